Background: an optimization exercise with open tools, aiming at small area. Do not read the settings as production practice. Where RTL was checked, it was by simulation tests only, not by an equivalence proof against the original. The runs stand in the order in which they began. Some may have run side by side, so a run need not build on the results above it, and the first need not be the original design. Some runs may be left out. An edit can pass the tests and still lose a function that they never use. For runs 11, 13 and 18, only the layout was checked, not whether the RTL still works. In runs 6 to 26 the design's own scripts or RTL, not TritonCTS, make the clock network. The clock input has no modelled driver; a real chip could not lean on it and would need a root buffer or a full tree. Power figures rest on the tool's default switching activity, not on a simulated workload.

--- design/flow/run.sh ---
#!/bin/bash
# synth_recipe.tcl (not shown) runs the flow's synth.tcl, then flattens the netlist and writes it again
# the make line also repeats each setting of config.mk as NAME=value (left out here)
make -C /OpenROAD-flow-scripts/flow DESIGN_CONFIG=/design/flow/config.mk WORK_HOME=/design/flow/orfs CLKGATE_MAP_FILE= SYNTH_SCRIPT=/design/flow/synth_recipe.tcl finish
--- design/flow/config.mk ---
export PLATFORM = sky130hd
export DESIGN_NAME = analogizer_top
export DESIGN_NICKNAME = analogizer_top
export VERILOG_FILES = /design/flow/design.v
export SDC_FILE = /design/flow/constraint.sdc
export NUM_CORES = 4
export LEC_CHECK = 0
export CAP_MARGIN = 20
export CORE_MARGIN = 2
export CORE_UTILIZATION = 40
export SLEW_MARGIN = 20
--- design/flow/constraint.sdc ---
create_clock -name core_clock -period 10.0 [get_ports {i_clk}]
set_input_delay 2.0000 -clock core_clock [delete_from_list [all_inputs] [get_ports {i_clk}]]
set_output_delay 2.0000 -clock core_clock [all_outputs]
set_load 0.01 [all_outputs]
--- design/flow/design.v ---
`timescale 1ns/1ps
package analogizer_video_pkg;
	typedef logic [7:0] pixel_t;  
	typedef logic [5:0] dac_t;    
	typedef enum logic [1:0] {
		MODE_RGBS  = 2'd0,  
		MODE_RGSB  = 2'd1,  
		MODE_YPBPR = 2'd2,  
		MODE_TEST  = 2'd3   
	} video_mode_t;
	localparam int VIDEO_LATENCY = 3;  
	localparam logic signed [9:0] Y_R  = 10'sd77;
	localparam logic signed [9:0] Y_G  = 10'sd150;
	localparam logic signed [9:0] Y_B  = 10'sd29;
	localparam logic signed [9:0] PB_R = -10'sd43;
	localparam logic signed [9:0] PB_G = -10'sd85;
	localparam logic signed [9:0] PB_B = 10'sd128;
	localparam logic signed [9:0] PR_R = 10'sd128;
	localparam logic signed [9:0] PR_G = -10'sd107;
	localparam logic signed [9:0] PR_B = -10'sd21;
	localparam logic signed [9:0] CHROMA_OFFSET = 10'sd128;  
endpackage
`timescale 1ns/1ps
package analogizer_snac_pkg;
	typedef logic [15:0] pad_word_t;  
	localparam int PAD_BITS = 16;  
	localparam int MASTER_CLK_FREQ = 50_000_000;
	localparam int SERIAL_CLK_FREQ = 6_250_000;
	localparam int HALF_BIT_CYCLES = MASTER_CLK_FREQ / (2 * SERIAL_CLK_FREQ);  
	localparam int LATCH_CYCLES = 8;  
	typedef enum logic [2:0] {
		ST_IDLE,      
		ST_LATCH,     
		ST_CLK_LOW,   
		ST_CLK_HIGH,  
		ST_DONE       
	} snac_state_t;
endpackage
`timescale 1ns/1ps
module ypbpr_converter (
	input  logic   i_clk,
	input  logic   i_rst,
	input  logic [7:0] i_r,
	input  logic [7:0] i_g,
	input  logic [7:0] i_b,
	input  logic   i_csync,
	output logic [7:0] o_y,
	output logic [7:0] o_pb,
	output logic [7:0] o_pr,
	output logic   o_csync
);
	logic signed [8:0] r_s;  
	logic signed [8:0] g_s;
	logic signed [8:0] b_s;
	logic signed [17:0] prod_y [3];   
	logic signed [17:0] prod_pb [3];
	logic signed [17:0] prod_pr [3];
	logic signed [19:0] sum_y;
	logic signed [19:0] sum_pb;
	logic signed [19:0] sum_pr;
	logic [1:0] csync_sr;  
	function automatic logic [7:0] clamp_pixel(input logic signed [19:0] v);
		if (v < 0)
			clamp_pixel = 8'd0;
		else if (v > 255)
			clamp_pixel = 8'd255;
		else
			clamp_pixel = v[7:0];
	endfunction
	assign r_s = $signed({1'b0, i_r});
	assign g_s = $signed({1'b0, i_g});
	assign b_s = $signed({1'b0, i_b});
	always_ff @(posedge i_clk) begin
		prod_y[0] <= 18'(analogizer_video_pkg::Y_R) * 18'(r_s);
		prod_y[1] <= 18'(analogizer_video_pkg::Y_G) * 18'(g_s);
		prod_y[2] <= 18'(analogizer_video_pkg::Y_B) * 18'(b_s);
		prod_pb[0] <= 18'(analogizer_video_pkg::PB_R) * 18'(r_s);
		prod_pb[1] <= 18'(analogizer_video_pkg::PB_G) * 18'(g_s);
		prod_pb[2] <= 18'(analogizer_video_pkg::PB_B) * 18'(b_s);
		prod_pr[0] <= 18'(analogizer_video_pkg::PR_R) * 18'(r_s);
		prod_pr[1] <= 18'(analogizer_video_pkg::PR_G) * 18'(g_s);
		prod_pr[2] <= 18'(analogizer_video_pkg::PR_B) * 18'(b_s);
	end
	assign sum_y  = 20'(prod_y[0]) + 20'(prod_y[1]) + 20'(prod_y[2]);
	assign sum_pb = 20'(prod_pb[0]) + 20'(prod_pb[1]) + 20'(prod_pb[2]);
	assign sum_pr = 20'(prod_pr[0]) + 20'(prod_pr[1]) + 20'(prod_pr[2]);
	always_ff @(posedge i_clk) begin
		o_y  <= clamp_pixel(sum_y >>> 8);
		o_pb <= clamp_pixel((sum_pb >>> 8) + 20'(analogizer_video_pkg::CHROMA_OFFSET));
		o_pr <= clamp_pixel((sum_pr >>> 8) + 20'(analogizer_video_pkg::CHROMA_OFFSET));
	end
	always_ff @(posedge i_clk) begin
		if (i_rst)
			csync_sr <= '0;
		else
			csync_sr <= {csync_sr[0], i_csync};
	end
	assign o_csync = csync_sr[1];
endmodule
`timescale 1ns/1ps
module video_mode_encoder (
	input  logic        i_clk,
	input  logic        i_rst,
	input  logic [1:0] i_video_mode,
	input  logic [7:0]      i_r,
	input  logic [7:0]      i_g,
	input  logic [7:0]      i_b,
	input  logic        i_hsync,
	input  logic        i_vsync,
	input  logic        i_csync,
	input  logic        i_blank_n,
	input  logic        i_ce_pix,
	output logic [5:0] o_dac_r,
	output logic [5:0] o_dac_g,
	output logic [5:0] o_dac_b,
	output logic        o_dac_hsync,    
	output logic        o_dac_vsync,    
	output logic        o_dac_blank_n,
	output logic        o_dac_pix_stb   
);
	typedef struct packed {
		logic [1:0]  mode;
		logic [5:0]  r;
		logic [5:0]  g;
		logic [5:0]  b;
		logic        hsync;
		logic        vsync;
		logic        csync;
		logic        blank_n;
		logic        ce_pix;
	} vid_stage_t;
	logic [7:0] r_bl;  
	logic [7:0] g_bl;
	logic [7:0] b_bl;
	logic [7:0] y_conv;
	logic [7:0] pb_conv;
	logic [7:0] pr_conv;
	logic csync_conv;
	vid_stage_t stage_in;
	vid_stage_t stage_q0;  
	vid_stage_t stage_q1;
	vid_stage_t stage_out;
	assign r_bl = i_blank_n ? i_r : '0;
	assign g_bl = i_blank_n ? i_g : '0;
	assign b_bl = i_blank_n ? i_b : '0;
	ypbpr_converter u_ypbpr (
		.i_clk   (i_clk),
		.i_rst   (i_rst),
		.i_r     (r_bl),
		.i_g     (g_bl),
		.i_b     (b_bl),
		.i_csync (i_csync),
		.o_y     (y_conv),
		.o_pb    (pb_conv),
		.o_pr    (pr_conv),
		.o_csync (csync_conv)
	);
	assign stage_in = {i_video_mode, r_bl[7:2], g_bl[7:2], b_bl[7:2],
		i_hsync, i_vsync, i_csync, i_blank_n, i_ce_pix};
	always_ff @(posedge i_clk) begin
		if (i_rst) begin
			stage_q0 <= '0;
			stage_q1 <= '0;
		end else begin
			stage_q0 <= stage_in;
			stage_q1 <= stage_q0;
		end
	end
	assign stage_out = stage_q1;
	assign o_dac_pix_stb = stage_out.ce_pix;
	always_comb begin
		o_dac_r = stage_out.r;
		o_dac_g = stage_out.g;
		o_dac_b = stage_out.b;
		o_dac_hsync = stage_out.csync;  
		o_dac_vsync = 1'b1;
		o_dac_blank_n = stage_out.blank_n;
		case (stage_out.mode)
			analogizer_video_pkg::MODE_RGSB: begin
				o_dac_hsync = 1'b1;
				o_dac_vsync = stage_out.csync;  
			end
			analogizer_video_pkg::MODE_YPBPR: begin
				o_dac_r = pr_conv[7:2];
				o_dac_g = y_conv[7:2];
				o_dac_b = pb_conv[7:2];
				o_dac_hsync = 1'b1;
				o_dac_vsync = csync_conv;
				o_dac_blank_n = 1'b1;  
			end
			analogizer_video_pkg::MODE_TEST: begin
				o_dac_r = '0;
				o_dac_g = '0;
				o_dac_b = 6'd63;
				o_dac_hsync = stage_out.hsync;  
				o_dac_vsync = stage_out.vsync;
			end
			default: ;
		endcase
	end
endmodule
`timescale 1ns/1ps
module snac_gamepad_reader (
	input  logic      i_clk,
	input  logic      i_rst,
	input  logic      i_poll_req,
	output logic      o_poll_ack,
	output logic      o_busy,
	output logic [15:0] o_p1_buttons,
	output logic [15:0] o_p2_buttons,
	output logic      o_snac_latch,    
	output logic      o_snac_pad_clk,  
	input  logic      i_snac_data1,    
	input  logic      i_snac_data2     
);
	analogizer_snac_pkg::snac_state_t state;
	logic [$clog2(analogizer_snac_pkg::LATCH_CYCLES)-1:0] phase_cnt;  
	logic [$clog2(analogizer_snac_pkg::PAD_BITS)-1:0] bit_cnt;        
	logic [15:0] shift1;  
	logic [15:0] shift2;
	logic phase_end;    
	logic last_bit;
	assign phase_end = (state == analogizer_snac_pkg::ST_LATCH) ? (int'(phase_cnt) == analogizer_snac_pkg::LATCH_CYCLES - 1)
		: (int'(phase_cnt) == analogizer_snac_pkg::HALF_BIT_CYCLES - 1);
	assign last_bit = int'(bit_cnt) == analogizer_snac_pkg::PAD_BITS - 1;
	assign o_snac_latch = state == analogizer_snac_pkg::ST_LATCH;
	assign o_snac_pad_clk = state == analogizer_snac_pkg::ST_CLK_HIGH;  
	assign o_poll_ack = state == analogizer_snac_pkg::ST_DONE;
	assign o_busy = (state == analogizer_snac_pkg::ST_LATCH) || (state == analogizer_snac_pkg::ST_CLK_LOW) || (state == analogizer_snac_pkg::ST_CLK_HIGH);
	always_ff @(posedge i_clk) begin
		if (i_rst) begin
			state <= analogizer_snac_pkg::ST_IDLE;
			phase_cnt <= '0;
			bit_cnt <= '0;
			o_p1_buttons <= '0;
			o_p2_buttons <= '0;
		end else begin
			case (state)
				analogizer_snac_pkg::ST_IDLE: begin
					phase_cnt <= '0;
					bit_cnt <= '0;
					if (i_poll_req && !o_poll_ack)  
						state <= analogizer_snac_pkg::ST_LATCH;
				end
				analogizer_snac_pkg::ST_LATCH: begin
					phase_cnt <= phase_end ? '0 : phase_cnt + 1'b1;
					if (phase_end)
						state <= analogizer_snac_pkg::ST_CLK_LOW;  
				end
				analogizer_snac_pkg::ST_CLK_LOW: begin
					phase_cnt <= phase_end ? '0 : phase_cnt + 1'b1;
					if (phase_end)
						state <= analogizer_snac_pkg::ST_CLK_HIGH;
				end
				analogizer_snac_pkg::ST_CLK_HIGH: begin
					phase_cnt <= phase_end ? '0 : phase_cnt + 1'b1;
					if (phase_end && last_bit) begin
						o_p1_buttons <= shift1;  
						o_p2_buttons <= shift2;
						state <= analogizer_snac_pkg::ST_DONE;
					end else if (phase_end) begin
						bit_cnt <= bit_cnt + 1'b1;
						state <= analogizer_snac_pkg::ST_CLK_LOW;
					end
				end
				analogizer_snac_pkg::ST_DONE: begin
					if (!i_poll_req)  
						state <= analogizer_snac_pkg::ST_IDLE;
				end
				default: state <= analogizer_snac_pkg::ST_IDLE;
			endcase
		end
	end
	always_ff @(posedge i_clk) begin
		if (state == analogizer_snac_pkg::ST_CLK_LOW && phase_end) begin
			shift1 <= {~i_snac_data1, shift1[analogizer_snac_pkg::PAD_BITS-1:1]};
			shift2 <= {~i_snac_data2, shift2[analogizer_snac_pkg::PAD_BITS-1:1]};
		end
	end
endmodule
`timescale 1ns/1ps
module cart_pin_mapper (
	input  logic       i_clk,
	input  logic       i_rst,
	input  logic       i_ena,
	input  logic [7:4] i_bank0_in,  
	output logic [7:0] o_bank1_out,
	output logic [7:0] o_bank2_out,
	output logic [7:0] o_bank3_out,
	output logic       o_bank1_dir,
	output logic       o_bank2_dir,
	output logic       o_bank3_dir,
	input  logic [5:0] i_dac_r,
	input  logic [5:0] i_dac_g,
	input  logic [5:0] i_dac_b,
	input  logic       i_dac_hsync,
	input  logic       i_dac_vsync,
	input  logic       i_dac_blank_n,
	input  logic       i_dac_pix_stb,
	input  logic       i_snac_latch,
	input  logic       i_snac_pad_clk,
	output logic       o_snac_data1,
	output logic       o_snac_data2
);
	logic [5:0] blue;     
	logic pins_on;  
	assign blue = i_dac_b;
	assign o_snac_data1 = i_bank0_in[6];  
	assign o_snac_data2 = i_bank0_in[5];  
	always_ff @(posedge i_clk) begin
		if (i_rst || !i_ena) begin
			o_bank3_out <= '0;
			o_bank2_out <= '0;
			o_bank1_out <= '0;
			pins_on <= 1'b0;
		end else begin
			o_bank3_out <= {i_dac_r, i_dac_hsync, i_dac_vsync};
			o_bank2_out <= {blue[0], i_dac_blank_n, i_dac_g};
			o_bank1_out <= {i_snac_pad_clk, i_snac_latch, i_dac_pix_stb, blue[5:1]};
			pins_on <= 1'b1;
		end
	end
	assign o_bank1_dir = pins_on;
	assign o_bank2_dir = pins_on;
	assign o_bank3_dir = pins_on;
endmodule
`timescale 1ns/1ps
module analogizer_top (
	input  logic       i_clk,
	input  logic       i_rst,
	input  logic       i_ena,
	input  logic [1:0] i_video_mode,
	input  logic [7:0] i_r,
	input  logic [7:0] i_g,
	input  logic [7:0] i_b,
	input  logic       i_hsync,
	input  logic       i_vsync,
	input  logic       i_csync,
	input  logic       i_blank_n,
	input  logic       i_ce_pix,
	input  logic       i_poll_req,
	input  logic [7:4] i_bank0_in,
	output logic       o_poll_ack,
	output logic       o_busy,
	output logic [15:0] o_p1_buttons,
	output logic [15:0] o_p2_buttons,
	output logic [7:0] o_bank1_out,
	output logic [7:0] o_bank2_out,
	output logic [7:0] o_bank3_out,
	output logic       o_bank1_dir,
	output logic       o_bank2_dir,
	output logic       o_bank3_dir
);
	logic [5:0] dac_r;
	logic [5:0] dac_g;
	logic [5:0] dac_b;
	logic dac_hsync;
	logic dac_vsync;
	logic dac_blank_n;
	logic dac_pix_stb;
	logic snac_latch;
	logic snac_pad_clk;
	logic snac_data1;
	logic snac_data2;
	video_mode_encoder u_video (
		.i_clk(i_clk), .i_rst(i_rst),
		.i_video_mode(i_video_mode),
		.i_r(i_r), .i_g(i_g), .i_b(i_b),
		.i_hsync(i_hsync), .i_vsync(i_vsync), .i_csync(i_csync),
		.i_blank_n(i_blank_n), .i_ce_pix(i_ce_pix),
		.o_dac_r(dac_r), .o_dac_g(dac_g), .o_dac_b(dac_b),
		.o_dac_hsync(dac_hsync), .o_dac_vsync(dac_vsync),
		.o_dac_blank_n(dac_blank_n), .o_dac_pix_stb(dac_pix_stb)
	);
	snac_gamepad_reader u_snac (
		.i_clk(i_clk), .i_rst(i_rst),
		.i_poll_req(i_poll_req), .o_poll_ack(o_poll_ack), .o_busy(o_busy),
		.o_p1_buttons(o_p1_buttons), .o_p2_buttons(o_p2_buttons),
		.o_snac_latch(snac_latch), .o_snac_pad_clk(snac_pad_clk),
		.i_snac_data1(snac_data1), .i_snac_data2(snac_data2)
	);
	cart_pin_mapper u_pins (
		.i_clk(i_clk), .i_rst(i_rst), .i_ena(i_ena), .i_bank0_in(i_bank0_in),
		.o_bank1_out(o_bank1_out), .o_bank2_out(o_bank2_out), .o_bank3_out(o_bank3_out),
		.o_bank1_dir(o_bank1_dir), .o_bank2_dir(o_bank2_dir), .o_bank3_dir(o_bank3_dir),
		.i_dac_r(dac_r), .i_dac_g(dac_g), .i_dac_b(dac_b),
		.i_dac_hsync(dac_hsync), .i_dac_vsync(dac_vsync),
		.i_dac_blank_n(dac_blank_n), .i_dac_pix_stb(dac_pix_stb),
		.i_snac_latch(snac_latch), .i_snac_pad_clk(snac_pad_clk),
		.o_snac_data1(snac_data1), .o_snac_data2(snac_data2)
	);
endmodule
==> results.py, run 1 <==
metrics = {
    "grt": {
        "grt_use_total_pct": 17.0,
        "grt.overflow.total": 0,
        "antenna_found_initial": 2,
        "grt_pass1_vias": 12415,
        "grt_pass1_wl_um": 63500,
        "grt_max_degree": 76,
    },
    "sta": {
        "period_share_pct": 71.1,
        "max_freq_mhz": 141,
        "finalHoldViolCount": 0,
        "fin_crit_ns": 7.11,
        "worst_pin_slew_ns": 0.994,
        "max_slew_margin_pct": 33.5,
        "fin_ws_ns": 2.89,
        "tns_ns": 0,
        "slew_violations": 0,
        "fin_skew_ns": 0.0230,
        "rsz0062_at_grt": "no",
        "setup_viol": 0,
    },
    "power_and_ir_drop": {
        "ir_drop_mv": 0.188,
        "total_power_mw": 5.44,
        "p_per_area_mw_per_mm2": 263,
        "leakage_nw": 9.74,
    },
    "yosys": {
        "yosysTopAreaCellShare_pct": 27.5,
        "synth.area.top_cells": "dfxtp_1 (27%), ha_1 (24%), fa_1 (9.6%)",
        "syn_avg_cell_area_um2": 9.95,
        "synth-edff-count": 32,
        "yosysWarnings": 7,
        "synth.ff_latch_count": 279,
        "ys_types": 79,
        "async_flop_share_pct": 0,
        "synth_cells": 1810,
        "yosysSeqAreaShare_pct": 32.8,
        "ys.flop_type": "dfxtp_1",
        "synth_top_area_cell": "dfxtp_1",
        "synth_area_mm2": 0.0180,
    },
    "setup_path": {
        "startpoint_type": "input port",
        "worstPathMaxFanout": 16,
        "arrival_ns": 7.58,
        "rr_endpoint": "u_video.u_ypbpr.o_pr[3]",
        "required_ns": 10.47,
        "r2r_start": "u_video.u_ypbpr.prod_pb[0][0]",
        "critPathKind": "input port to flop",
        "ff2ff_setup_slack_ns": 5.88,
        "crit_path_end_kind": "flop",
        "rr_worst_depth": 15,
    },
    "die": {
        "core_area_mm2": 0.0443,
        "die_w_um": 216,
        "start_util_pct": 40.6,
        "io-pin-count": 100,
        "fp.dieH_um": 216,
        "rows": 77,
        "dieArea_mm2": 0.0467,
    },
    "final_layout": {
        "utilization_pct": 46.6,
        "layout.nets": 2376,
        "final_common_cell": "ha_1",
        "instances_no_fill": 2526,
        "syn2layout_area_growth_pct": 14.8,
        "fillCellCount": 4154,
        "layout-drive-gt1-share_pct": 4.29,
        "n_antenna_cell": 0,
        "final_cell_mix": "ha_1 (340), inv_1 (255), dfxtp_1 (247)",
    },
    "clocking": {
        "cts.sinks": 279,
        "clk_latency_ns": 0.56,
        "clk_pin_slew_worst_paths_ns": 0.06,
        "cts_buffers": 29,
        "cts_resized": 0,
        "clockRootBuffer": "clkbuf_16",
        "htreeDepth": 1,
        "cts_tree": "built",
        "cts_buffer_depth": 3,
        "cts_hold_buf": 0,
        "post_cts_buffers": 0,
    },
    "hold_path": {
        "hold_path.class": "flop to flop",
        "worst_hold_path.num_cells": 1,
        "hold_start": "u_video.stage_q0[9]",
        "hold_path_end": "u_video.stage_q1[9]",
    },
    "routing": {
        "firstDrtPassIters": 5,
        "routed_via_density": 4.95,
        "drt-total-wl_um": 39300,
        "drtIter0Drc": 564,
        "ant_nets": 0,
        "detail_route.wl_per_cell_um": 15.6,
        "dr_total_vias": 12500,
        "drc": 0,
    },
    "place": {
        "dp.cells": 2472,
        "routabilityCongestion": 0.849,
        "io_buffers": 97,
        "dp_slack_ns": 2.35,
        "hpwl_um": 31700,
    },
    "flow_run": {
        "drv_cap": 0,
    },
    "run_status": {
        "outcome": "timing/DRC/antenna clean",
    },
}
worst max path at each step:
stage | to | start | cells after the start
after floorplan | u_video.u_ypbpr.prod_pb[1][16] | i_blank_n | 19
after global placement | u_video.u_ypbpr.prod_pb[1][16] | i_blank_n | 18
after detailed placement | u_video.u_ypbpr.prod_pb[1][16] | i_blank_n | 18
after CTS | u_video.u_ypbpr.prod_pb[1][16] | i_blank_n | 18
after global routing | u_video.u_ypbpr.prod_pb[1][16] | i_blank_n | 18
final | u_video.u_ypbpr.prod_pb[1][16] | i_blank_n | 18
power breakdown:
part,internal (mW),switching [mW]
Clock,0.711,0.437
Sequential,1.34,0.121
Combinational,1.24,1.59
kinds of logic (layout without fill, tap and decap cells):
family / count (synthesis) / after routing / share of synthesized area, %
AO/OA/AOI/OAI: 316 / 316 / 12.0
XOR/XNOR: 89 / 89 / 4.37
adder cells (fa/ha/maj): 426 / 426 / 33.2
buffers and inverters: 289 / 413 / 6.07
AND/OR/NAND/NOR: 405 / 405 / 11.2
flip-flops: 279 / 279 / 32.8
multiplexers: 6 / 6 / 0.341
layout make-up:
cell class	count	area [um^2]	area share, %
multi-input combinational	1242	11000	53.3
sequential	279	5910	28.6
timing repair buffer	104	1020	4.93
inverter	255	957	4.63
clock buffer	41	801	3.88
tap	592	741	3.59
clock inverter	13	223	1.08
cell usage after synthesis, types with 7 or more instances:
library cell / instances
xnor2_1: 62
a31oi_1: 7
and3_1: 8
fa_1: 86
nand3_1: 22
nand2_1: 133
edfxtp_1: 32
and2_1: 27
inv_1: 255
nor2b_1: 52
o21bai_1: 29
or3_1: 8
a21oi_1: 114
ha_1: 340
xor2_1: 26
nor2_1: 76
dfxtp_1: 247
a22oi_1: 13
o21a_1: 11
clkbuf_1: 31
nand2b_1: 9
nor3_1: 33
nor4_1: 7
a211oi_1: 22
a21o_1: 21
o21ai_0: 34
critical path, cell delays in order:
cell and delay, ns:
clkdlybuf4s50_1 1.04, nand2_1 0.45, inv_1 0.41, ha_1 0.31
ha_1 0.32, fa_1 0.48, inv_1 0.05, fa_1 0.52
inv_1 0.04, ha_1 0.32, nor2b_1 0.14, o21ai_0 0.19
a21boi_0 0.14, o21ai_0 0.23, a21oi_1 0.13, a41o_1 0.26
o41ai_1 0.33, xnor2_1 0.20
metal layers:
| metal | vias to the layer above | global-route usage, % | routed length [um] |
|---|---|---|---|
| met5 | - | 0 | 12 |
| met4 | 2 | 4.22 | 800 |
| met3 | 46 | 2.51 | 1970 |
| met2 | 220 | 28.1 | 17600 |
| met1 | 5892 | 23.4 | 18900 |
| li1 | 6340 | - | - |
flip-flops by register name, indices dropped and copies added, names as in the netlist:
signal	count
u_snac.o_p2_buttons	16
u_pins.o_bank3_out	8
u_snac.state	3
u_video.stage_q1	25
u_snac.o_p1_buttons	16
u_snac.bit_cnt	4
u_snac.shift2	16
u_video.u_ypbpr.o_y	6
u_video.u_ypbpr.csync_sr	1
u_video.stage_q0	24
u_snac.shift1	16
u_video.u_ypbpr.o_pr	6
u_pins.o_bank1_out	8
u_pins.o_bank2_out	8
u_video.u_ypbpr.prod_pr	36
u_video.u_ypbpr.o_pb	6
u_snac.phase_cnt	3
u_video.u_ypbpr.prod_y	37
u_video.u_ypbpr.prod_pb	39
u_pins.pins_on	1
stage by stage:
step                      cell area [um^2]  hold WS [ns]
after detailed placement             19600         0.418
after floorplan                      18000         0.406
after CTS                            20700         0.426
after global routing                 20700         0.431
final                                20700         0.428
after global placement               19600         0.413
==> run 2: changes to the inputs <==
==> design/flow/design.v (replaced) <==
`timescale 1ns/1ps
package analogizer_video_pkg;
	typedef logic [7:0] pixel_t;  
	typedef logic [5:0] dac_t;    
	typedef enum logic [1:0] {
		MODE_RGBS  = 2'd0,  
		MODE_RGSB  = 2'd1,  
		MODE_YPBPR = 2'd2,  
		MODE_TEST  = 2'd3   
	} video_mode_t;
	localparam int VIDEO_LATENCY = 3;  
	localparam logic signed [9:0] Y_R  = 10'sd77;
	localparam logic signed [9:0] Y_G  = 10'sd150;
	localparam logic signed [9:0] Y_B  = 10'sd29;
	localparam logic signed [9:0] PB_R = -10'sd43;
	localparam logic signed [9:0] PB_G = -10'sd85;
	localparam logic signed [9:0] PB_B = 10'sd128;
	localparam logic signed [9:0] PR_R = 10'sd128;
	localparam logic signed [9:0] PR_G = -10'sd107;
	localparam logic signed [9:0] PR_B = -10'sd21;
	localparam logic signed [9:0] CHROMA_OFFSET = 10'sd128;  
endpackage
`timescale 1ns/1ps
package analogizer_snac_pkg;
	typedef logic [15:0] pad_word_t;  
	localparam int PAD_BITS = 16;  
	localparam int MASTER_CLK_FREQ = 50_000_000;
	localparam int SERIAL_CLK_FREQ = 6_250_000;
	localparam int HALF_BIT_CYCLES = MASTER_CLK_FREQ / (2 * SERIAL_CLK_FREQ);  
	localparam int LATCH_CYCLES = 8;  
	typedef enum logic [2:0] {
		ST_IDLE,      
		ST_LATCH,     
		ST_CLK_LOW,   
		ST_CLK_HIGH,  
		ST_DONE       
	} snac_state_t;
endpackage
`timescale 1ns/1ps
module ypbpr_converter (
	input  logic [8:0] i_a,  
	input  logic [8:0] i_b,  
	input  logic [7:0] i_g,
	output logic [5:0] o_y,
	output logic [5:0] o_pb,
	output logic [5:0] o_pr
);
	wire ty_0 = i_a[6] ^ i_a[4];
	wire ty_1 = i_a[6] & i_a[4];
	wire ty_2 = i_a[7] ^ i_a[5] ^ i_a[4];
	wire ty_3 = (i_a[7] & i_a[5]) | (i_a[7] & i_a[4]) | (i_a[5] & i_a[4]);
	wire ty_4 = i_g[0] ^ ~i_a[8] ^ i_a[6];
	wire ty_5 = (i_g[0] & ~i_a[8]) | (i_g[0] & i_a[6]) | (~i_a[8] & i_a[6]);
	wire ty_6 = i_a[5] ^ i_a[2];
	wire ty_7 = i_a[5] & i_a[2];
	wire ty_8 = i_g[1] ^ i_a[7] ^ i_a[6];
	wire ty_9 = (i_g[1] & i_a[7]) | (i_g[1] & i_a[6]) | (i_a[7] & i_a[6]);
	wire ty_10 = i_a[3] ^ i_b[4];
	wire ty_11 = i_a[3] & i_b[4];
	wire ty_12 = i_g[2] ^ ~i_a[8] ^ i_a[7];
	wire ty_13 = (i_g[2] & ~i_a[8]) | (i_g[2] & i_a[7]) | (~i_a[8] & i_a[7]);
	wire ty_14 = i_a[4] ^ i_b[5];
	wire ty_15 = i_a[4] & i_b[5];
	wire ty_16 = i_g[3] ^ ~i_a[8];
	wire ty_17 = i_g[3] & ~i_a[8];
	wire ty_18 = i_a[2] ^ i_a[0];
	wire ty_19 = i_a[2] & i_a[0];
	wire ty_20 = i_a[3] ^ i_a[1] ^ i_a[0];
	wire ty_21 = (i_a[3] & i_a[1]) | (i_a[3] & i_a[0]) | (i_a[1] & i_a[0]);
	wire ty_22 = i_a[4] ^ i_a[2] ^ i_a[1];
	wire ty_23 = (i_a[4] & i_a[2]) | (i_a[4] & i_a[1]) | (i_a[2] & i_a[1]);
	wire ty_24 = i_a[5] ^ i_a[3] ^ i_a[2];
	wire ty_25 = (i_a[5] & i_a[3]) | (i_a[5] & i_a[2]) | (i_a[3] & i_a[2]);
	wire ty_26 = i_b[0] ^ ~i_b[3];
	wire ty_27 = i_b[0] & ~i_b[3];
	wire ty_28 = ty_0 ^ i_a[3] ^ i_a[0];
	wire ty_29 = (ty_0 & i_a[3]) | (ty_0 & i_a[0]) | (i_a[3] & i_a[0]);
	wire ty_30 = i_b[1] ^ ~i_b[4] ^ i_b[6];
	wire ty_31 = (i_b[1] & ~i_b[4]) | (i_b[1] & i_b[6]) | (~i_b[4] & i_b[6]);
	wire ty_32 = ty_1 ^ ty_2 ^ i_a[1];
	wire ty_33 = (ty_1 & ty_2) | (ty_1 & i_a[1]) | (ty_2 & i_a[1]);
	wire ty_34 = i_b[2] ^ ~i_b[5] ^ i_b[7];
	wire ty_35 = (i_b[2] & ~i_b[5]) | (i_b[2] & i_b[7]) | (~i_b[5] & i_b[7]);
	wire ty_36 = ty_3 ^ ty_4 ^ ty_6;
	wire ty_37 = (ty_3 & ty_4) | (ty_3 & ty_6) | (ty_4 & ty_6);
	wire ty_38 = i_b[3] ^ ~i_b[6] ^ ~i_b[8];
	wire ty_39 = (i_b[3] & ~i_b[6]) | (i_b[3] & ~i_b[8]) | (~i_b[6] & ~i_b[8]);
	wire ty_40 = ty_5 ^ ty_7 ^ ty_8;
	wire ty_41 = (ty_5 & ty_7) | (ty_5 & ty_8) | (ty_7 & ty_8);
	wire ty_42 = ty_10 ^ ~i_b[7] ^ 1'b1;
	wire ty_43 = (ty_10 & ~i_b[7]) | (ty_10 & 1'b1) | (~i_b[7] & 1'b1);
	wire ty_44 = ty_9 ^ ty_11 ^ ty_12;
	wire ty_45 = (ty_9 & ty_11) | (ty_9 & ty_12) | (ty_11 & ty_12);
	wire ty_46 = ty_14 ^ i_b[8] ^ 1'b1;
	wire ty_47 = (ty_14 & i_b[8]) | (ty_14 & 1'b1) | (i_b[8] & 1'b1);
	wire ty_48 = ty_13 ^ ty_15 ^ ty_16;
	wire ty_49 = (ty_13 & ty_15) | (ty_13 & ty_16) | (ty_15 & ty_16);
	wire ty_50 = i_a[5] ^ i_b[6] ^ 1'b1;
	wire ty_51 = (i_a[5] & i_b[6]) | (i_a[5] & 1'b1) | (i_b[6] & 1'b1);
	wire ty_52 = ty_17 ^ i_g[4] ^ i_a[6];
	wire ty_53 = (ty_17 & i_g[4]) | (ty_17 & i_a[6]) | (i_g[4] & i_a[6]);
	wire ty_54 = ty_18 ^ ~i_b[0];
	wire ty_55 = ty_18 & ~i_b[0];
	wire ty_56 = ty_19 ^ ty_20 ^ ~i_b[1];
	wire ty_57 = (ty_19 & ty_20) | (ty_19 & ~i_b[1]) | (ty_20 & ~i_b[1]);
	wire ty_58 = ty_21 ^ ty_22 ^ ~i_b[2];
	wire ty_59 = (ty_21 & ty_22) | (ty_21 & ~i_b[2]) | (ty_22 & ~i_b[2]);
	wire ty_60 = ty_23 ^ ty_24 ^ ty_26;
	wire ty_61 = (ty_23 & ty_24) | (ty_23 & ty_26) | (ty_24 & ty_26);
	wire ty_62 = ty_25 ^ ty_27 ^ ty_28;
	wire ty_63 = (ty_25 & ty_27) | (ty_25 & ty_28) | (ty_27 & ty_28);
	wire ty_64 = ty_29 ^ ty_31 ^ ty_32;
	wire ty_65 = (ty_29 & ty_31) | (ty_29 & ty_32) | (ty_31 & ty_32);
	wire ty_66 = ty_33 ^ ty_35 ^ ty_36;
	wire ty_67 = (ty_33 & ty_35) | (ty_33 & ty_36) | (ty_35 & ty_36);
	wire ty_68 = ty_37 ^ ty_39 ^ ty_40;
	wire ty_69 = (ty_37 & ty_39) | (ty_37 & ty_40) | (ty_39 & ty_40);
	wire ty_70 = ty_41 ^ ty_43 ^ ty_44;
	wire ty_71 = (ty_41 & ty_43) | (ty_41 & ty_44) | (ty_43 & ty_44);
	wire ty_72 = ty_45 ^ ty_47 ^ ty_48;
	wire ty_73 = (ty_45 & ty_47) | (ty_45 & ty_48) | (ty_47 & ty_48);
	wire ty_74 = ty_49 ^ ty_51 ^ ty_52;
	wire ty_75 = (ty_49 & ty_51) | (ty_49 & ty_52) | (ty_51 & ty_52);
	wire ty_76 = ty_53 ^ i_g[5] ^ i_a[7];
	wire ty_77 = (ty_53 & i_g[5]) | (ty_53 & i_a[7]) | (i_g[5] & i_a[7]);
	wire ty_78 = ty_54 ^ i_b[2];
	wire ty_79 = ty_54 & i_b[2];
	wire ty_80 = ty_55 ^ ty_56 ^ i_b[3];
	wire ty_81 = (ty_55 & ty_56) | (ty_55 & i_b[3]) | (ty_56 & i_b[3]);
	wire ty_82 = ty_57 ^ ty_58 ^ i_b[4];
	wire ty_83 = (ty_57 & ty_58) | (ty_57 & i_b[4]) | (ty_58 & i_b[4]);
	wire ty_84 = ty_59 ^ ty_60 ^ i_b[5];
	wire ty_85 = (ty_59 & ty_60) | (ty_59 & i_b[5]) | (ty_60 & i_b[5]);
	wire ty_86 = ty_61 ^ ty_62 ^ ty_30;
	wire ty_87 = (ty_61 & ty_62) | (ty_61 & ty_30) | (ty_62 & ty_30);
	wire ty_88 = ty_63 ^ ty_64 ^ ty_34;
	wire ty_89 = (ty_63 & ty_64) | (ty_63 & ty_34) | (ty_64 & ty_34);
	wire ty_90 = ty_65 ^ ty_66 ^ ty_38;
	wire ty_91 = (ty_65 & ty_66) | (ty_65 & ty_38) | (ty_66 & ty_38);
	wire ty_92 = ty_67 ^ ty_68 ^ ty_42;
	wire ty_93 = (ty_67 & ty_68) | (ty_67 & ty_42) | (ty_68 & ty_42);
	wire ty_94 = ty_69 ^ ty_70 ^ ty_46;
	wire ty_95 = (ty_69 & ty_70) | (ty_69 & ty_46) | (ty_70 & ty_46);
	wire ty_96 = ty_71 ^ ty_72 ^ ty_50;
	wire ty_97 = (ty_71 & ty_72) | (ty_71 & ty_50) | (ty_72 & ty_50);
	wire ty_98 = ty_73 ^ ty_74 ^ i_b[7];
	wire ty_99 = (ty_73 & ty_74) | (ty_73 & i_b[7]) | (ty_74 & i_b[7]);
	wire ty_100 = ty_75 ^ ty_76 ^ ~i_b[8];
	wire ty_101 = (ty_75 & ty_76) | (ty_75 & ~i_b[8]) | (ty_76 & ~i_b[8]);
	wire ty_102 = ty_77 ^ i_g[6] ^ ~i_a[8];
	wire ty_103 = (ty_77 & i_g[6]) | (ty_77 & ~i_a[8]) | (i_g[6] & ~i_a[8]);
	wire ty_104 = i_g[7] ^ 1'b1;
	wire ty_105 = i_a[0] & i_b[0];
	wire ty_106 = (i_a[1] & i_b[1]) | (i_a[1] & ty_105) | (i_b[1] & ty_105);
	wire ty_107 = (ty_78 & 1'b1) | (ty_78 & ty_106) | (1'b1 & ty_106);
	wire ty_108 = (ty_79 & ty_80) | (ty_79 & ty_107) | (ty_80 & ty_107);
	wire ty_109 = (ty_81 & ty_82) | (ty_81 & ty_108) | (ty_82 & ty_108);
	wire ty_110 = (ty_83 & ty_84) | (ty_83 & ty_109) | (ty_84 & ty_109);
	wire ty_111 = (ty_85 & ty_86) | (ty_85 & ty_110) | (ty_86 & ty_110);
	wire ty_112 = (ty_87 & ty_88) | (ty_87 & ty_111) | (ty_88 & ty_111);
	wire ty_113 = (ty_89 & ty_90) | (ty_89 & ty_112) | (ty_90 & ty_112);
	wire ty_114 = (ty_91 & ty_92) | (ty_91 & ty_113) | (ty_92 & ty_113);
	wire ty_115 = ty_93 ^ ty_94 ^ ty_114;
	wire ty_116 = (ty_93 & ty_94) | (ty_93 & ty_114) | (ty_94 & ty_114);
	wire ty_117 = ty_95 ^ ty_96 ^ ty_116;
	wire ty_118 = (ty_95 & ty_96) | (ty_95 & ty_116) | (ty_96 & ty_116);
	wire ty_119 = ty_97 ^ ty_98 ^ ty_118;
	wire ty_120 = (ty_97 & ty_98) | (ty_97 & ty_118) | (ty_98 & ty_118);
	wire ty_121 = ty_99 ^ ty_100 ^ ty_120;
	wire ty_122 = (ty_99 & ty_100) | (ty_99 & ty_120) | (ty_100 & ty_120);
	wire ty_123 = ty_101 ^ ty_102 ^ ty_122;
	wire ty_124 = (ty_101 & ty_102) | (ty_101 & ty_122) | (ty_102 & ty_122);
	wire ty_125 = ty_103 ^ ty_104 ^ ty_124;
	wire tb_0 = ~i_a[0] ^ i_a[2];
	wire tb_1 = ~i_a[0] & i_a[2];
	wire tb_2 = i_b[0] ^ ~i_a[1] ^ i_a[3];
	wire tb_3 = (i_b[0] & ~i_a[1]) | (i_b[0] & i_a[3]) | (~i_a[1] & i_a[3]);
	wire tb_4 = i_b[1] ^ ~i_a[2] ^ i_a[4];
	wire tb_5 = (i_b[1] & ~i_a[2]) | (i_b[1] & i_a[4]) | (~i_a[2] & i_a[4]);
	wire tb_6 = i_a[6] ^ ~i_a[8];
	wire tb_7 = i_a[6] & ~i_a[8];
	wire tb_8 = i_b[2] ^ ~i_a[3] ^ i_a[5];
	wire tb_9 = (i_b[2] & ~i_a[3]) | (i_b[2] & i_a[5]) | (~i_a[3] & i_a[5]);
	wire tb_10 = i_a[7] ^ 1'b1;
	wire tb_11 = i_a[7] & 1'b1;
	wire tb_12 = i_b[3] ^ ~i_a[4] ^ i_a[6];
	wire tb_13 = (i_b[3] & ~i_a[4]) | (i_b[3] & i_a[6]) | (~i_a[4] & i_a[6]);
	wire tb_14 = i_b[4] ^ ~i_a[5];
	wire tb_15 = i_b[4] & ~i_a[5];
	wire tb_16 = tb_0 ^ i_a[4];
	wire tb_17 = tb_0 & i_a[4];
	wire tb_18 = tb_1 ^ tb_2 ^ i_a[5];
	wire tb_19 = (tb_1 & tb_2) | (tb_1 & i_a[5]) | (tb_2 & i_a[5]);
	wire tb_20 = tb_3 ^ tb_4 ^ tb_6;
	wire tb_21 = (tb_3 & tb_4) | (tb_3 & tb_6) | (tb_4 & tb_6);
	wire tb_22 = tb_5 ^ tb_7 ^ tb_8;
	wire tb_23 = (tb_5 & tb_7) | (tb_5 & tb_8) | (tb_7 & tb_8);
	wire tb_24 = tb_9 ^ tb_11 ^ tb_12;
	wire tb_25 = (tb_9 & tb_11) | (tb_9 & tb_12) | (tb_11 & tb_12);
	wire tb_26 = tb_13 ^ tb_14 ^ i_a[7];
	wire tb_27 = (tb_13 & tb_14) | (tb_13 & i_a[7]) | (tb_14 & i_a[7]);
	wire tb_28 = tb_15 ^ i_b[5] ^ ~i_a[6];
	wire tb_29 = (tb_15 & i_b[5]) | (tb_15 & ~i_a[6]) | (i_b[5] & ~i_a[6]);
	wire tb_30 = i_b[6] ^ ~i_a[7];
	wire tb_31 = i_b[6] & ~i_a[7];
	wire tb_32 = i_a[0] ^ i_a[2];
	wire tb_33 = i_a[0] & i_a[2];
	wire tb_34 = i_a[1] ^ i_a[3] ^ i_a[5];
	wire tb_35 = (i_a[1] & i_a[3]) | (i_a[1] & i_a[5]) | (i_a[3] & i_a[5]);
	wire tb_36 = tb_16 ^ i_a[6] ^ 1'b1;
	wire tb_37 = (tb_16 & i_a[6]) | (tb_16 & 1'b1) | (i_a[6] & 1'b1);
	wire tb_38 = tb_17 ^ tb_18 ^ i_a[7];
	wire tb_39 = (tb_17 & tb_18) | (tb_17 & i_a[7]) | (tb_18 & i_a[7]);
	wire tb_40 = tb_19 ^ tb_20 ^ 1'b1;
	wire tb_41 = (tb_19 & tb_20) | (tb_19 & 1'b1) | (tb_20 & 1'b1);
	wire tb_42 = tb_21 ^ tb_22 ^ tb_10;
	wire tb_43 = (tb_21 & tb_22) | (tb_21 & tb_10) | (tb_22 & tb_10);
	wire tb_44 = tb_23 ^ tb_24 ^ ~i_a[8];
	wire tb_45 = (tb_23 & tb_24) | (tb_23 & ~i_a[8]) | (tb_24 & ~i_a[8]);
	wire tb_46 = tb_25 ^ tb_26 ^ 1'b1;
	wire tb_47 = (tb_25 & tb_26) | (tb_25 & 1'b1) | (tb_26 & 1'b1);
	wire tb_48 = tb_27 ^ tb_28 ^ ~i_a[8];
	wire tb_49 = (tb_27 & tb_28) | (tb_27 & ~i_a[8]) | (tb_28 & ~i_a[8]);
	wire tb_50 = tb_29 ^ tb_30 ^ 1'b1;
	wire tb_51 = (tb_29 & tb_30) | (tb_29 & 1'b1) | (tb_30 & 1'b1);
	wire tb_52 = tb_31 ^ i_b[7] ^ i_a[8];
	wire tb_53 = (tb_31 & i_b[7]) | (tb_31 & i_a[8]) | (i_b[7] & i_a[8]);
	wire tb_54 = ~i_b[8] ^ 1'b1;
	wire tb_55 = i_a[0] & i_a[2];
	wire tb_56 = (i_a[1] & i_a[3]) | (i_a[1] & tb_55) | (i_a[3] & tb_55);
	wire tb_57 = (tb_32 & i_a[4]) | (tb_32 & tb_56) | (i_a[4] & tb_56);
	wire tb_58 = (tb_33 & tb_34) | (tb_33 & tb_57) | (tb_34 & tb_57);
	wire tb_59 = (tb_35 & tb_36) | (tb_35 & tb_58) | (tb_36 & tb_58);
	wire tb_60 = (tb_37 & tb_38) | (tb_37 & tb_59) | (tb_38 & tb_59);
	wire tb_61 = (tb_39 & tb_40) | (tb_39 & tb_60) | (tb_40 & tb_60);
	wire tb_62 = (tb_41 & tb_42) | (tb_41 & tb_61) | (tb_42 & tb_61);
	wire tb_63 = tb_43 ^ tb_44 ^ tb_62;
	wire tb_64 = (tb_43 & tb_44) | (tb_43 & tb_62) | (tb_44 & tb_62);
	wire tb_65 = tb_45 ^ tb_46 ^ tb_64;
	wire tb_66 = (tb_45 & tb_46) | (tb_45 & tb_64) | (tb_46 & tb_64);
	wire tb_67 = tb_47 ^ tb_48 ^ tb_66;
	wire tb_68 = (tb_47 & tb_48) | (tb_47 & tb_66) | (tb_48 & tb_66);
	wire tb_69 = tb_49 ^ tb_50 ^ tb_68;
	wire tb_70 = (tb_49 & tb_50) | (tb_49 & tb_68) | (tb_50 & tb_68);
	wire tb_71 = tb_51 ^ tb_52 ^ tb_70;
	wire tb_72 = (tb_51 & tb_52) | (tb_51 & tb_70) | (tb_52 & tb_70);
	wire tb_73 = tb_53 ^ tb_54 ^ tb_72;
	wire tr_0 = i_a[1] ^ ~i_b[4];
	wire tr_1 = i_a[1] & ~i_b[4];
	wire tr_2 = i_a[2] ^ ~i_b[5];
	wire tr_3 = i_a[2] & ~i_b[5];
	wire tr_4 = ~i_b[0] ^ ~i_b[2];
	wire tr_5 = ~i_b[0] & ~i_b[2];
	wire tr_6 = ~i_b[1] ^ ~i_b[3];
	wire tr_7 = ~i_b[1] & ~i_b[3];
	wire tr_8 = ~i_b[2] ^ ~i_b[4];
	wire tr_9 = ~i_b[2] & ~i_b[4];
	wire tr_10 = i_a[0] ^ ~i_b[3] ^ ~i_b[5];
	wire tr_11 = (i_a[0] & ~i_b[3]) | (i_a[0] & ~i_b[5]) | (~i_b[3] & ~i_b[5]);
	wire tr_12 = tr_0 ^ ~i_b[6] ^ i_b[8];
	wire tr_13 = (tr_0 & ~i_b[6]) | (tr_0 & i_b[8]) | (~i_b[6] & i_b[8]);
	wire tr_14 = tr_1 ^ tr_2 ^ ~i_b[7];
	wire tr_15 = (tr_1 & tr_2) | (tr_1 & ~i_b[7]) | (tr_2 & ~i_b[7]);
	wire tr_16 = tr_3 ^ i_a[3] ^ ~i_b[6];
	wire tr_17 = (tr_3 & i_a[3]) | (tr_3 & ~i_b[6]) | (i_a[3] & ~i_b[6]);
	wire tr_18 = i_a[4] ^ ~i_b[7];
	wire tr_19 = i_a[4] & ~i_b[7];
	wire tr_20 = ~i_b[0] ^ ~i_b[2];
	wire tr_21 = ~i_b[0] & ~i_b[2];
	wire tr_22 = ~i_b[1] ^ ~i_b[3];
	wire tr_23 = ~i_b[1] & ~i_b[3];
	wire tr_24 = tr_4 ^ ~i_b[4] ^ 1'b1;
	wire tr_25 = (tr_4 & ~i_b[4]) | (tr_4 & 1'b1) | (~i_b[4] & 1'b1);
	wire tr_26 = tr_5 ^ tr_6 ^ ~i_b[5];
	wire tr_27 = (tr_5 & tr_6) | (tr_5 & ~i_b[5]) | (tr_6 & ~i_b[5]);
	wire tr_28 = tr_7 ^ tr_8 ^ ~i_b[6];
	wire tr_29 = (tr_7 & tr_8) | (tr_7 & ~i_b[6]) | (tr_8 & ~i_b[6]);
	wire tr_30 = tr_9 ^ tr_10 ^ ~i_b[7];
	wire tr_31 = (tr_9 & tr_10) | (tr_9 & ~i_b[7]) | (tr_10 & ~i_b[7]);
	wire tr_32 = tr_11 ^ tr_12 ^ 1'b1;
	wire tr_33 = (tr_11 & tr_12) | (tr_11 & 1'b1) | (tr_12 & 1'b1);
	wire tr_34 = tr_13 ^ tr_14 ^ 1'b1;
	wire tr_35 = (tr_13 & tr_14) | (tr_13 & 1'b1) | (tr_14 & 1'b1);
	wire tr_36 = tr_15 ^ tr_16 ^ i_b[8];
	wire tr_37 = (tr_15 & tr_16) | (tr_15 & i_b[8]) | (tr_16 & i_b[8]);
	wire tr_38 = tr_17 ^ tr_18 ^ 1'b1;
	wire tr_39 = (tr_17 & tr_18) | (tr_17 & 1'b1) | (tr_18 & 1'b1);
	wire tr_40 = tr_19 ^ i_a[5] ^ i_b[8];
	wire tr_41 = (tr_19 & i_a[5]) | (tr_19 & i_b[8]) | (i_a[5] & i_b[8]);
	wire tr_42 = i_a[6] ^ 1'b1;
	wire tr_43 = i_a[6] & 1'b1;
	wire tr_44 = i_a[7] ^ 1'b1;
	wire tr_45 = i_a[7] & 1'b1;
	wire tr_46 = ~i_a[8] ^ 1'b1;
	wire tr_47 = ~i_b[0] & 1'b1;
	wire tr_48 = ~i_b[1] & tr_47;
	wire tr_49 = (tr_20 & 1'b1) | (tr_20 & tr_48) | (1'b1 & tr_48);
	wire tr_50 = (tr_21 & tr_22) | (tr_21 & tr_49) | (tr_22 & tr_49);
	wire tr_51 = (tr_23 & tr_24) | (tr_23 & tr_50) | (tr_24 & tr_50);
	wire tr_52 = (tr_25 & tr_26) | (tr_25 & tr_51) | (tr_26 & tr_51);
	wire tr_53 = (tr_27 & tr_28) | (tr_27 & tr_52) | (tr_28 & tr_52);
	wire tr_54 = (tr_29 & tr_30) | (tr_29 & tr_53) | (tr_30 & tr_53);
	wire tr_55 = (tr_31 & tr_32) | (tr_31 & tr_54) | (tr_32 & tr_54);
	wire tr_56 = (tr_33 & tr_34) | (tr_33 & tr_55) | (tr_34 & tr_55);
	wire tr_57 = tr_35 ^ tr_36 ^ tr_56;
	wire tr_58 = (tr_35 & tr_36) | (tr_35 & tr_56) | (tr_36 & tr_56);
	wire tr_59 = tr_37 ^ tr_38 ^ tr_58;
	wire tr_60 = (tr_37 & tr_38) | (tr_37 & tr_58) | (tr_38 & tr_58);
	wire tr_61 = tr_39 ^ tr_40 ^ tr_60;
	wire tr_62 = (tr_39 & tr_40) | (tr_39 & tr_60) | (tr_40 & tr_60);
	wire tr_63 = tr_41 ^ tr_42 ^ tr_62;
	wire tr_64 = (tr_41 & tr_42) | (tr_41 & tr_62) | (tr_42 & tr_62);
	wire tr_65 = tr_43 ^ tr_44 ^ tr_64;
	wire tr_66 = (tr_43 & tr_44) | (tr_43 & tr_64) | (tr_44 & tr_64);
	wire tr_67 = tr_45 ^ tr_46 ^ tr_66;
	assign o_y = {ty_125, ty_123, ty_121, ty_119, ty_117, ty_115};
	assign o_pb = {tb_73, tb_71, tb_69, tb_67, tb_65, tb_63};
	assign o_pr = {tr_67, tr_65, tr_63, tr_61, tr_59, tr_57};
endmodule
`timescale 1ns/1ps
module video_mode_encoder (
	input  logic        i_clk,
	input  logic        i_rst,
	input  logic [1:0]  i_video_mode,
	input  logic [7:0]  i_r,
	input  logic [7:0]  i_g,
	input  logic [7:0]  i_b,
	input  logic        i_hsync,
	input  logic        i_vsync,
	input  logic        i_csync,
	input  logic        i_blank_n,
	input  logic        i_ce_pix,
	output logic [5:0]  o_dac_r,
	output logic [5:0]  o_dac_g,
	output logic [5:0]  o_dac_b,
	output logic        o_dac_hsync,    
	output logic        o_dac_vsync,    
	output logic        o_dac_blank_n,
	output logic        o_dac_pix_stb   
);
	logic m0, m2, m3;
	logic [7:0] r_in, g_in, b_in, g_sub;
	logic [8:0] a_in, b_diff;
	assign m0 = i_video_mode == 2'd0;
	assign m2 = i_video_mode == 2'd2;
	assign m3 = i_video_mode == 2'd3;
	assign r_in  = (i_blank_n && !m3) ? i_r : 8'd0;
	assign g_in  = (i_blank_n && !m3) ? i_g : 8'd0;
	assign b_in  = m3 ? 8'hff : (i_blank_n ? i_b : 8'd0);
	assign g_sub = (i_blank_n && m2) ? i_g : 8'd0;
	assign a_in   = {1'b0, r_in} - {1'b0, g_sub};
	assign b_diff = {1'b0, b_in} - {1'b0, g_sub};
	logic [8:0] s1_a, s1_b;
	logic [7:0] s1_g;
	logic s1_m2, s1_hs, s1_vs, s1_bl, s1_pix;
	always_ff @(posedge i_clk) begin
		s1_a   <= a_in;
		s1_b   <= b_diff;
		s1_g   <= g_in;
		s1_m2  <= m2;
		s1_hs  <= m0 ? i_csync : (m3 ? i_hsync : 1'b1);
		s1_vs  <= m0 ? 1'b1 : (m3 ? i_vsync : i_csync);
		s1_bl  <= i_blank_n || m2;
		s1_pix <= i_ce_pix;
	end
	logic [5:0] y6, pb6, pr6;
	ypbpr_converter u_ypbpr (
		.i_a(s1_a), .i_b(s1_b), .i_g(s1_g),
		.o_y(y6), .o_pb(pb6), .o_pr(pr6)
	);
	logic [5:0] s2_r, s2_g, s2_b;
	logic s2_hs, s2_vs, s2_bl, s2_pix;
	logic rst_q, rst_seen;
	always_ff @(posedge i_clk) begin
		s2_r   <= s1_m2 ? pr6 : s1_a[7:2];
		s2_g   <= s1_m2 ? y6  : s1_g[7:2];
		s2_b   <= s1_m2 ? pb6 : s1_b[7:2];
		s2_hs  <= s1_hs;
		s2_vs  <= s1_vs;
		s2_bl  <= s1_bl;
		s2_pix <= s1_pix;
		rst_q    <= i_rst;
		rst_seen <= i_rst || rst_q;
	end
	assign o_dac_r       = rst_seen ? 6'd0 : s2_r;
	assign o_dac_g       = rst_seen ? 6'd0 : s2_g;
	assign o_dac_b       = rst_seen ? 6'd0 : s2_b;
	assign o_dac_hsync   = !rst_seen && s2_hs;
	assign o_dac_vsync   = rst_seen || s2_vs;
	assign o_dac_blank_n = !rst_seen && s2_bl;
	assign o_dac_pix_stb = !rst_seen && s2_pix;
endmodule
`timescale 1ns/1ps
module snac_gamepad_reader (
	input  logic      i_clk,
	input  logic      i_rst,
	input  logic      i_poll_req,
	output logic      o_poll_ack,
	output logic      o_busy,
	output logic [15:0] o_p1_buttons,
	output logic [15:0] o_p2_buttons,
	output logic      o_snac_latch,    
	output logic      o_snac_pad_clk,  
	input  logic      i_snac_data1,    
	input  logic      i_snac_data2     
);
	logic [7:0] step;
	logic idle, done, busy, in_bits;
	logic [15:0] shift1, shift2;
	assign idle    = &step;
	assign done    = step == 8'd136;
	assign busy    = !step[7] || (step[6:3] == 4'd0);
	assign in_bits = busy && (step[7:3] != 5'd0);
	assign o_snac_latch   = step[7:3] == 5'd0;
	assign o_snac_pad_clk = in_bits && step[2];
	assign o_poll_ack     = done;
	assign o_busy         = busy;
	always_ff @(posedge i_clk) begin
		if (i_rst)
			step <= 8'hff;
		else if (busy || (idle && i_poll_req))
			step <= step + 8'd1;
		else if (done && !i_poll_req)
			step <= 8'hff;
	end
	always_ff @(posedge i_clk) begin
		if (i_rst) begin
			o_p1_buttons <= '0;
			o_p2_buttons <= '0;
		end else if (step == 8'd135) begin
			o_p1_buttons <= shift1;
			o_p2_buttons <= shift2;
		end
	end
	always_ff @(posedge i_clk) begin
		if (in_bits && step[2:0] == 3'd3) begin
			shift1 <= {~i_snac_data1, shift1[15:1]};
			shift2 <= {~i_snac_data2, shift2[15:1]};
		end
	end
endmodule
`timescale 1ns/1ps
module cart_pin_mapper (
	input  logic       i_clk,
	input  logic       i_rst,
	input  logic       i_ena,
	input  logic [7:4] i_bank0_in,  
	output logic [7:0] o_bank1_out,
	output logic [7:0] o_bank2_out,
	output logic [7:0] o_bank3_out,
	output logic       o_bank1_dir,
	output logic       o_bank2_dir,
	output logic       o_bank3_dir,
	input  logic [5:0] i_dac_r,
	input  logic [5:0] i_dac_g,
	input  logic [5:0] i_dac_b,
	input  logic       i_dac_hsync,
	input  logic       i_dac_vsync,
	input  logic       i_dac_blank_n,
	input  logic       i_dac_pix_stb,
	input  logic       i_snac_latch,
	input  logic       i_snac_pad_clk,
	output logic       o_snac_data1,
	output logic       o_snac_data2
);
	logic [5:0] blue;     
	logic pins_on;  
	assign blue = i_dac_b;
	assign o_snac_data1 = i_bank0_in[6];  
	assign o_snac_data2 = i_bank0_in[5];  
	always_ff @(posedge i_clk) begin
		if (i_rst || !i_ena) begin
			o_bank3_out <= '0;
			o_bank2_out <= '0;
			o_bank1_out <= '0;
			pins_on <= 1'b0;
		end else begin
			o_bank3_out <= {i_dac_r, i_dac_hsync, i_dac_vsync};
			o_bank2_out <= {blue[0], i_dac_blank_n, i_dac_g};
			o_bank1_out <= {i_snac_pad_clk, i_snac_latch, i_dac_pix_stb, blue[5:1]};
			pins_on <= 1'b1;
		end
	end
	assign o_bank1_dir = pins_on;
	assign o_bank2_dir = pins_on;
	assign o_bank3_dir = pins_on;
endmodule
`timescale 1ns/1ps
module analogizer_top (
	input  logic       i_clk,
	input  logic       i_rst,
	input  logic       i_ena,
	input  logic [1:0] i_video_mode,
	input  logic [7:0] i_r,
	input  logic [7:0] i_g,
	input  logic [7:0] i_b,
	input  logic       i_hsync,
	input  logic       i_vsync,
	input  logic       i_csync,
	input  logic       i_blank_n,
	input  logic       i_ce_pix,
	input  logic       i_poll_req,
	input  logic [7:4] i_bank0_in,
	output logic       o_poll_ack,
	output logic       o_busy,
	output logic [15:0] o_p1_buttons,
	output logic [15:0] o_p2_buttons,
	output logic [7:0] o_bank1_out,
	output logic [7:0] o_bank2_out,
	output logic [7:0] o_bank3_out,
	output logic       o_bank1_dir,
	output logic       o_bank2_dir,
	output logic       o_bank3_dir
);
	logic [5:0] dac_r;
	logic [5:0] dac_g;
	logic [5:0] dac_b;
	logic dac_hsync;
	logic dac_vsync;
	logic dac_blank_n;
	logic dac_pix_stb;
	logic snac_latch;
	logic snac_pad_clk;
	logic snac_data1;
	logic snac_data2;
	video_mode_encoder u_video (
		.i_clk(i_clk), .i_rst(i_rst),
		.i_video_mode(i_video_mode),
		.i_r(i_r), .i_g(i_g), .i_b(i_b),
		.i_hsync(i_hsync), .i_vsync(i_vsync), .i_csync(i_csync),
		.i_blank_n(i_blank_n), .i_ce_pix(i_ce_pix),
		.o_dac_r(dac_r), .o_dac_g(dac_g), .o_dac_b(dac_b),
		.o_dac_hsync(dac_hsync), .o_dac_vsync(dac_vsync),
		.o_dac_blank_n(dac_blank_n), .o_dac_pix_stb(dac_pix_stb)
	);
	snac_gamepad_reader u_snac (
		.i_clk(i_clk), .i_rst(i_rst),
		.i_poll_req(i_poll_req), .o_poll_ack(o_poll_ack), .o_busy(o_busy),
		.o_p1_buttons(o_p1_buttons), .o_p2_buttons(o_p2_buttons),
		.o_snac_latch(snac_latch), .o_snac_pad_clk(snac_pad_clk),
		.i_snac_data1(snac_data1), .i_snac_data2(snac_data2)
	);
	cart_pin_mapper u_pins (
		.i_clk(i_clk), .i_rst(i_rst), .i_ena(i_ena), .i_bank0_in(i_bank0_in),
		.o_bank1_out(o_bank1_out), .o_bank2_out(o_bank2_out), .o_bank3_out(o_bank3_out),
		.o_bank1_dir(o_bank1_dir), .o_bank2_dir(o_bank2_dir), .o_bank3_dir(o_bank3_dir),
		.i_dac_r(dac_r), .i_dac_g(dac_g), .i_dac_b(dac_b),
		.i_dac_hsync(dac_hsync), .i_dac_vsync(dac_vsync),
		.i_dac_blank_n(dac_blank_n), .i_dac_pix_stb(dac_pix_stb),
		.i_snac_latch(snac_latch), .i_snac_pad_clk(snac_pad_clk),
		.o_snac_data1(snac_data1), .o_snac_data2(snac_data2)
	);
endmodule
==> run 2 against run 1 <==
Synthesized area shrank 54%. Non-clock buffer count shrank 3. Via count down 56%. Largest cell class unchanged. Largest power group unchanged. Highest routed layer is now met4.
==> results.py, run 2 <==
metrics = {
    "run_status": {
        "outcome": "timing/DRC/antenna clean",
    },
    "yosys": {
        "synth_top_area_cell": "dfxtp_1",
        "synth_common_cells": "inv_1 (131), dfxtp_1 (120), nand2_1 (115), fa_1 (82), ha_1 (56)",
        "ys_types": 60,
        "syn_avg_cell_area_um2": 10.3,
        "async_flop_share_pct": 0,
        "yosysWarnings": 3,
        "synth.ff_latch_count": 152,
        "yosysTopAreaCellShare_pct": 29.1,
        "synth.most_common_cell": "inv_1",
        "synth.area.top_cells": "dfxtp_1 (29%), fa_1 (20%), edfxtp_1 (12%)",
        "yosysSeqAreaShare_pct": 40.7,
        "synth_cells": 801,
        "ys.flop_type": "dfxtp_1",
        "synth-edff-count": 32,
        "synth_area_mm2": 0.00827,
    },
    "setup_path": {
        "worstPathMaxFanout": 7,
        "required_ns": 10.31,
        "critPathKind": "flop to flop",
        "crit_slowest_cell": "dfxtp_1",
        "ff2ff_setup_slack_ns": 3.74,
        "startpoint_type": "flop",
        "crit_path_max_incr_delay_ns": 0.60,
        "path_cells": "inv_1 > fa_1 > inv_1 > fa_1 > inv_1 > fa_1 > inv_1 > fa_1 > nand2_1 > nand3_1 > a2111oi_0 > nor2_1 > fa_1 > fa_1 > fa_1 > fa_1 > fa_1 > xor2_1 > nand2_1 > xnor2_1",
        "crit_path_end_kind": "flop",
        "cpMostUsedCell": "fa_1",
        "arrival_ns": 6.56,
    },
    "clocking": {
        "htreeDepth": 4,
        "clk_latency_ns": 0.41,
        "post_cts_buffers": 0,
        "clk_pin_slew_worst_paths_ns": 0.06,
        "cts_buffers": 17,
        "clockRootBuffer": "clkbuf_16",
        "cts_tree": "built",
        "cts_resized": 0,
        "cts_buffer_depth": 2,
        "cts_hold_buf": 0,
        "cts.sinks": 152,
    },
    "sta": {
        "fin_skew_ns": 0.00913,
        "tns_ns": 0,
        "finalHoldViolCount": 0,
        "max_freq_mhz": 160,
        "fin_ws_ns": 3.74,
        "fin_crit_ns": 6.26,
        "period_share_pct": 62.6,
        "rsz0062_at_grt": "no",
        "slew_violations": 0,
        "max_slew_margin_pct": 50.0,
        "worst_pin_slew_ns": 0.748,
        "setup_viol": 0,
    },
    "routing": {
        "firstDrtPassIters": 5,
        "drtIter0Drc": 196,
        "drt-total-wl_um": 16100,
        "wl_met1_um": 7810,
        "dr_wl_met2_um": 7410,
        "top_layer": "met4",
        "detail_route.wl_per_cell_um": 13.6,
        "drc": 0,
        "ant_nets": 0,
        "met3_length_um": 564,
        "dr_total_vias": 5522,
        "routed_via_density": 4.68,
    },
    "die": {
        "start_util_pct": 40.9,
        "rows": 52,
        "io-pin-count": 100,
        "dieArea_mm2": 0.0218,
        "die_w_um": 148,
        "fp.dieH_um": 148,
        "core_area_mm2": 0.0202,
    },
    "final_layout": {
        "utilization_pct": 50.0,
        "final_cell_mix": "inv_1 (131), dfxtp_1 (119), nand2_1 (115)",
        "layout-drive-gt1-share_pct": 5.60,
        "layout.nets": 1074,
        "fillCellCount": 1880,
        "syn2layout_area_growth_pct": 22.3,
        "n_antenna_cell": 0,
        "final_common_cell": "inv_1",
    },
    "flow_run": {
        "drv_cap": 0,
    },
    "power_and_ir_drop": {
        "total_power_mw": 2.73,
        "ir_drop_mv": 0.150,
        "p_per_area_mw_per_mm2": 270,
        "leakage_nw": 4.28,
    },
    "place": {
        "io_buffers": 97,
        "routabilityCongestion": 0.817,
        "dp_slack_ns": 3.66,
        "hpwl_um": 12400,
    },
    "grt": {
        "grt.overflow.total": 0,
        "grt_max_degree": 37,
        "grt_pass1_vias": 5579,
        "grt_pass1_wl_um": 27400,
        "antenna_found_initial": 0,
        "grt_use_total_pct": 16.0,
    },
    "hold_path": {
        "hold_path.class": "flop to flop",
    },
}
run 2: changes by cell type in the layout (fill, tap and decap cells not counted), moves of 29 or more:
| cell | change |
|---|---|
| inv_1 | -124 |
| xnor2_1 | -50 |
| dfxtp_1 | -128 |
| ha_1 | -284 |
| o21bai_1 | -29 |
| nor2b_1 | -43 |
| a21oi_1 | -69 |
| nor3_1 | -29 |
| nor2_1 | -55 |
run 2: kinds of logic after synthesis:
group           count (synthesis)  synth area share, %
compound gates                111                 8.36
xor+xnor                       18                 1.91
simple gates                  223                 12.8
fa+ha+maj                     138                 28.3
flops                         152                 40.7
mux                             3                0.394
buf+inv                       156                 7.49
run 2: critical path: cells and delay by family (launching register included):
| family | cells | cell delay (ns) |
|---|---|---|
| DFF | 1 | 0.60 |
| AOI/OAI and AO/OA | 1 | 0.39 |
| adders and majority gates | 9 | 3.96 |
| and+or+nand+nor | 4 | 0.40 |
| buffers and inverters | 4 | 0.49 |
| xor gates and xnor gates | 2 | 0.31 |
run 2: metrics by stage:
stage	hold WS [ns]	instance area (um^2)	std cells
floorplan	0.310	8270	801
global placement	0.313	9470	1147
detailed placement	0.315	9490	1148
CTS	0.323	10100	1180
global route	0.328	10100	1180
finish	0.322	10100	1180
run 2: routing by layer:
layer,global-route usage [%],vias to the layer above
li1,-,2762
met1,22.0,2635
met2,25.4,104
met3,3.09,21
met4,5.77,0
met5,0,-
run 2: path summary, 6_finish.rpt:
kind,startpoint,to,cells past startpoint
setup / recovery,u_video.s1_a[7],u_video.s2_g[5],20
hold / removal,u_video.s1_hs,u_video.s2_hs,0
setup reg to reg,u_video.s1_a[7],u_video.s2_g[5],20
hold reg to reg,u_video.s1_hs,u_video.s2_hs,0
run 2: report_power, final:
part	leakage, nW	switching, mW	total, mW	internal [mW]
combinational	2.70	0.706	1.32	0.619
sequential	1.28	0.0587	0.758	0.700
clock	0.304	0.249	0.648	0.399
run 2: layout make-up:
| type | count | area, um^2 | share of cell area [%] |
|---|---|---|---|
| multi-input cells | 493 | 4290 | 42.4 |
| flip-flops and latches | 152 | 3360 | 33.3 |
| repair buffers | 101 | 1010 | 9.98 |
| inverters | 132 | 495 | 4.90 |
| clock buffers | 20 | 478 | 4.73 |
| well taps | 270 | 338 | 3.34 |
| clock inverters | 12 | 138 | 1.36 |
==> run 3: changes to the inputs <==
==> design/flow/design.v (replaced) <==
`timescale 1ns/1ps
module analogizer_fa (
	input  logic i_a,
	input  logic i_b,
	input  logic i_c,
	output logic o_s,
	output logic o_c
);
	assign o_s = i_a ^ i_b ^ i_c;
	assign o_c = (i_a & i_b) | (i_a & i_c) | (i_b & i_c);
endmodule
module ypbpr_converter (
	input  logic [8:0] i_a,  
	input  logic [8:0] i_b,  
	input  logic [7:0] i_g,
	output logic [5:0] o_y,
	output logic [5:0] o_pb,
	output logic [5:0] o_pr
);
	logic [8:0] na;
	assign na = ~i_a;
	logic [8:0] nb;
	assign nb = ~i_b;
	logic [7:0] ng;
	assign ng = ~i_g;
	logic ys0, yc0;
	analogizer_fa u_y0 (.i_a(i_a[2]), .i_b(nb[0]), .i_c(i_b[2]), .o_s(ys0), .o_c(yc0));
	logic ys1, yc1;
	analogizer_fa u_y1 (.i_a(i_a[1]), .i_b(i_a[3]), .i_c(nb[1]), .o_s(ys1), .o_c(yc1));
	logic ys2, yc2;
	analogizer_fa u_y2 (.i_a(i_b[3]), .i_b(i_a[0]), .i_c(na[0]), .o_s(ys2), .o_c(yc2));
	logic ys3, yc3;
	analogizer_fa u_y3 (.i_a(i_a[1]), .i_b(i_a[2]), .i_c(i_a[4]), .o_s(ys3), .o_c(yc3));
	logic ys4, yc4;
	analogizer_fa u_y4 (.i_a(nb[2]), .i_b(i_b[4]), .i_c(i_a[0]), .o_s(ys4), .o_c(yc4));
	logic ys5, yc5;
	analogizer_fa u_y5 (.i_a(i_a[3]), .i_b(i_a[5]), .i_c(i_b[0]), .o_s(ys5), .o_c(yc5));
	logic ys6, yc6;
	analogizer_fa u_y6 (.i_a(nb[3]), .i_b(i_b[5]), .i_c(na[2]), .o_s(ys6), .o_c(yc6));
	logic ys7, yc7;
	analogizer_fa u_y7 (.i_a(i_a[3]), .i_b(i_a[4]), .i_c(i_a[6]), .o_s(ys7), .o_c(yc7));
	logic ys8, yc8;
	analogizer_fa u_y8 (.i_a(i_b[1]), .i_b(nb[4]), .i_c(i_b[6]), .o_s(ys8), .o_c(yc8));
	logic ys9, yc9;
	analogizer_fa u_y9 (.i_a(i_a[1]), .i_b(i_a[4]), .i_c(i_a[5]), .o_s(ys9), .o_c(yc9));
	logic ys10, yc10;
	analogizer_fa u_y10 (.i_a(i_a[7]), .i_b(i_b[2]), .i_c(nb[5]), .o_s(ys10), .o_c(yc10));
	logic ys11, yc11;
	analogizer_fa u_y11 (.i_a(i_g[0]), .i_b(i_a[2]), .i_c(i_a[5]), .o_s(ys11), .o_c(yc11));
	logic ys12, yc12;
	analogizer_fa u_y12 (.i_a(i_a[6]), .i_b(i_a[8]), .i_c(i_b[3]), .o_s(ys12), .o_c(yc12));
	logic ys13, yc13;
	analogizer_fa u_y13 (.i_a(i_g[1]), .i_b(i_a[6]), .i_c(i_a[7]), .o_s(ys13), .o_c(yc13));
	logic ys14, yc14;
	analogizer_fa u_y14 (.i_a(i_b[4]), .i_b(nb[7]), .i_c(na[3]), .o_s(ys14), .o_c(yc14));
	logic ys15, yc15;
	analogizer_fa u_y15 (.i_a(i_g[2]), .i_b(i_a[7]), .i_c(i_a[8]), .o_s(ys15), .o_c(yc15));
	logic ys16, yc16;
	analogizer_fa u_y16 (.i_a(i_b[5]), .i_b(nb[8]), .i_c(i_a[3]), .o_s(ys16), .o_c(yc16));
	logic ys17, yc17;
	analogizer_fa u_y17 (.i_a(i_g[3]), .i_b(i_a[8]), .i_c(i_b[6]), .o_s(ys17), .o_c(yc17));
	logic ys18, yc18;
	analogizer_fa u_y18 (.i_a(i_g[4]), .i_b(i_a[6]), .i_c(i_b[7]), .o_s(ys18), .o_c(yc18));
	logic ys19, yc19;
	analogizer_fa u_y19 (.i_a(i_g[5]), .i_b(i_a[7]), .i_c(i_b[8]), .o_s(ys19), .o_c(yc19));
	logic ys20, yc20;
	analogizer_fa u_y20 (.i_a(ys0), .i_b(i_a[1]), .i_c(na[0]), .o_s(ys20), .o_c(yc20));
	logic ys21, yc21;
	analogizer_fa u_y21 (.i_a(yc0), .i_b(ys1), .i_c(ys2), .o_s(ys21), .o_c(yc21));
	logic ys22, yc22;
	analogizer_fa u_y22 (.i_a(yc1), .i_b(yc2), .i_c(ys3), .o_s(ys22), .o_c(yc22));
	logic ys23, yc23;
	analogizer_fa u_y23 (.i_a(yc3), .i_b(yc4), .i_c(ys5), .o_s(ys23), .o_c(yc23));
	logic ys24, yc24;
	analogizer_fa u_y24 (.i_a(yc5), .i_b(yc6), .i_c(ys7), .o_s(ys24), .o_c(yc24));
	logic ys25, yc25;
	analogizer_fa u_y25 (.i_a(ys8), .i_b(i_a[2]), .i_c(na[0]), .o_s(ys25), .o_c(yc25));
	logic ys26, yc26;
	analogizer_fa u_y26 (.i_a(yc7), .i_b(yc8), .i_c(ys9), .o_s(ys26), .o_c(yc26));
	logic ys27, yc27;
	analogizer_fa u_y27 (.i_a(ys10), .i_b(i_b[7]), .i_c(i_a[0]), .o_s(ys27), .o_c(yc27));
	logic ys28, yc28;
	analogizer_fa u_y28 (.i_a(yc9), .i_b(yc10), .i_c(ys11), .o_s(ys28), .o_c(yc28));
	logic ys29, yc29;
	analogizer_fa u_y29 (.i_a(ys12), .i_b(nb[6]), .i_c(i_b[8]), .o_s(ys29), .o_c(yc29));
	logic ys30, yc30;
	analogizer_fa u_y30 (.i_a(yc11), .i_b(yc12), .i_c(ys13), .o_s(ys30), .o_c(yc30));
	logic ys31, yc31;
	analogizer_fa u_y31 (.i_a(yc13), .i_b(yc14), .i_c(ys15), .o_s(ys31), .o_c(yc31));
	logic ys32, yc32;
	analogizer_fa u_y32 (.i_a(yc15), .i_b(yc16), .i_c(ys17), .o_s(ys32), .o_c(yc32));
	logic ys33, yc33;
	analogizer_fa u_y33 (.i_a(yc17), .i_b(ys18), .i_c(i_a[5]), .o_s(ys33), .o_c(yc33));
	logic ys34, yc34;
	analogizer_fa u_y34 (.i_a(yc19), .i_b(i_g[6]), .i_c(i_a[8]), .o_s(ys34), .o_c(yc34));
	logic ys35, yc35;
	analogizer_fa u_y35 (.i_a(yc21), .i_b(ys22), .i_c(ys4), .o_s(ys35), .o_c(yc35));
	logic ys36, yc36;
	analogizer_fa u_y36 (.i_a(yc22), .i_b(ys23), .i_c(ys6), .o_s(ys36), .o_c(yc36));
	logic ys37, yc37;
	analogizer_fa u_y37 (.i_a(yc23), .i_b(ys24), .i_c(ys25), .o_s(ys37), .o_c(yc37));
	logic ys38, yc38;
	analogizer_fa u_y38 (.i_a(yc24), .i_b(yc25), .i_c(ys26), .o_s(ys38), .o_c(yc38));
	logic ys39, yc39;
	analogizer_fa u_y39 (.i_a(yc26), .i_b(yc27), .i_c(ys28), .o_s(ys39), .o_c(yc39));
	logic ys40, yc40;
	analogizer_fa u_y40 (.i_a(yc28), .i_b(yc29), .i_c(ys30), .o_s(ys40), .o_c(yc40));
	logic ys41, yc41;
	analogizer_fa u_y41 (.i_a(yc30), .i_b(ys31), .i_c(ys16), .o_s(ys41), .o_c(yc41));
	logic ys42, yc42;
	analogizer_fa u_y42 (.i_a(yc31), .i_b(ys32), .i_c(i_a[4]), .o_s(ys42), .o_c(yc42));
	logic ys43, yc43;
	analogizer_fa u_y43 (.i_a(yc33), .i_b(yc18), .i_c(ys19), .o_s(ys43), .o_c(yc43));
	logic ys44, yc44;
	analogizer_fa u_y44 (.i_a(yc37), .i_b(ys38), .i_c(ys27), .o_s(ys44), .o_c(yc44));
	logic ys45, yc45;
	analogizer_fa u_y45 (.i_a(yc38), .i_b(ys39), .i_c(ys29), .o_s(ys45), .o_c(yc45));
	logic ys46, yc46;
	analogizer_fa u_y46 (.i_a(yc39), .i_b(ys40), .i_c(ys14), .o_s(ys46), .o_c(yc46));
	logic ys47, yc47;
	analogizer_fa u_y47 (.i_a(yc40), .i_b(ys41), .i_c(na[4]), .o_s(ys47), .o_c(yc47));
	logic ys48, yc48;
	analogizer_fa u_y48 (.i_a(yc41), .i_b(ys42), .i_c(na[5]), .o_s(ys48), .o_c(yc48));
	logic ys49, yc49;
	analogizer_fa u_y49 (.i_a(yc42), .i_b(yc32), .i_c(ys33), .o_s(ys49), .o_c(yc49));
	wire y0 = i_a[0] & i_b[0];
	wire y1 = (i_b[1] & na[1]) | (i_b[1] & y0) | (na[1] & y0);
	wire y2 = ys20 & y1;
	wire y3 = (yc20 & ys21) | (yc20 & y2) | (ys21 & y2);
	wire y4 = ys35 & y3;
	wire y5 = (yc35 & ys36) | (yc35 & y4) | (ys36 & y4);
	wire y6 = (yc36 & ys37) | (yc36 & y5) | (ys37 & y5);
	wire y7 = ys44 & y6;
	wire y8 = (yc44 & ys45) | (yc44 & y7) | (ys45 & y7);
	wire y9 = (yc45 & ys46) | (yc45 & y8) | (ys46 & y8);
	logic ys50, yc50;
	analogizer_fa u_y50 (.i_a(yc46), .i_b(ys47), .i_c(y9), .o_s(ys50), .o_c(yc50));
	logic ys51, yc51;
	analogizer_fa u_y51 (.i_a(yc47), .i_b(ys48), .i_c(yc50), .o_s(ys51), .o_c(yc51));
	logic ys52, yc52;
	analogizer_fa u_y52 (.i_a(yc48), .i_b(ys49), .i_c(yc51), .o_s(ys52), .o_c(yc52));
	logic ys53, yc53;
	analogizer_fa u_y53 (.i_a(yc49), .i_b(ys43), .i_c(yc52), .o_s(ys53), .o_c(yc53));
	logic ys54, yc54;
	analogizer_fa u_y54 (.i_a(yc43), .i_b(ys34), .i_c(yc53), .o_s(ys54), .o_c(yc54));
	logic ys55, yc55;
	analogizer_fa u_y55 (.i_a(yc34), .i_b(ng[7]), .i_c(yc54), .o_s(ys55), .o_c(yc55));
	assign o_y = {ys55, ys54, ys53, ys52, ys51, ys50};
	logic pbs0, pbc0;
	analogizer_fa u_pb0 (.i_a(i_a[1]), .i_b(i_a[3]), .i_c(i_a[0]), .o_s(pbs0), .o_c(pbc0));
	logic pbs1, pbc1;
	analogizer_fa u_pb1 (.i_a(i_a[2]), .i_b(i_a[4]), .i_c(na[0]), .o_s(pbs1), .o_c(pbc1));
	logic pbs2, pbc2;
	analogizer_fa u_pb2 (.i_a(i_a[1]), .i_b(i_a[3]), .i_c(i_a[5]), .o_s(pbs2), .o_c(pbc2));
	logic pbs3, pbc3;
	analogizer_fa u_pb3 (.i_a(na[0]), .i_b(i_a[2]), .i_c(i_a[4]), .o_s(pbs3), .o_c(pbc3));
	logic pbs4, pbc4;
	analogizer_fa u_pb4 (.i_a(na[1]), .i_b(i_a[3]), .i_c(i_a[5]), .o_s(pbs4), .o_c(pbc4));
	logic pbs5, pbc5;
	analogizer_fa u_pb5 (.i_a(na[2]), .i_b(i_a[4]), .i_c(i_a[6]), .o_s(pbs5), .o_c(pbc5));
	logic pbs6, pbc6;
	analogizer_fa u_pb6 (.i_a(i_a[8]), .i_b(i_b[0]), .i_c(nb[1]), .o_s(pbs6), .o_c(pbc6));
	logic pbs7, pbc7;
	analogizer_fa u_pb7 (.i_a(na[3]), .i_b(i_a[5]), .i_c(i_a[7]), .o_s(pbs7), .o_c(pbc7));
	logic pbs8, pbc8;
	analogizer_fa u_pb8 (.i_a(i_b[3]), .i_b(na[4]), .i_c(i_a[6]), .o_s(pbs8), .o_c(pbc8));
	logic pbs9, pbc9;
	analogizer_fa u_pb9 (.i_a(na[5]), .i_b(i_a[7]), .i_c(nb[4]), .o_s(pbs9), .o_c(pbc9));
	logic pbs10, pbc10;
	analogizer_fa u_pb10 (.i_a(i_b[5]), .i_b(na[6]), .i_c(i_a[8]), .o_s(pbs10), .o_c(pbc10));
	logic pbs11, pbc11;
	analogizer_fa u_pb11 (.i_a(i_b[7]), .i_b(na[8]), .i_c(i_b[6]), .o_s(pbs11), .o_c(pbc11));
	logic pbs12, pbc12;
	analogizer_fa u_pb12 (.i_a(pbc1), .i_b(pbs2), .i_c(i_a[0]), .o_s(pbs12), .o_c(pbc12));
	logic pbs13, pbc13;
	analogizer_fa u_pb13 (.i_a(pbc2), .i_b(pbs3), .i_c(i_a[6]), .o_s(pbs13), .o_c(pbc13));
	logic pbs14, pbc14;
	analogizer_fa u_pb14 (.i_a(pbc3), .i_b(pbs4), .i_c(i_a[7]), .o_s(pbs14), .o_c(pbc14));
	logic pbs15, pbc15;
	analogizer_fa u_pb15 (.i_a(pbc4), .i_b(pbs5), .i_c(pbs6), .o_s(pbs15), .o_c(pbc15));
	logic pbs16, pbc16;
	analogizer_fa u_pb16 (.i_a(pbc5), .i_b(pbc6), .i_c(pbs7), .o_s(pbs16), .o_c(pbc16));
	logic pbs17, pbc17;
	analogizer_fa u_pb17 (.i_a(pbc7), .i_b(pbs8), .i_c(i_a[8]), .o_s(pbs17), .o_c(pbc17));
	logic pbs18, pbc18;
	analogizer_fa u_pb18 (.i_a(pbc9), .i_b(pbs10), .i_c(i_b[4]), .o_s(pbs18), .o_c(pbc18));
	logic pbs19, pbc19;
	analogizer_fa u_pb19 (.i_a(pbc10), .i_b(na[7]), .i_c(nb[6]), .o_s(pbs19), .o_c(pbc19));
	logic pbs20, pbc20;
	analogizer_fa u_pb20 (.i_a(pbc13), .i_b(pbs14), .i_c(nb[0]), .o_s(pbs20), .o_c(pbc20));
	logic pbs21, pbc21;
	analogizer_fa u_pb21 (.i_a(pbc15), .i_b(pbs16), .i_c(i_b[1]), .o_s(pbs21), .o_c(pbc21));
	logic pbs22, pbc22;
	analogizer_fa u_pb22 (.i_a(pbc16), .i_b(pbs17), .i_c(i_b[2]), .o_s(pbs22), .o_c(pbc22));
	logic pbs23, pbc23;
	analogizer_fa u_pb23 (.i_a(pbc17), .i_b(pbc8), .i_c(pbs9), .o_s(pbs23), .o_c(pbc23));
	logic pbs24, pbc24;
	analogizer_fa u_pb24 (.i_a(pbc20), .i_b(pbc14), .i_c(pbs15), .o_s(pbs24), .o_c(pbc24));
	logic pbs25, pbc25;
	analogizer_fa u_pb25 (.i_a(pbc24), .i_b(pbs21), .i_c(nb[2]), .o_s(pbs25), .o_c(pbc25));
	logic pbs26, pbc26;
	analogizer_fa u_pb26 (.i_a(pbc25), .i_b(pbc21), .i_c(pbs22), .o_s(pbs26), .o_c(pbc26));
	logic pbs27, pbc27;
	analogizer_fa u_pb27 (.i_a(pbc26), .i_b(pbc22), .i_c(pbs23), .o_s(pbs27), .o_c(pbc27));
	logic pbs28, pbc28;
	analogizer_fa u_pb28 (.i_a(pbc27), .i_b(pbc23), .i_c(pbs18), .o_s(pbs28), .o_c(pbc28));
	logic pbs29, pbc29;
	analogizer_fa u_pb29 (.i_a(pbc28), .i_b(pbc18), .i_c(pbs19), .o_s(pbs29), .o_c(pbc29));
	logic pbs30, pbc30;
	analogizer_fa u_pb30 (.i_a(pbc29), .i_b(pbc19), .i_c(pbs11), .o_s(pbs30), .o_c(pbc30));
	logic pbs31, pbc31;
	analogizer_fa u_pb31 (.i_a(pbc30), .i_b(pbc11), .i_c(nb[8]), .o_s(pbs31), .o_c(pbc31));
	wire pb0 = i_a[1] & i_a[0];
	wire pb1 = (i_a[2] & na[0]) | (i_a[2] & pb0) | (na[0] & pb0);
	wire pb2 = pbs0 & pb1;
	wire pb3 = (pbc0 & pbs1) | (pbc0 & pb2) | (pbs1 & pb2);
	wire pb4 = pbs12 & pb3;
	wire pb5 = (pbc12 & pbs13) | (pbc12 & pb4) | (pbs13 & pb4);
	wire pb6 = pbs20 & pb5;
	wire pb7 = pbs24 & pb6;
	wire pb8 = pbs25 & pb7;
	wire pb9 = pbs26 ^ pb8;
	wire pb10 = pbs26 & pb8;
	wire pb11 = pbs27 ^ pb10;
	wire pb12 = pbs27 & pb10;
	wire pb13 = pbs28 ^ pb12;
	wire pb14 = pbs28 & pb12;
	wire pb15 = pbs29 ^ pb14;
	wire pb16 = pbs29 & pb14;
	wire pb17 = pbs30 ^ pb16;
	wire pb18 = pbs30 & pb16;
	wire pb19 = pbs31 ^ pb18;
	assign o_pb = {pb19, pb17, pb15, pb13, pb11, pb9};
	logic prs0, prc0;
	analogizer_fa u_pr0 (.i_a(nb[0]), .i_b(nb[2]), .i_c(nb[4]), .o_s(prs0), .o_c(prc0));
	logic prs1, prc1;
	analogizer_fa u_pr1 (.i_a(nb[1]), .i_b(nb[3]), .i_c(nb[5]), .o_s(prs1), .o_c(prc1));
	logic prs2, prc2;
	analogizer_fa u_pr2 (.i_a(nb[2]), .i_b(nb[4]), .i_c(nb[6]), .o_s(prs2), .o_c(prc2));
	logic prs3, prc3;
	analogizer_fa u_pr3 (.i_a(nb[3]), .i_b(nb[5]), .i_c(nb[7]), .o_s(prs3), .o_c(prc3));
	logic prs4, prc4;
	analogizer_fa u_pr4 (.i_a(nb[4]), .i_b(nb[6]), .i_c(nb[8]), .o_s(prs4), .o_c(prc4));
	logic prs5, prc5;
	analogizer_fa u_pr5 (.i_a(nb[5]), .i_b(nb[7]), .i_c(i_a[1]), .o_s(prs5), .o_c(prc5));
	logic prs6, prc6;
	analogizer_fa u_pr6 (.i_a(i_a[3]), .i_b(nb[6]), .i_c(nb[8]), .o_s(prs6), .o_c(prc6));
	logic prs7, prc7;
	analogizer_fa u_pr7 (.i_a(i_a[5]), .i_b(nb[8]), .i_c(i_a[4]), .o_s(prs7), .o_c(prc7));
	logic prs8, prc8;
	analogizer_fa u_pr8 (.i_a(prc2), .i_b(prs3), .i_c(na[0]), .o_s(prs8), .o_c(prc8));
	logic prs9, prc9;
	analogizer_fa u_pr9 (.i_a(prc3), .i_b(prs4), .i_c(i_a[0]), .o_s(prs9), .o_c(prc9));
	logic prs10, prc10;
	analogizer_fa u_pr10 (.i_a(prc4), .i_b(prs5), .i_c(na[2]), .o_s(prs10), .o_c(prc10));
	logic prs11, prc11;
	analogizer_fa u_pr11 (.i_a(prc5), .i_b(prs6), .i_c(i_a[2]), .o_s(prs11), .o_c(prc11));
	logic prs12, prc12;
	analogizer_fa u_pr12 (.i_a(prc6), .i_b(nb[7]), .i_c(na[4]), .o_s(prs12), .o_c(prc12));
	logic prs13, prc13;
	analogizer_fa u_pr13 (.i_a(prc8), .i_b(prs9), .i_c(na[1]), .o_s(prs13), .o_c(prc13));
	logic prs14, prc14;
	analogizer_fa u_pr14 (.i_a(prc13), .i_b(prc9), .i_c(prs10), .o_s(prs14), .o_c(prc14));
	logic prs15, prc15;
	analogizer_fa u_pr15 (.i_a(prc14), .i_b(prc10), .i_c(prs11), .o_s(prs15), .o_c(prc15));
	logic prs16, prc16;
	analogizer_fa u_pr16 (.i_a(prc15), .i_b(prc11), .i_c(prs12), .o_s(prs16), .o_c(prc16));
	logic prs17, prc17;
	analogizer_fa u_pr17 (.i_a(prc16), .i_b(prc12), .i_c(prs7), .o_s(prs17), .o_c(prc17));
	logic prs18, prc18;
	analogizer_fa u_pr18 (.i_a(prc17), .i_b(prc7), .i_c(na[6]), .o_s(prs18), .o_c(prc18));
	logic prs19, prc19;
	analogizer_fa u_pr19 (.i_a(prc18), .i_b(i_a[6]), .i_c(na[7]), .o_s(prs19), .o_c(prc19));
	logic prs20, prc20;
	analogizer_fa u_pr20 (.i_a(prc19), .i_b(i_a[7]), .i_c(na[8]), .o_s(prs20), .o_c(prc20));
	wire pr0 = nb[0] & nb[2];
	wire pr1 = (nb[1] & nb[3]) | (nb[1] & pr0) | (nb[3] & pr0);
	wire pr2 = prs0 & pr1;
	wire pr3 = (prc0 & prs1) | (prc0 & pr2) | (prs1 & pr2);
	wire pr4 = (prc1 & prs2) | (prc1 & pr3) | (prs2 & pr3);
	wire pr5 = prs8 & pr4;
	wire pr6 = prs13 & pr5;
	wire pr7 = prs14 & pr6;
	wire pr8 = prs15 ^ pr7;
	wire pr9 = prs15 & pr7;
	wire pr10 = prs16 ^ pr9;
	wire pr11 = prs16 & pr9;
	wire pr12 = prs17 ^ pr11;
	wire pr13 = prs17 & pr11;
	wire pr14 = prs18 ^ pr13;
	wire pr15 = prs18 & pr13;
	wire pr16 = prs19 ^ pr15;
	wire pr17 = prs19 & pr15;
	wire pr18 = prs20 ^ pr17;
	assign o_pr = {pr18, pr16, pr14, pr12, pr10, pr8};
endmodule
`timescale 1ns/1ps
module analogizer_top (
	input  logic       i_clk,
	input  logic       i_rst,
	input  logic       i_ena,
	input  logic [1:0] i_video_mode,
	input  logic [7:0] i_r,
	input  logic [7:0] i_g,
	input  logic [7:0] i_b,
	input  logic       i_hsync,
	input  logic       i_vsync,
	input  logic       i_csync,
	input  logic       i_blank_n,
	input  logic       i_ce_pix,
	input  logic       i_poll_req,
	input  logic [7:4] i_bank0_in,
	output logic       o_poll_ack,
	output logic       o_busy,
	output logic [15:0] o_p1_buttons,
	output logic [15:0] o_p2_buttons,
	output logic [7:0] o_bank1_out,
	output logic [7:0] o_bank2_out,
	output logic [7:0] o_bank3_out,
	output logic       o_bank1_dir,
	output logic       o_bank2_dir,
	output logic       o_bank3_dir
);
	logic m0, m2, m3;
	logic [7:0] r_in, g_in, b_in, g_sub;
	logic [8:0] a_in, b_diff, a_c, b_c;
	assign m0 = i_video_mode == 2'd0;
	assign m2 = i_video_mode == 2'd2;
	assign m3 = i_video_mode == 2'd3;
	assign r_in  = (i_blank_n && !m3) ? i_r : 8'd0;
	assign g_in  = (i_blank_n && !m3) ? i_g : 8'd0;
	assign b_in  = m3 ? 8'hff : (i_blank_n ? i_b : 8'd0);
	assign g_sub = m2 ? ~g_in : 8'h00;
	assign a_c[0] = 1'b0;
	assign b_c[0] = 1'b0;
	genvar gi;
	generate
		for (gi = 0; gi < 8; gi++) begin : g_sub_ripple
			analogizer_fa u_fa_a (.i_a(r_in[gi]), .i_b(g_sub[gi]), .i_c(a_c[gi]), .o_s(a_in[gi]), .o_c(a_c[gi + 1]));
			analogizer_fa u_fa_b (.i_a(b_in[gi]), .i_b(g_sub[gi]), .i_c(b_c[gi]), .o_s(b_diff[gi]), .o_c(b_c[gi + 1]));
		end
	endgenerate
	assign a_in[8]   = a_c[8];
	assign b_diff[8] = b_c[8];
	logic [8:0] s1_a, s1_b;
	logic [7:0] s1_g;
	logic s1_m2, s1_hs, s1_vs, s1_bl, s1_pix;
	always_ff @(posedge i_clk) begin
		s1_a   <= a_in;
		s1_b   <= b_diff;
		s1_g   <= g_in;
		s1_m2  <= m2;
		s1_hs  <= m0 ? i_csync : (m3 ? i_hsync : 1'b1);
		s1_vs  <= m0 ? 1'b1 : (m3 ? i_vsync : i_csync);
		s1_bl  <= i_blank_n || m2;
		s1_pix <= i_ce_pix;
	end
	logic [5:0] y6, pb6, pr6;
	ypbpr_converter u_ypbpr (
		.i_a(s1_a), .i_b(s1_b), .i_g(s1_g),
		.o_y(y6), .o_pb(pb6), .o_pr(pr6)
	);
	logic [5:0] s2_r, s2_g, s2_b;
	logic s2_hs, s2_vs, s2_bl, s2_pix;
	logic rst_q, rst_seen;
	always_ff @(posedge i_clk) begin
		s2_r   <= s1_m2 ? pr6 : s1_a[7:2];
		s2_g   <= s1_m2 ? y6  : s1_g[7:2];
		s2_b   <= s1_m2 ? pb6 : s1_b[7:2];
		s2_hs  <= s1_hs;
		s2_vs  <= s1_vs;
		s2_bl  <= s1_bl;
		s2_pix <= s1_pix;
		rst_q    <= i_rst;
		rst_seen <= i_rst || rst_q;
	end
	logic [7:0] step;
	logic idle, done, busy, in_bits, sample, snac_latch, snac_pad_clk;
	logic [16:0] ring1, ring2;
	assign idle    = &step;
	assign done    = step == 8'd136;
	assign busy    = !step[7] || (step[6:3] == 4'd0);
	assign in_bits = busy && (step[7:3] != 5'd0);
	assign sample  = in_bits && (step[2:0] == 3'd3);
	assign snac_latch   = step[7:3] == 5'd0;
	assign snac_pad_clk = in_bits && step[2];
	assign o_poll_ack   = done;
	assign o_busy       = busy;
	always_ff @(posedge i_clk) begin
		if (i_rst)
			step <= 8'hff;
		else if (busy || (idle && i_poll_req))
			step <= step + 8'd1;
		else if (done && !i_poll_req)
			step <= 8'hff;
	end
	always_ff @(posedge i_clk) begin
		ring1 <= {ring1[15:0], sample ? ~i_bank0_in[6] : ring1[16]};
		ring2 <= {ring2[15:0], sample ? ~i_bank0_in[5] : ring2[16]};
	end
	always_ff @(posedge i_clk) begin
		if (i_rst) begin
			o_p1_buttons <= '0;
			o_p2_buttons <= '0;
		end else if (step == 8'd135) begin
			for (int k = 0; k < 16; k++) begin
				o_p1_buttons[k] <= ring1[(123 - 8 * k) % 17];
				o_p2_buttons[k] <= ring2[(123 - 8 * k) % 17];
			end
		end
	end
	logic pins_on, pins_next, vid_on;
	assign pins_next = !i_rst && i_ena;
	assign vid_on    = pins_next && !rst_seen;
	always_ff @(posedge i_clk) begin
		pins_on <= pins_next;
		o_bank3_out <= {s2_r & {6{vid_on}}, s2_hs & vid_on, pins_next & (rst_seen | s2_vs)};
		o_bank2_out <= {s2_b[0] & vid_on, s2_bl & vid_on, s2_g & {6{vid_on}}};
		o_bank1_out <= {snac_pad_clk & pins_next, snac_latch & pins_next, s2_pix & vid_on, s2_b[5:1] & {5{vid_on}}};
	end
	assign o_bank1_dir = pins_on;
	assign o_bank2_dir = pins_on;
	assign o_bank3_dir = pins_on;
endmodule
--- a/design/flow/config.mk
+++ b/design/flow/config.mk
@@ -10,2 +10,3 @@
 export CORE_UTILIZATION = 40
 export SLEW_MARGIN = 20
+export SYNTH_HIERARCHICAL = 1
==> run 3 against run 2 <==
First-iteration DRC count decreased by 0.51%. Register-to-register slack lost 0.34 ns. Wire length down 5.1%. Still clean. Cell area shrank 7.4%. Critical endpoint is now s2_g[5]. Clock-buffer cell count is 2 lower. Flip-flop and latch count up 2. Combinational power is essentially flat. Global-route usage grew 0.17 points. Clock power up 1%.
==> results.py, run 3 <==
metrics = {
    "sta": {
        "finalHoldViolCount": 0,
        "period_share_pct": 66.0,
        "tns_ns": 0,
        "fin_ws_ns": 3.40,
        "rsz0062_at_grt": "no",
        "max_freq_mhz": 151,
        "max_slew_margin_pct": 46.1,
        "fin_skew_ns": 0.0129,
        "slew_violations": 0,
        "fin_crit_ns": 6.60,
        "worst_pin_slew_ns": 0.807,
        "timing.hold.ws_ns": 0.333,
        "setup_viol": 0,
    },
    "setup_path": {
        "required_ns": 10.31,
        "arrival_ns": 6.91,
        "r2r_start": "s1_a[2]",
        "critPathKind": "flop to flop",
        "crit_path_end_kind": "flop",
        "rr_endpoint": "s2_g[5]",
        "ff2ff_setup_slack_ns": 3.40,
        "critPathCapture": "s2_g[5]",
        "setup.worst_path.start": "s1_a[2]",
        "worstPathMaxFanout": 10,
        "startpoint_type": "flop",
        "rr_worst_depth": 17,
    },
    "flow_run": {
        "drv_cap": 0,
    },
    "place": {
        "dp_slack_ns": 3.24,
        "routabilityCongestion": 0.866,
        "dp.cells": 950,
        "io_buffers": 97,
        "hpwl_um": 11500,
        "placed_cell_area_mm2": 0.00875,
    },
    "run_status": {
        "outcome": "timing/DRC/antenna clean",
    },
    "clocking": {
        "clk_latency_ns": 0.42,
        "cts.sinks": 154,
        "cts_resized": 0,
        "cts_buffers": 17,
        "cts_tree": "built",
        "clk_pin_slew_worst_paths_ns": 0.06,
        "cts_hold_buf": 0,
        "post_cts_buffers": 0,
        "htreeDepth": 4,
        "cts_buffer_depth": 2,
        "clockRootBuffer": "clkbuf_16",
    },
    "routing": {
        "firstDrtPassIters": 4,
        "dr_total_vias": 4590,
        "drtIter0Drc": 195,
        "drt-total-wl_um": 15200,
        "routed_via_density": 4.67,
        "detail_route.wl_per_cell_um": 15.5,
        "ant_nets": 0,
        "drc": 0,
    },
    "die": {
        "die_w_um": 143,
        "dieArea_mm2": 0.0204,
        "io-pin-count": 100,
        "rows": 50,
        "core_area_mm2": 0.0188,
        "fp.dieH_um": 143,
        "start_util_pct": 40.9,
    },
    "yosys": {
        "synth_cells": 632,
        "muxShareOfSynthArea_pct": 2.76,
        "synth.most_common_cell": "dfxtp_1",
        "syn_avg_cell_area_um2": 12.2,
        "synth-simple-area-share_pct": 11.0,
        "synth.area.top_cells": "dfxtp_1 (40%), fa_1 (32%), nand2_1 (4.1%)",
        "yosysWarnings": 7,
        "synth_common_cells": "dfxtp_1 (154), fa_1 (125), nand2_1 (84), a21oi_1 (42), inv_1 (28)",
        "synth_fa_ha_area_share_pct": 35.2,
        "synth_compound_area_share_pct": 5.91,
        "yosysSeqAreaShare_pct": 40.0,
        "synth-edff-count": 0,
        "ys_types": 51,
        "synth_area_mm2": 0.00770,
        "synth_comb_area_leader": "adder cells",
        "synth_xor_area_share_pct": 0.227,
        "yosysTopAreaCellShare_pct": 40.0,
        "synth.ff_latch_count": 154,
        "async_flop_share_pct": 0,
        "synth_top_area_cell": "dfxtp_1",
        "ys.flop_type": "dfxtp_1",
    },
    "power_and_ir_drop": {
        "total_power_mw": 2.81,
        "leakage_nw": 3.75,
        "p_per_area_mw_per_mm2": 300,
        "ir_drop_mv": 0.157,
    },
    "final_layout": {
        "reg_top3": "ring1: 17 flops, ring2: 17 flops",
        "n_antenna_cell": 0,
        "layout-drive-gt1-share_pct": 8.73,
        "instances_no_fill": 982,
        "layout.nets": 888,
        "final_area_mm2": 0.00936,
        "utilization_pct": 49.7,
        "final_common_cell": "dfxtp_1",
        "syn2layout_area_growth_pct": 21.5,
        "final_cell_mix": "dfxtp_1 (154), fa_1 (125), clkdlybuf4s50_1 (97)",
    },
    "grt": {
        "grt_pass1_wl_um": 25400,
        "antenna_found_initial": 0,
        "grt_pass1_vias": 4980,
        "grt_max_degree": 42,
        "grt.overflow.total": 0,
        "grt_use_total_pct": 16.2,
    },
    "hold_path": {
        "hold_path.class": "flop to flop",
    },
}
run 3: cell count changes after synthesis, sizes merged, moves of 7 or more:
cell / previous run / this run
inv: 131 / 29
fa: 82 / 125
ha: 56 / 15
dfxtp: 120 / 154
edfxtp: 32 / 0
nand2: 115 / 84
buf: 6 / 27
o21ai: 22 / 5
mux2: 2 / 18
xnor2: 12 / 0
nor2b: 9 / 2
run 3: cell type report:
class,instances,area [um^2]
multi-input cells,408,4250
clock buffers,18,429
inverters,29,109
repair buffers,99,986
well taps,260,325
fillers,1670,9470
clock inverters,14,175
flip-flops and latches,154,3080
run 3: per-module statistics from Yosys, one instance, submodules excluded:
module / times used / area [um^2] / flops+latches / cells inside
ypbpr_converter: 1 / 543 / 0 / 76
analogizer_top: 1 / 4660 / 154 / 431
analogizer_fa: 125 / 20.0 / 0 / 1
run 3: worst max-delay path: stages, from the launching register on:
cell and delay (ns):
dfxtp_1 0.80, inv_1 0.27, fa_1 0.46, fa_1 0.46
fa_1 0.52, fa_1 0.49, o221ai_1 0.29, nor2_1 0.08
a21oi_1 0.11, o31ai_1 0.09, a32o_1 0.24, fa_1 0.40
fa_1 0.39, fa_1 0.38, fa_1 0.39, fa_1 0.38
fa_1 0.43, mux2_2 0.28
run 3: metal layers:
layer | GRT usage [%] | vias up | routed length [um]
li1 | - | 2189 | -
met1 | 22.3 | 2284 | 7110
met2 | 26.1 | 104 | 7330
met3 | 3.69 | 13 | 646
met4 | 4.27 | 0 | 141
met5 | 0 | - | 0
run 3: cell families after synthesis:
kind of cell	Yosys count
AOI/OAI and AO/OA	71
xor gates and xnor gates	2
adders and majority gates	142
buffers and inverters	71
DFF	154
muxes	19
other	1
and+or+nand+nor	172
run 3: worst min-delay path by stage:
| stage | start | endpoint | depth (start not counted) |
|---|---|---|---|
| finish | s1_vs | s2_vs | 0 |
| global placement | s1_pix | s2_pix | 0 |
| global route | ring2[12] | ring2[13] | 0 |
| floorplan | ring1[12] | ring1[13] | 0 |
| CTS | s1_pix | s2_pix | 0 |
| detailed placement | s1_bl | s2_bl | 0 |
run 3: power breakdown:
part / switching, mW / internal (mW) / total (mW)
Sequential: 0.0978 / 0.710 / 0.807
Clock: 0.277 / 0.378 / 0.655
Combinational: 0.681 / 0.663 / 1.34
==> run 4: changes to the inputs <==
==> design/flow/design.v (replaced) <==
`timescale 1ns/1ps
module analogizer_fa (
	input  logic i_a,
	input  logic i_b,
	input  logic i_c,
	output logic o_s,
	output logic o_c
);
	assign o_s = i_a ^ i_b ^ i_c;
	assign o_c = (i_a & i_b) | (i_a & i_c) | (i_b & i_c);
endmodule
module ypbpr_converter (
	input  logic [8:0] i_a,  
	input  logic [8:0] i_b,  
	input  logic [7:0] i_g,
	output logic [5:0] o_y,
	output logic [5:0] o_pb,
	output logic [5:0] o_pr
);
	logic [8:0] na;
	assign na = ~i_a;
	logic [8:0] nb;
	assign nb = ~i_b;
	logic [7:0] ng;
	assign ng = ~i_g;
	logic ys0, yc0;
	analogizer_fa u_y0 (.i_a(i_a[1]), .i_b(nb[1]), .i_c(nb[0]), .o_s(ys0), .o_c(yc0));
	logic ys1, yc1;
	analogizer_fa u_y1 (.i_a(i_a[2]), .i_b(i_a[0]), .i_c(nb[2]), .o_s(ys1), .o_c(yc1));
	logic ys2, yc2;
	analogizer_fa u_y2 (.i_a(i_a[3]), .i_b(i_a[1]), .i_c(i_a[0]), .o_s(ys2), .o_c(yc2));
	logic ys3, yc3;
	analogizer_fa u_y3 (.i_a(i_a[4]), .i_b(i_a[2]), .i_c(i_a[1]), .o_s(ys3), .o_c(yc3));
	logic ys4, yc4;
	analogizer_fa u_y4 (.i_a(i_a[3]), .i_b(i_a[2]), .i_c(nb[5]), .o_s(ys4), .o_c(yc4));
	logic ys5, yc5;
	analogizer_fa u_y5 (.i_a(nb[4]), .i_b(i_b[0]), .i_c(na[5]), .o_s(ys5), .o_c(yc5));
	logic ys6, yc6;
	analogizer_fa u_y6 (.i_a(i_a[6]), .i_b(i_a[4]), .i_c(i_a[3]), .o_s(ys6), .o_c(yc6));
	logic ys7, yc7;
	analogizer_fa u_y7 (.i_a(i_a[0]), .i_b(nb[6]), .i_c(nb[5]), .o_s(ys7), .o_c(yc7));
	logic ys8, yc8;
	analogizer_fa u_y8 (.i_a(i_a[7]), .i_b(i_a[5]), .i_c(i_a[4]), .o_s(ys8), .o_c(yc8));
	logic ys9, yc9;
	analogizer_fa u_y9 (.i_a(i_a[1]), .i_b(nb[7]), .i_c(nb[6]), .o_s(ys9), .o_c(yc9));
	logic ys10, yc10;
	analogizer_fa u_y10 (.i_a(i_g[0]), .i_b(i_a[8]), .i_c(i_a[6]), .o_s(ys10), .o_c(yc10));
	logic ys11, yc11;
	analogizer_fa u_y11 (.i_a(i_a[5]), .i_b(i_a[2]), .i_c(nb[8]), .o_s(ys11), .o_c(yc11));
	logic ys12, yc12;
	analogizer_fa u_y12 (.i_a(i_g[1]), .i_b(i_a[7]), .i_c(i_a[6]), .o_s(ys12), .o_c(yc12));
	logic ys13, yc13;
	analogizer_fa u_y13 (.i_a(i_a[3]), .i_b(nb[8]), .i_c(i_b[4]), .o_s(ys13), .o_c(yc13));
	logic ys14, yc14;
	analogizer_fa u_y14 (.i_a(i_g[2]), .i_b(i_a[8]), .i_c(i_a[7]), .o_s(ys14), .o_c(yc14));
	logic ys15, yc15;
	analogizer_fa u_y15 (.i_a(i_g[3]), .i_b(i_a[8]), .i_c(i_a[5]), .o_s(ys15), .o_c(yc15));
	logic ys16, yc16;
	analogizer_fa u_y16 (.i_a(i_g[4]), .i_b(i_b[7]), .i_c(na[6]), .o_s(ys16), .o_c(yc16));
	logic ys17, yc17;
	analogizer_fa u_y17 (.i_a(i_g[5]), .i_b(i_a[7]), .i_c(i_b[8]), .o_s(ys17), .o_c(yc17));
	logic ys18, yc18;
	analogizer_fa u_y18 (.i_a(yc0), .i_b(ys1), .i_c(nb[1]), .o_s(ys18), .o_c(yc18));
	logic ys19, yc19;
	analogizer_fa u_y19 (.i_a(yc1), .i_b(ys2), .i_c(nb[3]), .o_s(ys19), .o_c(yc19));
	logic ys20, yc20;
	analogizer_fa u_y20 (.i_a(yc2), .i_b(ys3), .i_c(nb[4]), .o_s(ys20), .o_c(yc20));
	logic ys21, yc21;
	analogizer_fa u_y21 (.i_a(yc3), .i_b(ys4), .i_c(ys5), .o_s(ys21), .o_c(yc21));
	logic ys22, yc22;
	analogizer_fa u_y22 (.i_a(yc4), .i_b(yc5), .i_c(ys6), .o_s(ys22), .o_c(yc22));
	logic ys23, yc23;
	analogizer_fa u_y23 (.i_a(ys7), .i_b(i_b[1]), .i_c(i_a[5]), .o_s(ys23), .o_c(yc23));
	logic ys24, yc24;
	analogizer_fa u_y24 (.i_a(yc6), .i_b(yc7), .i_c(ys8), .o_s(ys24), .o_c(yc24));
	logic ys25, yc25;
	analogizer_fa u_y25 (.i_a(yc8), .i_b(yc9), .i_c(ys10), .o_s(ys25), .o_c(yc25));
	logic ys26, yc26;
	analogizer_fa u_y26 (.i_a(ys11), .i_b(nb[7]), .i_c(i_b[3]), .o_s(ys26), .o_c(yc26));
	logic ys27, yc27;
	analogizer_fa u_y27 (.i_a(yc10), .i_b(yc11), .i_c(ys12), .o_s(ys27), .o_c(yc27));
	logic ys28, yc28;
	analogizer_fa u_y28 (.i_a(yc12), .i_b(yc13), .i_c(ys14), .o_s(ys28), .o_c(yc28));
	logic ys29, yc29;
	analogizer_fa u_y29 (.i_a(yc14), .i_b(ys15), .i_c(i_b[6]), .o_s(ys29), .o_c(yc29));
	logic ys30, yc30;
	analogizer_fa u_y30 (.i_a(yc16), .i_b(ys17), .i_c(i_a[6]), .o_s(ys30), .o_c(yc30));
	logic ys31, yc31;
	analogizer_fa u_y31 (.i_a(yc17), .i_b(i_g[6]), .i_c(i_a[8]), .o_s(ys31), .o_c(yc31));
	logic ys32, yc32;
	analogizer_fa u_y32 (.i_a(yc18), .i_b(ys19), .i_c(nb[2]), .o_s(ys32), .o_c(yc32));
	logic ys33, yc33;
	analogizer_fa u_y33 (.i_a(yc19), .i_b(ys20), .i_c(nb[3]), .o_s(ys33), .o_c(yc33));
	logic ys34, yc34;
	analogizer_fa u_y34 (.i_a(yc21), .i_b(ys22), .i_c(ys23), .o_s(ys34), .o_c(yc34));
	logic ys35, yc35;
	analogizer_fa u_y35 (.i_a(yc22), .i_b(yc23), .i_c(ys24), .o_s(ys35), .o_c(yc35));
	logic ys36, yc36;
	analogizer_fa u_y36 (.i_a(yc24), .i_b(ys25), .i_c(ys26), .o_s(ys36), .o_c(yc36));
	logic ys37, yc37;
	analogizer_fa u_y37 (.i_a(yc25), .i_b(yc26), .i_c(ys27), .o_s(ys37), .o_c(yc37));
	logic ys38, yc38;
	analogizer_fa u_y38 (.i_a(yc27), .i_b(ys28), .i_c(i_a[4]), .o_s(ys38), .o_c(yc38));
	logic ys39, yc39;
	analogizer_fa u_y39 (.i_a(yc29), .i_b(yc15), .i_c(ys16), .o_s(ys39), .o_c(yc39));
	logic ys40, yc40;
	analogizer_fa u_y40 (.i_a(yc33), .i_b(yc20), .i_c(ys21), .o_s(ys40), .o_c(yc40));
	logic ys41, yc41;
	analogizer_fa u_y41 (.i_a(yc34), .i_b(ys35), .i_c(ys9), .o_s(ys41), .o_c(yc41));
	logic ys42, yc42;
	analogizer_fa u_y42 (.i_a(yc36), .i_b(ys37), .i_c(ys13), .o_s(ys42), .o_c(yc42));
	logic ys43, yc43;
	analogizer_fa u_y43 (.i_a(yc37), .i_b(ys38), .i_c(i_b[5]), .o_s(ys43), .o_c(yc43));
	logic ys44, yc44;
	analogizer_fa u_y44 (.i_a(yc38), .i_b(yc28), .i_c(ys29), .o_s(ys44), .o_c(yc44));
	logic ys45, yc45;
	analogizer_fa u_y45 (.i_a(yc41), .i_b(yc35), .i_c(ys36), .o_s(ys45), .o_c(yc45));
	wire y0 = i_a[0] & nb[0];
	wire y1 = ys0 & y0;
	wire y2 = ys18 & y1;
	wire y3 = ys32 & y2;
	wire y4 = (yc32 & ys33) | (yc32 & y3) | (ys33 & y3);
	wire y5 = ys40 & y4;
	wire y6 = (yc40 & ys34) | (yc40 & y5) | (ys34 & y5);
	wire y7 = (ys41 & i_b[2]) | (ys41 & y6) | (i_b[2] & y6);
	wire y8 = ys45 & y7;
	wire y9 = (yc45 & ys42) | (yc45 & y8) | (ys42 & y8);
	logic ys46, yc46;
	analogizer_fa u_y46 (.i_a(yc42), .i_b(ys43), .i_c(y9), .o_s(ys46), .o_c(yc46));
	logic ys47, yc47;
	analogizer_fa u_y47 (.i_a(yc43), .i_b(ys44), .i_c(yc46), .o_s(ys47), .o_c(yc47));
	logic ys48, yc48;
	analogizer_fa u_y48 (.i_a(yc44), .i_b(ys39), .i_c(yc47), .o_s(ys48), .o_c(yc48));
	logic ys49, yc49;
	analogizer_fa u_y49 (.i_a(yc39), .i_b(ys30), .i_c(yc48), .o_s(ys49), .o_c(yc49));
	logic ys50, yc50;
	analogizer_fa u_y50 (.i_a(yc30), .i_b(ys31), .i_c(yc49), .o_s(ys50), .o_c(yc50));
	logic ys51, yc51;
	analogizer_fa u_y51 (.i_a(yc31), .i_b(ng[7]), .i_c(yc50), .o_s(ys51), .o_c(yc51));
	assign o_y = {ys51, ys50, ys49, ys48, ys47, ys46};
	logic pbs0, pbc0;
	analogizer_fa u_pb0 (.i_a(i_a[4]), .i_b(i_a[2]), .i_c(i_a[0]), .o_s(pbs0), .o_c(pbc0));
	logic pbs1, pbc1;
	analogizer_fa u_pb1 (.i_a(i_a[5]), .i_b(i_a[3]), .i_c(i_a[1]), .o_s(pbs1), .o_c(pbc1));
	logic pbs2, pbc2;
	analogizer_fa u_pb2 (.i_a(i_a[4]), .i_b(i_a[2]), .i_c(na[0]), .o_s(pbs2), .o_c(pbc2));
	logic pbs3, pbc3;
	analogizer_fa u_pb3 (.i_a(i_a[7]), .i_b(i_a[5]), .i_c(i_a[3]), .o_s(pbs3), .o_c(pbc3));
	logic pbs4, pbc4;
	analogizer_fa u_pb4 (.i_a(na[1]), .i_b(i_a[6]), .i_c(nb[0]), .o_s(pbs4), .o_c(pbc4));
	logic pbs5, pbc5;
	analogizer_fa u_pb5 (.i_a(i_a[8]), .i_b(i_a[6]), .i_c(i_a[4]), .o_s(pbs5), .o_c(pbc5));
	logic pbs6, pbc6;
	analogizer_fa u_pb6 (.i_a(na[2]), .i_b(i_b[0]), .i_c(nb[1]), .o_s(pbs6), .o_c(pbc6));
	logic pbs7, pbc7;
	analogizer_fa u_pb7 (.i_a(i_a[7]), .i_b(i_a[5]), .i_c(na[3]), .o_s(pbs7), .o_c(pbc7));
	logic pbs8, pbc8;
	analogizer_fa u_pb8 (.i_a(i_b[3]), .i_b(i_a[8]), .i_c(i_a[6]), .o_s(pbs8), .o_c(pbc8));
	logic pbs9, pbc9;
	analogizer_fa u_pb9 (.i_a(i_a[7]), .i_b(na[5]), .i_c(nb[4]), .o_s(pbs9), .o_c(pbc9));
	logic pbs10, pbc10;
	analogizer_fa u_pb10 (.i_a(i_b[5]), .i_b(i_a[8]), .i_c(na[6]), .o_s(pbs10), .o_c(pbc10));
	logic pbs11, pbc11;
	analogizer_fa u_pb11 (.i_a(i_b[7]), .i_b(na[8]), .i_c(i_b[6]), .o_s(pbs11), .o_c(pbc11));
	logic pbs12, pbc12;
	analogizer_fa u_pb12 (.i_a(pbc1), .i_b(pbs2), .i_c(na[6]), .o_s(pbs12), .o_c(pbc12));
	logic pbs13, pbc13;
	analogizer_fa u_pb13 (.i_a(pbc2), .i_b(pbs3), .i_c(pbs4), .o_s(pbs13), .o_c(pbc13));
	logic pbs14, pbc14;
	analogizer_fa u_pb14 (.i_a(pbc3), .i_b(pbc4), .i_c(pbs5), .o_s(pbs14), .o_c(pbc14));
	logic pbs15, pbc15;
	analogizer_fa u_pb15 (.i_a(pbc5), .i_b(pbc6), .i_c(pbs7), .o_s(pbs15), .o_c(pbc15));
	logic pbs16, pbc16;
	analogizer_fa u_pb16 (.i_a(pbc7), .i_b(pbs8), .i_c(na[4]), .o_s(pbs16), .o_c(pbc16));
	logic pbs17, pbc17;
	analogizer_fa u_pb17 (.i_a(pbc9), .i_b(pbs10), .i_c(i_b[4]), .o_s(pbs17), .o_c(pbc17));
	logic pbs18, pbc18;
	analogizer_fa u_pb18 (.i_a(pbc10), .i_b(na[7]), .i_c(nb[6]), .o_s(pbs18), .o_c(pbc18));
	logic pbs19, pbc19;
	analogizer_fa u_pb19 (.i_a(pbc13), .i_b(pbs14), .i_c(pbs6), .o_s(pbs19), .o_c(pbc19));
	logic pbs20, pbc20;
	analogizer_fa u_pb20 (.i_a(pbc14), .i_b(pbs15), .i_c(i_b[1]), .o_s(pbs20), .o_c(pbc20));
	logic pbs21, pbc21;
	analogizer_fa u_pb21 (.i_a(pbc15), .i_b(pbs16), .i_c(i_b[2]), .o_s(pbs21), .o_c(pbc21));
	logic pbs22, pbc22;
	analogizer_fa u_pb22 (.i_a(pbc16), .i_b(pbc8), .i_c(pbs9), .o_s(pbs22), .o_c(pbc22));
	logic pbs23, pbc23;
	analogizer_fa u_pb23 (.i_a(pbc19), .i_b(pbs20), .i_c(nb[2]), .o_s(pbs23), .o_c(pbc23));
	logic pbs24, pbc24;
	analogizer_fa u_pb24 (.i_a(pbc23), .i_b(pbc20), .i_c(pbs21), .o_s(pbs24), .o_c(pbc24));
	logic pbs25, pbc25;
	analogizer_fa u_pb25 (.i_a(pbc24), .i_b(pbc21), .i_c(pbs22), .o_s(pbs25), .o_c(pbc25));
	logic pbs26, pbc26;
	analogizer_fa u_pb26 (.i_a(pbc25), .i_b(pbc22), .i_c(pbs17), .o_s(pbs26), .o_c(pbc26));
	logic pbs27, pbc27;
	analogizer_fa u_pb27 (.i_a(pbc26), .i_b(pbc17), .i_c(pbs18), .o_s(pbs27), .o_c(pbc27));
	logic pbs28, pbc28;
	analogizer_fa u_pb28 (.i_a(pbc27), .i_b(pbc18), .i_c(pbs11), .o_s(pbs28), .o_c(pbc28));
	logic pbs29, pbc29;
	analogizer_fa u_pb29 (.i_a(pbc28), .i_b(pbc11), .i_c(nb[8]), .o_s(pbs29), .o_c(pbc29));
	wire pb0 = i_a[2] & i_a[0];
	wire pb1 = (i_a[3] & i_a[1]) | (i_a[3] & pb0) | (i_a[1] & pb0);
	wire pb2 = pbs0 & pb1;
	wire pb3 = (pbc0 & pbs1) | (pbc0 & pb2) | (pbs1 & pb2);
	wire pb4 = pbs12 & pb3;
	wire pb5 = (pbc12 & pbs13) | (pbc12 & pb4) | (pbs13 & pb4);
	wire pb6 = pbs19 & pb5;
	wire pb7 = pbs23 & pb6;
	wire pb8 = pbs24 ^ pb7;
	wire pb9 = pbs24 & pb7;
	wire pb10 = pbs25 ^ pb9;
	wire pb11 = pbs25 & pb9;
	wire pb12 = pbs26 ^ pb11;
	wire pb13 = pbs26 & pb11;
	wire pb14 = pbs27 ^ pb13;
	wire pb15 = pbs27 & pb13;
	wire pb16 = pbs28 ^ pb15;
	wire pb17 = pbs28 & pb15;
	wire pb18 = pbs29 ^ pb17;
	assign o_pb = {pb18, pb16, pb14, pb12, pb10, pb8};
	logic prs0, prc0;
	analogizer_fa u_pr0 (.i_a(nb[4]), .i_b(nb[2]), .i_c(nb[0]), .o_s(prs0), .o_c(prc0));
	logic prs1, prc1;
	analogizer_fa u_pr1 (.i_a(nb[5]), .i_b(nb[3]), .i_c(nb[1]), .o_s(prs1), .o_c(prc1));
	logic prs2, prc2;
	analogizer_fa u_pr2 (.i_a(nb[6]), .i_b(nb[4]), .i_c(nb[2]), .o_s(prs2), .o_c(prc2));
	logic prs3, prc3;
	analogizer_fa u_pr3 (.i_a(i_a[0]), .i_b(nb[7]), .i_c(nb[5]), .o_s(prs3), .o_c(prc3));
	logic prs4, prc4;
	analogizer_fa u_pr4 (.i_a(nb[8]), .i_b(nb[6]), .i_c(nb[4]), .o_s(prs4), .o_c(prc4));
	logic prs5, prc5;
	analogizer_fa u_pr5 (.i_a(nb[7]), .i_b(nb[5]), .i_c(i_a[1]), .o_s(prs5), .o_c(prc5));
	logic prs6, prc6;
	analogizer_fa u_pr6 (.i_a(i_a[3]), .i_b(nb[8]), .i_c(nb[6]), .o_s(prs6), .o_c(prc6));
	logic prs7, prc7;
	analogizer_fa u_pr7 (.i_a(i_a[5]), .i_b(nb[8]), .i_c(i_a[4]), .o_s(prs7), .o_c(prc7));
	logic prs8, prc8;
	analogizer_fa u_pr8 (.i_a(prc2), .i_b(prs3), .i_c(nb[3]), .o_s(prs8), .o_c(prc8));
	logic prs9, prc9;
	analogizer_fa u_pr9 (.i_a(prc3), .i_b(prs4), .i_c(na[1]), .o_s(prs9), .o_c(prc9));
	logic prs10, prc10;
	analogizer_fa u_pr10 (.i_a(prc4), .i_b(prs5), .i_c(na[2]), .o_s(prs10), .o_c(prc10));
	logic prs11, prc11;
	analogizer_fa u_pr11 (.i_a(prc5), .i_b(prs6), .i_c(i_a[2]), .o_s(prs11), .o_c(prc11));
	logic prs12, prc12;
	analogizer_fa u_pr12 (.i_a(prc6), .i_b(nb[7]), .i_c(na[4]), .o_s(prs12), .o_c(prc12));
	wire pr0 = nb[2] & nb[0];
	wire pr1 = (nb[3] & nb[1]) | (nb[3] & pr0) | (nb[1] & pr0);
	wire pr2 = prs0 & pr1;
	wire pr3 = (prc0 & prs1) | (prc0 & pr2) | (prs1 & pr2);
	wire pr4 = (prc1 & prs2) | (prc1 & pr3) | (prs2 & pr3);
	wire pr5 = prs8 & pr4;
	wire pr6 = (prc8 & prs9) | (prc8 & pr5) | (prs9 & pr5);
	wire pr7 = (prc9 & prs10) | (prc9 & pr6) | (prs10 & pr6);
	logic prs13, prc13;
	analogizer_fa u_pr13 (.i_a(prc10), .i_b(prs11), .i_c(pr7), .o_s(prs13), .o_c(prc13));
	logic prs14, prc14;
	analogizer_fa u_pr14 (.i_a(prc11), .i_b(prs12), .i_c(prc13), .o_s(prs14), .o_c(prc14));
	logic prs15, prc15;
	analogizer_fa u_pr15 (.i_a(prc12), .i_b(prs7), .i_c(prc14), .o_s(prs15), .o_c(prc15));
	logic prs16, prc16;
	analogizer_fa u_pr16 (.i_a(prc7), .i_b(na[6]), .i_c(prc15), .o_s(prs16), .o_c(prc16));
	logic prs17, prc17;
	analogizer_fa u_pr17 (.i_a(i_a[6]), .i_b(na[7]), .i_c(prc16), .o_s(prs17), .o_c(prc17));
	logic prs18, prc18;
	analogizer_fa u_pr18 (.i_a(i_a[7]), .i_b(na[8]), .i_c(prc17), .o_s(prs18), .o_c(prc18));
	assign o_pr = {prs18, prs17, prs16, prs15, prs14, prs13};
endmodule
`timescale 1ns/1ps
module analogizer_top (
	input  logic       i_clk,
	input  logic       i_rst,
	input  logic       i_ena,
	input  logic [1:0] i_video_mode,
	input  logic [7:0] i_r,
	input  logic [7:0] i_g,
	input  logic [7:0] i_b,
	input  logic       i_hsync,
	input  logic       i_vsync,
	input  logic       i_csync,
	input  logic       i_blank_n,
	input  logic       i_ce_pix,
	input  logic       i_poll_req,
	input  logic [7:4] i_bank0_in,
	output logic       o_poll_ack,
	output logic       o_busy,
	output logic [15:0] o_p1_buttons,
	output logic [15:0] o_p2_buttons,
	output logic [7:0] o_bank1_out,
	output logic [7:0] o_bank2_out,
	output logic [7:0] o_bank3_out,
	output logic       o_bank1_dir,
	output logic       o_bank2_dir,
	output logic       o_bank3_dir
);
	logic m0, m2, m3;
	logic [7:0] r_in, g_in, b_in, g_sub;
	logic [8:0] a_in, b_diff, a_c, b_c;
	assign m0 = i_video_mode == 2'd0;
	assign m2 = i_video_mode == 2'd2;
	assign m3 = i_video_mode == 2'd3;
	assign r_in  = (i_blank_n && !m3) ? i_r : 8'd0;
	assign g_in  = (i_blank_n && !m3) ? i_g : 8'd0;
	assign b_in  = m3 ? 8'hff : (i_blank_n ? i_b : 8'd0);
	assign g_sub = m2 ? ~g_in : 8'h00;
	assign a_c[0] = m2;
	assign b_c[0] = 1'b0;
	genvar gi;
	generate
		for (gi = 0; gi < 8; gi++) begin : g_sub_ripple
			analogizer_fa u_fa_a (.i_a(r_in[gi]), .i_b(g_sub[gi]), .i_c(a_c[gi]), .o_s(a_in[gi]), .o_c(a_c[gi + 1]));
			analogizer_fa u_fa_b (.i_a(b_in[gi]), .i_b(g_sub[gi]), .i_c(b_c[gi]), .o_s(b_diff[gi]), .o_c(b_c[gi + 1]));
		end
	endgenerate
	assign a_in[8]   = a_c[8];
	assign b_diff[8] = b_c[8];
	logic [8:0] s1_a, s1_b;
	logic [7:0] s1_g;
	logic s1_m2, s1_hs, s1_vs, s1_bl, s1_pix;
	always_ff @(posedge i_clk) begin
		s1_a   <= a_in;
		s1_b   <= b_diff;
		s1_g   <= g_in;
		s1_m2  <= m2;
		s1_hs  <= m0 ? i_csync : (m3 ? i_hsync : 1'b1);
		s1_vs  <= m0 ? 1'b1 : (m3 ? i_vsync : i_csync);
		s1_bl  <= i_blank_n || m2;
		s1_pix <= i_ce_pix;
	end
	logic [5:0] y6, pb6, pr6;
	ypbpr_converter u_ypbpr (
		.i_a(s1_a), .i_b(s1_b), .i_g(s1_g),
		.o_y(y6), .o_pb(pb6), .o_pr(pr6)
	);
	logic [5:0] s2_r_n, s2_g_n, s2_b_n;
	logic s2_hs, s2_vs, s2_bl, s2_pix;
	logic rst_q, rst_seen;
	always_ff @(posedge i_clk) begin
		s2_r_n <= ~(s1_m2 ? pr6 : s1_a[7:2]);
		s2_g_n <= ~(s1_m2 ? y6  : s1_g[7:2]);
		s2_b_n <= ~(s1_m2 ? pb6 : s1_b[7:2]);
		s2_hs  <= s1_hs;
		s2_vs  <= s1_vs;
		s2_bl  <= s1_bl;
		s2_pix <= s1_pix;
		rst_q    <= i_rst;
		rst_seen <= i_rst || rst_q;
	end
	logic [7:0] step;
	logic idle, done, busy, in_bits, sample, snac_latch, snac_pad_clk;
	logic [16:0] ring1, ring2;
	assign idle    = &step;
	assign done    = step == 8'd136;
	assign busy    = !step[7] || (step[6:3] == 4'd0);
	assign in_bits = busy && (step[7:3] != 5'd0);
	assign sample  = in_bits && (step[2:0] == 3'd3);
	assign snac_latch   = step[7:3] == 5'd0;
	assign snac_pad_clk = in_bits && step[2];
	assign o_poll_ack   = done;
	assign o_busy       = busy;
	always_ff @(posedge i_clk) begin
		if (i_rst)
			step <= 8'hff;
		else if (busy || (idle && i_poll_req))
			step <= step + 8'd1;
		else if (done && !i_poll_req)
			step <= 8'hff;
	end
	always_ff @(posedge i_clk) begin
		ring1 <= {ring1[15:0], sample ? ~i_bank0_in[6] : ring1[16]};
		ring2 <= {ring2[15:0], sample ? ~i_bank0_in[5] : ring2[16]};
	end
	always_ff @(posedge i_clk) begin
		if (i_rst) begin
			o_p1_buttons <= '0;
			o_p2_buttons <= '0;
		end else if (step == 8'd135) begin
			for (int k = 0; k < 16; k++) begin
				o_p1_buttons[k] <= ring1[(123 - 8 * k) % 17];
				o_p2_buttons[k] <= ring2[(123 - 8 * k) % 17];
			end
		end
	end
	logic pins_on, pins_next, vid_on;
	assign pins_next = !i_rst && i_ena;
	assign vid_on    = pins_next && !rst_seen;
	always_ff @(posedge i_clk) begin
		pins_on <= pins_next;
		o_bank3_out <= {~(s2_r_n | {6{!vid_on}}), s2_hs & vid_on, pins_next & (rst_seen | s2_vs)};
		o_bank2_out <= {~(s2_b_n[0] | !vid_on), s2_bl & vid_on, ~(s2_g_n | {6{!vid_on}})};
		o_bank1_out <= {snac_pad_clk & pins_next, snac_latch & pins_next, s2_pix & vid_on, ~(s2_b_n[5:1] | {5{!vid_on}})};
	end
	assign o_bank1_dir = pins_on;
	assign o_bank2_dir = pins_on;
	assign o_bank3_dir = pins_on;
endmodule
==> design/flow/flow/run.sh (new file) <==
#!/bin/bash
# The standard layout, with the smallest buffer on every port and a clock
# tree of smaller buffers without dummy loads. Each tool's output is in the
# ORFS logs under orfs/logs; make's own output is in flow.log.
set -euo pipefail
export BUFFER_PORTS_ARGS="-buffer_cell sky130_fd_sc_hd__buf_1"
export CTS_ARGS="-sink_clustering_enable -repair_clock_nets -dont_use_dummy_load -root_buf sky130_fd_sc_hd__clkbuf_8 -buf_list sky130_fd_sc_hd__clkbuf_8"
bash standard.sh > flow.log 2>&1
==> design/flow/standard.sh (new file) <==
#!/bin/bash
# synth_recipe.tcl (not shown) runs the flow's synth.tcl, then flattens the netlist and writes it again
# the make line also repeats each setting of config.mk as NAME=value (left out here)
make -C /OpenROAD-flow-scripts/flow DESIGN_CONFIG=/design/flow/config.mk WORK_HOME=/design/flow/orfs CLKGATE_MAP_FILE= SYNTH_SCRIPT=/design/flow/synth_recipe.tcl "${@:-finish}"
removed: design/flow/run.sh
==> run 4 against run 3 <==
Total power decreased by 21%. Still clean. Critical path type unchanged. Clock power decreased by 49%. Final cell count decreased by 5.6%. Critical path depth decreased by 2. Largest power group unchanged. Utilization decreased by 5.2 points. Global-route usage decreased by 0.65 points. Cell area decreased by 14%.
==> results.py, run 4 <==
metrics = {
    "setup_path": {
        "critPathKind": "flop to flop",
        "startpoint_type": "flop",
        "worstPathMaxFanout": 10,
        "required_ns": 10.26,
        "crit_path_end_kind": "flop",
        "arrival_ns": 6.68,
    },
    "sta": {
        "period_share_pct": 64.2,
        "setup_viol": 0,
        "fin_skew_ns": 0.0379,
        "max_freq_mhz": 156,
        "fin_crit_ns": 6.42,
        "rsz0062_at_grt": "no",
        "tns_ns": 0,
        "max_slew_margin_pct": 24.5,
        "finalHoldViolCount": 0,
        "worst_pin_slew_ns": 1.13,
        "slew_violations": 0,
    },
    "final_layout": {
        "utilization_pct": 44.5,
        "n_antenna_cell": 0,
        "layout-drive-gt1-share_pct": 4.44,
        "multi_input_area_mm2": 0.00395,
        "final_common_cell": "dfxtp_1",
        "seq_area_mm2": 0.00308,
        "final_cell_mix": "dfxtp_1 (154), fa_1 (117), buf_1 (96)",
        "syn2layout_area_growth_pct": 8.51,
        "final_area_mm2": 0.00805,
        "fillCellCount": 1684,
        "layout.nets": 866,
        "reg_top3": "ring1: 17 flops, ring2: 17 flops",
    },
    "power_and_ir_drop": {
        "p_sw_uw": 827,
        "p_int_mw": 1.38,
        "leakage_nw": 3.24,
        "clockPowerShare_pct": 15.2,
        "p_per_area_mw_per_mm2": 274,
        "pwr-share-seq_pct": 36.1,
        "switching_share_pct": 37.4,
        "p_comb_share_pct": 48.8,
        "ir_drop_mv": 0.118,
    },
    "clocking": {
        "cts_hold_buf": 0,
        "cts.sinks": 154,
        "htreeDepth": 4,
        "cts_tree": "built",
        "cts_buffers": 17,
        "clk_latency_ns": 0.45,
        "post_cts_buffers": 0,
        "cts_buffer_depth": 2,
        "clockRootBuffer": "clkbuf_8",
        "cts_resized": 0,
        "clk_pin_slew_worst_paths_ns": 0.09,
    },
    "yosys": {
        "synth_cells": 624,
        "synth.area.top_cells": "dfxtp_1 (42%), fa_1 (32%), nand2_1 (4.2%)",
        "syn_avg_cell_area_um2": 11.9,
        "yosysSeqAreaShare_pct": 41.5,
        "yosysWarnings": 7,
        "synth-edff-count": 0,
        "ys.flop_type": "dfxtp_1",
        "synth_common_cells": "dfxtp_1 (154), fa_1 (117), nand2_1 (83), a21oi_1 (41), nor2_1 (39)",
        "ys_types": 51,
        "synth.most_common_cell": "dfxtp_1",
        "synth_top_area_cell": "dfxtp_1",
        "yosysTopAreaCellShare_pct": 41.5,
        "synth.ff_latch_count": 154,
        "async_flop_share_pct": 0,
        "synth_area_mm2": 0.00742,
    },
    "routing": {
        "ant_nets": 0,
        "drc": 0,
        "drt-total-wl_um": 14100,
        "detail_route.wl_per_cell_um": 15.2,
        "routed_via_density": 4.87,
        "firstDrtPassIters": 4,
        "dr_total_vias": 4513,
        "drtIter0Drc": 249,
    },
    "grt": {
        "grt_max_degree": 43,
        "antenna_found_initial": 0,
        "grt_pass1_vias": 4979,
        "grt_pass1_wl_um": 24200,
        "grt_use_total_pct": 15.6,
        "grt.overflow.total": 0,
    },
    "die": {
        "dieArea_mm2": 0.0197,
        "die_w_um": 140,
        "fp.dieH_um": 140,
        "rows": 49,
        "start_util_pct": 41.0,
        "core_area_mm2": 0.0181,
        "io-pin-count": 100,
    },
    "hold_path": {
        "hold_path.class": "flop to flop",
    },
    "place": {
        "placed_cell_area_mm2": 0.00782,
        "routabilityCongestion": 0.815,
        "hpwl_um": 11000,
        "io_buffers": 97,
    },
    "flow_run": {
        "drv_cap": 0,
    },
    "run_status": {
        "outcome": "timing/DRC/antenna clean",
    },
}
-- run 4: layer usage --
layer / GRT usage [%] / share of wire (%)
met1: 20.8 / 47
met2: 25.3 / 47
met3: 3.76 / 4.3
met4: 4.73 / 1.7
met5: 0 / 0
-- run 4: critical path, stage by stage, from the launching register on --
cell	delay, ns
dfxtp_1	0.73
inv_1	0.22
fa_1	0.44
fa_1	0.46
fa_1	0.50
fa_1	0.47
fa_1	0.47
o211a_1	0.16
maj3_2	0.31
fa_1	0.38
fa_1	0.39
fa_1	0.39
fa_1	0.39
fa_1	0.39
fa_1	0.48
mux2i_1	0.07
-- run 4: modules after synthesis (local to each module, per instance) --
module,cells,flip-flops and latches,area [um^2]
analogizer_fa,1,0,20.0
analogizer_top,434,154,4600
ypbpr_converter,73,0,482
-- run 4: worst paths after layout --
kind / startpoint / to / slack, ns / depth (start not counted)
setup / recovery: s1_a[5] / s2_g_n[5] / 3.58 / 15
setup reg to reg: s1_a[5] / s2_g_n[5] / 3.58 / 15
hold / removal: ring1[6] / ring1[7] / 0.32 / 0
hold reg to reg: ring1[6] / ring1[7] / 0.32 / 0
-- run 4: through the flow --
stage	std cells	hold WS, ns	setup slack (ns)	total power [mW]
floorplan	624	0.310	3.89	1.92
global placement	910	0.311	3.60	1.84
detailed placement	910	0.314	3.49	1.90
CTS	927	0.325	3.49	2.24
global route	927	0.331	3.31	2.44
finish	927	0.322	3.58	2.21
-- run 4: cells by family (layout without fill, tap and decap cells) --
| kind of cell | Yosys count | count (layout) | synth area share (%) |
|---|---|---|---|
| XOR/XNOR | 1 | 1 | 0.118 |
| multiplexers | 19 | 19 | 2.56 |
| buffers and inverters | 74 | 148 | 5.26 |
| other | 1 | 1 | 0.0505 |
| adder cells (fa/ha/maj) | 129 | 129 | 33.5 |
| AO/OA/AOI/OAI | 71 | 71 | 6.04 |
| flip-flops | 154 | 154 | 41.5 |
| AND/OR/NAND/NOR | 175 | 175 | 10.9 |
-- run 4: layout make-up --
type | instances | area share (%)
clock buffers | 17 | 2.91
inverters | 32 | 1.49
multi-input cells | 396 | 49.0
flip-flops and latches | 154 | 38.3
well taps | 229 | 3.56
repair buffers | 99 | 4.72
-- run 4: power by group through the flow --
stage | clock (mW) | combinational, mW | sequential (mW)
final | 0.335 | 1.08 | 0.797
after global routing | 0.372 | 1.26 | 0.815
after CTS | 0.346 | 1.10 | 0.799
after detailed placement | 0 | 1.09 | 0.812
after global placement | 0 | 1.03 | 0.810
after floorplan | 0 | 1.14 | 0.780
==> run 5: changes to the inputs <==
==> design/flow/flow/run.sh (replaced) <==
#!/bin/bash
# The standard layout, with the smallest buffer on every port and a clock
# tree of smaller buffers without dummy loads. Each tool's output is in the
# ORFS logs under orfs/logs; make's own output is in flow.log.
set -euo pipefail
export BUFFER_PORTS_ARGS="-buffer_cell sky130_fd_sc_hd__buf_1"
export CTS_ARGS="-sink_clustering_enable -repair_clock_nets -dont_use_dummy_load -root_buf sky130_fd_sc_hd__clkbuf_8 -buf_list sky130_fd_sc_hd__clkbuf_8 -sink_clustering_size 40 -sink_clustering_max_diameter 300"
bash standard.sh > flow.log 2>&1
==> run 5 against run 4 <==
Clock power about the same. Sequential share of layout area unchanged. Global-route usage did not move. Final cell count unchanged. Utilization unchanged. First-iteration DRC count is the same. Sequential power is essentially flat. Flip-flop and latch count unchanged. Non-clock buffer count unchanged.
==> results.py, run 5 <==
metrics = {
    "run_status": {
        "outcome": "timing/DRC/antenna clean",
    },
    "final_layout": {
        "final_cell_mix": "dfxtp_1 (154), fa_1 (117), buf_1 (96)",
        "reg_top3": "ring1: 17 flops, ring2: 17 flops",
        "layout.nets": 866,
        "final_area_mm2": 0.00805,
        "utilization_pct": 44.5,
        "syn2layout_area_growth_pct": 8.51,
        "fillCellCount": 1684,
        "layout-drive-gt1-share_pct": 4.44,
        "final_common_cell": "dfxtp_1",
        "n_antenna_cell": 0,
        "instances_no_fill": 927,
    },
    "yosys": {
        "synth.most_common_cell": "dfxtp_1",
        "yosysTopAreaCellShare_pct": 41.5,
        "syn_avg_cell_area_um2": 11.9,
        "synth_cells": 624,
        "synth_xor_area_share_pct": 0.118,
        "synth.ff_latch_count": 154,
        "synth-edff-count": 0,
        "muxShareOfSynthArea_pct": 2.56,
        "ys.flop_type": "dfxtp_1",
        "yosysSeqAreaShare_pct": 41.5,
        "async_flop_share_pct": 0,
        "synth_comb_area_leader": "adder cells",
        "synth.area.top_cells": "dfxtp_1 (42%), fa_1 (32%), nand2_1 (4.2%)",
        "synth_common_cells": "dfxtp_1 (154), fa_1 (117), nand2_1 (83), a21oi_1 (41), nor2_1 (39)",
        "ys_types": 51,
        "synth_compound_area_share_pct": 6.04,
        "synth-simple-area-share_pct": 10.9,
        "yosysWarnings": 7,
        "synth_area_mm2": 0.00742,
        "synth_top_area_cell": "dfxtp_1",
        "synth_fa_ha_area_share_pct": 33.5,
    },
    "grt": {
        "met1_usage_pct": 20.8,
        "use_met3_pct": 3.76,
        "grt_pass1_wl_um": 24200,
        "grt_max_degree": 43,
        "grt_use_total_pct": 15.6,
        "busiest_layer": "met2",
        "grt_util_met2_pct": 25.3,
        "grt_pass1_vias": 4979,
        "antenna_found_initial": 0,
        "grt.overflow.total": 0,
    },
    "place": {
        "routabilityCongestion": 0.815,
        "hpwl_um": 11000,
        "dp.cells": 910,
        "dp_slack_ns": 3.49,
        "placed_cell_area_mm2": 0.00782,
        "io_buffers": 97,
    },
    "routing": {
        "firstDrtPassIters": 4,
        "drc": 0,
        "ant_nets": 0,
        "detail_route.wl_per_cell_um": 15.2,
        "dr_total_vias": 4513,
        "routed_via_density": 4.87,
        "drt-total-wl_um": 14100,
        "drtIter0Drc": 249,
    },
    "power_and_ir_drop": {
        "total_power_mw": 2.21,
        "p_per_area_mw_per_mm2": 274,
        "leakage_nw": 3.24,
        "ir_drop_mv": 0.118,
    },
    "die": {
        "die_w_um": 140,
        "fp.dieH_um": 140,
        "dieArea_mm2": 0.0197,
        "io-pin-count": 100,
        "start_util_pct": 41.0,
        "core_area_mm2": 0.0181,
        "rows": 49,
    },
    "sta": {
        "fin_crit_ns": 6.42,
        "fin_skew_ns": 0.0379,
        "period_share_pct": 64.2,
        "tns_ns": 0,
        "rsz0062_at_grt": "no",
        "finalHoldViolCount": 0,
        "setup_viol": 0,
        "max_slew_margin_pct": 24.5,
        "fin_ws_ns": 3.58,
        "timing.hold.ws_ns": 0.322,
        "max_freq_mhz": 156,
        "worst_pin_slew_ns": 1.13,
        "slew_violations": 0,
    },
    "clocking": {
        "clockRootBuffer": "clkbuf_8",
        "cts_resized": 0,
        "cts_buffers": 17,
        "cts.sinks": 154,
        "htreeDepth": 4,
        "cts_hold_buf": 0,
        "post_cts_buffers": 0,
        "cts_tree": "built",
        "cts_buffer_depth": 2,
        "clk_latency_ns": 0.45,
        "clk_pin_slew_worst_paths_ns": 0.09,
    },
    "setup_path": {
        "crit_path_end_kind": "flop",
        "worstPathMaxFanout": 10,
        "arrival_ns": 6.68,
        "startpoint_type": "flop",
        "required_ns": 10.26,
        "critPathKind": "flop to flop",
    },
    "hold_path": {
        "hold_path.class": "flop to flop",
    },
    "flow_run": {
        "drv_cap": 0,
    },
}
==> run 5: modules after synthesis (local to each module, per instance) <==
| module | flops+latches | area (um^2) | times used | cells |
|---|---|---|---|---|
| analogizer_top | 154 | 4600 | 1 | 434 |
| analogizer_fa | 0 | 20.0 | 117 | 1 |
| ypbpr_converter | 0 | 482 | 1 | 73 |
==> run 5: routing by layer <==
layer	vias up	routed length [um]
li1	2134	-
met1	2248	6690
met2	112	6560
met3	19	604
met4	0	239
met5	-	0
==> run 5: critical path, cell delays in order, from the launching register on <==
cell,delay (ns)
dfxtp_1,0.73
inv_1,0.22
fa_1,0.44
fa_1,0.46
fa_1,0.50
fa_1,0.47
fa_1,0.47
o211a_1,0.16
maj3_2,0.31
fa_1,0.38
fa_1,0.39
fa_1,0.39
fa_1,0.39
fa_1,0.39
fa_1,0.48
mux2i_1,0.07
==> run 5: worst paths after layout <==
kind	startpoint	to	slack, ns	cells after the start
min reg2reg	ring1[6]	ring1[7]	0.32	0
min	ring1[6]	ring1[7]	0.32	0
max	s1_a[5]	s2_g_n[5]	3.58	15
max reg2reg	s1_a[5]	s2_g_n[5]	3.58	15
==> run 5: power by group <==
part	switching (mW)	total, mW	internal, mW
combinational	0.553	1.08	0.524
sequential	0.0888	0.797	0.708
clock	0.185	0.335	0.150
==> run 5: layout make-up <==
type,instances,area (um^2),area share (%)
Multi-Input combinational cell,396,3950,49.0
Sequential cell,154,3080,38.3
Timing Repair Buffer,99,380,4.72
Tap cell,229,287,3.56
Clock buffer,17,234,2.91
Inverter,32,120,1.49
==> run 5: cells by family (layout without fill, tap and decap cells) <==
group	after synthesis	count (layout)
mux	19	19
compound gates	71	71
buf+inv	74	148
flops	154	154
xor+xnor	1	1
fa+ha+maj	129	129
other cells	1	1
simple gates	175	175
==> run 6: changes to the inputs <==
==> design/flow/flow/run.sh (replaced) <==
#!/bin/bash
# The standard layout, with the smallest buffer on every port and a clock
# tree built by hand (flow/manual_cts.tcl) in place of TritonCTS. Each tool's
# output is in the ORFS logs under orfs/logs; make's own output is in flow.log.
set -euo pipefail
export BUFFER_PORTS_ARGS="-buffer_cell sky130_fd_sc_hd__buf_1"
export PRE_CTS_TCL="$PWD/flow/manual_cts.tcl"
export CLK_TREE_N=6
export CLK_ROOT_BUF=sky130_fd_sc_hd__clkbuf_8
export CLK_TREE_BUF=sky130_fd_sc_hd__clkbuf_16
bash standard.sh > flow.log 2>&1
==> design/flow/flow/manual_cts.tcl (new file) <==
# Hand-built clock tree: the clock port drives a root buffer (CLK_ROOT_BUF), or
# with none the leaf buffers directly; CLK_TREE_N leaf buffers (CLK_TREE_BUF)
# each drive one balanced cluster of the clock sinks (recursive median
# bisection of the placed sinks). TritonCTS is then skipped.
set ntree [expr {[info exists ::env(CLK_TREE_N)] ? $::env(CLK_TREE_N) : 4}]
set bufname [expr {[info exists ::env(CLK_TREE_BUF)] ? $::env(CLK_TREE_BUF) : "sky130_fd_sc_hd__clkbuf_16"}]

set block [ord::get_db_block]
set db [ord::get_db]
set clk [$block findNet i_clk]
set master [$db findMaster $bufname]

set sinks {}
foreach it [$clk getITerms] {
  set inst [$it getInst]
  set loc [$inst getLocation]
  lappend sinks [list [lindex $loc 0] [lindex $loc 1] $it]
}
puts "manual clock tree: [llength $sinks] sinks, $ntree x $bufname"

proc split_sinks { items n axis } {
  if { $n <= 1 } { return [list $items] }
  set sorted [lsort -integer -index $axis $items]
  set n1 [expr {$n / 2}]
  set k [expr {([llength $sorted] * $n1) / $n}]
  set a [lrange $sorted 0 [expr {$k - 1}]]
  set b [lrange $sorted $k end]
  set next [expr {1 - $axis}]
  return [concat [split_sinks $a $n1 $next] [split_sinks $b [expr {$n - $n1}] $next]]
}

set clusters [split_sinks $sinks $ntree 0]
set src $clk
if { [info exists ::env(CLK_ROOT_BUF)] && $::env(CLK_ROOT_BUF) != "" } {
  set root [odb::dbInst_create $block [$db findMaster $::env(CLK_ROOT_BUF)] "clkbuf_manual_root"]
  set src [odb::dbNet_create $block "clknet_manual_root"]
  $src setSigType CLOCK
  [$root findITerm A] connect $clk
  [$root findITerm X] connect $src
  set sx 0; set sy 0
  foreach s $sinks { incr sx [lindex $s 0]; incr sy [lindex $s 1] }
  $root setLocation [expr {$sx / [llength $sinks]}] [expr {$sy / [llength $sinks]}]
  $root setPlacementStatus PLACED
  puts "  root buffer $::env(CLK_ROOT_BUF)"
}
set i 0
foreach cl $clusters {
  set sx 0; set sy 0
  foreach s $cl { incr sx [lindex $s 0]; incr sy [lindex $s 1] }
  set cx [expr {$sx / [llength $cl]}]
  set cy [expr {$sy / [llength $cl]}]
  set buf [odb::dbInst_create $block $master "clkbuf_manual_$i"]
  set net [odb::dbNet_create $block "clknet_manual_$i"]
  $net setSigType CLOCK
  [$buf findITerm A] connect $src
  [$buf findITerm X] connect $net
  foreach s $cl {
    set it [lindex $s 2]
    $it disconnect
    $it connect $net
  }
  $buf setLocation $cx $cy
  $buf setPlacementStatus PLACED
  puts "  cluster $i: [llength $cl] sinks, buffer at $cx $cy"
  incr i
}

set_propagated_clock [all_clocks]

proc clock_tree_synthesis { args } {
  puts "clock_tree_synthesis skipped: the clock tree was built by hand"
}
==> run 6 against run 5 <==
Still clean. Sequential power barely moved. Total power shrank 2.1%. Sequential share of layout area up 0.34 points. Combinational power about the same. Flip-flop and latch count unchanged. Clock power down 14%.
==> results.py, run 6 <==
metrics = {
    "routing": {
        "firstDrtPassIters": 4,
        "routed_via_density": 4.84,
        "drc": 0,
        "dr_total_vias": 4435,
        "drtIter0Drc": 243,
        "dr_wl_met2_um": 6540,
        "top_layer": "met4",
        "ant_nets": 0,
        "drt-total-wl_um": 13900,
        "wl_met1_um": 6580,
        "detail_route.wl_per_cell_um": 15.2,
        "met3_length_um": 570,
    },
    "setup_path": {
        "cpMostUsedCell": "fa_1",
        "critPathKind": "flop to flop",
        "rr_worst_depth": 15,
        "required_ns": 10.24,
        "path_cells": "inv_1 > fa_1 > fa_1 > fa_1 > fa_1 > fa_1 > o211a_1 > maj3_2 > fa_1 > fa_1 > fa_1 > fa_1 > fa_1 > fa_1 > mux2i_1",
        "crit_slowest_cell": "dfxtp_1",
        "crit_path_max_incr_delay_ns": 0.75,
        "startpoint_type": "flop",
        "crit_path_end_kind": "flop",
        "worstPathMaxFanout": 10,
        "arrival_ns": 6.68,
    },
    "die": {
        "start_util_pct": 41.0,
        "die_w_um": 140,
        "fp.dieH_um": 140,
        "io-pin-count": 100,
        "rows": 49,
        "dieArea_mm2": 0.0197,
        "core_area_mm2": 0.0181,
    },
    "place": {
        "placed_cell_area_mm2": 0.00782,
        "routabilityCongestion": 0.815,
        "hpwl_um": 11000,
        "io_buffers": 97,
    },
    "final_layout": {
        "final_common_cell": "dfxtp_1",
        "final_area_mm2": 0.00798,
        "layout-drive-gt1-share_pct": 3.05,
        "fillCellCount": 1687,
        "syn2layout_area_growth_pct": 7.57,
        "layout.nets": 856,
        "reg_top3": "ring1: 17 flops, ring2: 17 flops",
        "final_cell_mix": "dfxtp_1 (154), fa_1 (117), buf_1 (96)",
        "n_antenna_cell": 0,
    },
    "power_and_ir_drop": {
        "leakage_nw": 3.20,
        "p_per_area_mw_per_mm2": 271,
        "ir_drop_mv": 0.120,
    },
    "sta": {
        "fin_crit_ns": 6.44,
        "tns_ns": 0,
        "worst_pin_slew_ns": 1.13,
        "slew_violations": 0,
        "period_share_pct": 64.4,
        "fin_skew_ns": 0.00805,
        "rsz0062_at_grt": "no",
        "max_freq_mhz": 155,
        "finalHoldViolCount": 0,
        "max_slew_margin_pct": 24.8,
        "setup_viol": 0,
    },
    "yosys": {
        "synth_cells": 624,
        "async_flop_share_pct": 0,
        "synth_area_mm2": 0.00742,
        "yosysTopAreaCellShare_pct": 41.5,
        "yosysWarnings": 7,
        "synth.most_common_cell": "dfxtp_1",
        "yosysSeqAreaShare_pct": 41.5,
        "syn_avg_cell_area_um2": 11.9,
        "synth.ff_latch_count": 154,
        "ys_types": 51,
        "synth_top_area_cell": "dfxtp_1",
        "synth.area.top_cells": "dfxtp_1 (42%), fa_1 (32%), nand2_1 (4.2%)",
        "synth-edff-count": 0,
        "ys.flop_type": "dfxtp_1",
        "synth_common_cells": "dfxtp_1 (154), fa_1 (117), nand2_1 (83), a21oi_1 (41), nor2_1 (39)",
    },
    "grt": {
        "grt_max_degree": 43,
        "grt_pass1_vias": 4894,
        "grt_pass1_wl_um": 23900,
        "antenna_found_initial": 0,
        "grt.overflow.total": 0,
        "grt_use_total_pct": 14.6,
    },
    "clocking": {
        "post_cts_buffers": 0,
        "clk_latency_ns": 0.40,
        "cts_hold_buf": 0,
        "cts_resized": 0,
        "clk_pin_slew_worst_paths_ns": 0.09,
    },
    "hold_path": {
        "hold_path.class": "flop to flop",
        "worst_hold_path.num_cells": 0,
    },
    "run_status": {
        "outcome": "timing/DRC/antenna clean",
    },
    "flow_run": {
        "drv_cap": 0,
    },
}
-- run 6: worst paths after layout --
kind              startpoint         to  slack [ns]
setup / recovery     s1_a[5]  s2_g_n[5]        3.56
hold / removal     ring1[12]  ring1[13]        0.33
setup reg to reg     s1_a[5]  s2_g_n[5]        3.56
hold reg to reg    ring1[12]  ring1[13]        0.33
-- run 6: routing by layer --
metal	global-route usage, %	vias up
li1	-	2116
met1	20.5	2205
met2	25.2	98
met3	1.74	16
met4	1.59	0
met5	0	-
-- run 6: per-module statistics from Yosys (local to each module, per instance) --
module	flip-flops and latches	times used	cells	cell area, um^2
analogizer_top	154	1	434	4600
analogizer_fa	0	117	1	20.0
ypbpr_converter	0	1	73	482
-- run 6: stage by stage --
step / util, % / hold slack (ns) / power, mW / setup WS [ns] / cells
CTS: 44.1 / 0.337 / 2.20 / 3.48 / 917
floorplan: - / 0.310 / 1.92 / 3.89 / 624
global placement: 43.2 / 0.311 / 1.84 / 3.60 / 910
global route: 44.1 / 0.342 / 2.39 / 3.30 / 917
finish: 44.1 / 0.334 / 2.16 / 3.56 / 917
detailed placement: 43.2 / 0.314 / 1.90 / 3.49 / 910
-- run 6: cell families (layout without fill, tap and decap cells) --
family	count (synthesis)	in the layout	share of synthesized area, %
multiplexers	19	19	2.56
other	1	1	0.0505
flip-flops	154	154	41.5
AND/OR/NAND/NOR	175	175	10.9
XOR/XNOR	1	1	0.118
buffers and inverters	74	138	5.26
AO/OA/AOI/OAI	71	71	6.04
adder cells (fa/ha/maj)	129	129	33.5
-- run 6: cell type report --
type | instances | area (um^2) | share of cell area (%)
Timing Repair Buffer | 99 | 380 | 4.76
Inverter | 32 | 120 | 1.50
Multi-Input combinational cell | 396 | 3950 | 49.5
Buffer | 7 | 164 | 2.05
Sequential cell | 154 | 3080 | 38.6
Tap cell | 229 | 287 | 3.59
-- run 6: power breakdown --
group,internal (mW),switching (mW)
sequential,0.708,0.0889
combinational,0.525,0.554
clock,0.117,0.170
total,1.35,0.813
-- run 6: critical path, delay by kind of cell (launching register included) --
family                   cells  cell delay (ns)
buffers and inverters        1             0.22
flip-flops                   1             0.75
adder cells (fa/ha/maj)     12             5.07
multiplexers                 1             0.08
AO/OA/AOI/OAI                1             0.16
==> run 7: changes to the inputs <==
--- a/design/flow/flow/run.sh
+++ b/design/flow/flow/run.sh
@@ -6,6 +6,6 @@
 export BUFFER_PORTS_ARGS="-buffer_cell sky130_fd_sc_hd__buf_1"
 export PRE_CTS_TCL="$PWD/flow/manual_cts.tcl"
-export CLK_TREE_N=6
+export CLK_TREE_N=8
 export CLK_ROOT_BUF=sky130_fd_sc_hd__clkbuf_8
-export CLK_TREE_BUF=sky130_fd_sc_hd__clkbuf_16
+export CLK_TREE_BUF=sky130_fd_sc_hd__clkbuf_8
 bash standard.sh > flow.log 2>&1
==> run 7 against run 6 <==
Total power fell by 1.5%. Flip-flop and latch count did not move. Highest routed layer unchanged. Cell area fell by 0.50%. Largest power group unchanged. Via count down 0.34%.
==> results.py, run 7 <==
metrics = {
    "run_status": {
        "outcome": "timing/DRC/antenna clean",
    },
    "grt": {
        "grt_pass1_wl_um": 24000,
        "grt.overflow.total": 0,
        "grt_max_degree": 43,
        "grt_use_total_pct": 14.6,
        "antenna_found_initial": 0,
        "grt_pass1_vias": 4912,
    },
    "setup_path": {
        "critPathKind": "flop to flop",
        "crit_path_max_incr_delay_ns": 0.75,
        "cp_top_family": "adder cells",
        "crit_slowest_cell": "dfxtp_1",
        "crit_path_end_kind": "flop",
        "startpoint_type": "flop",
        "critPathBufInv": 1,
        "cpMostUsedCell": "fa_1",
        "required_ns": 10.24,
        "worstPathMaxFanout": 10,
        "arrival_ns": 6.69,
        "path_cells": "inv_1 > fa_1 > fa_1 > fa_1 > fa_1 > fa_1 > o211a_1 > maj3_2 > fa_1 > fa_1 > fa_1 > fa_1 > fa_1 > fa_1 > mux2i_1",
    },
    "die": {
        "fp.dieH_um": 140,
        "die_w_um": 140,
        "start_util_pct": 41.0,
        "rows": 49,
        "io-pin-count": 100,
        "core_area_mm2": 0.0181,
        "dieArea_mm2": 0.0197,
    },
    "clocking": {
        "clk_latency_ns": 0.41,
        "cts_hold_buf": 0,
        "clk_pin_slew_worst_paths_ns": 0.11,
        "post_cts_buffers": 0,
        "cts_resized": 0,
    },
    "sta": {
        "setup_viol": 0,
        "slew_violations": 0,
        "timing.hold.ws_ns": 0.337,
        "rsz0062_at_grt": "no",
        "period_share_pct": 64.5,
        "fin_crit_ns": 6.45,
        "tns_ns": 0,
        "fin_ws_ns": 3.55,
        "max_freq_mhz": 155,
        "worst_pin_slew_ns": 1.14,
        "finalHoldViolCount": 0,
        "max_slew_margin_pct": 23.9,
        "fin_skew_ns": 0.0168,
    },
    "yosys": {
        "syn_avg_cell_area_um2": 11.9,
        "synth_top_area_cell": "dfxtp_1",
        "synth.ff_latch_count": 154,
        "yosysSeqAreaShare_pct": 41.5,
        "synth.area.top_cells": "dfxtp_1 (42%), fa_1 (32%), nand2_1 (4.2%)",
        "synth_cells": 624,
        "synth_area_mm2": 0.00742,
        "synth.most_common_cell": "dfxtp_1",
        "yosysWarnings": 7,
        "yosysTopAreaCellShare_pct": 41.5,
        "ys_types": 51,
        "ys.flop_type": "dfxtp_1",
        "synth-edff-count": 0,
        "synth_common_cells": "dfxtp_1 (154), fa_1 (117), nand2_1 (83), a21oi_1 (41), nor2_1 (39)",
        "async_flop_share_pct": 0,
    },
    "place": {
        "placed_cell_area_mm2": 0.00782,
        "routabilityCongestion": 0.815,
        "dp.cells": 910,
        "hpwl_um": 11000,
        "io_buffers": 97,
        "dp_slack_ns": 3.49,
    },
    "power_and_ir_drop": {
        "total_power_mw": 2.13,
        "p_per_area_mw_per_mm2": 268,
        "ir_drop_mv": 0.120,
        "leakage_nw": 3.18,
    },
    "final_layout": {
        "n_antenna_cell": 0,
        "reg_top3": "ring1: 17 flops, ring2: 17 flops",
        "layout-drive-gt1-share_pct": 3.33,
        "instances_no_fill": 919,
        "seq_area_mm2": 0.00308,
        "fillCellCount": 1700,
        "syn2layout_area_growth_pct": 7.03,
        "final_common_cell": "dfxtp_1",
        "layout.nets": 858,
        "final_cell_mix": "dfxtp_1 (154), fa_1 (117), buf_1 (96)",
        "multi_input_area_mm2": 0.00395,
        "final_area_mm2": 0.00794,
        "utilization_pct": 43.9,
    },
    "flow_run": {
        "drv_cap": 0,
    },
    "routing": {
        "dr_total_vias": 4420,
        "ant_nets": 0,
        "drtIter0Drc": 236,
        "detail_route.wl_per_cell_um": 15.3,
        "drt-total-wl_um": 14000,
        "drc": 0,
        "firstDrtPassIters": 4,
        "routed_via_density": 4.81,
    },
    "hold_path": {
        "hold_path.class": "flop to flop",
    },
}
## run 7: power breakdown
part / internal, mW / leakage [nW] / switching (mW) / total (mW)
logic: 0.525 / 1.85 / 0.554 / 1.08
clock network: 0.0821 / 0.0647 / 0.172 / 0.254
registers: 0.708 / 1.27 / 0.0890 / 0.797
## run 7: metal layers
metal / global-route usage, % / wire length [um] / up-vias
met5: 0 / 0 / -
met4: 2.18 / 227 / 0
met2: 25.5 / 6620 / 98
li1: - / - / 2117
met1: 20.3 / 6570 / 2190
met3: 1.57 / 618 / 15
## run 7: final timing paths
check	end	depth (start not counted)	from	slack [ns]
max reg2reg	s2_g_n[5]	15	s1_a[5]	3.55
min reg2reg	s2_hs	0	s1_hs	0.34
max	s2_g_n[5]	15	s1_a[5]	3.55
min	s2_hs	0	s1_hs	0.34
## run 7: area by class of cell
| cell class | count | area share [%] |
|---|---|---|
| tap | 229 | 3.61 |
| multi-input combinational | 396 | 49.7 |
| buffer | 9 | 1.56 |
| sequential | 154 | 38.8 |
| inverter | 32 | 1.51 |
| timing repair buffer | 99 | 4.79 |
## run 7: per-module statistics from Yosys (local to each module, per instance)
module           area [um^2]  cells  flip-flops and latches
analogizer_top          4600    434                     154
ypbpr_converter          482     73                       0
analogizer_fa           20.0      1                       0
## run 7: worst register-to-register path, stage by stage, from the launching register on
cell,delay [ns]
dfxtp_1,0.75
inv_1,0.22
fa_1,0.44
fa_1,0.46
fa_1,0.50
fa_1,0.47
fa_1,0.48
o211a_1,0.16
maj3_2,0.32
fa_1,0.38
fa_1,0.39
fa_1,0.39
fa_1,0.39
fa_1,0.39
fa_1,0.48
mux2i_1,0.07
## run 7: cells by family (layout without fill, tap and decap cells)
kind of cell	count (synthesis)	count (layout)	synth area share, %
buf+inv	74	140	5.26
flops	154	154	41.5
other cells	1	1	0.0505
compound gates	71	71	6.04
fa+ha+maj	129	129	33.5
mux	19	19	2.56
xor+xnor	1	1	0.118
simple gates	175	175	10.9
==> run 8: changes to the inputs <==
--- a/design/flow/flow/run.sh
+++ b/design/flow/flow/run.sh
@@ -6,5 +6,5 @@
 export BUFFER_PORTS_ARGS="-buffer_cell sky130_fd_sc_hd__buf_1"
 export PRE_CTS_TCL="$PWD/flow/manual_cts.tcl"
-export CLK_TREE_N=8
+export CLK_TREE_N=10
 export CLK_ROOT_BUF=sky130_fd_sc_hd__clkbuf_8
 export CLK_TREE_BUF=sky130_fd_sc_hd__clkbuf_8
==> run 8 against run 7 <==
Still clean. Total power up 0.88%. Die area did not move. Utilization is 0.15 points higher. Synthesized area did not move. Largest cell class unchanged. Highest routed layer unchanged.
==> results.py, run 8 <==
metrics = {
    "sta": {
        "fin_crit_ns": 6.43,
        "max_slew_margin_pct": 25.2,
        "fin_skew_ns": 0.0109,
        "finalHoldViolCount": 0,
        "tns_ns": 0,
        "max_freq_mhz": 155,
        "setup_viol": 0,
        "period_share_pct": 64.3,
        "timing.hold.ws_ns": 0.333,
        "worst_pin_slew_ns": 1.12,
        "slew_violations": 0,
        "rsz0062_at_grt": "no",
    },
    "run_status": {
        "outcome": "timing/DRC/antenna clean",
    },
    "power_and_ir_drop": {
        "switching_share_pct": 38.1,
        "p_int_mw": 1.33,
        "p_comb_share_pct": 50.1,
        "ir_drop_mv": 0.120,
        "clockPowerShare_pct": 12.8,
        "leakage_nw": 3.20,
        "pwr-share-seq_pct": 37.1,
        "p_sw_uw": 818,
        "p_per_area_mw_per_mm2": 270,
    },
    "hold_path": {
        "hold_start": "ring1[12]",
        "hold_path.class": "flop to flop",
        "hold_path_end": "ring1[13]",
        "worst_hold_path.num_cells": 0,
    },
    "yosys": {
        "yosysTopAreaCellShare_pct": 41.5,
        "synth_common_cells": "dfxtp_1 (154), fa_1 (117), nand2_1 (83), a21oi_1 (41), nor2_1 (39)",
        "synth_cells": 624,
        "yosysWarnings": 7,
        "syn_avg_cell_area_um2": 11.9,
        "synth.area.top_cells": "dfxtp_1 (42%), fa_1 (32%), nand2_1 (4.2%)",
        "synth_area_mm2": 0.00742,
        "ys.flop_type": "dfxtp_1",
        "synth.most_common_cell": "dfxtp_1",
        "ys_types": 51,
        "synth-edff-count": 0,
        "yosysSeqAreaShare_pct": 41.5,
        "synth_top_area_cell": "dfxtp_1",
        "async_flop_share_pct": 0,
        "synth.ff_latch_count": 154,
    },
    "routing": {
        "firstDrtPassIters": 4,
        "detail_route.wl_per_cell_um": 15.3,
        "dr_total_vias": 4440,
        "ant_nets": 0,
        "drt-total-wl_um": 14100,
        "drtIter0Drc": 195,
        "routed_via_density": 4.82,
        "drc": 0,
    },
    "grt": {
        "antenna_found_initial": 0,
        "grt_max_degree": 43,
        "grt_use_total_pct": 14.7,
        "grt_pass1_vias": 4937,
        "grt.overflow.total": 0,
        "grt_pass1_wl_um": 24100,
    },
    "final_layout": {
        "reg_top3": "ring1: 17 flops, ring2: 17 flops",
        "syn2layout_area_growth_pct": 7.40,
        "seq_area_mm2": 0.00308,
        "multi_input_area_mm2": 0.00395,
        "final_common_cell": "dfxtp_1",
        "layout-drive-gt1-share_pct": 3.61,
        "fillCellCount": 1693,
        "instances_no_fill": 921,
        "n_antenna_cell": 0,
        "layout.nets": 860,
        "final_cell_mix": "dfxtp_1 (154), fa_1 (117), buf_1 (96)",
    },
    "setup_path": {
        "startpoint_type": "flop",
        "arrival_ns": 6.69,
        "crit_path_end_kind": "flop",
        "worstPathMaxFanout": 10,
        "r2r_start": "s1_a[5]",
        "rr_endpoint": "s2_g_n[5]",
        "rr_worst_depth": 15,
        "required_ns": 10.26,
        "ff2ff_setup_slack_ns": 3.57,
        "critPathKind": "flop to flop",
    },
    "place": {
        "routabilityCongestion": 0.815,
        "dp.cells": 910,
        "hpwl_um": 11000,
        "io_buffers": 97,
    },
    "clocking": {
        "clk_latency_ns": 0.42,
        "post_cts_buffers": 0,
        "cts_hold_buf": 0,
        "clk_pin_slew_worst_paths_ns": 0.09,
        "cts_resized": 0,
    },
    "die": {
        "dieArea_mm2": 0.0197,
        "io-pin-count": 100,
        "rows": 49,
        "core_area_mm2": 0.0181,
        "start_util_pct": 41.0,
        "die_w_um": 140,
        "fp.dieH_um": 140,
    },
    "flow_run": {
        "drv_cap": 0,
    },
}
-- run 8: cell types whose count changed in the layout (fill, tap and decap cells not counted) --
cell      change
clkbuf_8      +2
-- run 8: cell type report --
class | instances | share of cell area (%)
multi-input combinational | 396 | 49.5
sequential | 154 | 38.7
timing repair buffer | 99 | 4.77
tap | 229 | 3.59
buffer | 11 | 1.90
inverter | 32 | 1.51
-- run 8: per-layer routing --
metal	wire length, um	share of wire, %	vias to the layer above	GRT usage, %
met1	6520	46	2193	20.5
met3	623	4.4	23	1.57
li1	-	-	2124	-
met5	0	0	-	0
met4	306	2.2	0	2.87
met2	6630	47	100	25.2
-- run 8: worst max-delay path by stage --
stage          startpoint        end
2_1_floorplan     s1_a[5]  s2_g_n[5]
3_3_place_gp      s1_a[5]  s2_g_n[5]
3_5_place_dp      s1_a[5]  s2_g_n[5]
4_1_cts           s1_a[5]  s2_g_n[5]
5_1_grt           s1_a[5]  s2_g_n[5]
6_report          s1_a[5]  s2_g_n[5]
-- run 8: logic make-up (layout without fill, tap and decap cells) --
logic type	Yosys count	count (layout)	synth area share (%)
AOI/OAI and AO/OA	71	71	6.04
xor gates and xnor gates	1	1	0.118
adders and majority gates	129	129	33.5
buffers and inverters	74	142	5.26
DFF	154	154	41.5
muxes	19	19	2.56
other	1	1	0.0505
and+or+nand+nor	175	175	10.9
-- run 8: per-stage QoR --
stage	setup WS, ns	utilization, %	area (um^2)	power [mW]
5_1_grt	3.30	44.1	7970	2.38
3_3_place_gp	3.60	43.2	7820	1.84
3_5_place_dp	3.49	43.2	7820	1.90
6_report	3.57	44.1	7970	2.15
4_1_cts	3.48	44.1	7970	2.18
2_1_floorplan	3.89	-	7420	1.92
-- run 8: per-module statistics from Yosys, one instance, submodules excluded --
module           flops+latches  cells  cell area [um^2]
analogizer_fa                0      1              20.0
ypbpr_converter              0     73               482
analogizer_top             154    434              4600
-- run 8: critical path: stages, from the launching register on --
cell	delay, ns
dfxtp_1	0.74
inv_1	0.22
fa_1	0.44
fa_1	0.46
fa_1	0.50
fa_1	0.47
fa_1	0.47
o211a_1	0.16
maj3_2	0.32
fa_1	0.38
fa_1	0.38
fa_1	0.39
fa_1	0.39
fa_1	0.39
fa_1	0.48
mux2i_1	0.07
-- run 8: power by group through the flow --
| stage | clock network [mW] | registers (mW) | logic (mW) |
|---|---|---|---|
| floorplan | 0 | 0.780 | 1.14 |
| global placement | 0 | 0.810 | 1.03 |
| detailed placement | 0 | 0.812 | 1.09 |
| CTS | 0.288 | 0.798 | 1.10 |
| global route | 0.310 | 0.814 | 1.26 |
| finish | 0.275 | 0.797 | 1.08 |
==> run 9: changes to the inputs <==
--- a/design/flow/flow/run.sh
+++ b/design/flow/flow/run.sh
@@ -6,6 +6,7 @@
 export BUFFER_PORTS_ARGS="-buffer_cell sky130_fd_sc_hd__buf_1"
 export PRE_CTS_TCL="$PWD/flow/manual_cts.tcl"
-export CLK_TREE_N=10
+export CLK_TREE_N=8
 export CLK_ROOT_BUF=sky130_fd_sc_hd__clkbuf_8
 export CLK_TREE_BUF=sky130_fd_sc_hd__clkbuf_8
+export POST_CTS_TCL="$PWD/flow/post_cts.tcl"
 bash standard.sh > flow.log 2>&1
==> design/flow/flow/post_cts.tcl (new file) <==
# Downsize cells on paths with timing slack to spare, then legalize again
repair_timing -recover_power 100
detailed_placement
check_placement -verbose
==> run 9 against run 8 <==
Still clean on timing, DRC and antenna. Cell area down 0.66%. Sequential power about the same. Flip-flop and latch count unchanged. Synthesized area unchanged. Hold slack better by 0.0045 ns. Global-route usage down 0.074 points. Clock power down 7.6%. Combinational power about the same. Utilization down 0.29 points. Critical endpoint unchanged. Largest power group unchanged.
==> results.py, run 9 <==
metrics = {
    "setup_path": {
        "critPathKind": "flop to flop",
        "arrival_ns": 6.75,
        "startpoint_type": "flop",
        "cp_top_family": "adder cells",
        "crit_cells": 15,
        "crit_path_end_kind": "flop",
        "path_cells": "inv_1 > fa_1 > fa_1 > fa_1 > fa_1 > fa_1 > o211a_1 > maj3_1 > fa_1 > fa_1 > fa_1 > fa_1 > fa_1 > fa_1 > mux2i_1",
        "setup.worst_path.start": "s1_a[5]",
        "r2r_start": "s1_a[5]",
        "worstPathMaxFanout": 10,
        "cpMostUsedCell": "fa_1",
        "rr_worst_depth": 15,
        "ff2ff_setup_slack_ns": 3.48,
        "crit_path_max_incr_delay_ns": 0.75,
        "crit_slowest_cell": "dfxtp_1",
        "rr_endpoint": "s2_g_n[5]",
        "critPathBufInv": 1,
        "required_ns": 10.24,
        "critPathCapture": "s2_g_n[5]",
    },
    "yosys": {
        "synth_top_area_cell": "dfxtp_1",
        "yosysWarnings": 7,
        "synth.area.top_cells": "dfxtp_1 (42%), fa_1 (32%), nand2_1 (4.2%)",
        "synth_common_cells": "dfxtp_1 (154), fa_1 (117), nand2_1 (83), a21oi_1 (41), nor2_1 (39)",
        "syn_avg_cell_area_um2": 11.9,
        "synth.most_common_cell": "dfxtp_1",
        "yosysSeqAreaShare_pct": 41.5,
        "synth_cells": 624,
        "async_flop_share_pct": 0,
        "yosysTopAreaCellShare_pct": 41.5,
        "synth.ff_latch_count": 154,
        "synth_area_mm2": 0.00742,
        "ys_types": 51,
        "synth-edff-count": 0,
        "ys.flop_type": "dfxtp_1",
    },
    "run_status": {
        "outcome": "timing/DRC/antenna clean",
    },
    "routing": {
        "detail_route.wl_per_cell_um": 15.3,
        "drtIter0Drc": 236,
        "firstDrtPassIters": 4,
        "drt-total-wl_um": 14100,
        "dr_total_vias": 4421,
        "drc": 0,
        "routed_via_density": 4.81,
        "ant_nets": 0,
    },
    "power_and_ir_drop": {
        "p_per_area_mw_per_mm2": 268,
        "leakage_nw": 3.17,
        "switching_share_pct": 38.2,
        "p_sw_uw": 810,
        "ir_drop_mv": 0.120,
        "clockPowerShare_pct": 12.0,
        "p_comb_share_pct": 50.5,
        "pwr-share-seq_pct": 37.5,
        "p_int_mw": 1.31,
    },
    "final_layout": {
        "fillCellCount": 1702,
        "n_antenna_cell": 0,
        "syn2layout_area_growth_pct": 6.69,
        "reg_top3": "ring1: 17 flops, ring2: 17 flops",
        "final_area_mm2": 0.00792,
        "final_cell_mix": "dfxtp_1 (154), fa_1 (117), buf_1 (95)",
        "final_common_cell": "dfxtp_1",
        "layout.nets": 859,
        "layout-drive-gt1-share_pct": 2.75,
    },
    "hold_path": {
        "worst_hold_path.num_cells": 0,
        "hold_path.class": "flop to flop",
        "hold_start": "s1_hs",
    },
    "sta": {
        "setup_viol": 0,
        "fin_skew_ns": 0.0171,
        "fin_ws_ns": 3.48,
        "max_slew_margin_pct": 24.9,
        "tns_ns": 0,
        "finalHoldViolCount": 0,
        "max_freq_mhz": 153,
        "worst_pin_slew_ns": 1.12,
        "rsz0062_at_grt": "no",
        "slew_violations": 0,
        "period_share_pct": 65.2,
        "fin_crit_ns": 6.52,
    },
    "place": {
        "placed_cell_area_mm2": 0.00782,
        "hpwl_um": 11000,
        "routabilityCongestion": 0.815,
        "io_buffers": 97,
        "dp_slack_ns": 3.49,
    },
    "die": {
        "rows": 49,
        "start_util_pct": 41.0,
        "core_area_mm2": 0.0181,
        "die_w_um": 140,
        "io-pin-count": 100,
        "dieArea_mm2": 0.0197,
        "fp.dieH_um": 140,
    },
    "grt": {
        "grt_use_total_pct": 14.6,
        "grt_pass1_wl_um": 24000,
        "antenna_found_initial": 0,
        "grt.overflow.total": 0,
        "grt_pass1_vias": 4904,
        "grt_max_degree": 43,
    },
    "clocking": {
        "clk_latency_ns": 0.41,
        "clk_pin_slew_worst_paths_ns": 0.11,
    },
    "flow_run": {
        "drv_cap": 0,
    },
}
[run 9: cell counts after synthesis]
No cell type changed its count.
[run 9: power by group through the flow]
stage	Combinational (mW)	Clock, mW	Sequential [mW]
3_5_place_dp	1.09	0	0.812
2_1_floorplan	1.14	0	0.780
5_1_grt	1.25	0.286	0.811
3_3_place_gp	1.03	0	0.810
6_report	1.07	0.254	0.794
[run 9: logic make-up after synthesis]
| group | after synthesis | synth area share (%) |
|---|---|---|
| adders and majority gates | 129 | 33.5 |
| muxes | 19 | 2.56 |
| DFF | 154 | 41.5 |
| buffers and inverters | 74 | 5.26 |
| xor gates and xnor gates | 1 | 0.118 |
| other | 1 | 0.0505 |
| AOI/OAI and AO/OA | 71 | 6.04 |
| and+or+nand+nor | 175 | 10.9 |
[run 9: modules after synthesis (local to each module, per instance)]
module           cells  area, um^2  copies in the design
analogizer_top     434        4600                     1
analogizer_fa        1        20.0                   117
ypbpr_converter     73         482                     1
[run 9: worst min-delay path by stage]
stage,to,slack (ns)
6_report,s2_hs,0.34
5_1_grt,s2_hs,0.35
3_5_place_dp,ring1[13],0.31
3_3_place_gp,ring1[13],0.31
2_1_floorplan,ring1[13],0.31
[run 9: area by class of cell]
| cell class | instances | area, um^2 | share of cell area, % |
|---|---|---|---|
| Multi-Input combinational cell | 396 | 3910 | 49.3 |
| Sequential cell | 154 | 3080 | 38.9 |
| Timing Repair Buffer | 100 | 398 | 5.03 |
| Tap cell | 229 | 287 | 3.62 |
| Buffer | 9 | 124 | 1.56 |
| Inverter | 32 | 120 | 1.52 |
[run 9: through the flow]
stage	std cells	power (mW)	hold slack [ns]	util, %
global route	920	2.35	0.346	43.8
detailed placement	910	1.90	0.314	43.2
floorplan	624	1.92	0.310	-
global placement	910	1.84	0.311	43.2
finish	920	2.12	0.337	43.8
[run 9: per-layer routing]
layer | up-vias | share of wire, % | track usage, %
met5 | - | 0 | 0
met2 | 95 | 47 | 25.5
met3 | 15 | 4.4 | 1.57
met1 | 2192 | 47 | 20.3
li1 | 2119 | - | -
met4 | 0 | 1.6 | 2.18
==> run 10: changes to the inputs <==
==> design/flow/design.v (replaced) <==
`timescale 1ns/1ps
module analogizer_fa (
	input  logic i_a,
	input  logic i_b,
	input  logic i_c,
	output logic o_s,
	output logic o_c
);
	assign o_s = i_a ^ i_b ^ i_c;
	assign o_c = (i_a & i_b) | (i_a & i_c) | (i_b & i_c);
endmodule
module ypbpr_converter (
	input  logic [8:0] i_an,  
	input  logic [8:0] i_bn,  
	input  logic [7:0] i_g,
	output logic [5:0] o_y,
	output logic [5:0] o_pb_n,
	output logic [5:0] o_pr
);
	logic [8:0] n_i_an;
	assign n_i_an = ~i_an;
	logic [8:0] n_i_bn;
	assign n_i_bn = ~i_bn;
	logic [7:0] n_i_g;
	assign n_i_g = ~i_g;
	logic ys0, yc0;
	analogizer_fa u_y0 (.i_a(n_i_an[1]), .i_b(i_bn[1]), .i_c(i_bn[0]), .o_s(ys0), .o_c(yc0));
	logic ys1, yc1;
	analogizer_fa u_y1 (.i_a(n_i_an[2]), .i_b(n_i_an[0]), .i_c(i_bn[2]), .o_s(ys1), .o_c(yc1));
	logic ys2, yc2;
	analogizer_fa u_y2 (.i_a(n_i_an[3]), .i_b(n_i_an[1]), .i_c(n_i_an[0]), .o_s(ys2), .o_c(yc2));
	logic ys3, yc3;
	analogizer_fa u_y3 (.i_a(n_i_an[4]), .i_b(n_i_an[2]), .i_c(n_i_an[1]), .o_s(ys3), .o_c(yc3));
	logic ys4, yc4;
	analogizer_fa u_y4 (.i_a(n_i_an[5]), .i_b(n_i_an[3]), .i_c(n_i_an[2]), .o_s(ys4), .o_c(yc4));
	logic ys5, yc5;
	analogizer_fa u_y5 (.i_a(i_bn[4]), .i_b(n_i_bn[0]), .i_c(n_i_bn[5]), .o_s(ys5), .o_c(yc5));
	logic ys6, yc6;
	analogizer_fa u_y6 (.i_a(n_i_an[6]), .i_b(n_i_an[4]), .i_c(n_i_an[3]), .o_s(ys6), .o_c(yc6));
	logic ys7, yc7;
	analogizer_fa u_y7 (.i_a(n_i_an[0]), .i_b(i_bn[6]), .i_c(i_bn[5]), .o_s(ys7), .o_c(yc7));
	logic ys8, yc8;
	analogizer_fa u_y8 (.i_a(n_i_an[7]), .i_b(n_i_an[5]), .i_c(n_i_an[4]), .o_s(ys8), .o_c(yc8));
	logic ys9, yc9;
	analogizer_fa u_y9 (.i_a(n_i_an[1]), .i_b(i_bn[7]), .i_c(i_bn[6]), .o_s(ys9), .o_c(yc9));
	logic ys10, yc10;
	analogizer_fa u_y10 (.i_a(i_g[0]), .i_b(n_i_an[8]), .i_c(n_i_an[6]), .o_s(ys10), .o_c(yc10));
	logic ys11, yc11;
	analogizer_fa u_y11 (.i_a(n_i_an[5]), .i_b(n_i_an[2]), .i_c(i_bn[8]), .o_s(ys11), .o_c(yc11));
	logic ys12, yc12;
	analogizer_fa u_y12 (.i_a(i_g[1]), .i_b(n_i_an[7]), .i_c(n_i_an[6]), .o_s(ys12), .o_c(yc12));
	logic ys13, yc13;
	analogizer_fa u_y13 (.i_a(n_i_an[3]), .i_b(i_bn[8]), .i_c(n_i_bn[4]), .o_s(ys13), .o_c(yc13));
	logic ys14, yc14;
	analogizer_fa u_y14 (.i_a(i_g[2]), .i_b(n_i_an[8]), .i_c(n_i_an[7]), .o_s(ys14), .o_c(yc14));
	logic ys15, yc15;
	analogizer_fa u_y15 (.i_a(i_g[3]), .i_b(n_i_an[8]), .i_c(n_i_an[5]), .o_s(ys15), .o_c(yc15));
	logic ys16, yc16;
	analogizer_fa u_y16 (.i_a(n_i_an[6]), .i_b(n_i_bn[7]), .i_c(n_i_g[4]), .o_s(ys16), .o_c(yc16));
	logic ys17, yc17;
	analogizer_fa u_y17 (.i_a(i_g[5]), .i_b(n_i_an[7]), .i_c(n_i_bn[8]), .o_s(ys17), .o_c(yc17));
	logic ys18, yc18;
	analogizer_fa u_y18 (.i_a(yc0), .i_b(ys1), .i_c(i_bn[1]), .o_s(ys18), .o_c(yc18));
	logic ys19, yc19;
	analogizer_fa u_y19 (.i_a(yc1), .i_b(ys2), .i_c(i_bn[3]), .o_s(ys19), .o_c(yc19));
	logic ys20, yc20;
	analogizer_fa u_y20 (.i_a(yc2), .i_b(ys3), .i_c(i_bn[4]), .o_s(ys20), .o_c(yc20));
	logic ys21, yc21;
	analogizer_fa u_y21 (.i_a(yc3), .i_b(ys4), .i_c(ys5), .o_s(ys21), .o_c(yc21));
	logic ys22, yc22;
	analogizer_fa u_y22 (.i_a(yc4), .i_b(yc5), .i_c(ys6), .o_s(ys22), .o_c(yc22));
	logic ys23, yc23;
	analogizer_fa u_y23 (.i_a(ys7), .i_b(n_i_bn[1]), .i_c(i_bn[5]), .o_s(ys23), .o_c(yc23));
	logic ys24, yc24;
	analogizer_fa u_y24 (.i_a(yc6), .i_b(yc7), .i_c(ys8), .o_s(ys24), .o_c(yc24));
	logic ys25, yc25;
	analogizer_fa u_y25 (.i_a(yc8), .i_b(yc9), .i_c(ys10), .o_s(ys25), .o_c(yc25));
	logic ys26, yc26;
	analogizer_fa u_y26 (.i_a(ys11), .i_b(i_bn[7]), .i_c(n_i_bn[3]), .o_s(ys26), .o_c(yc26));
	logic ys27, yc27;
	analogizer_fa u_y27 (.i_a(yc10), .i_b(yc11), .i_c(ys12), .o_s(ys27), .o_c(yc27));
	logic ys28, yc28;
	analogizer_fa u_y28 (.i_a(yc12), .i_b(yc13), .i_c(ys14), .o_s(ys28), .o_c(yc28));
	logic ys29, yc29;
	analogizer_fa u_y29 (.i_a(yc14), .i_b(ys15), .i_c(n_i_bn[6]), .o_s(ys29), .o_c(yc29));
	logic ys30, yc30;
	analogizer_fa u_y30 (.i_a(yc16), .i_b(ys17), .i_c(i_g[4]), .o_s(ys30), .o_c(yc30));
	logic ys31, yc31;
	analogizer_fa u_y31 (.i_a(yc17), .i_b(i_g[6]), .i_c(n_i_an[8]), .o_s(ys31), .o_c(yc31));
	logic ys32, yc32;
	analogizer_fa u_y32 (.i_a(yc18), .i_b(ys19), .i_c(i_bn[2]), .o_s(ys32), .o_c(yc32));
	logic ys33, yc33;
	analogizer_fa u_y33 (.i_a(yc19), .i_b(ys20), .i_c(i_bn[3]), .o_s(ys33), .o_c(yc33));
	logic ys34, yc34;
	analogizer_fa u_y34 (.i_a(yc21), .i_b(ys22), .i_c(ys23), .o_s(ys34), .o_c(yc34));
	logic ys35, yc35;
	analogizer_fa u_y35 (.i_a(yc22), .i_b(yc23), .i_c(ys24), .o_s(ys35), .o_c(yc35));
	logic ys36, yc36;
	analogizer_fa u_y36 (.i_a(yc24), .i_b(ys25), .i_c(ys26), .o_s(ys36), .o_c(yc36));
	logic ys37, yc37;
	analogizer_fa u_y37 (.i_a(yc25), .i_b(yc26), .i_c(ys27), .o_s(ys37), .o_c(yc37));
	logic ys38, yc38;
	analogizer_fa u_y38 (.i_a(yc27), .i_b(ys28), .i_c(n_i_an[4]), .o_s(ys38), .o_c(yc38));
	logic ys39, yc39;
	analogizer_fa u_y39 (.i_a(yc29), .i_b(yc15), .i_c(ys16), .o_s(ys39), .o_c(yc39));
	logic ys40, yc40;
	analogizer_fa u_y40 (.i_a(yc33), .i_b(yc20), .i_c(ys21), .o_s(ys40), .o_c(yc40));
	logic ys41, yc41;
	analogizer_fa u_y41 (.i_a(yc34), .i_b(ys35), .i_c(ys9), .o_s(ys41), .o_c(yc41));
	logic ys42, yc42;
	analogizer_fa u_y42 (.i_a(yc36), .i_b(ys37), .i_c(ys13), .o_s(ys42), .o_c(yc42));
	logic ys43, yc43;
	analogizer_fa u_y43 (.i_a(yc37), .i_b(ys38), .i_c(n_i_bn[5]), .o_s(ys43), .o_c(yc43));
	logic ys44, yc44;
	analogizer_fa u_y44 (.i_a(yc38), .i_b(yc28), .i_c(ys29), .o_s(ys44), .o_c(yc44));
	logic ys45, yc45;
	analogizer_fa u_y45 (.i_a(yc41), .i_b(yc35), .i_c(ys36), .o_s(ys45), .o_c(yc45));
	wire y0 = n_i_an[0] & i_bn[0];
	wire y1 = ys0 & y0;
	wire y2 = ys18 & y1;
	wire y3 = ys32 & y2;
	wire y4 = (yc32 & ys33) | (yc32 & y3) | (ys33 & y3);
	wire y5 = ys40 & y4;
	wire y6 = (yc40 & ys34) | (yc40 & y5) | (ys34 & y5);
	wire y7 = (ys41 & n_i_bn[2]) | (ys41 & y6) | (n_i_bn[2] & y6);
	wire y8 = ys45 & y7;
	wire y9 = (yc45 & ys42) | (yc45 & y8) | (ys42 & y8);
	logic ys46, yc46;
	analogizer_fa u_y46 (.i_a(yc42), .i_b(ys43), .i_c(y9), .o_s(ys46), .o_c(yc46));
	logic ys47, yc47;
	analogizer_fa u_y47 (.i_a(yc43), .i_b(ys44), .i_c(yc46), .o_s(ys47), .o_c(yc47));
	logic ys48, yc48;
	analogizer_fa u_y48 (.i_a(yc44), .i_b(ys39), .i_c(yc47), .o_s(ys48), .o_c(yc48));
	logic ys49, yc49;
	analogizer_fa u_y49 (.i_a(yc39), .i_b(ys30), .i_c(yc48), .o_s(ys49), .o_c(yc49));
	logic ys50, yc50;
	analogizer_fa u_y50 (.i_a(yc30), .i_b(ys31), .i_c(yc49), .o_s(ys50), .o_c(yc50));
	logic ys51, yc51;
	analogizer_fa u_y51 (.i_a(yc31), .i_b(n_i_g[7]), .i_c(yc50), .o_s(ys51), .o_c(yc51));
	assign o_y = {ys51, ys50, ys49, ys48, ys47, ys46};
	logic pbs0, pbc0;
	analogizer_fa u_pb0 (.i_a(i_an[3]), .i_b(n_i_an[1]), .i_c(n_i_an[0]), .o_s(pbs0), .o_c(pbc0));
	logic pbs1, pbc1;
	analogizer_fa u_pb1 (.i_a(i_an[4]), .i_b(n_i_an[2]), .i_c(n_i_an[1]), .o_s(pbs1), .o_c(pbc1));
	logic pbs2, pbc2;
	analogizer_fa u_pb2 (.i_a(i_an[5]), .i_b(n_i_an[3]), .i_c(n_i_an[2]), .o_s(pbs2), .o_c(pbc2));
	logic pbs3, pbc3;
	analogizer_fa u_pb3 (.i_a(i_an[6]), .i_b(n_i_an[4]), .i_c(n_i_an[3]), .o_s(pbs3), .o_c(pbc3));
	logic pbs4, pbc4;
	analogizer_fa u_pb4 (.i_a(i_bn[0]), .i_b(i_an[7]), .i_c(n_i_an[5]), .o_s(pbs4), .o_c(pbc4));
	logic pbs5, pbc5;
	analogizer_fa u_pb5 (.i_a(i_bn[1]), .i_b(n_i_an[6]), .i_c(n_i_an[5]), .o_s(pbs5), .o_c(pbc5));
	logic pbs6, pbc6;
	analogizer_fa u_pb6 (.i_a(i_bn[2]), .i_b(n_i_an[7]), .i_c(n_i_an[6]), .o_s(pbs6), .o_c(pbc6));
	logic pbs7, pbc7;
	analogizer_fa u_pb7 (.i_a(i_bn[3]), .i_b(n_i_an[8]), .i_c(n_i_an[7]), .o_s(pbs7), .o_c(pbc7));
	logic pbs8, pbc8;
	analogizer_fa u_pb8 (.i_a(i_bn[4]), .i_b(n_i_an[8]), .i_c(n_i_an[6]), .o_s(pbs8), .o_c(pbc8));
	logic pbs9, pbc9;
	analogizer_fa u_pb9 (.i_a(i_bn[6]), .i_b(n_i_an[8]), .i_c(i_bn[5]), .o_s(pbs9), .o_c(pbc9));
	logic pbs10, pbc10;
	analogizer_fa u_pb10 (.i_a(pbc1), .i_b(pbs2), .i_c(n_i_an[0]), .o_s(pbs10), .o_c(pbc10));
	logic pbs11, pbc11;
	analogizer_fa u_pb11 (.i_a(pbc2), .i_b(pbs3), .i_c(n_i_an[1]), .o_s(pbs11), .o_c(pbc11));
	logic pbs12, pbc12;
	analogizer_fa u_pb12 (.i_a(pbc3), .i_b(pbs4), .i_c(n_i_an[4]), .o_s(pbs12), .o_c(pbc12));
	logic pbs13, pbc13;
	analogizer_fa u_pb13 (.i_a(pbc4), .i_b(pbs5), .i_c(n_i_an[3]), .o_s(pbs13), .o_c(pbc13));
	logic pbs14, pbc14;
	analogizer_fa u_pb14 (.i_a(pbc5), .i_b(pbs6), .i_c(n_i_an[4]), .o_s(pbs14), .o_c(pbc14));
	logic pbs15, pbc15;
	analogizer_fa u_pb15 (.i_a(pbc6), .i_b(pbs7), .i_c(n_i_an[5]), .o_s(pbs15), .o_c(pbc15));
	logic pbs16, pbc16;
	analogizer_fa u_pb16 (.i_a(pbc8), .i_b(n_i_an[7]), .i_c(n_i_bn[5]), .o_s(pbs16), .o_c(pbc16));
	logic pbs17, pbc17;
	analogizer_fa u_pb17 (.i_a(pbc11), .i_b(pbs12), .i_c(n_i_an[2]), .o_s(pbs17), .o_c(pbc17));
	logic pbs18, pbc18;
	analogizer_fa u_pb18 (.i_a(pbc12), .i_b(pbs13), .i_c(n_i_an[8]), .o_s(pbs18), .o_c(pbc18));
	logic pbs19, pbc19;
	analogizer_fa u_pb19 (.i_a(pbc13), .i_b(pbs14), .i_c(n_i_an[8]), .o_s(pbs19), .o_c(pbc19));
	logic pbs20, pbc20;
	analogizer_fa u_pb20 (.i_a(pbc14), .i_b(pbs15), .i_c(i_an[8]), .o_s(pbs20), .o_c(pbc20));
	logic pbs21, pbc21;
	analogizer_fa u_pb21 (.i_a(pbc15), .i_b(pbc7), .i_c(pbs8), .o_s(pbs21), .o_c(pbc21));
	wire pb0 = i_an[2] & n_i_an[0];
	wire pb1 = pbs0 & pb0;
	wire pb2 = (pbc0 & pbs1) | (pbc0 & pb1) | (pbs1 & pb1);
	wire pb3 = pbs10 & pb2;
	wire pb4 = (pbc10 & pbs11) | (pbc10 & pb3) | (pbs11 & pb3);
	wire pb5 = pbs17 & pb4;
	wire pb6 = (pbc17 & pbs18) | (pbc17 & pb5) | (pbs18 & pb5);
	wire pb7 = (pbc18 & pbs19) | (pbc18 & pb6) | (pbs19 & pb6);
	logic pbs22, pbc22;
	analogizer_fa u_pb22 (.i_a(pbc19), .i_b(pbs20), .i_c(pb7), .o_s(pbs22), .o_c(pbc22));
	logic pbs23, pbc23;
	analogizer_fa u_pb23 (.i_a(pbc20), .i_b(pbs21), .i_c(pbc22), .o_s(pbs23), .o_c(pbc23));
	logic pbs24, pbc24;
	analogizer_fa u_pb24 (.i_a(pbc21), .i_b(pbs16), .i_c(pbc23), .o_s(pbs24), .o_c(pbc24));
	logic pbs25, pbc25;
	analogizer_fa u_pb25 (.i_a(pbc16), .i_b(pbs9), .i_c(pbc24), .o_s(pbs25), .o_c(pbc25));
	logic pbs26, pbc26;
	analogizer_fa u_pb26 (.i_a(pbc9), .i_b(n_i_bn[7]), .i_c(pbc25), .o_s(pbs26), .o_c(pbc26));
	logic pbs27, pbc27;
	analogizer_fa u_pb27 (.i_a(i_bn[8]), .i_b(n_i_bn[7]), .i_c(pbc26), .o_s(pbs27), .o_c(pbc27));
	assign o_pb_n = {pbs27, pbs26, pbs25, pbs24, pbs23, pbs22};
	logic prs0, prc0;
	analogizer_fa u_pr0 (.i_a(i_bn[4]), .i_b(i_bn[2]), .i_c(i_bn[0]), .o_s(prs0), .o_c(prc0));
	logic prs1, prc1;
	analogizer_fa u_pr1 (.i_a(i_bn[5]), .i_b(i_bn[3]), .i_c(i_bn[1]), .o_s(prs1), .o_c(prc1));
	logic prs2, prc2;
	analogizer_fa u_pr2 (.i_a(i_bn[6]), .i_b(i_bn[4]), .i_c(i_bn[2]), .o_s(prs2), .o_c(prc2));
	logic prs3, prc3;
	analogizer_fa u_pr3 (.i_a(n_i_an[0]), .i_b(i_bn[7]), .i_c(i_bn[5]), .o_s(prs3), .o_c(prc3));
	logic prs4, prc4;
	analogizer_fa u_pr4 (.i_a(i_bn[8]), .i_b(i_bn[6]), .i_c(i_bn[4]), .o_s(prs4), .o_c(prc4));
	logic prs5, prc5;
	analogizer_fa u_pr5 (.i_a(i_bn[7]), .i_b(i_bn[5]), .i_c(n_i_an[1]), .o_s(prs5), .o_c(prc5));
	logic prs6, prc6;
	analogizer_fa u_pr6 (.i_a(n_i_an[3]), .i_b(i_bn[8]), .i_c(i_bn[6]), .o_s(prs6), .o_c(prc6));
	logic prs7, prc7;
	analogizer_fa u_pr7 (.i_a(n_i_an[5]), .i_b(i_bn[8]), .i_c(n_i_an[4]), .o_s(prs7), .o_c(prc7));
	logic prs8, prc8;
	analogizer_fa u_pr8 (.i_a(prc2), .i_b(prs3), .i_c(i_bn[3]), .o_s(prs8), .o_c(prc8));
	logic prs9, prc9;
	analogizer_fa u_pr9 (.i_a(prc3), .i_b(prs4), .i_c(i_an[1]), .o_s(prs9), .o_c(prc9));
	logic prs10, prc10;
	analogizer_fa u_pr10 (.i_a(prc4), .i_b(prs5), .i_c(i_an[2]), .o_s(prs10), .o_c(prc10));
	logic prs11, prc11;
	analogizer_fa u_pr11 (.i_a(prc5), .i_b(prs6), .i_c(n_i_an[2]), .o_s(prs11), .o_c(prc11));
	logic prs12, prc12;
	analogizer_fa u_pr12 (.i_a(prc6), .i_b(i_bn[7]), .i_c(i_an[4]), .o_s(prs12), .o_c(prc12));
	wire pr0 = i_bn[2] & i_bn[0];
	wire pr1 = (i_bn[3] & i_bn[1]) | (i_bn[3] & pr0) | (i_bn[1] & pr0);
	wire pr2 = prs0 & pr1;
	wire pr3 = (prc0 & prs1) | (prc0 & pr2) | (prs1 & pr2);
	wire pr4 = (prc1 & prs2) | (prc1 & pr3) | (prs2 & pr3);
	wire pr5 = prs8 & pr4;
	wire pr6 = (prc8 & prs9) | (prc8 & pr5) | (prs9 & pr5);
	wire pr7 = (prc9 & prs10) | (prc9 & pr6) | (prs10 & pr6);
	logic prs13, prc13;
	analogizer_fa u_pr13 (.i_a(prc10), .i_b(prs11), .i_c(pr7), .o_s(prs13), .o_c(prc13));
	logic prs14, prc14;
	analogizer_fa u_pr14 (.i_a(prc11), .i_b(prs12), .i_c(prc13), .o_s(prs14), .o_c(prc14));
	logic prs15, prc15;
	analogizer_fa u_pr15 (.i_a(prc12), .i_b(prs7), .i_c(prc14), .o_s(prs15), .o_c(prc15));
	logic prs16, prc16;
	analogizer_fa u_pr16 (.i_a(prc7), .i_b(i_an[6]), .i_c(prc15), .o_s(prs16), .o_c(prc16));
	logic prs17, prc17;
	analogizer_fa u_pr17 (.i_a(n_i_an[6]), .i_b(i_an[7]), .i_c(prc16), .o_s(prs17), .o_c(prc17));
	logic prs18, prc18;
	analogizer_fa u_pr18 (.i_a(n_i_an[7]), .i_b(i_an[8]), .i_c(prc17), .o_s(prs18), .o_c(prc18));
	assign o_pr = {prs18, prs17, prs16, prs15, prs14, prs13};
endmodule
`timescale 1ns/1ps
module analogizer_top (
	input  logic       i_clk,
	input  logic       i_rst,
	input  logic       i_ena,
	input  logic [1:0] i_video_mode,
	input  logic [7:0] i_r,
	input  logic [7:0] i_g,
	input  logic [7:0] i_b,
	input  logic       i_hsync,
	input  logic       i_vsync,
	input  logic       i_csync,
	input  logic       i_blank_n,
	input  logic       i_ce_pix,
	input  logic       i_poll_req,
	input  logic [7:4] i_bank0_in,
	output logic       o_poll_ack,
	output logic       o_busy,
	output logic [15:0] o_p1_buttons,
	output logic [15:0] o_p2_buttons,
	output logic [7:0] o_bank1_out,
	output logic [7:0] o_bank2_out,
	output logic [7:0] o_bank3_out,
	output logic       o_bank1_dir,
	output logic       o_bank2_dir,
	output logic       o_bank3_dir
);
	logic m0, m2, m3, pass_rg;
	logic [7:0] r_in_n, g_in, b_in_n, g_sub_n;
	logic [8:0] a_n, b_n, a_cn, b_cn;
	assign m0 = i_video_mode == 2'd0;
	assign m2 = i_video_mode == 2'd2;
	assign m3 = i_video_mode == 2'd3;
	assign pass_rg = i_blank_n && !m3;
	assign r_in_n  = ~(pass_rg ? i_r : 8'd0);
	assign g_in    = pass_rg ? i_g : 8'd0;
	assign b_in_n  = ~(m3 ? 8'hff : (i_blank_n ? i_b : 8'd0));
	assign g_sub_n = ~(m2 ? ~g_in : 8'h00);
	assign a_cn[0] = !m2;
	assign b_cn[0] = 1'b1;
	genvar gi;
	generate
		for (gi = 0; gi < 8; gi++) begin : g_sub_ripple
			analogizer_fa u_fa_a (.i_a(r_in_n[gi]), .i_b(g_sub_n[gi]), .i_c(a_cn[gi]), .o_s(a_n[gi]), .o_c(a_cn[gi + 1]));
			analogizer_fa u_fa_b (.i_a(b_in_n[gi]), .i_b(g_sub_n[gi]), .i_c(b_cn[gi]), .o_s(b_n[gi]), .o_c(b_cn[gi + 1]));
		end
	endgenerate
	assign a_n[8] = a_cn[8];
	assign b_n[8] = b_cn[8];
	logic [8:0] s1_an, s1_bn;
	logic [7:0] s1_g;
	logic s1_m2, s1_hs, s1_vs, s1_bl, s1_pix;
	always_ff @(posedge i_clk) begin
		s1_an  <= a_n;
		s1_bn  <= b_n;
		s1_g   <= g_in;
		s1_m2  <= m2;
		s1_hs  <= m0 ? i_csync : (m3 ? i_hsync : 1'b1);
		s1_vs  <= m0 ? 1'b1 : (m3 ? i_vsync : i_csync);
		s1_bl  <= i_blank_n || m2;
		s1_pix <= i_ce_pix;
	end
	logic [5:0] y6, pb6_n, pr6;
	ypbpr_converter u_ypbpr (
		.i_an(s1_an), .i_bn(s1_bn), .i_g(s1_g),
		.o_y(y6), .o_pb_n(pb6_n), .o_pr(pr6)
	);
	logic [5:0] s2_r_n, s2_g_n, s2_b_n;
	logic s2_hs, s2_vs, s2_bl, s2_pix;
	logic rst_q, rst_seen;
	always_ff @(posedge i_clk) begin
		s2_r_n <= s1_m2 ? ~pr6 : s1_an[7:2];
		s2_g_n <= ~(s1_m2 ? y6 : s1_g[7:2]);
		s2_b_n <= s1_m2 ? pb6_n : s1_bn[7:2];
		s2_hs  <= s1_hs;
		s2_vs  <= s1_vs;
		s2_bl  <= s1_bl;
		s2_pix <= s1_pix;
		rst_q    <= i_rst;
		rst_seen <= i_rst || rst_q;
	end
	logic [7:0] step;
	logic idle, done, busy, in_bits, sample, snac_latch, snac_pad_clk;
	logic [16:0] ring1, ring2;
	assign idle    = &step;
	assign done    = step == 8'd136;
	assign busy    = !step[7] || (step[6:3] == 4'd0);
	assign in_bits = busy && (step[7:3] != 5'd0);
	assign sample  = in_bits && (step[2:0] == 3'd3);
	assign snac_latch   = step[7:3] == 5'd0;
	assign snac_pad_clk = in_bits && step[2];
	assign o_poll_ack   = done;
	assign o_busy       = busy;
	always_ff @(posedge i_clk) begin
		if (i_rst)
			step <= 8'hff;
		else if (busy || (idle && i_poll_req))
			step <= step + 8'd1;
		else if (done && !i_poll_req)
			step <= 8'hff;
	end
	always_ff @(posedge i_clk) begin
		ring1 <= {ring1[15:0], sample ? ~i_bank0_in[6] : ring1[16]};
		ring2 <= {ring2[15:0], sample ? ~i_bank0_in[5] : ring2[16]};
	end
	always_ff @(posedge i_clk) begin
		if (i_rst) begin
			o_p1_buttons <= '0;
			o_p2_buttons <= '0;
		end else if (step == 8'd135) begin
			for (int k = 0; k < 16; k++) begin
				o_p1_buttons[k] <= ring1[(123 - 8 * k) % 17];
				o_p2_buttons[k] <= ring2[(123 - 8 * k) % 17];
			end
		end
	end
	logic pins_on, pins_next, vid_on;
	assign pins_next = !i_rst && i_ena;
	assign vid_on    = pins_next && !rst_seen;
	always_ff @(posedge i_clk) begin
		pins_on <= pins_next;
		o_bank3_out <= {~(s2_r_n | {6{!vid_on}}), s2_hs & vid_on, pins_next & (rst_seen | s2_vs)};
		o_bank2_out <= {~(s2_b_n[0] | !vid_on), s2_bl & vid_on, ~(s2_g_n | {6{!vid_on}})};
		o_bank1_out <= {snac_pad_clk & pins_next, snac_latch & pins_next, s2_pix & vid_on, ~(s2_b_n[5:1] | {5{!vid_on}})};
	end
	assign o_bank1_dir = pins_on;
	assign o_bank2_dir = pins_on;
	assign o_bank3_dir = pins_on;
endmodule
==> run 10 against run 9 <==
Still clean on timing, DRC and antenna. Register-to-register slack gained 0.12 ns. Via count grew 1.4%. First-iteration DRC count shrank 20%. Critical path depth grew 2. Flip-flop and latch count is the same. Wire length shrank 0.36%. Setup slack gained 0.12 ns. Global-route usage shrank 0.29 points. Combinational power is essentially flat. Critical path type unchanged. Largest cell class unchanged.
==> results.py, run 10 <==
metrics = {
    "power_and_ir_drop": {
        "p_per_area_mw_per_mm2": 264,
        "leakage_nw": 3.05,
        "ir_drop_mv": 0.148,
        "switching_share_pct": 38.1,
        "pwr-share-seq_pct": 37.7,
        "p_int_mw": 1.29,
        "clockPowerShare_pct": 12.0,
        "p_comb_share_pct": 50.3,
        "p_sw_uw": 791,
    },
    "yosys": {
        "synth_area_mm2": 0.00736,
        "synth-edff-count": 0,
        "synth_top_area_cell": "dfxtp_1",
        "synth_cells": 619,
        "synth.ff_latch_count": 154,
        "synth_common_cells": "dfxtp_1 (154), fa_1 (115), nand2_1 (78), a21oi_1 (49), inv_1 (38)",
        "synth.area.top_cells": "dfxtp_1 (42%), fa_1 (31%), nand2_1 (4.0%)",
        "syn_avg_cell_area_um2": 11.9,
        "yosysWarnings": 7,
        "synth.most_common_cell": "dfxtp_1",
        "ys_types": 54,
        "yosysTopAreaCellShare_pct": 41.9,
        "yosysSeqAreaShare_pct": 41.9,
        "ys.flop_type": "dfxtp_1",
        "async_flop_share_pct": 0,
    },
    "setup_path": {
        "worstPathMaxFanout": 8,
        "startpoint_type": "flop",
        "crit_path_end_kind": "flop",
        "required_ns": 10.24,
        "ff2ff_setup_slack_ns": 3.60,
        "critPathKind": "flop to flop",
        "arrival_ns": 6.64,
    },
    "sta": {
        "tns_ns": 0,
        "worst_pin_slew_ns": 1.00,
        "setup_viol": 0,
        "slew_violations": 0,
        "fin_crit_ns": 6.40,
        "period_share_pct": 64.0,
        "finalHoldViolCount": 0,
        "max_freq_mhz": 156,
        "max_slew_margin_pct": 33.0,
        "rsz0062_at_grt": "no",
        "fin_skew_ns": 0.00911,
    },
    "routing": {
        "drt-total-wl_um": 14000,
        "drtIter0Drc": 188,
        "firstDrtPassIters": 4,
        "detail_route.wl_per_cell_um": 15.3,
        "routed_via_density": 4.90,
        "ant_nets": 0,
        "dr_total_vias": 4482,
        "drc": 0,
    },
    "grt": {
        "grt_pass1_vias": 4726,
        "grt.overflow.total": 0,
        "antenna_found_initial": 0,
        "grt_pass1_wl_um": 23500,
        "grt_max_degree": 43,
        "grt_use_total_pct": 14.3,
    },
    "final_layout": {
        "n_antenna_cell": 0,
        "layout-drive-gt1-share_pct": 4.52,
        "final_common_cell": "dfxtp_1",
        "final_cell_mix": "dfxtp_1 (154), fa_1 (115), buf_1 (95)",
        "layout.nets": 847,
        "instances_no_fill": 915,
        "reg_top3": "ring1: 17 flops, ring2: 17 flops",
        "syn2layout_area_growth_pct": 6.95,
    },
    "die": {
        "fp.dieH_um": 140,
        "core_area_mm2": 0.0180,
        "die_w_um": 140,
        "dieArea_mm2": 0.0195,
        "rows": 49,
        "start_util_pct": 40.9,
        "io-pin-count": 100,
    },
    "clocking": {
        "clk_pin_slew_worst_paths_ns": 0.11,
        "clk_latency_ns": 0.40,
    },
    "place": {
        "routabilityCongestion": 0.854,
        "hpwl_um": 11000,
        "io_buffers": 97,
        "dp.cells": 905,
    },
    "hold_path": {
        "hold_path.class": "flop to flop",
    },
    "run_status": {
        "outcome": "timing/DRC/antenna clean",
    },
    "flow_run": {
        "drv_cap": 0,
    },
}
-- run 10: cell types whose count changed after synthesis, sizes merged, moves of 5 or more --
cell    change
nand2       -5
a21oi      +10
nor2       -13
nand2b      +6
and3        -6
mux2        +6
inv         +6
mux2i       -6
ha          -5
-- run 10: logic make-up (layout without fill, tap and decap cells) --
| group | count (synthesis) | after routing | synth area share, % |
|---|---|---|---|
| AOI/OAI and AO/OA | 83 | 83 | 7.03 |
| adders and majority gates | 121 | 121 | 32.3 |
| other | 1 | 1 | 0.0509 |
| muxes | 19 | 19 | 2.68 |
| DFF | 154 | 154 | 41.9 |
| and+or+nand+nor | 161 | 161 | 10.4 |
| buffers and inverters | 80 | 147 | 5.69 |
-- run 10: per-module statistics from Yosys, one instance, submodules excluded --
| module | times used | cells inside | flip-flops and latches |
|---|---|---|---|
| analogizer_top | 1 | 432 | 154 |
| ypbpr_converter | 1 | 72 | 0 |
| analogizer_fa | 115 | 1 | 0 |
-- run 10: final timing paths --
kind / from / to / depth (start not counted)
hold / removal: ring2[12] / ring2[13] / 0
hold reg to reg: ring2[12] / ring2[13] / 0
setup / recovery: s1_an[4] / s2_g_n[5] / 17
setup reg to reg: s1_an[4] / s2_g_n[5] / 17
-- run 10: per-layer routing --
layer / wire length [um] / vias up / GRT usage [%] / part of all wire [%]
met1: 6200 / 2243 / 19.8 / 44
met5: 0 / - / 0 / 0
met4: 210 / 0 / 2.05 / 1.5
met3: 661 / 15 / 1.58 / 4.7
met2: 6940 / 118 / 25.1 / 50
li1: - / 2106 / - / -
-- run 10: per-stage QoR --
step	area [um^2]	hold WS (ns)	total power, mW	utilization, %	setup WS [ns]
finish	7880	0.329	2.08	43.7	3.60
global route	7880	0.346	2.30	43.7	3.32
detailed placement	7750	0.314	1.86	43.0	3.46
global placement	7750	0.311	1.81	43.0	3.56
floorplan	7360	0.310	1.87	-	4.01
-- run 10: power groups by stage --
stage	clock (mW)	sequential, mW	combinational (mW)
floorplan	0	0.771	1.10
detailed placement	0	0.800	1.06
global placement	0	0.799	1.01
global route	0.286	0.797	1.22
finish	0.249	0.784	1.05
-- run 10: final cells by class --
class                           instances  area, um^2
Inverter                               38         143
Timing Repair Buffer                  100         405
Tap cell                              229         287
Multi-Input combinational cell        385        3830
Fill cell                            1734       10100
Sequential cell                       154        3080
Buffer                                  9         124
-- run 10: critical path: stages (launching register included) --
cell and delay, ns:
dfxtp_1 0.50, inv_1 0.32, fa_1 0.60, fa_1 0.44, fa_1 0.48, fa_1 0.45, fa_1 0.49, o211ai_1 0.10
a21oi_1 0.06, o221ai_1 0.10, nand3_1 0.15, fa_1 0.41, fa_1 0.39, fa_1 0.39, fa_1 0.40, fa_1 0.40
fa_1 0.49, mux2i_1 0.08
==> run 11: changes to the inputs <==
--- a/design/flow/design.v
+++ b/design/flow/design.v
@@ -334,22 +334,19 @@
 	end
 	logic [7:0] step;
-	logic idle, done, busy, in_bits, sample, snac_latch, snac_pad_clk;
+	logic idle, done, busy, sample, snac_latch, snac_pad_clk;
 	logic [16:0] ring1, ring2;
-	assign idle    = &step;
-	assign done    = step == 8'd136;
-	assign busy    = !step[7] || (step[6:3] == 4'd0);
-	assign in_bits = busy && (step[7:3] != 5'd0);
-	assign sample  = in_bits && (step[2:0] == 3'd3);
-	assign snac_latch   = step[7:3] == 5'd0;
-	assign snac_pad_clk = in_bits && step[2];
+	assign idle    = !step[7] && step[6] && !step[3];
+	assign done    = !step[7] && !step[6];
+	assign busy    = step[7] || (step[6] && step[3]);
+	assign sample  = step[7] && (step[2:0] == 3'd3);
+	assign snac_latch   = !step[7] && step[3];
+	assign snac_pad_clk = step[7] && step[2];
 	assign o_poll_ack   = done;
 	assign o_busy       = busy;
 	always_ff @(posedge i_clk) begin
-		if (i_rst)
-			step <= 8'hff;
+		if (i_rst || (done && !i_poll_req))
+			step <= 8'd119;
 		else if (busy || (idle && i_poll_req))
 			step <= step + 8'd1;
-		else if (done && !i_poll_req)
-			step <= 8'hff;
 	end
 	always_ff @(posedge i_clk) begin
@@ -361,5 +358,5 @@
 			o_p1_buttons <= '0;
 			o_p2_buttons <= '0;
-		end else if (step == 8'd135) begin
+		end else if (&step) begin
 			for (int k = 0; k < 16; k++) begin
 				o_p1_buttons[k] <= ring1[(123 - 8 * k) % 17];
==> run 11 against run 10 <==
Still clean. Synthesized cell count is 1.6% lower. Synthesized area increased by 1.2%. Setup slack worse by 0.027 ns. Critical endpoint unchanged. Largest power group unchanged.
==> results.py, run 11 <==
metrics = {
    "final_layout": {
        "layout.nets": 834,
        "fillCellCount": 1730,
        "n_antenna_cell": 0,
        "final_common_cell": "dfxtp_1",
        "final_area_mm2": 0.00795,
        "seq_area_mm2": 0.00308,
        "multi_input_area_mm2": 0.00392,
        "layout-drive-gt1-share_pct": 3.99,
        "final_cell_mix": "dfxtp_1 (154), fa_1 (115), buf_1 (95)",
        "reg_top3": "ring1: 17 flops, ring2: 17 flops",
        "utilization_pct": 43.8,
        "syn2layout_area_growth_pct": 6.68,
    },
    "sta": {
        "max_slew_margin_pct": 33.8,
        "rsz0062_at_grt": "no",
        "finalHoldViolCount": 0,
        "max_freq_mhz": 156,
        "tns_ns": 0,
        "fin_skew_ns": 0.0157,
        "slew_violations": 0,
        "period_share_pct": 64.2,
        "fin_crit_ns": 6.42,
        "fin_ws_ns": 3.58,
        "worst_pin_slew_ns": 0.992,
        "setup_viol": 0,
    },
    "die": {
        "dieArea_mm2": 0.0197,
        "core_area_mm2": 0.0181,
        "io-pin-count": 100,
        "fp.dieH_um": 141,
        "start_util_pct": 41.1,
        "die_w_um": 141,
        "rows": 49,
    },
    "yosys": {
        "synth_top_area_cell": "dfxtp_1",
        "yosysWarnings": 7,
        "yosysSeqAreaShare_pct": 41.3,
        "yosysTopAreaCellShare_pct": 41.3,
        "synth_cells": 609,
        "async_flop_share_pct": 0,
        "synth_area_mm2": 0.00746,
        "synth.area.top_cells": "dfxtp_1 (41%), fa_1 (31%), mux2i_1 (6.2%)",
        "ys_types": 48,
        "synth-edff-count": 0,
        "syn_avg_cell_area_um2": 12.2,
        "synth.ff_latch_count": 154,
        "ys.flop_type": "dfxtp_1",
        "synth_common_cells": "dfxtp_1 (154), fa_1 (115), nand2_1 (83), mux2i_1 (46), inv_1 (34)",
        "synth.most_common_cell": "dfxtp_1",
    },
    "setup_path": {
        "crit_slowest_cell": "fa_1",
        "setup.worst_path.start": "s1_an[7]",
        "startpoint_type": "flop",
        "worstPathMaxFanout": 8,
        "critPathKind": "flop to flop",
        "cp_top_family": "adder cells",
        "crit_path_end_kind": "flop",
        "path_cells": "inv_1 > fa_1 > fa_1 > fa_1 > fa_1 > fa_1 > o211ai_1 > a21oi_1 > o221ai_1 > nand3_1 > fa_1 > fa_1 > fa_1 > fa_1 > fa_1 > fa_1 > mux2i_1",
        "critPathBufInv": 1,
        "r2r_start": "s1_an[7]",
        "required_ns": 10.25,
        "crit_path_max_incr_delay_ns": 0.61,
        "cpMostUsedCell": "fa_1",
        "arrival_ns": 6.68,
    },
    "grt": {
        "met1_usage_pct": 19.6,
        "grt_use_total_pct": 14.5,
        "grt_max_degree": 66,
        "grt_pass1_vias": 4753,
        "grt.overflow.total": 0,
        "antenna_found_initial": 0,
        "use_met3_pct": 1.95,
        "grt_util_met2_pct": 25.7,
        "grt_pass1_wl_um": 23700,
        "busiest_layer": "met2",
    },
    "flow_run": {
        "drv_cap": 0,
    },
    "hold_path": {
        "hold_path.class": "flop to flop",
        "hold_start": "s1_pix",
    },
    "place": {
        "placed_cell_area_mm2": 0.00780,
        "io_buffers": 97,
        "routabilityCongestion": 0.842,
        "hpwl_um": 11000,
        "dp_slack_ns": 3.43,
    },
    "routing": {
        "drc": 0,
        "firstDrtPassIters": 6,
        "routed_via_density": 4.83,
        "drt-total-wl_um": 14200,
        "dr_total_vias": 4369,
        "ant_nets": 0,
        "drtIter0Drc": 190,
        "detail_route.wl_per_cell_um": 15.7,
    },
    "power_and_ir_drop": {
        "p_per_area_mw_per_mm2": 265,
        "leakage_nw": 3.02,
        "ir_drop_mv": 0.127,
    },
    "clocking": {
        "clk_latency_ns": 0.40,
        "clk_pin_slew_worst_paths_ns": 0.12,
    },
    "run_status": {
        "outcome": "timing/DRC/antenna clean",
    },
}
[run 11: area by class of cell]
cell class	instances	area share (%)
Timing Repair Buffer	100	5.11
Multi-Input combinational cell	378	49.3
Sequential cell	154	38.8
Inverter	35	1.65
Buffer	9	1.56
Tap cell	229	3.60
[run 11: kinds of logic after synthesis]
logic type	after synthesis	synth area share (%)
mux	53	7.23
compound gates	47	4.03
simple gates	158	9.92
fa+ha+maj	118	31.4
other cells	1	0.0503
xor+xnor	1	0.117
buf+inv	77	5.94
flops	154	41.3
[run 11: per-stage QoR]
| stage | hold slack [ns] | total power [mW] | instances |
|---|---|---|---|
| 2_1_floorplan | 0.310 | 1.87 | 609 |
| 3_3_place_gp | 0.312 | 1.81 | 894 |
| 3_5_place_dp | 0.313 | 1.87 | 894 |
| 6_report | 0.338 | 2.11 | 905 |
| 5_1_grt | 0.343 | 2.33 | 905 |
[run 11: metal layers]
metal | vias up | wire length, um
met5 | - | 0
met4 | 0 | 229
met3 | 16 | 660
met2 | 108 | 6930
met1 | 2194 | 6390
li1 | 2051 | -
[run 11: path summary, 6_finish.rpt]
kind               end  slack [ns]  cells past startpoint
max          s2_g_n[5]        3.58                     17
min             s2_pix        0.34                      0
max reg2reg  s2_g_n[5]        3.58                     17
min reg2reg     s2_pix        0.34                      0
[run 11: per-module statistics from Yosys, one instance, submodules excluded]
module | flip-flops and latches | area, um^2 | times used
ypbpr_converter | 0 | 438 | 1
analogizer_fa | 0 | 20.0 | 115
analogizer_top | 154 | 4720 | 1
[run 11: power by group]
group          internal [mW]  switching (mW)
combinational          0.509           0.565
clock                 0.0822           0.172
sequential             0.699          0.0828
total                   1.29           0.820
==> run 12: changes to the inputs <==
--- a/design/flow/design.v
+++ b/design/flow/design.v
@@ -354,15 +354,16 @@
 		ring2 <= {ring2[15:0], sample ? ~i_bank0_in[5] : ring2[16]};
 	end
-	always_ff @(posedge i_clk) begin
-		if (i_rst) begin
-			o_p1_buttons <= '0;
-			o_p2_buttons <= '0;
-		end else if (&step) begin
-			for (int k = 0; k < 16; k++) begin
-				o_p1_buttons[k] <= ring1[(123 - 8 * k) % 17];
-				o_p2_buttons[k] <= ring2[(123 - 8 * k) % 17];
-			end
+	logic [15:0] word1, word2;
+	always_comb begin
+		for (int k = 0; k < 16; k++) begin
+			word1[k] = ring1[(123 - 8 * k) % 17];
+			word2[k] = ring2[(123 - 8 * k) % 17];
 		end
 	end
+	logic take, hold;
+	assign take = (&step) && !i_rst;
+	assign hold = !(&step) && !i_rst;
+	analogizer_word_reg u_p1 (.i_clk(i_clk), .i_take(take), .i_hold(hold), .i_d(word1), .o_q(o_p1_buttons));
+	analogizer_word_reg u_p2 (.i_clk(i_clk), .i_take(take), .i_hold(hold), .i_d(word2), .o_q(o_p2_buttons));
 	logic pins_on, pins_next, vid_on;
 	assign pins_next = !i_rst && i_ena;
@@ -378,2 +379,12 @@
 	assign o_bank3_dir = pins_on;
 endmodule
+module analogizer_word_reg (
+	input  logic        i_clk,
+	input  logic        i_take,
+	input  logic        i_hold,
+	input  logic [15:0] i_d,
+	output logic [15:0] o_q
+);
+	always_ff @(posedge i_clk)
+		o_q <= (i_d & {16{i_take}}) | (o_q & {16{i_hold}});
+endmodule
==> run 12 against run 11 <==
Setup slack improved by 0.044 ns. Critical path depth is the same. Critical path type unchanged. Final cell count shrank 7.2%. Utilization decreased by 0.86 points. Largest cell class unchanged. Sequential power is 1% lower. Still clean on timing, DRC and antenna. Cell area is 3.6% lower. Hold slack gained 0.0027 ns. Global-route usage shrank 0.41 points. Die area is 2.8% lower. Combinational power about the same.
==> results.py, run 12 <==
metrics = {
    "run_status": {
        "outcome": "timing/DRC/antenna clean",
    },
    "clocking": {
        "clk_pin_slew_worst_paths_ns": 0.12,
        "clk_latency_ns": 0.42,
    },
    "yosys": {
        "ys_types": 53,
        "synth_area_mm2": 0.00724,
        "ys.flop_type": "dfxtp_1",
        "synth_top_area_cell": "dfxtp_1",
        "yosysTopAreaCellShare_pct": 42.6,
        "synth_common_cells": "dfxtp_1 (154), fa_1 (115), inv_1 (35), a22o_1 (32), nor2_1 (26)",
        "yosysSeqAreaShare_pct": 42.6,
        "synth_cells": 543,
        "syn_avg_cell_area_um2": 13.3,
        "synth.area.top_cells": "dfxtp_1 (43%), fa_1 (32%), a22o_1 (3.9%)",
        "synth-edff-count": 0,
        "yosysWarnings": 8,
        "async_flop_share_pct": 0,
        "synth.most_common_cell": "dfxtp_1",
        "synth.ff_latch_count": 154,
    },
    "die": {
        "fp.dieH_um": 139,
        "start_util_pct": 40.6,
        "rows": 49,
        "core_area_mm2": 0.0178,
        "dieArea_mm2": 0.0192,
        "die_w_um": 139,
        "io-pin-count": 100,
    },
    "setup_path": {
        "worstPathMaxFanout": 8,
        "crit_slowest_cell": "dfxtp_1",
        "crit_path_end_kind": "flop",
        "path_cells": "inv_1 > fa_1 > fa_1 > fa_1 > fa_1 > fa_1 > o211ai_1 > a21oi_1 > o221ai_1 > nand3_1 > fa_1 > fa_1 > fa_1 > fa_1 > fa_1 > fa_1 > mux2i_1",
        "critPathKind": "flop to flop",
        "cpMostUsedCell": "fa_1",
        "crit_path_max_incr_delay_ns": 0.67,
        "startpoint_type": "flop",
        "required_ns": 10.27,
        "arrival_ns": 6.65,
    },
    "routing": {
        "drtIter0Drc": 190,
        "firstDrtPassIters": 4,
        "routed_via_density": 4.79,
        "drt-total-wl_um": 13200,
        "ant_nets": 0,
        "drc": 0,
        "dr_total_vias": 4020,
        "detail_route.wl_per_cell_um": 15.7,
    },
    "sta": {
        "max_freq_mhz": 157,
        "worst_pin_slew_ns": 1.03,
        "rsz0062_at_grt": "no",
        "setup_viol": 0,
        "tns_ns": 0,
        "fin_crit_ns": 6.38,
        "fin_skew_ns": 0.0164,
        "slew_violations": 0,
        "timing.hold.ws_ns": 0.341,
        "finalHoldViolCount": 0,
        "period_share_pct": 63.8,
        "max_slew_margin_pct": 31.0,
    },
    "final_layout": {
        "layout.nets": 769,
        "seq_area_mm2": 0.00308,
        "syn2layout_area_growth_pct": 5.91,
        "final_cell_mix": "dfxtp_1 (154), fa_1 (115), buf_1 (93)",
        "fillCellCount": 1675,
        "multi_input_area_mm2": 0.00367,
        "final_common_cell": "dfxtp_1",
        "reg_top3": "ring1: 17 flops, ring2: 17 flops",
        "n_antenna_cell": 0,
        "layout-drive-gt1-share_pct": 4.75,
    },
    "grt": {
        "grt.overflow.total": 0,
        "antenna_found_initial": 0,
        "grt_max_degree": 33,
        "grt_pass1_wl_um": 22800,
        "grt_use_total_pct": 14.1,
        "grt_pass1_vias": 4523,
    },
    "hold_path": {
        "hold_path.class": "flop to flop",
    },
    "flow_run": {
        "drv_cap": 0,
    },
    "place": {
        "io_buffers": 97,
        "routabilityCongestion": 0.836,
        "hpwl_um": 10400,
    },
    "power_and_ir_drop": {
        "ir_drop_mv": 0.132,
        "p_per_area_mw_per_mm2": 273,
        "leakage_nw": 3.02,
    },
}
-- run 12: cell families after synthesis --
| group | Yosys count | synth area share [%] |
|---|---|---|
| adder cells (fa/ha/maj) | 118 | 32.3 |
| other | 1 | 0.0518 |
| AO/OA/AOI/OAI | 78 | 8.51 |
| AND/OR/NAND/NOR | 94 | 6.81 |
| buffers and inverters | 75 | 6.33 |
| flip-flops | 154 | 42.6 |
| XOR/XNOR | 1 | 0.121 |
| multiplexers | 22 | 3.28 |
-- run 12: path summary, 6_finish.rpt --
| check | depth (start not counted) | slack, ns | start | end |
|---|---|---|---|---|
| worst max-delay path | 17 | 3.62 | s1_bn[5] | s2_g_n[5] |
| worst min-delay path | 0 | 0.34 | ring2[12] | ring2[13] |
| worst max register to register | 17 | 3.62 | s1_bn[5] | s2_g_n[5] |
| worst min register to register | 0 | 0.34 | ring2[12] | ring2[13] |
-- run 12: per-layer routing --
layer	up-vias	share of wire, %	global-route usage [%]
met5	-	0	0
met4	0	1.4	1.93
met3	15	5.9	2.25
met2	127	47	23.9
met1	1994	46	19.8
li1	1884	-	-
-- run 12: critical path: cells and delay by family (launching register included) --
family / cells / cell delay [ns]
fa+ha+maj: 11 / 4.85
flops: 1 / 0.67
compound gates: 3 / 0.27
buf+inv: 1 / 0.23
simple gates: 1 / 0.15
mux: 1 / 0.06
-- run 12: layout make-up --
class | instances | area share [%]
multi-input cells | 314 | 47.8
flip-flops and latches | 154 | 40.2
repair buffers | 99 | 4.90
inverters | 35 | 1.71
well taps | 229 | 3.74
plain buffers | 9 | 1.62
-- run 12: where the power goes --
part | switching, mW | internal (mW)
clock | 0.173 | 0.0820
combinational | 0.553 | 0.513
sequential | 0.0814 | 0.693
-- run 12: per-stage QoR --
| stage | instances | setup slack, ns | total power [mW] | cell area [um^2] | util, % |
|---|---|---|---|---|---|
| after global routing | 840 | 3.34 | 2.32 | 7670 | 43.0 |
| after floorplan | 543 | 4.02 | 1.87 | 7240 | - |
| after detailed placement | 831 | 3.57 | 1.87 | 7580 | 42.5 |
| after global placement | 831 | 3.72 | 1.81 | 7580 | 42.5 |
| final | 840 | 3.62 | 2.09 | 7670 | 43.0 |
-- run 12: modules after synthesis, one instance, submodules excluded --
module,flip-flops and latches,cells
analogizer_fa,0,1
analogizer_word_reg,16,36
analogizer_top,122,284
ypbpr_converter,0,72
==> run 13: changes to the inputs <==
--- a/design/flow/design.v
+++ b/design/flow/design.v
@@ -335,5 +335,5 @@
 	logic [7:0] step;
 	logic idle, done, busy, sample, snac_latch, snac_pad_clk;
-	logic [16:0] ring1, ring2;
+	logic [32:0] ring;
 	assign idle    = !step[7] && step[6] && !step[3];
 	assign done    = !step[7] && !step[6];
@@ -351,12 +351,12 @@
 	end
 	always_ff @(posedge i_clk) begin
-		ring1 <= {ring1[15:0], sample ? ~i_bank0_in[6] : ring1[16]};
-		ring2 <= {ring2[15:0], sample ? ~i_bank0_in[5] : ring2[16]};
+		ring <= {ring[31:4], sample ? ~i_bank0_in[5] : ring[3], ring[2:0],
+			sample ? ~i_bank0_in[6] : ring[32]};
 	end
 	logic [15:0] word1, word2;
 	always_comb begin
 		for (int k = 0; k < 16; k++) begin
-			word1[k] = ring1[(123 - 8 * k) % 17];
-			word2[k] = ring2[(123 - 8 * k) % 17];
+			word1[k] = ring[(123 - 8 * k) % 33];
+			word2[k] = ring[(127 - 8 * k) % 33];
 		end
 	end
==> run 13 against run 12 <==
Setup slack got worse by 0.041 ns. First-iteration DRC count fell by 7.9%. Via count fell by 0.12%. Cell area fell by 0.20%. Wire length rose by 1.6%. Synthesized area fell by 0.28%. Final cell count fell by 0.12%. Clock power fell by 2%. Synthesized cell count fell by 0.18%.
==> results.py, run 13 <==
metrics = {
    "run_status": {
        "outcome": "timing/DRC/antenna clean",
    },
    "setup_path": {
        "critPathCapture": "s2_g_n[5]",
        "startpoint_type": "flop",
        "path_cells": "inv_1 > fa_1 > fa_1 > fa_1 > fa_1 > fa_1 > o211ai_1 > a21oi_1 > o221ai_1 > nand3_1 > fa_1 > fa_1 > fa_1 > fa_1 > fa_1 > fa_1 > mux2i_1",
        "critPathKind": "flop to flop",
        "arrival_ns": 6.68,
        "cpMostUsedCell": "fa_1",
        "ff2ff_setup_slack_ns": 3.58,
        "crit_slowest_cell": "fa_1",
        "setup.worst_path.start": "s1_an[7]",
        "r2r_start": "s1_an[7]",
        "rr_endpoint": "s2_g_n[5]",
        "crit_path_max_incr_delay_ns": 0.62,
        "worstPathMaxFanout": 8,
        "required_ns": 10.26,
        "rr_worst_depth": 17,
        "crit_path_end_kind": "flop",
    },
    "sta": {
        "fin_ws_ns": 3.58,
        "setup_viol": 0,
        "fin_crit_ns": 6.42,
        "period_share_pct": 64.2,
        "worst_pin_slew_ns": 1.04,
        "timing.hold.ws_ns": 0.339,
        "slew_violations": 0,
        "rsz0062_at_grt": "no",
        "max_slew_margin_pct": 30.8,
        "finalHoldViolCount": 0,
        "max_freq_mhz": 156,
        "tns_ns": 0,
        "fin_skew_ns": 0.0188,
    },
    "place": {
        "routabilityCongestion": 0.848,
        "dp_slack_ns": 3.42,
        "hpwl_um": 10500,
        "io_buffers": 97,
    },
    "yosys": {
        "synth_area_mm2": 0.00722,
        "ys.flop_type": "dfxtp_1",
        "synth.area.top_cells": "dfxtp_1 (42%), fa_1 (32%), a22o_1 (3.9%)",
        "synth.ff_latch_count": 153,
        "synth_cells": 542,
        "synth_common_cells": "dfxtp_1 (153), fa_1 (115), inv_1 (35), a22o_1 (32), nor2_1 (26)",
        "ys_types": 53,
        "yosysTopAreaCellShare_pct": 42.4,
        "synth-edff-count": 0,
        "synth.most_common_cell": "dfxtp_1",
        "async_flop_share_pct": 0,
        "synth_top_area_cell": "dfxtp_1",
        "yosysSeqAreaShare_pct": 42.4,
        "yosysWarnings": 8,
        "syn_avg_cell_area_um2": 13.3,
    },
    "final_layout": {
        "layout-drive-gt1-share_pct": 5.08,
        "final_cell_mix": "dfxtp_1 (153), fa_1 (115), buf_1 (94)",
        "layout.nets": 768,
        "n_antenna_cell": 0,
        "largest-register": "ring",
        "syn2layout_area_growth_pct": 6.00,
        "fillCellCount": 1667,
        "multi_input_area_mm2": 0.00367,
        "final_common_cell": "dfxtp_1",
        "seq_area_mm2": 0.00306,
        "largest_reg_flops": 33,
        "reg_top3": "ring: 33 flops, u_p1.o_q: 16 flops, u_p2.o_q: 16 flops",
    },
    "hold_path": {
        "hold_path.class": "flop to flop",
    },
    "grt": {
        "grt_pass1_wl_um": 22800,
        "grt_use_total_pct": 14.2,
        "antenna_found_initial": 0,
        "grt.overflow.total": 0,
        "grt_max_degree": 33,
        "grt_pass1_vias": 4528,
    },
    "routing": {
        "drc": 0,
        "firstDrtPassIters": 4,
        "drtIter0Drc": 175,
        "ant_nets": 0,
        "detail_route.wl_per_cell_um": 16.0,
        "routed_via_density": 4.79,
        "drt-total-wl_um": 13400,
        "dr_total_vias": 4015,
    },
    "flow_run": {
        "drv_cap": 0,
    },
    "clocking": {
        "clk_pin_slew_worst_paths_ns": 0.11,
        "clk_latency_ns": 0.41,
    },
    "power_and_ir_drop": {
        "leakage_nw": 3.02,
        "total_power_mw": 2.09,
        "p_per_area_mw_per_mm2": 273,
        "ir_drop_mv": 0.145,
    },
    "die": {
        "start_util_pct": 40.5,
        "rows": 49,
        "dieArea_mm2": 0.0191,
        "fp.dieH_um": 138,
        "core_area_mm2": 0.0178,
        "die_w_um": 138,
        "io-pin-count": 100,
    },
}
-- run 13: changes by cell type after synthesis, sizes merged --
cell	before	now
dfxtp	154	153
-- run 13: worst max-delay path: cells and delay by family, from the launching register on --
kind            cells  cell delay (ns)
fa+ha+maj          11             4.95
mux                 1             0.07
flops               1             0.50
simple gates        1             0.15
compound gates      3             0.30
buf+inv             1             0.32
-- run 13: worst min path at each step --
stage	from	end	slack, ns	depth (start not counted)
after detailed placement	s1_pix	s2_pix	0.31	0
after floorplan	s1_bl	s2_bl	0.31	0
after global placement	s1_pix	s2_pix	0.31	0
final	s1_pix	s2_pix	0.34	0
after global routing	s1_vs	s2_vs	0.36	0
-- run 13: per-stage QoR --
| stage | util, % | cell area, um^2 | instances |
|---|---|---|---|
| 2_1_floorplan | - | 7220 | 542 |
| 3_3_place_gp | 42.3 | 7550 | 829 |
| 3_5_place_dp | 42.3 | 7550 | 829 |
| 5_1_grt | 42.9 | 7650 | 839 |
| 6_report | 42.9 | 7650 | 839 |
-- run 13: cell type report --
type                       count  area share [%]
buffer                         9            1.62
inverter                      35            1.72
multi-input combinational    314            47.9
sequential                   153            40.0
tap                          229            3.74
timing repair buffer          99            4.96
-- run 13: per-module statistics from Yosys (local to each module, per instance) --
module / times used / flops+latches / cells
analogizer_word_reg: 2 / 16 / 36
analogizer_top: 1 / 121 / 283
ypbpr_converter: 1 / 0 / 72
analogizer_fa: 115 / 0 / 1
-- run 13: cells by family (layout without fill, tap and decap cells) --
group                      count (synthesis)  in the layout  share of synthesized area, %
other                                      1              1                        0.0520
DFF                                      153            153                          42.4
xor gates and xnor gates                   1              1                         0.121
adders and majority gates                118            118                          32.4
buffers and inverters                     75            143                          6.34
and+or+nand+nor                           94             94                          6.83
muxes                                     22             22                          3.29
AOI/OAI and AO/OA                         78             78                          8.53
-- run 13: where the power goes --
part	internal (mW)	total (mW)	leakage [nW]	switching, mW
logic	0.517	1.07	1.70	0.553
registers	0.689	0.770	1.26	0.0816
clock network	0.0820	0.251	0.0647	0.169
total	1.29	2.09	3.02	0.803
-- run 13: layer usage --
metal / share of wire, % / vias up / track usage [%]
met4: 1.8 / 0 / 2.15
li1: - / 1884 / -
met5: 0 / - / 0
met3: 4.7 / 17 / 1.97
met1: 46 / 2011 / 19.8
met2: 47 / 103 / 24.3
==> run 14: changes to the inputs <==
--- a/design/flow/design.v
+++ b/design/flow/design.v
@@ -280,32 +280,14 @@
 );
 	logic m0, m2, m3, pass_rg;
-	logic [7:0] r_in_n, g_in, b_in_n, g_sub_n;
-	logic [8:0] a_n, b_n, a_cn, b_cn;
 	assign m0 = i_video_mode == 2'd0;
 	assign m2 = i_video_mode == 2'd2;
 	assign m3 = i_video_mode == 2'd3;
 	assign pass_rg = i_blank_n && !m3;
-	assign r_in_n  = ~(pass_rg ? i_r : 8'd0);
-	assign g_in    = pass_rg ? i_g : 8'd0;
-	assign b_in_n  = ~(m3 ? 8'hff : (i_blank_n ? i_b : 8'd0));
-	assign g_sub_n = ~(m2 ? ~g_in : 8'h00);
-	assign a_cn[0] = !m2;
-	assign b_cn[0] = 1'b1;
-	genvar gi;
-	generate
-		for (gi = 0; gi < 8; gi++) begin : g_sub_ripple
-			analogizer_fa u_fa_a (.i_a(r_in_n[gi]), .i_b(g_sub_n[gi]), .i_c(a_cn[gi]), .o_s(a_n[gi]), .o_c(a_cn[gi + 1]));
-			analogizer_fa u_fa_b (.i_a(b_in_n[gi]), .i_b(g_sub_n[gi]), .i_c(b_cn[gi]), .o_s(b_n[gi]), .o_c(b_cn[gi + 1]));
-		end
-	endgenerate
-	assign a_n[8] = a_cn[8];
-	assign b_n[8] = b_cn[8];
-	logic [8:0] s1_an, s1_bn;
-	logic [7:0] s1_g;
+	logic [7:0] s1_rn, s1_g, s1_bn;
 	logic s1_m2, s1_hs, s1_vs, s1_bl, s1_pix;
 	always_ff @(posedge i_clk) begin
-		s1_an  <= a_n;
-		s1_bn  <= b_n;
-		s1_g   <= g_in;
+		s1_rn  <= ~(pass_rg ? i_r : 8'd0);
+		s1_g   <= pass_rg ? i_g : 8'd0;
+		s1_bn  <= ~(m3 ? 8'hff : (i_blank_n ? i_b : 8'd0));
 		s1_m2  <= m2;
 		s1_hs  <= m0 ? i_csync : (m3 ? i_hsync : 1'b1);
@@ -314,7 +296,19 @@
 		s1_pix <= i_ce_pix;
 	end
+	logic [8:0] a_n, b_n, a_cn, b_cn;
+	assign a_cn[0] = 1'b0;
+	assign b_cn[0] = 1'b1;
+	genvar gi;
+	generate
+		for (gi = 0; gi < 8; gi++) begin : g_sub_ripple
+			analogizer_fa u_fa_a (.i_a(s1_rn[gi]), .i_b(s1_g[gi]), .i_c(a_cn[gi]), .o_s(a_n[gi]), .o_c(a_cn[gi + 1]));
+			analogizer_fa u_fa_b (.i_a(s1_bn[gi]), .i_b(s1_g[gi]), .i_c(b_cn[gi]), .o_s(b_n[gi]), .o_c(b_cn[gi + 1]));
+		end
+	endgenerate
+	assign a_n[8] = a_cn[8];
+	assign b_n[8] = b_cn[8];
 	logic [5:0] y6, pb6_n, pr6;
 	ypbpr_converter u_ypbpr (
-		.i_an(s1_an), .i_bn(s1_bn), .i_g(s1_g),
+		.i_an(a_n), .i_bn(b_n), .i_g(s1_g),
 		.o_y(y6), .o_pb_n(pb6_n), .o_pr(pr6)
 	);
@@ -323,5 +317,5 @@
 	logic rst_q, rst_seen;
 	always_ff @(posedge i_clk) begin
-		s2_r_n <= s1_m2 ? ~pr6 : s1_an[7:2];
+		s2_r_n <= s1_m2 ? ~pr6 : s1_rn[7:2];
 		s2_g_n <= ~(s1_m2 ? y6 : s1_g[7:2]);
 		s2_b_n <= s1_m2 ? pb6_n : s1_bn[7:2];
==> run 14 against run 13 <==
Utilization up 0.85 points. Synthesized area down 1.9%. Register-to-register slack worse by 3.1 ns. Cell area down 1.1%. Sequential power down 6.5%. Sequential share of layout area down 0.072 points. Still clean on timing, DRC and antenna.
==> results.py, run 14 <==
metrics = {
    "run_status": {
        "outcome": "timing/DRC/antenna clean",
    },
    "final_layout": {
        "reg_top3": "ring: 33 flops, u_p1.o_q: 16 flops, u_p2.o_q: 16 flops",
        "final_common_cell": "dfxtp_1",
        "syn2layout_area_growth_pct": 6.82,
        "largest-register": "ring",
        "final_cell_mix": "dfxtp_1 (151), fa_1 (115), buf_1 (95)",
        "layout.nets": 760,
        "layout-drive-gt1-share_pct": 5.15,
        "final_area_mm2": 0.00756,
        "largest_reg_flops": 33,
        "n_antenna_cell": 0,
    },
    "yosys": {
        "ys.flop_type": "dfxtp_1",
        "ys_types": 51,
        "synth-edff-count": 0,
        "synth.area.top_cells": "dfxtp_1 (43%), fa_1 (33%), a22o_1 (4.0%)",
        "synth_top_area_cell": "dfxtp_1",
        "async_flop_share_pct": 0,
        "yosysTopAreaCellShare_pct": 42.7,
        "synth_common_cells": "dfxtp_1 (151), fa_1 (115), inv_1 (33), a22o_1 (32), nor2_1 (28)",
        "syn_avg_cell_area_um2": 13.4,
        "synth_cells": 530,
        "synth.most_common_cell": "dfxtp_1",
        "yosysWarnings": 8,
        "yosysSeqAreaShare_pct": 42.7,
        "synth.ff_latch_count": 151,
        "synth_area_mm2": 0.00708,
    },
    "grt": {
        "use_met3_pct": 1.52,
        "grt_max_degree": 33,
        "grt_pass1_wl_um": 21900,
        "grt.overflow.total": 0,
        "grt_util_met2_pct": 23.7,
        "grt_pass1_vias": 4310,
        "met1_usage_pct": 21.9,
        "busiest_layer": "met2",
        "antenna_found_initial": 0,
        "grt_use_total_pct": 14.7,
    },
    "setup_path": {
        "required_ns": 10.28,
        "crit_path_end_kind": "flop",
        "critPathKind": "flop to flop",
        "ff2ff_setup_slack_ns": 0.48,
        "startpoint_type": "flop",
        "arrival_ns": 9.80,
        "r2r_start": "s1_g[0]",
        "rr_worst_depth": 23,
        "worstPathMaxFanout": 7,
        "rr_endpoint": "s2_g_n[5]",
    },
    "sta": {
        "tns_ns": 0,
        "max_freq_mhz": 105,
        "fin_skew_ns": 0.0175,
        "fin_crit_ns": 9.52,
        "slew_violations": 0,
        "setup_viol": 0,
        "period_share_pct": 95.2,
        "finalHoldViolCount": 0,
        "rsz0062_at_grt": "no",
        "worst_pin_slew_ns": 0.975,
        "max_slew_margin_pct": 35.0,
    },
    "hold_path": {
        "hold_path_end": "s2_bl",
        "worst_hold_path.num_cells": 0,
        "hold_start": "s1_bl",
        "hold_path.class": "flop to flop",
    },
    "routing": {
        "dr_total_vias": 3955,
        "ant_nets": 0,
        "drc": 0,
        "firstDrtPassIters": 4,
        "routed_via_density": 4.78,
        "drtIter0Drc": 220,
        "detail_route.wl_per_cell_um": 16.3,
        "drt-total-wl_um": 13400,
    },
    "die": {
        "core_area_mm2": 0.0173,
        "die_w_um": 137,
        "rows": 48,
        "dieArea_mm2": 0.0188,
        "io-pin-count": 100,
        "fp.dieH_um": 137,
        "start_util_pct": 40.9,
    },
    "power_and_ir_drop": {
        "p_sw_mw": 1.00,
        "p_comb_share_pct": 60.8,
        "clockPowerShare_pct": 10.1,
        "pwr-share-seq_pct": 29.1,
        "ir_drop_mv": 0.173,
        "leakage_nw": 3.00,
        "p_int_mw": 1.47,
        "switching_share_pct": 40.5,
        "p_per_area_mw_per_mm2": 328,
    },
    "place": {
        "placed_cell_area_mm2": 0.00747,
        "hpwl_um": 10600,
        "io_buffers": 97,
        "routabilityCongestion": 0.837,
    },
    "flow_run": {
        "drv_cap": 0,
    },
    "clocking": {
        "clk_pin_slew_worst_paths_ns": 0.12,
        "clk_latency_ns": 0.42,
    },
}
==> run 14: layout make-up <==
type                            instances  area (um^2)
Inverter                               33          124
Buffer                                  9          124
Multi-Input combinational cell        307         3610
Tap cell                              225          282
Fill cell                            1629         9730
Timing Repair Buffer                  102          398
Sequential cell                       151         3020
==> run 14: power by group through the flow <==
| stage | registers [mW] | clock network [mW] | logic [mW] |
|---|---|---|---|
| after floorplan | 0.717 | 0 | 1.63 |
| after global placement | 0.735 | 0 | 1.48 |
| after detailed placement | 0.736 | 0 | 1.53 |
| after global routing | 0.729 | 0.285 | 1.75 |
| final | 0.720 | 0.250 | 1.51 |
==> run 14: worst max-delay path, stage by stage (launching register included) <==
cell	delay, ns
dfxtp_1	0.41
fa_1	0.47
fa_1	0.39
fa_1	0.38
fa_1	0.38
fa_1	0.39
fa_1	0.39
fa_1	0.38
fa_1	0.55
inv_1	0.14
clkbuf_1	0.54
fa_1	0.53
fa_1	0.51
fa_1	0.44
fa_1	0.56
o221ai_1	0.23
nand3_1	0.17
fa_1	0.41
fa_1	0.39
fa_1	0.39
fa_1	0.38
fa_1	0.38
fa_1	0.49
mux2i_1	0.06
==> run 14: cell families after synthesis <==
| family | share of synthesized area [%] |
|---|---|
| and+or+nand+nor | 6.31 |
| adders and majority gates | 33.0 |
| other | 0.106 |
| xor gates and xnor gates | 0.124 |
| AOI/OAI and AO/OA | 8.36 |
| DFF | 42.7 |
| buffers and inverters | 6.04 |
| muxes | 3.36 |
==> run 14: Yosys stat by module, one instance, submodules excluded <==
module,flip-flops and latches,cells inside,cell area [um^2],times used
analogizer_word_reg,16,36,505,2
ypbpr_converter,0,72,438,1
analogizer_fa,0,1,20.0,115
analogizer_top,119,271,3330,1
==> run 14: worst max-delay path by stage <==
| stage | cells past startpoint | to | startpoint |
|---|---|---|---|
| 5_1_grt | 23 | s2_g_n[5] | s1_g[0] |
| 6_report | 23 | s2_g_n[5] | s1_g[0] |
| 3_3_place_gp | 25 | s2_g_n[5] | s1_g[0] |
| 3_5_place_dp | 25 | s2_g_n[5] | s1_g[0] |
| 2_1_floorplan | 26 | s2_g_n[5] | s1_g[0] |
==> run 14: through the flow <==
step | std cells | hold WS (ns) | utilization, % | power, mW | setup slack [ns]
after floorplan | 530 | 0.310 | - | 2.35 | 0.755
after global placement | 818 | 0.311 | 43.2 | 2.21 | 0.647
after detailed placement | 818 | 0.316 | 43.2 | 2.27 | 0.547
after global routing | 827 | 0.340 | 43.7 | 2.76 | 0.0947
final | 827 | 0.341 | 43.7 | 2.48 | 0.481
==> run 14: per-layer routing <==
| metal | part of all wire, % | vias up |
|---|---|---|
| met3 | 4.6 | 15 |
| li1 | - | 1863 |
| met2 | 46 | 90 |
| met4 | 1.6 | 0 |
| met1 | 48 | 1987 |
| met5 | 0 | - |
==> run 15: changes to the inputs <==
--- a/design/flow/config.mk
+++ b/design/flow/config.mk
@@ -8,5 +8,5 @@
 export CAP_MARGIN = 20
 export CORE_MARGIN = 2
-export CORE_UTILIZATION = 40
+export CORE_UTILIZATION = 60
 export SLEW_MARGIN = 20
 export SYNTH_HIERARCHICAL = 1
==> run 15 against run 14 <==
Flip-flop and latch count stayed put. Setup slack improved by 0.091 ns. Critical path depth unchanged. First-iteration DRC count is 10% lower. Utilization rose by 21 points. Sequential power hardly changed. Clock skew is 0.0046 ns lower. Global-route usage increased by 6.4 points. Wire length decreased by 4.4%. Sequential share of layout area up 0.53 points. Hold slack got worse by 0.0046 ns. Combinational power about the same. Highest routed layer unchanged.
==> results.py, run 15 <==
metrics = {
    "grt": {
        "grt_pass1_wl_um": 21500,
        "grt_max_degree": 33,
        "met1_usage_pct": 33.0,
        "antenna_found_initial": 0,
        "grt_use_total_pct": 21.1,
        "grt_pass1_vias": 4221,
        "grt.overflow.total": 0,
        "use_met3_pct": 1.84,
        "busiest_layer": "met2",
        "grt_util_met2_pct": 33.6,
    },
    "setup_path": {
        "required_ns": 10.25,
        "startpoint_type": "flop",
        "crit_path_end_kind": "flop",
        "critPathKind": "flop to flop",
        "worstPathMaxFanout": 7,
        "arrival_ns": 9.68,
    },
    "final_layout": {
        "instances_no_fill": 746,
        "n_antenna_cell": 0,
        "final_cell_mix": "dfxtp_1 (151), fa_1 (115), buf_1 (95)",
        "layout-drive-gt1-share_pct": 5.14,
        "multi_input_area_mm2": 0.00361,
        "largest_reg_flops": 33,
        "fillCellCount": 916,
        "seq_area_mm2": 0.00302,
        "reg_top3": "ring: 33 flops, u_p1.o_q: 16 flops, u_p2.o_q: 16 flops",
        "largest-register": "ring",
        "layout.nets": 761,
        "syn2layout_area_growth_pct": 5.42,
        "final_common_cell": "dfxtp_1",
    },
    "sta": {
        "worst_pin_slew_ns": 1.06,
        "period_share_pct": 94.3,
        "slew_violations": 0,
        "max_slew_margin_pct": 29.5,
        "setup_viol": 0,
        "fin_skew_ns": 0.0129,
        "finalHoldViolCount": 0,
        "fin_crit_ns": 9.43,
        "rsz0062_at_grt": "no",
        "tns_ns": 0,
        "max_freq_mhz": 106,
    },
    "yosys": {
        "synth.ff_latch_count": 151,
        "synth-edff-count": 0,
        "synth_xor_area_share_pct": 0.124,
        "synth.most_common_cell": "dfxtp_1",
        "synth_compound_area_share_pct": 8.36,
        "synth_area_mm2": 0.00708,
        "synth_fa_ha_area_share_pct": 33.0,
        "yosysWarnings": 8,
        "synth_comb_area_leader": "adder cells",
        "syn_avg_cell_area_um2": 13.4,
        "synth_top_area_cell": "dfxtp_1",
        "synth_cells": 530,
        "yosysTopAreaCellShare_pct": 42.7,
        "ys.flop_type": "dfxtp_1",
        "async_flop_share_pct": 0,
        "synth.area.top_cells": "dfxtp_1 (43%), fa_1 (33%), a22o_1 (4.0%)",
        "muxShareOfSynthArea_pct": 3.36,
        "yosysSeqAreaShare_pct": 42.7,
        "synth-simple-area-share_pct": 6.31,
        "synth_common_cells": "dfxtp_1 (151), fa_1 (115), inv_1 (33), a22o_1 (32), nor2_1 (28)",
        "ys_types": 51,
    },
    "routing": {
        "firstDrtPassIters": 4,
        "dr_total_vias": 3989,
        "detail_route.wl_per_cell_um": 17.2,
        "drtIter0Drc": 197,
        "routed_via_density": 5.35,
        "drt-total-wl_um": 12900,
        "drc": 0,
        "ant_nets": 0,
    },
    "power_and_ir_drop": {
        "switching_share_pct": 40.3,
        "ir_drop_mv": 0.297,
        "p_per_area_mw_per_mm2": 334,
        "p_int_mw": 1.49,
        "clockPowerShare_pct": 9.9,
        "p_sw_mw": 1.00,
        "pwr-share-seq_pct": 28.9,
        "p_comb_share_pct": 61.1,
        "leakage_nw": 3.01,
    },
    "place": {
        "dp.cells": 737,
        "hpwl_um": 10000,
        "routabilityCongestion": 0.840,
        "io_buffers": 97,
    },
    "flow_run": {
        "drv_cap": 0,
    },
    "clocking": {
        "clk_pin_slew_worst_paths_ns": 0.11,
        "clk_latency_ns": 0.39,
    },
    "die": {
        "die_w_um": 113,
        "start_util_pct": 61.8,
        "io-pin-count": 100,
        "rows": 39,
        "core_area_mm2": 0.0115,
        "dieArea_mm2": 0.0127,
        "fp.dieH_um": 113,
    },
    "run_status": {
        "outcome": "timing/DRC/antenna clean",
    },
    "hold_path": {
        "hold_path.class": "flop to flop",
    },
}
## run 15: cell counts after synthesis
Identical to the previous run, type by type.
## run 15: Yosys stat by module (local to each module, per instance)
| module | flops+latches | cells | cell area (um^2) |
|---|---|---|---|
| analogizer_top | 119 | 271 | 3330 |
| analogizer_fa | 0 | 1 | 20.0 |
| ypbpr_converter | 0 | 72 | 438 |
| analogizer_word_reg | 16 | 36 | 505 |
## run 15: worst max-delay path, stage by stage (launching register included)
cell      delay (ns)
dfxtp_1         0.42
fa_1            0.46
fa_1            0.40
fa_1            0.39
fa_1            0.38
fa_1            0.38
fa_1            0.38
fa_1            0.38
fa_1            0.54
inv_1           0.14
clkbuf_1        0.50
fa_1            0.53
fa_1            0.51
fa_1            0.44
fa_1            0.54
o221ai_1        0.21
nand3_1         0.13
fa_1            0.39
fa_1            0.39
fa_1            0.39
fa_1            0.42
fa_1            0.40
fa_1            0.49
mux2i_1         0.06
## run 15: final timing paths
kind         startpoint         to  slack (ns)  cells after the start
max reg2reg     s1_g[0]  s2_g_n[5]        0.57                     23
min               s1_hs      s2_hs        0.34                      0
min reg2reg       s1_hs      s2_hs        0.34                      0
max             s1_g[0]  s2_g_n[5]        0.57                     23
## run 15: cell type report
| cell class | count | area share (%) |
|---|---|---|
| Buffer | 9 | 1.66 |
| Inverter | 33 | 1.66 |
| Multi-Input combinational cell | 307 | 48.4 |
| Sequential cell | 151 | 40.5 |
| Tap cell | 143 | 2.40 |
| Timing Repair Buffer | 103 | 5.38 |
## run 15: layer usage
| metal | share of wire (%) | routed length (um) |
|---|---|---|
| met1 | 48 | 6200 |
| met2 | 46 | 5950 |
| met3 | 4.1 | 522 |
| met4 | 1.4 | 183 |
| met5 | 0 | 0 |
## run 15: power groups by stage
stage	sequential, mW	clock (mW)	combinational [mW]
2_1_floorplan	0.717	0	1.63
3_3_place_gp	0.735	0	1.47
3_5_place_dp	0.736	0	1.54
5_1_grt	0.730	0.276	1.77
6_report	0.721	0.247	1.52
## run 15: stage by stage
| stage | instance area (um^2) | utilization [%] | setup WS, ns | hold slack [ns] | total power [mW] |
|---|---|---|---|---|---|
| 6_report | 7470 | 65.1 | 0.572 | 0.337 | 2.49 |
| 3_3_place_gp | 7370 | 64.3 | 0.661 | 0.313 | 2.21 |
| 2_1_floorplan | 7080 | - | 0.755 | 0.310 | 2.35 |
| 5_1_grt | 7470 | 65.1 | 0.200 | 0.347 | 2.78 |
| 3_5_place_dp | 7370 | 64.3 | 0.574 | 0.313 | 2.27 |
## run 15: cells by family (layout without fill, tap and decap cells)
family,after synthesis,count (layout)
other cells,2,2
flops,151,151
compound gates,76,76
buf+inv,72,145
xor+xnor,1,1
simple gates,88,88
fa+ha+maj,118,118
mux,22,22
==> run 16: changes to the inputs <==
--- a/design/flow/design.v
+++ b/design/flow/design.v
@@ -10,4 +10,13 @@
 	assign o_c = (i_a & i_b) | (i_a & i_c) | (i_b & i_c);
 endmodule
+module analogizer_ha (
+	input  logic i_a,
+	input  logic i_b,
+	output logic o_s,
+	output logic o_c
+);
+	assign o_s = i_a ^ i_b;
+	assign o_c = i_a & i_b;
+endmodule
 module ypbpr_converter (
 	input  logic [8:0] i_an,  
@@ -285,5 +294,5 @@
 	assign pass_rg = i_blank_n && !m3;
 	logic [7:0] s1_rn, s1_g, s1_bn;
-	logic s1_m2, s1_hs, s1_vs, s1_bl, s1_pix;
+	logic s1_m2, s1_hs_n, s1_vs, s1_bl_n, s1_pix;   
 	always_ff @(posedge i_clk) begin
 		s1_rn  <= ~(pass_rg ? i_r : 8'd0);
@@ -291,15 +300,16 @@
 		s1_bn  <= ~(m3 ? 8'hff : (i_blank_n ? i_b : 8'd0));
 		s1_m2  <= m2;
-		s1_hs  <= m0 ? i_csync : (m3 ? i_hsync : 1'b1);
+		s1_hs_n <= ~(m0 ? i_csync : (m3 ? i_hsync : 1'b1));
 		s1_vs  <= m0 ? 1'b1 : (m3 ? i_vsync : i_csync);
-		s1_bl  <= i_blank_n || m2;
+		s1_bl_n <= !(i_blank_n || m2);
 		s1_pix <= i_ce_pix;
 	end
 	logic [8:0] a_n, b_n, a_cn, b_cn;
-	assign a_cn[0] = 1'b0;
 	assign b_cn[0] = 1'b1;
+	analogizer_ha u_ha_a (.i_a(s1_rn[0]), .i_b(s1_g[0]), .o_s(a_n[0]), .o_c(a_cn[1]));
+	analogizer_fa u_fa_b (.i_a(s1_bn[0]), .i_b(s1_g[0]), .i_c(b_cn[0]), .o_s(b_n[0]), .o_c(b_cn[1]));
 	genvar gi;
 	generate
-		for (gi = 0; gi < 8; gi++) begin : g_sub_ripple
+		for (gi = 1; gi < 8; gi++) begin : g_sub_ripple
 			analogizer_fa u_fa_a (.i_a(s1_rn[gi]), .i_b(s1_g[gi]), .i_c(a_cn[gi]), .o_s(a_n[gi]), .o_c(a_cn[gi + 1]));
 			analogizer_fa u_fa_b (.i_a(s1_bn[gi]), .i_b(s1_g[gi]), .i_c(b_cn[gi]), .o_s(b_n[gi]), .o_c(b_cn[gi + 1]));
@@ -314,5 +324,5 @@
 	);
 	logic [5:0] s2_r_n, s2_g_n, s2_b_n;
-	logic s2_hs, s2_vs, s2_bl, s2_pix;
+	logic s2_hs_n, s2_vs, s2_bl_n, s2_pix;
 	logic rst_q, rst_seen;
 	always_ff @(posedge i_clk) begin
@@ -320,7 +330,7 @@
 		s2_g_n <= ~(s1_m2 ? y6 : s1_g[7:2]);
 		s2_b_n <= s1_m2 ? pb6_n : s1_bn[7:2];
-		s2_hs  <= s1_hs;
+		s2_hs_n <= s1_hs_n;
 		s2_vs  <= s1_vs;
-		s2_bl  <= s1_bl;
+		s2_bl_n <= s1_bl_n;
 		s2_pix <= s1_pix;
 		rst_q    <= i_rst;
@@ -365,6 +375,6 @@
 	always_ff @(posedge i_clk) begin
 		pins_on <= pins_next;
-		o_bank3_out <= {~(s2_r_n | {6{!vid_on}}), s2_hs & vid_on, pins_next & (rst_seen | s2_vs)};
-		o_bank2_out <= {~(s2_b_n[0] | !vid_on), s2_bl & vid_on, ~(s2_g_n | {6{!vid_on}})};
+		o_bank3_out <= {~(s2_r_n | {6{!vid_on}}), !(s2_hs_n || !vid_on), pins_next & (rst_seen | s2_vs)};
+		o_bank2_out <= {~(s2_b_n[0] | !vid_on), !(s2_bl_n || !vid_on), ~(s2_g_n | {6{!vid_on}})};
 		o_bank1_out <= {snac_pad_clk & pins_next, snac_latch & pins_next, s2_pix & vid_on, ~(s2_b_n[5:1] | {5{!vid_on}})};
 	end
==> run 16 against run 15 <==
Largest power group unchanged. Register-to-register slack better by 0.21 ns. Synthesized cell count down 1.1%. Critical path depth stayed put. Combinational power decreased by 4%.
==> results.py, run 16 <==
metrics = {
    "yosys": {
        "synth_area_mm2": 0.00706,
        "synth.ff_latch_count": 151,
        "yosysWarnings": 8,
        "ys.flop_type": "dfxtp_1",
        "yosysSeqAreaShare_pct": 42.8,
        "synth-edff-count": 0,
        "syn_avg_cell_area_um2": 13.5,
        "synth_common_cells": "dfxtp_1 (151), fa_1 (114), a22o_1 (32), inv_1 (30), nor2_1 (25)",
        "ys_types": 53,
        "synth.area.top_cells": "dfxtp_1 (43%), fa_1 (32%), a22o_1 (4.0%)",
        "synth_cells": 524,
        "synth_top_area_cell": "dfxtp_1",
        "yosysTopAreaCellShare_pct": 42.8,
        "synth.most_common_cell": "dfxtp_1",
        "async_flop_share_pct": 0,
    },
    "flow_run": {
        "drv_cap": 0,
    },
    "routing": {
        "dr_wl_met2_um": 6000,
        "detail_route.wl_per_cell_um": 17.3,
        "wl_met1_um": 6040,
        "top_layer": "met4",
        "firstDrtPassIters": 4,
        "dr_total_vias": 3912,
        "routed_via_density": 5.29,
        "met3_length_um": 533,
        "drtIter0Drc": 239,
        "drt-total-wl_um": 12800,
        "drc": 0,
        "ant_nets": 0,
    },
    "sta": {
        "fin_ws_ns": 0.786,
        "timing.hold.ws_ns": 0.336,
        "slew_violations": 0,
        "worst_pin_slew_ns": 1.02,
        "fin_crit_ns": 9.21,
        "max_slew_margin_pct": 32.0,
        "finalHoldViolCount": 0,
        "setup_viol": 0,
        "period_share_pct": 92.1,
        "tns_ns": 0,
        "rsz0062_at_grt": "no",
        "max_freq_mhz": 109,
        "fin_skew_ns": 0.0150,
    },
    "final_layout": {
        "utilization_pct": 64.9,
        "reg_top3": "ring: 33 flops, u_p1.o_q: 16 flops, u_p2.o_q: 16 flops",
        "layout.nets": 754,
        "final_common_cell": "dfxtp_1",
        "instances_no_fill": 739,
        "syn2layout_area_growth_pct": 5.39,
        "layout-drive-gt1-share_pct": 5.20,
        "n_antenna_cell": 0,
        "largest_reg_flops": 33,
        "largest-register": "ring",
        "final_cell_mix": "dfxtp_1 (151), fa_1 (114), buf_1 (95)",
        "final_area_mm2": 0.00744,
    },
    "setup_path": {
        "critPathBufInv": 2,
        "startpoint_type": "flop",
        "crit_path_max_incr_delay_ns": 0.54,
        "arrival_ns": 9.47,
        "cp_top_family": "adder cells",
        "crit_path_end_kind": "flop",
        "crit_slowest_cell": "fa_1",
        "path_cells": "ha_1 > fa_1 > fa_1 > fa_1 > fa_1 > fa_1 > fa_1 > fa_1 > inv_1 > clkbuf_1 > fa_1 > fa_1 > fa_1 > fa_1 > o221ai_1 > nand3_1 > fa_1 > fa_1 > fa_1 > fa_1 > fa_1 > fa_1 > mux2i_1",
        "worstPathMaxFanout": 7,
        "cpMostUsedCell": "fa_1",
        "critPathKind": "flop to flop",
        "required_ns": 10.25,
    },
    "die": {
        "die_w_um": 112,
        "dieArea_mm2": 0.0126,
        "io-pin-count": 100,
        "core_area_mm2": 0.0115,
        "rows": 39,
        "fp.dieH_um": 112,
        "start_util_pct": 61.5,
    },
    "place": {
        "dp_slack_ns": 0.811,
        "hpwl_um": 9830,
        "dp.cells": 730,
        "placed_cell_area_mm2": 0.00734,
        "io_buffers": 97,
        "routabilityCongestion": 0.831,
    },
    "power_and_ir_drop": {
        "p_per_area_mw_per_mm2": 326,
        "leakage_nw": 3.01,
        "total_power_mw": 2.43,
        "ir_drop_mv": 0.259,
    },
    "grt": {
        "antenna_found_initial": 0,
        "grt_use_total_pct": 21.0,
        "grt_max_degree": 33,
        "grt_pass1_wl_um": 21300,
        "grt.overflow.total": 0,
        "grt_pass1_vias": 4182,
    },
    "hold_path": {
        "hold_path.class": "flop to flop",
    },
    "run_status": {
        "outcome": "timing/DRC/antenna clean",
    },
    "clocking": {
        "clk_pin_slew_worst_paths_ns": 0.12,
        "clk_latency_ns": 0.39,
    },
}
[run 16: where the power goes]
part	leakage (nW)	switching (mW)	internal (mW)
combinational	1.70	0.758	0.698
sequential	1.24	0.0463	0.674
clock	0.0647	0.168	0.0822
[run 16: area by class of cell]
type | instances | area [um^2]
Tap cell | 143 | 179
Timing Repair Buffer | 102 | 398
Multi-Input combinational cell | 304 | 3600
Fill cell | 916 | 4030
Sequential cell | 151 | 3020
Buffer | 9 | 124
Inverter | 30 | 113
[run 16: Yosys stat by module, one instance, submodules excluded]
module | times used | cells inside
analogizer_top | 1 | 265
analogizer_fa | 114 | 1
analogizer_word_reg | 2 | 36
analogizer_ha | 1 | 1
ypbpr_converter | 1 | 72
[run 16: logic make-up (layout without fill, tap and decap cells)]
| family | after synthesis | count (layout) | share of synthesized area, % |
|---|---|---|---|
| compound gates | 78 | 78 | 8.56 |
| xor+xnor | 1 | 1 | 0.124 |
| fa+ha+maj | 118 | 118 | 33.0 |
| buf+inv | 69 | 141 | 5.90 |
| flops | 151 | 151 | 42.8 |
| mux | 22 | 22 | 3.37 |
| other cells | 1 | 1 | 0.0531 |
| simple gates | 84 | 84 | 6.13 |
[run 16: per-layer routing]
metal  up-vias  global-route usage [%]
met5         -                       0
met4         0                    2.60
met3        14                    2.43
met2        82                    34.4
met1      1969                    31.6
li1       1847                       -
[run 16: worst paths after layout]
check,end,slack (ns),cells after the start,from
worst min-delay path,s2_vs,0.34,0,s1_vs
worst min register to register,s2_vs,0.34,0,s1_vs
worst max-delay path,s2_g_n[5],0.79,23,s1_g[0]
worst max register to register,s2_g_n[5],0.79,23,s1_g[0]
==> run 17: changes to the inputs <==
--- a/design/flow/flow/run.sh
+++ b/design/flow/flow/run.sh
@@ -6,5 +6,5 @@
 export BUFFER_PORTS_ARGS="-buffer_cell sky130_fd_sc_hd__buf_1"
 export PRE_CTS_TCL="$PWD/flow/manual_cts.tcl"
-export CLK_TREE_N=8
+export CLK_TREE_N=7
 export CLK_ROOT_BUF=sky130_fd_sc_hd__clkbuf_8
 export CLK_TREE_BUF=sky130_fd_sc_hd__clkbuf_8
==> run 17 against run 16 <==
Clock skew is 0.0064 ns lower. Synthesized cell count did not move. Cell area shrank 0.18%. Largest cell class unchanged. Clock power is 6% lower.
==> results.py, run 17 <==
metrics = {
    "routing": {
        "drc": 0,
        "routed_via_density": 5.30,
        "wl_met1_um": 5970,
        "firstDrtPassIters": 4,
        "ant_nets": 0,
        "met3_length_um": 595,
        "detail_route.wl_per_cell_um": 17.2,
        "drtIter0Drc": 244,
        "top_layer": "met4",
        "dr_total_vias": 3911,
        "drt-total-wl_um": 12700,
        "dr_wl_met2_um": 5930,
    },
    "sta": {
        "rsz0062_at_grt": "no",
        "tns_ns": 0,
        "fin_skew_ns": 0.00859,
        "worst_pin_slew_ns": 1.06,
        "fin_crit_ns": 9.18,
        "max_slew_margin_pct": 29.0,
        "slew_violations": 0,
        "setup_viol": 0,
        "finalHoldViolCount": 0,
        "period_share_pct": 91.8,
        "max_freq_mhz": 109,
    },
    "setup_path": {
        "rr_worst_depth": 23,
        "worstPathMaxFanout": 7,
        "critPathKind": "flop to flop",
        "crit_path_end_kind": "flop",
        "startpoint_type": "flop",
        "cpMostUsedCell": "fa_1",
        "crit_path_max_incr_delay_ns": 0.54,
        "crit_slowest_cell": "fa_1",
        "required_ns": 10.25,
        "path_cells": "ha_1 > fa_1 > fa_1 > fa_1 > fa_1 > fa_1 > fa_1 > fa_1 > inv_1 > clkbuf_1 > fa_1 > fa_1 > fa_1 > fa_1 > o221ai_1 > nand3_1 > fa_1 > fa_1 > fa_1 > fa_1 > fa_1 > fa_1 > mux2i_1",
        "arrival_ns": 9.43,
    },
    "power_and_ir_drop": {
        "p_comb_share_pct": 60.5,
        "p_per_area_mw_per_mm2": 326,
        "p_sw_uw": 973,
        "p_int_mw": 1.45,
        "total_power_mw": 2.42,
        "ir_drop_mv": 0.261,
        "leakage_nw": 3.00,
        "switching_share_pct": 40.2,
        "clockPowerShare_pct": 9.7,
        "pwr-share-seq_pct": 29.8,
    },
    "final_layout": {
        "largest_reg_flops": 33,
        "layout-drive-gt1-share_pct": 5.04,
        "n_antenna_cell": 0,
        "largest-register": "ring",
        "multi_input_area_mm2": 0.00360,
        "syn2layout_area_growth_pct": 5.19,
        "final_common_cell": "dfxtp_1",
        "seq_area_mm2": 0.00302,
        "layout.nets": 753,
        "final_cell_mix": "dfxtp_1 (151), fa_1 (114), buf_1 (95)",
        "fillCellCount": 919,
        "reg_top3": "ring: 33 flops, u_p1.o_q: 16 flops, u_p2.o_q: 16 flops",
    },
    "grt": {
        "antenna_found_initial": 0,
        "grt_max_degree": 33,
        "grt_use_total_pct": 20.8,
        "grt_pass1_vias": 4184,
        "grt_pass1_wl_um": 21200,
        "grt.overflow.total": 0,
    },
    "yosys": {
        "synth-edff-count": 0,
        "async_flop_share_pct": 0,
        "synth_cells": 524,
        "synth_area_mm2": 0.00706,
        "synth.ff_latch_count": 151,
        "synth.most_common_cell": "dfxtp_1",
        "synth_common_cells": "dfxtp_1 (151), fa_1 (114), a22o_1 (32), inv_1 (30), nor2_1 (25)",
        "yosysWarnings": 8,
        "ys.flop_type": "dfxtp_1",
        "synth.area.top_cells": "dfxtp_1 (43%), fa_1 (32%), a22o_1 (4.0%)",
        "yosysTopAreaCellShare_pct": 42.8,
        "synth_top_area_cell": "dfxtp_1",
        "syn_avg_cell_area_um2": 13.5,
        "ys_types": 53,
        "yosysSeqAreaShare_pct": 42.8,
    },
    "clocking": {
        "clk_pin_slew_worst_paths_ns": 0.12,
        "clk_latency_ns": 0.39,
    },
    "place": {
        "io_buffers": 97,
        "routabilityCongestion": 0.831,
        "hpwl_um": 9830,
    },
    "die": {
        "fp.dieH_um": 112,
        "dieArea_mm2": 0.0126,
        "core_area_mm2": 0.0115,
        "rows": 39,
        "io-pin-count": 100,
        "start_util_pct": 61.5,
        "die_w_um": 112,
    },
    "hold_path": {
        "worst_hold_path.num_cells": 0,
        "hold_path.class": "flop to flop",
    },
    "run_status": {
        "outcome": "timing/DRC/antenna clean",
    },
    "flow_run": {
        "drv_cap": 0,
    },
}
run 17: cell counts after synthesis:
Identical to the previous run, type by type.
run 17: final timing paths:
kind,to,slack (ns),from
worst min register to register,s2_bl_n,0.34,s1_bl_n
worst max-delay path,s2_g_n[5],0.82,s1_g[0]
worst min-delay path,s2_bl_n,0.34,s1_bl_n
worst max register to register,s2_g_n[5],0.82,s1_g[0]
run 17: logic make-up (layout without fill, tap and decap cells):
family | count (synthesis) | after routing | synth area share [%]
flops | 151 | 151 | 42.8
fa+ha+maj | 118 | 118 | 33.0
simple gates | 84 | 84 | 6.13
compound gates | 78 | 78 | 8.56
buf+inv | 69 | 140 | 5.90
mux | 22 | 22 | 3.37
other cells | 1 | 1 | 0.0531
xor+xnor | 1 | 1 | 0.124
run 17: metal layers:
metal	GRT usage (%)	vias to the layer above
li1	-	1845
met1	31.3	1963
met2	34.3	93
met3	2.59	10
met4	2.44	0
met5	0	-
run 17: layout make-up:
type	instances	share of cell area (%)
timing repair buffer	102	5.36
buffer	8	1.48
inverter	30	1.52
multi-input combinational	304	48.5
sequential	151	40.7
tap	143	2.41
run 17: power by group through the flow:
stage,registers [mW],clock network (mW),logic (mW)
6_report,0.721,0.236,1.46
5_1_grt,0.731,0.266,1.70
3_5_place_dp,0.736,0,1.47
3_3_place_gp,0.735,0,1.42
2_1_floorplan,0.717,0,1.56
run 17: critical path, delay by kind of cell, from the launching register on:
family,cells,cell delay [ns]
multiplexers,1,0.06
buffers and inverters,2,0.64
adder cells (fa/ha/maj),18,7.61
AO/OA/AOI/OAI,1,0.22
AND/OR/NAND/NOR,1,0.13
flip-flops,1,0.39
run 17: per-module statistics from Yosys, one instance, submodules excluded:
module,cells inside,flops+latches,area [um^2],times used
analogizer_fa,1,0,20.0,114
analogizer_ha,1,0,12.5,1
analogizer_top,265,119,3310,1
analogizer_word_reg,36,16,505,2
ypbpr_converter,72,0,438,1
run 17: stage by stage:
step,std cells,hold slack [ns],setup WS (ns),util [%],area [um^2]
floorplan,524,0.310,1.00,-,7060
global placement,730,0.311,0.926,64.0,7340
detailed placement,730,0.312,0.811,64.0,7340
global route,738,0.348,0.353,64.7,7420
finish,738,0.341,0.823,64.7,7420
==> run 18: changes to the inputs <==
==> design/flow/design.v (replaced) <==
`timescale 1ns/1ps
module analogizer_fa (
	input  logic i_a,
	input  logic i_b,
	input  logic i_c,
	output logic o_s,
	output logic o_c
);
	assign o_s = i_a ^ i_b ^ i_c;
	assign o_c = (i_a & i_b) | (i_a & i_c) | (i_b & i_c);
endmodule
module analogizer_ha (
	input  logic i_a,
	input  logic i_b,
	output logic o_s,
	output logic o_c
);
	assign o_s = i_a ^ i_b;
	assign o_c = i_a & i_b;
endmodule
module ypbpr_converter (
	input  logic [8:0] i_an,  
	input  logic [8:0] i_bn,  
	input  logic [7:0] i_g,
	output logic [5:0] o_y,
	output logic [5:0] o_pb_n,
	output logic [5:0] o_pr
);
	logic [8:0] n_i_an;
	assign n_i_an = ~i_an;
	logic [8:0] n_i_bn;
	assign n_i_bn = ~i_bn;
	logic [7:0] n_i_g;
	assign n_i_g = ~i_g;
	logic [11:0] t5;
	logic [11:0] t5c;
	assign t5[1:0] = n_i_an[1:0];
	analogizer_ha u_t5_2 (.i_a(n_i_an[2]), .i_b(n_i_an[0]), .o_s(t5[2]), .o_c(t5c[3]));
	analogizer_fa u_t5_3 (.i_a(n_i_an[3]), .i_b(n_i_an[1]), .i_c(t5c[3]), .o_s(t5[3]), .o_c(t5c[4]));
	analogizer_fa u_t5_4 (.i_a(n_i_an[4]), .i_b(n_i_an[2]), .i_c(t5c[4]), .o_s(t5[4]), .o_c(t5c[5]));
	analogizer_fa u_t5_5 (.i_a(n_i_an[5]), .i_b(n_i_an[3]), .i_c(t5c[5]), .o_s(t5[5]), .o_c(t5c[6]));
	analogizer_fa u_t5_6 (.i_a(n_i_an[6]), .i_b(n_i_an[4]), .i_c(t5c[6]), .o_s(t5[6]), .o_c(t5c[7]));
	analogizer_fa u_t5_7 (.i_a(n_i_an[7]), .i_b(n_i_an[5]), .i_c(t5c[7]), .o_s(t5[7]), .o_c(t5c[8]));
	analogizer_fa u_t5_8 (.i_a(n_i_an[8]), .i_b(n_i_an[6]), .i_c(t5c[8]), .o_s(t5[8]), .o_c(t5c[9]));
	analogizer_ha u_t5_9 (.i_a(n_i_an[7]), .i_b(t5c[9]), .o_s(t5[9]), .o_c(t5c[10]));
	analogizer_ha u_t5_10 (.i_a(n_i_an[8]), .i_b(t5c[10]), .o_s(t5[10]), .o_c(t5[11]));
	logic ys0, yc0;
	analogizer_fa u_y0 (.i_a(t5[1]), .i_b(i_bn[1]), .i_c(i_bn[0]), .o_s(ys0), .o_c(yc0));
	logic ys1, yc1;
	analogizer_fa u_y1 (.i_a(t5[2]), .i_b(i_bn[2]), .i_c(i_bn[1]), .o_s(ys1), .o_c(yc1));
	logic ys2, yc2;
	analogizer_fa u_y2 (.i_a(t5[3]), .i_b(n_i_an[0]), .i_c(i_bn[3]), .o_s(ys2), .o_c(yc2));
	logic ys3, yc3;
	analogizer_fa u_y3 (.i_a(t5[4]), .i_b(n_i_an[1]), .i_c(i_bn[4]), .o_s(ys3), .o_c(yc3));
	logic ys4, yc4;
	analogizer_fa u_y4 (.i_a(t5[5]), .i_b(i_bn[5]), .i_c(i_bn[4]), .o_s(ys4), .o_c(yc4));
	logic ys5, yc5;
	analogizer_fa u_y5 (.i_a(t5[6]), .i_b(n_i_an[3]), .i_c(n_i_an[0]), .o_s(ys5), .o_c(yc5));
	logic ys6, yc6;
	analogizer_fa u_y6 (.i_a(i_bn[6]), .i_b(i_bn[5]), .i_c(n_i_bn[1]), .o_s(ys6), .o_c(yc6));
	logic ys7, yc7;
	analogizer_fa u_y7 (.i_a(t5[7]), .i_b(n_i_an[4]), .i_c(n_i_an[1]), .o_s(ys7), .o_c(yc7));
	logic ys8, yc8;
	analogizer_fa u_y8 (.i_a(i_bn[7]), .i_b(i_bn[6]), .i_c(n_i_bn[2]), .o_s(ys8), .o_c(yc8));
	logic ys9, yc9;
	analogizer_fa u_y9 (.i_a(t5[8]), .i_b(n_i_an[5]), .i_c(n_i_an[2]), .o_s(ys9), .o_c(yc9));
	logic ys10, yc10;
	analogizer_fa u_y10 (.i_a(i_bn[8]), .i_b(i_bn[7]), .i_c(n_i_bn[3]), .o_s(ys10), .o_c(yc10));
	logic ys11, yc11;
	analogizer_fa u_y11 (.i_a(t5[9]), .i_b(n_i_an[6]), .i_c(n_i_an[3]), .o_s(ys11), .o_c(yc11));
	logic ys12, yc12;
	analogizer_fa u_y12 (.i_a(i_bn[8]), .i_b(n_i_bn[4]), .i_c(i_g[1]), .o_s(ys12), .o_c(yc12));
	logic ys13, yc13;
	analogizer_fa u_y13 (.i_a(t5[10]), .i_b(n_i_an[7]), .i_c(n_i_an[4]), .o_s(ys13), .o_c(yc13));
	logic ys14, yc14;
	analogizer_fa u_y14 (.i_a(t5[11]), .i_b(n_i_an[8]), .i_c(n_i_an[5]), .o_s(ys14), .o_c(yc14));
	logic ys15, yc15;
	analogizer_fa u_y15 (.i_a(n_i_bn[7]), .i_b(i_g[4]), .i_c(i_an[6]), .o_s(ys15), .o_c(yc15));
	logic ys16, yc16;
	analogizer_fa u_y16 (.i_a(n_i_an[7]), .i_b(n_i_bn[8]), .i_c(i_g[5]), .o_s(ys16), .o_c(yc16));
	logic ys17, yc17;
	analogizer_fa u_y17 (.i_a(yc1), .i_b(ys2), .i_c(i_bn[2]), .o_s(ys17), .o_c(yc17));
	logic ys18, yc18;
	analogizer_fa u_y18 (.i_a(yc2), .i_b(ys3), .i_c(i_bn[3]), .o_s(ys18), .o_c(yc18));
	logic ys19, yc19;
	analogizer_fa u_y19 (.i_a(yc3), .i_b(ys4), .i_c(n_i_bn[0]), .o_s(ys19), .o_c(yc19));
	logic ys20, yc20;
	analogizer_fa u_y20 (.i_a(yc4), .i_b(ys5), .i_c(ys6), .o_s(ys20), .o_c(yc20));
	logic ys21, yc21;
	analogizer_fa u_y21 (.i_a(yc5), .i_b(yc6), .i_c(ys7), .o_s(ys21), .o_c(yc21));
	logic ys22, yc22;
	analogizer_fa u_y22 (.i_a(yc7), .i_b(yc8), .i_c(ys9), .o_s(ys22), .o_c(yc22));
	logic ys23, yc23;
	analogizer_fa u_y23 (.i_a(yc9), .i_b(yc10), .i_c(ys11), .o_s(ys23), .o_c(yc23));
	logic ys24, yc24;
	analogizer_fa u_y24 (.i_a(yc11), .i_b(yc12), .i_c(ys13), .o_s(ys24), .o_c(yc24));
	logic ys25, yc25;
	analogizer_fa u_y25 (.i_a(yc13), .i_b(ys14), .i_c(n_i_bn[6]), .o_s(ys25), .o_c(yc25));
	logic ys26, yc26;
	analogizer_fa u_y26 (.i_a(yc15), .i_b(ys16), .i_c(n_i_an[6]), .o_s(ys26), .o_c(yc26));
	logic ys27, yc27;
	analogizer_fa u_y27 (.i_a(yc16), .i_b(n_i_an[8]), .i_c(i_g[6]), .o_s(ys27), .o_c(yc27));
	logic ys28, yc28;
	analogizer_fa u_y28 (.i_a(yc18), .i_b(ys19), .i_c(i_an[2]), .o_s(ys28), .o_c(yc28));
	logic ys29, yc29;
	analogizer_fa u_y29 (.i_a(yc19), .i_b(ys20), .i_c(n_i_an[2]), .o_s(ys29), .o_c(yc29));
	logic ys30, yc30;
	analogizer_fa u_y30 (.i_a(yc20), .i_b(ys21), .i_c(ys8), .o_s(ys30), .o_c(yc30));
	logic ys31, yc31;
	analogizer_fa u_y31 (.i_a(yc21), .i_b(ys22), .i_c(ys10), .o_s(ys31), .o_c(yc31));
	logic ys32, yc32;
	analogizer_fa u_y32 (.i_a(yc22), .i_b(ys23), .i_c(ys12), .o_s(ys32), .o_c(yc32));
	logic ys33, yc33;
	analogizer_fa u_y33 (.i_a(yc23), .i_b(ys24), .i_c(n_i_bn[5]), .o_s(ys33), .o_c(yc33));
	logic ys34, yc34;
	analogizer_fa u_y34 (.i_a(yc24), .i_b(ys25), .i_c(i_g[3]), .o_s(ys34), .o_c(yc34));
	logic ys35, yc35;
	analogizer_fa u_y35 (.i_a(yc25), .i_b(yc14), .i_c(ys15), .o_s(ys35), .o_c(yc35));
	logic ys36, yc36;
	analogizer_fa u_y36 (.i_a(yc30), .i_b(ys31), .i_c(i_g[0]), .o_s(ys36), .o_c(yc36));
	logic ys37, yc37;
	analogizer_fa u_y37 (.i_a(yc32), .i_b(ys33), .i_c(i_g[2]), .o_s(ys37), .o_c(yc37));
	logic ys38, yc38;
	analogizer_fa u_y38 (.i_a(yc36), .i_b(yc31), .i_c(ys32), .o_s(ys38), .o_c(yc38));
	logic ys39, yc39;
	analogizer_fa u_y39 (.i_a(yc37), .i_b(yc33), .i_c(ys34), .o_s(ys39), .o_c(yc39));
	logic ys40, yc40;
	analogizer_fa u_y40 (.i_a(yc39), .i_b(yc34), .i_c(ys35), .o_s(ys40), .o_c(yc40));
	logic ys41, yc41;
	analogizer_fa u_y41 (.i_a(yc40), .i_b(yc35), .i_c(ys26), .o_s(ys41), .o_c(yc41));
	logic ys42, yc42;
	analogizer_fa u_y42 (.i_a(yc41), .i_b(yc26), .i_c(ys27), .o_s(ys42), .o_c(yc42));
	logic ys43, yc43;
	analogizer_fa u_y43 (.i_a(yc42), .i_b(yc27), .i_c(n_i_g[7]), .o_s(ys43), .o_c(yc43));
	wire y0 = t5[0] & i_bn[0];
	wire y1 = ys0 & y0;
	wire y2 = (yc0 & ys1) | (yc0 & y1) | (ys1 & y1);
	wire y3 = ys17 & y2;
	wire y4 = (yc17 & ys18) | (yc17 & y3) | (ys18 & y3);
	wire y5 = ys28 & y4;
	wire y6 = (yc28 & ys29) | (yc28 & y5) | (ys29 & y5);
	wire y7 = (yc29 & ys30) | (yc29 & y6) | (ys30 & y6);
	wire y8 = ys36 & y7;
	wire y9 = ys38 & y8;
	logic ys44, yc44;
	analogizer_fa u_y44 (.i_a(yc38), .i_b(ys37), .i_c(y9), .o_s(ys44), .o_c(yc44));
	wire y10 = ys39 ^ yc44;
	wire y11 = ys39 & yc44;
	wire y12 = ys40 ^ y11;
	wire y13 = ys40 & y11;
	wire y14 = ys41 ^ y13;
	wire y15 = ys41 & y13;
	wire y16 = ys42 ^ y15;
	wire y17 = ys42 & y15;
	wire y18 = ys43 ^ y17;
	assign o_y = {y18, y16, y14, y12, y10, ys44};
	logic pbs0, pbc0;
	analogizer_fa u_pb0 (.i_a(t5[0]), .i_b(i_an[3]), .i_c(n_i_an[1]), .o_s(pbs0), .o_c(pbc0));
	logic pbs1, pbc1;
	analogizer_fa u_pb1 (.i_a(t5[1]), .i_b(i_an[4]), .i_c(n_i_an[2]), .o_s(pbs1), .o_c(pbc1));
	logic pbs2, pbc2;
	analogizer_fa u_pb2 (.i_a(t5[2]), .i_b(i_an[5]), .i_c(n_i_an[3]), .o_s(pbs2), .o_c(pbc2));
	logic pbs3, pbc3;
	analogizer_fa u_pb3 (.i_a(t5[3]), .i_b(i_an[6]), .i_c(n_i_an[4]), .o_s(pbs3), .o_c(pbc3));
	logic pbs4, pbc4;
	analogizer_fa u_pb4 (.i_a(t5[4]), .i_b(i_an[7]), .i_c(n_i_an[5]), .o_s(pbs4), .o_c(pbc4));
	logic pbs5, pbc5;
	analogizer_fa u_pb5 (.i_a(t5[5]), .i_b(n_i_an[6]), .i_c(i_bn[1]), .o_s(pbs5), .o_c(pbc5));
	logic pbs6, pbc6;
	analogizer_fa u_pb6 (.i_a(t5[6]), .i_b(i_bn[2]), .i_c(i_an[8]), .o_s(pbs6), .o_c(pbc6));
	logic pbs7, pbc7;
	analogizer_fa u_pb7 (.i_a(t5[7]), .i_b(n_i_an[8]), .i_c(i_bn[3]), .o_s(pbs7), .o_c(pbc7));
	logic pbs8, pbc8;
	analogizer_fa u_pb8 (.i_a(t5[10]), .i_b(i_bn[6]), .i_c(i_bn[5]), .o_s(pbs8), .o_c(pbc8));
	logic pbs9, pbc9;
	analogizer_fa u_pb9 (.i_a(pbc3), .i_b(pbs4), .i_c(i_bn[0]), .o_s(pbs9), .o_c(pbc9));
	logic pbs10, pbc10;
	analogizer_fa u_pb10 (.i_a(pbc4), .i_b(pbs5), .i_c(n_i_an[8]), .o_s(pbs10), .o_c(pbc10));
	logic pbs11, pbc11;
	analogizer_fa u_pb11 (.i_a(pbc5), .i_b(pbs6), .i_c(i_an[7]), .o_s(pbs11), .o_c(pbc11));
	logic pbs12, pbc12;
	analogizer_fa u_pb12 (.i_a(pbc6), .i_b(pbs7), .i_c(n_i_an[7]), .o_s(pbs12), .o_c(pbc12));
	logic pbs13, pbc13;
	analogizer_fa u_pb13 (.i_a(pbc7), .i_b(t5[8]), .i_c(i_bn[4]), .o_s(pbs13), .o_c(pbc13));
	logic pbs14, pbc14;
	analogizer_fa u_pb14 (.i_a(pbc8), .i_b(t5[11]), .i_c(n_i_bn[7]), .o_s(pbs14), .o_c(pbc14));
	logic pbs15, pbc15;
	analogizer_fa u_pb15 (.i_a(pbc13), .i_b(t5[9]), .i_c(n_i_bn[5]), .o_s(pbs15), .o_c(pbc15));
	logic pbs16, pbc16;
	analogizer_fa u_pb16 (.i_a(pbc14), .i_b(i_bn[8]), .i_c(n_i_bn[7]), .o_s(pbs16), .o_c(pbc16));
	wire pb0 = i_an[2] & n_i_an[0];
	wire pb1 = pbs0 & pb0;
	wire pb2 = (pbc0 & pbs1) | (pbc0 & pb1) | (pbs1 & pb1);
	wire pb3 = (pbc1 & pbs2) | (pbc1 & pb2) | (pbs2 & pb2);
	wire pb4 = (pbc2 & pbs3) | (pbc2 & pb3) | (pbs3 & pb3);
	wire pb5 = pbs9 & pb4;
	wire pb6 = (pbc9 & pbs10) | (pbc9 & pb5) | (pbs10 & pb5);
	wire pb7 = (pbc10 & pbs11) | (pbc10 & pb6) | (pbs11 & pb6);
	logic pbs17, pbc17;
	analogizer_fa u_pb17 (.i_a(pbc11), .i_b(pbs12), .i_c(pb7), .o_s(pbs17), .o_c(pbc17));
	logic pbs18, pbc18;
	analogizer_fa u_pb18 (.i_a(pbc12), .i_b(pbs13), .i_c(pbc17), .o_s(pbs18), .o_c(pbc18));
	wire pb8 = pbs15 ^ pbc18;
	wire pb9 = pbs15 & pbc18;
	logic pbs19, pbc19;
	analogizer_fa u_pb19 (.i_a(pbc15), .i_b(pbs8), .i_c(pb9), .o_s(pbs19), .o_c(pbc19));
	wire pb10 = pbs14 ^ pbc19;
	wire pb11 = pbs14 & pbc19;
	wire pb12 = pbs16 ^ pb11;
	assign o_pb_n = {pb12, pb10, pbs19, pb8, pbs18, pbs17};
	logic prs0, prc0;
	analogizer_fa u_pr0 (.i_a(i_bn[4]), .i_b(i_bn[2]), .i_c(i_bn[0]), .o_s(prs0), .o_c(prc0));
	logic prs1, prc1;
	analogizer_fa u_pr1 (.i_a(i_bn[5]), .i_b(i_bn[3]), .i_c(i_bn[1]), .o_s(prs1), .o_c(prc1));
	logic prs2, prc2;
	analogizer_fa u_pr2 (.i_a(i_bn[6]), .i_b(i_bn[4]), .i_c(i_bn[2]), .o_s(prs2), .o_c(prc2));
	logic prs3, prc3;
	analogizer_fa u_pr3 (.i_a(n_i_an[0]), .i_b(i_bn[7]), .i_c(i_bn[5]), .o_s(prs3), .o_c(prc3));
	logic prs4, prc4;
	analogizer_fa u_pr4 (.i_a(i_bn[8]), .i_b(i_bn[6]), .i_c(i_bn[4]), .o_s(prs4), .o_c(prc4));
	logic prs5, prc5;
	analogizer_fa u_pr5 (.i_a(i_bn[7]), .i_b(i_bn[5]), .i_c(n_i_an[1]), .o_s(prs5), .o_c(prc5));
	logic prs6, prc6;
	analogizer_fa u_pr6 (.i_a(n_i_an[3]), .i_b(i_bn[8]), .i_c(i_bn[6]), .o_s(prs6), .o_c(prc6));
	logic prs7, prc7;
	analogizer_fa u_pr7 (.i_a(n_i_an[5]), .i_b(i_bn[8]), .i_c(n_i_an[4]), .o_s(prs7), .o_c(prc7));
	logic prs8, prc8;
	analogizer_fa u_pr8 (.i_a(prc2), .i_b(prs3), .i_c(i_bn[3]), .o_s(prs8), .o_c(prc8));
	logic prs9, prc9;
	analogizer_fa u_pr9 (.i_a(prc3), .i_b(prs4), .i_c(i_an[1]), .o_s(prs9), .o_c(prc9));
	logic prs10, prc10;
	analogizer_fa u_pr10 (.i_a(prc4), .i_b(prs5), .i_c(i_an[2]), .o_s(prs10), .o_c(prc10));
	logic prs11, prc11;
	analogizer_fa u_pr11 (.i_a(prc5), .i_b(prs6), .i_c(n_i_an[2]), .o_s(prs11), .o_c(prc11));
	logic prs12, prc12;
	analogizer_fa u_pr12 (.i_a(prc6), .i_b(i_bn[7]), .i_c(i_an[4]), .o_s(prs12), .o_c(prc12));
	wire pr0 = i_bn[2] & i_bn[0];
	wire pr1 = (i_bn[3] & i_bn[1]) | (i_bn[3] & pr0) | (i_bn[1] & pr0);
	wire pr2 = prs0 & pr1;
	wire pr3 = (prc0 & prs1) | (prc0 & pr2) | (prs1 & pr2);
	wire pr4 = (prc1 & prs2) | (prc1 & pr3) | (prs2 & pr3);
	wire pr5 = prs8 & pr4;
	wire pr6 = (prc8 & prs9) | (prc8 & pr5) | (prs9 & pr5);
	wire pr7 = (prc9 & prs10) | (prc9 & pr6) | (prs10 & pr6);
	logic prs13, prc13;
	analogizer_fa u_pr13 (.i_a(prc10), .i_b(prs11), .i_c(pr7), .o_s(prs13), .o_c(prc13));
	logic prs14, prc14;
	analogizer_fa u_pr14 (.i_a(prc11), .i_b(prs12), .i_c(prc13), .o_s(prs14), .o_c(prc14));
	logic prs15, prc15;
	analogizer_fa u_pr15 (.i_a(prc12), .i_b(prs7), .i_c(prc14), .o_s(prs15), .o_c(prc15));
	logic prs16, prc16;
	analogizer_fa u_pr16 (.i_a(prc7), .i_b(i_an[6]), .i_c(prc15), .o_s(prs16), .o_c(prc16));
	logic prs17, prc17;
	analogizer_fa u_pr17 (.i_a(n_i_an[6]), .i_b(i_an[7]), .i_c(prc16), .o_s(prs17), .o_c(prc17));
	logic prs18, prc18;
	analogizer_fa u_pr18 (.i_a(n_i_an[7]), .i_b(i_an[8]), .i_c(prc17), .o_s(prs18), .o_c(prc18));
	assign o_pr = {prs18, prs17, prs16, prs15, prs14, prs13};
endmodule
`timescale 1ns/1ps
module analogizer_top (
	input  logic       i_clk,
	input  logic       i_rst,
	input  logic       i_ena,
	input  logic [1:0] i_video_mode,
	input  logic [7:0] i_r,
	input  logic [7:0] i_g,
	input  logic [7:0] i_b,
	input  logic       i_hsync,
	input  logic       i_vsync,
	input  logic       i_csync,
	input  logic       i_blank_n,
	input  logic       i_ce_pix,
	input  logic       i_poll_req,
	input  logic [7:4] i_bank0_in,
	output logic       o_poll_ack,
	output logic       o_busy,
	output logic [15:0] o_p1_buttons,
	output logic [15:0] o_p2_buttons,
	output logic [7:0] o_bank1_out,
	output logic [7:0] o_bank2_out,
	output logic [7:0] o_bank3_out,
	output logic       o_bank1_dir,
	output logic       o_bank2_dir,
	output logic       o_bank3_dir
);
	logic m0, m2, m3, pass_rg;
	assign m0 = i_video_mode == 2'd0;
	assign m2 = i_video_mode == 2'd2;
	assign m3 = i_video_mode == 2'd3;
	assign pass_rg = i_blank_n && !m3;
	logic [7:0] s1_rn, s1_g, s1_bn;
	logic s1_m2, s1_hs_n, s1_vs, s1_bl_n, s1_pix;   
	always_ff @(posedge i_clk) begin
		s1_rn  <= ~(pass_rg ? i_r : 8'd0);
		s1_g   <= pass_rg ? i_g : 8'd0;
		s1_bn  <= ~(m3 ? 8'hff : (i_blank_n ? i_b : 8'd0));
		s1_m2  <= m2;
		s1_hs_n <= ~(m0 ? i_csync : (m3 ? i_hsync : 1'b1));
		s1_vs  <= m0 ? 1'b1 : (m3 ? i_vsync : i_csync);
		s1_bl_n <= !(i_blank_n || m2);
		s1_pix <= i_ce_pix;
	end
	logic [8:0] a_n, b_n, a_cn, b_cn;
	assign b_cn[0] = 1'b1;
	analogizer_ha u_ha_a (.i_a(s1_rn[0]), .i_b(s1_g[0]), .o_s(a_n[0]), .o_c(a_cn[1]));
	analogizer_fa u_fa_b (.i_a(s1_bn[0]), .i_b(s1_g[0]), .i_c(b_cn[0]), .o_s(b_n[0]), .o_c(b_cn[1]));
	genvar gi;
	generate
		for (gi = 1; gi < 8; gi++) begin : g_sub_ripple
			analogizer_fa u_fa_a (.i_a(s1_rn[gi]), .i_b(s1_g[gi]), .i_c(a_cn[gi]), .o_s(a_n[gi]), .o_c(a_cn[gi + 1]));
			analogizer_fa u_fa_b (.i_a(s1_bn[gi]), .i_b(s1_g[gi]), .i_c(b_cn[gi]), .o_s(b_n[gi]), .o_c(b_cn[gi + 1]));
		end
	endgenerate
	assign a_n[8] = a_cn[8];
	assign b_n[8] = b_cn[8];
	logic [5:0] y6, pb6_n, pr6;
	ypbpr_converter u_ypbpr (
		.i_an(a_n), .i_bn(b_n), .i_g(s1_g),
		.o_y(y6), .o_pb_n(pb6_n), .o_pr(pr6)
	);
	logic [5:0] s2_r_n, s2_g_n, s2_b_n;
	logic s2_hs_n, s2_vs, s2_bl_n, s2_pix;
	logic rst_q, rst_seen;
	always_ff @(posedge i_clk) begin
		s2_r_n <= s1_m2 ? ~pr6 : s1_rn[7:2];
		s2_g_n <= ~(s1_m2 ? y6 : s1_g[7:2]);
		s2_b_n <= s1_m2 ? pb6_n : s1_bn[7:2];
		s2_hs_n <= s1_hs_n;
		s2_vs  <= s1_vs;
		s2_bl_n <= s1_bl_n;
		s2_pix <= s1_pix;
		rst_q    <= i_rst;
		rst_seen <= i_rst || rst_q;
	end
	logic [7:0] step;
	logic idle, done, busy, sample, snac_latch, snac_pad_clk;
	logic [32:0] ring;
	assign idle    = !step[7] && step[6] && !step[3];
	assign done    = !step[7] && !step[6];
	assign busy    = step[7] || (step[6] && step[3]);
	assign sample  = step[7] && (step[2:0] == 3'd3);
	assign snac_latch   = !step[7] && step[3];
	assign snac_pad_clk = step[7] && step[2];
	assign o_poll_ack   = done;
	assign o_busy       = busy;
	always_ff @(posedge i_clk) begin
		if (i_rst || (done && !i_poll_req))
			step <= 8'd119;
		else if (busy || (idle && i_poll_req))
			step <= step + 8'd1;
	end
	always_ff @(posedge i_clk) begin
		ring <= {ring[31:4], sample ? ~i_bank0_in[5] : ring[3], ring[2:0],
			sample ? ~i_bank0_in[6] : ring[32]};
	end
	logic [15:0] word1, word2;
	always_comb begin
		for (int k = 0; k < 16; k++) begin
			word1[k] = ring[(123 - 8 * k) % 33];
			word2[k] = ring[(127 - 8 * k) % 33];
		end
	end
	logic take, hold;
	assign take = (&step) && !i_rst;
	assign hold = !(&step) && !i_rst;
	analogizer_word_reg u_p1 (.i_clk(i_clk), .i_take(take), .i_hold(hold), .i_d(word1), .o_q(o_p1_buttons));
	analogizer_word_reg u_p2 (.i_clk(i_clk), .i_take(take), .i_hold(hold), .i_d(word2), .o_q(o_p2_buttons));
	logic pins_on, pins_next, vid_on;
	assign pins_next = !i_rst && i_ena;
	assign vid_on    = pins_next && !rst_seen;
	always_ff @(posedge i_clk) begin
		pins_on <= pins_next;
		o_bank3_out <= {~(s2_r_n | {6{!vid_on}}), !(s2_hs_n || !vid_on), pins_next & (rst_seen | s2_vs)};
		o_bank2_out <= {~(s2_b_n[0] | !vid_on), !(s2_bl_n || !vid_on), ~(s2_g_n | {6{!vid_on}})};
		o_bank1_out <= {snac_pad_clk & pins_next, snac_latch & pins_next, s2_pix & vid_on, ~(s2_b_n[5:1] | {5{!vid_on}})};
	end
	assign o_bank1_dir = pins_on;
	assign o_bank2_dir = pins_on;
	assign o_bank3_dir = pins_on;
endmodule
module analogizer_word_reg (
	input  logic        i_clk,
	input  logic        i_take,
	input  logic        i_hold,
	input  logic [15:0] i_d,
	output logic [15:0] o_q
);
	always_ff @(posedge i_clk)
		o_q <= (i_d & {16{i_take}}) | (o_q & {16{i_hold}});
endmodule
--- a/design/flow/flow/run.sh
+++ b/design/flow/flow/run.sh
@@ -6,5 +6,5 @@
 export BUFFER_PORTS_ARGS="-buffer_cell sky130_fd_sc_hd__buf_1"
 export PRE_CTS_TCL="$PWD/flow/manual_cts.tcl"
-export CLK_TREE_N=7
+export CLK_TREE_N=8
 export CLK_ROOT_BUF=sky130_fd_sc_hd__clkbuf_8
 export CLK_TREE_BUF=sky130_fd_sc_hd__clkbuf_8
==> run 18 against run 17 <==
Hold slack lost 0.0024 ns. Via count grew 3.6%. Global-route usage grew 0.94 points. Clock power grew 5%. Highest routed layer unchanged. Die area shrank 0.14%. Clock skew grew 0.0080 ns. Critical endpoint unchanged. Synthesized cell count grew 1.7%.
==> results.py, run 18 <==
metrics = {
    "grt": {
        "busiest_layer": "met2",
        "grt.overflow.total": 0,
        "use_met3_pct": 3.51,
        "met1_usage_pct": 32.2,
        "antenna_found_initial": 0,
        "grt_pass1_wl_um": 22200,
        "grt_max_degree": 33,
        "grt_use_total_pct": 21.8,
        "grt_pass1_vias": 4366,
        "grt_util_met2_pct": 35.5,
    },
    "final_layout": {
        "syn2layout_area_growth_pct": 6.04,
        "layout-drive-gt1-share_pct": 6.07,
        "final_common_cell": "dfxtp_1",
        "multi_input_area_mm2": 0.00360,
        "largest_reg_flops": 33,
        "reg_top3": "ring: 33 flops, u_p1.o_q: 16 flops, u_p2.o_q: 16 flops",
        "seq_area_mm2": 0.00302,
        "fillCellCount": 918,
        "layout.nets": 768,
        "utilization_pct": 65.5,
        "n_antenna_cell": 0,
        "final_area_mm2": 0.00747,
        "final_cell_mix": "dfxtp_1 (151), fa_1 (105), buf_1 (96)",
        "largest-register": "ring",
    },
    "sta": {
        "fin_skew_ns": 0.0166,
        "slew_violations": 0,
        "worst_pin_slew_ns": 1.04,
        "period_share_pct": 95.6,
        "max_freq_mhz": 105,
        "max_slew_margin_pct": 30.7,
        "fin_crit_ns": 9.56,
        "finalHoldViolCount": 0,
        "tns_ns": 0,
        "rsz0062_at_grt": "no",
        "setup_viol": 0,
    },
    "clocking": {
        "clk_latency_ns": 0.40,
        "clk_pin_slew_worst_paths_ns": 0.12,
    },
    "yosys": {
        "synth_cells": 533,
        "async_flop_share_pct": 0,
        "ys.flop_type": "dfxtp_1",
        "synth_common_cells": "dfxtp_1 (151), fa_1 (105), a22o_1 (32), inv_1 (29), nor2_1 (28)",
        "yosysSeqAreaShare_pct": 42.9,
        "synth.area.top_cells": "dfxtp_1 (43%), fa_1 (30%), a22o_1 (4.0%)",
        "syn_avg_cell_area_um2": 13.2,
        "synth.ff_latch_count": 151,
        "synth_top_area_cell": "dfxtp_1",
        "ys_types": 53,
        "synth-edff-count": 0,
        "synth.most_common_cell": "dfxtp_1",
        "yosysTopAreaCellShare_pct": 42.9,
        "synth_area_mm2": 0.00705,
        "yosysWarnings": 8,
    },
    "power_and_ir_drop": {
        "leakage_nw": 3.07,
        "p_per_area_mw_per_mm2": 362,
        "ir_drop_mv": 0.233,
    },
    "routing": {
        "detail_route.wl_per_cell_um": 17.3,
        "drc": 0,
        "drtIter0Drc": 220,
        "drt-total-wl_um": 13000,
        "ant_nets": 0,
        "firstDrtPassIters": 4,
        "routed_via_density": 5.38,
        "dr_total_vias": 4050,
    },
    "die": {
        "fp.dieH_um": 112,
        "die_w_um": 112,
        "rows": 39,
        "io-pin-count": 100,
        "core_area_mm2": 0.0114,
        "start_util_pct": 61.7,
        "dieArea_mm2": 0.0126,
    },
    "setup_path": {
        "rr_endpoint": "s2_g_n[5]",
        "critPathBufInv": 1,
        "critPathKind": "flop to flop",
        "worstPathMaxFanout": 3,
        "cpMostUsedCell": "fa_1",
        "r2r_start": "s1_g[0]",
        "arrival_ns": 9.83,
        "rr_worst_depth": 24,
        "ff2ff_setup_slack_ns": 0.44,
        "cp_top_family": "adder cells",
        "path_cells": "ha_1 > fa_1 > fa_1 > fa_1 > fa_1 > inv_1 > fa_1 > fa_1 > fa_1 > fa_1 > fa_1 > ha_1 > ha_1 > fa_1 > fa_1 > fa_1 > fa_1 > fa_1 > fa_1 > fa_1 > fa_1 > fa_1 > xor2_1 > mux2i_1",
        "crit_path_end_kind": "flop",
        "required_ns": 10.26,
        "crit_path_max_incr_delay_ns": 0.58,
        "startpoint_type": "flop",
        "crit_slowest_cell": "fa_1",
    },
    "hold_path": {
        "hold_path_end": "s2_hs_n",
        "hold_path.class": "flop to flop",
        "hold_start": "s1_hs_n",
        "worst_hold_path.num_cells": 0,
    },
    "run_status": {
        "outcome": "timing/DRC/antenna clean",
    },
    "place": {
        "hpwl_um": 10400,
        "placed_cell_area_mm2": 0.00737,
        "routabilityCongestion": 0.884,
        "io_buffers": 97,
    },
    "flow_run": {
        "drv_cap": 0,
    },
}
==> run 18: cell count changes in the layout (fill, tap and decap cells not counted), moves of 3 or more <==
cell | before | now
fa_1 | 114 | 105
ha_1 | 3 | 12
buf_4 | 4 | 10
nand3b_1 | 0 | 3
nor2_1 | 25 | 28
==> run 18: how the worst max path moves through the flow <==
stage | from | to | slack, ns | depth (start not counted)
final | s1_g[0] | s2_g_n[5] | 0.44 | 24
after global placement | s1_g[0] | s2_g_n[5] | 0.50 | 24
after detailed placement | s1_g[0] | s2_g_n[5] | 0.37 | 24
after global routing | s1_g[0] | s2_g_n[5] | 0.05 | 24
after floorplan | s1_g[0] | s2_g_n[5] | 0.49 | 25
==> run 18: logic make-up (layout without fill, tap and decap cells) <==
family | Yosys count | in the layout | share of synthesized area (%)
simple gates | 90 | 90 | 6.50
xor+xnor | 3 | 3 | 0.373
compound gates | 80 | 80 | 8.86
other cells | 1 | 1 | 0.0532
mux | 22 | 22 | 3.37
buf+inv | 68 | 145 | 5.86
flops | 151 | 151 | 42.9
fa+ha+maj | 118 | 118 | 32.1
==> run 18: metrics by stage <==
stage / cells / power, mW / hold slack, ns / setup WS, ns
2_1_floorplan: 533 / 2.59 / 0.310 / 0.491
3_3_place_gp: 744 / 2.43 / 0.311 / 0.496
3_5_place_dp: 744 / 2.51 / 0.313 / 0.368
5_1_grt: 753 / 3.06 / 0.347 / 0.0537
6_report: 753 / 2.71 / 0.338 / 0.438
==> run 18: cell type report <==
cell class,count,area share [%]
Multi-Input combinational cell,314,48.2
Tap cell,143,2.39
Sequential cell,151,40.4
Timing Repair Buffer,107,5.88
Buffer,9,1.66
Inverter,29,1.46
==> run 18: report_power, final <==
part / switching (mW) / internal [mW] / leakage (nW)
clock network: 0.166 / 0.0820 / 0.0647
registers: 0.0461 / 0.677 / 1.24
logic: 0.897 / 0.839 / 1.76
total: 1.11 / 1.60 / 3.07
==> run 18: per-module statistics from Yosys (local to each module, per instance) <==
module	copies in the design	area (um^2)
ypbpr_converter	1	571
analogizer_ha	4	12.5
analogizer_fa	105	20.0
analogizer_top	1	3310
analogizer_word_reg	2	505
==> run 18: routing by layer <==
layer	routed length, um	part of all wire (%)
met5	0	0
met4	172	1.3
met1	5750	44
met2	6190	48
met3	882	6.8
==> run 19: changes to the inputs <==
==> design/flow/design.v: back to that of run 16 <==
--- a/design/flow/flow/run.sh
+++ b/design/flow/flow/run.sh
@@ -6,6 +6,6 @@
 export BUFFER_PORTS_ARGS="-buffer_cell sky130_fd_sc_hd__buf_1"
 export PRE_CTS_TCL="$PWD/flow/manual_cts.tcl"
-export CLK_TREE_N=8
-export CLK_ROOT_BUF=sky130_fd_sc_hd__clkbuf_8
+export CLK_TREE_N=7
+export CLK_ROOT_BUF=sky130_fd_sc_hd__clkbuf_4
 export CLK_TREE_BUF=sky130_fd_sc_hd__clkbuf_8
 export POST_CTS_TCL="$PWD/flow/post_cts.tcl"
==> run 19 against run 18 <==
Still clean on timing, DRC and antenna. Sequential power about the same. Synthesized cell count decreased by 1.7%. Final cell count is 2.0% lower. Critical path depth shrank 1. First-iteration DRC count increased by 11%. Clock power shrank 7%. Utilization down 0.76 points. Fmax up 4.2%. Critical endpoint unchanged. Synthesized area increased by 0.14%. Clock skew down 0.0079 ns. Die area is 0.14% higher.
==> results.py, run 19 <==
metrics = {
    "yosys": {
        "synth_xor_area_share_pct": 0.124,
        "yosysSeqAreaShare_pct": 42.8,
        "async_flop_share_pct": 0,
        "yosysTopAreaCellShare_pct": 42.8,
        "yosysWarnings": 8,
        "synth_top_area_cell": "dfxtp_1",
        "synth-edff-count": 0,
        "synth_cells": 524,
        "muxShareOfSynthArea_pct": 3.37,
        "synth_area_mm2": 0.00706,
        "synth_fa_ha_area_share_pct": 33.0,
        "ys.flop_type": "dfxtp_1",
        "synth_comb_area_leader": "adder cells",
        "synth.most_common_cell": "dfxtp_1",
        "synth.area.top_cells": "dfxtp_1 (43%), fa_1 (32%), a22o_1 (4.0%)",
        "syn_avg_cell_area_um2": 13.5,
        "synth_common_cells": "dfxtp_1 (151), fa_1 (114), a22o_1 (32), inv_1 (30), nor2_1 (25)",
        "synth_compound_area_share_pct": 8.56,
        "synth-simple-area-share_pct": 6.13,
        "synth.ff_latch_count": 151,
        "ys_types": 53,
    },
    "grt": {
        "grt_pass1_vias": 4184,
        "grt.overflow.total": 0,
        "grt_use_total_pct": 20.8,
        "grt_pass1_wl_um": 21200,
        "grt_max_degree": 33,
        "antenna_found_initial": 0,
    },
    "routing": {
        "detail_route.wl_per_cell_um": 17.2,
        "firstDrtPassIters": 4,
        "routed_via_density": 5.30,
        "drtIter0Drc": 244,
        "dr_total_vias": 3910,
        "ant_nets": 0,
        "drc": 0,
        "drt-total-wl_um": 12700,
    },
    "die": {
        "dieArea_mm2": 0.0126,
        "io-pin-count": 100,
        "die_w_um": 112,
        "start_util_pct": 61.5,
        "fp.dieH_um": 112,
        "core_area_mm2": 0.0115,
        "rows": 39,
    },
    "run_status": {
        "outcome": "timing/DRC/antenna clean",
    },
    "final_layout": {
        "largest_reg_flops": 33,
        "fillCellCount": 920,
        "instances_no_fill": 738,
        "utilization_pct": 64.7,
        "largest-register": "ring",
        "final_cell_mix": "dfxtp_1 (151), fa_1 (114), buf_1 (95)",
        "n_antenna_cell": 0,
        "layout-drive-gt1-share_pct": 5.04,
        "reg_top3": "ring: 33 flops, u_p1.o_q: 16 flops, u_p2.o_q: 16 flops",
        "final_common_cell": "dfxtp_1",
        "multi_input_area_mm2": 0.00360,
        "syn2layout_area_growth_pct": 5.11,
        "layout.nets": 753,
        "seq_area_mm2": 0.00302,
    },
    "setup_path": {
        "rr_endpoint": "s2_g_n[5]",
        "rr_worst_depth": 23,
        "crit_path_end_kind": "flop",
        "ff2ff_setup_slack_ns": 0.82,
        "startpoint_type": "flop",
        "arrival_ns": 9.51,
        "r2r_start": "s1_g[0]",
        "setup.worst_path.start": "s1_g[0]",
        "critPathKind": "flop to flop",
        "critPathCapture": "s2_g_n[5]",
        "worstPathMaxFanout": 7,
        "required_ns": 10.34,
    },
    "place": {
        "io_buffers": 97,
        "routabilityCongestion": 0.831,
        "hpwl_um": 9830,
        "dp.cells": 730,
    },
    "sta": {
        "worst_pin_slew_ns": 1.06,
        "max_freq_mhz": 109,
        "fin_skew_ns": 0.00862,
        "fin_crit_ns": 9.18,
        "finalHoldViolCount": 0,
        "setup_viol": 0,
        "tns_ns": 0,
        "rsz0062_at_grt": "no",
        "max_slew_margin_pct": 29.0,
        "period_share_pct": 91.8,
        "slew_violations": 0,
    },
    "clocking": {
        "clk_latency_ns": 0.47,
        "clk_pin_slew_worst_paths_ns": 0.12,
    },
    "power_and_ir_drop": {
        "ir_drop_mv": 0.261,
        "leakage_nw": 3.00,
        "p_per_area_mw_per_mm2": 326,
    },
    "hold_path": {
        "hold_path.class": "flop to flop",
    },
    "flow_run": {
        "drv_cap": 0,
    },
}
## run 19: metrics by stage
stage                     setup WS [ns]  hold slack (ns)  power, mW  cell area, um^2
after floorplan                    1.00            0.310       2.27             7060
after global placement            0.926            0.311       2.15             7340
after detailed placement          0.811            0.312       2.21             7340
after global routing              0.353            0.348       2.70             7420
final                             0.825            0.341       2.42             7420
## run 19: kinds of logic (layout without fill, tap and decap cells)
kind of cell               Yosys count  count (layout)
AOI/OAI and AO/OA                   78              78
xor gates and xnor gates             1               1
adders and majority gates          118             118
buffers and inverters               69             140
DFF                                151             151
muxes                               22              22
other                                1               1
and+or+nand+nor                     84              84
## run 19: cell type report
type,instances,share of cell area (%)
multi-input cells,304,48.6
flip-flops and latches,151,40.7
repair buffers,102,5.36
well taps,143,2.41
inverters,30,1.52
plain buffers,8,1.40
## run 19: worst min path at each step
| stage | startpoint | slack [ns] | cells after the start | endpoint |
|---|---|---|---|---|
| 2_1_floorplan | s1_bl_n | 0.31 | 0 | s2_bl_n |
| 3_3_place_gp | s1_pix | 0.31 | 0 | s2_pix |
| 3_5_place_dp | s1_bl_n | 0.31 | 0 | s2_bl_n |
| 5_1_grt | s1_pix | 0.35 | 0 | s2_pix |
| 6_report | s1_bl_n | 0.34 | 0 | s2_bl_n |
## run 19: routing by layer
| layer | vias to the layer above | GRT usage [%] | wire, um |
|---|---|---|---|
| met2 | 91 | 34.3 | 5930 |
| met5 | - | 0 | 0 |
| met3 | 10 | 2.59 | 592 |
| li1 | 1845 | - | - |
| met1 | 1964 | 31.3 | 5970 |
| met4 | 0 | 2.44 | 173 |
## run 19: modules after synthesis, one instance, submodules excluded
module               times used  area, um^2  cells
analogizer_top                1        3310    265
analogizer_word_reg           2         505     36
ypbpr_converter               1         438     72
analogizer_fa               114        20.0      1
analogizer_ha                 1        12.5      1
## run 19: where the power goes
part	total, mW	internal, mW	leakage [nW]	switching [mW]
Clock	0.231	0.0680	0.0549	0.163
Combinational	1.46	0.701	1.70	0.764
Sequential	0.721	0.674	1.24	0.0463
Total	2.42	1.44	3.00	0.973
## run 19: worst max-delay path: stages, from the launching register on
cell and delay, ns:
dfxtp_1 0.39, ha_1 0.23, fa_1 0.37, fa_1 0.40, fa_1 0.40, fa_1 0.39, fa_1 0.39, fa_1 0.39
fa_1 0.54, inv_1 0.14, clkbuf_1 0.50, fa_1 0.52, fa_1 0.52, fa_1 0.45, fa_1 0.54, o221ai_1 0.22
nand3_1 0.13, fa_1 0.39, fa_1 0.39, fa_1 0.40, fa_1 0.40, fa_1 0.39, fa_1 0.50, mux2i_1 0.06
==> run 20: changes to the inputs <==
--- a/design/flow/design.v
+++ b/design/flow/design.v
@@ -294,13 +294,15 @@
 	assign pass_rg = i_blank_n && !m3;
 	logic [7:0] s1_rn, s1_g, s1_bn;
-	logic s1_m2, s1_hs_n, s1_vs, s1_bl_n, s1_pix;   
+	logic s1_m2, s1_vs, s1_pix;
+	logic hs_lvl;
+	assign hs_lvl = m0 ? i_csync : (m3 ? i_hsync : 1'b1);
 	always_ff @(posedge i_clk) begin
-		s1_rn  <= ~(pass_rg ? i_r : 8'd0);
+		s1_rn[7:2] <= ~(pass_rg ? i_r[7:2] : 6'd0);
+		s1_rn[1]   <= ~(m2 ? (i_blank_n && i_r[1]) : i_blank_n);
+		s1_rn[0]   <= ~(m2 ? (i_blank_n && i_r[0]) : hs_lvl);
 		s1_g   <= pass_rg ? i_g : 8'd0;
 		s1_bn  <= ~(m3 ? 8'hff : (i_blank_n ? i_b : 8'd0));
 		s1_m2  <= m2;
-		s1_hs_n <= ~(m0 ? i_csync : (m3 ? i_hsync : 1'b1));
 		s1_vs  <= m0 ? 1'b1 : (m3 ? i_vsync : i_csync);
-		s1_bl_n <= !(i_blank_n || m2);
 		s1_pix <= i_ce_pix;
 	end
@@ -330,7 +332,7 @@
 		s2_g_n <= ~(s1_m2 ? y6 : s1_g[7:2]);
 		s2_b_n <= s1_m2 ? pb6_n : s1_bn[7:2];
-		s2_hs_n <= s1_hs_n;
+		s2_hs_n <= !s1_m2 && s1_rn[0];
 		s2_vs  <= s1_vs;
-		s2_bl_n <= s1_bl_n;
+		s2_bl_n <= !s1_m2 && s1_rn[1];
 		s2_pix <= s1_pix;
 		rst_q    <= i_rst;
==> run 20 against run 19 <==
Total power shrank 1.3%. Sequential share of layout area shrank 0.47 points. Critical endpoint unchanged. Hold slack lost 0.0011 ns. Largest cell class unchanged. Via count grew 1.8%. Global-route usage grew 0.29 points. Wire length grew 0.84%. Sequential power shrank 1%. Utilization grew 0.16 points.
==> results.py, run 20 <==
metrics = {
    "final_layout": {
        "layout-drive-gt1-share_pct": 5.00,
        "reg_top3": "ring: 33 flops, u_p1.o_q: 16 flops, u_p2.o_q: 16 flops",
        "final_common_cell": "dfxtp_1",
        "layout.nets": 758,
        "n_antenna_cell": 0,
        "largest_reg_flops": 33,
        "largest-register": "ring",
        "utilization_pct": 64.8,
        "final_cell_mix": "dfxtp_1 (149), fa_1 (114), buf_1 (94)",
        "syn2layout_area_growth_pct": 5.49,
        "instances_no_fill": 743,
    },
    "grt": {
        "grt.overflow.total": 0,
        "grt_max_degree": 33,
        "antenna_found_initial": 0,
        "grt_pass1_wl_um": 21400,
        "grt_use_total_pct": 21.1,
        "grt_pass1_vias": 4308,
    },
    "die": {
        "fp.dieH_um": 112,
        "die_w_um": 112,
        "start_util_pct": 61.5,
        "rows": 39,
        "io-pin-count": 100,
        "dieArea_mm2": 0.0126,
        "core_area_mm2": 0.0114,
    },
    "power_and_ir_drop": {
        "pwr-share-seq_pct": 29.8,
        "leakage_nw": 2.98,
        "p_sw_uw": 969,
        "p_per_area_mw_per_mm2": 322,
        "ir_drop_mv": 0.213,
        "p_int_mw": 1.42,
        "total_power_mw": 2.39,
        "clockPowerShare_pct": 9.6,
        "p_comb_share_pct": 60.6,
        "switching_share_pct": 40.6,
    },
    "routing": {
        "routed_via_density": 5.36,
        "drt-total-wl_um": 12800,
        "drtIter0Drc": 261,
        "drc": 0,
        "firstDrtPassIters": 4,
        "ant_nets": 0,
        "detail_route.wl_per_cell_um": 17.2,
        "dr_total_vias": 3982,
    },
    "yosys": {
        "synth_area_mm2": 0.00702,
        "yosysSeqAreaShare_pct": 42.5,
        "syn_avg_cell_area_um2": 13.3,
        "yosysTopAreaCellShare_pct": 42.5,
        "synth.most_common_cell": "dfxtp_1",
        "synth.ff_latch_count": 149,
        "synth.area.top_cells": "dfxtp_1 (42%), fa_1 (33%), a22o_1 (4.0%)",
        "async_flop_share_pct": 0,
        "synth_top_area_cell": "dfxtp_1",
        "ys.flop_type": "dfxtp_1",
        "synth_common_cells": "dfxtp_1 (149), fa_1 (114), a22o_1 (32), inv_1 (30), nor2_1 (24)",
        "synth-edff-count": 0,
        "synth_cells": 529,
        "ys_types": 53,
        "yosysWarnings": 8,
    },
    "sta": {
        "max_slew_margin_pct": 42.8,
        "fin_ws_ns": 0.665,
        "max_freq_mhz": 107,
        "finalHoldViolCount": 0,
        "tns_ns": 0,
        "fin_skew_ns": 0.0113,
        "setup_viol": 0,
        "fin_crit_ns": 9.34,
        "worst_pin_slew_ns": 0.859,
        "slew_violations": 0,
        "rsz0062_at_grt": "no",
        "period_share_pct": 93.4,
    },
    "run_status": {
        "outcome": "timing/DRC/antenna clean",
    },
    "hold_path": {
        "hold_path.class": "flop to flop",
        "worst_hold_path.num_cells": 0,
        "hold_start": "s1_pix",
        "hold_path_end": "s2_pix",
    },
    "place": {
        "io_buffers": 97,
        "hpwl_um": 9870,
        "dp_slack_ns": 0.722,
        "routabilityCongestion": 0.898,
        "dp.cells": 735,
    },
    "setup_path": {
        "critPathKind": "flop to flop",
        "required_ns": 10.35,
        "rr_endpoint": "s2_g_n[5]",
        "r2r_start": "s1_g[0]",
        "arrival_ns": 9.69,
        "rr_worst_depth": 23,
        "startpoint_type": "flop",
        "worstPathMaxFanout": 7,
        "crit_path_end_kind": "flop",
        "ff2ff_setup_slack_ns": 0.66,
    },
    "clocking": {
        "clk_latency_ns": 0.48,
        "clk_pin_slew_worst_paths_ns": 0.12,
    },
    "flow_run": {
        "drv_cap": 0,
    },
}
## run 20: area by class of cell
class / count / area (um^2)
inverters: 30 / 113
repair buffers: 104 / 408
plain buffers: 8 / 104
well taps: 143 / 179
multi-input cells: 309 / 3620
fillers: 956 / 4010
flip-flops and latches: 149 / 2980
## run 20: worst max path at each step
stage / endpoint / from / slack (ns) / cells after the start
final: s2_g_n[5] / s1_g[0] / 0.66 / 23
after global placement: s2_g_n[5] / s1_g[0] / 0.88 / 25
after floorplan: s2_g_n[5] / s1_g[0] / 0.99 / 26
after detailed placement: s2_g_n[5] / s1_g[0] / 0.72 / 25
after global routing: s2_g_n[5] / s1_g[0] / 0.32 / 23
## run 20: layer usage
metal | share of wire (%) | vias to the layer above | global-route usage (%) | routed length, um
met3 | 5.6 | 19 | 2.54 | 716
met1 | 44 | 2002 | 30.3 | 5620
met4 | 1.7 | 0 | 3.09 | 218
met2 | 49 | 93 | 36.1 | 6220
met5 | 0 | - | 0 | 0
li1 | - | 1868 | - | -
## run 20: power groups by stage
stage          combinational [mW]  clock, mW  sequential [mW]
2_1_floorplan                1.53          0            0.708
3_3_place_gp                 1.38          0            0.724
3_5_place_dp                 1.47          0            0.725
5_1_grt                      1.69      0.255            0.722
6_report                     1.45      0.229            0.711
## run 20: logic make-up (layout without fill, tap and decap cells)
family	Yosys count	count (layout)	synth area share, %
AO/OA/AOI/OAI	81	81	8.65
XOR/XNOR	1	1	0.125
adder cells (fa/ha/maj)	118	118	33.2
buffers and inverters	71	142	6.01
flip-flops	149	149	42.5
multiplexers	21	21	3.12
other	1	1	0.0534
AND/OR/NAND/NOR	87	87	6.35
## run 20: modules after synthesis, one instance, submodules excluded
| module | cells | flops+latches | times used | area (um^2) |
|---|---|---|---|---|
| analogizer_top | 270 | 117 | 1 | 3280 |
| analogizer_word_reg | 36 | 16 | 2 | 505 |
| ypbpr_converter | 72 | 0 | 1 | 438 |
| analogizer_fa | 1 | 0 | 114 | 20.0 |
| analogizer_ha | 1 | 0 | 1 | 12.5 |
## run 20: per-stage QoR
step / instance area [um^2] / hold WS, ns
3_3_place_gp: 7310 / 0.313
5_1_grt: 7400 / 0.346
3_5_place_dp: 7310 / 0.315
2_1_floorplan: 7020 / 0.310
6_report: 7400 / 0.340
## run 20: worst max-delay path, stage by stage, from the launching register on
cell,delay [ns]
dfxtp_1,0.38
ha_1,0.22
fa_1,0.42
fa_1,0.41
fa_1,0.39
fa_1,0.39
fa_1,0.39
fa_1,0.38
fa_1,0.55
inv_1,0.16
clkbuf_1,0.52
fa_1,0.53
fa_1,0.52
fa_1,0.45
fa_1,0.56
o221ai_1,0.23
nand3_1,0.14
fa_1,0.43
fa_1,0.41
fa_1,0.40
fa_1,0.40
fa_1,0.39
fa_1,0.49
mux2i_1,0.07
==> run 21: changes to the inputs <==
--- a/design/flow/flow/run.sh
+++ b/design/flow/flow/run.sh
@@ -6,5 +6,5 @@
 export BUFFER_PORTS_ARGS="-buffer_cell sky130_fd_sc_hd__buf_1"
 export PRE_CTS_TCL="$PWD/flow/manual_cts.tcl"
-export CLK_TREE_N=7
+export CLK_TREE_N=8
 export CLK_ROOT_BUF=sky130_fd_sc_hd__clkbuf_4
 export CLK_TREE_BUF=sky130_fd_sc_hd__clkbuf_8
==> run 21 against run 20 <==
Still clean. Register-to-register slack is essentially flat. Utilization grew 0.12 points. First-iteration DRC count shrank 24%. Via count grew 0.35%. Die area is the same. Critical path depth is the same. Critical path type unchanged. Critical endpoint unchanged. Highest routed layer unchanged.
==> results.py, run 21 <==
metrics = {
    "yosys": {
        "synth.ff_latch_count": 149,
        "synth_area_mm2": 0.00702,
        "yosysTopAreaCellShare_pct": 42.5,
        "synth.most_common_cell": "dfxtp_1",
        "ys.flop_type": "dfxtp_1",
        "synth_common_cells": "dfxtp_1 (149), fa_1 (114), a22o_1 (32), inv_1 (30), nor2_1 (24)",
        "synth_top_area_cell": "dfxtp_1",
        "synth_cells": 529,
        "syn_avg_cell_area_um2": 13.3,
        "synth.area.top_cells": "dfxtp_1 (42%), fa_1 (33%), a22o_1 (4.0%)",
        "yosysSeqAreaShare_pct": 42.5,
        "async_flop_share_pct": 0,
        "ys_types": 53,
        "synth-edff-count": 0,
        "yosysWarnings": 8,
    },
    "hold_path": {
        "worst_hold_path.num_cells": 0,
        "hold_start": "s1_pix",
        "hold_path.class": "flop to flop",
        "hold_path_end": "s2_pix",
    },
    "routing": {
        "ant_nets": 0,
        "firstDrtPassIters": 4,
        "drt-total-wl_um": 12700,
        "drtIter0Drc": 198,
        "drc": 0,
        "routed_via_density": 5.37,
        "dr_total_vias": 3996,
        "detail_route.wl_per_cell_um": 17.1,
    },
    "sta": {
        "worst_pin_slew_ns": 0.849,
        "setup_viol": 0,
        "max_freq_mhz": 107,
        "tns_ns": 0,
        "finalHoldViolCount": 0,
        "fin_ws_ns": 0.680,
        "rsz0062_at_grt": "no",
        "fin_crit_ns": 9.32,
        "period_share_pct": 93.2,
        "slew_violations": 0,
        "fin_skew_ns": 0.0168,
        "timing.hold.ws_ns": 0.336,
        "max_slew_margin_pct": 43.4,
    },
    "setup_path": {
        "rr_endpoint": "s2_g_n[5]",
        "arrival_ns": 9.68,
        "r2r_start": "s1_g[0]",
        "worstPathMaxFanout": 7,
        "required_ns": 10.36,
        "ff2ff_setup_slack_ns": 0.68,
        "crit_path_end_kind": "flop",
        "startpoint_type": "flop",
        "critPathKind": "flop to flop",
        "rr_worst_depth": 23,
    },
    "final_layout": {
        "utilization_pct": 65.0,
        "layout-drive-gt1-share_pct": 5.16,
        "syn2layout_area_growth_pct": 5.69,
        "final_cell_mix": "dfxtp_1 (149), fa_1 (114), buf_1 (94)",
        "layout.nets": 759,
        "reg_top3": "ring: 33 flops, u_p1.o_q: 16 flops, u_p2.o_q: 16 flops",
        "largest_reg_flops": 33,
        "largest-register": "ring",
        "final_common_cell": "dfxtp_1",
        "n_antenna_cell": 0,
    },
    "grt": {
        "grt.overflow.total": 0,
        "grt_pass1_vias": 4306,
        "grt_pass1_wl_um": 21400,
        "grt_use_total_pct": 21.1,
        "grt_max_degree": 33,
        "antenna_found_initial": 0,
    },
    "power_and_ir_drop": {
        "p_per_area_mw_per_mm2": 322,
        "leakage_nw": 2.98,
        "ir_drop_mv": 0.204,
    },
    "place": {
        "dp_slack_ns": 0.722,
        "io_buffers": 97,
        "hpwl_um": 9870,
        "routabilityCongestion": 0.898,
    },
    "die": {
        "die_w_um": 112,
        "dieArea_mm2": 0.0126,
        "start_util_pct": 61.5,
        "rows": 39,
        "core_area_mm2": 0.0114,
        "fp.dieH_um": 112,
        "io-pin-count": 100,
    },
    "flow_run": {
        "drv_cap": 0,
    },
    "clocking": {
        "clk_pin_slew_worst_paths_ns": 0.12,
        "clk_latency_ns": 0.48,
    },
    "run_status": {
        "outcome": "timing/DRC/antenna clean",
    },
}
==> run 21: metrics by stage <==
stage	total power [mW]	area [um^2]	cells
2_1_floorplan	2.24	7020	529
3_3_place_gp	2.10	7310	735
3_5_place_dp	2.19	7310	735
5_1_grt	2.68	7420	744
6_report	2.39	7420	744
==> run 21: final cells by class <==
class                      count  area, um^2
buffer                         9         118
fill                         953        4000
inverter                      30         113
multi-input combinational    309        3620
sequential                   149        2980
tap                          143         179
timing repair buffer         104         408
==> run 21: how the worst max path moves through the flow <==
stage / startpoint / end / slack (ns) / cells after the start
after floorplan: s1_g[0] / s2_g_n[5] / 0.99 / 26
after global placement: s1_g[0] / s2_g_n[5] / 0.88 / 25
after detailed placement: s1_g[0] / s2_g_n[5] / 0.72 / 25
after global routing: s1_g[0] / s2_g_n[5] / 0.34 / 23
final: s1_g[0] / s2_g_n[5] / 0.68 / 23
==> run 21: metal layers <==
metal / GRT usage (%) / routed length [um] / up-vias
met5: 0 / 0 / -
met4: 2.85 / 208 / 0
met3: 2.65 / 750 / 17
met2: 36.2 / 6200 / 98
met1: 30.3 / 5580 / 2010
li1: - / - / 1871
==> run 21: per-module statistics from Yosys, one instance, submodules excluded <==
module / cell area (um^2) / flip-flops and latches / cells / copies in the design
analogizer_word_reg: 505 / 16 / 36 / 2
analogizer_ha: 12.5 / 0 / 1 / 1
analogizer_top: 3280 / 117 / 270 / 1
analogizer_fa: 20.0 / 0 / 1 / 114
ypbpr_converter: 438 / 0 / 72 / 1
==> run 21: worst max-delay path: stages, from the launching register on <==
cell and delay, ns:
dfxtp_1 0.37, ha_1 0.22, fa_1 0.42, fa_1 0.41
fa_1 0.39, fa_1 0.39, fa_1 0.39, fa_1 0.38
fa_1 0.55, inv_1 0.16, clkbuf_1 0.52, fa_1 0.53
fa_1 0.52, fa_1 0.45, fa_1 0.56, o221ai_1 0.23
nand3_1 0.14, fa_1 0.43, fa_1 0.40, fa_1 0.39
fa_1 0.40, fa_1 0.39, fa_1 0.49, mux2i_1 0.07
==> run 21: cell families (layout without fill, tap and decap cells) <==
group	Yosys count	after routing	share of synthesized area (%)
xor gates and xnor gates	1	1	0.125
AOI/OAI and AO/OA	81	81	8.65
muxes	21	21	3.12
adders and majority gates	118	118	33.2
other	1	1	0.0534
DFF	149	149	42.5
and+or+nand+nor	87	87	6.35
buffers and inverters	71	143	6.01
==> run 21: where the power goes <==
part	internal (mW)	total (mW)	switching [mW]
logic	0.681	1.44	0.758
clock network	0.0764	0.239	0.162
registers	0.666	0.711	0.0456
==> run 22: changes to the inputs <==
--- a/design/flow/design.v
+++ b/design/flow/design.v
@@ -350,10 +350,17 @@
 	assign o_poll_ack   = done;
 	assign o_busy       = busy;
-	always_ff @(posedge i_clk) begin
-		if (i_rst || (done && !i_poll_req))
-			step <= 8'd119;
-		else if (busy || (idle && i_poll_req))
-			step <= step + 8'd1;
-	end
+	logic step_load;
+	logic [8:0] step_c;
+	logic [7:0] step_inc;
+	assign step_load = i_rst || (done && !i_poll_req);
+	assign step_c[0] = busy || (idle && i_poll_req);
+	genvar si;
+	generate
+		for (si = 0; si < 8; si++) begin : g_step_inc
+			analogizer_ha u_ha (.i_a(step[si]), .i_b(step_c[si]), .o_s(step_inc[si]), .o_c(step_c[si + 1]));
+		end
+	endgenerate
+	always_ff @(posedge i_clk)
+		step <= step_load ? 8'd119 : step_inc;
 	always_ff @(posedge i_clk) begin
 		ring <= {ring[31:4], sample ? ~i_bank0_in[5] : ring[3], ring[2:0],
--- a/design/flow/flow/run.sh
+++ b/design/flow/flow/run.sh
@@ -6,5 +6,5 @@
 export BUFFER_PORTS_ARGS="-buffer_cell sky130_fd_sc_hd__buf_1"
 export PRE_CTS_TCL="$PWD/flow/manual_cts.tcl"
-export CLK_TREE_N=8
+export CLK_TREE_N=7
 export CLK_ROOT_BUF=sky130_fd_sc_hd__clkbuf_4
 export CLK_TREE_BUF=sky130_fd_sc_hd__clkbuf_8
==> run 22 against run 21 <==
Wire length down 2.3%. Utilization down 0.20 points. First-iteration DRC count up 26%. Via count down 4.3%. Register-to-register slack better by 0.098 ns. Synthesized cell count down 4.2%. Final cell count down 2.7%. Setup slack better by 0.098 ns. Critical endpoint unchanged.
==> results.py, run 22 <==
metrics = {
    "die": {
        "fp.dieH_um": 112,
        "die_w_um": 112,
        "io-pin-count": 100,
        "core_area_mm2": 0.0114,
        "rows": 39,
        "start_util_pct": 61.4,
        "dieArea_mm2": 0.0126,
    },
    "sta": {
        "period_share_pct": 92.2,
        "finalHoldViolCount": 0,
        "fin_crit_ns": 9.22,
        "max_freq_mhz": 108,
        "setup_viol": 0,
        "max_slew_margin_pct": 48.7,
        "tns_ns": 0,
        "slew_violations": 0,
        "timing.hold.ws_ns": 0.340,
        "fin_skew_ns": 0.0129,
        "worst_pin_slew_ns": 0.766,
        "rsz0062_at_grt": "no",
    },
    "final_layout": {
        "utilization_pct": 64.8,
        "syn2layout_area_growth_pct": 5.52,
        "final_cell_mix": "dfxtp_1 (148), fa_1 (114), buf_1 (94)",
        "layout-drive-gt1-share_pct": 8.09,
        "largest_reg_flops": 33,
        "final_common_cell": "dfxtp_1",
        "n_antenna_cell": 0,
        "fillCellCount": 898,
        "reg_top3": "ring: 33 flops, u_p1.o_q: 16 flops, u_p2.o_q: 16 flops",
        "layout.nets": 745,
        "largest-register": "ring",
    },
    "grt": {
        "grt_pass1_wl_um": 21200,
        "antenna_found_initial": 0,
        "grt_max_degree": 33,
        "grt_use_total_pct": 20.9,
        "grt.overflow.total": 0,
        "grt_pass1_vias": 4159,
    },
    "run_status": {
        "outcome": "timing/DRC/antenna clean",
    },
    "routing": {
        "routed_via_density": 5.28,
        "drt-total-wl_um": 12500,
        "firstDrtPassIters": 4,
        "drc": 0,
        "dr_total_vias": 3824,
        "ant_nets": 0,
        "drtIter0Drc": 249,
        "detail_route.wl_per_cell_um": 17.2,
    },
    "power_and_ir_drop": {
        "ir_drop_mv": 0.281,
        "p_per_area_mw_per_mm2": 323,
        "leakage_nw": 2.97,
        "total_power_mw": 2.39,
    },
    "setup_path": {
        "ff2ff_setup_slack_ns": 0.78,
        "startpoint_type": "flop",
        "setup.worst_path.start": "s1_g[0]",
        "r2r_start": "s1_g[0]",
        "arrival_ns": 9.55,
        "rr_endpoint": "s2_g_n[5]",
        "required_ns": 10.33,
        "crit_path_end_kind": "flop",
        "critPathCapture": "s2_g_n[5]",
        "rr_worst_depth": 23,
        "worstPathMaxFanout": 7,
        "critPathKind": "flop to flop",
    },
    "yosys": {
        "synth.ff_latch_count": 149,
        "synth_area_mm2": 0.00701,
        "synth_cells": 507,
        "synth.most_common_cell": "dfxtp_1",
        "yosysSeqAreaShare_pct": 42.6,
        "ys.flop_type": "dfxtp_1",
        "async_flop_share_pct": 0,
        "synth.area.top_cells": "dfxtp_1 (43%), fa_1 (33%), a22o_1 (4.0%)",
        "synth-edff-count": 0,
        "syn_avg_cell_area_um2": 13.8,
        "yosysWarnings": 8,
        "ys_types": 49,
        "synth_common_cells": "dfxtp_1 (149), fa_1 (114), a22o_1 (32), inv_1 (31), buf_4 (20)",
        "yosysTopAreaCellShare_pct": 42.6,
        "synth_top_area_cell": "dfxtp_1",
    },
    "place": {
        "hpwl_um": 10000,
        "routabilityCongestion": 0.853,
        "io_buffers": 97,
    },
    "clocking": {
        "clk_latency_ns": 0.45,
        "clk_pin_slew_worst_paths_ns": 0.12,
    },
    "hold_path": {
        "hold_path.class": "flop to flop",
    },
    "flow_run": {
        "drv_cap": 0,
    },
}
==> run 22: cell types whose count changed after synthesis, sizes merged, moves of 2 or more <==
cell	change
and2	+7
and3	-10
buf	+2
clkbuf	-7
ha	+6
nand2	-9
nor3	-3
o2111ai	-3
o211ai	-2
o21a	-4
o21ai	-6
o31ai	-2
or3	+6
==> run 22: how the worst min path moves through the flow <==
| stage | start | to | slack (ns) | depth (start not counted) |
|---|---|---|---|---|
| global placement | s1_pix | s2_pix | 0.31 | 0 |
| finish | s1_pix | s2_pix | 0.34 | 0 |
| floorplan | s1_pix | s2_pix | 0.31 | 0 |
| global route | ring[6] | ring[7] | 0.35 | 0 |
| detailed placement | s1_pix | s2_pix | 0.31 | 0 |
==> run 22: worst max-delay path, cell delays in order, from the launching register on <==
cell and delay (ns):
dfxtp_1 0.39, ha_1 0.23, fa_1 0.42, fa_1 0.40, fa_1 0.39, fa_1 0.39, fa_1 0.38, fa_1 0.38
fa_1 0.54, inv_1 0.14, clkbuf_1 0.52, fa_1 0.52, fa_1 0.51, fa_1 0.44, fa_1 0.54, o221ai_1 0.20
nand3_1 0.13, fa_1 0.43, fa_1 0.41, fa_1 0.39, fa_1 0.40, fa_1 0.40, fa_1 0.49, mux2i_1 0.07
==> run 22: cell type report <==
type / count / area (um^2) / share of cell area, %
Sequential cell: 149 / 2980 / 40.3
Inverter: 31 / 116 / 1.57
Multi-Input combinational cell: 291 / 3610 / 48.9
Tap cell: 143 / 179 / 2.42
Timing Repair Buffer: 102 / 398 / 5.38
Buffer: 8 / 104 / 1.40
==> run 22: routing by layer <==
metal	up-vias	GRT usage, %	wire (um)
li1	1784	-	-
met1	1923	31.6	5750
met2	100	34.1	5840
met3	17	2.43	649
met4	0	3.25	214
met5	-	0	0
==> run 22: Yosys stat by module, one instance, submodules excluded <==
module | times used | flops+latches | cell area [um^2]
analogizer_word_reg | 2 | 16 | 505
analogizer_top | 1 | 117 | 3170
analogizer_fa | 114 | 0 | 20.0
ypbpr_converter | 1 | 0 | 438
analogizer_ha | 9 | 0 | 12.5
==> run 22: where the power goes <==
group	internal [mW]	switching (mW)
clock	0.0682	0.158
combinational	0.692	0.763
sequential	0.666	0.0418
==> run 22: logic make-up (layout without fill, tap and decap cells) <==
family,after synthesis,after routing,synth area share [%]
DFF,149,149,42.6
and+or+nand+nor,79,79,6.84
buffers and inverters,67,141,5.82
adders and majority gates,124,124,34.3
AOI/OAI and AO/OA,66,66,7.30
muxes,21,21,3.11
other,1,1,0.0535
==> run 22: stage by stage <==
step	worst slack, ns	area [um^2]	cells
6_report	0.777	7400	724
5_1_grt	0.444	7400	724
3_5_place_dp	0.748	7300	716
3_3_place_gp	0.941	7300	716
2_1_floorplan	1.00	7010	507
==> run 23: changes to the inputs <==
--- a/design/flow/design.v
+++ b/design/flow/design.v
@@ -325,11 +325,17 @@
 		.o_y(y6), .o_pb_n(pb6_n), .o_pr(pr6)
 	);
+	logic m2_q_n;
+	logic [5:0] r_pick_n, g_pick_n, b_pick_n;
+	assign m2_q_n = !s1_m2;
+	analogizer_pick_r u_pick_r (.i_sel_n(m2_q_n), .i_a(pr6), .i_sel_n2(m2_q_n), .i_b(s1_rn[7:2]), .o_y(r_pick_n));
+	analogizer_pick_g u_pick_g (.i_sel(s1_m2), .i_sel_n(m2_q_n), .i_a(y6), .i_b(s1_g[7:2]), .o_y_n(g_pick_n));
+	analogizer_pick_b u_pick_b (.i_sel(s1_m2), .i_sel_n(m2_q_n), .i_a(pb6_n), .i_b(s1_bn[7:2]), .o_y(b_pick_n));
 	logic [5:0] s2_r_n, s2_g_n, s2_b_n;
 	logic s2_hs_n, s2_vs, s2_bl_n, s2_pix;
 	logic rst_q, rst_seen;
 	always_ff @(posedge i_clk) begin
-		s2_r_n <= s1_m2 ? ~pr6 : s1_rn[7:2];
-		s2_g_n <= ~(s1_m2 ? y6 : s1_g[7:2]);
-		s2_b_n <= s1_m2 ? pb6_n : s1_bn[7:2];
+		s2_r_n <= r_pick_n;
+		s2_g_n <= g_pick_n;
+		s2_b_n <= b_pick_n;
 		s2_hs_n <= !s1_m2 && s1_rn[0];
 		s2_vs  <= s1_vs;
@@ -402,2 +408,29 @@
 		o_q <= (i_d & {16{i_take}}) | (o_q & {16{i_hold}});
 endmodule
+module analogizer_pick_r (
+	input  logic       i_sel_n,
+	input  logic [5:0] i_a,
+	input  logic       i_sel_n2,
+	input  logic [5:0] i_b,
+	output logic [5:0] o_y
+);
+	assign o_y = (~{6{i_sel_n}} & ~i_a) | ({6{i_sel_n2}} & i_b);
+endmodule
+module analogizer_pick_g (
+	input  logic       i_sel,
+	input  logic       i_sel_n,
+	input  logic [5:0] i_a,
+	input  logic [5:0] i_b,
+	output logic [5:0] o_y_n
+);
+	assign o_y_n = ~(({6{i_sel_n}} | i_a) & ({6{i_sel}} | i_b));
+endmodule
+module analogizer_pick_b (
+	input  logic       i_sel,
+	input  logic       i_sel_n,
+	input  logic [5:0] i_a,
+	input  logic [5:0] i_b,
+	output logic [5:0] o_y
+);
+	assign o_y = ({6{i_sel_n}} | i_a) & ({6{i_sel}} | i_b);
+endmodule
==> run 23 against run 22 <==
Total power increased by 4.2%. Critical path depth unchanged. Combinational power increased by 8%. Flip-flop and latch count unchanged. Final cell count decreased by 0.28%. Hold slack improved by 0.014 ns. Register-to-register slack got worse by 0.03 ns. Synthesized area decreased by 1.0%. Sequential share of layout area increased by 0.24 points. Synthesized cell count decreased by 1.4%.
==> results.py, run 23 <==
metrics = {
    "run_status": {
        "outcome": "timing/DRC/antenna clean",
    },
    "setup_path": {
        "ff2ff_setup_slack_ns": 0.75,
        "crit_path_end_kind": "flop",
        "startpoint_type": "flop",
        "critPathKind": "flop to flop",
        "rr_worst_depth": 23,
        "required_ns": 10.35,
        "worstPathMaxFanout": 7,
        "rr_endpoint": "s2_g_n[5]",
        "r2r_start": "s1_g[0]",
        "arrival_ns": 9.61,
    },
    "final_layout": {
        "instances_no_fill": 722,
        "largest-register": "ring",
        "final_cell_mix": "dfxtp_1 (149), fa_1 (114), buf_1 (94)",
        "largest_reg_flops": 33,
        "syn2layout_area_growth_pct": 5.93,
        "layout.nets": 742,
        "reg_top3": "ring: 33 flops, u_p1.o_q: 16 flops, u_p2.o_q: 16 flops",
        "layout-drive-gt1-share_pct": 7.44,
        "final_area_mm2": 0.00735,
        "final_common_cell": "dfxtp_1",
        "fillCellCount": 947,
    },
    "routing": {
        "dr_total_vias": 3878,
        "drc": 0,
        "ant_nets": 0,
        "drtIter0Drc": 247,
        "drt-total-wl_um": 12500,
        "routed_via_density": 5.37,
        "detail_route.wl_per_cell_um": 17.4,
        "firstDrtPassIters": 4,
    },
    "power_and_ir_drop": {
        "p_sw_mw": 1.04,
        "switching_share_pct": 42.0,
        "p_int_mw": 1.44,
        "p_comb_share_pct": 63.0,
        "p_per_area_mw_per_mm2": 339,
        "ir_drop_mv": 0.612,
        "clockPowerShare_pct": 9.0,
        "pwr-share-seq_pct": 28.0,
        "leakage_nw": 2.91,
    },
    "yosys": {
        "synth.ff_latch_count": 149,
        "synth_top_area_cell": "dfxtp_1",
        "yosysWarnings": 8,
        "synth_area_mm2": 0.00694,
        "synth.area.top_cells": "dfxtp_1 (43%), fa_1 (33%), a22o_1 (4.0%)",
        "synth.most_common_cell": "dfxtp_1",
        "ys.flop_type": "dfxtp_1",
        "synth_cells": 500,
        "synth-edff-count": 0,
        "yosysSeqAreaShare_pct": 43.0,
        "async_flop_share_pct": 0,
        "syn_avg_cell_area_um2": 13.9,
        "ys_types": 53,
        "synth_common_cells": "dfxtp_1 (149), fa_1 (114), a22o_1 (32), inv_1 (26), buf_4 (20)",
        "yosysTopAreaCellShare_pct": 43.0,
    },
    "sta": {
        "rsz0062_at_grt": "no",
        "period_share_pct": 92.5,
        "timing.hold.ws_ns": 0.354,
        "max_slew_margin_pct": 50.8,
        "finalHoldViolCount": 0,
        "setup_viol": 0,
        "slew_violations": 0,
        "fin_skew_ns": 0.0129,
        "max_freq_mhz": 108,
        "fin_crit_ns": 9.25,
        "tns_ns": 0,
        "worst_pin_slew_ns": 0.739,
    },
    "place": {
        "placed_cell_area_mm2": 0.00725,
        "hpwl_um": 10100,
        "dp.cells": 712,
        "io_buffers": 97,
        "routabilityCongestion": 0.826,
    },
    "hold_path": {
        "worst_hold_path.num_cells": 0,
        "hold_path_end": "s2_vs",
        "hold_start": "s1_vs",
        "hold_path.class": "flop to flop",
    },
    "grt": {
        "grt_pass1_wl_um": 21100,
        "grt.overflow.total": 0,
        "grt_use_total_pct": 21.2,
        "grt_max_degree": 33,
        "grt_pass1_vias": 4089,
        "antenna_found_initial": 1,
    },
    "die": {
        "rows": 39,
        "fp.dieH_um": 112,
        "io-pin-count": 100,
        "start_util_pct": 61.0,
        "dieArea_mm2": 0.0124,
        "die_w_um": 112,
        "core_area_mm2": 0.0114,
    },
    "clocking": {
        "clk_latency_ns": 0.48,
        "clk_pin_slew_worst_paths_ns": 0.12,
    },
    "flow_run": {
        "drv_cap": 0,
    },
}
[run 23: changes by cell type after synthesis, sizes merged]
cell     before  now
buf          35   33
inv          31   26
mux2          6    0
mux2i        15    3
nand2b        2    1
o22a          0    6
o22ai         0    6
o2bb2ai       0    6
or2b          0    1
[run 23: power groups by stage]
stage / logic [mW] / clock network (mW) / registers, mW
after floorplan: 1.48 / 0 / 0.705
after detailed placement: 1.61 / 0 / 0.711
final: 1.57 / 0.225 / 0.696
after global placement: 1.53 / 0 / 0.711
after global routing: 1.79 / 0.255 / 0.705
[run 23: worst max path at each step]
stage	end	from	cells past startpoint	slack, ns
floorplan	s2_g_n[5]	s1_g[0]	26	0.98
global placement	s2_g_n[5]	s1_g[0]	25	0.87
detailed placement	s2_g_n[5]	s1_g[0]	25	0.77
global route	s2_g_n[5]	s1_g[0]	23	0.28
finish	s2_g_n[5]	s1_g[0]	23	0.75
[run 23: per-layer routing]
metal	up-vias	wire length (um)	GRT usage, %
met1	1959	5320	28.2
met5	-	0	0
met2	87	6420	38.2
li1	1812	-	-
met3	20	563	2.78
met4	0	248	3.46
[run 23: layout make-up]
type | count | area [um^2] | share of cell area [%]
diodes | 1 | 2.50 | 0.0340
plain buffers | 8 | 104 | 1.41
repair buffers | 104 | 413 | 5.62
well taps | 143 | 179 | 2.43
flip-flops and latches | 149 | 2980 | 40.6
multi-input cells | 291 | 3570 | 48.6
inverters | 26 | 97.6 | 1.33
[run 23: critical path, cell delays in order (launching register included)]
cell	delay [ns]
dfxtp_1	0.41
ha_1	0.24
fa_1	0.37
fa_1	0.39
fa_1	0.39
fa_1	0.38
fa_1	0.39
fa_1	0.40
fa_1	0.56
inv_1	0.14
clkbuf_1	0.50
fa_1	0.52
fa_1	0.51
fa_1	0.46
fa_1	0.57
o221ai_1	0.22
nand3_1	0.14
fa_1	0.40
fa_1	0.39
fa_1	0.40
fa_1	0.40
fa_1	0.39
fa_1	0.49
o22ai_1	0.07
[run 23: cell families (layout without fill, tap and decap cells)]
family	after synthesis	count (layout)	synth area share [%]
muxes	3	3	0.433
adders and majority gates	124	124	34.7
DFF	149	149	43.0
other	1	2	0.0541
buffers and inverters	60	138	5.46
AOI/OAI and AO/OA	84	84	9.45
and+or+nand+nor	79	79	6.93
[run 23: per-module statistics from Yosys (local to each module, per instance)]
module,times used,flip-flops and latches
analogizer_top,1,117
analogizer_fa,114,0
analogizer_word_reg,2,16
ypbpr_converter,1,0
analogizer_pick_r,1,0
analogizer_ha,9,0
analogizer_pick_g,1,0
analogizer_pick_b,1,0
[run 23: per-stage QoR]
step	total power, mW	worst slack (ns)	util [%]
finish	2.49	0.748	64.6
global route	2.75	0.282	64.6
floorplan	2.19	0.979	-
detailed placement	2.32	0.775	63.8
global placement	2.24	0.868	63.8
==> run 24: changes to the inputs <==
--- a/design/flow/design.v
+++ b/design/flow/design.v
@@ -388,9 +388,11 @@
 	assign pins_next = !i_rst && i_ena;
 	assign vid_on    = pins_next && !rst_seen;
+	logic [19:0] vid_gated;
+	analogizer_gate_nor u_gate (.i_a({s2_r_n, s2_g_n, s2_b_n, s2_hs_n, s2_bl_n}), .i_off(!vid_on), .o_y(vid_gated));
 	always_ff @(posedge i_clk) begin
 		pins_on <= pins_next;
-		o_bank3_out <= {~(s2_r_n | {6{!vid_on}}), !(s2_hs_n || !vid_on), pins_next & (rst_seen | s2_vs)};
-		o_bank2_out <= {~(s2_b_n[0] | !vid_on), !(s2_bl_n || !vid_on), ~(s2_g_n | {6{!vid_on}})};
-		o_bank1_out <= {snac_pad_clk & pins_next, snac_latch & pins_next, s2_pix & vid_on, ~(s2_b_n[5:1] | {5{!vid_on}})};
+		o_bank3_out <= {vid_gated[19:14], vid_gated[1], pins_next & (rst_seen | s2_vs)};
+		o_bank2_out <= {vid_gated[2], vid_gated[0], vid_gated[13:8]};
+		o_bank1_out <= {snac_pad_clk & pins_next, snac_latch & pins_next, s2_pix & vid_on, vid_gated[7:3]};
 	end
 	assign o_bank1_dir = pins_on;
@@ -435,2 +437,9 @@
 	assign o_y = ({6{i_sel_n}} | i_a) & ({6{i_sel}} | i_b);
 endmodule
+module analogizer_gate_nor (
+	input  logic [19:0] i_a,
+	input  logic        i_off,
+	output logic [19:0] o_y
+);
+	assign o_y = ~(i_a | {20{i_off}});
+endmodule
==> run 24 against run 23 <==
Still clean on timing, DRC and antenna. Die area shrank 0.83%. Clock skew shrank 0.0030 ns. Final cell count shrank 0.42%. Fmax grew 0.13%. Flip-flop and latch count is the same. Total power shrank 8.7%. Clock power grew 2%.
==> results.py, run 24 <==
metrics = {
    "routing": {
        "drtIter0Drc": 267,
        "dr_total_vias": 3835,
        "detail_route.wl_per_cell_um": 18.0,
        "routed_via_density": 5.33,
        "firstDrtPassIters": 4,
        "ant_nets": 0,
        "drt-total-wl_um": 13000,
        "drc": 0,
    },
    "place": {
        "io_buffers": 97,
        "hpwl_um": 10100,
        "routabilityCongestion": 0.854,
        "placed_cell_area_mm2": 0.00718,
        "dp_slack_ns": 0.854,
    },
    "die": {
        "fp.dieH_um": 111,
        "core_area_mm2": 0.0113,
        "io-pin-count": 100,
        "start_util_pct": 60.8,
        "die_w_um": 111,
        "dieArea_mm2": 0.0123,
        "rows": 39,
    },
    "yosys": {
        "async_flop_share_pct": 0,
        "yosysWarnings": 8,
        "synth.area.top_cells": "dfxtp_1 (43%), fa_1 (33%), a22o_1 (4.1%)",
        "yosysTopAreaCellShare_pct": 43.4,
        "ys.flop_type": "dfxtp_1",
        "synth_top_area_cell": "dfxtp_1",
        "synth_area_mm2": 0.00688,
        "ys_types": 49,
        "syn_avg_cell_area_um2": 13.8,
        "synth.ff_latch_count": 149,
        "synth_cells": 499,
        "synth.most_common_cell": "dfxtp_1",
        "yosysSeqAreaShare_pct": 43.4,
        "synth_common_cells": "dfxtp_1 (149), fa_1 (114), a22o_1 (32), inv_1 (25), nor2_1 (24)",
        "synth-edff-count": 0,
    },
    "sta": {
        "setup_viol": 0,
        "fin_skew_ns": 0.00984,
        "fin_ws_ns": 0.759,
        "period_share_pct": 92.4,
        "max_freq_mhz": 108,
        "worst_pin_slew_ns": 0.819,
        "rsz0062_at_grt": "no",
        "max_slew_margin_pct": 45.4,
        "fin_crit_ns": 9.24,
        "timing.hold.ws_ns": 0.344,
        "finalHoldViolCount": 0,
        "tns_ns": 0,
        "slew_violations": 0,
    },
    "final_layout": {
        "largest_reg_flops": 33,
        "utilization_pct": 64.3,
        "reg_top3": "ring: 33 flops, u_p1.o_q: 16 flops, u_p2.o_q: 16 flops",
        "final_cell_mix": "dfxtp_1 (149), fa_1 (114), buf_1 (94)",
        "largest-register": "ring",
        "n_antenna_cell": 0,
        "seq_area_mm2": 0.00298,
        "final_area_mm2": 0.00728,
        "final_common_cell": "dfxtp_1",
        "layout-drive-gt1-share_pct": 3.65,
        "syn2layout_area_growth_pct": 5.79,
        "fillCellCount": 903,
        "multi_input_area_mm2": 0.00351,
        "layout.nets": 740,
    },
    "hold_path": {
        "hold_start": "s1_vs",
        "hold_path.class": "flop to flop",
    },
    "grt": {
        "antenna_found_initial": 0,
        "grt_pass1_wl_um": 21800,
        "grt_max_degree": 33,
        "grt_use_total_pct": 22.1,
        "grt_pass1_vias": 4231,
        "grt.overflow.total": 0,
    },
    "setup_path": {
        "startpoint_type": "flop",
        "setup.worst_path.start": "s1_g[0]",
        "crit_path_end_kind": "flop",
        "r2r_start": "s1_g[0]",
        "cpMostUsedCell": "fa_1",
        "arrival_ns": 9.56,
        "crit_path_max_incr_delay_ns": 0.54,
        "crit_slowest_cell": "fa_1",
        "worstPathMaxFanout": 7,
        "critPathKind": "flop to flop",
        "path_cells": "ha_1 > fa_1 > fa_1 > fa_1 > fa_1 > fa_1 > fa_1 > fa_1 > inv_1 > clkbuf_1 > fa_1 > fa_1 > fa_1 > fa_1 > o221ai_1 > nand3_1 > fa_1 > fa_1 > fa_1 > fa_1 > fa_1 > fa_1 > o22ai_1",
        "required_ns": 10.32,
    },
    "power_and_ir_drop": {
        "ir_drop_mv": 0.253,
        "p_per_area_mw_per_mm2": 312,
        "leakage_nw": 2.89,
    },
    "run_status": {
        "outcome": "timing/DRC/antenna clean",
    },
    "clocking": {
        "clk_latency_ns": 0.45,
        "clk_pin_slew_worst_paths_ns": 0.12,
    },
    "flow_run": {
        "drv_cap": 0,
    },
}
==> run 24: cell types whose count changed after synthesis <==
| cell | delta |
|---|---|
| or2b_1 | -1 |
| or3b_4 | -1 |
| nand2b_1 | +1 |
| nor2_4 | -2 |
| buf_2 | -1 |
| or2_2 | +1 |
| nor3b_1 | +1 |
| nor2_1 | +19 |
| inv_1 | -1 |
| nor2_2 | -18 |
| buf_6 | +1 |
==> run 24: through the flow <==
| step | power [mW] | cells |
|---|---|---|
| 2_1_floorplan | 2.18 | 499 |
| 3_3_place_gp | 2.03 | 711 |
| 3_5_place_dp | 2.08 | 711 |
| 5_1_grt | 2.55 | 719 |
| 6_report | 2.27 | 719 |
==> run 24: report_power, final <==
part	total [mW]	leakage, nW	switching, mW	internal (mW)
registers	0.694	1.22	0.0358	0.658
clock network	0.229	0.0549	0.161	0.0683
logic	1.35	1.61	0.708	0.642
==> run 24: area by class of cell <==
type                            instances  share of cell area, %
Multi-Input combinational cell        291                   48.3
Sequential cell                       149                   41.0
Timing Repair Buffer                  103                   5.52
Tap cell                              143                   2.46
Buffer                                  8                   1.43
Inverter                               25                   1.29
==> run 24: logic make-up (layout without fill, tap and decap cells) <==
group | Yosys count | in the layout | synth area share (%)
AO/OA/AOI/OAI | 84 | 84 | 9.53
adder cells (fa/ha/maj) | 124 | 124 | 35.0
buffers and inverters | 59 | 136 | 5.55
flip-flops | 149 | 149 | 43.4
multiplexers | 3 | 3 | 0.437
other | 1 | 1 | 0.0545
AND/OR/NAND/NOR | 79 | 79 | 6.08
==> run 24: worst max-delay path: cells and delay by family, from the launching register on <==
kind / cells / cell delay, ns
adder cells (fa/ha/maj): 18 / 7.64
buffers and inverters: 2 / 0.67
flip-flops: 1 / 0.38
AO/OA/AOI/OAI: 2 / 0.28
AND/OR/NAND/NOR: 1 / 0.13
==> run 24: Yosys stat by module (local to each module, per instance) <==
| module | flip-flops and latches | cell area (um^2) | cells inside |
|---|---|---|---|
| analogizer_gate_nor | 0 | 97.6 | 22 |
| analogizer_pick_g | 0 | 37.5 | 6 |
| ypbpr_converter | 0 | 438 | 72 |
| analogizer_pick_b | 0 | 53.8 | 6 |
| analogizer_ha | 0 | 12.5 | 1 |
| analogizer_top | 117 | 2790 | 192 |
| analogizer_word_reg | 16 | 505 | 36 |
| analogizer_fa | 0 | 20.0 | 1 |
| analogizer_pick_r | 0 | 52.6 | 6 |
==> run 24: path summary, 6_finish.rpt <==
check / to / slack, ns / cells after the start
worst max-delay path: s2_g_n[5] / 0.76 / 23
worst min-delay path: s2_vs / 0.34 / 0
worst max register to register: s2_g_n[5] / 0.76 / 23
worst min register to register: s2_vs / 0.34 / 0
==> run 24: metal layers <==
| metal | wire, um | GRT usage [%] |
|---|---|---|
| met5 | 0 | 0 |
| met2 | 5890 | 34.7 |
| met1 | 6160 | 35.0 |
| met3 | 762 | 2.41 |
| met4 | 167 | 2.55 |
==> run 25: changes to the inputs <==
--- a/design/flow/flow/run.sh
+++ b/design/flow/flow/run.sh
@@ -6,5 +6,5 @@
 export BUFFER_PORTS_ARGS="-buffer_cell sky130_fd_sc_hd__buf_1"
 export PRE_CTS_TCL="$PWD/flow/manual_cts.tcl"
-export CLK_TREE_N=7
+export CLK_TREE_N=8
 export CLK_ROOT_BUF=sky130_fd_sc_hd__clkbuf_4
 export CLK_TREE_BUF=sky130_fd_sc_hd__clkbuf_8
==> run 25 against run 24 <==
Sequential power about the same. Still clean on timing, DRC and antenna. Setup slack gained 0.0022 ns. Global-route usage decreased by 0.057 points. Cell area is 0.40% higher. First-iteration DRC count decreased by 15%. Flip-flop and latch count stayed put.
==> results.py, run 25 <==
metrics = {
    "grt": {
        "grt_pass1_vias": 4239,
        "antenna_found_initial": 0,
        "grt_use_total_pct": 22.0,
        "grt.overflow.total": 0,
        "grt_max_degree": 33,
        "grt_pass1_wl_um": 21700,
    },
    "yosys": {
        "synth_top_area_cell": "dfxtp_1",
        "yosysTopAreaCellShare_pct": 43.4,
        "synth.most_common_cell": "dfxtp_1",
        "syn_avg_cell_area_um2": 13.8,
        "synth_cells": 499,
        "yosysWarnings": 8,
        "async_flop_share_pct": 0,
        "synth_area_mm2": 0.00688,
        "synth.area.top_cells": "dfxtp_1 (43%), fa_1 (33%), a22o_1 (4.1%)",
        "ys.flop_type": "dfxtp_1",
        "synth-edff-count": 0,
        "ys_types": 49,
        "synth.ff_latch_count": 149,
        "synth_common_cells": "dfxtp_1 (149), fa_1 (114), a22o_1 (32), inv_1 (25), nor2_1 (24)",
        "yosysSeqAreaShare_pct": 43.4,
    },
    "place": {
        "hpwl_um": 10100,
        "io_buffers": 97,
        "routabilityCongestion": 0.854,
        "dp_slack_ns": 0.854,
        "dp.cells": 711,
        "placed_cell_area_mm2": 0.00718,
    },
    "setup_path": {
        "rr_worst_depth": 23,
        "startpoint_type": "flop",
        "ff2ff_setup_slack_ns": 0.76,
        "rr_endpoint": "s2_g_n[5]",
        "worstPathMaxFanout": 7,
        "setup.worst_path.start": "s1_g[0]",
        "required_ns": 10.33,
        "r2r_start": "s1_g[0]",
        "crit_path_end_kind": "flop",
        "arrival_ns": 9.57,
        "critPathKind": "flop to flop",
    },
    "clocking": {
        "clk_pin_slew_worst_paths_ns": 0.11,
        "clk_latency_ns": 0.48,
    },
    "sta": {
        "tns_ns": 0,
        "setup_viol": 0,
        "worst_pin_slew_ns": 0.728,
        "max_freq_mhz": 108,
        "finalHoldViolCount": 0,
        "rsz0062_at_grt": "no",
        "fin_skew_ns": 0.0154,
        "fin_ws_ns": 0.761,
        "max_slew_margin_pct": 51.4,
        "period_share_pct": 92.4,
        "fin_crit_ns": 9.24,
        "slew_violations": 0,
    },
    "final_layout": {
        "fillCellCount": 893,
        "final_area_mm2": 0.00730,
        "final_common_cell": "dfxtp_1",
        "n_antenna_cell": 0,
        "largest-register": "ring",
        "reg_top3": "ring: 33 flops, u_p1.o_q: 16 flops, u_p2.o_q: 16 flops",
        "utilization_pct": 64.5,
        "layout-drive-gt1-share_pct": 3.98,
        "layout.nets": 742,
        "largest_reg_flops": 33,
        "instances_no_fill": 721,
        "syn2layout_area_growth_pct": 6.20,
        "final_cell_mix": "dfxtp_1 (149), fa_1 (114), buf_1 (94)",
    },
    "run_status": {
        "outcome": "timing/DRC/antenna clean",
    },
    "routing": {
        "drc": 0,
        "ant_nets": 0,
        "detail_route.wl_per_cell_um": 17.9,
        "dr_total_vias": 3861,
        "firstDrtPassIters": 4,
        "routed_via_density": 5.36,
        "drt-total-wl_um": 12900,
        "drtIter0Drc": 227,
    },
    "hold_path": {
        "worst_hold_path.num_cells": 0,
        "hold_start": "s1_vs",
        "hold_path.class": "flop to flop",
        "hold_path_end": "s2_vs",
    },
    "power_and_ir_drop": {
        "leakage_nw": 2.90,
        "p_per_area_mw_per_mm2": 312,
        "pwr-share-seq_pct": 30.4,
        "p_comb_share_pct": 59.3,
        "switching_share_pct": 39.6,
        "p_int_mw": 1.38,
        "ir_drop_mv": 0.252,
        "clockPowerShare_pct": 10.3,
        "p_sw_uw": 903,
    },
    "die": {
        "core_area_mm2": 0.0113,
        "rows": 39,
        "die_w_um": 111,
        "dieArea_mm2": 0.0123,
        "io-pin-count": 100,
        "start_util_pct": 60.8,
        "fp.dieH_um": 111,
    },
    "flow_run": {
        "drv_cap": 0,
    },
}
==> run 25: cell counts after synthesis <==
No cell type changed its count.
==> run 25: critical path: stages (launching register included) <==
cell and delay (ns):
dfxtp_1 0.38, ha_1 0.23, fa_1 0.43, fa_1 0.40, fa_1 0.39, fa_1 0.39, fa_1 0.39, fa_1 0.39
fa_1 0.54, inv_1 0.13, clkbuf_1 0.53, fa_1 0.53, fa_1 0.51, fa_1 0.44, fa_1 0.53, o221ai_1 0.20
nand3_1 0.13, fa_1 0.40, fa_1 0.39, fa_1 0.39, fa_1 0.39, fa_1 0.40, fa_1 0.49, o22ai_1 0.07
==> run 25: through the flow <==
stage	hold WS, ns	total power, mW
floorplan	0.310	2.18
global placement	0.314	2.03
detailed placement	0.313	2.08
global route	0.355	2.56
finish	0.333	2.28
==> run 25: power by group through the flow <==
stage / Combinational, mW / Sequential [mW] / Clock (mW)
after floorplan: 1.48 / 0.700 / 0
after global placement: 1.33 / 0.705 / 0
after detailed placement: 1.37 / 0.707 / 0
after global routing: 1.59 / 0.702 / 0.266
final: 1.35 / 0.693 / 0.235
==> run 25: logic make-up after synthesis <==
group           share of synthesized area (%)
simple gates                             6.08
buf+inv                                  5.55
mux                                     0.437
fa+ha+maj                                35.0
flops                                    43.4
compound gates                           9.53
other cells                            0.0545
==> run 25: Yosys stat by module (local to each module, per instance) <==
module / cells inside / times used / area (um^2)
analogizer_gate_nor: 22 / 1 / 97.6
analogizer_fa: 1 / 114 / 20.0
analogizer_word_reg: 36 / 2 / 505
analogizer_pick_r: 6 / 1 / 52.6
analogizer_top: 192 / 1 / 2790
analogizer_pick_b: 6 / 1 / 53.8
analogizer_pick_g: 6 / 1 / 37.5
ypbpr_converter: 72 / 1 / 438
analogizer_ha: 1 / 9 / 12.5
==> run 25: worst max-delay path by stage <==
stage                            to  cells after the start
final                     s2_g_n[5]                     23
after global routing      s2_g_n[5]                     23
after detailed placement  s2_g_n[5]                     25
after global placement    s2_g_n[5]                     25
after floorplan           s2_g_n[5]                     26
==> run 25: layer usage <==
layer	GRT usage [%]	part of all wire, %	vias up
li1	-	-	1799
met1	34.8	48	1940
met2	34.7	45	110
met3	2.30	5.7	12
met4	2.88	1.2	0
met5	0	0	-
==> run 25: layout make-up <==
| cell class | count | area [um^2] | share of cell area (%) |
|---|---|---|---|
| repair buffers | 104 | 417 | 5.70 |
| plain buffers | 9 | 118 | 1.61 |
| well taps | 143 | 179 | 2.45 |
| inverters | 25 | 93.8 | 1.28 |
| multi-input cells | 291 | 3510 | 48.1 |
| flip-flops and latches | 149 | 2980 | 40.8 |
==> run 26: changes to the inputs <==
--- a/design/flow/flow/run.sh
+++ b/design/flow/flow/run.sh
@@ -6,5 +6,5 @@
 export BUFFER_PORTS_ARGS="-buffer_cell sky130_fd_sc_hd__buf_1"
 export PRE_CTS_TCL="$PWD/flow/manual_cts.tcl"
-export CLK_TREE_N=8
+export CLK_TREE_N=7
 export CLK_ROOT_BUF=sky130_fd_sc_hd__clkbuf_4
 export CLK_TREE_BUF=sky130_fd_sc_hd__clkbuf_8
--- a/design/flow/config.mk
+++ b/design/flow/config.mk
@@ -8,5 +8,5 @@
 export CAP_MARGIN = 20
 export CORE_MARGIN = 2
-export CORE_UTILIZATION = 60
+export CORE_UTILIZATION = 70
 export SLEW_MARGIN = 20
 export SYNTH_HIERARCHICAL = 1
==> run 26 against run 25 <==
Fmax decreased by 0.99%. Clock skew decreased by 0.0071 ns. Largest cell class unchanged. Flip-flop and latch count unchanged. Total power increased by 5.5%. Largest power group unchanged. Highest routed layer unchanged.
==> results.py, run 26 <==
metrics = {
    "run_status": {
        "outcome": "timing/DRC/antenna clean",
    },
    "yosys": {
        "synth_top_area_cell": "dfxtp_1",
        "yosysSeqAreaShare_pct": 43.4,
        "syn_avg_cell_area_um2": 13.8,
        "async_flop_share_pct": 0,
        "yosysWarnings": 8,
        "yosysTopAreaCellShare_pct": 43.4,
        "synth.most_common_cell": "dfxtp_1",
        "ys.flop_type": "dfxtp_1",
        "ys_types": 49,
        "synth.area.top_cells": "dfxtp_1 (43%), fa_1 (33%), a22o_1 (4.1%)",
        "synth.ff_latch_count": 149,
        "synth_common_cells": "dfxtp_1 (149), fa_1 (114), a22o_1 (32), inv_1 (25), nor2_1 (24)",
        "synth-edff-count": 0,
        "synth_area_mm2": 0.00688,
        "synth_cells": 499,
    },
    "grt": {
        "grt_pass1_wl_um": 20500,
        "grt.overflow.total": 0,
        "grt_max_degree": 33,
        "grt_use_total_pct": 25.5,
        "grt_pass1_vias": 4045,
        "antenna_found_initial": 0,
    },
    "setup_path": {
        "setup.worst_path.start": "s1_g[0]",
        "critPathCapture": "s2_g_n[5]",
        "rr_worst_depth": 23,
        "crit_path_end_kind": "flop",
        "rr_endpoint": "s2_g_n[5]",
        "cpMostUsedCell": "fa_1",
        "crit_slowest_cell": "fa_1",
        "crit_path_max_incr_delay_ns": 0.55,
        "path_cells": "ha_1 > fa_1 > fa_1 > fa_1 > fa_1 > fa_1 > fa_1 > fa_1 > inv_1 > clkbuf_1 > fa_1 > fa_1 > fa_1 > fa_1 > o221ai_1 > nand3_1 > fa_1 > fa_1 > fa_1 > fa_1 > fa_1 > fa_1 > o22ai_1",
        "arrival_ns": 9.66,
        "required_ns": 10.32,
        "cp_top_family": "adder cells",
        "worstPathMaxFanout": 7,
        "r2r_start": "s1_g[0]",
        "critPathBufInv": 2,
        "critPathKind": "flop to flop",
        "crit_cells": 23,
        "ff2ff_setup_slack_ns": 0.67,
        "startpoint_type": "flop",
    },
    "power_and_ir_drop": {
        "pwr-share-seq_pct": 28.7,
        "total_power_mw": 2.41,
        "leakage_nw": 2.88,
        "clockPowerShare_pct": 9.3,
        "switching_share_pct": 41.2,
        "p_sw_uw": 991,
        "p_int_mw": 1.41,
        "p_comb_share_pct": 62.0,
        "p_per_area_mw_per_mm2": 331,
        "ir_drop_mv": 0.269,
    },
    "routing": {
        "drtIter0Drc": 159,
        "met3_length_um": 694,
        "dr_wl_met2_um": 5970,
        "drt-total-wl_um": 12800,
        "wl_met1_um": 5800,
        "firstDrtPassIters": 5,
        "drc": 0,
        "top_layer": "met4",
        "dr_total_vias": 3871,
        "routed_via_density": 5.47,
        "detail_route.wl_per_cell_um": 18.1,
        "ant_nets": 0,
    },
    "sta": {
        "max_freq_mhz": 107,
        "fin_skew_ns": 0.00835,
        "period_share_pct": 93.3,
        "max_slew_margin_pct": 45.0,
        "finalHoldViolCount": 0,
        "fin_crit_ns": 9.33,
        "setup_viol": 0,
        "slew_violations": 0,
        "fin_ws_ns": 0.669,
        "worst_pin_slew_ns": 0.825,
        "tns_ns": 0,
        "rsz0062_at_grt": "no",
    },
    "die": {
        "core_area_mm2": 0.00964,
        "fp.dieH_um": 103,
        "rows": 36,
        "start_util_pct": 71.4,
        "io-pin-count": 100,
        "die_w_um": 103,
        "dieArea_mm2": 0.0106,
    },
    "final_layout": {
        "fillCellCount": 695,
        "final_common_cell": "dfxtp_1",
        "layout-drive-gt1-share_pct": 3.65,
        "reg_top3": "ring: 33 flops, u_p1.o_q: 16 flops, u_p2.o_q: 16 flops",
        "syn2layout_area_growth_pct": 5.55,
        "layout.nets": 739,
        "final_cell_mix": "dfxtp_1 (149), fa_1 (114), buf_1 (94)",
        "largest-register": "ring",
        "largest_reg_flops": 33,
        "final_area_mm2": 0.00726,
        "n_antenna_cell": 0,
    },
    "place": {
        "routabilityCongestion": 0.925,
        "dp_slack_ns": 0.709,
        "io_buffers": 97,
        "placed_cell_area_mm2": 0.00716,
        "hpwl_um": 10200,
    },
    "hold_path": {
        "hold_path.class": "flop to flop",
    },
    "clocking": {
        "clk_latency_ns": 0.46,
        "clk_pin_slew_worst_paths_ns": 0.12,
    },
    "flow_run": {
        "drv_cap": 0,
    },
}
run 26: cell types whose count changed in the layout (fill, tap and decap cells not counted):
cell and change:
and2_0 +2, buf_8 -1, clkbuf_8 -1, clkbuf_1 -1, and2_1 -2
run 26: modules after synthesis (local to each module, per instance):
module / cells inside / flip-flops and latches / times used / area [um^2]
analogizer_fa: 1 / 0 / 114 / 20.0
analogizer_gate_nor: 22 / 0 / 1 / 97.6
analogizer_ha: 1 / 0 / 9 / 12.5
analogizer_pick_b: 6 / 0 / 1 / 53.8
analogizer_pick_g: 6 / 0 / 1 / 37.5
analogizer_pick_r: 6 / 0 / 1 / 52.6
analogizer_top: 192 / 117 / 1 / 2790
analogizer_word_reg: 36 / 16 / 2 / 505
ypbpr_converter: 72 / 0 / 1 / 438
run 26: worst min-delay path by stage:
stage | to | start | cells after the start
final | s2_pix | s1_pix | 0
after global placement | s2_vs | s1_vs | 0
after global routing | s2_vs | s1_vs | 0
after floorplan | s2_pix | s1_pix | 0
after detailed placement | s2_vs | s1_vs | 0
run 26: layout make-up:
cell class                      instances  area, um^2  share of cell area, %
Multi-Input combinational cell        291        3510                   48.4
Timing Repair Buffer                  102         398                   5.48
Sequential cell                       149        2980                   41.1
Tap cell                              133         166                   2.29
Buffer                                  8         104                   1.43
Inverter                               25        93.8                   1.29
run 26: metal layers:
layer	vias to the layer above	GRT usage, %
li1	1794	-
met1	1933	39.7
met2	123	40.4
met3	21	2.03
met4	0	5.47
met5	-	0
run 26: cell families (layout without fill, tap and decap cells):
| group | Yosys count | count (layout) | synth area share (%) |
|---|---|---|---|
| adders and majority gates | 124 | 124 | 35.0 |
| AOI/OAI and AO/OA | 84 | 84 | 9.53 |
| other | 1 | 1 | 0.0545 |
| DFF | 149 | 149 | 43.4 |
| buffers and inverters | 59 | 135 | 5.55 |
| muxes | 3 | 3 | 0.437 |
| and+or+nand+nor | 79 | 79 | 6.08 |
run 26: stage by stage:
stage,std cells,util (%),hold WS (ns)
floorplan,499,-,0.310
global placement,700,74.3,0.315
detailed placement,700,74.3,0.315
global route,708,75.3,0.348
finish,708,75.3,0.341
run 26: power groups by stage:
stage | sequential (mW) | combinational (mW) | clock, mW
2_1_floorplan | 0.700 | 1.48 | 0
3_3_place_gp | 0.704 | 1.39 | 0
6_report | 0.691 | 1.49 | 0.224
5_1_grt | 0.700 | 1.68 | 0.253
3_5_place_dp | 0.705 | 1.48 | 0

-- static timing again, ports no longer ideal --
The results above use ideal ports. As a check the final layouts listed here were re-extracted and re-timed, cells and wires unchanged.
Step 1: set_driving_cell puts a clkbuf_16 on i_clk and a buf_2 on each other input, an assumption about the parent block.
Step 2 adds t to the input delays and takes it off the output delays; t is the mean of the earliest and latest rising clock arrival at the registers after step 1. Input paths then give back, and output paths get back, about the clock's delay inside the block.
Slacks: ideal / step 1 / step 2; pairs: ideal / step 1.
run | t (ns) | slack for setup (ns) | latest minus earliest clock arrival (ns) | worst slew at a driven data input, ns | cell pins on the clock port's net
run 1 | 0.607 | 2.889 / 2.922 / 2.316 | 0.023 / 0.023 | 0.06 | 1
run 2 | 0.458 | 3.743 / 3.743 / 3.743 | 0.011 / 0.011 | 0.04 | 1
run 3 | 0.456 | 3.398 / 3.398 / 3.248 | 0.013 / 0.014 | 0.05 | 1
run 4 | 0.466 | 3.575 / 3.575 / 3.575 | 0.039 / 0.038 | 0.03 | 1
run 5 | 0.466 | 3.575 / 3.575 / 3.575 | 0.039 / 0.038 | 0.03 | 1
run 6 | 0.426 | 3.562 / 3.562 / 3.562 | 0.011 / 0.011 | 0.03 | 1
run 7 | 0.431 | 3.546 / 3.546 / 3.546 | 0.017 / 0.017 | 0.03 | 1
run 8 | 0.450 | 3.569 / 3.569 / 3.569 | 0.012 / 0.012 | 0.03 | 1
run 9 | 0.431 | 3.485 / 3.485 / 3.485 | 0.018 / 0.017 | 0.03 | 1
run 10 | 0.425 | 3.604 / 3.604 / 3.462 | 0.009 / 0.009 | 0.04 | 1
run 11 | 0.429 | 3.577 / 3.577 / 3.489 | 0.018 / 0.018 | 0.05 | 1
run 12 | 0.441 | 3.621 / 3.621 / 3.405 | 0.019 / 0.018 | 0.03 | 1
run 13 | 0.437 | 3.580 / 3.580 / 3.535 | 0.021 / 0.020 | 0.03 | 1
run 14 | 0.438 | 0.481 / 0.481 / 0.481 | 0.018 / 0.018 | 0.03 | 1
run 15 | 0.417 | 0.572 / 0.572 / 0.572 | 0.013 / 0.013 | 0.06 | 1
run 16 | 0.410 | 0.786 / 0.786 / 0.786 | 0.015 / 0.015 | 0.06 | 1
run 17 | 0.414 | 0.823 / 0.823 / 0.823 | 0.009 / 0.008 | 0.06 | 1
run 18 | 0.424 | 0.438 / 0.438 / 0.438 | 0.017 / 0.017 | 0.06 | 1
run 19 | 0.496 | 0.825 / 0.825 / 0.825 | 0.008 / 0.008 | 0.06 | 1
run 20 | 0.502 | 0.665 / 0.665 / 0.665 | 0.013 / 0.013 | 0.04 | 1
run 21 | 0.499 | 0.680 / 0.680 / 0.680 | 0.017 / 0.017 | 0.04 | 1
run 22 | 0.475 | 0.777 / 0.777 / 0.777 | 0.014 / 0.013 | 0.05 | 1
run 23 | 0.504 | 0.748 / 0.748 / 0.748 | 0.013 / 0.013 | 0.04 | 1
run 24 | 0.476 | 0.759 / 0.759 / 0.759 | 0.011 / 0.011 | 0.05 | 1
run 25 | 0.504 | 0.761 / 0.761 / 0.761 | 0.015 / 0.016 | 0.05 | 1
run 26 | 0.484 | 0.669 / 0.669 / 0.669 | 0.009 / 0.009 | 0.06 | 1
After both steps setup and hold are still met in every run listed. The setup slack of run 1, which loses most, moves by +0.033 ns with the drivers and by -0.573 ns with both steps.
